Background: an optimization exercise with open tools, aiming at small area, a short achievable clock period and few clock cycles. Do not read the settings as production practice. Function was checked by simulation only, so behaviour that the tests miss may differ from the original. The runs stand in the order in which they began. Some may have run side by side, so a run need not build on the results above it, and the first need not be the original design. Not every run is shown, and edits may drop behaviour that the tests do not exercise. Power and IR drop assume default switching activity.

**config.mk**
```make
export PLATFORM = sky130hd
export DESIGN_NAME = icache_nway
export DESIGN_NICKNAME = icache_nway
export VERILOG_FILES = /design/flow/design.v
export SDC_FILE = /design/flow/constraint.sdc
export NUM_CORES = 4
export LEC_CHECK = 0
export CAP_MARGIN = 20
export CORE_MARGIN = 2
export CORE_UTILIZATION = 40
export SLEW_MARGIN = 20
```
**constraint.sdc**
```tcl
create_clock -name core_clock -period 8.5 [get_ports {clk}]
set_input_delay 1.7000 -clock core_clock [delete_from_list [all_inputs] [get_ports {clk}]]
set_output_delay 1.7000 -clock core_clock [all_outputs]
set_load 0.01 [all_outputs]
```
**design.v**
```verilog
module icache_nway #(
    parameter int WAYS = 2,
    parameter int SETS = 8
) (
    input  logic         clk,
    input  logic         rst,
    input  logic         mem_read,
    input  logic [15:0]  mem_address,
    output logic [15:0]  mem_rdata,
    output logic         mem_resp,
    output logic         l2_read,
    output logic [15:0]  l2_address,
    input  logic [127:0] l2_rdata,
    input  logic         l2_resp
    ,
    input  logic         flush
);
    localparam int IW = $clog2(SETS);
    localparam int TW = 12 - IW;
    localparam int WW = $clog2(WAYS);
    localparam int PW = (WAYS == 4) ? 3 : 1;
    typedef enum logic {IDLE, FILL} state_t;
    state_t state, state_nxt;
    logic [SETS-1:0] valid    [WAYS];
    logic [TW-1:0]   tag_arr  [WAYS][SETS];
    logic [127:0]    data_arr [WAYS][SETS];
    logic [PW-1:0]   plru     [SETS];
    logic [11:0]   line_q;
    logic [WW-1:0] victim_q;
    logic [IW-1:0] idx, fill_idx;
    logic [TW-1:0] tag;
    logic [2:0]    word;
    logic          unused_bit;
    assign tag        = mem_address[15:4+IW];
    assign idx        = mem_address[4+IW-1:4];
    assign word       = mem_address[3:1];
    assign fill_idx   = line_q[IW-1:0];
    assign unused_bit = mem_address[0];
    logic          hit;
    logic [WW-1:0] hit_way;
    logic [127:0]  hit_line;
    always_comb begin
        hit      = 1'b0;
        hit_way  = '0;
        hit_line = '0;
        for (int w = 0; w < WAYS; w++) begin
            if (valid[w][idx] && tag_arr[w][idx] == tag) begin
                hit      = 1'b1;
                hit_way  = WW'(w);
                hit_line = data_arr[w][idx];
            end
        end
    end
    assign mem_rdata  = hit_line[{word, 4'b0000} +: 16];
    assign l2_address = {line_q, 4'b0000};
    logic [WW-1:0] plru_way, victim;
    logic [PW-1:0] plru_hit_nxt, plru_fill_nxt;
    generate
        if (WAYS == 4) begin : g_tree
            logic [2:0] cur, fcur;
            assign cur      = plru[idx];
            assign fcur     = plru[fill_idx];
            assign plru_way = cur[0] ? {1'b1, cur[2]} : {1'b0, cur[1]};
            always_comb begin
                plru_hit_nxt    = cur;
                plru_hit_nxt[0] = ~hit_way[1];
                if (hit_way[1]) plru_hit_nxt[2] = ~hit_way[0];
                else            plru_hit_nxt[1] = ~hit_way[0];
            end
            always_comb begin
                plru_fill_nxt    = fcur;
                plru_fill_nxt[0] = ~victim_q[1];
                if (victim_q[1]) plru_fill_nxt[2] = ~victim_q[0];
                else             plru_fill_nxt[1] = ~victim_q[0];
            end
        end else begin : g_bit
            assign plru_way      = plru[idx];
            assign plru_hit_nxt  = ~hit_way;
            assign plru_fill_nxt = ~victim_q;
        end
    endgenerate
    always_comb begin
        victim = plru_way;
        for (int w = WAYS - 1; w >= 0; w--) begin
            if (!valid[w][idx]) victim = WW'(w);
        end
    end
    logic do_hit, do_miss, do_fill, flush_now;
    always_comb begin
        state_nxt = state;
        do_hit    = 1'b0;
        do_miss   = 1'b0;
        do_fill   = 1'b0;
        mem_resp  = 1'b0;
        l2_read   = 1'b0;
        case (state)
            IDLE: begin
                if (mem_read) begin
                    if (hit) begin
                        mem_resp = 1'b1;
                        do_hit   = 1'b1;
                    end else begin
                        do_miss   = 1'b1;
                        state_nxt = FILL;
                    end
                end
            end
            FILL: begin
                l2_read = 1'b1;
                if (l2_resp) begin
                    do_fill   = 1'b1;
                    state_nxt = IDLE;
                end
            end
            default: state_nxt = IDLE;
        endcase
    end
    logic flush_pend;
    assign flush_now = (state == IDLE) && (flush || flush_pend);
    always_ff @(posedge clk or posedge rst) begin
        if (rst) begin
            flush_pend <= 1'b0;
        end else if (state == FILL && flush) begin
            flush_pend <= 1'b1;
        end else if (flush_now) begin
            flush_pend <= 1'b0;
        end
    end
    always_ff @(posedge clk or posedge rst) begin
        if (rst) begin
            state    <= IDLE;
            line_q   <= '0;
            victim_q <= '0;
            for (int w = 0; w < WAYS; w++) valid[w] <= '0;
            for (int s = 0; s < SETS; s++) plru[s] <= '0;
        end else begin
            state <= state_nxt;
            if (do_miss) begin
                line_q   <= {tag, idx};
                victim_q <= victim;
            end
            if (do_fill) begin
                valid[victim_q][fill_idx] <= 1'b1;
                plru[fill_idx]            <= plru_fill_nxt;
            end
            if (do_hit) plru[idx] <= plru_hit_nxt;
            if (flush_now) begin
                for (int w = 0; w < WAYS; w++) valid[w] <= '0;
                for (int s = 0; s < SETS; s++) plru[s] <= '0;
            end
        end
    end
    always_ff @(posedge clk) begin
        if (do_fill) begin
            tag_arr[victim_q][fill_idx]  <= line_q[11:IW];
            data_arr[victim_q][fill_idx] <= l2_rdata;
        end
    end
endmodule
```
**run.sh**
```bash
#!/bin/bash
# synth_recipe.tcl (not shown) runs the flow's synth.tcl, then flattens the netlist and writes it again
# the make line also repeats each setting of config.mk as NAME=value (left out here)
make -C /OpenROAD-flow-scripts/flow DESIGN_CONFIG=/design/flow/config.mk WORK_HOME=/design/flow/orfs CLKGATE_MAP_FILE= SYNTH_SCRIPT=/design/flow/synth_recipe.tcl finish
```
==> results of run 1 <==
==> synth_stat cells, drive strengths merged, types with 7 or more instances <==
cell type,instances
a21oi,33
a221o,11
a31oi,16
buf,69
clkbuf,122
dfrtp,39
edfxtp,2192
inv,7
mux2,15
mux2i,93
mux4,640
nand2,43
nand3,28
nor2,62
nor2b,7
o21ai,34
o22ai,30
or4,11
xnor2,7
xor2,9
==> metrics by stage <==
stage	setup slack (ns)	instances
final	0.131	6875
after global placement	0.0786	6478
after floorplan	-0.0617	3552
after detailed placement	0.0937	6478
after CTS	0.0843	6862
after global routing	0.0166	6870
==> flip-flops by register name (all words and copies together) (netlist names) <==
| register | flops |
|---|---|
| line_q | 12 |
| tag_arr | 144 |
| plru | 8 |
| victim_q | 1 |
| state | 1 |
| flush_pend | 1 |
| valid | 16 |
| data_arr | 2048 |
==> layout by cell type (no fill, tap or decap), types with 7 or more instances in the layout <==
cell type,netlist,layout
sky130_fd_sc_hd__inv_1,7,7
sky130_fd_sc_hd__bufinv_16,0,13
sky130_fd_sc_hd__xnor2_1,7,7
sky130_fd_sc_hd__clkbuf_16,0,217
sky130_fd_sc_hd__clkdlybuf4s50_1,0,173
sky130_fd_sc_hd__a21oi_1,33,31
sky130_fd_sc_hd__nand3_1,28,28
sky130_fd_sc_hd__diode_2,0,13
sky130_fd_sc_hd__o21ai_0,34,34
sky130_fd_sc_hd__clkinv_1,1,77
sky130_fd_sc_hd__dfrtp_1,39,39
sky130_fd_sc_hd__or4_1,11,11
sky130_fd_sc_hd__a31oi_1,16,16
sky130_fd_sc_hd__mux2_2,15,15
sky130_fd_sc_hd__mux4_2,639,639
sky130_fd_sc_hd__nor2_1,62,46
sky130_fd_sc_hd__nand2_1,43,42
sky130_fd_sc_hd__a221o_1,11,11
sky130_fd_sc_hd__clkbuf_1,122,45
sky130_fd_sc_hd__o22ai_1,30,30
sky130_fd_sc_hd__edfxtp_1,2192,2192
sky130_fd_sc_hd__buf_12,3,31
sky130_fd_sc_hd__nor2b_1,7,7
sky130_fd_sc_hd__xor2_1,9,9
sky130_fd_sc_hd__buf_4,12,88
sky130_fd_sc_hd__mux2i_1,93,93
sky130_fd_sc_hd__clkinv_2,0,21
sky130_fd_sc_hd__nor2_4,0,16
==> what timing repair did <==
item,CTS,global route
endpoints found under the setup margin,0,1
resized for setup,0,1
hold buffers,0,0
==> worst max-delay path by stage <==
stage                              start                        to  slack [ns]  depth (start not counted)
after floorplan                  l2_resp  data_arr[6][0]$_DFFE_PP_       -0.06                          4
after global placement    mem_address[4]              mem_rdata[0]        0.08                         15
after detailed placement  mem_address[4]              mem_rdata[0]        0.09                         15
after CTS                 mem_address[4]              mem_rdata[0]        0.08                         15
after global routing      mem_address[4]              mem_rdata[2]        0.02                         15
final                     mem_address[6]             mem_rdata[13]        0.13                         14
==> cell families (layout without fill, tap and decap cells) <==
logic type	after synthesis	in the layout	share of synthesized area (%)
buffers and inverters	199	688	1.12
other	1	17	0.00439
XOR/XNOR	16	16	0.164
adder cells (fa/ha/maj)	6	6	0.0879
AO/OA/AOI/OAI	163	163	1.22
flip-flops	2231	2231	78.2
multiplexers	748	748	18.2
AND/OR/NAND/NOR	185	185	1.06
==> report_power, final <==
| group | switching (uW) | internal [uW] |
|---|---|---|
| registers | 104 | 12400 |
| clock network | 3980 | 5040 |
| logic | 735 | 523 |
| total | 4820 | 17900 |
==> worst reg2reg max path: stages, from the launching register on <==
cell and delay, ns:
sky130_fd_sc_hd__dfrtp_1 0.58, sky130_fd_sc_hd__inv_1 0.48, sky130_fd_sc_hd__nand2_1 0.43, sky130_fd_sc_hd__nor2_4 0.27
sky130_fd_sc_hd__buf_4 0.57, sky130_fd_sc_hd__buf_4 0.88
==> area by class of cell <==
| type | instances | area [um2] | area share (%) |
|---|---|---|---|
| clock buffer | 263 | 5610 | 5.74 |
| inverter | 8 | 30.0 | 0.0307 |
| antenna | 13 | 32.5 | 0.0332 |
| multi-input combinational | 1122 | 17800 | 18.2 |
| tap | 2821 | 3530 | 3.61 |
| timing repair buffer | 296 | 3060 | 3.13 |
| clock inverter | 121 | 922 | 0.943 |
| sequential | 2231 | 66800 | 68.3 |
==> layer usage <==
metal | part of all wire (%) | track usage [%] | wire length (um) | vias to the layer above
met5 | 0.14 | 0 | 283 | -
met4 | 2.1 | 5.28 | 4300 | 44
met3 | 7.0 | 4.41 | 14300 | 311
met2 | 48 | 28.8 | 96800 | 1246
met1 | 43 | 26.8 | 88000 | 21500
li1 | - | - | - | 16000
==> summary.json, run 1 <==
{
  "global_routing": {
    "grt_max_degree": 128,
    "globalRoute.totalOverflow": 0,
    "first_pass_grt_wire_length_mm": 292,
    "grt_antenna_before_repair": 54,
    "groute.usage.overall_pct": 18.7,
    "grt_pass1_vias": 40200
  },
  "synthesis": {
    "netlist.area_leader.share_pct": 77.0,
    "synth_cell_types": 56,
    "yosysTopAreaCell": "sky130_fd_sc_hd__edfxtp_1",
    "synthTopCellsByArea": "sky130_fd_sc_hd__edfxtp_1 77%, sky130_fd_sc_hd__mux4_2 17%, sky130_fd_sc_hd__dfrtp_1 1.1%",
    "avgSynthCellArea_um2": 24.1,
    "synthesized_flop_and_latch_total": 2231,
    "synth_cells": 3549,
    "ys.warnings.count": 3,
    "asyncSetResetFlopFracSynth_pct": 1.75,
    "synth_area_mm2": 0.0854,
    "synth-main-ff-cell": "sky130_fd_sc_hd__edfxtp_1",
    "post_synth_edffs": 2192,
    "seq_area_frac_synth_pct": 78.2
  },
  "timing": {
    "timing.final.crit_period_ns": 8.37,
    "achievable-frequency_mhz": 119,
    "rsz_0062_raised_after_global_routing": "no",
    "worstMarginPinSlew_ns": 1.11,
    "final.hold.worst_slack_ns": 0.484,
    "slew_viol_final": 0,
    "number_of_hold_violations_in_the_final_report": 0,
    "worst_slew_margin_rel_pct": 25.3,
    "setup_viol": 0,
    "fin_worst_skew_ns": 0.0437,
    "fin_setup_tns_ns": 0,
    "post-route-period-util_pct": 98.5
  },
  "floorplan": {
    "floorplan.die.height_um": 466,
    "ports_placed_on_the_boundary": 183,
    "core_region_area_mm2": 0.212,
    "die_w_um": 466,
    "rows": 169,
    "dieArea_mm2": 0.217,
    "start_util_pct": 40.2
  },
  "finish": {
    "final_layout_size_suffix_gt1_share_pct": 26.5,
    "layout-area-overhead-vs-synth_pct": 14.5,
    "final.fill_count": 17500,
    "fin_util_pct": 46.1,
    "fin_area_mm2": 0.0978,
    "finish.net_count": 4027
  },
  "critical_path": {
    "crit_path_top_delay_cell": "sky130_fd_sc_hd__or4_1",
    "cp_slowest_stage_delay_ns": 0.68,
    "worst_r2r_path_depth": 5,
    "crit_chain": "buf_8 -> nor2_1 -> a22oi_1 -> and4_1 -> o21ai_0 -> and4bb_1 -> and3_4 -> buf_12 -> buf_12 -> mux4_2 -> o22ai_1 -> or4_1 -> a21oi_1 -> clkdlybuf4s50_1",
    "regToRegSetupSlack_ns": 4.84,
    "kind_of_cell_adding_the_most_delay_to_the_critical_path": "simple AND/OR/NAND/NOR gates",
    "end_kind": "output port",
    "path_common_cell": "sky130_fd_sc_hd__buf_12",
    "path_max_fanout": 32,
    "r2r-start": "victim_q$_DFFE_PP0P_",
    "crit_path_start_kind": "input pin",
    "timing.setup.critical_path_class": "input pin to output port",
    "worstPathArrival_ns": 6.67,
    "critical_path.reg2reg.endpoint": "data_arr[0][17]$_DFFE_PP_",
    "required_ns": 6.80,
    "critPathBufInv": 4
  },
  "route": {
    "wirelength_mm": 204,
    "drt_iter0_drc": 4192,
    "wire_per_inst_um": 29.6,
    "post_route_drc": 0,
    "vias_per_cell": 5.69,
    "routed-via-count": 39100,
    "final_antenna_net_count": 0,
    "pre_antenna_drt_iters": 5
  },
  "clock_network": {
    "clk_latency_ns": 0.85,
    "post-cts-setup-buffer-count": 0,
    "ctsRootBufferMaster": "sky130_fd_sc_hd__clkbuf_16",
    "total_number_of_clock_tree_sinks": 2231,
    "cts-buffers-inserted": 213,
    "tritoncts_clock_tree": "built",
    "ctsLongestPathBuffers": 3,
    "cts.htree.levels": 4,
    "clock_pin_slew_of_the_registers_on_the_worst_case_setup_and_hold_paths_ns": 0.06
  },
  "placed_design": {
    "number_of_buffer_cells_added_on_primary_ports": 177,
    "place_congestion": 0.745,
    "detailed_place_hpwl_mm": 105,
    "dpl-instance-area_mm2": 0.0913
  },
  "run_status": {
    "run_status": "finished clean"
  },
  "power_and_ir_drop": {
    "leakage_uw": 0.0302,
    "power_density_mw_per_mm2": 233,
    "power_after_layout_uw": 22800,
    "max_ir_drop_vdd_mv": 0.204
  },
  "flow_run": {
    "max_cap_violations": 0
  },
  "worst_hold_path": {
    "hp-start": "flush_pend$_DFFE_PP0P_",
    "worst_hold_path_ep": "flush_pend$_DFFE_PP0P_",
    "timing.hold.worst.class": "register to register",
    "min_path_cells": 2
  }
}
Testbench counts, summed over its fixed seeds: cycles 30,366.
==> run 2, diff against run 1 <==
==> design.v (replaced) <==
module icache_nway #(
    parameter int WAYS = 2,
    parameter int SETS = 8
) (
    input  logic         clk,
    input  logic         rst,
    input  logic         mem_read,
    input  logic [15:0]  mem_address,
    output logic [15:0]  mem_rdata,
    output logic         mem_resp,
    output logic         l2_read,
    output logic [15:0]  l2_address,
    input  logic [127:0] l2_rdata,
    input  logic         l2_resp
    ,
    input  logic         flush
);
    localparam int IW   = $clog2(SETS);
    localparam int TW   = 12 - IW;
    logic [SETS-1:0] valid0, valid1;
    logic [SETS-1:0] lru;                  
    logic [TW-1:0]   tag0  [SETS];
    logic [TW-1:0]   tag1  [SETS];
    logic [127:0]    ring0 [SETS];
    logic [127:0]    ring1 [SETS];
    logic [IW-1:0]   rot;
    logic [127:0]    pend;
    logic            pend_way;
    logic [IW-1:0]   pend_set;
    logic            pend_valid;
    logic            victim_q;
    logic [IW-1:0] idx;
    logic [TW-1:0] tag;
    logic [2:0]    word;
    logic          unused_bit;
    assign tag        = mem_address[15:4+IW];
    assign idx        = mem_address[4+IW-1:4];
    assign word       = mem_address[3:1];
    assign unused_bit = mem_address[0];
    logic hit0, hit1, hit;
    assign hit0 = valid0[idx] && tag0[idx] == tag;
    assign hit1 = valid1[idx] && tag1[idx] == tag;
    assign hit  = hit0 || hit1;
    logic [127:0] line0, line1;
    always_comb begin
        line0 = '0;
        line1 = '0;
        for (int p = 0; p < SETS; p++) begin
            if (IW'(p) - rot == idx) begin
                line0 = line0 | ring0[p];
                line1 = line1 | ring1[p];
            end
        end
    end
    logic pend0, pend1;
    assign pend0 = pend_valid && !pend_way && pend_set == idx;
    assign pend1 = pend_valid &&  pend_way && pend_set == idx;
    logic [15:0] word0, word1, wordp, wordl2;
    assign word0  = line0[{word, 4'b0000} +: 16];
    assign word1  = line1[{word, 4'b0000} +: 16];
    assign wordp  = pend[{word, 4'b0000} +: 16];
    assign wordl2 = l2_rdata[{word, 4'b0000} +: 16];
    logic s0, s1, sp;
    assign s0 = hit0 && !pend0;
    assign s1 = hit1 && !pend1;
    assign sp = (hit0 && pend0) || (hit1 && pend1);
    assign mem_rdata = ({16{s0}} & word0) | ({16{s1}} & word1) | ({16{sp}} & wordp)
                     | ({16{l2_resp}} & wordl2);
    logic [IW-1:0] ins_set;
    logic          drain;
    assign ins_set = IW'(SETS - 1) - rot;
    assign drain   = pend_valid && pend_set == ins_set;
    logic block;
    assign block = pend_valid && !drain;
    assign mem_resp   = mem_read && (hit || l2_resp);
    assign l2_read    = mem_read && !hit && !block;
    assign l2_address = {mem_address[15:4], 4'b0000};
    logic victim;
    assign victim = valid0[idx] ? (valid1[idx] ? lru[idx] : 1'b1) : 1'b0;
    always_ff @(posedge clk) victim_q <= victim;
    logic fill;
    assign fill = mem_read && l2_resp;
    logic flush_now;
    assign flush_now = flush;
    always_ff @(posedge clk or posedge rst) begin
        if (rst) begin
            valid0 <= '0;
            valid1 <= '0;
            lru    <= '0;
        end else if (flush_now) begin
            valid0 <= '0;
            valid1 <= '0;
            lru    <= '0;
        end else begin
            if (fill) begin
                if (victim_q) valid1[idx] <= 1'b1;
                else          valid0[idx] <= 1'b1;
                lru[idx] <= !victim_q;
            end else if (mem_read && hit) begin
                lru[idx] <= !hit1;
            end
        end
    end
    always_ff @(posedge clk or posedge rst) begin
        if (rst) begin
            rot        <= '0;
            pend_valid <= 1'b0;
        end else begin
            rot <= rot + 1'b1;
            if (fill)       pend_valid <= 1'b1;
            else if (drain) pend_valid <= 1'b0;
        end
    end
    always_ff @(posedge clk) begin
        if (fill) begin
            if (victim_q) tag1[idx] <= tag;
            else          tag0[idx] <= tag;
            pend     <= l2_rdata;
            pend_way <= victim_q;
            pend_set <= idx;
        end
    end
    always_ff @(posedge clk) begin
        ring0[0] <= (drain && !pend_way) ? pend : ring0[SETS-1];
        ring1[0] <= (drain &&  pend_way) ? pend : ring1[SETS-1];
        for (int p = 1; p < SETS; p++) begin
            ring0[p] <= ring0[p-1];
            ring1[p] <= ring1[p-1];
        end
    end
endmodule
==> summary.json, run 2 <==
{
  "timing": {
    "slew_viol_final": {"value": 0, "change": "unchanged"},
    "fin_worst_skew": {"value": 0.0587, "unit": "ns", "change": "was 0.0437 ns"},
    "timing.final.crit_period": {"value": 7.61, "unit": "ns", "change": "was 8.37 ns"},
    "worst_slew_margin_rel": {"value": 26.1, "unit": "%", "change": "was 25.3%"},
    "setup_viol": {"value": 0, "change": "unchanged"},
    "rsz_0062_raised_after_global_routing": {"value": "no", "change": "unchanged"},
    "achievable-frequency": {"value": 131, "unit": "MHz", "change": "was 119 MHz"},
    "worstMarginPinSlew": {"value": 1.10, "unit": "ns", "change": "was 1.11 ns"},
    "number_of_hold_violations_in_the_final_report": {"value": 0, "change": "unchanged"},
    "fin_setup_tns": {"value": 0, "unit": "ns", "change": "unchanged"},
    "post-route-period-util": {"value": 89.5, "unit": "%", "change": "was 98.5%"}
  },
  "synthesis": {
    "ys.warnings.count": {"value": 3, "change": "unchanged"},
    "synth-main-ff-cell": {"value": "sky130_fd_sc_hd__dfxtp_1", "change": "was sky130_fd_sc_hd__edfxtp_1"},
    "asyncSetResetFlopFracSynth": {"value": 1.19, "unit": "%", "change": "was 1.75%"},
    "yosys.cell_count.top_type": {"value": "sky130_fd_sc_hd__dfxtp_1", "change": "was sky130_fd_sc_hd__edfxtp_1"},
    "netlist.area_leader.share": {"value": 58.7, "unit": "%", "change": "was 77.0%"},
    "synth_common_cells": {"value": "2,049 x sky130_fd_sc_hd__dfxtp_1, 645 x sky130_fd_sc_hd__a221oi_1, 297 x sky130_fd_sc_hd__mux2_2", "change": "was 2,192 x sky130_fd_sc_hd__edfxtp_1, 639 x sky130_fd_sc_hd__mux4_2, 122 x sky130_fd_sc_hd__clkbuf_1"},
    "yosysTopAreaCell": {"value": "sky130_fd_sc_hd__dfxtp_1", "change": "was sky130_fd_sc_hd__edfxtp_1"},
    "synth_cell_types": {"value": 69, "change": "was 56"},
    "synthesized_flop_and_latch_total": {"value": 2353, "change": "was 2,231"},
    "avgSynthCellArea": {"value": 15.1, "unit": "um2", "change": "was 24.1 um2"},
    "synth_cells": {"value": 4620, "change": "was 3,549"},
    "seq_area_frac_synth": {"value": 71.5, "unit": "%", "change": "was 78.2%"},
    "synthTopCellsByArea": {"value": "sky130_fd_sc_hd__dfxtp_1 59%, sky130_fd_sc_hd__edfxtp_1 12%, sky130_fd_sc_hd__a221oi_1 8.1%", "change": "was sky130_fd_sc_hd__edfxtp_1 77%, sky130_fd_sc_hd__mux4_2 17%, sky130_fd_sc_hd__dfrtp_1 1.1%"},
    "post_synth_edffs": {"value": 276, "change": "was 2,192"},
    "synth_area": {"value": 0.0699, "unit": "mm2", "change": "was 0.0854 mm2"}
  },
  "clock_network": {
    "total_number_of_clock_tree_sinks": {"value": 2353, "change": "was 2,231"},
    "tritoncts_clock_tree": {"value": "built", "change": "unchanged"},
    "ctsRootBufferMaster": {"value": "sky130_fd_sc_hd__clkbuf_16", "change": "unchanged"},
    "cts-buffers-inserted": {"value": 215, "change": "was 213"},
    "post_cts.resized_instances": {"value": 0, "change": "unchanged"},
    "clk_latency": {"value": 0.86, "unit": "ns", "change": "was 0.85 ns"},
    "cts.htree.levels": {"value": 4, "change": "unchanged"},
    "postCtsHoldBufs": {"value": 0, "change": "unchanged"},
    "post-cts-setup-buffer-count": {"value": 0, "change": "unchanged"},
    "ctsLongestPathBuffers": {"value": 3, "change": "unchanged"},
    "clock_pin_slew_of_the_registers_on_the_worst_case_setup_and_hold_paths": {"value": 0.07, "unit": "ns", "change": "was 0.06 ns"}
  },
  "power_and_ir_drop": {
    "power.share.clock": {"value": 42.2, "unit": "%", "change": "was 39.7%"},
    "swShare": {"value": 22.4, "unit": "%", "change": "was 21.2%"},
    "power_after_layout": {"value": 24300, "unit": "uW", "change": "was 22,800 uW"},
    "power.share.combinational": {"value": 4.8, "unit": "%", "change": "was 5.5%"},
    "max_ir_drop_vdd": {"value": 0.177, "unit": "mV", "change": "was 0.204 mV"},
    "leakage": {"value": 0.0306, "unit": "uW", "change": "was 0.0302 uW"},
    "power.share.sequential": {"value": 53.0, "unit": "%", "change": "was 54.8%"},
    "switching_power": {"value": 5440, "unit": "uW", "change": "was 4820 uW"},
    "power_density": {"value": 295, "unit": "mW/mm2", "change": "was 233 mW/mm2"},
    "internal_power": {"value": 18800, "unit": "uW", "change": "was 17,900 uW"}
  },
  "floorplan": {
    "ports_placed_on_the_boundary": {"value": 183, "change": "unchanged"},
    "core_region_area": {"value": 0.174, "unit": "mm2", "change": "was 0.212 mm2"},
    "rows": {"value": 153, "change": "was 169"},
    "die_w": {"value": 422, "unit": "um", "change": "was 466 um"},
    "floorplan.die.height": {"value": 422, "unit": "um", "change": "was 466 um"},
    "start_util": {"value": 40.2, "unit": "%", "change": "about the same"},
    "dieArea": {"value": 0.178, "unit": "mm2", "change": "was 0.217 mm2"}
  },
  "finish": {
    "biggestRegsByFlops": {"value": "ring0 x1024, ring1 x1024, pend x128", "change": "was data_arr x2048, tag_arr x144, valid x16"},
    "final_layout_size_suffix_gt1_share": {"value": 18.2, "unit": "%", "change": "was 26.5%"},
    "layout-area-overhead-vs-synth": {"value": 17.7, "unit": "%", "change": "was 14.5%"},
    "mostFrequentLayoutCells": {"value": "2,049 x sky130_fd_sc_hd__dfxtp_1, 645 x sky130_fd_sc_hd__a221oi_1, 297 x sky130_fd_sc_hd__mux2_2", "change": "was 2,192 x sky130_fd_sc_hd__edfxtp_1, 639 x sky130_fd_sc_hd__mux4_2, 217 x sky130_fd_sc_hd__clkbuf_16"},
    "fin_util": {"value": 47.3, "unit": "%", "change": "was 46.1%"},
    "finish.net_count": {"value": 4935, "change": "was 4,027"},
    "layout.cells.most_common": {"value": "sky130_fd_sc_hd__dfxtp_1", "change": "was sky130_fd_sc_hd__edfxtp_1"}
  },
  "critical_path": {
    "r2r-start": {"value": "rot[2]$_DFF_PP0_", "change": "was victim_q$_DFFE_PP0P_"},
    "crit_path_start_kind": {"value": "input pin", "change": "unchanged"},
    "worstPathArrival": {"value": 5.91, "unit": "ns", "change": "was 6.67 ns"},
    "timing.setup.critical_path_class": {"value": "input pin to output port", "change": "unchanged"},
    "end_kind": {"value": "output port", "change": "unchanged"},
    "path_max_fanout": {"value": 32, "change": "unchanged"},
    "crit_path_start": {"value": "mem_address[4]", "change": "was mem_address[6]"},
    "required": {"value": 6.80, "unit": "ns", "change": "about the same"}
  },
  "placed_design": {
    "detailed_place_hpwl": {"value": 109, "unit": "mm", "change": "was 105 mm"},
    "number_of_buffer_cells_added_on_primary_ports": {"value": 177, "change": "unchanged"},
    "place_congestion": {"value": 0.790, "change": "was 0.745"}
  },
  "global_routing": {
    "grt_max_degree": {"value": 102, "change": "was 128"},
    "groute.usage.overall": {"value": 20.2, "unit": "%", "change": "was 18.7%"},
    "grt_pass1_vias": {"value": 43600, "change": "was 40,200"},
    "first_pass_grt_wire_length": {"value": 277, "unit": "mm", "change": "was 292 mm"},
    "globalRoute.totalOverflow": {"value": 0, "change": "unchanged"},
    "grt_antenna_before_repair": {"value": 16, "change": "was 54"}
  },
  "route": {
    "post_route_drc": {"value": 0, "change": "unchanged"},
    "pre_antenna_drt_iters": {"value": 8, "change": "was 5"},
    "wire_per_inst": {"value": 25.3, "unit": "um", "change": "was 29.6 um"},
    "wirelength": {"value": 185, "unit": "mm", "change": "was 204 mm"},
    "routed-via-count": {"value": 41700, "change": "was 39,100"},
    "vias_per_cell": {"value": 5.72, "change": "was 5.69"},
    "final_antenna_net_count": {"value": 0, "change": "unchanged"},
    "drt_iter0_drc": {"value": 3528, "change": "was 4,192"}
  },
  "worst_hold_path": {
    "timing.hold.worst.class": {"value": "register to register", "change": "unchanged"},
    "hp-start": {"value": "ring0[4][19]$_DFF_P_", "change": "was flush_pend$_DFFE_PP0P_"}
  },
  "flow_run": {
    "max_cap_violations": {"value": 0, "change": "unchanged"}
  },
  "run_status": {
    "run_status": {"value": "finished clean", "change": "unchanged"}
  }
}
## run 2: worst paths after layout
path | endpoint | slack (ns) | cells past startpoint
setup reg to reg | ring1[0][92]$_DFF_P_ | 5.40 | 5
hold / removal | ring0[5][19]$_DFF_P_ | 0.30 | 0
min in group asynchronous | valid0[7]$_DFFE_PP0P_ | 1.25 | 3
hold reg to reg | ring0[5][19]$_DFF_P_ | 0.30 | 0
max in group asynchronous | valid1[7]$_DFFE_PP0P_ | 6.91 | 3
setup / recovery | mem_rdata[12] | 0.89 | 13
## run 2: per-stage QoR
| step | area [um2] | hold slack (ns) | setup WS (ns) | cells |
|---|---|---|---|---|
| 2_1_floorplan | 69900 | 0.331 | 2.10 | 4623 |
| 5_1_grt | 82300 | 0.316 | 0.648 | 7297 |
| 3_3_place_gp | 74500 | 0.331 | 0.837 | 6889 |
| 4_1_cts | 82300 | 0.309 | 0.841 | 7292 |
| 6_report | 82300 | 0.302 | 0.894 | 7298 |
| 3_5_place_dp | 74500 | 0.336 | 0.810 | 6889 |
## run 2: area by class of cell
cell class,count,area [um2]
Antenna cell,6,15.0
Inverter,17,73.8
Fill cell,15100,91600
Sequential cell,2353,50000
Clock inverter,86,1240
Clock buffer,317,6490
Timing Repair Buffer,301,3170
Tap cell,2325,2910
Multi-Input combinational cell,1893,18400
## run 2: per-layer routing
layer	wire length (um)	up-vias	share of wire [%]	global-route usage, %
met1	80100	21500	43	26.5
li1	-	18600	-	-
met3	9380	312	5.1	3.12
met2	89200	1345	48	33.6
met5	0	-	0	0
met4	5820	0	3.2	7.50
## run 2: logic make-up (layout without fill, tap and decap cells)
group | count (synthesis) | count (layout) | synth area share, %
flip-flops | 2353 | 2353 | 71.5
multiplexers | 407 | 407 | 8.04
AO/OA/AOI/OAI | 1258 | 1258 | 16.1
other | 1 | 10 | 0.00537
XOR/XNOR | 35 | 35 | 0.492
buffers and inverters | 377 | 721 | 2.39
adder cells (fa/ha/maj) | 5 | 5 | 0.0895
AND/OR/NAND/NOR | 184 | 184 | 1.35
## run 2: power groups by stage
stage	Combinational (uW)	Sequential (uW)	Clock [uW]
4_1_cts	1180	12800	10400
3_5_place_dp	1170	13100	0
3_3_place_gp	1160	13000	0
5_1_grt	1250	13000	10900
6_report	1170	12900	10200
2_1_floorplan	740	12900	0
## run 2: critical path, stage by stage
cell                              delay (ns)
sky130_fd_sc_hd__buf_2                  0.57
sky130_fd_sc_hd__buf_12                 0.29
sky130_fd_sc_hd__xnor2_2                0.27
sky130_fd_sc_hd__nor3_2                 0.12
sky130_fd_sc_hd__buf_12                 0.21
sky130_fd_sc_hd__buf_4                  0.25
sky130_fd_sc_hd__a221o_1                0.39
sky130_fd_sc_hd__a221oi_1               0.27
sky130_fd_sc_hd__a221oi_1               0.17
sky130_fd_sc_hd__nor4_1                 0.54
sky130_fd_sc_hd__nor2_1                 0.09
sky130_fd_sc_hd__a211o_1                0.30
sky130_fd_sc_hd__clkdlybuf4s50_1        0.67
Testbench counts for the RTL of run 2, summed over its fixed seeds: cycles 28,626.
==> run 3, diff against run 2 <==
--- a/config.mk
+++ b/config.mk
@@ -10,2 +10,3 @@
 export CORE_UTILIZATION = 40
+export SETUP_SLACK_MARGIN = 3.0
 export SLEW_MARGIN = 20
==> summary.json, run 3 <==
{
  "global_routing": {
    "groute.usage.overall": {"value": 21.8, "unit": "%", "change": "was 20.2%"},
    "grt_antenna_before_repair": {"value": 18, "change": "was 16"},
    "grt_max_degree": {"value": 88, "change": "was 102"},
    "globalRoute.totalOverflow": {"value": 0, "change": "unchanged"},
    "first_pass_grt_wire_length": {"value": 295, "unit": "mm", "change": "was 277 mm"},
    "grt_pass1_vias": {"value": 44400, "change": "was 43,600"}
  },
  "floorplan": {
    "rows": {"value": 153, "change": "unchanged"},
    "die_w": {"value": 422, "unit": "um", "change": "unchanged"},
    "core_region_area": {"value": 0.174, "unit": "mm2", "change": "unchanged"},
    "dieArea": {"value": 0.178, "unit": "mm2", "change": "unchanged"},
    "floorplan.die.height": {"value": 422, "unit": "um", "change": "unchanged"},
    "start_util": {"value": 40.2, "unit": "%", "change": "unchanged"},
    "ports_placed_on_the_boundary": {"value": 183, "change": "unchanged"}
  },
  "critical_path": {
    "worst_r2r_path_depth": {"value": 5, "change": "unchanged"},
    "r2r-start": {"value": "rot[2]$_DFF_PP0_", "change": "unchanged"},
    "critical_path.reg2reg.endpoint": {"value": "ring0[0][62]$_DFF_P_", "change": "was ring1[0][92]$_DFF_P_"},
    "path_max_fanout": {"value": 7, "change": "was 32"},
    "timing.setup.critical_path_class": {"value": "input pin to output port", "change": "unchanged"},
    "required": {"value": 6.80, "unit": "ns", "change": "about the same"},
    "crit_path_start_kind": {"value": "input pin", "change": "unchanged"},
    "worstPathArrival": {"value": 4.83, "unit": "ns", "change": "was 5.91 ns"},
    "end_kind": {"value": "output port", "change": "unchanged"},
    "regToRegSetupSlack": {"value": 4.80, "unit": "ns", "change": "was 5.40 ns"}
  },
  "route": {
    "post_route_drc": {"value": 0, "change": "unchanged"},
    "wirelength": {"value": 203, "unit": "mm", "change": "was 185 mm"},
    "routed-via-count": {"value": 43200, "change": "was 41,700"},
    "drt_iter0_drc": {"value": 3511, "change": "was 3,528"},
    "vias_per_cell": {"value": 5.80, "change": "was 5.72"},
    "final_antenna_net_count": {"value": 0, "change": "unchanged"},
    "pre_antenna_drt_iters": {"value": 6, "change": "was 8"},
    "wire_per_inst": {"value": 27.2, "unit": "um", "change": "was 25.3 um"}
  },
  "finish": {
    "layout.cells.most_common": {"value": "sky130_fd_sc_hd__dfxtp_1", "change": "unchanged"},
    "final.fill_count": {"value": 14300, "change": "was 15,100"},
    "final_layout_size_suffix_gt1_share": {"value": 28.2, "unit": "%", "change": "was 18.2%"},
    "finish.net_count": {"value": 5092, "change": "was 4,935"},
    "fin_util": {"value": 50.5, "unit": "%", "change": "was 47.3%"},
    "layout-area-overhead-vs-synth": {"value": 25.6, "unit": "%", "change": "was 17.7%"},
    "mostFrequentLayoutCells": {"value": "2,049 x sky130_fd_sc_hd__dfxtp_1, 328 x sky130_fd_sc_hd__a221oi_1, 303 x sky130_fd_sc_hd__a221oi_2", "change": "was 2,049 x sky130_fd_sc_hd__dfxtp_1, 645 x sky130_fd_sc_hd__a221oi_1, 297 x sky130_fd_sc_hd__mux2_2"},
    "biggestRegsByFlops": {"value": "ring0 x1024, ring1 x1024, pend x128", "change": "unchanged"}
  },
  "power_and_ir_drop": {
    "leakage": {"value": 0.0331, "unit": "uW", "change": "was 0.0306 uW"},
    "max_ir_drop_vdd": {"value": 0.245, "unit": "mV", "change": "was 0.177 mV"},
    "power_after_layout": {"value": 24500, "unit": "uW", "change": "was 24,300 uW"},
    "power_density": {"value": 279, "unit": "mW/mm2", "change": "was 295 mW/mm2"}
  },
  "timing": {
    "fin_setup_tns": {"value": 0, "unit": "ns", "change": "unchanged"},
    "final.setup.worst_slack": {"value": 1.97, "unit": "ns", "change": "was 0.894 ns"},
    "achievable-frequency": {"value": 153, "unit": "MHz", "change": "was 131 MHz"},
    "number_of_hold_violations_in_the_final_report": {"value": 0, "change": "unchanged"},
    "slew_viol_final": {"value": 0, "change": "unchanged"},
    "worst_slew_margin_rel": {"value": 22.6, "unit": "%", "change": "was 26.1%"},
    "timing.final.crit_period": {"value": 6.53, "unit": "ns", "change": "was 7.61 ns"},
    "fin_worst_skew": {"value": 0.0682, "unit": "ns", "change": "was 0.0587 ns"},
    "worstMarginPinSlew": {"value": 1.16, "unit": "ns", "change": "was 1.10 ns"},
    "post-route-period-util": {"value": 76.8, "unit": "%", "change": "was 89.5%"},
    "setup_viol": {"value": 0, "change": "unchanged"},
    "rsz_0062_raised_after_global_routing": {"value": "yes", "change": "was no"}
  },
  "clock_network": {
    "cts.htree.levels": {"value": 4, "change": "unchanged"},
    "clk_latency": {"value": 0.88, "unit": "ns", "change": "was 0.86 ns"},
    "clock_pin_slew_of_the_registers_on_the_worst_case_setup_and_hold_paths": {"value": 0.06, "unit": "ns", "change": "was 0.07 ns"},
    "total_number_of_clock_tree_sinks": {"value": 2353, "change": "unchanged"},
    "ctsLongestPathBuffers": {"value": 3, "change": "unchanged"},
    "ctsRootBufferMaster": {"value": "sky130_fd_sc_hd__clkbuf_16", "change": "unchanged"},
    "cts-buffers-inserted": {"value": 215, "change": "unchanged"},
    "tritoncts_clock_tree": {"value": "built", "change": "unchanged"},
    "postCtsHoldBufs": {"value": 0, "change": "unchanged"}
  },
  "worst_hold_path": {
    "hp-start": {"value": "ring1[3][99]$_DFF_P_", "change": "was ring0[4][19]$_DFF_P_"},
    "min_path_cells": {"value": 0, "change": "unchanged"},
    "timing.hold.worst.class": {"value": "register to register", "change": "unchanged"},
    "worst_hold_path_ep": {"value": "ring1[4][99]$_DFF_P_", "change": "was ring0[5][19]$_DFF_P_"}
  },
  "synthesis": {
    "post_synth_edffs": {"value": 276, "change": "unchanged"},
    "netlist.area_leader.share": {"value": 58.7, "unit": "%", "change": "unchanged"},
    "yosys.cell_count.top_type": {"value": "sky130_fd_sc_hd__dfxtp_1", "change": "unchanged"},
    "synth_cells": {"value": 4620, "change": "unchanged"},
    "seq_area_frac_synth": {"value": 71.5, "unit": "%", "change": "unchanged"},
    "synth_area": {"value": 0.0699, "unit": "mm2", "change": "unchanged"},
    "asyncSetResetFlopFracSynth": {"value": 1.19, "unit": "%", "change": "unchanged"},
    "synthTopCellsByArea": {"value": "sky130_fd_sc_hd__dfxtp_1 59%, sky130_fd_sc_hd__edfxtp_1 12%, sky130_fd_sc_hd__a221oi_1 8.1%", "change": "unchanged"},
    "yosysTopAreaCell": {"value": "sky130_fd_sc_hd__dfxtp_1", "change": "unchanged"},
    "synth-main-ff-cell": {"value": "sky130_fd_sc_hd__dfxtp_1", "change": "unchanged"},
    "avgSynthCellArea": {"value": 15.1, "unit": "um2", "change": "unchanged"},
    "synthesized_flop_and_latch_total": {"value": 2353, "change": "unchanged"},
    "ys.warnings.count": {"value": 3, "change": "unchanged"},
    "synth_cell_types": {"value": 69, "change": "unchanged"},
    "synth_common_cells": {"value": "2,049 x sky130_fd_sc_hd__dfxtp_1, 645 x sky130_fd_sc_hd__a221oi_1, 297 x sky130_fd_sc_hd__mux2_2", "change": "unchanged"}
  },
  "placed_design": {
    "post-place-ws": {"value": 0.622, "unit": "ns", "change": "was 0.810 ns"},
    "place_congestion": {"value": 0.815, "change": "was 0.790"},
    "number_of_buffer_cells_added_on_primary_ports": {"value": 177, "change": "unchanged"},
    "detailed_place_hpwl": {"value": 109, "unit": "mm", "change": "about the same"}
  },
  "run_status": {
    "run_status": {"value": "finished clean", "change": "unchanged"}
  },
  "flow_run": {
    "max_cap_violations": {"value": 0, "change": "unchanged"}
  }
}
-- run 3: changes by cell type in the layout (fill, tap and decap cells not counted), sizes merged --
cell	previous run	this run
clkdlybuf4s50	170	149
bufinv	22	16
diode	6	12
bufbuf	0	19
buf	131	273
inv	23	20
clkinvlp	4	3
dlymetal6s2s	0	1
and3	5	9
clkinv	54	56
clkbuf	317	329
dlygate4sd2	0	3
-- run 3: metal layers --
metal	GRT usage, %	vias to the layer above	share of wire (%)
li1	-	19000	-
met1	28.0	22300	42
met2	36.3	1483	48
met3	3.33	396	5.1
met4	9.83	2	4.4
met5	0	-	0.0064
-- run 3: cell families after synthesis --
family	share of synthesized area (%)
AO/OA/AOI/OAI	16.1
XOR/XNOR	0.492
adder cells (fa/ha/maj)	0.0895
buffers and inverters	2.39
flip-flops	71.5
multiplexers	8.04
other	0.00537
AND/OR/NAND/NOR	1.35
-- run 3: worst max-delay path by stage --
stage / startpoint / end / slack [ns]
6_report: mem_address[4] / mem_rdata[12] / 1.97
5_1_grt: mem_address[4] / mem_rdata[12] / 1.92
4_1_cts: mem_address[4] / mem_rdata[8] / 2.01
3_5_place_dp: mem_address[4] / mem_rdata[8] / 0.62
3_3_place_gp: mem_address[4] / mem_rdata[8] / 0.64
2_1_floorplan: mem_address[6] / mem_rdata[10] / 3.00
-- run 3: stage by stage --
| stage | instance area [um2] | cells | hold slack, ns |
|---|---|---|---|
| 2_1_floorplan | 70000 | 4623 | 0.331 |
| 3_3_place_gp | 74500 | 6876 | 0.331 |
| 3_5_place_dp | 74500 | 6876 | 0.336 |
| 4_1_cts | 86400 | 7404 | 0.300 |
| 5_1_grt | 87800 | 7456 | 0.308 |
| 6_report | 87800 | 7456 | 0.300 |
-- run 3: critical path, cell delays in order --
cell and delay (ns):
sky130_fd_sc_hd__buf_16 0.13, sky130_fd_sc_hd__buf_16 0.14, sky130_fd_sc_hd__xnor2_4 0.25, sky130_fd_sc_hd__nor3_4 0.07
sky130_fd_sc_hd__buf_12 0.14, sky130_fd_sc_hd__buf_16 0.14, sky130_fd_sc_hd__buf_16 0.15, sky130_fd_sc_hd__buf_12 0.15
sky130_fd_sc_hd__buf_8 0.13, sky130_fd_sc_hd__buf_16 0.14, sky130_fd_sc_hd__a221o_1 0.33, sky130_fd_sc_hd__a221oi_2 0.25
sky130_fd_sc_hd__a221oi_2 0.11, sky130_fd_sc_hd__nor4_2 0.41, sky130_fd_sc_hd__o21ai_1 0.12, sky130_fd_sc_hd__a211o_1 0.28
sky130_fd_sc_hd__buf_6 0.14
-- run 3: repair_timing --
action / in CTS / in global routing
cloned: 45 / 8
setup buffers: 85 / 32
pin swaps: 99 / 88
resized for setup: 481 / 172
setup endpoints to repair: 18 / 18
-- run 3: final cells by class --
cell class	instances	area, um2	share of cell area (%)
Sequential cell	2353	50000	57.0
Multi-Input combinational cell	1897	21000	23.9
Clock buffer	320	6460	7.36
Timing Repair Buffer	454	6200	7.06
Tap cell	2325	2910	3.31
Clock inverter	78	1120	1.28
Inverter	17	75.1	0.0855
Antenna cell	12	30.0	0.0342
-- run 3: where the power goes --
part	switching (uW)	total, uW	internal, uW
combinational	748	1460	712
sequential	631	12900	12300
clock	4310	10100	5790
total	5690	24500	18800
==> run 4, diff against run 3 <==
--- a/config.mk
+++ b/config.mk
@@ -7,2 +7,3 @@
 export LEC_CHECK = 0
+export ABC_CLOCK_PERIOD_IN_PS = 3000
 export CAP_MARGIN = 20
@@ -10,3 +11,3 @@
 export CORE_UTILIZATION = 40
-export SETUP_SLACK_MARGIN = 3.0
+export SETUP_SLACK_MARGIN = 3.5
 export SLEW_MARGIN = 20
==> summary.json, run 4 <==
{
  "run_status": {
    "run_status": {"value": "finished clean", "change": "unchanged"}
  },
  "critical_path": {
    "worst_r2r_path_depth": {"value": 5, "change": "unchanged"},
    "path_max_fanout": {"value": 20, "change": "was 7"},
    "crit_cells": {"value": 15, "change": "was 17"},
    "path_common_cell": {"value": "sky130_fd_sc_hd__buf_16", "change": "unchanged"},
    "crit_path_top_delay_cell": {"value": "sky130_fd_sc_hd__nor4_2", "change": "unchanged"},
    "r2r-start": {"value": "rot[2]$_DFF_PP0_", "change": "unchanged"},
    "timing.setup.critical_path_class": {"value": "input pin to output port", "change": "unchanged"},
    "kind_of_cell_adding_the_most_delay_to_the_critical_path": {"value": "buffers and inverters", "change": "unchanged"},
    "regToRegSetupSlack": {"value": 4.76, "unit": "ns", "change": "was 4.80 ns"},
    "end_kind": {"value": "output port", "change": "unchanged"},
    "crit_chain": {"value": "buf_16 -> buf_16 -> xnor2_4 -> nor3_4 -> buf_12 -> buf_16 -> buf_4 -> buf_16 -> a22o_1 -> a221oi_1 -> a221oi_2 -> nor4_2 -> o21ai_1 -> a211o_1 -> buf_2", "change": "was buf_16 -> buf_16 -> xnor2_4 -> nor3_4 -> buf_12 -> buf_16 -> buf_16 -> buf_12 -> buf_8 -> buf_16 -> a221o_1 -> a221oi_2 -> a221oi_2 -> nor4_2 -> o21ai_1 -> a211o_1 -> buf_6"},
    "critical_path.reg2reg.endpoint": {"value": "ring0[0][43]$_DFF_P_", "change": "was ring0[0][62]$_DFF_P_"},
    "critPathCapture": {"value": "mem_rdata[11]", "change": "was mem_rdata[12]"},
    "crit_path_start_kind": {"value": "input pin", "change": "unchanged"},
    "crit_path_start": {"value": "mem_address[5]", "change": "was mem_address[4]"},
    "cp_slowest_stage_delay": {"value": 0.43, "unit": "ns", "change": "was 0.41 ns"},
    "worstPathArrival": {"value": 4.64, "unit": "ns", "change": "was 4.83 ns"},
    "required": {"value": 6.80, "unit": "ns", "change": "about the same"},
    "critPathBufInv": {"value": 7, "change": "was 9"}
  },
  "finish": {
    "biggestRegsByFlops": {"value": "ring0 x1024, ring1 x1024, pend x128", "change": "unchanged"},
    "area_of_combinational_cells_with_multiple_inputs": {"value": 0.0216, "unit": "mm2", "change": "was 0.0210 mm2"},
    "final_layout_size_suffix_gt1_share": {"value": 28.9, "unit": "%", "change": "was 28.2%"},
    "final.fill_count": {"value": 14400, "change": "was 14,300"},
    "layout.cells.most_common": {"value": "sky130_fd_sc_hd__dfxtp_1", "change": "unchanged"},
    "register_area": {"value": 0.0500, "unit": "mm2", "change": "about the same"},
    "fin_area": {"value": 0.0871, "unit": "mm2", "change": "was 0.0878 mm2"},
    "layout-area-overhead-vs-synth": {"value": 24.6, "unit": "%", "change": "was 25.6%"},
    "finish.net_count": {"value": 5036, "change": "was 5,092"},
    "mostFrequentLayoutCells": {"value": "2,049 x sky130_fd_sc_hd__dfxtp_1, 355 x sky130_fd_sc_hd__a221oi_2, 297 x sky130_fd_sc_hd__mux2_2", "change": "was 2,049 x sky130_fd_sc_hd__dfxtp_1, 328 x sky130_fd_sc_hd__a221oi_1, 303 x sky130_fd_sc_hd__a221oi_2"},
    "fin_util": {"value": 50.1, "unit": "%", "change": "was 50.5%"}
  },
  "floorplan": {
    "floorplan.die.height": {"value": 422, "unit": "um", "change": "unchanged"},
    "core_region_area": {"value": 0.174, "unit": "mm2", "change": "unchanged"},
    "die_w": {"value": 422, "unit": "um", "change": "unchanged"},
    "start_util": {"value": 40.2, "unit": "%", "change": "unchanged"},
    "dieArea": {"value": 0.178, "unit": "mm2", "change": "unchanged"},
    "ports_placed_on_the_boundary": {"value": 183, "change": "unchanged"},
    "rows": {"value": 153, "change": "unchanged"}
  },
  "global_routing": {
    "groute.usage.overall": {"value": 21.3, "unit": "%", "change": "was 21.8%"},
    "first_pass_grt_wire_length": {"value": 292, "unit": "mm", "change": "was 295 mm"},
    "grt_pass1_vias": {"value": 44800, "change": "was 44,400"},
    "grt_antenna_before_repair": {"value": 7, "change": "was 18"},
    "globalRoute.totalOverflow": {"value": 0, "change": "unchanged"},
    "grt_max_degree": {"value": 85, "change": "was 88"}
  },
  "placed_design": {
    "number_of_buffer_cells_added_on_primary_ports": {"value": 177, "change": "unchanged"},
    "detailed_place_hpwl": {"value": 108, "unit": "mm", "change": "was 109 mm"},
    "place_congestion": {"value": 0.803, "change": "was 0.815"},
    "dpl-instance-area": {"value": 0.0749, "unit": "mm2", "change": "was 0.0745 mm2"}
  },
  "clock_network": {
    "total_number_of_clock_tree_sinks": {"value": 2353, "change": "unchanged"},
    "ctsRootBufferMaster": {"value": "sky130_fd_sc_hd__clkbuf_16", "change": "unchanged"},
    "clock_pin_slew_of_the_registers_on_the_worst_case_setup_and_hold_paths": {"value": 0.06, "unit": "ns", "change": "about the same"},
    "clk_latency": {"value": 0.85, "unit": "ns", "change": "was 0.88 ns"},
    "tritoncts_clock_tree": {"value": "built", "change": "unchanged"},
    "cts-buffers-inserted": {"value": 213, "change": "was 215"},
    "ctsLongestPathBuffers": {"value": 3, "change": "unchanged"},
    "postCtsHoldBufs": {"value": 0, "change": "unchanged"},
    "cts.htree.levels": {"value": 4, "change": "unchanged"}
  },
  "synthesis": {
    "synth-main-ff-cell": {"value": "sky130_fd_sc_hd__dfxtp_1", "change": "unchanged"},
    "post_synth_edffs": {"value": 276, "change": "unchanged"},
    "synthesized_flop_and_latch_total": {"value": 2353, "change": "unchanged"},
    "netlist.area_leader.share": {"value": 58.7, "unit": "%", "change": "unchanged"},
    "asyncSetResetFlopFracSynth": {"value": 1.19, "unit": "%", "change": "unchanged"},
    "ys.warnings.count": {"value": 3, "change": "unchanged"},
    "yosys.cell_count.top_type": {"value": "sky130_fd_sc_hd__dfxtp_1", "change": "unchanged"},
    "yosysTopAreaCell": {"value": "sky130_fd_sc_hd__dfxtp_1", "change": "unchanged"},
    "synth_cell_types": {"value": 69, "change": "unchanged"},
    "synth_common_cells": {"value": "2,049 x sky130_fd_sc_hd__dfxtp_1, 645 x sky130_fd_sc_hd__a221oi_1, 297 x sky130_fd_sc_hd__mux2_2", "change": "unchanged"},
    "synth_cells": {"value": 4620, "change": "unchanged"},
    "synthTopCellsByArea": {"value": "sky130_fd_sc_hd__dfxtp_1 59%, sky130_fd_sc_hd__edfxtp_1 12%, sky130_fd_sc_hd__a221oi_1 8.1%", "change": "unchanged"},
    "synth_area": {"value": 0.0699, "unit": "mm2", "change": "unchanged"},
    "avgSynthCellArea": {"value": 15.1, "unit": "um2", "change": "unchanged"},
    "seq_area_frac_synth": {"value": 71.5, "unit": "%", "change": "unchanged"}
  },
  "power_and_ir_drop": {
    "leakage": {"value": 0.0326, "unit": "uW", "change": "was 0.0331 uW"},
    "max_ir_drop_vdd": {"value": 0.189, "unit": "mV", "change": "was 0.245 mV"},
    "power_density": {"value": 278, "unit": "mW/mm2", "change": "was 279 mW/mm2"},
    "power_after_layout": {"value": 24200, "unit": "uW", "change": "was 24,500 uW"}
  },
  "route": {
    "final_antenna_net_count": {"value": 0, "change": "unchanged"},
    "wirelength": {"value": 197, "unit": "mm", "change": "was 203 mm"},
    "wire_per_inst": {"value": 26.6, "unit": "um", "change": "was 27.2 um"},
    "drt_iter0_drc": {"value": 3360, "change": "was 3,511"},
    "pre_antenna_drt_iters": {"value": 6, "change": "unchanged"},
    "post_route_drc": {"value": 0, "change": "unchanged"},
    "routed-via-count": {"value": 42700, "change": "was 43,200"},
    "vias_per_cell": {"value": 5.78, "change": "was 5.80"}
  },
  "timing": {
    "achievable-frequency": {"value": 158, "unit": "MHz", "change": "was 153 MHz"},
    "setup_viol": {"value": 0, "change": "unchanged"},
    "post-route-period-util": {"value": 74.5, "unit": "%", "change": "was 76.8%"},
    "rsz_0062_raised_after_global_routing": {"value": "yes", "change": "unchanged"},
    "worst_slew_margin_rel": {"value": 26.4, "unit": "%", "change": "was 22.6%"},
    "slew_viol_final": {"value": 0, "change": "unchanged"},
    "timing.final.crit_period": {"value": 6.34, "unit": "ns", "change": "was 6.53 ns"},
    "fin_setup_tns": {"value": 0, "unit": "ns", "change": "unchanged"},
    "fin_worst_skew": {"value": 0.0409, "unit": "ns", "change": "was 0.0682 ns"},
    "number_of_hold_violations_in_the_final_report": {"value": 0, "change": "unchanged"},
    "worstMarginPinSlew": {"value": 1.10, "unit": "ns", "change": "was 1.16 ns"},
    "final.hold.worst_slack": {"value": 0.332, "unit": "ns", "change": "was 0.300 ns"}
  },
  "worst_hold_path": {
    "min_path_cells": {"value": 0, "change": "unchanged"},
    "timing.hold.worst.class": {"value": "register to register", "change": "unchanged"}
  },
  "flow_run": {
    "max_cap_violations": {"value": 0, "change": "unchanged"}
  }
}
[run 4: cell counts after synthesis]
Identical to the previous run, type by type.
[run 4: layout make-up]
cell class | instances | area share, %
inverters | 17 | 0.0862
diodes | 5 | 0.0144
multi-input cells | 1894 | 24.7
clock inverters | 80 | 1.07
clock buffers | 317 | 7.28
repair buffers | 403 | 6.02
flip-flops and latches | 2353 | 57.4
well taps | 2325 | 3.34
[run 4: repair_timing]
action,in CTS,in global routing
setup endpoints to repair,19,18
hold endpoints to repair,0,0
gates cloned,27,6
pin swaps,112,69
setup buffers,57,13
resized for setup,461,193
[run 4: layer usage]
layer  up-vias  wire length (um)  GRT usage, %
met1     22100             84100          27.3
met4         2              7070          8.99
met5         -                13             0
li1      18900                 -             -
met3       369              9480          3.06
met2      1363             95900          36.1
[run 4: per-stage QoR]
stage | cells | setup WS (ns)
floorplan | 4623 | 3.03
global placement | 6887 | 0.807
detailed placement | 6888 | 0.790
CTS | 7369 | 2.15
global route | 7394 | 2.08
finish | 7394 | 2.16
[run 4: cell families (layout without fill, tap and decap cells)]
kind of cell | after synthesis | in the layout | share of synthesized area, %
other | 1 | 9 | 0.00537
DFF | 2353 | 2353 | 71.5
muxes | 407 | 407 | 8.04
AOI/OAI and AO/OA | 1258 | 1258 | 16.1
and+or+nand+nor | 184 | 185 | 1.35
xor gates and xnor gates | 35 | 35 | 0.492
adders and majority gates | 5 | 5 | 0.0895
buffers and inverters | 377 | 817 | 2.39
[run 4: worst min-delay path by stage]
| stage | start | end |
|---|---|---|
| floorplan | ring0[5][0]$_DFF_P_ | ring0[6][0]$_DFF_P_ |
| global placement | ring0[2][9]$_DFF_P_ | ring0[3][9]$_DFF_P_ |
| detailed placement | ring0[4][27]$_DFF_P_ | ring0[5][27]$_DFF_P_ |
| CTS | ring1[0][43]$_DFF_P_ | ring1[1][43]$_DFF_P_ |
| global route | ring0[4][87]$_DFF_P_ | ring0[5][87]$_DFF_P_ |
| finish | ring0[5][7]$_DFF_P_ | ring0[6][7]$_DFF_P_ |
[run 4: where the power goes]
part | internal, uW | leakage, uW | total (uW) | switching [uW]
clock | 5680 | 0.00360 | 9860 | 4180
sequential | 12300 | 0.0198 | 12900 | 641
combinational | 691 | 0.00922 | 1430 | 737
total | 18700 | 0.0326 | 24200 | 5550
==> run 5, diff against run 4 <==
--- a/design.v
+++ b/design.v
@@ -17,4 +17,4 @@
 );
-    localparam int IW   = $clog2(SETS);
-    localparam int TW   = 12 - IW;
+    localparam int IW = $clog2(SETS);
+    localparam int TW = 12 - IW;
     logic [SETS-1:0] valid0, valid1;
@@ -23,3 +23,3 @@
     logic [TW-1:0]   tag1  [SETS];
-    logic [127:0]    ring0 [SETS];
+    logic [127:0]    ring0 [SETS];         
     logic [127:0]    ring1 [SETS];
@@ -39,14 +39,46 @@
     assign unused_bit = mem_address[0];
+    logic [SETS-1:0] iset;                 
+    logic [SETS-1:0] eq0, eq1;
+    always_comb begin
+        for (int s = 0; s < SETS; s++) begin
+            iset[s] = idx == IW'(s);
+            eq0[s]  = valid0[s] && tag0[s] == tag;
+            eq1[s]  = valid1[s] && tag1[s] == tag;
+        end
+    end
     logic hit0, hit1, hit;
-    assign hit0 = valid0[idx] && tag0[idx] == tag;
-    assign hit1 = valid1[idx] && tag1[idx] == tag;
+    assign hit0 = |(iset & eq0);
+    assign hit1 = |(iset & eq1);
     assign hit  = hit0 || hit1;
-    logic [127:0] line0, line1;
+    logic [7:0] wsel;                       
     always_comb begin
-        line0 = '0;
-        line1 = '0;
+        for (int k = 0; k < 8; k++) wsel[k] = word == 3'(k);
+    end
+    logic [SETS-1:0] sset, ovr0, ovr1, ssel0, ssel1;
+    logic            psel0, psel1;
+    always_comb begin
         for (int p = 0; p < SETS; p++) begin
-            if (IW'(p) - rot == idx) begin
-                line0 = line0 | ring0[p];
-                line1 = line1 | ring1[p];
+            sset[p] = IW'(p) - rot == idx;
+            ovr0[p] = pend_valid && !pend_way && pend_set == IW'(p) - rot;
+            ovr1[p] = pend_valid &&  pend_way && pend_set == IW'(p) - rot;
+        end
+        ssel0 = sset & ~ovr0;
+        ssel1 = sset & ~ovr1;
+        psel0 = pend_valid && !pend_way && pend_set == idx;
+        psel1 = pend_valid &&  pend_way && pend_set == idx;
+    end
+    logic [15:0] word0, word1, wordp, wordl2;
+    always_comb begin
+        wordp  = '0;
+        wordl2 = '0;
+        for (int k = 0; k < 8; k++) begin
+            wordp  = wordp  | ({16{wsel[k]}} & pend[k*16 +: 16]);
+            wordl2 = wordl2 | ({16{wsel[k]}} & l2_rdata[k*16 +: 16]);
+        end
+        word0 = {16{psel0}} & wordp;
+        word1 = {16{psel1}} & wordp;
+        for (int p = 0; p < SETS; p++) begin
+            for (int k = 0; k < 8; k++) begin
+                word0 = word0 | ({16{ssel0[p] & wsel[k]}} & ring0[p][k*16 +: 16]);
+                word1 = word1 | ({16{ssel1[p] & wsel[k]}} & ring1[p][k*16 +: 16]);
             end
@@ -54,16 +86,3 @@
     end
-    logic pend0, pend1;
-    assign pend0 = pend_valid && !pend_way && pend_set == idx;
-    assign pend1 = pend_valid &&  pend_way && pend_set == idx;
-    logic [15:0] word0, word1, wordp, wordl2;
-    assign word0  = line0[{word, 4'b0000} +: 16];
-    assign word1  = line1[{word, 4'b0000} +: 16];
-    assign wordp  = pend[{word, 4'b0000} +: 16];
-    assign wordl2 = l2_rdata[{word, 4'b0000} +: 16];
-    logic s0, s1, sp;
-    assign s0 = hit0 && !pend0;
-    assign s1 = hit1 && !pend1;
-    assign sp = (hit0 && pend0) || (hit1 && pend1);
-    assign mem_rdata = ({16{s0}} & word0) | ({16{s1}} & word1) | ({16{sp}} & wordp)
-                     | ({16{l2_resp}} & wordl2);
+    assign mem_rdata = ({16{hit0}} & word0) | ({16{hit1}} & word1) | ({16{l2_resp}} & wordl2);
     logic [IW-1:0] ins_set;
@@ -78,3 +97,3 @@
     logic victim;
-    assign victim = valid0[idx] ? (valid1[idx] ? lru[idx] : 1'b1) : 1'b0;
+    assign victim = |(iset & valid0) ? (|(iset & valid1) ? |(iset & lru) : 1'b1) : 1'b0;
     always_ff @(posedge clk) victim_q <= victim;
==> summary.json, run 5 <==
{
  "run_status": {
    "run_status": {"value": "finished clean", "change": "unchanged"}
  },
  "floorplan": {
    "die_w": {"value": 432, "unit": "um", "change": "was 422 um"},
    "dieArea": {"value": 0.186, "unit": "mm2", "change": "was 0.178 mm2"},
    "floorplan.die.height": {"value": 432, "unit": "um", "change": "was 422 um"},
    "ports_placed_on_the_boundary": {"value": 183, "change": "unchanged"},
    "core_region_area": {"value": 0.181, "unit": "mm2", "change": "was 0.174 mm2"},
    "start_util": {"value": 40.4, "unit": "%", "change": "was 40.2%"},
    "rows": {"value": 156, "change": "was 153"}
  },
  "synthesis": {
    "synth_cell_types": {"value": 89, "change": "was 69"},
    "avgSynthCellArea": {"value": 12.2, "unit": "um2", "change": "was 15.1 um2"},
    "netlist.area_leader.share": {"value": 56.1, "unit": "%", "change": "was 58.7%"},
    "synthTopCellsByArea": {"value": "sky130_fd_sc_hd__dfxtp_1 56%, sky130_fd_sc_hd__edfxtp_1 11%, sky130_fd_sc_hd__a22oi_1 4.7%", "change": "was sky130_fd_sc_hd__dfxtp_1 59%, sky130_fd_sc_hd__edfxtp_1 12%, sky130_fd_sc_hd__a221oi_1 8.1%"},
    "ys.warnings.count": {"value": 3, "change": "unchanged"},
    "asyncSetResetFlopFracSynth": {"value": 1.19, "unit": "%", "change": "unchanged"},
    "synth-main-ff-cell": {"value": "sky130_fd_sc_hd__dfxtp_1", "change": "unchanged"},
    "synthesized_flop_and_latch_total": {"value": 2353, "change": "unchanged"},
    "yosysTopAreaCell": {"value": "sky130_fd_sc_hd__dfxtp_1", "change": "unchanged"},
    "yosys.cell_count.top_type": {"value": "sky130_fd_sc_hd__dfxtp_1", "change": "unchanged"},
    "synth_area": {"value": 0.0731, "unit": "mm2", "change": "was 0.0699 mm2"},
    "seq_area_frac_synth": {"value": 68.4, "unit": "%", "change": "was 71.5%"},
    "synth_cells": {"value": 6013, "change": "was 4,620"},
    "synth_common_cells": {"value": "2,049 x sky130_fd_sc_hd__dfxtp_1, 889 x sky130_fd_sc_hd__nand2_1, 455 x sky130_fd_sc_hd__a22oi_1", "change": "was 2,049 x sky130_fd_sc_hd__dfxtp_1, 645 x sky130_fd_sc_hd__a221oi_1, 297 x sky130_fd_sc_hd__mux2_2"},
    "post_synth_edffs": {"value": 276, "change": "unchanged"}
  },
  "critical_path": {
    "crit_path_start_kind": {"value": "input pin", "change": "unchanged"},
    "required": {"value": 6.80, "unit": "ns", "change": "about the same"},
    "path_common_cell": {"value": "sky130_fd_sc_hd__buf_6", "change": "was sky130_fd_sc_hd__buf_16"},
    "kind_of_cell_adding_the_most_delay_to_the_critical_path": {"value": "compound AO/OA/AOI/OAI gates", "change": "was buffers and inverters"},
    "critPathBufInv": {"value": 4, "change": "was 7"},
    "path_max_fanout": {"value": 5, "change": "was 20"},
    "timing.setup.critical_path_class": {"value": "input pin to output port", "change": "unchanged"},
    "crit_path_top_delay_cell": {"value": "sky130_fd_sc_hd__a222oi_1", "change": "was sky130_fd_sc_hd__nor4_2"},
    "worstPathArrival": {"value": 4.81, "unit": "ns", "change": "was 4.64 ns"},
    "end_kind": {"value": "output port", "change": "unchanged"},
    "cp_slowest_stage_delay": {"value": 0.83, "unit": "ns", "change": "was 0.43 ns"},
    "crit_chain": {"value": "buf_16 -> and3b_4 -> buf_12 -> a222oi_1 -> nor4_2 -> a2111oi_2 -> and3_1 -> nand4_1 -> nor4_4 -> buf_6 -> o22ai_4 -> buf_6", "change": "was buf_16 -> buf_16 -> xnor2_4 -> nor3_4 -> buf_12 -> buf_16 -> buf_4 -> buf_16 -> a22o_1 -> a221oi_1 -> a221oi_2 -> nor4_2 -> o21ai_1 -> a211o_1 -> buf_2"}
  },
  "route": {
    "drt_iter0_drc": {"value": 12000, "change": "was 3,360"},
    "post_route_drc": {"value": 0, "change": "unchanged"},
    "vias_per_cell": {"value": 6.59, "change": "was 5.78"},
    "pre_antenna_drt_iters": {"value": 7, "change": "was 6"},
    "wirelength": {"value": 377, "unit": "mm", "change": "was 197 mm"},
    "wire_per_inst": {"value": 39.6, "unit": "um", "change": "was 26.6 um"},
    "routed-via-count": {"value": 62800, "change": "was 42,700"},
    "final_antenna_net_count": {"value": 0, "change": "unchanged"}
  },
  "timing": {
    "post-route-period-util": {"value": 76.6, "unit": "%", "change": "was 74.5%"},
    "slew_viol_final": {"value": 0, "change": "unchanged"},
    "timing.final.crit_period": {"value": 6.51, "unit": "ns", "change": "was 6.34 ns"},
    "number_of_hold_violations_in_the_final_report": {"value": 0, "change": "unchanged"},
    "achievable-frequency": {"value": 154, "unit": "MHz", "change": "was 158 MHz"},
    "final.hold.worst_slack": {"value": 0.308, "unit": "ns", "change": "was 0.332 ns"},
    "fin_setup_tns": {"value": 0, "unit": "ns", "change": "unchanged"},
    "setup_viol": {"value": 0, "change": "unchanged"},
    "final.setup.worst_slack": {"value": 1.99, "unit": "ns", "change": "was 2.16 ns"},
    "rsz_0062_raised_after_global_routing": {"value": "yes", "change": "unchanged"},
    "worstMarginPinSlew": {"value": 1.22, "unit": "ns", "change": "was 1.10 ns"},
    "worst_slew_margin_rel": {"value": 18.4, "unit": "%", "change": "was 26.4%"},
    "fin_worst_skew": {"value": 0.0635, "unit": "ns", "change": "was 0.0409 ns"}
  },
  "power_and_ir_drop": {
    "max_ir_drop_vdd": {"value": 0.194, "unit": "mV", "change": "was 0.189 mV"},
    "power_density": {"value": 262, "unit": "mW/mm2", "change": "was 278 mW/mm2"},
    "leakage": {"value": 0.0379, "unit": "uW", "change": "was 0.0326 uW"}
  },
  "global_routing": {
    "groute.usage.overall": {"value": 38.6, "unit": "%", "change": "was 21.3%"},
    "globalRoute.totalOverflow": {"value": 0, "change": "unchanged"},
    "grt_antenna_before_repair": {"value": 44, "change": "was 7"},
    "grt_max_degree": {"value": 134, "change": "was 85"},
    "first_pass_grt_wire_length": {"value": 493, "unit": "mm", "change": "was 292 mm"},
    "grt_pass1_vias": {"value": 58700, "change": "was 44,800"}
  },
  "clock_network": {
    "clk_latency": {"value": 0.92, "unit": "ns", "change": "was 0.85 ns"},
    "cts.htree.levels": {"value": 4, "change": "unchanged"},
    "total_number_of_clock_tree_sinks": {"value": 2353, "change": "unchanged"},
    "ctsLongestPathBuffers": {"value": 3, "change": "unchanged"},
    "cts-buffers-inserted": {"value": 226, "change": "was 213"},
    "tritoncts_clock_tree": {"value": "built", "change": "unchanged"},
    "clock_pin_slew_of_the_registers_on_the_worst_case_setup_and_hold_paths": {"value": 0.07, "unit": "ns", "change": "was 0.06 ns"},
    "ctsRootBufferMaster": {"value": "sky130_fd_sc_hd__clkbuf_16", "change": "unchanged"},
    "postCtsHoldBufs": {"value": 0, "change": "unchanged"}
  },
  "placed_design": {
    "post-place-ws": {"value": 0.0832, "unit": "ns", "change": "was 0.790 ns"},
    "detailed_place_hpwl": {"value": 246, "unit": "mm", "change": "was 108 mm"},
    "number_of_buffer_cells_added_on_primary_ports": {"value": 177, "change": "unchanged"},
    "place_congestion": {"value": 1.06, "change": "was 0.803"}
  },
  "finish": {
    "layout-area-overhead-vs-synth": {"value": 32.6, "unit": "%", "change": "was 24.6%"},
    "biggestRegsByFlops": {"value": "ring0 x1024, ring1 x1024, pend x128", "change": "unchanged"},
    "final.fill_count": {"value": 15100, "change": "was 14,400"},
    "finish.net_count": {"value": 7086, "change": "was 5,036"},
    "fin_util": {"value": 53.5, "unit": "%", "change": "was 50.1%"},
    "layout.cells.most_common": {"value": "sky130_fd_sc_hd__dfxtp_1", "change": "unchanged"},
    "mostFrequentLayoutCells": {"value": "2,049 x sky130_fd_sc_hd__dfxtp_1, 868 x sky130_fd_sc_hd__nand2_1, 553 x sky130_fd_sc_hd__buf_4", "change": "was 2,049 x sky130_fd_sc_hd__dfxtp_1, 355 x sky130_fd_sc_hd__a221oi_2, 297 x sky130_fd_sc_hd__mux2_2"},
    "final_layout_size_suffix_gt1_share": {"value": 24.8, "unit": "%", "change": "was 28.9%"}
  },
  "worst_hold_path": {
    "timing.hold.worst.class": {"value": "register to register", "change": "unchanged"}
  },
  "flow_run": {
    "max_cap_violations": {"value": 0, "change": "unchanged"}
  }
}
==> run 5: cell types whose count changed in the layout (fill, tap and decap cells not counted), sizes merged, moves of 104 or more <==
cell and delta:
nand4 +143, a221oi -485, mux2 -258, a221o -237, nor3 +113, nand2 +841
nor2 +104, buf +644, a22oi +451, nand3 +107
==> run 5: logic make-up after synthesis <==
family                     synth area share, %
DFF                                       68.4
xor gates and xnor gates                  2.37
other                                  0.00513
and+or+nand+nor                           11.1
buffers and inverters                     2.09
adders and majority gates                0.154
AOI/OAI and AO/OA                         13.9
muxes                                     2.01
==> run 5: report_power, final <==
group,total [uW],internal (uW),switching (uW)
Sequential,13000,12200,780
Clock,10800,6160,4600
Combinational,1660,637,1020
==> run 5: final cells by class <==
class	instances	area [um2]	area share [%]
sequential	2353	50000	51.6
multi-input combinational	3294	24800	25.6
timing repair buffer	1036	11000	11.3
clock buffer	318	6690	6.89
tap	2370	2970	3.06
clock inverter	108	1350	1.39
inverter	17	92.6	0.0955
antenna	27	67.6	0.0697
==> run 5: worst paths after layout <==
path,start,end,slack (ns),cells past startpoint
max,mem_address[2],mem_rdata[1],1.99,12
min,ring1[2][78]$_DFF_P_,ring1[3][78]$_DFF_P_,0.31,0
max reg2reg,rot[1]$_DFF_PP0_,ring1[0][77]$_DFF_P_,4.94,7
min reg2reg,ring1[2][78]$_DFF_P_,ring1[3][78]$_DFF_P_,0.31,0
max in group asynchronous,rst,rot[1]$_DFF_PP0_,6.96,3
min in group asynchronous,rst,lru[7]$_DFFE_PP0P_,1.17,3
==> run 5: per-layer routing <==
metal  part of all wire [%]  global-route usage [%]  vias to the layer above
li1                       -                       -                    24200
met1                     35                    47.9                    30600
met2                     39                    52.9                     6034
met3                     15                    15.9                     1881
met4                     10                    30.2                       42
met5                   0.14                       0                        -
==> run 5: metrics by stage <==
stage | area [um2] | power (uW) | instances
6_report | 97000 | 25500 | 9523
3_3_place_gp | 80400 | 14400 | 8586
3_5_place_dp | 80500 | 14400 | 8591
4_1_cts | 94900 | 25100 | 9371
5_1_grt | 96900 | 25900 | 9502
2_1_floorplan | 74300 | 13400 | 6016
==> run 5: timing repair <==
action                                  in CTS  in global routing
gates resized for setup                    679                173
gates cloned                                19                  7
pin swaps                                  189                131
endpoints found under the setup margin      20                 18
setup buffers                              335                116
Testbench counts for the RTL of run 5, summed over its fixed seeds: cycles 28,626.
==> run 6, diff against run 5 <==
==> design.v: back to that of run 2 <==
--- a/config.mk
+++ b/config.mk
@@ -10,3 +10,5 @@
 export CORE_MARGIN = 2
-export CORE_UTILIZATION = 40
+export CORE_UTILIZATION = 60
+export CTS_CLUSTER_DIAMETER = 80
+export CTS_CLUSTER_SIZE = 30
 export SETUP_SLACK_MARGIN = 3.5
==> summary.json, run 6 <==
{
  "run_status": {
    "run_status": {"value": "finished clean", "change": "unchanged"}
  },
  "flow_run": {
    "max_cap_violations": {"value": 0, "change": "unchanged"}
  },
  "clock_network": {
    "clk_latency": {"value": 0.72, "unit": "ns", "change": "was 0.92 ns"},
    "clock_pin_slew_of_the_registers_on_the_worst_case_setup_and_hold_paths": {"value": 0.11, "unit": "ns", "change": "was 0.07 ns"},
    "total_number_of_clock_tree_sinks": {"value": 2353, "change": "unchanged"},
    "tritoncts_clock_tree": {"value": "built", "change": "unchanged"},
    "postCtsHoldBufs": {"value": 0, "change": "unchanged"},
    "ctsLongestPathBuffers": {"value": 3, "change": "unchanged"},
    "cts.htree.levels": {"value": 3, "change": "was 4"},
    "cts-buffers-inserted": {"value": 90, "change": "was 226"},
    "ctsRootBufferMaster": {"value": "sky130_fd_sc_hd__clkbuf_16", "change": "unchanged"}
  },
  "route": {
    "vias_per_cell": {"value": 6.61, "change": "was 6.59"},
    "wire_per_inst": {"value": 29.6, "unit": "um", "change": "was 39.6 um"},
    "pre_antenna_drt_iters": {"value": 5, "change": "was 7"},
    "final_antenna_net_count": {"value": 0, "change": "unchanged"},
    "routed-via-count": {"value": 42000, "change": "was 62,800"},
    "wirelength": {"value": 188, "unit": "mm", "change": "was 377 mm"},
    "post_route_drc": {"value": 0, "change": "unchanged"},
    "top_signal_layer_used": {"value": "met5", "change": "unchanged"},
    "met3RoutedLength": {"value": 11.9, "unit": "mm", "change": "was 57.8 mm"},
    "drt_iter0_drc": {"value": 3872, "change": "was 12,000"},
    "m1WireLength": {"value": 85.4, "unit": "mm", "change": "was 133 mm"},
    "route.met2.wl": {"value": 85.9, "unit": "mm", "change": "was 147 mm"}
  },
  "global_routing": {
    "globalRoute.totalOverflow": {"value": 0, "change": "unchanged"},
    "grt_max_degree": {"value": 75, "change": "was 134"},
    "groute.usage.overall": {"value": 30.3, "unit": "%", "change": "was 38.6%"},
    "first_pass_grt_wire_length": {"value": 276, "unit": "mm", "change": "was 493 mm"},
    "grt_pass1_vias": {"value": 42700, "change": "was 58,700"},
    "grt_antenna_before_repair": {"value": 7, "change": "was 44"}
  },
  "power_and_ir_drop": {
    "power_density": {"value": 244, "unit": "mW/mm2", "change": "was 262 mW/mm2"},
    "max_ir_drop_vdd": {"value": 0.173, "unit": "mV", "change": "was 0.194 mV"},
    "leakage": {"value": 0.0302, "unit": "uW", "change": "was 0.0379 uW"}
  },
  "finish": {
    "finish.net_count": {"value": 4922, "change": "was 7,086"},
    "mostFrequentLayoutCells": {"value": "2,049 x sky130_fd_sc_hd__dfxtp_1, 334 x sky130_fd_sc_hd__a221oi_1, 306 x sky130_fd_sc_hd__a221oi_2", "change": "was 2,049 x sky130_fd_sc_hd__dfxtp_1, 868 x sky130_fd_sc_hd__nand2_1, 553 x sky130_fd_sc_hd__buf_4"},
    "layout-area-overhead-vs-synth": {"value": 15.7, "unit": "%", "change": "was 32.6%"},
    "layout.cells.most_common": {"value": "sky130_fd_sc_hd__dfxtp_1", "change": "unchanged"},
    "biggestRegsByFlops": {"value": "ring0 x1024, ring1 x1024, pend x128", "change": "unchanged"},
    "final_layout_size_suffix_gt1_share": {"value": 23.9, "unit": "%", "change": "was 24.8%"},
    "final.fill_count": {"value": 7939, "change": "was 15,100"}
  },
  "synthesis": {
    "yosys.cell_count.top_type": {"value": "sky130_fd_sc_hd__dfxtp_1", "change": "unchanged"},
    "synthesized_flop_and_latch_total": {"value": 2353, "change": "unchanged"},
    "synth_area": {"value": 0.0699, "unit": "mm2", "change": "was 0.0731 mm2"},
    "synth_common_cells": {"value": "2,049 x sky130_fd_sc_hd__dfxtp_1, 645 x sky130_fd_sc_hd__a221oi_1, 297 x sky130_fd_sc_hd__mux2_2", "change": "was 2,049 x sky130_fd_sc_hd__dfxtp_1, 889 x sky130_fd_sc_hd__nand2_1, 455 x sky130_fd_sc_hd__a22oi_1"},
    "synth_cell_types": {"value": 69, "change": "was 89"},
    "ys.warnings.count": {"value": 3, "change": "unchanged"},
    "post_synth_edffs": {"value": 276, "change": "unchanged"},
    "yosysTopAreaCell": {"value": "sky130_fd_sc_hd__dfxtp_1", "change": "unchanged"},
    "asyncSetResetFlopFracSynth": {"value": 1.19, "unit": "%", "change": "unchanged"},
    "netlist.area_leader.share": {"value": 58.7, "unit": "%", "change": "was 56.1%"},
    "avgSynthCellArea": {"value": 15.1, "unit": "um2", "change": "was 12.2 um2"},
    "synth_cells": {"value": 4620, "change": "was 6,013"},
    "synthTopCellsByArea": {"value": "sky130_fd_sc_hd__dfxtp_1 59%, sky130_fd_sc_hd__edfxtp_1 12%, sky130_fd_sc_hd__a221oi_1 8.1%", "change": "was sky130_fd_sc_hd__dfxtp_1 56%, sky130_fd_sc_hd__edfxtp_1 11%, sky130_fd_sc_hd__a22oi_1 4.7%"},
    "synth-main-ff-cell": {"value": "sky130_fd_sc_hd__dfxtp_1", "change": "unchanged"},
    "seq_area_frac_synth": {"value": 71.5, "unit": "%", "change": "was 68.4%"}
  },
  "critical_path": {
    "crit_path_top_delay_cell": {"value": "sky130_fd_sc_hd__a211o_2", "change": "was sky130_fd_sc_hd__a222oi_1"},
    "path_max_fanout": {"value": 6, "change": "was 5"},
    "timing.setup.critical_path_class": {"value": "input pin to output port", "change": "unchanged"},
    "cp_slowest_stage_delay": {"value": 0.37, "unit": "ns", "change": "was 0.83 ns"},
    "required": {"value": 6.80, "unit": "ns", "change": "about the same"},
    "crit_path_start_kind": {"value": "input pin", "change": "unchanged"},
    "worstPathArrival": {"value": 4.51, "unit": "ns", "change": "was 4.81 ns"},
    "crit_chain": {"value": "buf_16 -> buf_16 -> xnor2_4 -> nor3_4 -> buf_8 -> buf_12 -> buf_16 -> a221o_1 -> a221oi_2 -> a221oi_2 -> nor4_2 -> o21ai_1 -> a211o_2 -> buf_6", "change": "was buf_16 -> and3b_4 -> buf_12 -> a222oi_1 -> nor4_2 -> a2111oi_2 -> and3_1 -> nand4_1 -> nor4_4 -> buf_6 -> o22ai_4 -> buf_6"},
    "path_common_cell": {"value": "sky130_fd_sc_hd__buf_16", "change": "was sky130_fd_sc_hd__buf_6"},
    "end_kind": {"value": "output port", "change": "unchanged"}
  },
  "timing": {
    "timing.final.crit_period": {"value": 6.21, "unit": "ns", "change": "was 6.51 ns"},
    "fin_setup_tns": {"value": 0, "unit": "ns", "change": "unchanged"},
    "worstMarginPinSlew": {"value": 1.18, "unit": "ns", "change": "was 1.22 ns"},
    "setup_viol": {"value": 0, "change": "unchanged"},
    "number_of_hold_violations_in_the_final_report": {"value": 0, "change": "unchanged"},
    "rsz_0062_raised_after_global_routing": {"value": "yes", "change": "unchanged"},
    "worst_slew_margin_rel": {"value": 21.5, "unit": "%", "change": "was 18.4%"},
    "final.setup.worst_slack": {"value": 2.29, "unit": "ns", "change": "was 1.99 ns"},
    "fin_worst_skew": {"value": 0.0231, "unit": "ns", "change": "was 0.0635 ns"},
    "slew_viol_final": {"value": 0, "change": "unchanged"},
    "achievable-frequency": {"value": 161, "unit": "MHz", "change": "was 154 MHz"},
    "post-route-period-util": {"value": 73.1, "unit": "%", "change": "was 76.6%"}
  },
  "placed_design": {
    "detailed_place_hpwl": {"value": 102, "unit": "mm", "change": "was 246 mm"},
    "number_of_buffer_cells_added_on_primary_ports": {"value": 177, "change": "unchanged"},
    "place_congestion": {"value": 0.828, "change": "was 1.06"},
    "post-place-ws": {"value": 0.888, "unit": "ns", "change": "was 0.0832 ns"}
  },
  "floorplan": {
    "die_w": {"value": 345, "unit": "um", "change": "was 432 um"},
    "floorplan.die.height": {"value": 345, "unit": "um", "change": "was 432 um"},
    "dieArea": {"value": 0.119, "unit": "mm2", "change": "was 0.186 mm2"},
    "rows": {"value": 125, "change": "was 156"},
    "ports_placed_on_the_boundary": {"value": 183, "change": "unchanged"},
    "core_region_area": {"value": 0.116, "unit": "mm2", "change": "was 0.181 mm2"},
    "start_util": {"value": 60.3, "unit": "%", "change": "was 40.4%"}
  },
  "worst_hold_path": {
    "timing.hold.worst.class": {"value": "register to register", "change": "unchanged"}
  }
}
## run 6: changes by cell type after synthesis, moves of 107 or more
cell,before,now
sky130_fd_sc_hd__nor3_1,126,14
sky130_fd_sc_hd__nand2_1,889,49
sky130_fd_sc_hd__a22oi_1,455,3
sky130_fd_sc_hd__nand4_1,147,3
sky130_fd_sc_hd__a221oi_1,162,645
sky130_fd_sc_hd__mux2_2,39,297
sky130_fd_sc_hd__nand3_1,112,5
sky130_fd_sc_hd__a221o_1,22,259
## run 6: per-stage QoR
stage                     total power, uW  area [um2]  utilization [%]  hold WS, ns  std cells
after floorplan                     13600       70400                -        0.331       4623
after global placement              14200       73800             63.7        0.332       6089
after detailed placement            14200       73800             63.7        0.335       6089
after CTS                           19700       79500             68.6        0.337       6312
after global routing                20300       80800             69.8        0.340       6341
final                               19700       80900             69.8        0.336       6345
## run 6: area by class of cell
cell class	instances	area, um2	share of cell area [%]
Antenna cell	4	10.0	0.0124
Clock buffer	132	2500	3.10
Multi-Input combinational cell	1897	20800	25.8
Timing Repair Buffer	409	5380	6.65
Inverter	17	75.1	0.0929
Sequential cell	2353	50000	61.9
Tap cell	1524	1910	2.36
Clock inverter	9	131	0.162
## run 6: report_power, final
group | total [uW] | leakage, uW | switching [uW] | internal, uW
logic | 1410 | 0.00912 | 728 | 680
registers | 12900 | 0.0198 | 610 | 12300
clock network | 5410 | 0.00127 | 3290 | 2130
## run 6: final timing paths
check | startpoint | endpoint | slack [ns] | cells past startpoint
hold / removal | ring1[0][86]$_DFF_P_ | ring1[1][86]$_DFF_P_ | 0.34 | 0
max in group asynchronous | rst | valid0[1]$_DFFE_PP0P_ | 6.71 | 2
setup reg to reg | rot[2]$_DFF_PP0_ | ring0[0][43]$_DFF_P_ | 4.96 | 5
min in group asynchronous | rst | lru[0]$_DFFE_PP0P_ | 1.37 | 2
setup / recovery | mem_address[4] | mem_rdata[4] | 2.29 | 14
hold reg to reg | ring1[0][86]$_DFF_P_ | ring1[1][86]$_DFF_P_ | 0.34 | 0
## run 6: critical path: cells and delay by family
family | cells | cell delay [ns]
AOI/OAI and AO/OA | 5 | 1.19
xor gates and xnor gates | 1 | 0.25
buffers and inverters | 6 | 0.91
and+or+nand+nor | 2 | 0.44
## run 6: timing repair
| item | CTS | global route |
|---|---|---|
| setup endpoints to repair | 21 | 19 |
| setup buffers | 53 | 14 |
| pin swaps | 91 | 93 |
| resized for setup | 422 | 160 |
| cloned | 29 | 15 |
## run 6: cell families after synthesis
family / after synthesis / share of synthesized area [%]
compound gates: 1258 / 16.1
xor+xnor: 35 / 0.492
fa+ha+maj: 5 / 0.0895
buf+inv: 377 / 2.39
flops: 2353 / 71.5
mux: 407 / 8.04
other cells: 1 / 0.00537
simple gates: 184 / 1.35
## run 6: layer usage
layer / global-route usage [%] / vias to the layer above
met5: 0 / -
met1: 44.7 / 21700
met2: 47.8 / 1529
met3: 4.13 / 245
met4: 7.12 / 8
li1: - / 18500
Testbench counts for the RTL of run 6, summed over its fixed seeds: cycles 28,626.
==> run 7, diff against run 6 <==
--- a/config.mk
+++ b/config.mk
@@ -7,6 +7,5 @@
 export LEC_CHECK = 0
-export ABC_CLOCK_PERIOD_IN_PS = 3000
 export CAP_MARGIN = 20
 export CORE_MARGIN = 2
-export CORE_UTILIZATION = 60
+export CORE_UTILIZATION = 70
 export CTS_CLUSTER_DIAMETER = 80
==> summary.json, run 7 <==
{
  "floorplan": {
    "ports_placed_on_the_boundary": {"value": 183, "change": "unchanged"},
    "floorplan.die.height": {"value": 320, "unit": "um", "change": "was 345 um"},
    "core_region_area": {"value": 0.0987, "unit": "mm2", "change": "was 0.116 mm2"},
    "start_util": {"value": 70.8, "unit": "%", "change": "was 60.3%"},
    "rows": {"value": 115, "change": "was 125"},
    "die_w": {"value": 320, "unit": "um", "change": "was 345 um"},
    "dieArea": {"value": 0.102, "unit": "mm2", "change": "was 0.119 mm2"}
  },
  "power_and_ir_drop": {
    "max_ir_drop_vdd": {"value": 0.216, "unit": "mV", "change": "was 0.173 mV"},
    "power_density": {"value": 243, "unit": "mW/mm2", "change": "was 244 mW/mm2"},
    "leakage": {"value": 0.0300, "unit": "uW", "change": "was 0.0302 uW"}
  },
  "placed_design": {
    "place_congestion": {"value": 0.817, "change": "was 0.828"},
    "detailed_place_hpwl": {"value": 97.2, "unit": "mm", "change": "was 102 mm"},
    "placedCellCount": {"value": 5821, "change": "was 6,089"},
    "number_of_buffer_cells_added_on_primary_ports": {"value": 177, "change": "unchanged"}
  },
  "critical_path": {
    "crit_path_start_kind": {"value": "input pin", "change": "unchanged"},
    "end_kind": {"value": "output port", "change": "unchanged"},
    "crit_chain": {"value": "buf_16 -> xor3_2 -> and3_4 -> buf_4 -> buf_12 -> a221oi_1 -> a221oi_2 -> nor4_2 -> nor2_4 -> a211o_1 -> buf_6", "change": "was buf_16 -> buf_16 -> xnor2_4 -> nor3_4 -> buf_8 -> buf_12 -> buf_16 -> a221o_1 -> a221oi_2 -> a221oi_2 -> nor4_2 -> o21ai_1 -> a211o_2 -> buf_6"},
    "path_max_fanout": {"value": 39, "change": "was 6"},
    "timing.setup.critical_path_class": {"value": "input pin to output port", "change": "unchanged"},
    "r2r-start": {"value": "rot[2]$_DFF_PP0_", "change": "unchanged"},
    "worst_r2r_path_depth": {"value": 5, "change": "unchanged"},
    "critical_path.reg2reg.endpoint": {"value": "ring0[0][73]$_DFF_P_", "change": "was ring0[0][43]$_DFF_P_"},
    "crit_path_top_delay_cell": {"value": "sky130_fd_sc_hd__a221oi_1", "change": "was sky130_fd_sc_hd__a211o_2"},
    "regToRegSetupSlack": {"value": 5.09, "unit": "ns", "change": "was 4.96 ns"},
    "worstPathArrival": {"value": 4.54, "unit": "ns", "change": "was 4.51 ns"},
    "cp_slowest_stage_delay": {"value": 0.53, "unit": "ns", "change": "was 0.37 ns"},
    "required": {"value": 6.80, "unit": "ns", "change": "about the same"},
    "critPathBufInv": {"value": 4, "change": "was 6"},
    "kind_of_cell_adding_the_most_delay_to_the_critical_path": {"value": "compound AO/OA/AOI/OAI gates", "change": "unchanged"}
  },
  "clock_network": {
    "postCtsHoldBufs": {"value": 0, "change": "unchanged"},
    "clock_pin_slew_of_the_registers_on_the_worst_case_setup_and_hold_paths": {"value": 0.11, "unit": "ns", "change": "about the same"},
    "tritoncts_clock_tree": {"value": "built", "change": "unchanged"},
    "ctsRootBufferMaster": {"value": "sky130_fd_sc_hd__clkbuf_16", "change": "unchanged"},
    "cts-buffers-inserted": {"value": 88, "change": "was 90"},
    "total_number_of_clock_tree_sinks": {"value": 2353, "change": "unchanged"},
    "clk_latency": {"value": 0.73, "unit": "ns", "change": "was 0.72 ns"},
    "cts.htree.levels": {"value": 3, "change": "unchanged"},
    "ctsLongestPathBuffers": {"value": 3, "change": "unchanged"}
  },
  "timing": {
    "number_of_hold_violations_in_the_final_report": {"value": 0, "change": "unchanged"},
    "fin_worst_skew": {"value": 0.0264, "unit": "ns", "change": "was 0.0231 ns"},
    "timing.final.crit_period": {"value": 6.24, "unit": "ns", "change": "was 6.21 ns"},
    "worst_slew_margin_rel": {"value": 23.1, "unit": "%", "change": "was 21.5%"},
    "setup_viol": {"value": 0, "change": "unchanged"},
    "rsz_0062_raised_after_global_routing": {"value": "yes", "change": "unchanged"},
    "final.hold.worst_slack": {"value": 0.346, "unit": "ns", "change": "was 0.336 ns"},
    "worstMarginPinSlew": {"value": 1.15, "unit": "ns", "change": "was 1.18 ns"},
    "slew_viol_final": {"value": 0, "change": "unchanged"},
    "achievable-frequency": {"value": 160, "unit": "MHz", "change": "was 161 MHz"},
    "fin_setup_tns": {"value": 0, "unit": "ns", "change": "unchanged"},
    "post-route-period-util": {"value": 73.5, "unit": "%", "change": "was 73.1%"}
  },
  "synthesis": {
    "synth-main-ff-cell": {"value": "sky130_fd_sc_hd__dfxtp_1", "change": "unchanged"},
    "avgSynthCellArea": {"value": 15.1, "unit": "um2", "change": "unchanged"},
    "synthTopCellsByArea": {"value": "sky130_fd_sc_hd__dfxtp_1 59%, sky130_fd_sc_hd__edfxtp_1 12%, sky130_fd_sc_hd__a221oi_1 8.1%", "change": "unchanged"},
    "netlist.area_leader.share": {"value": 58.7, "unit": "%", "change": "unchanged"},
    "seq_area_frac_synth": {"value": 71.5, "unit": "%", "change": "unchanged"},
    "synth_common_cells": {"value": "2,049 x sky130_fd_sc_hd__dfxtp_1, 645 x sky130_fd_sc_hd__a221oi_1, 297 x sky130_fd_sc_hd__mux2_2", "change": "unchanged"},
    "asyncSetResetFlopFracSynth": {"value": 1.19, "unit": "%", "change": "unchanged"},
    "ys.warnings.count": {"value": 3, "change": "unchanged"},
    "synth_area": {"value": 0.0699, "unit": "mm2", "change": "unchanged"},
    "yosys.cell_count.top_type": {"value": "sky130_fd_sc_hd__dfxtp_1", "change": "unchanged"},
    "yosysTopAreaCell": {"value": "sky130_fd_sc_hd__dfxtp_1", "change": "unchanged"},
    "synth_cells": {"value": 4620, "change": "unchanged"},
    "post_synth_edffs": {"value": 276, "change": "unchanged"},
    "synth_cell_types": {"value": 69, "change": "unchanged"},
    "synthesized_flop_and_latch_total": {"value": 2353, "change": "unchanged"}
  },
  "route": {
    "drt_iter0_drc": {"value": 4898, "change": "was 3,872"},
    "vias_per_cell": {"value": 7.13, "change": "was 6.61"},
    "wire_per_inst": {"value": 31.4, "unit": "um", "change": "was 29.6 um"},
    "wirelength": {"value": 191, "unit": "mm", "change": "was 188 mm"},
    "post_route_drc": {"value": 0, "change": "unchanged"},
    "routed-via-count": {"value": 43500, "change": "was 42,000"},
    "final_antenna_net_count": {"value": 0, "change": "unchanged"},
    "pre_antenna_drt_iters": {"value": 7, "change": "was 5"}
  },
  "global_routing": {
    "grt_max_degree": {"value": 133, "change": "was 75"},
    "globalRoute.totalOverflow": {"value": 0, "change": "unchanged"},
    "grt_antenna_before_repair": {"value": 13, "change": "was 7"},
    "grt_pass1_vias": {"value": 43500, "change": "was 42,700"},
    "groute.usage.overall": {"value": 35.6, "unit": "%", "change": "was 30.3%"},
    "first_pass_grt_wire_length": {"value": 277, "unit": "mm", "change": "was 276 mm"}
  },
  "finish": {
    "layout-area-overhead-vs-synth": {"value": 15.0, "unit": "%", "change": "was 15.7%"},
    "final_layout_size_suffix_gt1_share": {"value": 23.9, "unit": "%", "change": "about the same"},
    "layout.cells.most_common": {"value": "sky130_fd_sc_hd__dfxtp_1", "change": "unchanged"},
    "mostFrequentLayoutCells": {"value": "2,049 x sky130_fd_sc_hd__dfxtp_1, 356 x sky130_fd_sc_hd__a221oi_1, 297 x sky130_fd_sc_hd__mux2_2", "change": "was 2,049 x sky130_fd_sc_hd__dfxtp_1, 334 x sky130_fd_sc_hd__a221oi_1, 306 x sky130_fd_sc_hd__a221oi_2"},
    "biggestRegsByFlops": {"value": "ring0 x1024, ring1 x1024, pend x128", "change": "unchanged"},
    "fin_cells": {"value": 6099, "change": "was 6,345"},
    "finish.net_count": {"value": 4920, "change": "was 4,922"}
  },
  "flow_run": {
    "max_cap_violations": {"value": 0, "change": "unchanged"}
  },
  "worst_hold_path": {
    "hp-start": {"value": "ring1[1][37]$_DFF_P_", "change": "was ring1[0][86]$_DFF_P_"},
    "min_path_cells": {"value": 0, "change": "unchanged"},
    "worst_hold_path_ep": {"value": "ring1[2][37]$_DFF_P_", "change": "was ring1[1][86]$_DFF_P_"},
    "timing.hold.worst.class": {"value": "register to register", "change": "unchanged"}
  },
  "run_status": {
    "run_status": {"value": "finished clean", "change": "unchanged"}
  }
}
==> run 7: worst max-delay path by stage <==
stage                   startpoint             to  slack [ns]  cells past startpoint
finish              mem_address[6]   mem_rdata[6]        2.26                     11
global route        mem_address[6]   mem_rdata[6]        2.22                     11
CTS                 mem_address[5]   mem_rdata[4]        2.31                     14
detailed placement  mem_address[4]   mem_rdata[5]        0.85                     12
global placement    mem_address[4]   mem_rdata[5]        0.89                     12
floorplan           mem_address[6]  mem_rdata[10]        3.03                     12
==> run 7: metal layers <==
layer	wire (um)	track usage, %
met3	17000	6.76
met2	87900	55.8
met5	96	0
met4	6040	10.1
met1	80200	51.1
==> run 7: final cells by class <==
class / instances / area (um2)
Timing Repair Buffer: 409 / 5450
Sequential cell: 2353 / 50000
Fill cell: 5214 / 18300
Inverter: 17 / 80.1
Multi-Input combinational cell: 1897 / 20800
Tap cell: 1287 / 1610
Clock inverter: 5 / 58.8
Antenna cell: 2 / 5.00
Clock buffer: 129 / 2400
==> run 7: cells by family after synthesis <==
kind of cell             count (synthesis)  synth area share, %
AO/OA/AOI/OAI                         1258                 16.1
adder cells (fa/ha/maj)                  5               0.0895
AND/OR/NAND/NOR                        184                 1.35
XOR/XNOR                                35                0.492
flip-flops                            2353                 71.5
multiplexers                           407                 8.04
buffers and inverters                  377                 2.39
other                                    1              0.00537
==> run 7: report_power, final <==
| group | internal (uW) | switching (uW) | leakage [uW] | total, uW |
|---|---|---|---|---|
| Clock | 2000 | 3230 | 0.00118 | 5230 |
| Sequential | 12300 | 633 | 0.0198 | 12900 |
| Combinational | 682 | 742 | 0.00905 | 1420 |
==> run 7: per-stage QoR <==
step                cell area [um2]  power (uW)  setup WS [ns]  util [%]
floorplan                     70400       13600           3.03         -
global placement              73200       14100          0.890      74.1
detailed placement            73200       14200          0.846      74.2
CTS                           79000       19400           2.31      80.1
global route                  80400       20100           2.22      81.4
finish                        80400       19600           2.26      81.5
==> run 7: what timing repair did <==
action,CTS,global route
gates resized for setup,441,189
setup buffers,70,26
gates cloned,37,9
endpoints found under the setup margin,21,18
pin swaps,100,66
==> run 8, diff against run 7 <==
--- a/design.v
+++ b/design.v
@@ -43,12 +43,52 @@
     assign hit  = hit0 || hit1;
-    logic [127:0] line0, line1;
+    logic [7:0] wsel;                       
     always_comb begin
-        line0 = '0;
-        line1 = '0;
-        for (int p = 0; p < SETS; p++) begin
-            if (IW'(p) - rot == idx) begin
-                line0 = line0 | ring0[p];
-                line1 = line1 | ring1[p];
-            end
+        for (int k = 0; k < 8; k++) wsel[k] = word == 3'(k);
+    end
+    logic [SETS-1:0] ssel;
+    always_comb begin
+        for (int p = 0; p < SETS; p++) ssel[p] = IW'(p) - rot == idx;
+    end
+    logic [15:0] slot0 [SETS];
+    logic [15:0] slot1 [SETS];
+    logic [15:0] word0, word1, wordp, wordl2;
+    for (genvar b = 0; b < 16; b++) begin : g_bit
+        for (genvar p = 0; p < SETS; p++) begin : g_slot
+            icache_nway_ao8 u_w0 (
+                .sel (wsel),
+                .d   ({ring0[p][112+b], ring0[p][96+b], ring0[p][80+b], ring0[p][64+b],
+                       ring0[p][48+b],  ring0[p][32+b], ring0[p][16+b], ring0[p][b]}),
+                .y   (slot0[p][b])
+            );
+            icache_nway_ao8 u_w1 (
+                .sel (wsel),
+                .d   ({ring1[p][112+b], ring1[p][96+b], ring1[p][80+b], ring1[p][64+b],
+                       ring1[p][48+b],  ring1[p][32+b], ring1[p][16+b], ring1[p][b]}),
+                .y   (slot1[p][b])
+            );
         end
+        icache_nway_ao8 u_wp (
+            .sel (wsel),
+            .d   ({pend[112+b], pend[96+b], pend[80+b], pend[64+b],
+                   pend[48+b],  pend[32+b], pend[16+b], pend[b]}),
+            .y   (wordp[b])
+        );
+        icache_nway_ao8 u_wl (
+            .sel (wsel),
+            .d   ({l2_rdata[112+b], l2_rdata[96+b], l2_rdata[80+b], l2_rdata[64+b],
+                   l2_rdata[48+b],  l2_rdata[32+b], l2_rdata[16+b], l2_rdata[b]}),
+            .y   (wordl2[b])
+        );
+        icache_nway_ao8 u_s0 (
+            .sel (ssel),
+            .d   ({slot0[7][b], slot0[6][b], slot0[5][b], slot0[4][b],
+                   slot0[3][b], slot0[2][b], slot0[1][b], slot0[0][b]}),
+            .y   (word0[b])
+        );
+        icache_nway_ao8 u_s1 (
+            .sel (ssel),
+            .d   ({slot1[7][b], slot1[6][b], slot1[5][b], slot1[4][b],
+                   slot1[3][b], slot1[2][b], slot1[1][b], slot1[0][b]}),
+            .y   (word1[b])
+        );
     end
@@ -57,7 +97,2 @@
     assign pend1 = pend_valid &&  pend_way && pend_set == idx;
-    logic [15:0] word0, word1, wordp, wordl2;
-    assign word0  = line0[{word, 4'b0000} +: 16];
-    assign word1  = line1[{word, 4'b0000} +: 16];
-    assign wordp  = pend[{word, 4'b0000} +: 16];
-    assign wordl2 = l2_rdata[{word, 4'b0000} +: 16];
     logic s0, s1, sp;
@@ -66,4 +101,9 @@
     assign sp = (hit0 && pend0) || (hit1 && pend1);
-    assign mem_rdata = ({16{s0}} & word0) | ({16{s1}} & word1) | ({16{sp}} & wordp)
-                     | ({16{l2_resp}} & wordl2);
+    for (genvar b = 0; b < 16; b++) begin : g_out
+        icache_nway_ao4 u_o (
+            .sel ({l2_resp, sp, s1, s0}),
+            .d   ({wordl2[b], wordp[b], word1[b], word0[b]}),
+            .y   (mem_rdata[b])
+        );
+    end
     logic [IW-1:0] ins_set;
@@ -131 +171,15 @@
 endmodule
+module icache_nway_ao8 (
+    input  logic [7:0] sel,
+    input  logic [7:0] d,
+    output logic       y
+);
+    assign y = |(sel & d);
+endmodule
+module icache_nway_ao4 (
+    input  logic [3:0] sel,
+    input  logic [3:0] d,
+    output logic       y
+);
+    assign y = |(sel & d);
+endmodule
--- a/config.mk
+++ b/config.mk
@@ -9,3 +9,3 @@
 export CORE_MARGIN = 2
-export CORE_UTILIZATION = 70
+export CORE_UTILIZATION = 60
 export CTS_CLUSTER_DIAMETER = 80
@@ -14 +14,3 @@
 export SLEW_MARGIN = 20
+export SYNTH_HIERARCHICAL = 1
+export SYNTH_MINIMUM_KEEP_SIZE = 0
==> summary.json, run 8 <==
{
  "floorplan": {
    "ports_placed_on_the_boundary": {"value": 183, "change": "unchanged"},
    "die_w": {"value": 340, "unit": "um", "change": "was 320 um"},
    "start_util": {"value": 60.4, "unit": "%", "change": "was 70.8%"},
    "floorplan.die.height": {"value": 340, "unit": "um", "change": "was 320 um"},
    "rows": {"value": 123, "change": "was 115"},
    "core_region_area": {"value": 0.112, "unit": "mm2", "change": "was 0.0987 mm2"},
    "dieArea": {"value": 0.116, "unit": "mm2", "change": "was 0.102 mm2"}
  },
  "synthesis": {
    "synthTopCellsByArea": {"value": "sky130_fd_sc_hd__dfxtp_1 60%, sky130_fd_sc_hd__a22oi_1 15%, sky130_fd_sc_hd__edfxtp_1 12%", "change": "was sky130_fd_sc_hd__dfxtp_1 59%, sky130_fd_sc_hd__edfxtp_1 12%, sky130_fd_sc_hd__a221oi_1 8.1%"},
    "ys.warnings.count": {"value": 13, "change": "was 3"},
    "netlist.area_leader.share": {"value": 60.5, "unit": "%", "change": "was 58.7%"},
    "synth_common_cells": {"value": "2,049 x sky130_fd_sc_hd__dfxtp_1, 1,320 x sky130_fd_sc_hd__a22oi_1, 323 x sky130_fd_sc_hd__nand4_1", "change": "was 2,049 x sky130_fd_sc_hd__dfxtp_1, 645 x sky130_fd_sc_hd__a221oi_1, 297 x sky130_fd_sc_hd__mux2_2"},
    "avgSynthCellArea": {"value": 14.4, "unit": "um2", "change": "was 15.1 um2"},
    "seq_area_frac_synth": {"value": 73.7, "unit": "%", "change": "was 71.5%"},
    "post_synth_edffs": {"value": 276, "change": "unchanged"},
    "asyncSetResetFlopFracSynth": {"value": 1.19, "unit": "%", "change": "unchanged"},
    "synthesized_flop_and_latch_total": {"value": 2353, "change": "unchanged"},
    "synth_cells": {"value": 4697, "change": "was 4,620"},
    "synth-main-ff-cell": {"value": "sky130_fd_sc_hd__dfxtp_1", "change": "unchanged"},
    "synth_area": {"value": 0.0678, "unit": "mm2", "change": "was 0.0699 mm2"},
    "yosys.cell_count.top_type": {"value": "sky130_fd_sc_hd__dfxtp_1", "change": "unchanged"},
    "synth_cell_types": {"value": 60, "change": "was 69"},
    "yosysTopAreaCell": {"value": "sky130_fd_sc_hd__dfxtp_1", "change": "unchanged"}
  },
  "power_and_ir_drop": {
    "power.share.sequential": {"value": 67.2, "unit": "%", "change": "was 66.0%"},
    "swShare": {"value": 22.8, "unit": "%", "change": "was 23.6%"},
    "max_ir_drop_vdd": {"value": 0.251, "unit": "mV", "change": "was 0.216 mV"},
    "leakage": {"value": 0.0277, "unit": "uW", "change": "was 0.0300 uW"},
    "power_density": {"value": 252, "unit": "mW/mm2", "change": "was 243 mW/mm2"},
    "switching_power": {"value": 4360, "unit": "uW", "change": "was 4610 uW"},
    "internal_power": {"value": 14800, "unit": "uW", "change": "was 15,000 uW"},
    "power.share.clock": {"value": 27.3, "unit": "%", "change": "was 26.7%"},
    "power.share.combinational": {"value": 5.6, "unit": "%", "change": "was 7.3%"}
  },
  "global_routing": {
    "grt_max_degree": {"value": 122, "change": "was 133"},
    "busiest_grt_layer": {"value": "met2", "change": "unchanged"},
    "grt_antenna_before_repair": {"value": 0, "change": "was 13"},
    "groute.usage.overall": {"value": 28.3, "unit": "%", "change": "was 35.6%"},
    "gr_util_met2": {"value": 45.9, "unit": "%", "change": "was 55.8%"},
    "first_pass_grt_wire_length": {"value": 252, "unit": "mm", "change": "was 277 mm"},
    "grt_pass1_vias": {"value": 41200, "change": "was 43,500"},
    "met3_track_utilization_from_global_routing": {"value": 3.80, "unit": "%", "change": "was 6.76%"},
    "grt_util_met1": {"value": 40.2, "unit": "%", "change": "was 51.1%"},
    "globalRoute.totalOverflow": {"value": 0, "change": "unchanged"}
  },
  "worst_hold_path": {
    "timing.hold.worst.class": {"value": "register to register", "change": "unchanged"},
    "min_path_cells": {"value": 0, "change": "unchanged"},
    "hp-start": {"value": "ring0[3][12]$_DFF_P_", "change": "was ring1[1][37]$_DFF_P_"},
    "worst_hold_path_ep": {"value": "ring0[4][12]$_DFF_P_", "change": "was ring1[2][37]$_DFF_P_"}
  },
  "critical_path": {
    "critical_path.reg2reg.endpoint": {"value": "ring0[0][12]$_DFF_P_", "change": "was ring0[0][73]$_DFF_P_"},
    "kind_of_cell_adding_the_most_delay_to_the_critical_path": {"value": "simple AND/OR/NAND/NOR gates", "change": "was compound AO/OA/AOI/OAI gates"},
    "path_max_fanout": {"value": 6, "change": "was 39"},
    "crit_chain": {"value": "buf_16 -> buf_12 -> buf_12 -> mux2_4 -> a22oi_2 -> nand2_1 -> or3_4 -> a211oi_4 -> nand4_4 -> or2_4 -> a21oi_4 -> buf_6 -> buf_12 -> a22oi_2 -> nand2_1 -> buf_2", "change": "was buf_16 -> xor3_2 -> and3_4 -> buf_4 -> buf_12 -> a221oi_1 -> a221oi_2 -> nor4_2 -> nor2_4 -> a211o_1 -> buf_6"},
    "end_kind": {"value": "output port", "change": "unchanged"},
    "worstPathArrival": {"value": 4.63, "unit": "ns", "change": "was 4.54 ns"},
    "cp_slowest_stage_delay": {"value": 0.35, "unit": "ns", "change": "was 0.53 ns"},
    "regToRegSetupSlack": {"value": 5.37, "unit": "ns", "change": "was 5.09 ns"},
    "worst_r2r_path_depth": {"value": 7, "change": "was 5"},
    "timing.setup.critical_path_class": {"value": "input pin to output port", "change": "unchanged"},
    "crit_path_start_kind": {"value": "input pin", "change": "unchanged"},
    "r2r-start": {"value": "rot[0]$_DFF_PP0_", "change": "was rot[2]$_DFF_PP0_"},
    "path_common_cell": "sky130_fd_sc_hd__buf_12",
    "crit_path_top_delay_cell": {"value": "sky130_fd_sc_hd__or3_4", "change": "was sky130_fd_sc_hd__a221oi_1"},
    "required": {"value": 6.80, "unit": "ns", "change": "about the same"},
    "critPathBufInv": {"value": 6, "change": "was 4"}
  },
  "timing": {
    "achievable-frequency": {"value": 158, "unit": "MHz", "change": "was 160 MHz"},
    "worst_slew_margin_rel": {"value": 27.5, "unit": "%", "change": "was 23.1%"},
    "fin_worst_skew": {"value": 0.0206, "unit": "ns", "change": "was 0.0264 ns"},
    "final.hold.worst_slack": {"value": 0.342, "unit": "ns", "change": "was 0.346 ns"},
    "post-route-period-util": {"value": 74.5, "unit": "%", "change": "was 73.5%"},
    "setup_viol": {"value": 0, "change": "unchanged"},
    "rsz_0062_raised_after_global_routing": {"value": "yes", "change": "unchanged"},
    "number_of_hold_violations_in_the_final_report": {"value": 0, "change": "unchanged"},
    "timing.final.crit_period": {"value": 6.33, "unit": "ns", "change": "was 6.24 ns"},
    "worstMarginPinSlew": {"value": 1.09, "unit": "ns", "change": "was 1.15 ns"},
    "slew_viol_final": {"value": 0, "change": "unchanged"}
  },
  "route": {
    "drt_iter0_drc": {"value": 3918, "change": "was 4,898"},
    "final_antenna_net_count": {"value": 0, "change": "unchanged"},
    "vias_per_cell": {"value": 6.29, "change": "was 7.13"},
    "post_route_drc": {"value": 0, "change": "unchanged"},
    "pre_antenna_drt_iters": {"value": 7, "change": "unchanged"},
    "wire_per_inst": {"value": 25.4, "unit": "um", "change": "was 31.4 um"},
    "wirelength": {"value": 168, "unit": "mm", "change": "was 191 mm"},
    "routed-via-count": {"value": 41500, "change": "was 43,500"}
  },
  "finish": {
    "mostFrequentLayoutCells": {"value": "2,049 x sky130_fd_sc_hd__dfxtp_1, 1,307 x sky130_fd_sc_hd__a22oi_1, 323 x sky130_fd_sc_hd__nand4_1", "change": "was 2,049 x sky130_fd_sc_hd__dfxtp_1, 356 x sky130_fd_sc_hd__a221oi_1, 297 x sky130_fd_sc_hd__mux2_2"},
    "antenna-diode-count": {"value": 0, "change": "was 2"},
    "layout-area-overhead-vs-synth": {"value": 11.9, "unit": "%", "change": "was 15.0%"},
    "biggestRegsByFlops": {"value": "ring0 x1024, ring1 x1024, pend x128", "change": "unchanged"},
    "area_of_combinational_cells_with_multiple_inputs": {"value": 0.0178, "unit": "mm2", "change": "was 0.0208 mm2"},
    "final.fill_count": {"value": 8252, "change": "was 5,214"},
    "fin_cells": {"value": 6603, "change": "was 6,099"},
    "final_layout_size_suffix_gt1_share": {"value": 12.6, "unit": "%", "change": "was 23.9%"},
    "finish.net_count": {"value": 5216, "change": "was 4,920"},
    "register_area": {"value": 0.0500, "unit": "mm2", "change": "about the same"},
    "layout.cells.most_common": {"value": "sky130_fd_sc_hd__dfxtp_1", "change": "unchanged"}
  },
  "run_status": {
    "run_status": {"value": "finished clean", "change": "unchanged"}
  },
  "placed_design": {
    "place_congestion": {"value": 0.810, "change": "was 0.817"},
    "placedCellCount": {"value": 6424, "change": "was 5,821"},
    "number_of_buffer_cells_added_on_primary_ports": {"value": 177, "change": "unchanged"},
    "detailed_place_hpwl": {"value": 106, "unit": "mm", "change": "was 97.2 mm"}
  },
  "clock_network": {
    "cts.htree.levels": {"value": 3, "change": "unchanged"},
    "total_number_of_clock_tree_sinks": {"value": 2353, "change": "unchanged"},
    "tritoncts_clock_tree": {"value": "built", "change": "unchanged"},
    "clk_latency": {"value": 0.71, "unit": "ns", "change": "was 0.73 ns"},
    "cts-buffers-inserted": {"value": 88, "change": "unchanged"},
    "clock_pin_slew_of_the_registers_on_the_worst_case_setup_and_hold_paths": {"value": 0.11, "unit": "ns", "change": "about the same"},
    "postCtsHoldBufs": {"value": 0, "change": "unchanged"},
    "ctsLongestPathBuffers": {"value": 3, "change": "unchanged"},
    "ctsRootBufferMaster": {"value": "sky130_fd_sc_hd__clkbuf_16", "change": "unchanged"}
  },
  "flow_run": {
    "max_cap_violations": {"value": 0, "change": "unchanged"}
  }
}
-- run 8: cell count changes after synthesis, moves of 79 or more --
cell / previous run / this run
sky130_fd_sc_hd__a22o_1: 260 / 2
sky130_fd_sc_hd__buf_2: 84 / 5
sky130_fd_sc_hd__a221o_1: 259 / 0
sky130_fd_sc_hd__nand4_1: 3 / 323
sky130_fd_sc_hd__a221oi_1: 645 / 11
sky130_fd_sc_hd__a22oi_1: 3 / 1320
sky130_fd_sc_hd__clkbuf_1: 228 / 39
-- run 8: how the worst max path moves through the flow --
stage,from,end,slack (ns),depth (start not counted)
after global routing,mem_address[4],mem_rdata[1],2.09,16
after floorplan,mem_address[2],mem_rdata[0],-1.31,7
after CTS,mem_address[4],mem_rdata[13],2.21,15
after global placement,mem_address[5],mem_rdata[13],0.80,13
after detailed placement,mem_address[5],mem_rdata[14],0.81,13
final,mem_address[4],mem_rdata[9],2.17,16
-- run 8: layer usage --
layer	part of all wire (%)	vias up
li1	-	19100
met1	45	20900
met2	47	1328
met3	5.7	245
met4	2.8	0
met5	0	-
-- run 8: stage by stage --
stage	utilization, %	total power, uW	setup TNS, ns	setup WS (ns)	cell area [um2]
2_1_floorplan	-	13500	-21.00	-1.31	67900
3_3_place_gp	64.6	14100	0	0.798	72600
3_5_place_dp	64.6	14100	0	0.815	72600
4_1_cts	67.4	19200	0	2.21	75700
5_1_grt	67.6	19800	0	2.09	75900
6_report	67.6	19200	0	2.17	75900
-- run 8: area by class of cell --
type | count | area share (%)
Sequential cell | 2353 | 65.9
Clock inverter | 4 | 0.0561
Timing Repair Buffer | 345 | 4.88
Clock buffer | 127 | 3.22
Tap cell | 1500 | 2.47
Inverter | 12 | 0.0643
Multi-Input combinational cell | 2262 | 23.4
-- run 8: power groups by stage --
stage          Combinational [uW]  Clock, uW  Sequential, uW
2_1_floorplan                 623          0           12900
3_3_place_gp                 1010          0           13100
3_5_place_dp                 1020          0           13100
4_1_cts                      1050       5310           12900
5_1_grt                      1140       5700           13000
6_report                     1060       5220           12900
-- run 8: modules after synthesis, one instance, submodules excluded --
| module | flip-flops and latches | cells inside | cell area (um2) | times used |
|---|---|---|---|---|
| icache_nway_ao4 | 0 | 3 | 18.8 | 16 |
| icache_nway | 2353 | 3049 | 55900 | 1 |
| icache_nway_ao8 | 0 | 5 | 36.3 | 320 |
-- run 8: timing repair --
| item | in CTS | in global routing |
|---|---|---|
| endpoints found under the hold margin | 0 | 0 |
| endpoints found under the setup margin | 21 | 19 |
| pin swaps | 26 | 24 |
| setup buffers | 30 | 10 |
| cloned | 6 | 1 |
| resized for setup | 136 | 28 |
-- run 8: cells by family after synthesis --
kind of cell    Yosys count  share of synthesized area [%]
buf+inv                  88                          0.668
mux                     311                           5.35
compound gates         1411                           15.5
simple gates            497                           4.20
xor+xnor                 31                          0.400
flops                  2353                           73.7
other cells               1                        0.00553
fa+ha+maj                 5                         0.0922
-- run 8: worst reg2reg max path: stages (launching register included) --
cell and delay, ns:
sky130_fd_sc_hd__dfrtp_1 0.46, sky130_fd_sc_hd__xnor2_1 0.15, sky130_fd_sc_hd__nor3_1 0.45, sky130_fd_sc_hd__nand2_1 0.17, sky130_fd_sc_hd__nor2_4 0.12, sky130_fd_sc_hd__buf_4 0.62, sky130_fd_sc_hd__buf_4 0.57, sky130_fd_sc_hd__mux2_2 0.46
Testbench counts for the RTL of run 8, summed over its fixed seeds: cycles 28,626.
==> run 9, diff against run 8 <==
--- a/design.v
+++ b/design.v
@@ -39,6 +39,2 @@
     assign unused_bit = mem_address[0];
-    logic hit0, hit1, hit;
-    assign hit0 = valid0[idx] && tag0[idx] == tag;
-    assign hit1 = valid1[idx] && tag1[idx] == tag;
-    assign hit  = hit0 || hit1;
     logic [7:0] wsel;                       
@@ -94,9 +90,23 @@
     end
-    logic pend0, pend1;
-    assign pend0 = pend_valid && !pend_way && pend_set == idx;
-    assign pend1 = pend_valid &&  pend_way && pend_set == idx;
-    logic s0, s1, sp;
-    assign s0 = hit0 && !pend0;
-    assign s1 = hit1 && !pend1;
-    assign sp = (hit0 && pend0) || (hit1 && pend1);
+    logic [SETS-1:0] iset, e0, e1, pm0, pm1, r0, r1, rp;
+    always_comb begin
+        for (int s = 0; s < SETS; s++) begin
+            iset[s] = idx == IW'(s);
+            pm0[s]  = pend_valid && !pend_way && pend_set == IW'(s);
+            pm1[s]  = pend_valid &&  pend_way && pend_set == IW'(s);
+        end
+    end
+    for (genvar s = 0; s < SETS; s++) begin : g_tag
+        icache_nway_eq u_e0 (.a(tag0[s]), .b(tag), .en(valid0[s]), .y(e0[s]));
+        icache_nway_eq u_e1 (.a(tag1[s]), .b(tag), .en(valid1[s]), .y(e1[s]));
+    end
+    assign r0 = e0 & ~pm0;
+    assign r1 = e1 & ~pm1;
+    assign rp = (e0 & pm0) | (e1 & pm1);
+    logic s0, s1, sp, hit1, hit;
+    icache_nway_ao8 u_s0 (.sel(iset), .d(r0), .y(s0));
+    icache_nway_ao8 u_s1 (.sel(iset), .d(r1), .y(s1));
+    icache_nway_ao8 u_sp (.sel(iset), .d(rp), .y(sp));
+    assign hit  = s0 || s1 || sp;
+    assign hit1 = |(iset & e1);
     for (genvar b = 0; b < 16; b++) begin : g_out
@@ -118,3 +128,3 @@
     logic victim;
-    assign victim = valid0[idx] ? (valid1[idx] ? lru[idx] : 1'b1) : 1'b0;
+    assign victim = |(iset & valid0) ? (|(iset & valid1) ? |(iset & lru) : 1'b1) : 1'b0;
     always_ff @(posedge clk) victim_q <= victim;
@@ -178,2 +188,12 @@
 endmodule
+module icache_nway_eq #(
+    parameter int W = 9
+) (
+    input  logic [W-1:0] a,
+    input  logic [W-1:0] b,
+    input  logic         en,
+    output logic         y
+);
+    assign y = en && a == b;
+endmodule
 module icache_nway_ao4 (
==> summary.json, run 9 <==
{
  "finish": {
    "final_layout_size_suffix_gt1_share": {"value": 15.0, "unit": "%", "change": "was 12.6%"},
    "fin_cells": {"value": 6797, "change": "was 6,603"},
    "antenna-diode-count": {"value": 0, "change": "unchanged"},
    "layout.cells.most_common": {"value": "sky130_fd_sc_hd__dfxtp_1", "change": "unchanged"},
    "layout-area-overhead-vs-synth": {"value": 15.9, "unit": "%", "change": "was 11.9%"},
    "biggestRegsByFlops": {"value": "ring0 x1024, ring1 x1024, pend x128", "change": "unchanged"},
    "final.fill_count": {"value": 7927, "change": "was 8,252"},
    "mostFrequentLayoutCells": {"value": "2,049 x sky130_fd_sc_hd__dfxtp_1, 1,251 x sky130_fd_sc_hd__a22oi_1, 357 x sky130_fd_sc_hd__nand4_1", "change": "was 2,049 x sky130_fd_sc_hd__dfxtp_1, 1,307 x sky130_fd_sc_hd__a22oi_1, 323 x sky130_fd_sc_hd__nand4_1"},
    "finish.net_count": {"value": 5402, "change": "was 5,216"}
  },
  "route": {
    "wirelength": {"value": 187, "unit": "mm", "change": "was 168 mm"},
    "drt_iter0_drc": {"value": 4744, "change": "was 3,918"},
    "top_signal_layer_used": {"value": "met5", "change": "was met4"},
    "routed-via-count": {"value": 43600, "change": "was 41,500"},
    "post_route_drc": {"value": 0, "change": "unchanged"},
    "route.met2.wl": {"value": 83.6, "unit": "mm", "change": "was 78.7 mm"},
    "wire_per_inst": {"value": 27.5, "unit": "um", "change": "was 25.4 um"},
    "vias_per_cell": {"value": 6.41, "change": "was 6.29"},
    "pre_antenna_drt_iters": {"value": 10, "change": "was 7"},
    "final_antenna_net_count": {"value": 0, "change": "unchanged"},
    "m1WireLength": {"value": 82.8, "unit": "mm", "change": "was 74.9 mm"},
    "met3RoutedLength": {"value": 14.4, "unit": "mm", "change": "was 9.53 mm"}
  },
  "placed_design": {
    "detailed_place_hpwl": {"value": 102, "unit": "mm", "change": "was 106 mm"},
    "number_of_buffer_cells_added_on_primary_ports": {"value": 177, "change": "unchanged"},
    "place_congestion": {"value": 0.859, "change": "was 0.810"},
    "post-place-ws": {"value": 1.38, "unit": "ns", "change": "was 0.815 ns"},
    "placedCellCount": {"value": 6501, "change": "was 6,424"}
  },
  "worst_hold_path": {
    "timing.hold.worst.class": {"value": "register to register", "change": "unchanged"},
    "min_path_cells": {"value": 0, "change": "unchanged"}
  },
  "power_and_ir_drop": {
    "leakage": {"value": 0.0292, "unit": "uW", "change": "was 0.0277 uW"},
    "power.share.sequential": {"value": 66.0, "unit": "%", "change": "was 67.2%"},
    "swShare": {"value": 23.1, "unit": "%", "change": "was 22.8%"},
    "power.share.clock": {"value": 27.6, "unit": "%", "change": "was 27.3%"},
    "power.share.combinational": {"value": 6.4, "unit": "%", "change": "was 5.6%"},
    "internal_power": {"value": 15000, "unit": "uW", "change": "was 14,800 uW"},
    "power_density": {"value": 244, "unit": "mW/mm2", "change": "was 252 mW/mm2"},
    "max_ir_drop_vdd": {"value": 0.189, "unit": "mV", "change": "was 0.251 mV"},
    "switching_power": {"value": 4500, "unit": "uW", "change": "was 4360 uW"}
  },
  "critical_path": {
    "critPathBufInv": {"value": 4, "change": "was 6"},
    "crit_path_start_kind": {"value": "input pin", "change": "unchanged"},
    "kind_of_cell_adding_the_most_delay_to_the_critical_path": {"value": "buffers and inverters", "change": "was simple AND/OR/NAND/NOR gates"},
    "worst_r2r_path_depth": {"value": 11, "change": "was 7"},
    "cp_slowest_stage_delay": {"value": 0.31, "unit": "ns", "change": "was 0.35 ns"},
    "end_kind": {"value": "output port", "change": "unchanged"},
    "required": {"value": 6.80, "unit": "ns", "change": "about the same"},
    "timing.setup.critical_path_class": {"value": "input pin to output port", "change": "unchanged"},
    "path_max_fanout": {"value": 33, "change": "was 6"},
    "crit_chain": {"value": "buf_16 -> and3_4 -> buf_12 -> bufbuf_16 -> a22oi_1 -> nand4_1 -> a22oi_1 -> nand4_1 -> a22oi_2 -> nand2_1 -> buf_2", "change": "was buf_16 -> buf_12 -> buf_12 -> mux2_4 -> a22oi_2 -> nand2_1 -> or3_4 -> a211oi_4 -> nand4_4 -> or2_4 -> a21oi_4 -> buf_6 -> buf_12 -> a22oi_2 -> nand2_1 -> buf_2"},
    "crit_path_top_delay_cell": {"value": "sky130_fd_sc_hd__bufbuf_16", "change": "was sky130_fd_sc_hd__or3_4"},
    "crit_cells": {"value": 11, "change": "was 16"},
    "worstPathArrival": {"value": 3.96, "unit": "ns", "change": "was 4.63 ns"}
  },
  "clock_network": {
    "tritoncts_clock_tree": {"value": "built", "change": "unchanged"},
    "cts.htree.levels": {"value": 3, "change": "unchanged"},
    "cts-buffers-inserted": {"value": 90, "change": "was 88"},
    "ctsRootBufferMaster": {"value": "sky130_fd_sc_hd__clkbuf_16", "change": "unchanged"},
    "clock_pin_slew_of_the_registers_on_the_worst_case_setup_and_hold_paths": {"value": 0.11, "unit": "ns", "change": "about the same"},
    "total_number_of_clock_tree_sinks": {"value": 2353, "change": "unchanged"},
    "clk_latency": {"value": 0.72, "unit": "ns", "change": "was 0.71 ns"},
    "ctsLongestPathBuffers": {"value": 3, "change": "unchanged"}
  },
  "timing": {
    "fin_worst_skew": {"value": 0.0221, "unit": "ns", "change": "was 0.0206 ns"},
    "rsz_0062_raised_after_global_routing": {"value": "yes", "change": "unchanged"},
    "final.setup.worst_slack": {"value": 2.84, "unit": "ns", "change": "was 2.17 ns"},
    "worst_slew_margin_rel": {"value": 18.5, "unit": "%", "change": "was 27.5%"},
    "number_of_hold_violations_in_the_final_report": {"value": 0, "change": "unchanged"},
    "achievable-frequency": {"value": 177, "unit": "MHz", "change": "was 158 MHz"},
    "post-route-period-util": {"value": 66.6, "unit": "%", "change": "was 74.5%"},
    "setup_viol": {"value": 0, "change": "unchanged"},
    "worstMarginPinSlew": {"value": 1.22, "unit": "ns", "change": "was 1.09 ns"},
    "slew_viol_final": {"value": 0, "change": "unchanged"},
    "timing.final.crit_period": {"value": 5.66, "unit": "ns", "change": "was 6.33 ns"}
  },
  "synthesis": {
    "avgSynthCellArea": {"value": 14.4, "unit": "um2", "change": "about the same"},
    "synthTopCellsByArea": {"value": "sky130_fd_sc_hd__dfxtp_1 59%, sky130_fd_sc_hd__a22oi_1 14%, sky130_fd_sc_hd__edfxtp_1 12%", "change": "was sky130_fd_sc_hd__dfxtp_1 60%, sky130_fd_sc_hd__a22oi_1 15%, sky130_fd_sc_hd__edfxtp_1 12%"},
    "seq_area_frac_synth": {"value": 72.4, "unit": "%", "change": "was 73.7%"},
    "ys.warnings.count": {"value": 13, "change": "unchanged"},
    "yosys.cell_count.top_type": {"value": "sky130_fd_sc_hd__dfxtp_1", "change": "unchanged"},
    "synth_cell_types": {"value": 49, "change": "was 60"},
    "synthesized_flop_and_latch_total": {"value": 2353, "change": "unchanged"},
    "asyncSetResetFlopFracSynth": {"value": 1.19, "unit": "%", "change": "unchanged"},
    "post_synth_edffs": {"value": 276, "change": "unchanged"},
    "synth_cells": {"value": 4785, "change": "was 4,697"},
    "synth_common_cells": {"value": "2,049 x sky130_fd_sc_hd__dfxtp_1, 1,326 x sky130_fd_sc_hd__a22oi_1, 357 x sky130_fd_sc_hd__nand4_1", "change": "was 2,049 x sky130_fd_sc_hd__dfxtp_1, 1,320 x sky130_fd_sc_hd__a22oi_1, 323 x sky130_fd_sc_hd__nand4_1"},
    "synth_area": {"value": 0.0691, "unit": "mm2", "change": "was 0.0678 mm2"},
    "synth-main-ff-cell": {"value": "sky130_fd_sc_hd__dfxtp_1", "change": "unchanged"},
    "yosysTopAreaCell": {"value": "sky130_fd_sc_hd__dfxtp_1", "change": "unchanged"},
    "netlist.area_leader.share": {"value": 59.4, "unit": "%", "change": "was 60.5%"}
  },
  "global_routing": {
    "grt_max_degree": {"value": 129, "change": "was 122"},
    "first_pass_grt_wire_length": {"value": 272, "unit": "mm", "change": "was 252 mm"},
    "groute.usage.overall": {"value": 30.8, "unit": "%", "change": "was 28.3%"},
    "grt_pass1_vias": {"value": 42700, "change": "was 41,200"},
    "grt_antenna_before_repair": {"value": 2, "change": "was 0"},
    "globalRoute.totalOverflow": {"value": 0, "change": "unchanged"}
  },
  "floorplan": {
    "dieArea": {"value": 0.118, "unit": "mm2", "change": "was 0.116 mm2"},
    "ports_placed_on_the_boundary": {"value": 183, "change": "unchanged"},
    "floorplan.die.height": {"value": 343, "unit": "um", "change": "was 340 um"},
    "start_util": {"value": 60.5, "unit": "%", "change": "was 60.4%"},
    "die_w": {"value": 343, "unit": "um", "change": "was 340 um"},
    "core_region_area": {"value": 0.114, "unit": "mm2", "change": "was 0.112 mm2"},
    "rows": {"value": 124, "change": "was 123"}
  },
  "run_status": {
    "run_status": {"value": "finished clean", "change": "unchanged"}
  },
  "flow_run": {
    "max_cap_violations": {"value": 0, "change": "unchanged"}
  }
}
==> run 9: cell count changes after synthesis, sizes merged, moves of 10 or more <==
cell	before	now
a21boi	2	12
xnor2	19	149
nor3	13	27
a21oi	39	15
buf	37	53
nand2	58	68
mux2	272	258
mux4	13	0
nand4	324	357
clkbuf	39	10
a221oi	14	0
mux2i	26	8
==> run 9: cell families (layout without fill, tap and decap cells) <==
family | count (synthesis) | in the layout | synth area share (%)
adder cells (fa/ha/maj) | 9 | 9 | 0.163
multiplexers | 266 | 266 | 4.87
AO/OA/AOI/OAI | 1385 | 1385 | 15.0
other | 1 | 4 | 0.00543
buffers and inverters | 70 | 561 | 0.908
AND/OR/NAND/NOR | 545 | 551 | 4.66
flip-flops | 2353 | 2353 | 72.4
XOR/XNOR | 156 | 156 | 1.99
==> run 9: path summary, 6_finish.rpt <==
path | startpoint | endpoint | slack, ns
worst max-delay path | mem_address[3] | mem_rdata[10] | 2.84
worst min-delay path | ring0[4][47]$_DFF_P_ | ring0[5][47]$_DFF_P_ | 0.34
worst max register to register | pend_way$_DFFE_PP_ | lru[1]$_DFFE_PP0P_ | 5.06
worst min register to register | ring0[4][47]$_DFF_P_ | ring0[5][47]$_DFF_P_ | 0.34
max in group asynchronous | rst | pend_valid$_DFFE_PP0P_ | 6.83
min in group asynchronous | rst | lru[6]$_DFFE_PP0P_ | 1.38
==> run 9: power groups by stage <==
stage / clock network (uW) / registers (uW) / logic (uW)
floorplan: 0 / 12900 / 643
global placement: 0 / 13100 / 1010
detailed placement: 0 / 13100 / 1020
CTS: 5450 / 12800 / 1210
global route: 5830 / 13000 / 1320
finish: 5390 / 12900 / 1250
==> run 9: layout make-up <==
type | instances | area, um2 | area share (%)
clock buffer | 124 | 2540 | 3.17
clock inverter | 9 | 110 | 0.138
inverter | 7 | 43.8 | 0.0547
multi-input combinational | 2371 | 19500 | 24.3
sequential | 2353 | 50000 | 62.5
tap | 1512 | 1890 | 2.36
timing repair buffer | 421 | 6010 | 7.51
==> run 9: metal layers <==
metal  vias up  global-route usage, %
met5         -                      0
met2      1750                   47.6
met4         2                   9.88
met3       357                   5.08
li1      19500                      -
met1     21900                   44.4
==> run 9: worst reg2reg max path, stage by stage (launching register included) <==
cell                       delay, ns
sky130_fd_sc_hd__edfxtp_1       0.66
sky130_fd_sc_hd__nor2b_1        0.63
sky130_fd_sc_hd__a21boi_0       0.19
sky130_fd_sc_hd__a22oi_1        0.23
sky130_fd_sc_hd__nand4_1        0.23
sky130_fd_sc_hd__buf_12         0.23
sky130_fd_sc_hd__o41a_1         0.39
sky130_fd_sc_hd__buf_6          0.14
sky130_fd_sc_hd__buf_4          0.18
sky130_fd_sc_hd__nor3b_1        0.19
sky130_fd_sc_hd__nand3_1        0.15
sky130_fd_sc_hd__o21ai_0        0.08
==> run 9: through the flow <==
stage	util, %	setup TNS [ns]	hold WS [ns]	cell area [um2]	total power [uW]
final	70.1	0	0.341	80100	19500
after global routing	70.1	0	0.344	80100	20100
after CTS	69.7	0	0.337	79500	19500
after detailed placement	64.3	0	0.336	73400	14100
after global placement	64.2	0	0.332	73400	14100
after floorplan	-	-20.48	0.331	69200	13500
==> run 9: modules after synthesis (local to each module, per instance) <==
module	copies in the design	cells
icache_nway_ao4	16	3
icache_nway	1	2914
icache_nway_ao8	323	5
icache_nway_eq	16	13
==> run 9: what timing repair did <==
action	4_1_cts	5_1_grt
setup endpoints to repair	18	18
pin swaps	118	38
gates resized for setup	385	42
setup buffers	92	17
hold buffers	0	0
gates cloned	47	7
Testbench counts for the RTL of run 9, summed over its fixed seeds: cycles 28,626.
==> run 10, diff against run 9 <==
--- a/config.mk
+++ b/config.mk
@@ -12,3 +12,3 @@
 export CTS_CLUSTER_SIZE = 30
-export SETUP_SLACK_MARGIN = 3.5
+export SETUP_SLACK_MARGIN = 2.9
 export SLEW_MARGIN = 20
==> summary.json, run 10 <==
{
  "route": {
    "vias_per_cell": {"value": 6.30, "change": "was 6.41"},
    "wirelength": {"value": 176, "unit": "mm", "change": "was 187 mm"},
    "routed-via-count": {"value": 42300, "change": "was 43,600"},
    "wire_per_inst": {"value": 26.2, "unit": "um", "change": "was 27.5 um"},
    "pre_antenna_drt_iters": {"value": 7, "change": "was 10"},
    "final_antenna_net_count": {"value": 0, "change": "unchanged"},
    "drt_iter0_drc": {"value": 3945, "change": "was 4,744"},
    "post_route_drc": {"value": 0, "change": "unchanged"}
  },
  "finish": {
    "layout-area-overhead-vs-synth": {"value": 13.3, "unit": "%", "change": "was 15.9%"},
    "finish.net_count": {"value": 5324, "change": "was 5,402"},
    "register_area": {"value": 0.0500, "unit": "mm2", "change": "unchanged"},
    "area_of_combinational_cells_with_multiple_inputs": {"value": 0.0193, "unit": "mm2", "change": "was 0.0195 mm2"},
    "final.fill_count": {"value": 8194, "change": "was 7,927"},
    "layout.cells.most_common": {"value": "sky130_fd_sc_hd__dfxtp_1", "change": "unchanged"},
    "biggestRegsByFlops": {"value": "ring0 x1024, ring1 x1024, pend x128", "change": "unchanged"},
    "fin_area": {"value": 0.0782, "unit": "mm2", "change": "was 0.0801 mm2"},
    "fin_util": {"value": 68.5, "unit": "%", "change": "was 70.1%"},
    "mostFrequentLayoutCells": {"value": "2,049 x sky130_fd_sc_hd__dfxtp_1, 1,283 x sky130_fd_sc_hd__a22oi_1, 357 x sky130_fd_sc_hd__nand4_1", "change": "was 2,049 x sky130_fd_sc_hd__dfxtp_1, 1,251 x sky130_fd_sc_hd__a22oi_1, 357 x sky130_fd_sc_hd__nand4_1"},
    "final_layout_size_suffix_gt1_share": {"value": 13.0, "unit": "%", "change": "was 15.0%"},
    "fin_cells": {"value": 6725, "change": "was 6,797"}
  },
  "critical_path": {
    "r2r-start": {"value": "pend_way$_DFFE_PP_", "change": "unchanged"},
    "path_max_fanout": {"value": 55, "change": "was 33"},
    "timing.setup.critical_path_class": {"value": "input pin to output port", "change": "unchanged"},
    "worst_r2r_path_depth": {"value": 5, "change": "was 11"},
    "required": {"value": 6.80, "unit": "ns", "change": "about the same"},
    "end_kind": {"value": "output port", "change": "unchanged"},
    "worstPathArrival": {"value": 3.93, "unit": "ns", "change": "was 3.96 ns"},
    "crit_path_start_kind": {"value": "input pin", "change": "unchanged"},
    "regToRegSetupSlack": {"value": 5.01, "unit": "ns", "change": "was 5.06 ns"},
    "critical_path.reg2reg.endpoint": {"value": "ring0[0][20]$_DFF_P_", "change": "was lru[1]$_DFFE_PP0P_"}
  },
  "timing": {
    "fin_worst_skew": {"value": 0.0332, "unit": "ns", "change": "was 0.0221 ns"},
    "worstMarginPinSlew": {"value": 0.993, "unit": "ns", "change": "was 1.22 ns"},
    "fin_setup_tns": {"value": 0, "unit": "ns", "change": "unchanged"},
    "post-route-period-util": {"value": 66.3, "unit": "%", "change": "was 66.6%"},
    "worst_slew_margin_rel": {"value": 33.8, "unit": "%", "change": "was 18.5%"},
    "number_of_hold_violations_in_the_final_report": {"value": 0, "change": "unchanged"},
    "rsz_0062_raised_after_global_routing": {"value": "yes", "change": "unchanged"},
    "slew_viol_final": {"value": 0, "change": "unchanged"},
    "timing.final.crit_period": {"value": 5.63, "unit": "ns", "change": "was 5.66 ns"},
    "setup_viol": {"value": 0, "change": "unchanged"},
    "achievable-frequency": {"value": 178, "unit": "MHz", "change": "was 177 MHz"}
  },
  "clock_network": {
    "cts.htree.levels": {"value": 3, "change": "unchanged"},
    "ctsLongestPathBuffers": {"value": 3, "change": "unchanged"},
    "cts-buffers-inserted": {"value": 90, "change": "unchanged"},
    "tritoncts_clock_tree": {"value": "built", "change": "unchanged"},
    "ctsRootBufferMaster": {"value": "sky130_fd_sc_hd__clkbuf_16", "change": "unchanged"},
    "total_number_of_clock_tree_sinks": {"value": 2353, "change": "unchanged"},
    "clk_latency": {"value": 0.72, "unit": "ns", "change": "about the same"},
    "clock_pin_slew_of_the_registers_on_the_worst_case_setup_and_hold_paths": {"value": 0.11, "unit": "ns", "change": "about the same"}
  },
  "synthesis": {
    "synthesized_flop_and_latch_total": {"value": 2353, "change": "unchanged"},
    "post_synth_edffs": {"value": 276, "change": "unchanged"},
    "yosys.cell_count.top_type": {"value": "sky130_fd_sc_hd__dfxtp_1", "change": "unchanged"},
    "synth_cells": {"value": 4785, "change": "unchanged"},
    "synth_cell_types": {"value": 49, "change": "unchanged"},
    "asyncSetResetFlopFracSynth": {"value": 1.19, "unit": "%", "change": "unchanged"},
    "synth-main-ff-cell": {"value": "sky130_fd_sc_hd__dfxtp_1", "change": "unchanged"},
    "seq_area_frac_synth": {"value": 72.4, "unit": "%", "change": "unchanged"},
    "ys.warnings.count": {"value": 13, "change": "unchanged"},
    "avgSynthCellArea": {"value": 14.4, "unit": "um2", "change": "unchanged"},
    "netlist.area_leader.share": {"value": 59.4, "unit": "%", "change": "unchanged"},
    "synth_common_cells": {"value": "2,049 x sky130_fd_sc_hd__dfxtp_1, 1,326 x sky130_fd_sc_hd__a22oi_1, 357 x sky130_fd_sc_hd__nand4_1", "change": "unchanged"},
    "yosysTopAreaCell": {"value": "sky130_fd_sc_hd__dfxtp_1", "change": "unchanged"},
    "synthTopCellsByArea": {"value": "sky130_fd_sc_hd__dfxtp_1 59%, sky130_fd_sc_hd__a22oi_1 14%, sky130_fd_sc_hd__edfxtp_1 12%", "change": "unchanged"},
    "synth_area": {"value": 0.0691, "unit": "mm2", "change": "unchanged"}
  },
  "power_and_ir_drop": {
    "switching_power": {"value": 4430, "unit": "uW", "change": "was 4500 uW"},
    "power.share.sequential": {"value": 66.4, "unit": "%", "change": "was 66.0%"},
    "internal_power": {"value": 14900, "unit": "uW", "change": "was 15,000 uW"},
    "max_ir_drop_vdd": {"value": 0.167, "unit": "mV", "change": "was 0.189 mV"},
    "power.share.combinational": {"value": 5.9, "unit": "%", "change": "was 6.4%"},
    "swShare": {"value": 22.9, "unit": "%", "change": "was 23.1%"},
    "power.share.clock": {"value": 27.7, "unit": "%", "change": "was 27.6%"},
    "leakage": {"value": 0.0284, "unit": "uW", "change": "was 0.0292 uW"},
    "power_density": {"value": 247, "unit": "mW/mm2", "change": "was 244 mW/mm2"}
  },
  "global_routing": {
    "busiest_grt_layer": {"value": "met2", "change": "unchanged"},
    "groute.usage.overall": {"value": 28.9, "unit": "%", "change": "was 30.8%"},
    "grt_max_degree": {"value": 85, "change": "was 129"},
    "grt_antenna_before_repair": {"value": 3, "change": "was 2"},
    "grt_util_met1": {"value": 40.9, "unit": "%", "change": "was 44.4%"},
    "met3_track_utilization_from_global_routing": {"value": 4.98, "unit": "%", "change": "was 5.08%"},
    "gr_util_met2": {"value": 46.0, "unit": "%", "change": "was 47.6%"},
    "grt_pass1_vias": {"value": 41000, "change": "was 42,700"},
    "globalRoute.totalOverflow": {"value": 0, "change": "unchanged"},
    "first_pass_grt_wire_length": {"value": 256, "unit": "mm", "change": "was 272 mm"}
  },
  "floorplan": {
    "dieArea": {"value": 0.118, "unit": "mm2", "change": "unchanged"},
    "die_w": {"value": 343, "unit": "um", "change": "unchanged"},
    "rows": {"value": 124, "change": "unchanged"},
    "floorplan.die.height": {"value": 343, "unit": "um", "change": "unchanged"},
    "ports_placed_on_the_boundary": {"value": 183, "change": "unchanged"},
    "core_region_area": {"value": 0.114, "unit": "mm2", "change": "unchanged"},
    "start_util": {"value": 60.5, "unit": "%", "change": "unchanged"}
  },
  "worst_hold_path": {
    "hp-start": {"value": "ring0[5][16]$_DFF_P_", "change": "was ring0[4][47]$_DFF_P_"},
    "worst_hold_path_ep": {"value": "ring0[6][16]$_DFF_P_", "change": "was ring0[5][47]$_DFF_P_"},
    "timing.hold.worst.class": {"value": "register to register", "change": "unchanged"},
    "min_path_cells": {"value": 0, "change": "unchanged"}
  },
  "placed_design": {
    "detailed_place_hpwl": {"value": 101, "unit": "mm", "change": "was 102 mm"},
    "number_of_buffer_cells_added_on_primary_ports": {"value": 177, "change": "unchanged"},
    "place_congestion": {"value": 0.869, "change": "was 0.859"},
    "placedCellCount": {"value": 6498, "change": "was 6,501"},
    "dpl-instance-area": {"value": 0.0732, "unit": "mm2", "change": "was 0.0734 mm2"}
  },
  "flow_run": {
    "max_cap_violations": {"value": 0, "change": "unchanged"}
  },
  "run_status": {
    "run_status": {"value": "finished clean", "change": "unchanged"}
  }
}
[run 10: power groups by stage]
stage	clock [uW]	sequential, uW	combinational, uW
finish	5350	12800	1140
global route	5800	12900	1220
CTS	5430	12800	1100
detailed placement	0	13100	1020
global placement	0	13000	1010
floorplan	0	12900	640
[run 10: kinds of logic after synthesis]
kind of cell | Yosys count | share of synthesized area [%]
flip-flops | 2353 | 72.4
AND/OR/NAND/NOR | 545 | 4.66
multiplexers | 266 | 4.87
AO/OA/AOI/OAI | 1385 | 15.0
adder cells (fa/ha/maj) | 9 | 0.163
other | 1 | 0.00543
buffers and inverters | 70 | 0.908
XOR/XNOR | 156 | 1.99
[run 10: how the worst max path moves through the flow]
| stage | start | end | slack [ns] | depth (start not counted) |
|---|---|---|---|---|
| floorplan | mem_address[2] | mem_rdata[0] | -1.28 | 7 |
| global placement | mem_address[5] | mem_resp | 1.33 | 9 |
| detailed placement | mem_address[4] | mem_resp | 1.31 | 9 |
| CTS | mem_address[14] | mem_resp | 2.85 | 14 |
| global route | mem_address[8] | mem_rdata[8] | 2.81 | 14 |
| finish | mem_address[2] | mem_rdata[6] | 2.87 | 11 |
[run 10: area by class of cell]
cell class | instances | area share, %
Tap cell | 1512 | 2.42
Clock inverter | 8 | 0.134
Sequential cell | 2353 | 63.9
Multi-Input combinational cell | 2372 | 24.7
Timing Repair Buffer | 342 | 5.60
Clock buffer | 129 | 3.23
Inverter | 7 | 0.0448
Antenna cell | 2 | 0.00640
[run 10: through the flow]
stage,setup slack (ns),hold WS [ns],total power (uW)
after floorplan,-1.28,0.331,13500
after global placement,1.33,0.331,14000
after detailed placement,1.31,0.336,14100
after CTS,2.85,0.328,19400
after global routing,2.81,0.340,20000
final,2.87,0.329,19300
[run 10: critical path: stages]
cell                      delay (ns)
sky130_fd_sc_hd__buf_6          0.20
sky130_fd_sc_hd__nor3_4         0.06
sky130_fd_sc_hd__buf_12         0.20
sky130_fd_sc_hd__buf_16         0.29
sky130_fd_sc_hd__a22oi_1        0.26
sky130_fd_sc_hd__nand4_1        0.14
sky130_fd_sc_hd__a22oi_1        0.19
sky130_fd_sc_hd__nand4_1        0.20
sky130_fd_sc_hd__a22oi_2        0.24
sky130_fd_sc_hd__nand2_2        0.14
sky130_fd_sc_hd__buf_2          0.17
[run 10: repair_timing]
action	CTS	global route
cloned	21	7
setup buffers	50	10
setup endpoints to repair	18	18
pin swaps	44	46
hold buffers	0	0
gates resized for setup	245	100
[run 10: metal layers]
layer,share of wire (%),vias to the layer above
met5,0.015,-
li1,-,19400
met4,2.8,4
met2,46,1325
met3,6.0,271
met1,45,21300
[run 10: Yosys stat by module (local to each module, per instance)]
module | copies in the design | flops+latches | cell area, um2
icache_nway | 1 | 2353 | 55400
icache_nway_ao4 | 16 | 0 | 18.8
icache_nway_ao8 | 323 | 0 | 36.3
icache_nway_eq | 16 | 0 | 105
==> run 11, diff against run 10 <==
--- a/design.v
+++ b/design.v
@@ -21,3 +21,3 @@
     logic [SETS-1:0] lru;                  
-    logic [TW-1:0]   tag0  [SETS];
+    logic [TW-1:0]   tag0  [SETS];         
     logic [TW-1:0]   tag1  [SETS];
@@ -27,2 +27,3 @@
     logic [127:0]    pend;
+    logic [TW-1:0]   pend_tag;
     logic            pend_way;
@@ -49,3 +50,3 @@
     logic [15:0] slot1 [SETS];
-    logic [15:0] word0, word1, wordp, wordl2;
+    logic [15:0] wordp, wordl2;
     for (genvar b = 0; b < 16; b++) begin : g_bit
@@ -77,40 +78,35 @@
         );
-        icache_nway_ao8 u_s0 (
-            .sel (ssel),
-            .d   ({slot0[7][b], slot0[6][b], slot0[5][b], slot0[4][b],
+    end
+    logic [SETS-1:0] iset, v0, v1, pm0, pm1, e0, e1, sel0, sel1;
+    logic            pend_hit_ok, sp;
+    always_comb begin
+        for (int s = 0; s < SETS; s++) iset[s] = idx == IW'(s);
+        for (int p = 0; p < SETS; p++) begin
+            v0[p]  = valid0[IW'(p) - rot];
+            v1[p]  = valid1[IW'(p) - rot];
+            pm0[p] = pend_valid && !pend_way && pend_set == IW'(p) - rot;
+            pm1[p] = pend_valid &&  pend_way && pend_set == IW'(p) - rot;
+        end
+        pend_hit_ok = pend_valid && (pend_way ? valid1[pend_set] : valid0[pend_set]);
+    end
+    for (genvar p = 0; p < SETS; p++) begin : g_tag
+        icache_nway_eq u_e0 (.a(tag0[p]), .b(tag), .en(v0[p] && !pm0[p]), .y(e0[p]));
+        icache_nway_eq u_e1 (.a(tag1[p]), .b(tag), .en(v1[p] && !pm1[p]), .y(e1[p]));
+    end
+    logic ep;
+    icache_nway_eq u_ep (.a(pend_tag), .b(tag), .en(pend_hit_ok), .y(ep));
+    assign sel0 = ssel & e0;
+    assign sel1 = ssel & e1;
+    assign sp   = ep && pend_set == idx;
+    logic hit, hit1;
+    assign hit  = |sel0 || |sel1 || sp;
+    assign hit1 = |sel1 || (sp && pend_way);
+    for (genvar b = 0; b < 16; b++) begin : g_out
+        icache_nway_ao18 u_o (
+            .sel ({l2_resp, sp, sel1, sel0}),
+            .d   ({wordl2[b], wordp[b],
+                   slot1[7][b], slot1[6][b], slot1[5][b], slot1[4][b],
+                   slot1[3][b], slot1[2][b], slot1[1][b], slot1[0][b],
+                   slot0[7][b], slot0[6][b], slot0[5][b], slot0[4][b],
                    slot0[3][b], slot0[2][b], slot0[1][b], slot0[0][b]}),
-            .y   (word0[b])
-        );
-        icache_nway_ao8 u_s1 (
-            .sel (ssel),
-            .d   ({slot1[7][b], slot1[6][b], slot1[5][b], slot1[4][b],
-                   slot1[3][b], slot1[2][b], slot1[1][b], slot1[0][b]}),
-            .y   (word1[b])
-        );
-    end
-    logic [SETS-1:0] iset, e0, e1, pm0, pm1, r0, r1, rp;
-    always_comb begin
-        for (int s = 0; s < SETS; s++) begin
-            iset[s] = idx == IW'(s);
-            pm0[s]  = pend_valid && !pend_way && pend_set == IW'(s);
-            pm1[s]  = pend_valid &&  pend_way && pend_set == IW'(s);
-        end
-    end
-    for (genvar s = 0; s < SETS; s++) begin : g_tag
-        icache_nway_eq u_e0 (.a(tag0[s]), .b(tag), .en(valid0[s]), .y(e0[s]));
-        icache_nway_eq u_e1 (.a(tag1[s]), .b(tag), .en(valid1[s]), .y(e1[s]));
-    end
-    assign r0 = e0 & ~pm0;
-    assign r1 = e1 & ~pm1;
-    assign rp = (e0 & pm0) | (e1 & pm1);
-    logic s0, s1, sp, hit1, hit;
-    icache_nway_ao8 u_s0 (.sel(iset), .d(r0), .y(s0));
-    icache_nway_ao8 u_s1 (.sel(iset), .d(r1), .y(s1));
-    icache_nway_ao8 u_sp (.sel(iset), .d(rp), .y(sp));
-    assign hit  = s0 || s1 || sp;
-    assign hit1 = |(iset & e1);
-    for (genvar b = 0; b < 16; b++) begin : g_out
-        icache_nway_ao4 u_o (
-            .sel ({l2_resp, sp, s1, s0}),
-            .d   ({wordl2[b], wordp[b], word1[b], word0[b]}),
             .y   (mem_rdata[b])
@@ -165,4 +161,3 @@
         if (fill) begin
-            if (victim_q) tag1[idx] <= tag;
-            else          tag0[idx] <= tag;
+            pend_tag <= tag;
             pend     <= l2_rdata;
@@ -175,2 +170,4 @@
         ring1[0] <= (drain &&  pend_way) ? pend : ring1[SETS-1];
+        tag0[0]  <= (drain && !pend_way) ? pend_tag : tag0[SETS-1];
+        tag1[0]  <= (drain &&  pend_way) ? pend_tag : tag1[SETS-1];
         for (int p = 1; p < SETS; p++) begin
@@ -178,2 +175,4 @@
             ring1[p] <= ring1[p-1];
+            tag0[p]  <= tag0[p-1];
+            tag1[p]  <= tag1[p-1];
         end
@@ -198,6 +197,6 @@
 endmodule
-module icache_nway_ao4 (
-    input  logic [3:0] sel,
-    input  logic [3:0] d,
-    output logic       y
+module icache_nway_ao18 (
+    input  logic [17:0] sel,
+    input  logic [17:0] d,
+    output logic        y
 );
--- a/config.mk
+++ b/config.mk
@@ -12,3 +12,3 @@
 export CTS_CLUSTER_SIZE = 30
-export SETUP_SLACK_MARGIN = 2.9
+export SETUP_SLACK_MARGIN = 3.5
 export SLEW_MARGIN = 20
==> summary.json, run 11 <==
{
  "route": {
    "drt_iter0_drc": {"value": 3896, "change": "was 3,945"},
    "routed-via-count": {"value": 42200, "change": "was 42,300"},
    "pre_antenna_drt_iters": {"value": 9, "change": "was 7"},
    "wire_per_inst": {"value": 25.8, "unit": "um", "change": "was 26.2 um"},
    "post_route_drc": {"value": 0, "change": "unchanged"},
    "m1WireLength": {"value": 79.7, "unit": "mm", "change": "was 79.5 mm"},
    "final_antenna_net_count": {"value": 0, "change": "unchanged"},
    "route.met2.wl": {"value": 80.4, "unit": "mm", "change": "was 81.4 mm"},
    "met3RoutedLength": {"value": 9.98, "unit": "mm", "change": "was 10.5 mm"},
    "wirelength": {"value": 175, "unit": "mm", "change": "was 176 mm"},
    "vias_per_cell": {"value": 6.23, "change": "was 6.30"},
    "top_signal_layer_used": {"value": "met4", "change": "was met5"}
  },
  "synthesis": {
    "seq_area_frac_synth": {"value": 71.5, "unit": "%", "change": "was 72.4%"},
    "synthesized_flop_and_latch_total": {"value": 2362, "change": "was 2,353"},
    "netlist.area_leader.share": {"value": 64.3, "unit": "%", "change": "was 59.4%"},
    "avgSynthCellArea": {"value": 14.2, "unit": "um2", "change": "was 14.4 um2"},
    "synth_area": {"value": 0.0683, "unit": "mm2", "change": "was 0.0691 mm2"},
    "synth_cells": {"value": 4798, "change": "was 4,785"},
    "synthTopCellsByArea": {"value": "sky130_fd_sc_hd__dfxtp_1 64%, sky130_fd_sc_hd__a22oi_1 13%, sky130_fd_sc_hd__edfxtp_1 6.2%", "change": "was sky130_fd_sc_hd__dfxtp_1 59%, sky130_fd_sc_hd__a22oi_1 14%, sky130_fd_sc_hd__edfxtp_1 12%"},
    "asyncSetResetFlopFracSynth": {"value": 1.19, "unit": "%", "change": "about the same"},
    "post_synth_edffs": {"value": 141, "change": "was 276"},
    "synth_common_cells": {"value": "2,193 x sky130_fd_sc_hd__dfxtp_1, 1,200 x sky130_fd_sc_hd__a22oi_1, 340 x sky130_fd_sc_hd__nand4_1", "change": "was 2,049 x sky130_fd_sc_hd__dfxtp_1, 1,326 x sky130_fd_sc_hd__a22oi_1, 357 x sky130_fd_sc_hd__nand4_1"},
    "ys.warnings.count": {"value": 17, "change": "was 13"},
    "synth-main-ff-cell": {"value": "sky130_fd_sc_hd__dfxtp_1", "change": "unchanged"},
    "yosys.cell_count.top_type": {"value": "sky130_fd_sc_hd__dfxtp_1", "change": "unchanged"},
    "synth_cell_types": {"value": 58, "change": "was 49"},
    "yosysTopAreaCell": {"value": "sky130_fd_sc_hd__dfxtp_1", "change": "unchanged"}
  },
  "clock_network": {
    "clock_pin_slew_of_the_registers_on_the_worst_case_setup_and_hold_paths": {"value": 0.11, "unit": "ns", "change": "about the same"},
    "ctsLongestPathBuffers": {"value": 3, "change": "unchanged"},
    "total_number_of_clock_tree_sinks": {"value": 2362, "change": "was 2,353"},
    "clk_latency": {"value": 0.72, "unit": "ns", "change": "about the same"},
    "cts-buffers-inserted": {"value": 90, "change": "unchanged"},
    "ctsRootBufferMaster": {"value": "sky130_fd_sc_hd__clkbuf_16", "change": "unchanged"},
    "cts.htree.levels": {"value": 3, "change": "unchanged"},
    "tritoncts_clock_tree": {"value": "built", "change": "unchanged"}
  },
  "critical_path": {
    "kind_of_cell_adding_the_most_delay_to_the_critical_path": {"value": "simple AND/OR/NAND/NOR gates", "change": "was buffers and inverters"},
    "cp_slowest_stage_delay": {"value": 0.55, "unit": "ns", "change": "was 0.29 ns"},
    "path_max_fanout": {"value": 5, "change": "was 55"},
    "crit_chain": {"value": "buf_12 -> inv_4 -> ha_4 -> mux4_2 -> o21ai_2 -> mux2i_2 -> nand2_1 -> nor3_4 -> nand4_1 -> bufinv_8 -> buf_6 -> a22o_1 -> a221oi_2 -> and3_1 -> nand4_1 -> buf_2", "change": "was buf_6 -> nor3_4 -> buf_12 -> buf_16 -> a22oi_1 -> nand4_1 -> a22oi_1 -> nand4_1 -> a22oi_2 -> nand2_2 -> buf_2"},
    "crit_path_start_kind": {"value": "register", "change": "was input pin"},
    "worstPathArrival": {"value": 4.15, "unit": "ns", "change": "was 3.93 ns"},
    "required": {"value": 6.80, "unit": "ns", "change": "about the same"},
    "crit_path_top_delay_cell": {"value": "sky130_fd_sc_hd__mux4_2", "change": "was sky130_fd_sc_hd__buf_16"},
    "timing.setup.critical_path_class": {"value": "register to output port", "change": "was input pin to output port"},
    "end_kind": {"value": "output port", "change": "unchanged"},
    "critPathBufInv": {"value": 5, "change": "was 4"},
    "path_common_cell": "sky130_fd_sc_hd__nand4_1",
    "r2r-start": {"value": "rot[0]$_DFF_PP0_", "change": "was pend_way$_DFFE_PP_"},
    "crit_path_start": {"value": "rot[1]$_DFF_PP0_", "change": "was mem_address[2]"}
  },
  "timing": {
    "worst_slew_margin_rel": {"value": 30.2, "unit": "%", "change": "was 33.8%"},
    "worstMarginPinSlew": {"value": 1.05, "unit": "ns", "change": "was 0.993 ns"},
    "rsz_0062_raised_after_global_routing": {"value": "yes", "change": "unchanged"},
    "fin_worst_skew": {"value": 0.0270, "unit": "ns", "change": "was 0.0332 ns"},
    "setup_viol": {"value": 0, "change": "unchanged"},
    "final.hold.worst_slack": {"value": 0.330, "unit": "ns", "change": "was 0.329 ns"},
    "slew_viol_final": {"value": 0, "change": "unchanged"},
    "final.setup.worst_slack": {"value": 2.65, "unit": "ns", "change": "was 2.87 ns"},
    "post-route-period-util": {"value": 68.8, "unit": "%", "change": "was 66.3%"},
    "timing.final.crit_period": {"value": 5.85, "unit": "ns", "change": "was 5.63 ns"},
    "achievable-frequency": {"value": 171, "unit": "MHz", "change": "was 178 MHz"},
    "number_of_hold_violations_in_the_final_report": {"value": 0, "change": "unchanged"}
  },
  "placed_design": {
    "place_congestion": {"value": 0.825, "change": "was 0.869"},
    "post-place-ws": {"value": 1.08, "unit": "ns", "change": "was 1.31 ns"},
    "detailed_place_hpwl": {"value": 110, "unit": "mm", "change": "was 101 mm"},
    "number_of_buffer_cells_added_on_primary_ports": {"value": 177, "change": "unchanged"}
  },
  "worst_hold_path": {
    "hp-start": {"value": "ring0[5][88]$_DFF_P_", "change": "was ring0[5][16]$_DFF_P_"},
    "timing.hold.worst.class": {"value": "register to register", "change": "unchanged"}
  },
  "power_and_ir_drop": {
    "leakage": {"value": 0.0285, "unit": "uW", "change": "was 0.0284 uW"},
    "power_after_layout": {"value": 19300, "unit": "uW", "change": "about the same"},
    "power_density": {"value": 249, "unit": "mW/mm2", "change": "was 247 mW/mm2"},
    "max_ir_drop_vdd": {"value": 0.193, "unit": "mV", "change": "was 0.167 mV"}
  },
  "global_routing": {
    "globalRoute.totalOverflow": {"value": 0, "change": "unchanged"},
    "grt_antenna_before_repair": {"value": 1, "change": "was 3"},
    "grt_pass1_vias": {"value": 41800, "change": "was 41,000"},
    "groute.usage.overall": {"value": 29.3, "unit": "%", "change": "was 28.9%"},
    "first_pass_grt_wire_length": {"value": 260, "unit": "mm", "change": "was 256 mm"},
    "grt_max_degree": {"value": 140, "change": "was 85"}
  },
  "finish": {
    "layout-area-overhead-vs-synth": {"value": 13.5, "unit": "%", "change": "was 13.3%"},
    "final_layout_size_suffix_gt1_share": {"value": 15.3, "unit": "%", "change": "was 13.0%"},
    "biggestRegsByFlops": {"value": "ring0 x1024, ring1 x1024, pend x128", "change": "unchanged"},
    "finish.net_count": {"value": 5373, "change": "was 5,324"},
    "layout.cells.most_common": {"value": "sky130_fd_sc_hd__dfxtp_1", "change": "unchanged"},
    "mostFrequentLayoutCells": {"value": "2,193 x sky130_fd_sc_hd__dfxtp_1, 1,192 x sky130_fd_sc_hd__a22oi_1, 340 x sky130_fd_sc_hd__nand4_1", "change": "was 2,049 x sky130_fd_sc_hd__dfxtp_1, 1,283 x sky130_fd_sc_hd__a22oi_1, 357 x sky130_fd_sc_hd__nand4_1"},
    "fin_util": {"value": 68.8, "unit": "%", "change": "was 68.5%"}
  },
  "floorplan": {
    "ports_placed_on_the_boundary": {"value": 183, "change": "unchanged"},
    "rows": {"value": 123, "change": "was 124"},
    "floorplan.die.height": {"value": 341, "unit": "um", "change": "was 343 um"},
    "dieArea": {"value": 0.117, "unit": "mm2", "change": "was 0.118 mm2"},
    "die_w": {"value": 341, "unit": "um", "change": "was 343 um"},
    "core_region_area": {"value": 0.113, "unit": "mm2", "change": "was 0.114 mm2"},
    "start_util": {"value": 60.6, "unit": "%", "change": "was 60.5%"}
  },
  "flow_run": {
    "max_cap_violations": {"value": 0, "change": "unchanged"}
  },
  "run_status": {
    "run_status": {"value": "finished clean", "change": "unchanged"}
  }
}
-- run 11: cell count changes in the layout (fill, tap and decap cells not counted), sizes merged, moves of 21 or more --
cell    change
dfxtp     +144
nand2      -28
buf        +53
a221oi     +49
a22o       +46
edfxtp    -135
a22oi     -126
mux4       +21
-- run 11: path summary, 6_finish.rpt --
check                      depth (start not counted)                    to  slack, ns
max                                               16         mem_rdata[15]       2.65
min                                                0  ring0[6][88]$_DFF_P_       0.33
max reg2reg                                       16    lru[7]$_DFFE_PP0P_       4.61
min reg2reg                                        0  ring0[6][88]$_DFF_P_       0.33
max in group asynchronous                          2      rot[0]$_DFF_PP0_       6.63
min in group asynchronous                          2    lru[4]$_DFFE_PP0P_       1.39
-- run 11: cell type report --
class	instances	area (um2)
multi-input cells	2362	19700
fillers	8112	35100
well taps	1500	1880
clock inverters	12	139
diodes	1	2.50
flip-flops and latches	2362	48800
inverters	12	86.3
repair buffers	387	4500
clock buffers	128	2420
-- run 11: where the power goes --
group | internal (uW) | switching [uW]
sequential | 12300 | 616
combinational | 515 | 592
clock | 2040 | 3270
total | 14800 | 4470
-- run 11: cells by family (layout without fill, tap and decap cells) --
kind of cell | count (synthesis) | count (layout) | synth area share (%)
AO/OA/AOI/OAI | 1357 | 1357 | 15.5
XOR/XNOR | 177 | 177 | 2.33
adder cells (fa/ha/maj) | 9 | 9 | 0.165
buffers and inverters | 79 | 539 | 0.606
flip-flops | 2362 | 2362 | 71.5
multiplexers | 316 | 316 | 5.52
other | 1 | 5 | 0.00549
AND/OR/NAND/NOR | 497 | 499 | 4.39
-- run 11: per-stage QoR --
stage	std cells	TNS (ns)	instance area, um2
finish	6764	0	77500
global route	6763	0	77500
CTS	6759	0	77300
detailed placement	6503	0	72900
global placement	6503	0	72900
floorplan	4801	-21.57	68500
-- run 11: worst register-to-register path, stage by stage, from the launching register on --
cell	delay, ns
sky130_fd_sc_hd__dfrtp_4	0.52
sky130_fd_sc_hd__inv_4	0.07
sky130_fd_sc_hd__ha_4	0.23
sky130_fd_sc_hd__buf_4	0.16
sky130_fd_sc_hd__xor2_2	0.18
sky130_fd_sc_hd__nand3_2	0.13
sky130_fd_sc_hd__o21ai_2	0.21
sky130_fd_sc_hd__mux2i_2	0.13
sky130_fd_sc_hd__nand2_1	0.14
sky130_fd_sc_hd__nor3_4	0.07
sky130_fd_sc_hd__nand3_2	0.11
sky130_fd_sc_hd__o22ai_1	0.10
sky130_fd_sc_hd__or4_4	0.53
sky130_fd_sc_hd__o41a_4	0.52
sky130_fd_sc_hd__buf_4	0.19
sky130_fd_sc_hd__and2_2	0.23
sky130_fd_sc_hd__a31o_2	0.24
-- run 11: Yosys stat by module (local to each module, per instance) --
module,copies in the design,area (um2),flops+latches
icache_nway_eq,17,105,0
icache_nway,1,54400,2362
icache_nway_ao18,16,106,0
icache_nway_ao8,288,36.3,0
-- run 11: routing by layer --
| metal | vias up | global-route usage, % |
|---|---|---|
| met4 | 0 | 8.23 |
| li1 | 19400 | - |
| met5 | - | 0 |
| met2 | 1293 | 46.4 |
| met3 | 250 | 3.91 |
| met1 | 21200 | 42.5 |
-- run 11: repair_timing --
action                     in CTS  in global routing
pin swaps                      83                 27
gates cloned                   10                  0
setup endpoints to repair      28                 18
setup buffers                 106                  3
hold buffers                    0                  0
resized for setup             300                 34
Testbench counts for the RTL of run 11, summed over its fixed seeds: cycles 28,626.
==> run 12, diff against run 11 <==
==> design.v: back to that of run 9 <==
--- a/config.mk
+++ b/config.mk
@@ -12,3 +12,3 @@
 export CTS_CLUSTER_SIZE = 30
-export SETUP_SLACK_MARGIN = 3.5
+export SETUP_SLACK_MARGIN = 2.5
 export SLEW_MARGIN = 20
==> summary.json, run 12 <==
{
  "route": {
    "drt_iter0_drc": {"value": 3876, "change": "was 3,896"},
    "post_route_drc": {"value": 0, "change": "unchanged"},
    "vias_per_cell": {"value": 6.27, "change": "was 6.23"},
    "pre_antenna_drt_iters": {"value": 8, "change": "was 9"},
    "final_antenna_net_count": {"value": 0, "change": "unchanged"},
    "wirelength": {"value": 170, "unit": "mm", "change": "was 175 mm"},
    "wire_per_inst": {"value": 25.4, "unit": "um", "change": "was 25.8 um"},
    "routed-via-count": {"value": 42000, "change": "was 42,200"}
  },
  "placed_design": {
    "place_congestion": {"value": 0.849, "change": "was 0.825"},
    "placedCellCount": {"value": 6498, "change": "was 6,503"},
    "detailed_place_hpwl": {"value": 103, "unit": "mm", "change": "was 110 mm"},
    "dpl-instance-area": {"value": 0.0733, "unit": "mm2", "change": "was 0.0729 mm2"},
    "number_of_buffer_cells_added_on_primary_ports": {"value": 177, "change": "unchanged"}
  },
  "clock_network": {
    "cts.htree.levels": {"value": 3, "change": "unchanged"},
    "postCtsHoldBufs": {"value": 0, "change": "unchanged"},
    "tritoncts_clock_tree": {"value": "built", "change": "unchanged"},
    "ctsLongestPathBuffers": {"value": 3, "change": "unchanged"},
    "total_number_of_clock_tree_sinks": {"value": 2353, "change": "was 2,362"},
    "clock_pin_slew_of_the_registers_on_the_worst_case_setup_and_hold_paths": {"value": 0.11, "unit": "ns", "change": "about the same"},
    "clk_latency": {"value": 0.73, "unit": "ns", "change": "was 0.72 ns"},
    "cts-buffers-inserted": {"value": 90, "change": "unchanged"},
    "ctsRootBufferMaster": {"value": "sky130_fd_sc_hd__clkbuf_16", "change": "unchanged"}
  },
  "timing": {
    "setup_viol": {"value": 0, "change": "unchanged"},
    "fin_setup_tns": {"value": 0, "unit": "ns", "change": "unchanged"},
    "worst_slew_margin_rel": {"value": 34.3, "unit": "%", "change": "was 30.2%"},
    "post-route-period-util": {"value": 70.2, "unit": "%", "change": "was 68.8%"},
    "number_of_hold_violations_in_the_final_report": {"value": 0, "change": "unchanged"},
    "timing.final.crit_period": {"value": 5.97, "unit": "ns", "change": "was 5.85 ns"},
    "fin_worst_skew": {"value": 0.0305, "unit": "ns", "change": "was 0.0270 ns"},
    "achievable-frequency": {"value": 168, "unit": "MHz", "change": "was 171 MHz"},
    "slew_viol_final": {"value": 0, "change": "unchanged"},
    "rsz_0062_raised_after_global_routing": {"value": "yes", "change": "unchanged"},
    "worstMarginPinSlew": {"value": 0.985, "unit": "ns", "change": "was 1.05 ns"}
  },
  "synthesis": {
    "synthTopCellsByArea": {"value": "sky130_fd_sc_hd__dfxtp_1 59%, sky130_fd_sc_hd__a22oi_1 14%, sky130_fd_sc_hd__edfxtp_1 12%", "change": "was sky130_fd_sc_hd__dfxtp_1 64%, sky130_fd_sc_hd__a22oi_1 13%, sky130_fd_sc_hd__edfxtp_1 6.2%"},
    "synth_common_cells": {"value": "2,049 x sky130_fd_sc_hd__dfxtp_1, 1,326 x sky130_fd_sc_hd__a22oi_1, 357 x sky130_fd_sc_hd__nand4_1", "change": "was 2,193 x sky130_fd_sc_hd__dfxtp_1, 1,200 x sky130_fd_sc_hd__a22oi_1, 340 x sky130_fd_sc_hd__nand4_1"},
    "synth_cell_types": {"value": 49, "change": "was 58"},
    "synth_area": {"value": 0.0691, "unit": "mm2", "change": "was 0.0683 mm2"},
    "asyncSetResetFlopFracSynth": {"value": 1.19, "unit": "%", "change": "about the same"},
    "seq_area_frac_synth": {"value": 72.4, "unit": "%", "change": "was 71.5%"},
    "avgSynthCellArea": {"value": 14.4, "unit": "um2", "change": "was 14.2 um2"},
    "synth-main-ff-cell": {"value": "sky130_fd_sc_hd__dfxtp_1", "change": "unchanged"},
    "synthesized_flop_and_latch_total": {"value": 2353, "change": "was 2,362"},
    "post_synth_edffs": {"value": 276, "change": "was 141"},
    "synth_cells": {"value": 4785, "change": "was 4,798"},
    "yosysTopAreaCell": {"value": "sky130_fd_sc_hd__dfxtp_1", "change": "unchanged"},
    "ys.warnings.count": {"value": 13, "change": "was 17"},
    "yosys.cell_count.top_type": {"value": "sky130_fd_sc_hd__dfxtp_1", "change": "unchanged"},
    "netlist.area_leader.share": {"value": 59.4, "unit": "%", "change": "was 64.3%"}
  },
  "floorplan": {
    "floorplan.die.height": {"value": 343, "unit": "um", "change": "was 341 um"},
    "die_w": {"value": 343, "unit": "um", "change": "was 341 um"},
    "start_util": {"value": 60.5, "unit": "%", "change": "was 60.6%"},
    "dieArea": {"value": 0.118, "unit": "mm2", "change": "was 0.117 mm2"},
    "ports_placed_on_the_boundary": {"value": 183, "change": "unchanged"},
    "rows": {"value": 124, "change": "was 123"},
    "core_region_area": {"value": 0.114, "unit": "mm2", "change": "was 0.113 mm2"}
  },
  "global_routing": {
    "met3_track_utilization_from_global_routing": {"value": 3.80, "unit": "%", "change": "was 3.91%"},
    "grt_util_met1": {"value": 40.9, "unit": "%", "change": "was 42.5%"},
    "first_pass_grt_wire_length": {"value": 254, "unit": "mm", "change": "was 260 mm"},
    "busiest_grt_layer": {"value": "met2", "change": "unchanged"},
    "grt_pass1_vias": {"value": 41100, "change": "was 41,800"},
    "groute.usage.overall": {"value": 28.2, "unit": "%", "change": "was 29.3%"},
    "grt_antenna_before_repair": {"value": 5, "change": "was 1"},
    "gr_util_met2": {"value": 44.7, "unit": "%", "change": "was 46.4%"},
    "globalRoute.totalOverflow": {"value": 0, "change": "unchanged"},
    "grt_max_degree": {"value": 133, "change": "was 140"}
  },
  "critical_path": {
    "timing.setup.critical_path_class": {"value": "input pin to output port", "change": "was register to output port"},
    "critPathBufInv": {"value": 6, "change": "was 5"},
    "crit_cells": {"value": 14, "change": "was 16"},
    "crit_chain": {"value": "buf_2 -> bufbuf_16 -> xnor2_1 -> nand2_1 -> nor3_4 -> a21boi_0 -> a22oi_2 -> nand4_1 -> buf_4 -> buf_6 -> bufbuf_16 -> a22oi_1 -> nand2_1 -> dlygate4sd2_1", "change": "was buf_12 -> inv_4 -> ha_4 -> mux4_2 -> o21ai_2 -> mux2i_2 -> nand2_1 -> nor3_4 -> nand4_1 -> bufinv_8 -> buf_6 -> a22o_1 -> a221oi_2 -> and3_1 -> nand4_1 -> buf_2"},
    "regToRegSetupSlack": {"value": 5.10, "unit": "ns", "change": "was 4.61 ns"},
    "crit_path_start_kind": {"value": "input pin", "change": "was register"},
    "crit_path_start": {"value": "mem_address[10]", "change": "was rot[1]$_DFF_PP0_"},
    "path_max_fanout": {"value": 7, "change": "was 5"},
    "crit_path_top_delay_cell": {"value": "sky130_fd_sc_hd__bufbuf_16", "change": "was sky130_fd_sc_hd__mux4_2"},
    "worstPathArrival": {"value": 4.27, "unit": "ns", "change": "was 4.15 ns"},
    "r2r-start": {"value": "pend_way$_DFFE_PP_", "change": "was rot[0]$_DFF_PP0_"},
    "critical_path.reg2reg.endpoint": {"value": "lru[3]$_DFFE_PP0P_", "change": "was lru[7]$_DFFE_PP0P_"},
    "required": {"value": 6.80, "unit": "ns", "change": "about the same"},
    "kind_of_cell_adding_the_most_delay_to_the_critical_path": {"value": "buffers and inverters", "change": "was simple AND/OR/NAND/NOR gates"},
    "cp_slowest_stage_delay": {"value": 0.32, "unit": "ns", "change": "was 0.55 ns"},
    "worst_r2r_path_depth": {"value": 11, "change": "was 16"},
    "end_kind": {"value": "output port", "change": "unchanged"}
  },
  "run_status": {
    "run_status": {"value": "finished clean", "change": "unchanged"}
  },
  "flow_run": {
    "max_cap_violations": {"value": 0, "change": "unchanged"}
  },
  "worst_hold_path": {
    "hp-start": {"value": "ring1[1][71]$_DFF_P_", "change": "was ring0[5][88]$_DFF_P_"},
    "min_path_cells": {"value": 0, "change": "unchanged"},
    "timing.hold.worst.class": {"value": "register to register", "change": "unchanged"},
    "worst_hold_path_ep": {"value": "ring1[2][71]$_DFF_P_", "change": "was ring0[6][88]$_DFF_P_"}
  },
  "power_and_ir_drop": {
    "leakage": {"value": 0.0280, "unit": "uW", "change": "was 0.0285 uW"},
    "power_density": {"value": 250, "unit": "mW/mm2", "change": "was 249 mW/mm2"},
    "power_after_layout": {"value": 19300, "unit": "uW", "change": "about the same"},
    "max_ir_drop_vdd": {"value": 0.194, "unit": "mV", "change": "was 0.193 mV"}
  },
  "finish": {
    "mostFrequentLayoutCells": {"value": "2,049 x sky130_fd_sc_hd__dfxtp_1, 1,321 x sky130_fd_sc_hd__a22oi_1, 357 x sky130_fd_sc_hd__nand4_1", "change": "was 2,193 x sky130_fd_sc_hd__dfxtp_1, 1,192 x sky130_fd_sc_hd__a22oi_1, 340 x sky130_fd_sc_hd__nand4_1"},
    "fin_util": {"value": 67.6, "unit": "%", "change": "was 68.8%"},
    "layout-area-overhead-vs-synth": {"value": 11.8, "unit": "%", "change": "was 13.5%"},
    "fin_cells": {"value": 6705, "change": "was 6,764"},
    "final_layout_size_suffix_gt1_share": {"value": 11.1, "unit": "%", "change": "was 15.3%"},
    "layout.cells.most_common": {"value": "sky130_fd_sc_hd__dfxtp_1", "change": "unchanged"},
    "biggestRegsByFlops": {"value": "ring0 x1024, ring1 x1024, pend x128", "change": "unchanged"},
    "finish.net_count": {"value": 5300, "change": "was 5,373"},
    "fin_area": {"value": 0.0772, "unit": "mm2", "change": "was 0.0775 mm2"}
  }
}
==> run 12: power breakdown <==
group	total (uW)	internal, uW	switching [uW]
combinational	1080	492	590
sequential	12900	12300	579
clock	5380	2110	3260
==> run 12: logic make-up after synthesis <==
group / Yosys count / synth area share, %
buffers and inverters: 70 / 0.908
flip-flops: 2353 / 72.4
other: 1 / 0.00543
adder cells (fa/ha/maj): 9 / 0.163
multiplexers: 266 / 4.87
XOR/XNOR: 156 / 1.99
AND/OR/NAND/NOR: 545 / 4.66
AO/OA/AOI/OAI: 1385 / 15.0
==> run 12: per-module statistics from Yosys, one instance, submodules excluded <==
module | area (um2) | flops+latches | copies in the design
icache_nway | 55400 | 2353 | 1
icache_nway_ao4 | 18.8 | 0 | 16
icache_nway_ao8 | 36.3 | 0 | 323
icache_nway_eq | 105 | 0 | 16
==> run 12: worst reg2reg max path: stages, from the launching register on <==
cell	delay [ns]
sky130_fd_sc_hd__edfxtp_1	0.67
sky130_fd_sc_hd__nor2b_1	0.56
sky130_fd_sc_hd__a21boi_0	0.23
sky130_fd_sc_hd__a22oi_1	0.22
sky130_fd_sc_hd__nand4_1	0.19
sky130_fd_sc_hd__buf_4	0.20
sky130_fd_sc_hd__buf_12	0.12
sky130_fd_sc_hd__o41a_4	0.48
sky130_fd_sc_hd__buf_4	0.17
sky130_fd_sc_hd__nor3b_1	0.18
sky130_fd_sc_hd__nand3b_1	0.16
sky130_fd_sc_hd__o21ai_0	0.08
==> run 12: metrics by stage <==
step / worst slack (ns) / hold WS (ns)
finish: 2.53 / 0.331
global route: 2.42 / 0.336
CTS: 2.34 / 0.334
detailed placement: 1.43 / 0.336
global placement: 1.47 / 0.332
floorplan: -1.28 / 0.331
==> run 12: routing by layer <==
layer	up-vias	share of wire, %
li1	19300	-
met1	21200	46
met2	1304	46
met3	230	5.5
met4	0	2.7
met5	-	0
==> run 12: cell type report <==
type	count	area (um2)
Multi-Input combinational cell	2369	18800
Inverter	7	31.3
Fill cell	8324	37000
Clock buffer	126	2480
Antenna cell	2	5.00
Clock inverter	15	166
Timing Repair Buffer	321	3820
Tap cell	1512	1890
Sequential cell	2353	50000
==> run 12: worst max path at each step <==
stage | endpoint | slack, ns
global route | mem_rdata[10] | 2.42
CTS | mem_rdata[13] | 2.34
floorplan | mem_rdata[0] | -1.28
finish | mem_rdata[14] | 2.53
detailed placement | mem_rdata[13] | 1.43
global placement | mem_rdata[13] | 1.47
==> run 12: what timing repair did <==
item / in CTS / in global routing
gates cloned: 9 / 0
pin swaps: 24 / 20
gates resized for setup: 145 / 36
endpoints found under the setup margin: 18 / 17
setup buffers: 43 / 12
Testbench counts for the RTL of run 12, summed over its fixed seeds: cycles 28,626.
==> run 13, diff against run 12 <==
--- a/design.v
+++ b/design.v
@@ -21,3 +21,3 @@
     logic [SETS-1:0] lru;                  
-    logic [TW-1:0]   tag0  [SETS];
+    logic [TW-1:0]   tag0  [SETS];         
     logic [TW-1:0]   tag1  [SETS];
@@ -27,2 +27,3 @@
     logic [127:0]    pend;
+    logic [TW-1:0]   pend_tag;
     logic            pend_way;
@@ -49,3 +50,3 @@
     logic [15:0] slot1 [SETS];
-    logic [15:0] word0, word1, wordp, wordl2;
+    logic [15:0] wordp, wordl2;
     for (genvar b = 0; b < 16; b++) begin : g_bit
@@ -77,40 +78,28 @@
         );
-        icache_nway_ao8 u_s0 (
-            .sel (ssel),
-            .d   ({slot0[7][b], slot0[6][b], slot0[5][b], slot0[4][b],
+    end
+    logic [SETS-1:0] iset, en0, en1, e0, e1, sel0, sel1;
+    logic            pend_ok, sp;
+    always_comb begin
+        for (int s = 0; s < SETS; s++) iset[s] = idx == IW'(s);
+    end
+    for (genvar p = 0; p < SETS; p++) begin : g_tag
+        icache_nway_eq u_e0 (.a(tag0[p]), .b(tag), .en(en0[p]), .y(e0[p]));
+        icache_nway_eq u_e1 (.a(tag1[p]), .b(tag), .en(en1[p]), .y(e1[p]));
+    end
+    logic ep;
+    icache_nway_eq u_ep (.a(pend_tag), .b(tag), .en(pend_ok), .y(ep));
+    assign sel0 = ssel & e0;
+    assign sel1 = ssel & e1;
+    assign sp   = ep && pend_set == idx;
+    logic hit, hit1;
+    assign hit  = |sel0 || |sel1 || sp;
+    assign hit1 = |sel1 || (sp && pend_way);
+    for (genvar b = 0; b < 16; b++) begin : g_out
+        icache_nway_ao18 u_o (
+            .sel ({l2_resp, sp, sel1, sel0}),
+            .d   ({wordl2[b], wordp[b],
+                   slot1[7][b], slot1[6][b], slot1[5][b], slot1[4][b],
+                   slot1[3][b], slot1[2][b], slot1[1][b], slot1[0][b],
+                   slot0[7][b], slot0[6][b], slot0[5][b], slot0[4][b],
                    slot0[3][b], slot0[2][b], slot0[1][b], slot0[0][b]}),
-            .y   (word0[b])
-        );
-        icache_nway_ao8 u_s1 (
-            .sel (ssel),
-            .d   ({slot1[7][b], slot1[6][b], slot1[5][b], slot1[4][b],
-                   slot1[3][b], slot1[2][b], slot1[1][b], slot1[0][b]}),
-            .y   (word1[b])
-        );
-    end
-    logic [SETS-1:0] iset, e0, e1, pm0, pm1, r0, r1, rp;
-    always_comb begin
-        for (int s = 0; s < SETS; s++) begin
-            iset[s] = idx == IW'(s);
-            pm0[s]  = pend_valid && !pend_way && pend_set == IW'(s);
-            pm1[s]  = pend_valid &&  pend_way && pend_set == IW'(s);
-        end
-    end
-    for (genvar s = 0; s < SETS; s++) begin : g_tag
-        icache_nway_eq u_e0 (.a(tag0[s]), .b(tag), .en(valid0[s]), .y(e0[s]));
-        icache_nway_eq u_e1 (.a(tag1[s]), .b(tag), .en(valid1[s]), .y(e1[s]));
-    end
-    assign r0 = e0 & ~pm0;
-    assign r1 = e1 & ~pm1;
-    assign rp = (e0 & pm0) | (e1 & pm1);
-    logic s0, s1, sp, hit1, hit;
-    icache_nway_ao8 u_s0 (.sel(iset), .d(r0), .y(s0));
-    icache_nway_ao8 u_s1 (.sel(iset), .d(r1), .y(s1));
-    icache_nway_ao8 u_sp (.sel(iset), .d(rp), .y(sp));
-    assign hit  = s0 || s1 || sp;
-    assign hit1 = |(iset & e1);
-    for (genvar b = 0; b < 16; b++) begin : g_out
-        icache_nway_ao4 u_o (
-            .sel ({l2_resp, sp, s1, s0}),
-            .d   ({wordl2[b], wordp[b], word1[b], word0[b]}),
             .y   (mem_rdata[b])
@@ -134,2 +123,35 @@
     assign flush_now = flush;
+    logic [SETS-1:0] valid0_n, valid1_n;
+    logic            pend_valid_n, pend_way_n;
+    logic [IW-1:0]   pend_set_n, rot_n;
+    always_comb begin
+        valid0_n = valid0;
+        valid1_n = valid1;
+        if (flush_now) begin
+            valid0_n = '0;
+            valid1_n = '0;
+        end else if (fill) begin
+            if (victim_q) valid1_n = valid1 | iset;
+            else          valid0_n = valid0 | iset;
+        end
+        pend_valid_n = fill ? 1'b1     : (drain ? 1'b0 : pend_valid);
+        pend_way_n   = fill ? victim_q : pend_way;
+        pend_set_n   = fill ? idx      : pend_set;
+        rot_n        = rot + 1'b1;
+    end
+    always_ff @(posedge clk or posedge rst) begin
+        if (rst) begin
+            en0     <= '0;
+            en1     <= '0;
+            pend_ok <= 1'b0;
+        end else begin
+            for (int p = 0; p < SETS; p++) begin
+                en0[p] <= valid0_n[IW'(p) - rot_n] &&
+                          !(pend_valid_n && !pend_way_n && pend_set_n == IW'(p) - rot_n);
+                en1[p] <= valid1_n[IW'(p) - rot_n] &&
+                          !(pend_valid_n &&  pend_way_n && pend_set_n == IW'(p) - rot_n);
+            end
+            pend_ok <= pend_valid_n && (pend_way_n ? valid1_n[pend_set_n] : valid0_n[pend_set_n]);
+        end
+    end
     always_ff @(posedge clk or posedge rst) begin
@@ -158,3 +180,3 @@
         end else begin
-            rot <= rot + 1'b1;
+            rot <= rot_n;
             if (fill)       pend_valid <= 1'b1;
@@ -165,4 +187,3 @@
         if (fill) begin
-            if (victim_q) tag1[idx] <= tag;
-            else          tag0[idx] <= tag;
+            pend_tag <= tag;
             pend     <= l2_rdata;
@@ -175,2 +196,4 @@
         ring1[0] <= (drain &&  pend_way) ? pend : ring1[SETS-1];
+        tag0[0]  <= (drain && !pend_way) ? pend_tag : tag0[SETS-1];
+        tag1[0]  <= (drain &&  pend_way) ? pend_tag : tag1[SETS-1];
         for (int p = 1; p < SETS; p++) begin
@@ -178,2 +201,4 @@
             ring1[p] <= ring1[p-1];
+            tag0[p]  <= tag0[p-1];
+            tag1[p]  <= tag1[p-1];
         end
@@ -198,6 +223,6 @@
 endmodule
-module icache_nway_ao4 (
-    input  logic [3:0] sel,
-    input  logic [3:0] d,
-    output logic       y
+module icache_nway_ao18 (
+    input  logic [17:0] sel,
+    input  logic [17:0] d,
+    output logic        y
 );
--- a/config.mk
+++ b/config.mk
@@ -12,3 +12,3 @@
 export CTS_CLUSTER_SIZE = 30
-export SETUP_SLACK_MARGIN = 2.5
+export SETUP_SLACK_MARGIN = 2.9
 export SLEW_MARGIN = 20
==> summary.json, run 13 <==
{
  "finish": {
    "biggestRegsByFlops": {"value": "ring0 x1024, ring1 x1024, pend x128", "change": "unchanged"},
    "layout.cells.most_common": {"value": "sky130_fd_sc_hd__dfxtp_1", "change": "unchanged"},
    "layout-area-overhead-vs-synth": {"value": 17.2, "unit": "%", "change": "was 11.8%"},
    "final_layout_size_suffix_gt1_share": {"value": 18.0, "unit": "%", "change": "was 11.1%"},
    "fin_cells": {"value": 7002, "change": "was 6,705"},
    "finish.net_count": {"value": 5600, "change": "was 5,300"},
    "mostFrequentLayoutCells": {"value": "2,197 x sky130_fd_sc_hd__dfxtp_1, 1,101 x sky130_fd_sc_hd__a22oi_1, 341 x sky130_fd_sc_hd__nand4_1", "change": "was 2,049 x sky130_fd_sc_hd__dfxtp_1, 1,321 x sky130_fd_sc_hd__a22oi_1, 357 x sky130_fd_sc_hd__nand4_1"}
  },
  "placed_design": {
    "number_of_buffer_cells_added_on_primary_ports": {"value": 177, "change": "unchanged"},
    "post-place-ws": {"value": 1.06, "unit": "ns", "change": "was 1.43 ns"},
    "place_congestion": {"value": 0.854, "change": "was 0.849"},
    "detailed_place_hpwl": {"value": 114, "unit": "mm", "change": "was 103 mm"},
    "placedCellCount": {"value": 6640, "change": "was 6,498"}
  },
  "floorplan": {
    "core_region_area": {"value": 0.114, "unit": "mm2", "change": "unchanged"},
    "ports_placed_on_the_boundary": {"value": 183, "change": "unchanged"},
    "die_w": {"value": 343, "unit": "um", "change": "about the same"},
    "floorplan.die.height": {"value": 343, "unit": "um", "change": "about the same"},
    "start_util": {"value": 60.4, "unit": "%", "change": "was 60.5%"},
    "dieArea": {"value": 0.118, "unit": "mm2", "change": "about the same"},
    "rows": {"value": 124, "change": "unchanged"}
  },
  "global_routing": {
    "globalRoute.totalOverflow": {"value": 0, "change": "unchanged"},
    "met3_track_utilization_from_global_routing": {"value": 4.55, "unit": "%", "change": "was 3.80%"},
    "first_pass_grt_wire_length": {"value": 277, "unit": "mm", "change": "was 254 mm"},
    "groute.usage.overall": {"value": 31.5, "unit": "%", "change": "was 28.2%"},
    "grt_pass1_vias": {"value": 43500, "change": "was 41,100"},
    "busiest_grt_layer": {"value": "met2", "change": "unchanged"},
    "grt_antenna_before_repair": {"value": 2, "change": "was 5"},
    "grt_max_degree": {"value": 104, "change": "was 133"},
    "grt_util_met1": {"value": 45.2, "unit": "%", "change": "was 40.9%"},
    "gr_util_met2": {"value": 49.9, "unit": "%", "change": "was 44.7%"}
  },
  "route": {
    "wire_per_inst": {"value": 28.8, "unit": "um", "change": "was 25.4 um"},
    "pre_antenna_drt_iters": {"value": 9, "change": "was 8"},
    "post_route_drc": {"value": 0, "change": "unchanged"},
    "wirelength": {"value": 202, "unit": "mm", "change": "was 170 mm"},
    "routed-via-count": {"value": 44900, "change": "was 42,000"},
    "final_antenna_net_count": {"value": 0, "change": "unchanged"},
    "drt_iter0_drc": {"value": 4888, "change": "was 3,876"},
    "vias_per_cell": {"value": 6.42, "change": "was 6.27"}
  },
  "flow_run": {
    "max_cap_violations": {"value": 0, "change": "unchanged"}
  },
  "clock_network": {
    "cts.htree.levels": {"value": 3, "change": "unchanged"},
    "tritoncts_clock_tree": {"value": "built", "change": "unchanged"},
    "clock_pin_slew_of_the_registers_on_the_worst_case_setup_and_hold_paths": {"value": 0.11, "unit": "ns", "change": "about the same"},
    "clk_latency": {"value": 0.73, "unit": "ns", "change": "about the same"},
    "ctsLongestPathBuffers": {"value": 3, "change": "unchanged"},
    "cts-buffers-inserted": {"value": 91, "change": "was 90"},
    "postCtsHoldBufs": {"value": 0, "change": "unchanged"},
    "ctsRootBufferMaster": {"value": "sky130_fd_sc_hd__clkbuf_16", "change": "unchanged"},
    "total_number_of_clock_tree_sinks": {"value": 2379, "change": "was 2,353"}
  },
  "critical_path": {
    "crit_path_start_kind": {"value": "input pin", "change": "unchanged"},
    "regToRegSetupSlack": {"value": 5.09, "unit": "ns", "change": "was 5.10 ns"},
    "critical_path.reg2reg.endpoint": {"value": "lru[2]$_DFFE_PP0P_", "change": "was lru[3]$_DFFE_PP0P_"},
    "path_max_fanout": {"value": 26, "change": "was 7"},
    "timing.setup.critical_path_class": {"value": "input pin to output port", "change": "unchanged"},
    "r2r-start": {"value": "rot[0]$_DFF_PP0_", "change": "was pend_way$_DFFE_PP_"},
    "worst_r2r_path_depth": {"value": 12, "change": "was 11"},
    "required": {"value": 6.80, "unit": "ns", "change": "about the same"},
    "end_kind": {"value": "output port", "change": "unchanged"},
    "worstPathArrival": {"value": 4.03, "unit": "ns", "change": "was 4.27 ns"}
  },
  "timing": {
    "number_of_hold_violations_in_the_final_report": {"value": 0, "change": "unchanged"},
    "rsz_0062_raised_after_global_routing": {"value": "yes", "change": "unchanged"},
    "timing.final.crit_period": {"value": 5.73, "unit": "ns", "change": "was 5.97 ns"},
    "worst_slew_margin_rel": {"value": 29.7, "unit": "%", "change": "was 34.3%"},
    "worstMarginPinSlew": {"value": 1.06, "unit": "ns", "change": "was 0.985 ns"},
    "final.hold.worst_slack": {"value": 0.339, "unit": "ns", "change": "was 0.331 ns"},
    "achievable-frequency": {"value": 174, "unit": "MHz", "change": "was 168 MHz"},
    "setup_viol": {"value": 0, "change": "unchanged"},
    "final.setup.worst_slack": {"value": 2.77, "unit": "ns", "change": "was 2.53 ns"},
    "post-route-period-util": {"value": 67.4, "unit": "%", "change": "was 70.2%"},
    "fin_worst_skew": {"value": 0.0313, "unit": "ns", "change": "was 0.0305 ns"},
    "slew_viol_final": {"value": 0, "change": "unchanged"}
  },
  "synthesis": {
    "post_synth_fa_ha_maj_area_fraction": {"value": 0.181, "unit": "%", "change": "was 0.163%"},
    "synth_area": {"value": 0.0690, "unit": "mm2", "change": "was 0.0691 mm2"},
    "area_share_of_and_or_nand_nor_cells_after_synthesis": {"value": 4.55, "unit": "%", "change": "was 4.66%"},
    "synth_cell_types": {"value": 71, "change": "was 49"},
    "synth_common_cells": {"value": "2,197 x sky130_fd_sc_hd__dfxtp_1, 1,201 x sky130_fd_sc_hd__a22oi_1, 341 x sky130_fd_sc_hd__nand4_1", "change": "was 2,049 x sky130_fd_sc_hd__dfxtp_1, 1,326 x sky130_fd_sc_hd__a22oi_1, 357 x sky130_fd_sc_hd__nand4_1"},
    "seq_area_frac_synth": {"value": 71.3, "unit": "%", "change": "was 72.4%"},
    "synth_xor_area_share": {"value": 2.30, "unit": "%", "change": "was 1.99%"},
    "combinational_family_with_the_most_area_after_synthesis": {"value": "compound AO/OA/AOI/OAI gates", "change": "unchanged"},
    "ys.warnings.count": {"value": 17, "change": "was 13"},
    "yosys.cell_count.top_type": {"value": "sky130_fd_sc_hd__dfxtp_1", "change": "unchanged"},
    "synth.mux.area_fraction": {"value": 4.89, "unit": "%", "change": "was 4.87%"},
    "synthesized_flop_and_latch_total": {"value": 2379, "change": "was 2,353"},
    "synth_cells": {"value": 4911, "change": "was 4,785"},
    "synth_compound_area_share": {"value": 16.0, "unit": "%", "change": "was 15.0%"},
    "asyncSetResetFlopFracSynth": {"value": 1.89, "unit": "%", "change": "was 1.19%"},
    "synthTopCellsByArea": {"value": "sky130_fd_sc_hd__dfxtp_1 64%, sky130_fd_sc_hd__a22oi_1 13%, sky130_fd_sc_hd__edfxtp_1 6.0%", "change": "was sky130_fd_sc_hd__dfxtp_1 59%, sky130_fd_sc_hd__a22oi_1 14%, sky130_fd_sc_hd__edfxtp_1 12%"},
    "synth-main-ff-cell": {"value": "sky130_fd_sc_hd__dfxtp_1", "change": "unchanged"},
    "post_synth_edffs": {"value": 137, "change": "was 276"},
    "netlist.area_leader.share": {"value": 63.8, "unit": "%", "change": "was 59.4%"},
    "avgSynthCellArea": {"value": 14.0, "unit": "um2", "change": "was 14.4 um2"},
    "yosysTopAreaCell": {"value": "sky130_fd_sc_hd__dfxtp_1", "change": "unchanged"}
  },
  "power_and_ir_drop": {
    "power.share.sequential": {"value": 66.8, "unit": "%", "change": "was 66.5%"},
    "switching_power": {"value": 5340, "unit": "uW", "change": "was 4430 uW"},
    "swShare": {"value": 24.8, "unit": "%", "change": "was 23.0%"},
    "power.share.clock": {"value": 25.4, "unit": "%", "change": "was 27.8%"},
    "power.share.combinational": {"value": 7.8, "unit": "%", "change": "was 5.6%"},
    "leakage": {"value": 0.0299, "unit": "uW", "change": "was 0.0280 uW"},
    "internal_power": {"value": 16200, "unit": "uW", "change": "was 14,900 uW"},
    "power_density": {"value": 267, "unit": "mW/mm2", "change": "was 250 mW/mm2"},
    "max_ir_drop_vdd": {"value": 0.218, "unit": "mV", "change": "was 0.194 mV"}
  },
  "worst_hold_path": {
    "min_path_cells": {"value": 0, "change": "unchanged"},
    "timing.hold.worst.class": {"value": "register to register", "change": "unchanged"},
    "hp-start": {"value": "ring1[0][44]$_DFF_P_", "change": "was ring1[1][71]$_DFF_P_"},
    "worst_hold_path_ep": {"value": "ring1[1][44]$_DFF_P_", "change": "was ring1[2][71]$_DFF_P_"}
  },
  "run_status": {
    "run_status": {"value": "finished clean", "change": "unchanged"}
  }
}
==> run 13: modules after synthesis, one instance, submodules excluded <==
module | copies in the design | area, um2 | cells | flops+latches
icache_nway | 1 | 55100 | 3074 | 2379
icache_nway_ao18 | 16 | 106 | 11 | 0
icache_nway_ao8 | 288 | 36.3 | 5 | 0
icache_nway_eq | 17 | 105 | 13 | 0
==> run 13: critical path, cell delays in order <==
cell,delay [ns]
sky130_fd_sc_hd__buf_16,0.16
sky130_fd_sc_hd__nor3_4,0.06
sky130_fd_sc_hd__buf_6,0.21
sky130_fd_sc_hd__buf_16,0.25
sky130_fd_sc_hd__a22oi_1,0.26
sky130_fd_sc_hd__nand4_1,0.16
sky130_fd_sc_hd__a22o_1,0.26
sky130_fd_sc_hd__a221oi_2,0.16
sky130_fd_sc_hd__and3_1,0.21
sky130_fd_sc_hd__nand4_1,0.27
sky130_fd_sc_hd__buf_2,0.25
==> run 13: how the worst max path moves through the flow <==
stage	endpoint	slack (ns)	start	depth (start not counted)
after global placement	mem_rdata[8]	1.09	mem_address[12]	13
after global routing	mem_rdata[2]	2.74	mem_address[2]	11
after floorplan	mem_rdata[0]	-1.34	mem_address[2]	7
after CTS	mem_rdata[12]	2.82	mem_address[3]	9
after detailed placement	mem_rdata[3]	1.06	mem_address[14]	12
final	mem_rdata[2]	2.77	mem_address[2]	11
==> run 13: metrics by stage <==
| step | area, um2 | setup TNS (ns) | util (%) | total power (uW) |
|---|---|---|---|---|
| final | 80800 | 0 | 70.8 | 21600 |
| after global routing | 80800 | 0 | 70.8 | 22300 |
| after CTS | 78500 | 0 | 68.7 | 21400 |
| after detailed placement | 73700 | 0 | 64.5 | 16000 |
| after global placement | 73700 | 0 | 64.5 | 15900 |
| after floorplan | 69000 | -21.42 | - | 15100 |
==> run 13: logic make-up (layout without fill, tap and decap cells) <==
| kind of cell | count (synthesis) | after routing |
|---|---|---|
| buffers and inverters | 103 | 667 |
| muxes | 301 | 301 |
| other | 1 | 6 |
| xor gates and xnor gates | 173 | 173 |
| and+or+nand+nor | 520 | 530 |
| adders and majority gates | 10 | 10 |
| AOI/OAI and AO/OA | 1424 | 1424 |
| DFF | 2379 | 2379 |
==> run 13: timing repair <==
action,in CTS,in global routing
resized for setup,303,186
setup buffers,82,79
cloned,27,31
setup endpoints to repair,18,17
pin swaps,66,118
==> run 13: power by group through the flow <==
stage          Sequential, uW  Clock, uW  Combinational [uW]
2_1_floorplan           14200          0                 965
3_3_place_gp            14500          0                1440
3_5_place_dp            14600          0                1450
4_1_cts                 14300       5520                1550
5_1_grt                 14600       5910                1790
6_report                14400       5470                1690
==> run 13: metal layers <==
layer / vias to the layer above / share of wire [%]
li1: 20100 / -
met1: 22600 / 43
met2: 1944 / 46
met3: 286 / 8.1
met4: 2 / 2.8
met5: - / 0.0064
==> run 13: cell type report <==
class,instances,area (um2)
fill,7959,33400
clock buffer,131,2550
timing repair buffer,498,6590
clock inverter,9,98.8
tap,1512,1890
multi-input combinational,2442,20300
antenna,2,5.00
sequential,2379,49200
inverter,29,139
Testbench counts for the RTL of run 13, summed over its fixed seeds: cycles 28,626.
==> run 14, diff against run 13 <==
--- a/design.v
+++ b/design.v
@@ -21,3 +21,3 @@
     logic [SETS-1:0] lru;                  
-    logic [TW-1:0]   tag0  [SETS];         
+    logic [TW-1:0]   tag0  [SETS];
     logic [TW-1:0]   tag1  [SETS];
@@ -27,3 +27,2 @@
     logic [127:0]    pend;
-    logic [TW-1:0]   pend_tag;
     logic            pend_way;
@@ -40,5 +39,5 @@
     assign unused_bit = mem_address[0];
-    logic [7:0] wsel;                       
-    always_comb begin
-        for (int k = 0; k < 8; k++) wsel[k] = word == 3'(k);
+    logic [7:0] wsel [4];                   
+    for (genvar g = 0; g < 4; g++) begin : g_wdec
+        icache_nway_dec3 u_dec (.a(word), .y(wsel[g]));
     end
@@ -50,3 +49,3 @@
     logic [15:0] slot1 [SETS];
-    logic [15:0] wordp, wordl2;
+    logic [15:0] word0, word1, wordp, wordl2;
     for (genvar b = 0; b < 16; b++) begin : g_bit
@@ -54,3 +53,3 @@
             icache_nway_ao8 u_w0 (
-                .sel (wsel),
+                .sel (wsel[b/4]),
                 .d   ({ring0[p][112+b], ring0[p][96+b], ring0[p][80+b], ring0[p][64+b],
@@ -60,3 +59,3 @@
             icache_nway_ao8 u_w1 (
-                .sel (wsel),
+                .sel (wsel[b/4]),
                 .d   ({ring1[p][112+b], ring1[p][96+b], ring1[p][80+b], ring1[p][64+b],
@@ -67,3 +66,3 @@
         icache_nway_ao8 u_wp (
-            .sel (wsel),
+            .sel (wsel[b/4]),
             .d   ({pend[112+b], pend[96+b], pend[80+b], pend[64+b],
@@ -73,3 +72,3 @@
         icache_nway_ao8 u_wl (
-            .sel (wsel),
+            .sel (wsel[b/4]),
             .d   ({l2_rdata[112+b], l2_rdata[96+b], l2_rdata[80+b], l2_rdata[64+b],
@@ -78,28 +77,40 @@
         );
-    end
-    logic [SETS-1:0] iset, en0, en1, e0, e1, sel0, sel1;
-    logic            pend_ok, sp;
+        icache_nway_ao8 u_s0 (
+            .sel (ssel),
+            .d   ({slot0[7][b], slot0[6][b], slot0[5][b], slot0[4][b],
+                   slot0[3][b], slot0[2][b], slot0[1][b], slot0[0][b]}),
+            .y   (word0[b])
+        );
+        icache_nway_ao8 u_s1 (
+            .sel (ssel),
+            .d   ({slot1[7][b], slot1[6][b], slot1[5][b], slot1[4][b],
+                   slot1[3][b], slot1[2][b], slot1[1][b], slot1[0][b]}),
+            .y   (word1[b])
+        );
+    end
+    logic [SETS-1:0] iset, e0, e1, pm0, pm1, r0, r1, rp;
     always_comb begin
-        for (int s = 0; s < SETS; s++) iset[s] = idx == IW'(s);
-    end
-    for (genvar p = 0; p < SETS; p++) begin : g_tag
-        icache_nway_eq u_e0 (.a(tag0[p]), .b(tag), .en(en0[p]), .y(e0[p]));
-        icache_nway_eq u_e1 (.a(tag1[p]), .b(tag), .en(en1[p]), .y(e1[p]));
-    end
-    logic ep;
-    icache_nway_eq u_ep (.a(pend_tag), .b(tag), .en(pend_ok), .y(ep));
-    assign sel0 = ssel & e0;
-    assign sel1 = ssel & e1;
-    assign sp   = ep && pend_set == idx;
-    logic hit, hit1;
-    assign hit  = |sel0 || |sel1 || sp;
-    assign hit1 = |sel1 || (sp && pend_way);
+        for (int s = 0; s < SETS; s++) begin
+            iset[s] = idx == IW'(s);
+            pm0[s]  = pend_valid && !pend_way && pend_set == IW'(s);
+            pm1[s]  = pend_valid &&  pend_way && pend_set == IW'(s);
+        end
+    end
+    for (genvar s = 0; s < SETS; s++) begin : g_tag
+        icache_nway_eq u_e0 (.a(tag0[s]), .b(tag), .en(valid0[s]), .y(e0[s]));
+        icache_nway_eq u_e1 (.a(tag1[s]), .b(tag), .en(valid1[s]), .y(e1[s]));
+    end
+    assign r0 = e0 & ~pm0;
+    assign r1 = e1 & ~pm1;
+    assign rp = (e0 & pm0) | (e1 & pm1);
+    logic s0, s1, sp, hit1, hit;
+    icache_nway_ao8 u_s0 (.sel(iset), .d(r0), .y(s0));
+    icache_nway_ao8 u_s1 (.sel(iset), .d(r1), .y(s1));
+    icache_nway_ao8 u_sp (.sel(iset), .d(rp), .y(sp));
+    assign hit  = s0 || s1 || sp;
+    assign hit1 = |(iset & e1);
     for (genvar b = 0; b < 16; b++) begin : g_out
-        icache_nway_ao18 u_o (
-            .sel ({l2_resp, sp, sel1, sel0}),
-            .d   ({wordl2[b], wordp[b],
-                   slot1[7][b], slot1[6][b], slot1[5][b], slot1[4][b],
-                   slot1[3][b], slot1[2][b], slot1[1][b], slot1[0][b],
-                   slot0[7][b], slot0[6][b], slot0[5][b], slot0[4][b],
-                   slot0[3][b], slot0[2][b], slot0[1][b], slot0[0][b]}),
+        icache_nway_ao4 u_o (
+            .sel ({l2_resp, sp, s1, s0}),
+            .d   ({wordl2[b], wordp[b], word1[b], word0[b]}),
             .y   (mem_rdata[b])
@@ -123,35 +134,2 @@
     assign flush_now = flush;
-    logic [SETS-1:0] valid0_n, valid1_n;
-    logic            pend_valid_n, pend_way_n;
-    logic [IW-1:0]   pend_set_n, rot_n;
-    always_comb begin
-        valid0_n = valid0;
-        valid1_n = valid1;
-        if (flush_now) begin
-            valid0_n = '0;
-            valid1_n = '0;
-        end else if (fill) begin
-            if (victim_q) valid1_n = valid1 | iset;
-            else          valid0_n = valid0 | iset;
-        end
-        pend_valid_n = fill ? 1'b1     : (drain ? 1'b0 : pend_valid);
-        pend_way_n   = fill ? victim_q : pend_way;
-        pend_set_n   = fill ? idx      : pend_set;
-        rot_n        = rot + 1'b1;
-    end
-    always_ff @(posedge clk or posedge rst) begin
-        if (rst) begin
-            en0     <= '0;
-            en1     <= '0;
-            pend_ok <= 1'b0;
-        end else begin
-            for (int p = 0; p < SETS; p++) begin
-                en0[p] <= valid0_n[IW'(p) - rot_n] &&
-                          !(pend_valid_n && !pend_way_n && pend_set_n == IW'(p) - rot_n);
-                en1[p] <= valid1_n[IW'(p) - rot_n] &&
-                          !(pend_valid_n &&  pend_way_n && pend_set_n == IW'(p) - rot_n);
-            end
-            pend_ok <= pend_valid_n && (pend_way_n ? valid1_n[pend_set_n] : valid0_n[pend_set_n]);
-        end
-    end
     always_ff @(posedge clk or posedge rst) begin
@@ -180,3 +158,3 @@
         end else begin
-            rot <= rot_n;
+            rot <= rot + 1'b1;
             if (fill)       pend_valid <= 1'b1;
@@ -187,3 +165,4 @@
         if (fill) begin
-            pend_tag <= tag;
+            if (victim_q) tag1[idx] <= tag;
+            else          tag0[idx] <= tag;
             pend     <= l2_rdata;
@@ -196,4 +175,2 @@
         ring1[0] <= (drain &&  pend_way) ? pend : ring1[SETS-1];
-        tag0[0]  <= (drain && !pend_way) ? pend_tag : tag0[SETS-1];
-        tag1[0]  <= (drain &&  pend_way) ? pend_tag : tag1[SETS-1];
         for (int p = 1; p < SETS; p++) begin
@@ -201,4 +178,2 @@
             ring1[p] <= ring1[p-1];
-            tag0[p]  <= tag0[p-1];
-            tag1[p]  <= tag1[p-1];
         end
@@ -212,2 +187,10 @@
     assign y = |(sel & d);
+endmodule
+module icache_nway_dec3 (
+    input  logic [2:0] a,
+    output logic [7:0] y
+);
+    always_comb begin
+        for (int k = 0; k < 8; k++) y[k] = a == 3'(k);
+    end
 endmodule
@@ -223,6 +206,6 @@
 endmodule
-module icache_nway_ao18 (
-    input  logic [17:0] sel,
-    input  logic [17:0] d,
-    output logic        y
+module icache_nway_ao4 (
+    input  logic [3:0] sel,
+    input  logic [3:0] d,
+    output logic       y
 );
==> summary.json, run 14 <==
{
  "run_status": {
    "run_status": {"value": "finished clean", "change": "unchanged"}
  },
  "timing": {
    "timing.final.crit_period": {"value": 5.74, "unit": "ns", "change": "was 5.73 ns"},
    "worstMarginPinSlew": {"value": 1.09, "unit": "ns", "change": "was 1.06 ns"},
    "fin_worst_skew": {"value": 0.0231, "unit": "ns", "change": "was 0.0313 ns"},
    "achievable-frequency": {"value": 174, "unit": "MHz", "change": "about the same"},
    "setup_viol": {"value": 0, "change": "unchanged"},
    "worst_slew_margin_rel": {"value": 27.0, "unit": "%", "change": "was 29.7%"},
    "fin_setup_tns": {"value": 0, "unit": "ns", "change": "unchanged"},
    "rsz_0062_raised_after_global_routing": {"value": "yes", "change": "unchanged"},
    "slew_viol_final": {"value": 0, "change": "unchanged"},
    "number_of_hold_violations_in_the_final_report": {"value": 0, "change": "unchanged"},
    "post-route-period-util": {"value": 67.5, "unit": "%", "change": "was 67.4%"}
  },
  "route": {
    "wire_per_inst": {"value": 25.9, "unit": "um", "change": "was 28.8 um"},
    "post_route_drc": {"value": 0, "change": "unchanged"},
    "vias_per_cell": {"value": 6.29, "change": "was 6.42"},
    "drt_iter0_drc": {"value": 4317, "change": "was 4,888"},
    "pre_antenna_drt_iters": {"value": 6, "change": "was 9"},
    "final_antenna_net_count": {"value": 0, "change": "unchanged"},
    "wirelength": {"value": 175, "unit": "mm", "change": "was 202 mm"},
    "routed-via-count": {"value": 42500, "change": "was 44,900"}
  },
  "critical_path": {
    "r2r-start": {"value": "pend_way$_DFFE_PP_", "change": "was rot[0]$_DFF_PP0_"},
    "timing.setup.critical_path_class": {"value": "input pin to output port", "change": "unchanged"},
    "crit_path_start": {"value": "mem_address[13]", "change": "was mem_address[2]"},
    "end_kind": {"value": "output port", "change": "unchanged"},
    "worstPathArrival": {"value": 4.04, "unit": "ns", "change": "was 4.03 ns"},
    "crit_path_start_kind": {"value": "input pin", "change": "unchanged"},
    "required": {"value": 6.80, "unit": "ns", "change": "about the same"},
    "path_max_fanout": {"value": 17, "change": "was 26"}
  },
  "floorplan": {
    "floorplan.die.height": {"value": 344, "unit": "um", "change": "was 343 um"},
    "ports_placed_on_the_boundary": {"value": 183, "change": "unchanged"},
    "start_util": {"value": 60.6, "unit": "%", "change": "was 60.4%"},
    "rows": {"value": 124, "change": "unchanged"},
    "core_region_area": {"value": 0.114, "unit": "mm2", "change": "about the same"},
    "die_w": {"value": 344, "unit": "um", "change": "was 343 um"},
    "dieArea": {"value": 0.118, "unit": "mm2", "change": "about the same"}
  },
  "power_and_ir_drop": {
    "max_ir_drop_vdd": {"value": 0.181, "unit": "mV", "change": "was 0.218 mV"},
    "leakage": {"value": 0.0287, "unit": "uW", "change": "was 0.0299 uW"},
    "power_density": {"value": 247, "unit": "mW/mm2", "change": "was 267 mW/mm2"}
  },
  "clock_network": {
    "cts-buffers-inserted": {"value": 91, "change": "unchanged"},
    "cts.htree.levels": {"value": 3, "change": "unchanged"},
    "tritoncts_clock_tree": {"value": "built", "change": "unchanged"},
    "ctsRootBufferMaster": {"value": "sky130_fd_sc_hd__clkbuf_16", "change": "unchanged"},
    "total_number_of_clock_tree_sinks": {"value": 2353, "change": "was 2,379"},
    "postCtsHoldBufs": {"value": 0, "change": "unchanged"},
    "ctsLongestPathBuffers": {"value": 3, "change": "unchanged"},
    "clock_pin_slew_of_the_registers_on_the_worst_case_setup_and_hold_paths": {"value": 0.11, "unit": "ns", "change": "about the same"},
    "clk_latency": {"value": 0.72, "unit": "ns", "change": "was 0.73 ns"}
  },
  "synthesis": {
    "synth_area": {"value": 0.0693, "unit": "mm2", "change": "was 0.0690 mm2"},
    "avgSynthCellArea": {"value": 14.4, "unit": "um2", "change": "was 14.0 um2"},
    "synth_cell_types": {"value": 55, "change": "was 71"},
    "synthTopCellsByArea": {"value": "sky130_fd_sc_hd__dfxtp_1 59%, sky130_fd_sc_hd__a22oi_1 14%, sky130_fd_sc_hd__edfxtp_1 12%", "change": "was sky130_fd_sc_hd__dfxtp_1 64%, sky130_fd_sc_hd__a22oi_1 13%, sky130_fd_sc_hd__edfxtp_1 6.0%"},
    "yosys.cell_count.top_type": {"value": "sky130_fd_sc_hd__dfxtp_1", "change": "unchanged"},
    "asyncSetResetFlopFracSynth": {"value": 1.19, "unit": "%", "change": "was 1.89%"},
    "yosysTopAreaCell": {"value": "sky130_fd_sc_hd__dfxtp_1", "change": "unchanged"},
    "seq_area_frac_synth": {"value": 72.2, "unit": "%", "change": "was 71.3%"},
    "netlist.area_leader.share": {"value": 59.2, "unit": "%", "change": "was 63.8%"},
    "ys.warnings.count": {"value": 15, "change": "was 17"},
    "synthesized_flop_and_latch_total": {"value": 2353, "change": "was 2,379"},
    "synth_cells": {"value": 4805, "change": "was 4,911"},
    "synth_common_cells": {"value": "2,049 x sky130_fd_sc_hd__dfxtp_1, 1,324 x sky130_fd_sc_hd__a22oi_1, 357 x sky130_fd_sc_hd__nand4_1", "change": "was 2,197 x sky130_fd_sc_hd__dfxtp_1, 1,201 x sky130_fd_sc_hd__a22oi_1, 341 x sky130_fd_sc_hd__nand4_1"},
    "post_synth_edffs": {"value": 276, "change": "was 137"},
    "synth-main-ff-cell": {"value": "sky130_fd_sc_hd__dfxtp_1", "change": "unchanged"}
  },
  "global_routing": {
    "grt_antenna_before_repair": {"value": 7, "change": "was 2"},
    "first_pass_grt_wire_length": {"value": 256, "unit": "mm", "change": "was 277 mm"},
    "grt_max_degree": {"value": 73, "change": "was 104"},
    "globalRoute.totalOverflow": {"value": 0, "change": "unchanged"},
    "grt_pass1_vias": {"value": 41800, "change": "was 43,500"},
    "groute.usage.overall": {"value": 28.4, "unit": "%", "change": "was 31.5%"}
  },
  "worst_hold_path": {
    "timing.hold.worst.class": {"value": "register to register", "change": "unchanged"},
    "hp-start": {"value": "ring1[1][77]$_DFF_P_", "change": "was ring1[0][44]$_DFF_P_"}
  },
  "finish": {
    "mostFrequentLayoutCells": {"value": "2,049 x sky130_fd_sc_hd__dfxtp_1, 1,306 x sky130_fd_sc_hd__a22oi_1, 357 x sky130_fd_sc_hd__nand4_1", "change": "was 2,197 x sky130_fd_sc_hd__dfxtp_1, 1,101 x sky130_fd_sc_hd__a22oi_1, 341 x sky130_fd_sc_hd__nand4_1"},
    "layout-area-overhead-vs-synth": {"value": 13.6, "unit": "%", "change": "was 17.2%"},
    "finish.net_count": {"value": 5364, "change": "was 5,600"},
    "register_area": {"value": 0.0500, "unit": "mm2", "change": "was 0.0492 mm2"},
    "final_layout_size_suffix_gt1_share": {"value": 13.6, "unit": "%", "change": "was 18.0%"},
    "area_of_combinational_cells_with_multiple_inputs": {"value": 0.0197, "unit": "mm2", "change": "was 0.0203 mm2"},
    "fin_util": {"value": 68.8, "unit": "%", "change": "was 70.8%"},
    "fin_area": {"value": 0.0787, "unit": "mm2", "change": "was 0.0808 mm2"},
    "biggestRegsByFlops": {"value": "ring0 x1024, ring1 x1024, pend x128", "change": "unchanged"},
    "final.fill_count": {"value": 8176, "change": "was 7,959"},
    "layout.cells.most_common": {"value": "sky130_fd_sc_hd__dfxtp_1", "change": "unchanged"}
  },
  "placed_design": {
    "dpl-instance-area": {"value": 0.0733, "unit": "mm2", "change": "was 0.0737 mm2"},
    "detailed_place_hpwl": {"value": 104, "unit": "mm", "change": "was 114 mm"},
    "number_of_buffer_cells_added_on_primary_ports": {"value": 177, "change": "unchanged"},
    "place_congestion": {"value": 0.846, "change": "was 0.854"}
  },
  "flow_run": {
    "max_cap_violations": {"value": 0, "change": "unchanged"}
  }
}
[run 14: changes by cell type in the layout (fill, tap and decap cells not counted), sizes merged, moves of 17 or more]
cell	change
a22o	-47
dfxtp	-148
inv	-19
dfrtp	-17
edfxtp	+139
buf	-127
nand2	+18
a221oi	-54
xnor2	-18
a22oi	+123
mux2	-29
[run 14: what timing repair did]
item / in CTS / in global routing
cloned: 19 / 15
pin swaps: 60 / 43
setup buffers: 53 / 19
setup endpoints to repair: 18 / 18
resized for setup: 281 / 72
[run 14: cell type report]
type                       count  share of cell area, %
antenna                        1                0.00318
sequential                  2353                   63.6
multi-input combinational   2394                   25.0
tap                         1512                   2.41
timing repair buffer         359                   5.55
clock inverter                11                  0.169
inverter                       7                 0.0589
clock buffer                 129                   3.25
[run 14: kinds of logic after synthesis]
logic type | share of synthesized area [%]
buf+inv | 0.907
mux | 4.84
flops | 72.2
compound gates | 15.0
fa+ha+maj | 0.163
simple gates | 4.93
xor+xnor | 1.98
other cells | 0.00541
[run 14: worst max-delay path, stage by stage]
cell and delay [ns]:
sky130_fd_sc_hd__buf_16 0.16, sky130_fd_sc_hd__xnor2_2 0.17, sky130_fd_sc_hd__nand4_1 0.17, sky130_fd_sc_hd__nor3_4 0.29, sky130_fd_sc_hd__mux2i_1 0.12, sky130_fd_sc_hd__nor3b_1 0.24
sky130_fd_sc_hd__a22oi_1 0.14, sky130_fd_sc_hd__nand4_1 0.13, sky130_fd_sc_hd__buf_6 0.18, sky130_fd_sc_hd__buf_6 0.12, sky130_fd_sc_hd__buf_12 0.10, sky130_fd_sc_hd__buf_16 0.15
sky130_fd_sc_hd__a22oi_2 0.08, sky130_fd_sc_hd__nand2_1 0.14, sky130_fd_sc_hd__buf_2 0.14
[run 14: through the flow]
stage	total power, uW	setup slack (ns)	instances	hold slack, ns
after floorplan	13500	2.89	4808	0.331
after global placement	14100	1.11	6517	0.332
after detailed placement	14100	1.04	6519	0.336
after CTS	19400	2.86	6731	0.339
after global routing	20100	2.71	6765	0.341
final	19400	2.76	6766	0.334
[run 14: per-module statistics from Yosys, one instance, submodules excluded]
module / area (um2) / cells / flops+latches / copies in the design
icache_nway_dec3: 65.1 / 8 / 0 / 4
icache_nway_ao4: 18.8 / 3 / 0 / 16
icache_nway_ao8: 36.3 / 5 / 0 / 323
icache_nway: 55300 / 2902 / 2353 / 1
icache_nway_eq: 105 / 13 / 0 / 16
[run 14: routing by layer]
layer	GRT usage (%)	part of all wire (%)	up-vias
li1	-	-	19500
met1	40.1	44	21300
met2	45.4	46	1404
met3	4.21	6.4	300
met4	8.83	3.0	10
met5	0	0.037	-
[run 14: path summary, 6_finish.rpt]
path / cells after the start / slack [ns] / endpoint
worst max-delay path: 15 / 2.76 / mem_rdata[1]
min in group asynchronous: 3 / 1.40 / valid0[2]$_DFFE_PP0P_
worst max register to register: 5 / 4.88 / ring0[0][7]$_DFF_P_
worst min register to register: 0 / 0.33 / ring1[2][77]$_DFF_P_
worst min-delay path: 0 / 0.33 / ring1[2][77]$_DFF_P_
max in group asynchronous: 3 / 6.83 / rot[2]$_DFF_PP0_
[run 14: power breakdown]
| group | switching (uW) | total (uW) | internal, uW |
|---|---|---|---|
| clock network | 3270 | 5420 | 2150 |
| registers | 574 | 12900 | 12300 |
| logic | 619 | 1160 | 539 |
Testbench counts for the RTL of run 14, summed over its fixed seeds: cycles 28,626.
==> run 15, diff against run 14 <==
--- a/design.v
+++ b/design.v
@@ -39,5 +39,5 @@
     assign unused_bit = mem_address[0];
-    logic [7:0] wsel [4];                   
-    for (genvar g = 0; g < 4; g++) begin : g_wdec
-        icache_nway_dec3 u_dec (.a(word), .y(wsel[g]));
+    logic [7:0] wsel;                       
+    always_comb begin
+        for (int k = 0; k < 8; k++) wsel[k] = word == 3'(k);
     end
@@ -53,3 +53,3 @@
             icache_nway_ao8 u_w0 (
-                .sel (wsel[b/4]),
+                .sel (wsel),
                 .d   ({ring0[p][112+b], ring0[p][96+b], ring0[p][80+b], ring0[p][64+b],
@@ -59,3 +59,3 @@
             icache_nway_ao8 u_w1 (
-                .sel (wsel[b/4]),
+                .sel (wsel),
                 .d   ({ring1[p][112+b], ring1[p][96+b], ring1[p][80+b], ring1[p][64+b],
@@ -66,3 +66,3 @@
         icache_nway_ao8 u_wp (
-            .sel (wsel[b/4]),
+            .sel (wsel),
             .d   ({pend[112+b], pend[96+b], pend[80+b], pend[64+b],
@@ -72,3 +72,3 @@
         icache_nway_ao8 u_wl (
-            .sel (wsel[b/4]),
+            .sel (wsel),
             .d   ({l2_rdata[112+b], l2_rdata[96+b], l2_rdata[80+b], l2_rdata[64+b],
@@ -188,10 +188,2 @@
 endmodule
-module icache_nway_dec3 (
-    input  logic [2:0] a,
-    output logic [7:0] y
-);
-    always_comb begin
-        for (int k = 0; k < 8; k++) y[k] = a == 3'(k);
-    end
-endmodule
 module icache_nway_eq #(
--- a/config.mk
+++ b/config.mk
@@ -7,3 +7,3 @@
 export LEC_CHECK = 0
-export CAP_MARGIN = 20
+export CAP_MARGIN = 10
 export CORE_MARGIN = 2
@@ -13,3 +13,3 @@
 export SETUP_SLACK_MARGIN = 2.9
-export SLEW_MARGIN = 20
+export SLEW_MARGIN = 10
 export SYNTH_HIERARCHICAL = 1
==> summary.json, run 15 <==
{
  "route": {
    "post_route_drc": {"value": 0, "change": "unchanged"},
    "routed-via-count": {"value": 42300, "change": "was 42,500"},
    "vias_per_cell": {"value": 6.29, "change": "about the same"},
    "final_antenna_net_count": {"value": 0, "change": "unchanged"},
    "drt_iter0_drc": {"value": 4074, "change": "was 4,317"},
    "wire_per_inst": {"value": 26.2, "unit": "um", "change": "was 25.9 um"},
    "pre_antenna_drt_iters": {"value": 7, "change": "was 6"},
    "wirelength": {"value": 176, "unit": "mm", "change": "was 175 mm"}
  },
  "clock_network": {
    "cts-buffers-inserted": {"value": 91, "change": "unchanged"},
    "cts.htree.levels": {"value": 3, "change": "unchanged"},
    "clock_pin_slew_of_the_registers_on_the_worst_case_setup_and_hold_paths": {"value": 0.11, "unit": "ns", "change": "about the same"},
    "tritoncts_clock_tree": {"value": "built", "change": "unchanged"},
    "total_number_of_clock_tree_sinks": {"value": 2353, "change": "unchanged"},
    "clk_latency": {"value": 0.71, "unit": "ns", "change": "was 0.72 ns"},
    "ctsRootBufferMaster": {"value": "sky130_fd_sc_hd__clkbuf_16", "change": "unchanged"},
    "ctsLongestPathBuffers": {"value": 3, "change": "unchanged"}
  },
  "finish": {
    "area_of_combinational_cells_with_multiple_inputs": {"value": 0.0191, "unit": "mm2", "change": "was 0.0197 mm2"},
    "fin_util": {"value": 68.4, "unit": "%", "change": "was 68.8%"},
    "register_area": {"value": 0.0500, "unit": "mm2", "change": "unchanged"},
    "mostFrequentLayoutCells": {"value": "2,049 x sky130_fd_sc_hd__dfxtp_1, 1,278 x sky130_fd_sc_hd__a22oi_1, 357 x sky130_fd_sc_hd__nand4_1", "change": "was 2,049 x sky130_fd_sc_hd__dfxtp_1, 1,306 x sky130_fd_sc_hd__a22oi_1, 357 x sky130_fd_sc_hd__nand4_1"},
    "layout.cells.most_common": {"value": "sky130_fd_sc_hd__dfxtp_1", "change": "unchanged"},
    "final.fill_count": {"value": 8248, "change": "was 8,176"},
    "final_layout_size_suffix_gt1_share": {"value": 12.8, "unit": "%", "change": "was 13.6%"},
    "finish.net_count": {"value": 5327, "change": "was 5,364"},
    "biggestRegsByFlops": {"value": "ring0 x1024, ring1 x1024, pend x128", "change": "unchanged"},
    "fin_area": {"value": 0.0781, "unit": "mm2", "change": "was 0.0787 mm2"},
    "layout-area-overhead-vs-synth": {"value": 13.0, "unit": "%", "change": "was 13.6%"}
  },
  "timing": {
    "post-route-period-util": {"value": 66.5, "unit": "%", "change": "was 67.5%"},
    "worst_slew_margin_rel": {"value": 25.2, "unit": "%", "change": "was 27.0%"},
    "slew_viol_final": {"value": 0, "change": "unchanged"},
    "timing.final.crit_period": {"value": 5.66, "unit": "ns", "change": "was 5.74 ns"},
    "worstMarginPinSlew": {"value": 1.11, "unit": "ns", "change": "was 1.09 ns"},
    "rsz_0062_raised_after_global_routing": {"value": "yes", "change": "unchanged"},
    "number_of_hold_violations_in_the_final_report": {"value": 0, "change": "unchanged"},
    "final.setup.worst_slack": {"value": 2.84, "unit": "ns", "change": "was 2.76 ns"},
    "fin_worst_skew": {"value": 0.0306, "unit": "ns", "change": "was 0.0231 ns"},
    "achievable-frequency": {"value": 177, "unit": "MHz", "change": "was 174 MHz"},
    "setup_viol": {"value": 0, "change": "unchanged"}
  },
  "synthesis": {
    "synthesized_flop_and_latch_total": {"value": 2353, "change": "unchanged"},
    "combinational_family_with_the_most_area_after_synthesis": {"value": "compound AO/OA/AOI/OAI gates", "change": "unchanged"},
    "ys.warnings.count": {"value": 13, "change": "was 15"},
    "asyncSetResetFlopFracSynth": {"value": 1.19, "unit": "%", "change": "unchanged"},
    "post_synth_fa_ha_maj_area_fraction": {"value": 0.163, "unit": "%", "change": "about the same"},
    "synth_xor_area_share": {"value": 1.99, "unit": "%", "change": "was 1.98%"},
    "synth_compound_area_share": {"value": 15.0, "unit": "%", "change": "about the same"},
    "synth_cells": {"value": 4785, "change": "was 4,805"},
    "synth.mux.area_fraction": {"value": 4.87, "unit": "%", "change": "was 4.84%"},
    "seq_area_frac_synth": {"value": 72.4, "unit": "%", "change": "was 72.2%"},
    "synth_cell_types": {"value": 49, "change": "was 55"},
    "synthTopCellsByArea": {"value": "sky130_fd_sc_hd__dfxtp_1 59%, sky130_fd_sc_hd__a22oi_1 14%, sky130_fd_sc_hd__edfxtp_1 12%", "change": "unchanged"},
    "synth_common_cells": {"value": "2,049 x sky130_fd_sc_hd__dfxtp_1, 1,326 x sky130_fd_sc_hd__a22oi_1, 357 x sky130_fd_sc_hd__nand4_1", "change": "was 2,049 x sky130_fd_sc_hd__dfxtp_1, 1,324 x sky130_fd_sc_hd__a22oi_1, 357 x sky130_fd_sc_hd__nand4_1"},
    "netlist.area_leader.share": {"value": 59.4, "unit": "%", "change": "was 59.2%"},
    "synth_area": {"value": 0.0691, "unit": "mm2", "change": "was 0.0693 mm2"},
    "post_synth_edffs": {"value": 276, "change": "unchanged"},
    "yosys.cell_count.top_type": {"value": "sky130_fd_sc_hd__dfxtp_1", "change": "unchanged"},
    "avgSynthCellArea": {"value": 14.4, "unit": "um2", "change": "about the same"},
    "synth-main-ff-cell": {"value": "sky130_fd_sc_hd__dfxtp_1", "change": "unchanged"},
    "area_share_of_and_or_nand_nor_cells_after_synthesis": {"value": 4.66, "unit": "%", "change": "was 4.93%"},
    "yosysTopAreaCell": {"value": "sky130_fd_sc_hd__dfxtp_1", "change": "unchanged"}
  },
  "critical_path": {
    "crit_chain": {"value": "buf_4 -> buf_12 -> buf_12 -> ha_4 -> and2_1 -> a22oi_1 -> nand4_1 -> buf_6 -> buf_16 -> buf_4 -> a22oi_1 -> nand2_1 -> buf_2", "change": "was buf_16 -> xnor2_2 -> nand4_1 -> nor3_4 -> mux2i_1 -> nor3b_1 -> a22oi_1 -> nand4_1 -> buf_6 -> buf_6 -> buf_12 -> buf_16 -> a22oi_2 -> nand2_1 -> buf_2"},
    "timing.setup.critical_path_class": {"value": "input pin to output port", "change": "unchanged"},
    "end_kind": {"value": "output port", "change": "unchanged"},
    "regToRegSetupSlack": {"value": 5.13, "unit": "ns", "change": "was 4.88 ns"},
    "path_max_fanout": {"value": 13, "change": "was 17"},
    "required": {"value": 6.80, "unit": "ns", "change": "about the same"},
    "critPathBufInv": {"value": 7, "change": "was 6"},
    "kind_of_cell_adding_the_most_delay_to_the_critical_path": {"value": "buffers and inverters", "change": "was simple AND/OR/NAND/NOR gates"},
    "worstPathArrival": {"value": 3.96, "unit": "ns", "change": "was 4.04 ns"},
    "crit_path_start_kind": {"value": "input pin", "change": "unchanged"},
    "crit_path_top_delay_cell": {"value": "sky130_fd_sc_hd__a22oi_1", "change": "was sky130_fd_sc_hd__nor3_4"},
    "cp_slowest_stage_delay": {"value": 0.26, "unit": "ns", "change": "was 0.29 ns"}
  },
  "floorplan": {
    "die_w": {"value": 343, "unit": "um", "change": "was 344 um"},
    "rows": {"value": 124, "change": "unchanged"},
    "floorplan.die.height": {"value": 343, "unit": "um", "change": "was 344 um"},
    "core_region_area": {"value": 0.114, "unit": "mm2", "change": "about the same"},
    "start_util": {"value": 60.5, "unit": "%", "change": "was 60.6%"},
    "ports_placed_on_the_boundary": {"value": 183, "change": "unchanged"},
    "dieArea": {"value": 0.118, "unit": "mm2", "change": "about the same"}
  },
  "placed_design": {
    "place_congestion": {"value": 0.869, "change": "was 0.846"},
    "post-place-ws": {"value": 1.30, "unit": "ns", "change": "was 1.04 ns"},
    "number_of_buffer_cells_added_on_primary_ports": {"value": 177, "change": "unchanged"},
    "detailed_place_hpwl": {"value": 101, "unit": "mm", "change": "was 104 mm"},
    "dpl-instance-area": {"value": 0.0732, "unit": "mm2", "change": "was 0.0733 mm2"}
  },
  "worst_hold_path": {
    "timing.hold.worst.class": {"value": "register to register", "change": "unchanged"}
  },
  "global_routing": {
    "grt_antenna_before_repair": {"value": 1, "change": "was 7"},
    "first_pass_grt_wire_length": {"value": 257, "unit": "mm", "change": "was 256 mm"},
    "grt_max_degree": {"value": 85, "change": "was 73"},
    "globalRoute.totalOverflow": {"value": 0, "change": "unchanged"},
    "groute.usage.overall": {"value": 29.0, "unit": "%", "change": "was 28.4%"},
    "grt_pass1_vias": {"value": 41400, "change": "was 41,800"}
  },
  "power_and_ir_drop": {
    "leakage": {"value": 0.0283, "unit": "uW", "change": "was 0.0287 uW"},
    "max_ir_drop_vdd": {"value": 0.271, "unit": "mV", "change": "was 0.181 mV"},
    "power_after_layout": {"value": 19400, "unit": "uW", "change": "about the same"},
    "power_density": {"value": 248, "unit": "mW/mm2", "change": "was 247 mW/mm2"}
  },
  "run_status": {
    "run_status": {"value": "finished clean", "change": "unchanged"}
  },
  "flow_run": {
    "max_cap_violations": {"value": 0, "change": "unchanged"}
  }
}
[run 15: changes by cell type after synthesis, sizes merged, moves of 2 or more]
cell	before	now
nand4b	2	0
nor3	32	27
nor3b	18	11
nor2	39	41
nand2	64	68
and3	7	4
and3b	12	2
a22oi	1324	1326
a221oi	2	0
[run 15: layout make-up]
type                            instances  area share [%]
Antenna cell                            2         0.00641
Clock buffer                          125            3.20
Clock inverter                         13           0.224
Inverter                                7          0.0449
Multi-Input combinational cell       2372            24.5
Sequential cell                      2353            64.1
Tap cell                             1512            2.42
Timing Repair Buffer                  344            5.53
[run 15: stage by stage]
stage,hold slack [ns],setup TNS [ns],cells
floorplan,0.331,-20.48,4788
global placement,0.331,0,6498
detailed placement,0.336,0,6498
CTS,0.333,0,6718
global route,0.337,0,6726
finish,0.333,0,6728
[run 15: logic make-up (layout without fill, tap and decap cells)]
kind of cell / count (synthesis) / after routing
AO/OA/AOI/OAI: 1385 / 1385
XOR/XNOR: 156 / 156
other: 1 / 6
flip-flops: 2353 / 2353
multiplexers: 266 / 266
AND/OR/NAND/NOR: 545 / 552
buffers and inverters: 70 / 489
adder cells (fa/ha/maj): 9 / 9
[run 15: worst paths after layout]
path | from | cells after the start | to
worst max-delay path | mem_address[4] | 13 | mem_rdata[14]
worst min-delay path | ring0[0][31]$_DFF_P_ | 0 | ring0[1][31]$_DFF_P_
worst max register to register | pend_way$_DFFE_PP_ | 5 | ring0[0][68]$_DFF_P_
worst min register to register | ring0[0][31]$_DFF_P_ | 0 | ring0[1][31]$_DFF_P_
max in group asynchronous | rst | 3 | valid1[0]$_DFFE_PP0P_
min in group asynchronous | rst | 3 | lru[6]$_DFFE_PP0P_
[run 15: where the power goes]
part	total, uW	switching, uW	internal [uW]
Clock	5420	3260	2160
Combinational	1140	620	516
Sequential	12800	570	12300
Total	19400	4450	14900
[run 15: what timing repair did]
action / in CTS / in global routing
gates resized for setup: 275 / 49
setup buffers: 59 / 2
cloned: 23 / 6
hold buffers: 0 / 0
endpoints found under the setup margin: 18 / 18
pin swaps: 56 / 24
[run 15: layer usage]
| layer | GRT usage (%) | wire length, um |
|---|---|---|
| met1 | 41.8 | 79600 |
| met2 | 45.8 | 80600 |
| met3 | 4.31 | 10900 |
| met4 | 8.42 | 5190 |
| met5 | 0 | 0 |
[run 15: worst reg2reg max path, stage by stage (launching register included)]
cell                       delay, ns
sky130_fd_sc_hd__edfxtp_1       0.72
sky130_fd_sc_hd__nor2b_1        0.29
sky130_fd_sc_hd__nand4_1        0.24
sky130_fd_sc_hd__buf_4          0.68
sky130_fd_sc_hd__buf_4          0.83
sky130_fd_sc_hd__mux2_2         0.50
[run 15: modules after synthesis (local to each module, per instance)]
module           cells  times used  flip-flops and latches  area (um2)
icache_nway_ao4      3          16                       0        18.8
icache_nway_eq      13          16                       0         105
icache_nway       2914           1                    2353       55400
icache_nway_ao8      5         323                       0        36.3
Testbench counts for the RTL of run 15, summed over its fixed seeds: cycles 28,626.
==> run 16, diff against run 15 <==
--- a/config.mk
+++ b/config.mk
@@ -7,9 +7,9 @@
 export LEC_CHECK = 0
-export CAP_MARGIN = 10
+export CAP_MARGIN = 20
 export CORE_MARGIN = 2
-export CORE_UTILIZATION = 60
+export CORE_UTILIZATION = 55
 export CTS_CLUSTER_DIAMETER = 80
 export CTS_CLUSTER_SIZE = 30
-export SETUP_SLACK_MARGIN = 2.9
-export SLEW_MARGIN = 10
+export SETUP_SLACK_MARGIN = 3.2
+export SLEW_MARGIN = 20
 export SYNTH_HIERARCHICAL = 1
==> summary.json, run 16 <==
{
  "run_status": {
    "run_status": {"value": "finished clean", "change": "unchanged"}
  },
  "route": {
    "final_antenna_net_count": {"value": 0, "change": "unchanged"},
    "post_route_drc": {"value": 0, "change": "unchanged"},
    "wire_per_inst": {"value": 26.1, "unit": "um", "change": "was 26.2 um"},
    "drt_iter0_drc": {"value": 4627, "change": "was 4,074"},
    "pre_antenna_drt_iters": {"value": 6, "change": "was 7"},
    "vias_per_cell": {"value": 6.16, "change": "was 6.29"},
    "routed-via-count": {"value": 42800, "change": "was 42,300"},
    "wirelength": {"value": 181, "unit": "mm", "change": "was 176 mm"}
  },
  "clock_network": {
    "total_number_of_clock_tree_sinks": {"value": 2353, "change": "unchanged"},
    "ctsLongestPathBuffers": {"value": 3, "change": "unchanged"},
    "ctsRootBufferMaster": {"value": "sky130_fd_sc_hd__clkbuf_16", "change": "unchanged"},
    "cts.htree.levels": {"value": 3, "change": "unchanged"},
    "postCtsHoldBufs": {"value": 0, "change": "unchanged"},
    "clock_pin_slew_of_the_registers_on_the_worst_case_setup_and_hold_paths": {"value": 0.10, "unit": "ns", "change": "was 0.11 ns"},
    "cts-buffers-inserted": {"value": 96, "change": "was 91"},
    "clk_latency": {"value": 0.72, "unit": "ns", "change": "was 0.71 ns"},
    "tritoncts_clock_tree": {"value": "built", "change": "unchanged"}
  },
  "floorplan": {
    "floorplan.die.height": {"value": 358, "unit": "um", "change": "was 343 um"},
    "dieArea": {"value": 0.128, "unit": "mm2", "change": "was 0.118 mm2"},
    "ports_placed_on_the_boundary": {"value": 183, "change": "unchanged"},
    "rows": {"value": 130, "change": "was 124"},
    "die_w": {"value": 358, "unit": "um", "change": "was 343 um"},
    "start_util": {"value": 55.2, "unit": "%", "change": "was 60.5%"},
    "core_region_area": {"value": 0.125, "unit": "mm2", "change": "was 0.114 mm2"}
  },
  "synthesis": {
    "seq_area_frac_synth": {"value": 72.4, "unit": "%", "change": "unchanged"},
    "synth_cells": {"value": 4785, "change": "unchanged"},
    "synth_cell_types": {"value": 49, "change": "unchanged"},
    "post_synth_fa_ha_maj_area_fraction": {"value": 0.163, "unit": "%", "change": "unchanged"},
    "netlist.area_leader.share": {"value": 59.4, "unit": "%", "change": "unchanged"},
    "synth_xor_area_share": {"value": 1.99, "unit": "%", "change": "unchanged"},
    "synth_area": {"value": 0.0691, "unit": "mm2", "change": "unchanged"},
    "synthesized_flop_and_latch_total": {"value": 2353, "change": "unchanged"},
    "ys.warnings.count": {"value": 13, "change": "unchanged"},
    "asyncSetResetFlopFracSynth": {"value": 1.19, "unit": "%", "change": "unchanged"},
    "yosys.cell_count.top_type": {"value": "sky130_fd_sc_hd__dfxtp_1", "change": "unchanged"},
    "synth-main-ff-cell": {"value": "sky130_fd_sc_hd__dfxtp_1", "change": "unchanged"},
    "combinational_family_with_the_most_area_after_synthesis": {"value": "compound AO/OA/AOI/OAI gates", "change": "unchanged"},
    "synth_compound_area_share": {"value": 15.0, "unit": "%", "change": "unchanged"},
    "synthTopCellsByArea": {"value": "sky130_fd_sc_hd__dfxtp_1 59%, sky130_fd_sc_hd__a22oi_1 14%, sky130_fd_sc_hd__edfxtp_1 12%", "change": "unchanged"},
    "post_synth_edffs": {"value": 276, "change": "unchanged"},
    "yosysTopAreaCell": {"value": "sky130_fd_sc_hd__dfxtp_1", "change": "unchanged"},
    "synth_common_cells": {"value": "2,049 x sky130_fd_sc_hd__dfxtp_1, 1,326 x sky130_fd_sc_hd__a22oi_1, 357 x sky130_fd_sc_hd__nand4_1", "change": "unchanged"},
    "area_share_of_and_or_nand_nor_cells_after_synthesis": {"value": 4.66, "unit": "%", "change": "unchanged"},
    "avgSynthCellArea": {"value": 14.4, "unit": "um2", "change": "unchanged"},
    "synth.mux.area_fraction": {"value": 4.87, "unit": "%", "change": "unchanged"}
  },
  "worst_hold_path": {
    "min_path_cells": {"value": 0, "change": "unchanged"},
    "worst_hold_path_ep": {"value": "ring0[5][111]$_DFF_P_", "change": "was ring0[1][31]$_DFF_P_"},
    "hp-start": {"value": "ring0[4][111]$_DFF_P_", "change": "was ring0[0][31]$_DFF_P_"},
    "timing.hold.worst.class": {"value": "register to register", "change": "unchanged"}
  },
  "timing": {
    "worst_slew_margin_rel": {"value": 24.6, "unit": "%", "change": "was 25.2%"},
    "rsz_0062_raised_after_global_routing": {"value": "yes", "change": "unchanged"},
    "fin_worst_skew": {"value": 0.0266, "unit": "ns", "change": "was 0.0306 ns"},
    "setup_viol": {"value": 0, "change": "unchanged"},
    "worstMarginPinSlew": {"value": 1.12, "unit": "ns", "change": "was 1.11 ns"},
    "final.hold.worst_slack": {"value": 0.339, "unit": "ns", "change": "was 0.333 ns"},
    "post-route-period-util": {"value": 67.0, "unit": "%", "change": "was 66.5%"},
    "final.setup.worst_slack": {"value": 2.81, "unit": "ns", "change": "was 2.84 ns"},
    "slew_viol_final": {"value": 0, "change": "unchanged"},
    "achievable-frequency": {"value": 176, "unit": "MHz", "change": "was 177 MHz"},
    "timing.final.crit_period": {"value": 5.69, "unit": "ns", "change": "was 5.66 ns"},
    "number_of_hold_violations_in_the_final_report": {"value": 0, "change": "unchanged"}
  },
  "placed_design": {
    "detailed_place_hpwl": {"value": 107, "unit": "mm", "change": "was 101 mm"},
    "post-place-ws": {"value": 1.11, "unit": "ns", "change": "was 1.30 ns"},
    "place_congestion": {"value": 0.843, "change": "was 0.869"},
    "placedCellCount": {"value": 6659, "change": "was 6,498"},
    "number_of_buffer_cells_added_on_primary_ports": {"value": 177, "change": "unchanged"},
    "dpl-instance-area": {"value": 0.0736, "unit": "mm2", "change": "was 0.0732 mm2"}
  },
  "global_routing": {
    "groute.usage.overall": {"value": 27.6, "unit": "%", "change": "was 29.0%"},
    "grt_max_degree": {"value": 88, "change": "was 85"},
    "first_pass_grt_wire_length": {"value": 265, "unit": "mm", "change": "was 257 mm"},
    "grt_antenna_before_repair": {"value": 14, "change": "was 1"},
    "grt_pass1_vias": {"value": 41400, "change": "about the same"},
    "globalRoute.totalOverflow": {"value": 0, "change": "unchanged"}
  },
  "critical_path": {
    "cp_slowest_stage_delay": {"value": 0.27, "unit": "ns", "change": "was 0.26 ns"},
    "regToRegSetupSlack": {"value": 4.78, "unit": "ns", "change": "was 5.13 ns"},
    "end_kind": {"value": "output port", "change": "unchanged"},
    "crit_chain": {"value": "buf_16 -> buf_6 -> xnor2_2 -> nand4_1 -> nor3_4 -> buf_4 -> a21boi_1 -> a22oi_1 -> nand4_1 -> buf_12 -> buf_12 -> buf_12 -> a22oi_1 -> nand2_1 -> buf_2", "change": "was buf_4 -> buf_12 -> buf_12 -> ha_4 -> and2_1 -> a22oi_1 -> nand4_1 -> buf_6 -> buf_16 -> buf_4 -> a22oi_1 -> nand2_1 -> buf_2"},
    "crit_path_top_delay_cell": {"value": "sky130_fd_sc_hd__a22oi_1", "change": "unchanged"},
    "path_max_fanout": {"value": 5, "change": "was 13"},
    "worstPathArrival": {"value": 3.99, "unit": "ns", "change": "was 3.96 ns"},
    "timing.setup.critical_path_class": {"value": "input pin to output port", "change": "unchanged"},
    "path_common_cell": "sky130_fd_sc_hd__buf_12",
    "crit_path_start_kind": {"value": "input pin", "change": "unchanged"},
    "worst_r2r_path_depth": {"value": 12, "change": "was 5"},
    "required": {"value": 6.80, "unit": "ns", "change": "about the same"},
    "r2r-start": {"value": "pend_way$_DFFE_PP_", "change": "unchanged"},
    "critical_path.reg2reg.endpoint": {"value": "lru[7]$_DFFE_PP0P_", "change": "was ring0[0][68]$_DFF_P_"}
  },
  "finish": {
    "fin_cells": {"value": 6957, "change": "was 6,728"},
    "area_of_combinational_cells_with_multiple_inputs": {"value": 0.0193, "unit": "mm2", "change": "was 0.0191 mm2"},
    "layout.cells.most_common": {"value": "sky130_fd_sc_hd__dfxtp_1", "change": "unchanged"},
    "final_layout_size_suffix_gt1_share": {"value": 14.8, "unit": "%", "change": "was 12.8%"},
    "biggestRegsByFlops": {"value": "ring0 x1024, ring1 x1024, pend x128", "change": "unchanged"},
    "layout-area-overhead-vs-synth": {"value": 15.6, "unit": "%", "change": "was 13.0%"},
    "fin_area": {"value": 0.0798, "unit": "mm2", "change": "was 0.0781 mm2"},
    "final.fill_count": {"value": 9476, "change": "was 8,248"},
    "finish.net_count": {"value": 5402, "change": "was 5,327"},
    "mostFrequentLayoutCells": {"value": "2,049 x sky130_fd_sc_hd__dfxtp_1, 1,286 x sky130_fd_sc_hd__a22oi_1, 357 x sky130_fd_sc_hd__nand4_1", "change": "was 2,049 x sky130_fd_sc_hd__dfxtp_1, 1,278 x sky130_fd_sc_hd__a22oi_1, 357 x sky130_fd_sc_hd__nand4_1"},
    "register_area": {"value": 0.0500, "unit": "mm2", "change": "unchanged"}
  },
  "power_and_ir_drop": {
    "leakage": {"value": 0.0292, "unit": "uW", "change": "was 0.0283 uW"},
    "power_density": {"value": 247, "unit": "mW/mm2", "change": "was 248 mW/mm2"},
    "max_ir_drop_vdd": {"value": 0.170, "unit": "mV", "change": "was 0.271 mV"}
  },
  "flow_run": {
    "max_cap_violations": {"value": 0, "change": "unchanged"}
  }
}
==> run 16: cell families (layout without fill, tap and decap cells) <==
family,after synthesis,count (layout)
AOI/OAI and AO/OA,1385,1385
xor gates and xnor gates,156,156
adders and majority gates,9,9
buffers and inverters,70,584
DFF,2353,2353
muxes,266,266
other,1,5
and+or+nand+nor,545,549
==> run 16: stage by stage <==
step,utilization (%),total power (uW),setup TNS (ns)
floorplan,-,13500,-20.48
global placement,58.8,14100,0
detailed placement,58.8,14100,0
CTS,63.5,19800,0
global route,63.8,20400,0
finish,63.8,19700,0
==> run 16: critical path: cells and delay by family <==
kind            cells  cell delay (ns)
buf+inv             7             1.01
compound gates      3             0.62
simple gates        4             0.51
xor+xnor            1             0.14
==> run 16: routing by layer <==
metal	global-route usage (%)	part of all wire, %
met1	40.5	46
met2	43.1	46
met3	3.96	6.1
met4	6.85	2.7
met5	0	0.047
==> run 16: per-module statistics from Yosys, one instance, submodules excluded <==
module | copies in the design | cells inside
icache_nway_ao4 | 16 | 3
icache_nway_ao8 | 323 | 5
icache_nway | 1 | 2914
icache_nway_eq | 16 | 13
==> run 16: report_power, final <==
part           internal [uW]  total, uW  switching (uW)
logic                    574       1200             628
clock network           2230       5640            3410
registers              12300      12800             570
==> run 16: how the worst max path moves through the flow <==
stage	endpoint	depth (start not counted)	slack (ns)	start
finish	mem_rdata[12]	15	2.81	mem_address[13]
global route	mem_rdata[10]	16	2.71	mem_address[8]
CTS	mem_rdata[9]	16	2.90	mem_address[11]
detailed placement	mem_resp	8	1.11	mem_address[4]
global placement	mem_resp	8	1.14	mem_address[4]
floorplan	mem_rdata[0]	7	-1.28	mem_address[2]
==> run 16: cell type report <==
type | instances | area share [%]
antenna | 1 | 0.00313
clock buffer | 126 | 3.22
clock inverter | 34 | 0.451
inverter | 7 | 0.0502
multi-input combinational | 2369 | 24.2
sequential | 2353 | 62.6
tap | 1650 | 2.59
timing repair buffer | 417 | 6.87
==> run 16: timing repair <==
item	in CTS	in global routing
gates resized for setup	336	39
gates cloned	38	3
endpoints found under the hold margin	0	0
setup buffers	91	5
endpoints found under the setup margin	18	18
pin swaps	81	40
==> run 17, diff against run 16 <==
--- a/design.v
+++ b/design.v
@@ -172,5 +172,13 @@
     end
+    logic         d0, d1;
+    logic [127:0] ins0, ins1;
+    assign d0 = drain && !pend_way;
+    assign d1 = drain &&  pend_way;
+    for (genvar i = 0; i < 128; i++) begin : g_ins
+        icache_nway_ao2 u_i0 (.s(d0), .ns(!d0), .a(pend[i]), .b(ring0[SETS-1][i]), .y(ins0[i]));
+        icache_nway_ao2 u_i1 (.s(d1), .ns(!d1), .a(pend[i]), .b(ring1[SETS-1][i]), .y(ins1[i]));
+    end
     always_ff @(posedge clk) begin
-        ring0[0] <= (drain && !pend_way) ? pend : ring0[SETS-1];
-        ring1[0] <= (drain &&  pend_way) ? pend : ring1[SETS-1];
+        ring0[0] <= ins0;
+        ring1[0] <= ins1;
         for (int p = 1; p < SETS; p++) begin
@@ -187,2 +195,11 @@
     assign y = |(sel & d);
+endmodule
+module icache_nway_ao2 (
+    input  logic s,
+    input  logic ns,
+    input  logic a,
+    input  logic b,
+    output logic y
+);
+    assign y = (s && a) || (ns && b);
 endmodule
--- a/config.mk
+++ b/config.mk
@@ -9,6 +9,6 @@
 export CORE_MARGIN = 2
-export CORE_UTILIZATION = 55
+export CORE_UTILIZATION = 60
 export CTS_CLUSTER_DIAMETER = 80
 export CTS_CLUSTER_SIZE = 30
-export SETUP_SLACK_MARGIN = 3.2
+export SETUP_SLACK_MARGIN = 2.9
 export SLEW_MARGIN = 20
==> summary.json, run 17 <==
{
  "flow_run": {
    "max_cap_violations": {"value": 0, "change": "unchanged"}
  },
  "critical_path": {
    "end_kind": {"value": "output port", "change": "unchanged"},
    "cp_slowest_stage_delay": {"value": 0.34, "unit": "ns", "change": "was 0.27 ns"},
    "worstPathArrival": {"value": 3.96, "unit": "ns", "change": "was 3.99 ns"},
    "crit_path_top_delay_cell": {"value": "sky130_fd_sc_hd__nor3_4", "change": "was sky130_fd_sc_hd__a22oi_1"},
    "critPathBufInv": {"value": 6, "change": "was 7"},
    "crit_path_start_kind": {"value": "input pin", "change": "unchanged"},
    "path_max_fanout": {"value": 17, "change": "was 5"},
    "required": {"value": 6.80, "unit": "ns", "change": "about the same"},
    "crit_chain": {"value": "buf_16 -> buf_4 -> xnor2_1 -> nand4_1 -> nor3_4 -> a22oi_1 -> nor2_1 -> a22oi_1 -> nand4_1 -> buf_6 -> buf_12 -> buf_12 -> a22oi_2 -> nand2_1 -> buf_6", "change": "was buf_16 -> buf_6 -> xnor2_2 -> nand4_1 -> nor3_4 -> buf_4 -> a21boi_1 -> a22oi_1 -> nand4_1 -> buf_12 -> buf_12 -> buf_12 -> a22oi_1 -> nand2_1 -> buf_2"},
    "timing.setup.critical_path_class": {"value": "input pin to output port", "change": "unchanged"},
    "kind_of_cell_adding_the_most_delay_to_the_critical_path": {"value": "simple AND/OR/NAND/NOR gates", "change": "was buffers and inverters"}
  },
  "global_routing": {
    "groute.usage.overall": {"value": 29.3, "unit": "%", "change": "was 27.6%"},
    "grt_max_degree": {"value": 123, "change": "was 88"},
    "grt_antenna_before_repair": {"value": 6, "change": "was 14"},
    "grt_pass1_vias": {"value": 41600, "change": "was 41,400"},
    "first_pass_grt_wire_length": {"value": 259, "unit": "mm", "change": "was 265 mm"},
    "globalRoute.totalOverflow": {"value": 0, "change": "unchanged"}
  },
  "synthesis": {
    "synth_cells": {"value": 4749, "change": "was 4,785"},
    "yosys.cell_count.top_type": {"value": "sky130_fd_sc_hd__dfxtp_1", "change": "unchanged"},
    "avgSynthCellArea": {"value": 14.2, "unit": "um2", "change": "was 14.4 um2"},
    "synthesized_flop_and_latch_total": {"value": 2353, "change": "unchanged"},
    "synth_area": {"value": 0.0676, "unit": "mm2", "change": "was 0.0691 mm2"},
    "yosysTopAreaCell": {"value": "sky130_fd_sc_hd__dfxtp_1", "change": "unchanged"},
    "seq_area_frac_synth": {"value": 74.0, "unit": "%", "change": "was 72.4%"},
    "netlist.area_leader.share": {"value": 60.7, "unit": "%", "change": "was 59.4%"},
    "synth_common_cells": {"value": "2,049 x sky130_fd_sc_hd__dfxtp_1, 1,334 x sky130_fd_sc_hd__a22oi_1, 357 x sky130_fd_sc_hd__nand4_1", "change": "was 2,049 x sky130_fd_sc_hd__dfxtp_1, 1,326 x sky130_fd_sc_hd__a22oi_1, 357 x sky130_fd_sc_hd__nand4_1"},
    "ys.warnings.count": {"value": 13, "change": "unchanged"},
    "synthTopCellsByArea": {"value": "sky130_fd_sc_hd__dfxtp_1 61%, sky130_fd_sc_hd__a22oi_1 15%, sky130_fd_sc_hd__edfxtp_1 12%", "change": "was sky130_fd_sc_hd__dfxtp_1 59%, sky130_fd_sc_hd__a22oi_1 14%, sky130_fd_sc_hd__edfxtp_1 12%"},
    "synth-main-ff-cell": {"value": "sky130_fd_sc_hd__dfxtp_1", "change": "unchanged"},
    "post_synth_edffs": {"value": 276, "change": "unchanged"},
    "synth_cell_types": {"value": 48, "change": "was 49"},
    "asyncSetResetFlopFracSynth": {"value": 1.19, "unit": "%", "change": "unchanged"}
  },
  "floorplan": {
    "floorplan.die.height": {"value": 340, "unit": "um", "change": "was 358 um"},
    "dieArea": {"value": 0.115, "unit": "mm2", "change": "was 0.128 mm2"},
    "ports_placed_on_the_boundary": {"value": 183, "change": "unchanged"},
    "die_w": {"value": 340, "unit": "um", "change": "was 358 um"},
    "core_region_area": {"value": 0.112, "unit": "mm2", "change": "was 0.125 mm2"},
    "start_util": {"value": 60.3, "unit": "%", "change": "was 55.2%"},
    "rows": {"value": 123, "change": "was 130"}
  },
  "route": {
    "pre_antenna_drt_iters": {"value": 6, "change": "unchanged"},
    "final_antenna_net_count": {"value": 0, "change": "unchanged"},
    "vias_per_cell": {"value": 6.47, "change": "was 6.16"},
    "drt_iter0_drc": {"value": 4829, "change": "was 4,627"},
    "wirelength": {"value": 181, "unit": "mm", "change": "about the same"},
    "routed-via-count": {"value": 43500, "change": "was 42,800"},
    "post_route_drc": {"value": 0, "change": "unchanged"},
    "wire_per_inst": {"value": 26.9, "unit": "um", "change": "was 26.1 um"}
  },
  "finish": {
    "fin_util": {"value": 68.8, "unit": "%", "change": "was 63.8%"},
    "mostFrequentLayoutCells": {"value": "2,049 x sky130_fd_sc_hd__dfxtp_1, 1,285 x sky130_fd_sc_hd__a22oi_1, 357 x sky130_fd_sc_hd__nand4_1", "change": "was 2,049 x sky130_fd_sc_hd__dfxtp_1, 1,286 x sky130_fd_sc_hd__a22oi_1, 357 x sky130_fd_sc_hd__nand4_1"},
    "antenna-diode-count": {"value": 0, "change": "was 1"},
    "layout-area-overhead-vs-synth": {"value": 14.2, "unit": "%", "change": "was 15.6%"},
    "layout.cells.most_common": {"value": "sky130_fd_sc_hd__dfxtp_1", "change": "unchanged"},
    "biggestRegsByFlops": {"value": "ring0 x1024, ring1 x1024, pend x128", "change": "unchanged"},
    "final.fill_count": {"value": 7992, "change": "was 9,476"},
    "fin_cells": {"value": 6720, "change": "was 6,957"},
    "final_layout_size_suffix_gt1_share": {"value": 8.74, "unit": "%", "change": "was 14.8%"},
    "register_area": {"value": 0.0500, "unit": "mm2", "change": "unchanged"},
    "area_of_combinational_cells_with_multiple_inputs": {"value": 0.0182, "unit": "mm2", "change": "was 0.0193 mm2"},
    "finish.net_count": {"value": 5337, "change": "was 5,402"}
  },
  "clock_network": {
    "cts-buffers-inserted": {"value": 89, "change": "was 96"},
    "cts.htree.levels": {"value": 3, "change": "unchanged"},
    "clk_latency": {"value": 0.72, "unit": "ns", "change": "about the same"},
    "ctsLongestPathBuffers": {"value": 3, "change": "unchanged"},
    "ctsRootBufferMaster": {"value": "sky130_fd_sc_hd__clkbuf_16", "change": "unchanged"},
    "tritoncts_clock_tree": {"value": "built", "change": "unchanged"},
    "total_number_of_clock_tree_sinks": {"value": 2353, "change": "unchanged"},
    "clock_pin_slew_of_the_registers_on_the_worst_case_setup_and_hold_paths": {"value": 0.11, "unit": "ns", "change": "was 0.10 ns"}
  },
  "worst_hold_path": {
    "timing.hold.worst.class": {"value": "register to register", "change": "unchanged"}
  },
  "timing": {
    "achievable-frequency": {"value": 177, "unit": "MHz", "change": "was 176 MHz"},
    "worst_slew_margin_rel": {"value": 26.0, "unit": "%", "change": "was 24.6%"},
    "post-route-period-util": {"value": 66.5, "unit": "%", "change": "was 67.0%"},
    "slew_viol_final": {"value": 0, "change": "unchanged"},
    "fin_worst_skew": {"value": 0.0284, "unit": "ns", "change": "was 0.0266 ns"},
    "timing.final.crit_period": {"value": 5.66, "unit": "ns", "change": "was 5.69 ns"},
    "final.setup.worst_slack": {"value": 2.84, "unit": "ns", "change": "was 2.81 ns"},
    "number_of_hold_violations_in_the_final_report": {"value": 0, "change": "unchanged"},
    "setup_viol": {"value": 0, "change": "unchanged"},
    "worstMarginPinSlew": {"value": 1.11, "unit": "ns", "change": "was 1.12 ns"},
    "rsz_0062_raised_after_global_routing": {"value": "yes", "change": "unchanged"},
    "final.hold.worst_slack": {"value": 0.325, "unit": "ns", "change": "was 0.339 ns"}
  },
  "placed_design": {
    "place_congestion": {"value": 0.866, "change": "was 0.843"},
    "placedCellCount": {"value": 6489, "change": "was 6,659"},
    "number_of_buffer_cells_added_on_primary_ports": {"value": 177, "change": "unchanged"},
    "post-place-ws": {"value": 1.13, "unit": "ns", "change": "was 1.11 ns"},
    "detailed_place_hpwl": {"value": 106, "unit": "mm", "change": "was 107 mm"}
  },
  "power_and_ir_drop": {
    "power_density": {"value": 249, "unit": "mW/mm2", "change": "was 247 mW/mm2"},
    "max_ir_drop_vdd": {"value": 0.207, "unit": "mV", "change": "was 0.170 mV"},
    "leakage": {"value": 0.0278, "unit": "uW", "change": "was 0.0292 uW"},
    "power_after_layout": {"value": 19200, "unit": "uW", "change": "was 19,700 uW"}
  },
  "run_status": {
    "run_status": {"value": "finished clean", "change": "unchanged"}
  }
}
## run 17: cell families (layout without fill, tap and decap cells)
group	after synthesis	in the layout	synth area share, %
buf+inv	41	506	0.359
simple gates	538	541	4.69
compound gates	1650	1650	18.8
other cells	1	4	0.00555
mux	2	2	0.0389
fa+ha+maj	9	9	0.167
flops	2353	2353	74.0
xor+xnor	155	155	2.01
## run 17: modules after synthesis, one instance, submodules excluded
module           cells  area [um2]  flops+latches
icache_nway_eq      13         105              0
icache_nway_ao4      3        18.8              0
icache_nway       2622       51700           2353
icache_nway_ao2      1        8.76              0
icache_nway_ao8      5        36.3              0
## run 17: stage by stage
stage / setup TNS, ns / instance area [um2]
3_5_place_dp: 0 / 72300
5_1_grt: 0 / 77200
4_1_cts: 0 / 76100
6_report: 0 / 77200
3_3_place_gp: 0 / 72200
2_1_floorplan: -20.44 / 67700
## run 17: what timing repair did
item | in CTS | in global routing
endpoints found under the hold margin | 0 | 0
pin swaps | 28 | 63
endpoints found under the setup margin | 18 | 18
hold buffers | 0 | 0
resized for setup | 230 | 99
cloned | 13 | 16
setup buffers | 44 | 26
## run 17: where the power goes
part	internal (uW)	switching [uW]	total (uW)
Sequential	12200	574	12800
Combinational	477	612	1090
Clock	2060	3230	5290
## run 17: metal layers
layer,global-route usage [%],part of all wire (%)
met4,7.90,2.7
met3,3.93,6.6
met2,45.7,46
met5,0,0.037
met1,43.4,45
## run 17: final timing paths
check	from	to	slack (ns)	depth (start not counted)
worst max-delay path	mem_address[7]	mem_rdata[11]	2.84	15
min in group asynchronous	rst	valid0[0]$_DFFE_PP0P_	1.37	3
worst min register to register	ring1[5][54]$_DFF_P_	ring1[6][54]$_DFF_P_	0.32	0
max in group asynchronous	rst	valid1[1]$_DFFE_PP0P_	6.84	3
worst min-delay path	ring1[5][54]$_DFF_P_	ring1[6][54]$_DFF_P_	0.32	0
worst max register to register	pend_set[1]$_DFFE_PP_	ring1[0][59]$_DFF_P_	5.13	6
## run 17: final cells by class
cell class,count,area share [%]
Multi-Input combinational cell,2361,23.6
Timing Repair Buffer,365,5.88
Inverter,9,0.0584
Tap cell,1500,2.43
Clock inverter,7,0.123
Sequential cell,2353,64.8
Clock buffer,125,3.17
Testbench counts for the RTL of run 17, summed over its fixed seeds: cycles 28,626.
==> run 18, diff against run 17 <==
--- a/design.v
+++ b/design.v
@@ -194,3 +194,14 @@
 );
-    assign y = |(sel & d);
+    logic n0, n1, n2;
+    icache_nway_aoi3 u_a (.s(sel[2:0]), .d(d[2:0]), .y(n0));
+    icache_nway_aoi3 u_b (.s(sel[5:3]), .d(d[5:3]), .y(n1));
+    assign n2 = !((sel[6] && d[6]) || (sel[7] && d[7]));
+    assign y  = !(n0 && n1 && n2);
+endmodule
+module icache_nway_aoi3 (
+    input  logic [2:0] s,
+    input  logic [2:0] d,
+    output logic       y
+);
+    assign y = !(|(s & d));
 endmodule
==> summary.json, run 18 <==
{
  "run_status": {
    "run_status": {"value": "finished clean", "change": "unchanged"}
  },
  "synthesis": {
    "synth_cell_types": {"value": 48, "change": "unchanged"},
    "ys.warnings.count": {"value": 13, "change": "unchanged"},
    "synthTopCellsByArea": {"value": "sky130_fd_sc_hd__dfxtp_1 62%, sky130_fd_sc_hd__edfxtp_1 12%, sky130_fd_sc_hd__a222oi_1 9.8%", "change": "was sky130_fd_sc_hd__dfxtp_1 61%, sky130_fd_sc_hd__a22oi_1 15%, sky130_fd_sc_hd__edfxtp_1 12%"},
    "avgSynthCellArea": {"value": 15.0, "unit": "um2", "change": "was 14.2 um2"},
    "synth-main-ff-cell": {"value": "sky130_fd_sc_hd__dfxtp_1", "change": "unchanged"},
    "synth_common_cells": {"value": "2,049 x sky130_fd_sc_hd__dfxtp_1, 649 x sky130_fd_sc_hd__a222oi_1, 365 x sky130_fd_sc_hd__a22oi_1", "change": "was 2,049 x sky130_fd_sc_hd__dfxtp_1, 1,334 x sky130_fd_sc_hd__a22oi_1, 357 x sky130_fd_sc_hd__nand4_1"},
    "yosysTopAreaCell": {"value": "sky130_fd_sc_hd__dfxtp_1", "change": "unchanged"},
    "yosys.cell_count.top_type": {"value": "sky130_fd_sc_hd__dfxtp_1", "change": "unchanged"},
    "netlist.area_leader.share": {"value": 61.8, "unit": "%", "change": "was 60.7%"},
    "post_synth_edffs": {"value": 276, "change": "unchanged"},
    "synth_area": {"value": 0.0664, "unit": "mm2", "change": "was 0.0676 mm2"},
    "asyncSetResetFlopFracSynth": {"value": 1.19, "unit": "%", "change": "unchanged"},
    "seq_area_frac_synth": {"value": 75.3, "unit": "%", "change": "was 74.0%"},
    "synthesized_flop_and_latch_total": {"value": 2353, "change": "unchanged"},
    "synth_cells": {"value": 4426, "change": "was 4,749"}
  },
  "timing": {
    "final.hold.worst_slack": {"value": 0.331, "unit": "ns", "change": "was 0.325 ns"},
    "achievable-frequency": {"value": 171, "unit": "MHz", "change": "was 177 MHz"},
    "slew_viol_final": {"value": 0, "change": "unchanged"},
    "rsz_0062_raised_after_global_routing": {"value": "yes", "change": "unchanged"},
    "timing.final.crit_period": {"value": 5.84, "unit": "ns", "change": "was 5.66 ns"},
    "post-route-period-util": {"value": 68.7, "unit": "%", "change": "was 66.5%"},
    "fin_worst_skew": {"value": 0.0320, "unit": "ns", "change": "was 0.0284 ns"},
    "worstMarginPinSlew": {"value": 1.15, "unit": "ns", "change": "was 1.11 ns"},
    "worst_slew_margin_rel": {"value": 23.6, "unit": "%", "change": "was 26.0%"},
    "number_of_hold_violations_in_the_final_report": {"value": 0, "change": "unchanged"},
    "setup_viol": {"value": 0, "change": "unchanged"}
  },
  "finish": {
    "layout-area-overhead-vs-synth": {"value": 14.9, "unit": "%", "change": "was 14.2%"},
    "finish.net_count": {"value": 5049, "change": "was 5,337"},
    "area_of_combinational_cells_with_multiple_inputs": {"value": 0.0167, "unit": "mm2", "change": "was 0.0182 mm2"},
    "register_area": {"value": 0.0500, "unit": "mm2", "change": "unchanged"},
    "biggestRegsByFlops": {"value": "ring0 x1024, ring1 x1024, pend x128", "change": "unchanged"},
    "antenna-diode-count": {"value": 0, "change": "unchanged"},
    "layout.cells.most_common": {"value": "sky130_fd_sc_hd__dfxtp_1", "change": "unchanged"},
    "fin_cells": {"value": 6431, "change": "was 6,720"},
    "mostFrequentLayoutCells": {"value": "2,049 x sky130_fd_sc_hd__dfxtp_1, 649 x sky130_fd_sc_hd__a222oi_1, 343 x sky130_fd_sc_hd__a22oi_1", "change": "was 2,049 x sky130_fd_sc_hd__dfxtp_1, 1,285 x sky130_fd_sc_hd__a22oi_1, 357 x sky130_fd_sc_hd__nand4_1"},
    "final.fill_count": {"value": 7839, "change": "was 7,992"},
    "final_layout_size_suffix_gt1_share": {"value": 9.33, "unit": "%", "change": "was 8.74%"},
    "fin_util": {"value": 69.2, "unit": "%", "change": "was 68.8%"}
  },
  "critical_path": {
    "cp_slowest_stage_delay": {"value": 0.43, "unit": "ns", "change": "was 0.34 ns"},
    "timing.setup.critical_path_class": {"value": "input pin to output port", "change": "unchanged"},
    "crit_chain": {"value": "buf_16 -> and3b_4 -> buf_12 -> buf_4 -> buf_12 -> a222oi_1 -> nand3_1 -> a222oi_1 -> nand3_1 -> a22oi_1 -> nand2_1 -> buf_2", "change": "was buf_16 -> buf_4 -> xnor2_1 -> nand4_1 -> nor3_4 -> a22oi_1 -> nor2_1 -> a22oi_1 -> nand4_1 -> buf_6 -> buf_12 -> buf_12 -> a22oi_2 -> nand2_1 -> buf_6"},
    "worst_r2r_path_depth": {"value": 12, "change": "was 6"},
    "worstPathArrival": {"value": 4.14, "unit": "ns", "change": "was 3.96 ns"},
    "path_max_fanout": {"value": 17, "change": "unchanged"},
    "crit_cells": {"value": 12, "change": "was 15"},
    "crit_path_start_kind": {"value": "input pin", "change": "unchanged"},
    "required": {"value": 6.80, "unit": "ns", "change": "about the same"},
    "kind_of_cell_adding_the_most_delay_to_the_critical_path": {"value": "compound AO/OA/AOI/OAI gates", "change": "was simple AND/OR/NAND/NOR gates"},
    "critPathBufInv": {"value": 5, "change": "was 6"},
    "crit_path_top_delay_cell": {"value": "sky130_fd_sc_hd__a222oi_1", "change": "was sky130_fd_sc_hd__nor3_4"},
    "end_kind": {"value": "output port", "change": "unchanged"}
  },
  "power_and_ir_drop": {
    "max_ir_drop_vdd": {"value": 0.202, "unit": "mV", "change": "was 0.207 mV"},
    "power_after_layout": {"value": 19200, "unit": "uW", "change": "about the same"},
    "leakage": {"value": 0.0283, "unit": "uW", "change": "was 0.0278 uW"},
    "power_density": {"value": 251, "unit": "mW/mm2", "change": "was 249 mW/mm2"}
  },
  "clock_network": {
    "clock_pin_slew_of_the_registers_on_the_worst_case_setup_and_hold_paths": {"value": 0.10, "unit": "ns", "change": "was 0.11 ns"},
    "cts.htree.levels": {"value": 3, "change": "unchanged"},
    "cts-buffers-inserted": {"value": 89, "change": "unchanged"},
    "total_number_of_clock_tree_sinks": {"value": 2353, "change": "unchanged"},
    "ctsRootBufferMaster": {"value": "sky130_fd_sc_hd__clkbuf_16", "change": "unchanged"},
    "ctsLongestPathBuffers": {"value": 3, "change": "unchanged"},
    "clk_latency": {"value": 0.72, "unit": "ns", "change": "about the same"},
    "tritoncts_clock_tree": {"value": "built", "change": "unchanged"}
  },
  "floorplan": {
    "die_w": {"value": 337, "unit": "um", "change": "was 340 um"},
    "floorplan.die.height": {"value": 337, "unit": "um", "change": "was 340 um"},
    "core_region_area": {"value": 0.110, "unit": "mm2", "change": "was 0.112 mm2"},
    "rows": {"value": 122, "change": "was 123"},
    "start_util": {"value": 60.2, "unit": "%", "change": "was 60.3%"},
    "ports_placed_on_the_boundary": {"value": 183, "change": "unchanged"},
    "dieArea": {"value": 0.113, "unit": "mm2", "change": "was 0.115 mm2"}
  },
  "route": {
    "final_antenna_net_count": {"value": 0, "change": "unchanged"},
    "drt_iter0_drc": {"value": 7112, "change": "was 4,829"},
    "wire_per_inst": {"value": 28.2, "unit": "um", "change": "was 26.9 um"},
    "post_route_drc": {"value": 0, "change": "unchanged"},
    "pre_antenna_drt_iters": {"value": 10, "change": "was 6"},
    "routed-via-count": {"value": 42800, "change": "was 43,500"},
    "wirelength": {"value": 181, "unit": "mm", "change": "about the same"},
    "vias_per_cell": {"value": 6.66, "change": "was 6.47"}
  },
  "placed_design": {
    "detailed_place_hpwl": {"value": 99.5, "unit": "mm", "change": "was 106 mm"},
    "number_of_buffer_cells_added_on_primary_ports": {"value": 177, "change": "unchanged"},
    "placedCellCount": {"value": 6163, "change": "was 6,489"},
    "place_congestion": {"value": 0.879, "change": "was 0.866"}
  },
  "global_routing": {
    "first_pass_grt_wire_length": {"value": 261, "unit": "mm", "change": "was 259 mm"},
    "grt_pass1_vias": {"value": 41900, "change": "was 41,600"},
    "globalRoute.totalOverflow": {"value": 0, "change": "unchanged"},
    "grt_max_degree": {"value": 133, "change": "was 123"},
    "groute.usage.overall": {"value": 30.4, "unit": "%", "change": "was 29.3%"},
    "grt_antenna_before_repair": {"value": 9, "change": "was 6"}
  },
  "worst_hold_path": {
    "timing.hold.worst.class": {"value": "register to register", "change": "unchanged"},
    "min_path_cells": {"value": 0, "change": "unchanged"}
  },
  "flow_run": {
    "max_cap_violations": {"value": 0, "change": "unchanged"}
  }
}
==> run 18: worst paths after layout <==
check                                      start                     to  slack, ns
setup / recovery                  mem_address[3]          mem_rdata[10]       2.66
hold / removal              ring0[3][99]$_DFF_P_   ring0[4][99]$_DFF_P_       0.33
setup reg to reg           pend_set[1]$_DFFE_PP_     lru[3]$_DFFE_PP0P_       5.04
hold reg to reg             ring0[3][99]$_DFF_P_   ring0[4][99]$_DFF_P_       0.33
max in group asynchronous                    rst  valid0[3]$_DFFE_PP0P_       6.82
min in group asynchronous                    rst  valid1[2]$_DFFE_PP0P_       1.38
==> run 18: kinds of logic (layout without fill, tap and decap cells) <==
group	count (synthesis)	after routing	synth area share, %
other	1	4	0.00565
and+or+nand+nor	538	544	4.17
adders and majority gates	9	9	0.170
buffers and inverters	41	549	0.366
xor gates and xnor gates	155	155	2.04
muxes	2	2	0.0396
DFF	2353	2353	75.3
AOI/OAI and AO/OA	1327	1327	17.9
==> run 18: final cells by class <==
| class | count | share of cell area [%] |
|---|---|---|
| Clock buffer | 133 | 3.16 |
| Clock inverter | 10 | 0.128 |
| Multi-Input combinational cell | 2041 | 21.9 |
| Tap cell | 1488 | 2.44 |
| Timing Repair Buffer | 397 | 6.77 |
| Sequential cell | 2353 | 65.5 |
| Inverter | 9 | 0.0590 |
==> run 18: Yosys stat by module (local to each module, per instance) <==
module,cell area [um2],flip-flops and latches
icache_nway_eq,105,0
icache_nway_aoi3,10.0,0
icache_nway,51700,2353
icache_nway_ao4,18.8,0
icache_nway_ao2,8.76,0
icache_nway_ao8,12.5,0
==> run 18: layer usage <==
metal | part of all wire [%] | vias up | wire (um) | track usage [%]
li1 | - | 19100 | - | -
met1 | 43 | 21500 | 77000 | 42.4
met2 | 47 | 1874 | 84200 | 48.7
met3 | 8.0 | 298 | 14600 | 5.14
met4 | 2.8 | 18 | 5160 | 10.0
met5 | 0.062 | - | 113 | 0
==> run 18: repair_timing <==
item                       CTS  global route
pin swaps                  122            89
setup endpoints to repair   18            18
hold buffers                 0             0
setup buffers               67            19
cloned                      29            10
resized for setup          272            41
==> run 18: through the flow <==
stage / worst slack (ns) / area (um2) / TNS [ns]
finish: 2.66 / 76300 / 0
global route: 2.55 / 76300 / 0
CTS: 2.70 / 75800 / 0
detailed placement: 1.29 / 71100 / 0
global placement: 1.35 / 71100 / 0
floorplan: -1.12 / 66500 / -17.93
==> run 18: power by group <==
| group | internal, uW | total, uW | switching [uW] |
|---|---|---|---|
| clock network | 2020 | 5240 | 3230 |
| registers | 12200 | 12800 | 550 |
| logic | 509 | 1130 | 621 |
Testbench counts for the RTL of run 18, summed over its fixed seeds: cycles 28,626.
==> run 19, diff against run 18 <==
--- a/design.v
+++ b/design.v
@@ -194,14 +194,3 @@
 );
-    logic n0, n1, n2;
-    icache_nway_aoi3 u_a (.s(sel[2:0]), .d(d[2:0]), .y(n0));
-    icache_nway_aoi3 u_b (.s(sel[5:3]), .d(d[5:3]), .y(n1));
-    assign n2 = !((sel[6] && d[6]) || (sel[7] && d[7]));
-    assign y  = !(n0 && n1 && n2);
-endmodule
-module icache_nway_aoi3 (
-    input  logic [2:0] s,
-    input  logic [2:0] d,
-    output logic       y
-);
-    assign y = !(|(s & d));
+    assign y = |(sel & d);
 endmodule
--- a/config.mk
+++ b/config.mk
@@ -12,3 +12,3 @@
 export CTS_CLUSTER_SIZE = 30
-export SETUP_SLACK_MARGIN = 2.9
+export SETUP_SLACK_MARGIN = 3.1
 export SLEW_MARGIN = 20
==> summary.json, run 19 <==
{
  "run_status": {
    "run_status": {"value": "finished clean", "change": "unchanged"}
  },
  "synthesis": {
    "synth_area": {"value": 0.0676, "unit": "mm2", "change": "was 0.0664 mm2"},
    "avgSynthCellArea": {"value": 14.2, "unit": "um2", "change": "was 15.0 um2"},
    "synthTopCellsByArea": {"value": "sky130_fd_sc_hd__dfxtp_1 61%, sky130_fd_sc_hd__a22oi_1 15%, sky130_fd_sc_hd__edfxtp_1 12%", "change": "was sky130_fd_sc_hd__dfxtp_1 62%, sky130_fd_sc_hd__edfxtp_1 12%, sky130_fd_sc_hd__a222oi_1 9.8%"},
    "synth_cell_types": {"value": 48, "change": "unchanged"},
    "ys.warnings.count": {"value": 13, "change": "unchanged"},
    "post_synth_edffs": {"value": 276, "change": "unchanged"},
    "netlist.area_leader.share": {"value": 60.7, "unit": "%", "change": "was 61.8%"},
    "seq_area_frac_synth": {"value": 74.0, "unit": "%", "change": "was 75.3%"},
    "synth_common_cells": {"value": "2,049 x sky130_fd_sc_hd__dfxtp_1, 1,334 x sky130_fd_sc_hd__a22oi_1, 357 x sky130_fd_sc_hd__nand4_1", "change": "was 2,049 x sky130_fd_sc_hd__dfxtp_1, 649 x sky130_fd_sc_hd__a222oi_1, 365 x sky130_fd_sc_hd__a22oi_1"},
    "asyncSetResetFlopFracSynth": {"value": 1.19, "unit": "%", "change": "unchanged"},
    "synthesized_flop_and_latch_total": {"value": 2353, "change": "unchanged"},
    "yosys.cell_count.top_type": {"value": "sky130_fd_sc_hd__dfxtp_1", "change": "unchanged"},
    "yosysTopAreaCell": {"value": "sky130_fd_sc_hd__dfxtp_1", "change": "unchanged"},
    "synth_cells": {"value": 4749, "change": "was 4,426"},
    "synth-main-ff-cell": {"value": "sky130_fd_sc_hd__dfxtp_1", "change": "unchanged"}
  },
  "power_and_ir_drop": {
    "leakage": {"value": 0.0277, "unit": "uW", "change": "was 0.0283 uW"},
    "max_ir_drop_vdd": {"value": 0.226, "unit": "mV", "change": "was 0.202 mV"},
    "power_density": {"value": 248, "unit": "mW/mm2", "change": "was 251 mW/mm2"}
  },
  "critical_path": {
    "regToRegSetupSlack": {"value": 5.36, "unit": "ns", "change": "was 5.04 ns"},
    "timing.setup.critical_path_class": {"value": "input pin to output port", "change": "unchanged"},
    "path_max_fanout": {"value": 8, "change": "was 17"},
    "path_common_cell": "sky130_fd_sc_hd__buf_12",
    "crit_path_start_kind": {"value": "input pin", "change": "unchanged"},
    "critical_path.reg2reg.endpoint": {"value": "ring0[0][121]$_DFF_P_", "change": "was lru[3]$_DFFE_PP0P_"},
    "crit_path_top_delay_cell": {"value": "sky130_fd_sc_hd__nor3_4", "change": "was sky130_fd_sc_hd__a222oi_1"},
    "crit_path_start": {"value": "mem_address[10]", "change": "was mem_address[3]"},
    "end_kind": {"value": "output port", "change": "unchanged"},
    "r2r-start": {"value": "pend_set[1]$_DFFE_PP_", "change": "unchanged"},
    "crit_chain": {"value": "buf_12 -> buf_12 -> buf_12 -> xnor2_4 -> nand2_2 -> nor3_4 -> a22oi_2 -> nor2_1 -> a22oi_2 -> nand4_1 -> buf_6 -> buf_12 -> buf_12 -> a22oi_2 -> nand2_2 -> buf_6", "change": "was buf_16 -> and3b_4 -> buf_12 -> buf_4 -> buf_12 -> a222oi_1 -> nand3_1 -> a222oi_1 -> nand3_1 -> a22oi_1 -> nand2_1 -> buf_2"},
    "worstPathArrival": {"value": 3.95, "unit": "ns", "change": "was 4.14 ns"},
    "cp_slowest_stage_delay": {"value": 0.28, "unit": "ns", "change": "was 0.43 ns"},
    "required": {"value": 6.80, "unit": "ns", "change": "about the same"},
    "worst_r2r_path_depth": {"value": 6, "change": "was 12"}
  },
  "global_routing": {
    "globalRoute.totalOverflow": {"value": 0, "change": "unchanged"},
    "grt_max_degree": {"value": 133, "change": "unchanged"},
    "first_pass_grt_wire_length": {"value": 265, "unit": "mm", "change": "was 261 mm"},
    "groute.usage.overall": {"value": 30.0, "unit": "%", "change": "was 30.4%"},
    "grt_pass1_vias": {"value": 42600, "change": "was 41,900"},
    "grt_antenna_before_repair": {"value": 5, "change": "was 9"}
  },
  "placed_design": {
    "place_congestion": {"value": 0.846, "change": "was 0.879"},
    "detailed_place_hpwl": {"value": 104, "unit": "mm", "change": "was 99.5 mm"},
    "number_of_buffer_cells_added_on_primary_ports": {"value": 177, "change": "unchanged"},
    "post-place-ws": {"value": 1.41, "unit": "ns", "change": "was 1.29 ns"}
  },
  "clock_network": {
    "clock_pin_slew_of_the_registers_on_the_worst_case_setup_and_hold_paths": {"value": 0.11, "unit": "ns", "change": "was 0.10 ns"},
    "ctsLongestPathBuffers": {"value": 3, "change": "unchanged"},
    "ctsRootBufferMaster": {"value": "sky130_fd_sc_hd__clkbuf_16", "change": "unchanged"},
    "clk_latency": {"value": 0.71, "unit": "ns", "change": "was 0.72 ns"},
    "cts.htree.levels": {"value": 3, "change": "unchanged"},
    "tritoncts_clock_tree": {"value": "built", "change": "unchanged"},
    "postCtsHoldBufs": {"value": 0, "change": "unchanged"},
    "cts-buffers-inserted": {"value": 89, "change": "unchanged"},
    "total_number_of_clock_tree_sinks": {"value": 2353, "change": "unchanged"}
  },
  "floorplan": {
    "start_util": {"value": 60.3, "unit": "%", "change": "was 60.2%"},
    "die_w": {"value": 340, "unit": "um", "change": "was 337 um"},
    "rows": {"value": 123, "change": "was 122"},
    "core_region_area": {"value": 0.112, "unit": "mm2", "change": "was 0.110 mm2"},
    "ports_placed_on_the_boundary": {"value": 183, "change": "unchanged"},
    "dieArea": {"value": 0.115, "unit": "mm2", "change": "was 0.113 mm2"},
    "floorplan.die.height": {"value": 340, "unit": "um", "change": "was 337 um"}
  },
  "flow_run": {
    "max_cap_violations": {"value": 0, "change": "unchanged"}
  },
  "timing": {
    "achievable-frequency": {"value": 177, "unit": "MHz", "change": "was 171 MHz"},
    "final.setup.worst_slack": {"value": 2.85, "unit": "ns", "change": "was 2.66 ns"},
    "timing.final.crit_period": {"value": 5.65, "unit": "ns", "change": "was 5.84 ns"},
    "worstMarginPinSlew": {"value": 0.989, "unit": "ns", "change": "was 1.15 ns"},
    "slew_viol_final": {"value": 0, "change": "unchanged"},
    "fin_worst_skew": {"value": 0.0261, "unit": "ns", "change": "was 0.0320 ns"},
    "final.hold.worst_slack": {"value": 0.336, "unit": "ns", "change": "was 0.331 ns"},
    "setup_viol": {"value": 0, "change": "unchanged"},
    "rsz_0062_raised_after_global_routing": {"value": "yes", "change": "unchanged"},
    "worst_slew_margin_rel": {"value": 34.1, "unit": "%", "change": "was 23.6%"},
    "number_of_hold_violations_in_the_final_report": {"value": 0, "change": "unchanged"},
    "post-route-period-util": {"value": 66.4, "unit": "%", "change": "was 68.7%"}
  },
  "worst_hold_path": {
    "worst_hold_path_ep": {"value": "ring1[2][111]$_DFF_P_", "change": "was ring0[4][99]$_DFF_P_"},
    "hp-start": {"value": "ring1[1][111]$_DFF_P_", "change": "was ring0[3][99]$_DFF_P_"},
    "min_path_cells": {"value": 0, "change": "unchanged"},
    "timing.hold.worst.class": {"value": "register to register", "change": "unchanged"}
  },
  "finish": {
    "layout.cells.most_common": {"value": "sky130_fd_sc_hd__dfxtp_1", "change": "unchanged"},
    "final_layout_size_suffix_gt1_share": {"value": 8.85, "unit": "%", "change": "was 9.33%"},
    "layout-area-overhead-vs-synth": {"value": 14.1, "unit": "%", "change": "was 14.9%"},
    "mostFrequentLayoutCells": {"value": "2,049 x sky130_fd_sc_hd__dfxtp_1, 1,263 x sky130_fd_sc_hd__a22oi_1, 357 x sky130_fd_sc_hd__nand4_1", "change": "was 2,049 x sky130_fd_sc_hd__dfxtp_1, 649 x sky130_fd_sc_hd__a222oi_1, 343 x sky130_fd_sc_hd__a22oi_1"},
    "finish.net_count": {"value": 5317, "change": "was 5,049"},
    "biggestRegsByFlops": {"value": "ring0 x1024, ring1 x1024, pend x128", "change": "unchanged"}
  },
  "route": {
    "wirelength": {"value": 180, "unit": "mm", "change": "was 181 mm"},
    "vias_per_cell": {"value": 6.46, "change": "was 6.66"},
    "pre_antenna_drt_iters": {"value": 6, "change": "was 10"},
    "routed-via-count": {"value": 43400, "change": "was 42,800"},
    "wire_per_inst": {"value": 26.9, "unit": "um", "change": "was 28.2 um"},
    "post_route_drc": {"value": 0, "change": "unchanged"},
    "drt_iter0_drc": {"value": 4561, "change": "was 7,112"},
    "final_antenna_net_count": {"value": 0, "change": "unchanged"}
  }
}
[run 19: cell count changes after synthesis, sizes merged]
cell    before   now
a222oi     649     3
nand3      333    10
nand4       34   357
a22oi      365  1334
[run 19: how the worst max path moves through the flow]
stage / endpoint / slack (ns) / cells after the start
after floorplan: mem_rdata[0] / -1.28 / 7
after detailed placement: mem_resp / 1.41 / 9
after global routing: mem_rdata[8] / 2.81 / 12
after global placement: mem_resp / 1.40 / 9
final: mem_rdata[4] / 2.85 / 16
after CTS: mem_resp / 2.84 / 14
[run 19: logic make-up (layout without fill, tap and decap cells)]
| logic type | count (synthesis) | in the layout | share of synthesized area, % |
|---|---|---|---|
| AOI/OAI and AO/OA | 1650 | 1650 | 18.8 |
| xor gates and xnor gates | 155 | 155 | 2.01 |
| adders and majority gates | 9 | 9 | 0.167 |
| buffers and inverters | 41 | 494 | 0.359 |
| DFF | 2353 | 2353 | 74.0 |
| muxes | 2 | 2 | 0.0389 |
| other | 1 | 7 | 0.00555 |
| and+or+nand+nor | 538 | 543 | 4.69 |
[run 19: per-module statistics from Yosys (local to each module, per instance)]
module | cell area (um2) | cells | times used
icache_nway | 51700 | 2622 | 1
icache_nway_ao2 | 8.76 | 1 | 256
icache_nway_ao4 | 18.8 | 3 | 16
icache_nway_ao8 | 36.3 | 5 | 323
icache_nway_eq | 105 | 13 | 16
[run 19: final cells by class]
type / instances / area, um2
diodes: 3 / 7.51
clock buffers: 134 / 2470
clock inverters: 8 / 83.8
fillers: 8026 / 35000
inverters: 9 / 55.1
multi-input cells: 2363 / 18300
flip-flops and latches: 2353 / 50000
well taps: 1500 / 1880
repair buffers: 343 / 4360
[run 19: worst max-delay path: cells and delay by family]
family                    cells  cell delay, ns
AOI/OAI and AO/OA             3            0.28
and+or+nand+nor               5            0.78
xor gates and xnor gates      1            0.14
buffers and inverters         7            1.03
[run 19: through the flow]
stage	area (um2)	instances	utilization, %	TNS, ns	power (uW)
2_1_floorplan	67700	4752	-	-20.44	13400
3_3_place_gp	72100	6475	64.3	0	13900
3_5_place_dp	72100	6477	64.3	0	14000
4_1_cts	76500	6689	68.2	0	19200
5_1_grt	77200	6712	68.8	0	19800
6_report	77200	6713	68.8	0	19200
[run 19: where the power goes]
group / switching [uW] / internal (uW)
sequential: 562 / 12200
combinational: 614 / 471
clock: 3220 / 2060
total: 4400 / 14800
[run 19: layer usage]
layer | vias to the layer above | GRT usage (%) | share of wire (%)
li1 | 19600 | - | -
met1 | 21800 | 42.3 | 43
met2 | 1560 | 47.7 | 46
met3 | 339 | 4.26 | 6.7
met4 | 2 | 10.8 | 3.5
met5 | - | 0 | 0.0072
[run 19: repair_timing]
action                                  in CTS  in global routing
gates cloned                                20                  6
pin swaps                                   67                 45
endpoints found under the setup margin      18                 18
setup buffers                               50                 15
gates resized for setup                    315                 66
Testbench counts for the RTL of run 19, summed over its fixed seeds: cycles 28,626.
==> run 20, diff against run 19 <==
--- a/config.mk
+++ b/config.mk
@@ -10,3 +10,3 @@
 export CORE_UTILIZATION = 60
-export CTS_CLUSTER_DIAMETER = 80
+export CTS_CLUSTER_DIAMETER = 60
 export CTS_CLUSTER_SIZE = 30
==> summary.json, run 20 <==
{
  "run_status": {
    "run_status": {"value": "finished clean", "change": "unchanged"}
  },
  "global_routing": {
    "groute.usage.overall": {"value": 30.7, "unit": "%", "change": "was 30.0%"},
    "grt_antenna_before_repair": {"value": 5, "change": "unchanged"},
    "grt_max_degree": {"value": 133, "change": "unchanged"},
    "globalRoute.totalOverflow": {"value": 0, "change": "unchanged"},
    "first_pass_grt_wire_length": {"value": 269, "unit": "mm", "change": "was 265 mm"},
    "grt_pass1_vias": {"value": 43400, "change": "was 42,600"}
  },
  "floorplan": {
    "start_util": {"value": 60.3, "unit": "%", "change": "unchanged"},
    "floorplan.die.height": {"value": 340, "unit": "um", "change": "unchanged"},
    "dieArea": {"value": 0.115, "unit": "mm2", "change": "unchanged"},
    "core_region_area": {"value": 0.112, "unit": "mm2", "change": "unchanged"},
    "rows": {"value": 123, "change": "unchanged"},
    "die_w": {"value": 340, "unit": "um", "change": "unchanged"},
    "ports_placed_on_the_boundary": {"value": 183, "change": "unchanged"}
  },
  "critical_path": {
    "timing.setup.critical_path_class": {"value": "input pin to output port", "change": "unchanged"},
    "worstPathArrival": {"value": 3.92, "unit": "ns", "change": "was 3.95 ns"},
    "crit_chain": {"value": "buf_12 -> buf_12 -> buf_12 -> xnor2_2 -> nand2_1 -> nor3_4 -> buf_4 -> o21a_1 -> a22oi_2 -> nand4_1 -> buf_6 -> buf_16 -> o41a_4 -> buf_6", "change": "was buf_12 -> buf_12 -> buf_12 -> xnor2_4 -> nand2_2 -> nor3_4 -> a22oi_2 -> nor2_1 -> a22oi_2 -> nand4_1 -> buf_6 -> buf_12 -> buf_12 -> a22oi_2 -> nand2_2 -> buf_6"},
    "cp_slowest_stage_delay": {"value": 0.46, "unit": "ns", "change": "was 0.28 ns"},
    "path_common_cell": {"value": "sky130_fd_sc_hd__buf_12", "change": "unchanged"},
    "critPathBufInv": {"value": 7, "change": "unchanged"},
    "end_kind": {"value": "output port", "change": "unchanged"},
    "crit_path_start_kind": {"value": "input pin", "change": "unchanged"},
    "kind_of_cell_adding_the_most_delay_to_the_critical_path": {"value": "buffers and inverters", "change": "unchanged"},
    "path_max_fanout": {"value": 5, "change": "was 8"},
    "crit_path_top_delay_cell": {"value": "sky130_fd_sc_hd__o41a_4", "change": "was sky130_fd_sc_hd__nor3_4"},
    "required": {"value": 6.80, "unit": "ns", "change": "about the same"}
  },
  "synthesis": {
    "seq_area_frac_synth": {"value": 74.0, "unit": "%", "change": "unchanged"},
    "synth_common_cells": {"value": "2,049 x sky130_fd_sc_hd__dfxtp_1, 1,334 x sky130_fd_sc_hd__a22oi_1, 357 x sky130_fd_sc_hd__nand4_1", "change": "unchanged"},
    "synth-main-ff-cell": {"value": "sky130_fd_sc_hd__dfxtp_1", "change": "unchanged"},
    "yosysTopAreaCell": {"value": "sky130_fd_sc_hd__dfxtp_1", "change": "unchanged"},
    "synthesized_flop_and_latch_total": {"value": 2353, "change": "unchanged"},
    "avgSynthCellArea": {"value": 14.2, "unit": "um2", "change": "unchanged"},
    "netlist.area_leader.share": {"value": 60.7, "unit": "%", "change": "unchanged"},
    "synth_cells": {"value": 4749, "change": "unchanged"},
    "ys.warnings.count": {"value": 13, "change": "unchanged"},
    "asyncSetResetFlopFracSynth": {"value": 1.19, "unit": "%", "change": "unchanged"},
    "yosys.cell_count.top_type": {"value": "sky130_fd_sc_hd__dfxtp_1", "change": "unchanged"},
    "synth_area": {"value": 0.0676, "unit": "mm2", "change": "unchanged"},
    "synth_cell_types": {"value": 48, "change": "unchanged"},
    "synthTopCellsByArea": {"value": "sky130_fd_sc_hd__dfxtp_1 61%, sky130_fd_sc_hd__a22oi_1 15%, sky130_fd_sc_hd__edfxtp_1 12%", "change": "unchanged"},
    "post_synth_edffs": {"value": 276, "change": "unchanged"}
  },
  "finish": {
    "final_layout_size_suffix_gt1_share": {"value": 11.6, "unit": "%", "change": "was 8.85%"},
    "final.fill_count": {"value": 7653, "change": "was 8,026"},
    "register_area": {"value": 0.0500, "unit": "mm2", "change": "unchanged"},
    "biggestRegsByFlops": {"value": "ring0 x1024, ring1 x1024, pend x128", "change": "unchanged"},
    "layout.cells.most_common": {"value": "sky130_fd_sc_hd__dfxtp_1", "change": "unchanged"},
    "finish.net_count": {"value": 5375, "change": "was 5,317"},
    "area_of_combinational_cells_with_multiple_inputs": {"value": 0.0184, "unit": "mm2", "change": "was 0.0183 mm2"},
    "layout-area-overhead-vs-synth": {"value": 18.1, "unit": "%", "change": "was 14.1%"},
    "mostFrequentLayoutCells": {"value": "2,049 x sky130_fd_sc_hd__dfxtp_1, 1,255 x sky130_fd_sc_hd__a22oi_1, 357 x sky130_fd_sc_hd__nand4_1", "change": "was 2,049 x sky130_fd_sc_hd__dfxtp_1, 1,263 x sky130_fd_sc_hd__a22oi_1, 357 x sky130_fd_sc_hd__nand4_1"}
  },
  "timing": {
    "worst_slew_margin_rel": {"value": 33.8, "unit": "%", "change": "was 34.1%"},
    "final.setup.worst_slack": {"value": 2.88, "unit": "ns", "change": "was 2.85 ns"},
    "achievable-frequency": {"value": 178, "unit": "MHz", "change": "was 177 MHz"},
    "worstMarginPinSlew": {"value": 0.993, "unit": "ns", "change": "was 0.989 ns"},
    "fin_worst_skew": {"value": 0.0269, "unit": "ns", "change": "was 0.0261 ns"},
    "slew_viol_final": {"value": 0, "change": "unchanged"},
    "rsz_0062_raised_after_global_routing": {"value": "yes", "change": "unchanged"},
    "final.hold.worst_slack": {"value": 0.327, "unit": "ns", "change": "was 0.336 ns"},
    "number_of_hold_violations_in_the_final_report": {"value": 0, "change": "unchanged"},
    "setup_viol": {"value": 0, "change": "unchanged"},
    "post-route-period-util": {"value": 66.2, "unit": "%", "change": "was 66.4%"},
    "timing.final.crit_period": {"value": 5.62, "unit": "ns", "change": "was 5.65 ns"}
  },
  "route": {
    "post_route_drc": {"value": 0, "change": "unchanged"},
    "wirelength": {"value": 183, "unit": "mm", "change": "was 180 mm"},
    "drt_iter0_drc": {"value": 4181, "change": "was 4,561"},
    "wire_per_inst": {"value": 26.8, "unit": "um", "change": "was 26.9 um"},
    "pre_antenna_drt_iters": {"value": 6, "change": "unchanged"},
    "vias_per_cell": {"value": 6.41, "change": "was 6.46"},
    "routed-via-count": {"value": 43800, "change": "was 43,400"},
    "final_antenna_net_count": {"value": 0, "change": "unchanged"}
  },
  "power_and_ir_drop": {
    "max_ir_drop_vdd": {"value": 0.276, "unit": "mV", "change": "was 0.226 mV"},
    "leakage": {"value": 0.0290, "unit": "uW", "change": "was 0.0277 uW"},
    "power_density": {"value": 268, "unit": "mW/mm2", "change": "was 248 mW/mm2"}
  },
  "placed_design": {
    "place_congestion": {"value": 0.846, "change": "unchanged"},
    "detailed_place_hpwl": {"value": 104, "unit": "mm", "change": "unchanged"},
    "post-place-ws": {"value": 1.41, "unit": "ns", "change": "unchanged"},
    "number_of_buffer_cells_added_on_primary_ports": {"value": 177, "change": "unchanged"}
  },
  "clock_network": {
    "tritoncts_clock_tree": {"value": "built", "change": "unchanged"},
    "ctsRootBufferMaster": {"value": "sky130_fd_sc_hd__clkbuf_16", "change": "unchanged"},
    "clock_pin_slew_of_the_registers_on_the_worst_case_setup_and_hold_paths": {"value": 0.11, "unit": "ns", "change": "about the same"},
    "cts.htree.levels": {"value": 4, "change": "was 3"},
    "clk_latency": {"value": 0.78, "unit": "ns", "change": "was 0.71 ns"},
    "total_number_of_clock_tree_sinks": {"value": 2353, "change": "unchanged"},
    "cts-buffers-inserted": {"value": 139, "change": "was 89"},
    "ctsLongestPathBuffers": {"value": 3, "change": "unchanged"}
  },
  "worst_hold_path": {
    "timing.hold.worst.class": {"value": "register to register", "change": "unchanged"}
  },
  "flow_run": {
    "max_cap_violations": {"value": 0, "change": "unchanged"}
  }
}
[run 20: changes by cell type in the layout (fill, tap and decap cells not counted), sizes merged]
| cell | before | now |
|---|---|---|
| diode | 3 | 2 |
| clkinv | 4 | 33 |
| clkinvlp | 3 | 7 |
| clkbuf | 140 | 170 |
| bufinv | 0 | 7 |
| inv | 10 | 50 |
| buf | 188 | 192 |
| bufbuf | 6 | 9 |
[run 20: per-stage QoR]
stage          utilization [%]  instances  area [um2]  setup TNS [ns]  total power, uW
2_1_floorplan                -       4752       67700          -20.44            13400
5_1_grt                   71.2       6829       79800               0            22100
4_1_cts                   70.6       6812       79200               0            21400
6_report                  71.2       6829       79800               0            21400
3_3_place_gp              64.3       6475       72100               0            13900
3_5_place_dp              64.3       6477       72100               0            14000
[run 20: kinds of logic (layout without fill, tap and decap cells)]
| logic type | after synthesis | count (layout) | synth area share [%] |
|---|---|---|---|
| compound gates | 1650 | 1650 | 18.8 |
| mux | 2 | 2 | 0.0389 |
| simple gates | 538 | 543 | 4.69 |
| xor+xnor | 155 | 155 | 2.01 |
| buf+inv | 41 | 611 | 0.359 |
| flops | 2353 | 2353 | 74.0 |
| other cells | 1 | 6 | 0.00555 |
| fa+ha+maj | 9 | 9 | 0.167 |
[run 20: final cells by class]
class / instances / share of cell area (%)
antenna: 2 / 0.00627
clock buffer: 163 / 4.79
clock inverter: 88 / 1.32
inverter: 9 / 0.0596
multi-input combinational: 2363 / 23.0
sequential: 2353 / 62.6
tap: 1500 / 2.35
timing repair buffer: 351 / 5.85
[run 20: layer usage]
layer / up-vias / part of all wire (%) / track usage [%]
met4: 4 / 3.3 / 11.2
met3: 325 / 7.0 / 5.25
met2: 1630 / 47 / 48.9
met5: - / 0.014 / 0
met1: 22000 / 43 / 42.4
li1: 19900 / - / -
[run 20: final timing paths]
check,startpoint,to,slack (ns),cells past startpoint
max,mem_address[10],mem_resp,2.88,14
max reg2reg,pend_set[1]$_DFFE_PP_,ring0[0][25]$_DFF_P_,5.32,6
max in group asynchronous,rst,valid0[5]$_DFFE_PP0P_,6.85,3
min in group asynchronous,rst,rot[0]$_DFF_PP0_,1.33,3
min reg2reg,ring0[1][21]$_DFF_P_,ring0[2][21]$_DFF_P_,0.33,0
min,ring0[1][21]$_DFF_P_,ring0[2][21]$_DFF_P_,0.33,0
[run 20: Yosys stat by module (local to each module, per instance)]
module           flip-flops and latches  copies in the design  area [um2]
icache_nway                        2353                     1       51700
icache_nway_ao2                       0                   256        8.76
icache_nway_ao4                       0                    16        18.8
icache_nway_ao8                       0                   323        36.3
icache_nway_eq                        0                    16         105
[run 20: timing repair]
| item | CTS | global route |
|---|---|---|
| hold buffers | 0 | 0 |
| endpoints found under the setup margin | 18 | 18 |
| pin swaps | 92 | 58 |
| setup buffers | 59 | 8 |
| cloned | 25 | 7 |
| resized for setup | 340 | 60 |
[run 20: where the power goes]
part | leakage [uW] | internal, uW | switching (uW)
sequential | 0.0197 | 12200 | 568
combinational | 0.00690 | 486 | 621
clock | 0.00238 | 3620 | 3890
==> run 21, diff against run 20 <==
--- a/config.mk
+++ b/config.mk
@@ -10,4 +10,5 @@
 export CORE_UTILIZATION = 60
-export CTS_CLUSTER_DIAMETER = 60
+export CTS_CLUSTER_DIAMETER = 80
 export CTS_CLUSTER_SIZE = 30
+export GPL_ROUTABILITY_DRIVEN = 0
 export SETUP_SLACK_MARGIN = 3.1
==> summary.json, run 21 <==
{
  "run_status": {
    "run_status": {"value": "finished clean", "change": "unchanged"}
  },
  "power_and_ir_drop": {
    "leakage": {"value": 0.0277, "unit": "uW", "change": "was 0.0290 uW"},
    "max_ir_drop_vdd": {"value": 0.226, "unit": "mV", "change": "was 0.276 mV"},
    "power_density": {"value": 248, "unit": "mW/mm2", "change": "was 268 mW/mm2"}
  },
  "timing": {
    "post-route-period-util": {"value": 66.4, "unit": "%", "change": "was 66.2%"},
    "setup_viol": {"value": 0, "change": "unchanged"},
    "fin_worst_skew": {"value": 0.0261, "unit": "ns", "change": "was 0.0269 ns"},
    "slew_viol_final": {"value": 0, "change": "unchanged"},
    "fin_setup_tns": {"value": 0, "unit": "ns", "change": "unchanged"},
    "worst_slew_margin_rel": {"value": 34.1, "unit": "%", "change": "was 33.8%"},
    "rsz_0062_raised_after_global_routing": {"value": "yes", "change": "unchanged"},
    "final.setup.worst_slack": {"value": 2.85, "unit": "ns", "change": "was 2.88 ns"},
    "timing.final.crit_period": {"value": 5.65, "unit": "ns", "change": "was 5.62 ns"},
    "worstMarginPinSlew": {"value": 0.989, "unit": "ns", "change": "was 0.993 ns"},
    "number_of_hold_violations_in_the_final_report": {"value": 0, "change": "unchanged"},
    "achievable-frequency": {"value": 177, "unit": "MHz", "change": "was 178 MHz"}
  },
  "synthesis": {
    "synth_cells": {"value": 4749, "change": "unchanged"},
    "seq_area_frac_synth": {"value": 74.0, "unit": "%", "change": "unchanged"},
    "synthesized_flop_and_latch_total": {"value": 2353, "change": "unchanged"},
    "synth_common_cells": {"value": "2,049 x sky130_fd_sc_hd__dfxtp_1, 1,334 x sky130_fd_sc_hd__a22oi_1, 357 x sky130_fd_sc_hd__nand4_1", "change": "unchanged"},
    "post_synth_edffs": {"value": 276, "change": "unchanged"},
    "synth_area": {"value": 0.0676, "unit": "mm2", "change": "unchanged"},
    "yosys.cell_count.top_type": {"value": "sky130_fd_sc_hd__dfxtp_1", "change": "unchanged"},
    "synth_cell_types": {"value": 48, "change": "unchanged"},
    "ys.warnings.count": {"value": 13, "change": "unchanged"},
    "netlist.area_leader.share": {"value": 60.7, "unit": "%", "change": "unchanged"},
    "avgSynthCellArea": {"value": 14.2, "unit": "um2", "change": "unchanged"},
    "yosysTopAreaCell": {"value": "sky130_fd_sc_hd__dfxtp_1", "change": "unchanged"},
    "asyncSetResetFlopFracSynth": {"value": 1.19, "unit": "%", "change": "unchanged"},
    "synth-main-ff-cell": {"value": "sky130_fd_sc_hd__dfxtp_1", "change": "unchanged"},
    "synthTopCellsByArea": {"value": "sky130_fd_sc_hd__dfxtp_1 61%, sky130_fd_sc_hd__a22oi_1 15%, sky130_fd_sc_hd__edfxtp_1 12%", "change": "unchanged"}
  },
  "finish": {
    "fin_util": {"value": 68.8, "unit": "%", "change": "was 71.2%"},
    "register_area": {"value": 0.0500, "unit": "mm2", "change": "unchanged"},
    "layout.cells.most_common": {"value": "sky130_fd_sc_hd__dfxtp_1", "change": "unchanged"},
    "area_of_combinational_cells_with_multiple_inputs": {"value": 0.0183, "unit": "mm2", "change": "was 0.0184 mm2"},
    "layout-area-overhead-vs-synth": {"value": 14.1, "unit": "%", "change": "was 18.1%"},
    "final_layout_size_suffix_gt1_share": {"value": 8.85, "unit": "%", "change": "was 11.6%"},
    "final.fill_count": {"value": 8026, "change": "was 7,653"},
    "finish.net_count": {"value": 5317, "change": "was 5,375"},
    "mostFrequentLayoutCells": {"value": "2,049 x sky130_fd_sc_hd__dfxtp_1, 1,263 x sky130_fd_sc_hd__a22oi_1, 357 x sky130_fd_sc_hd__nand4_1", "change": "was 2,049 x sky130_fd_sc_hd__dfxtp_1, 1,255 x sky130_fd_sc_hd__a22oi_1, 357 x sky130_fd_sc_hd__nand4_1"},
    "fin_cells": {"value": 6713, "change": "was 6,829"},
    "biggestRegsByFlops": {"value": "ring0 x1024, ring1 x1024, pend x128", "change": "unchanged"},
    "fin_area": {"value": 0.0772, "unit": "mm2", "change": "was 0.0798 mm2"}
  },
  "floorplan": {
    "die_w": {"value": 340, "unit": "um", "change": "unchanged"},
    "start_util": {"value": 60.3, "unit": "%", "change": "unchanged"},
    "floorplan.die.height": {"value": 340, "unit": "um", "change": "unchanged"},
    "ports_placed_on_the_boundary": {"value": 183, "change": "unchanged"},
    "dieArea": {"value": 0.115, "unit": "mm2", "change": "unchanged"},
    "rows": {"value": 123, "change": "unchanged"},
    "core_region_area": {"value": 0.112, "unit": "mm2", "change": "unchanged"}
  },
  "global_routing": {
    "groute.usage.overall": {"value": 30.0, "unit": "%", "change": "was 30.7%"},
    "first_pass_grt_wire_length": {"value": 265, "unit": "mm", "change": "was 269 mm"},
    "grt_util_met1": {"value": 42.3, "unit": "%", "change": "was 42.4%"},
    "globalRoute.totalOverflow": {"value": 0, "change": "unchanged"},
    "grt_pass1_vias": {"value": 42600, "change": "was 43,400"},
    "met3_track_utilization_from_global_routing": {"value": 4.26, "unit": "%", "change": "was 5.25%"},
    "busiest_grt_layer": {"value": "met2", "change": "unchanged"},
    "grt_antenna_before_repair": {"value": 5, "change": "unchanged"},
    "gr_util_met2": {"value": 47.7, "unit": "%", "change": "was 48.9%"},
    "grt_max_degree": {"value": 133, "change": "unchanged"}
  },
  "critical_path": {
    "crit_path_top_delay_cell": {"value": "sky130_fd_sc_hd__nor3_4", "change": "was sky130_fd_sc_hd__o41a_4"},
    "path_max_fanout": {"value": 8, "change": "was 5"},
    "crit_chain": {"value": "buf_12 -> buf_12 -> buf_12 -> xnor2_4 -> nand2_2 -> nor3_4 -> a22oi_2 -> nor2_1 -> a22oi_2 -> nand4_1 -> buf_6 -> buf_12 -> buf_12 -> a22oi_2 -> nand2_2 -> buf_6", "change": "was buf_12 -> buf_12 -> buf_12 -> xnor2_2 -> nand2_1 -> nor3_4 -> buf_4 -> o21a_1 -> a22oi_2 -> nand4_1 -> buf_6 -> buf_16 -> o41a_4 -> buf_6"},
    "critPathBufInv": {"value": 7, "change": "unchanged"},
    "required": {"value": 6.80, "unit": "ns", "change": "about the same"},
    "critical_path.reg2reg.endpoint": {"value": "ring0[0][121]$_DFF_P_", "change": "was ring0[0][25]$_DFF_P_"},
    "r2r-start": {"value": "pend_set[1]$_DFFE_PP_", "change": "unchanged"},
    "worstPathArrival": {"value": 3.95, "unit": "ns", "change": "was 3.92 ns"},
    "end_kind": {"value": "output port", "change": "unchanged"},
    "path_common_cell": {"value": "sky130_fd_sc_hd__buf_12", "change": "unchanged"},
    "timing.setup.critical_path_class": {"value": "input pin to output port", "change": "unchanged"},
    "crit_path_start_kind": {"value": "input pin", "change": "unchanged"},
    "regToRegSetupSlack": {"value": 5.36, "unit": "ns", "change": "was 5.32 ns"},
    "cp_slowest_stage_delay": {"value": 0.28, "unit": "ns", "change": "was 0.46 ns"},
    "kind_of_cell_adding_the_most_delay_to_the_critical_path": {"value": "buffers and inverters", "change": "unchanged"},
    "worst_r2r_path_depth": {"value": 6, "change": "unchanged"}
  },
  "placed_design": {
    "detailed_place_hpwl": {"value": 104, "unit": "mm", "change": "unchanged"},
    "placedCellCount": {"value": 6477, "change": "unchanged"},
    "dpl-instance-area": {"value": 0.0721, "unit": "mm2", "change": "unchanged"},
    "number_of_buffer_cells_added_on_primary_ports": {"value": 177, "change": "unchanged"},
    "post-place-ws": {"value": 1.41, "unit": "ns", "change": "unchanged"}
  },
  "clock_network": {
    "clock_pin_slew_of_the_registers_on_the_worst_case_setup_and_hold_paths": {"value": 0.11, "unit": "ns", "change": "about the same"},
    "clk_latency": {"value": 0.71, "unit": "ns", "change": "was 0.78 ns"},
    "tritoncts_clock_tree": {"value": "built", "change": "unchanged"},
    "ctsRootBufferMaster": {"value": "sky130_fd_sc_hd__clkbuf_16", "change": "unchanged"},
    "cts-buffers-inserted": {"value": 89, "change": "was 139"},
    "ctsLongestPathBuffers": {"value": 3, "change": "unchanged"},
    "total_number_of_clock_tree_sinks": {"value": 2353, "change": "unchanged"},
    "cts.htree.levels": {"value": 3, "change": "was 4"}
  },
  "route": {
    "routed-via-count": {"value": 43400, "change": "was 43,800"},
    "pre_antenna_drt_iters": {"value": 6, "change": "unchanged"},
    "post_route_drc": {"value": 0, "change": "unchanged"},
    "vias_per_cell": {"value": 6.46, "change": "was 6.41"},
    "final_antenna_net_count": {"value": 0, "change": "unchanged"},
    "wire_per_inst": {"value": 26.9, "unit": "um", "change": "was 26.8 um"},
    "drt_iter0_drc": {"value": 4561, "change": "was 4,181"},
    "wirelength": {"value": 180, "unit": "mm", "change": "was 183 mm"}
  },
  "worst_hold_path": {
    "min_path_cells": {"value": 0, "change": "unchanged"},
    "worst_hold_path_ep": {"value": "ring1[2][111]$_DFF_P_", "change": "was ring0[2][21]$_DFF_P_"},
    "timing.hold.worst.class": {"value": "register to register", "change": "unchanged"},
    "hp-start": {"value": "ring1[1][111]$_DFF_P_", "change": "was ring0[1][21]$_DFF_P_"}
  },
  "flow_run": {
    "max_cap_violations": {"value": 0, "change": "unchanged"}
  }
}
## run 21: cell families (layout without fill, tap and decap cells)
logic type                 after synthesis  in the layout  share of synthesized area, %
DFF                                   2353           2353                          74.0
AOI/OAI and AO/OA                     1650           1650                          18.8
and+or+nand+nor                        538            543                          4.69
xor gates and xnor gates               155            155                          2.01
buffers and inverters                   41            494                         0.359
adders and majority gates                9              9                         0.167
muxes                                    2              2                        0.0389
other                                    1              7                       0.00555
## run 21: power breakdown
| group | internal, uW | switching (uW) | total (uW) |
|---|---|---|---|
| Sequential | 12200 | 562 | 12800 |
| Clock | 2060 | 3220 | 5280 |
| Combinational | 471 | 614 | 1080 |
## run 21: repair_timing
action	in CTS	in global routing
setup buffers	50	15
gates resized for setup	315	66
cloned	20	6
pin swaps	67	45
endpoints found under the setup margin	18	18
hold buffers	0	0
## run 21: routing by layer
| metal | vias to the layer above | share of wire, % |
|---|---|---|
| met5 | - | 0.0072 |
| met4 | 2 | 3.5 |
| met3 | 339 | 6.7 |
| met2 | 1560 | 46 |
| met1 | 21800 | 43 |
| li1 | 19600 | - |
## run 21: worst max path at each step
stage | startpoint | endpoint | cells past startpoint
after floorplan | mem_address[2] | mem_rdata[0] | 7
after global placement | mem_address[5] | mem_resp | 9
after detailed placement | mem_address[5] | mem_resp | 9
after CTS | mem_address[10] | mem_resp | 14
after global routing | mem_address[1] | mem_rdata[8] | 12
final | mem_address[10] | mem_rdata[4] | 16
## run 21: cell type report
cell class	instances	area share [%]
well taps	1500	2.43
inverters	9	0.0713
multi-input cells	2363	23.7
diodes	3	0.00973
clock buffers	134	3.20
repair buffers	343	5.65
clock inverters	8	0.109
flip-flops and latches	2353	64.8
## run 21: through the flow
step                hold slack [ns]  total power [uW]
global route                  0.347             19800
detailed placement            0.336             14000
finish                        0.336             19200
global placement              0.332             13900
floorplan                     0.331             13400
CTS                           0.336             19200
## run 21: Yosys stat by module (local to each module, per instance)
module           cell area (um2)  cells
icache_nway                51700   2622
icache_nway_eq               105     13
icache_nway_ao8             36.3      5
icache_nway_ao2             8.76      1
icache_nway_ao4             18.8      3
## run 21: worst register-to-register path: stages (launching register included)
cell	delay (ns)
sky130_fd_sc_hd__edfxtp_1	0.59
sky130_fd_sc_hd__xor2_1	0.26
sky130_fd_sc_hd__nand4_1	0.17
sky130_fd_sc_hd__buf_4	0.37
sky130_fd_sc_hd__inv_6	0.69
sky130_fd_sc_hd__buf_4	0.71
sky130_fd_sc_hd__a22o_1	0.28

-- port drivers added, routing unchanged --
No port has a modelled driver above. Below, the same layouts with a new extraction and two added sets of constraints.
Step 1 assumes that a clkbuf_16 drives the clock port and a buf_2 every other input.
Step 2 moves the port delays by t, midway between the first and last clock arrival at a register: inputs arrive t later, outputs are due t later. That takes back most of the time a late clock gives input paths.
Slacks: no drivers / after step 1 / after step 2; pairs: no drivers / after step 1.
run	t (ns)	setup WS [ns]	worst setup path at the end	cell pins on the clock port's net
run 1	0.913	0.131 / 0.089 / 0.089	input to output	1
run 2	0.913	0.894 / 0.872 / 0.872	input to output	1
run 3	0.936	1.969 / 1.874 / 1.874	input to output	1
run 4	0.924	2.164 / 2.046 / 2.046	input to output	1
run 5	0.976	1.987 / 1.639 / 1.639	input to output	1
run 6	0.786	2.291 / 2.187 / 2.187	input to output	1
run 7	0.784	2.256 / 2.076 / 2.076	input to output	1
run 8	0.780	2.169 / 2.045 / 2.045	input to output	1
run 9	0.785	2.841 / 2.682 / 2.682	input to output	1
run 10	0.778	2.867 / 2.774 / 2.774	input to output	1
run 11	0.790	2.651 / 2.568 / 2.634	input to output	1
run 12	0.788	2.531 / 2.486 / 2.486	input to output	1
run 13	0.784	2.769 / 2.551 / 2.551	input to output	1
run 14	0.786	2.760 / 2.606 / 2.606	input to output	1
run 15	0.777	2.843 / 2.783 / 2.783	input to output	1
run 16	0.777	2.806 / 2.696 / 2.696	input to output	1
run 17	0.786	2.843 / 2.723 / 2.723	input to output	1
run 18	0.785	2.657 / 2.559 / 2.559	input to output	1
run 19	0.778	2.854 / 2.753 / 2.753	input to output	1
run 20	0.841	2.875 / 2.759 / 2.759	input to output	1
run 21	0.778	2.854 / 2.753 / 2.753	input to output	1
After both steps setup and hold are still met in every run listed. The setup slack of run 5, which loses most, moves by -0.348 ns with the drivers and by -0.348 ns with both steps.
